This is an optimization exercise on Yosys and OpenROAD, whose aim is small area, a short achievable clock period and few clock cycles, not a production implementation.
Where RTL was checked, it was by simulation tests only, not by an equivalence proof against the original.
Order is by start time. A run may have started before the one above it ended, and the first run may already hold edits.
The series may have gaps, and a smaller design here may also do less where the tests do not look.
No functional check of the RTL was part of runs 3 to 10, 12, 17, 18, 20 to 25, 27 and 28.

### flow/constraint.sdc
create_clock -name core_clock -period 12.0 [get_ports {clk}]
set_input_delay 2.4000 -clock core_clock [delete_from_list [all_inputs] [get_ports {clk}]]
set_output_delay 2.4000 -clock core_clock [all_outputs]
set_load 0.01 [all_outputs]
### flow/run.sh
#!/bin/bash
# synth_recipe.tcl (not shown) runs the flow's synth.tcl, then flattens the netlist and writes it again
# the make line also repeats each setting of config.mk as NAME=value (left out here)
make -C /OpenROAD-flow-scripts/flow DESIGN_CONFIG=/design/flow/config.mk WORK_HOME=/design/flow/orfs CLKGATE_MAP_FILE= SYNTH_SCRIPT=/design/flow/synth_recipe.tcl finish
### flow/design.v
`default_nettype none
package srls_pkg;
  localparam int SUM_W   = 42;   
  localparam int UW      = 44;   
  localparam int DVS_W   = 16;   
  localparam int MAG_W   = 28;   
  localparam int MUL_W   = 18;   
  localparam int PROD_W  = 2 * MUL_W;
  localparam int CNT_W   = 6;    
  localparam int DIV_MEAN_STEPS = SUM_W;
  localparam int DIV_MAP_STEPS  = MAG_W;
  localparam int SQRT_STEPS     = SUM_W / 2;
  localparam int SQRT_BIT0      = SUM_W - 2;
  localparam logic [14:0] LEVEL_MAX  = 15'd16384;
  localparam logic [11:0] RADIUS_MAX = 12'd4095;
  localparam int CFG_IDX_W = 3;
  localparam logic [CFG_IDX_W-1:0] REG_SMOOTHING_WEIGHT = 3'd0;
  localparam logic [CFG_IDX_W-1:0] REG_LEVEL_THRESHOLD  = 3'd1;
  localparam logic [CFG_IDX_W-1:0] REG_MAP_INPUT_SPAN   = 3'd2;
  localparam logic [CFG_IDX_W-1:0] REG_OUTPUT_LOW       = 3'd3;
  localparam logic [CFG_IDX_W-1:0] REG_OUTPUT_HIGH      = 3'd4;
  localparam logic [15:0] RST_SMOOTHING_WEIGHT = 16'd4588;
  localparam logic [14:0] RST_LEVEL_THRESHOLD  = 15'd1638;
  localparam logic [14:0] RST_MAP_INPUT_SPAN   = 15'd3277;
  localparam logic [11:0] RST_OUTPUT_LOW       = 12'd200;
  localparam logic [11:0] RST_OUTPUT_HIGH      = 12'd500;
  typedef struct packed {
    logic [15:0] smoothing_weight;
    logic [14:0] level_threshold;
    logic [14:0] map_input_span;
    logic [11:0] output_low;
    logic [11:0] output_high;
  } cfg_t;
  typedef struct packed {
    logic [14:0] rms_level;
    logic [14:0] smoothed_level;
    logic [11:0] radius;
  } result_t;
  typedef struct packed {
    logic inv;
    logic cin;
  } uop_t;
endpackage
`default_nettype wire
`default_nettype none
module srls_addsub (
  input  wire logic [srls_pkg::UW-1:0] a,
  input  wire logic [srls_pkg::UW-1:0] b,
  input  wire srls_pkg::uop_t          op,
  output logic      [srls_pkg::UW-1:0] res,
  output logic                         cout
);
  logic [srls_pkg::UW-1:0] b_eff;
  assign b_eff = op.inv ? ~b : b;
  assign {cout, res} = {1'b0, a} + {1'b0, b_eff} + {{srls_pkg::UW{1'b0}}, op.cin};
endmodule
`default_nettype wire
`default_nettype none
module srls_seq #(
  parameter int MAX_FRAMES = 256
) (
  input  wire logic                   clk,
  input  wire logic                   rst_n,
  input  wire srls_pkg::cfg_t         cfg,
  input  wire logic                   in_take,
  input  wire logic signed [15:0]     left_sample,
  input  wire logic signed [15:0]     right_sample,
  input  wire logic                   last_frame,
  output logic                        busy,
  output logic                        res_valid,
  input  wire logic                   slot_free,
  output srls_pkg::result_t           res
);
  localparam int CW = $clog2(MAX_FRAMES + 1);
  localparam logic [CW-1:0] MAX_CNT = CW'(MAX_FRAMES);
  localparam int UW = srls_pkg::UW;
  localparam int SW = srls_pkg::SUM_W;
  localparam int DW = srls_pkg::DVS_W;
  localparam int MW = srls_pkg::MUL_W;
  localparam int PW = srls_pkg::PROD_W;
  localparam int NW = srls_pkg::MAG_W;
  typedef enum logic [14:0] {
    S_IDLE = 15'h0001,
    S_SQL  = 15'h0002,
    S_SQR  = 15'h0004,
    S_ADD  = 15'h0008,
    S_DIV  = 15'h0010,
    S_SQRT = 15'h0020,
    S_SM1  = 15'h0040,
    S_SM2  = 15'h0080,
    S_SM3  = 15'h0100,
    S_SM4  = 15'h0200,
    S_MP1  = 15'h0400,
    S_MP2  = 15'h0800,
    S_MP3  = 15'h1000,
    S_MP4  = 15'h2000,
    S_OUT  = 15'h4000
  } state_t;
  state_t state_r, state_nxt;
  logic signed [15:0]  l_r, r_r;
  logic                last_r;
  logic [SW-1:0]       sum_r;
  logic [CW-1:0]       count_r;
  logic signed [PW-1:0] prod_r;
  logic [UW-1:0]       acc_r;
  logic [SW-1:0]       dvd_r;
  logic [DW-1:0]       rem_r, dvs_r;
  logic [srls_pkg::CNT_W-1:0] cnt_r;
  logic                mode_map_r;
  logic [SW-1:0]       root_r, bit_r;
  logic [14:0]         rms_r, smooth_r;
  logic                neg_r;
  logic [11:0]         rad_r;
  logic                room;
  logic [CW-1:0]       count_inc;
  logic [16:0]         w_comp;
  logic signed [12:0]  span_diff;
  logic [14:0]         span_eff;
  logic signed [MW-1:0] ma, mb;
  logic signed [PW-1:0] mul;
  logic [UW-1:0]       ua, ub, ures;
  srls_pkg::uop_t      uop;
  logic                ucout;
  logic [14:0]         sm_clamp;
  logic [UW-1:0]       mag;
  logic [11:0]         rad_sat;
  assign room      = count_r < MAX_CNT;
  assign count_inc = count_r + CW'(1);
  assign w_comp    = 17'h10000 - {1'b0, cfg.smoothing_weight};
  assign span_diff = $signed({1'b0, cfg.output_high}) - $signed({1'b0, cfg.output_low});
  assign span_eff  = (cfg.map_input_span == 15'd0) ? 15'd1 : cfg.map_input_span;
  always_comb begin
    ma = '0;
    mb = '0;
    unique case (state_r)
      S_SQL: begin
        ma = {{2{l_r[15]}}, l_r};
        mb = {{2{l_r[15]}}, l_r};
      end
      S_SQR: begin
        ma = {{2{r_r[15]}}, r_r};
        mb = {{2{r_r[15]}}, r_r};
      end
      S_SM1: begin
        ma = {3'b0, smooth_r};
        mb = {1'b0, w_comp};
      end
      S_SM2: begin
        ma = {3'b0, rms_r};
        mb = {2'b0, cfg.smoothing_weight};
      end
      S_MP1: begin
        ma = {{5{span_diff[12]}}, span_diff};
        mb = {3'b0, smooth_r};
      end
      default: begin
        ma = '0;
        mb = '0;
      end
    endcase
  end
  assign mul = ma * mb;
  always_comb begin
    ua  = '0;
    ub  = '0;
    uop.inv = 1'b0;
    uop.cin = 1'b0;
    unique case (state_r)
      S_SQR, S_ADD: begin
        ua = {2'b0, sum_r};
        ub = {10'b0, prod_r[PW-1:2]};
      end
      S_DIV: begin
        ua  = {27'b0, rem_r, dvd_r[SW-1]};
        ub  = {28'b0, dvs_r};
        uop.inv = 1'b1;
        uop.cin = 1'b1;
      end
      S_SQRT: begin
        ua  = {2'b0, dvd_r};
        ub  = {2'b0, root_r | bit_r};
        uop.inv = 1'b1;
        uop.cin = 1'b1;
      end
      S_SM2: begin
        ua = {{8{prod_r[PW-1]}}, prod_r};
        ub = 44'd32768;
      end
      S_SM3: begin
        ua = acc_r;
        ub = {{8{prod_r[PW-1]}}, prod_r};
      end
      S_MP2: begin
        ua = {{7{prod_r[PW-1]}}, prod_r, 1'b0};
        ub = {29'b0, span_eff};
      end
      S_MP3: begin
        ua  = '0;
        ub  = acc_r;
        uop.inv = 1'b1;
        uop.cin = 1'b1;
      end
      S_MP4: begin
        ua  = {32'b0, cfg.output_low};
        ub  = {16'b0, dvd_r[NW-1:0]};
        uop.inv = neg_r;
        uop.cin = neg_r & (rem_r == '0);
      end
      default: begin
        ua  = '0;
        ub  = '0;
        uop.inv = 1'b0;
        uop.cin = 1'b0;
      end
    endcase
  end
  srls_addsub u_addsub (
    .a    (ua),
    .b    (ub),
    .op   (uop),
    .res  (ures),
    .cout (ucout)
  );
  assign sm_clamp = (acc_r[UW-1:16] > 28'd16384) ? srls_pkg::LEVEL_MAX : acc_r[30:16];
  assign mag      = acc_r[UW-1] ? ures : acc_r;
  always_comb begin
    if (ures[UW-1]) begin
      rad_sat = 12'd0;
    end else if (ures[UW-2:12] != '0) begin
      rad_sat = srls_pkg::RADIUS_MAX;
    end else begin
      rad_sat = ures[11:0];
    end
  end
  always_comb begin
    state_nxt = state_r;
    unique case (state_r)
      S_IDLE: if (in_take) state_nxt = S_SQL;
      S_SQL:  state_nxt = S_SQR;
      S_SQR:  state_nxt = S_ADD;
      S_ADD:  state_nxt = last_r ? S_DIV : S_IDLE;
      S_DIV: begin
        if (cnt_r == srls_pkg::CNT_W'(1)) state_nxt = mode_map_r ? S_MP4 : S_SQRT;
      end
      S_SQRT: if (cnt_r == srls_pkg::CNT_W'(1)) state_nxt = S_SM1;
      S_SM1:  state_nxt = S_SM2;
      S_SM2:  state_nxt = S_SM3;
      S_SM3:  state_nxt = S_SM4;
      S_SM4:  state_nxt = (sm_clamp > cfg.level_threshold) ? S_MP1 : S_OUT;
      S_MP1:  state_nxt = S_MP2;
      S_MP2:  state_nxt = S_MP3;
      S_MP3:  state_nxt = S_DIV;
      S_MP4:  state_nxt = S_OUT;
      S_OUT:  if (slot_free) state_nxt = S_IDLE;
      default: state_nxt = S_IDLE;
    endcase
  end
  always_ff @(posedge clk) begin
    if (!rst_n) begin
      state_r  <= S_IDLE;
      sum_r    <= '0;
      count_r  <= '0;
      smooth_r <= '0;
    end else begin
      state_r <= state_nxt;
      unique case (state_r)
        S_IDLE: begin
          if (in_take) begin
            l_r    <= left_sample;
            r_r    <= right_sample;
            last_r <= last_frame;
          end
        end
        S_SQL: prod_r <= mul;
        S_SQR: begin
          if (room) sum_r <= ures[SW-1:0];
          prod_r <= mul;
        end
        S_ADD: begin
          if (last_r) begin
            dvd_r      <= room ? ures[SW-1:0] : sum_r;
            dvs_r      <= room ? DW'({count_inc, 1'b0}) : DW'({count_r, 1'b0});
            rem_r      <= '0;
            cnt_r      <= srls_pkg::CNT_W'(srls_pkg::DIV_MEAN_STEPS);
            mode_map_r <= 1'b0;
            sum_r      <= '0;
            count_r    <= '0;
          end else if (room) begin
            sum_r   <= ures[SW-1:0];
            count_r <= count_inc;
          end
        end
        S_DIV: begin
          rem_r <= ucout ? ures[DW-1:0] : {rem_r[DW-2:0], dvd_r[SW-1]};
          dvd_r <= {dvd_r[SW-2:0], ucout};
          if (cnt_r == srls_pkg::CNT_W'(1) && !mode_map_r) begin
            root_r <= '0;
            bit_r  <= SW'(1) << srls_pkg::SQRT_BIT0;
            cnt_r  <= srls_pkg::CNT_W'(srls_pkg::SQRT_STEPS);
          end else begin
            cnt_r <= cnt_r - srls_pkg::CNT_W'(1);
          end
        end
        S_SQRT: begin
          if (ucout) begin
            dvd_r  <= ures[SW-1:0];
            root_r <= (root_r >> 1) | bit_r;
          end else begin
            root_r <= root_r >> 1;
          end
          bit_r <= bit_r >> 2;
          cnt_r <= cnt_r - srls_pkg::CNT_W'(1);
        end
        S_SM1: begin
          rms_r  <= (root_r > SW'(srls_pkg::LEVEL_MAX)) ? srls_pkg::LEVEL_MAX : root_r[14:0];
          prod_r <= mul;
        end
        S_SM2: begin
          acc_r  <= ures;
          prod_r <= mul;
        end
        S_SM3: acc_r <= ures;
        S_SM4: begin
          smooth_r <= sm_clamp;
          rad_r    <= cfg.output_low;
        end
        S_MP1: prod_r <= mul;
        S_MP2: acc_r <= ures;
        S_MP3: begin
          neg_r      <= acc_r[UW-1];
          dvd_r      <= {mag[NW-1:0], {(SW - NW){1'b0}}};
          dvs_r      <= {span_eff, 1'b0};
          rem_r      <= '0;
          cnt_r      <= srls_pkg::CNT_W'(srls_pkg::DIV_MAP_STEPS);
          mode_map_r <= 1'b1;
        end
        S_MP4: rad_r <= rad_sat;
        S_OUT: ;
        default: ;
      endcase
    end
  end
  assign busy      = (state_r != S_IDLE);
  assign res_valid = (state_r == S_OUT);
  assign res.rms_level      = rms_r;
  assign res.smoothed_level = smooth_r;
  assign res.radius         = rad_r;
endmodule
`default_nettype wire
`default_nettype none
module stereo_rms_level_smoother #(
  parameter int MAX_FRAMES = 256
) (
  input  wire logic                                 clk,
  input  wire logic                                 rst_n,
  input  wire logic                                 in_valid,
  output logic                                      in_stall,
  input  wire logic signed [15:0]                   in_left_sample,
  input  wire logic signed [15:0]                   in_right_sample,
  input  wire logic                                 in_last_frame,
  output logic                                      out_valid,
  input  wire logic                                 out_stall,
  output logic [14:0]                               out_rms_level,
  output logic [14:0]                               out_smoothed_level,
  output logic [11:0]                               out_radius,
  input  wire logic                                 cfg_we,
  input  wire logic [srls_pkg::CFG_IDX_W-1:0]       cfg_index,
  input  wire logic [15:0]                          cfg_wdata
);
  srls_pkg::cfg_t    cfg_r;
  srls_pkg::result_t res;
  srls_pkg::result_t out_res_r;
  logic              out_valid_r;
  logic              busy;
  logic              res_valid;
  logic              slot_free;
  logic              in_take;
  assign in_take   = in_valid && !busy;
  assign slot_free = !out_valid_r || !out_stall;
  always_ff @(posedge clk) begin
    if (!rst_n) begin
      cfg_r.smoothing_weight <= srls_pkg::RST_SMOOTHING_WEIGHT;
      cfg_r.level_threshold  <= srls_pkg::RST_LEVEL_THRESHOLD;
      cfg_r.map_input_span   <= srls_pkg::RST_MAP_INPUT_SPAN;
      cfg_r.output_low       <= srls_pkg::RST_OUTPUT_LOW;
      cfg_r.output_high      <= srls_pkg::RST_OUTPUT_HIGH;
    end else if (cfg_we) begin
      unique case (cfg_index)
        srls_pkg::REG_SMOOTHING_WEIGHT: cfg_r.smoothing_weight <= cfg_wdata;
        srls_pkg::REG_LEVEL_THRESHOLD:  cfg_r.level_threshold  <= cfg_wdata[14:0];
        srls_pkg::REG_MAP_INPUT_SPAN:   cfg_r.map_input_span   <= cfg_wdata[14:0];
        srls_pkg::REG_OUTPUT_LOW:       cfg_r.output_low       <= cfg_wdata[11:0];
        srls_pkg::REG_OUTPUT_HIGH:      cfg_r.output_high      <= cfg_wdata[11:0];
        default: ;
      endcase
    end
  end
  srls_seq #(
    .MAX_FRAMES (MAX_FRAMES)
  ) u_seq (
    .clk          (clk),
    .rst_n        (rst_n),
    .cfg          (cfg_r),
    .in_take      (in_take),
    .left_sample  (in_left_sample),
    .right_sample (in_right_sample),
    .last_frame   (in_last_frame),
    .busy         (busy),
    .res_valid    (res_valid),
    .slot_free    (slot_free),
    .res          (res)
  );
  always_ff @(posedge clk) begin
    if (!rst_n) begin
      out_valid_r <= 1'b0;
    end else if (res_valid && slot_free) begin
      out_valid_r <= 1'b1;
    end else if (!out_stall) begin
      out_valid_r <= 1'b0;
    end
  end
  always_ff @(posedge clk) begin
    if (res_valid && slot_free) begin
      out_res_r <= res;
    end
  end
  assign in_stall           = busy;
  assign out_valid          = out_valid_r;
  assign out_rms_level      = out_res_r.rms_level;
  assign out_smoothed_level = out_res_r.smoothed_level;
  assign out_radius         = out_res_r.radius;
endmodule
`default_nettype wire
### flow/config.mk
export PLATFORM = sky130hd
export DESIGN_NAME = stereo_rms_level_smoother
export DESIGN_NICKNAME = stereo_rms_level_smoother
export VERILOG_FILES = /design/flow/design.v
export SDC_FILE = /design/flow/constraint.sdc
export NUM_CORES = 4
export LEC_CHECK = 0
export CAP_MARGIN = 20
export CORE_MARGIN = 2
export CORE_UTILIZATION = 40
export SLEW_MARGIN = 20
==> reports/metrics.csv, run 1 <==
stage,metric,value,unit
synthesis,post-synthesis async set-or-reset flop share,0,%
route,via density per instance,6.01,
placement,detailed placer's ending HPWL,94.7,mm
finish,Layout Nets,4368,
clocking,hold bufs inserted after CTS,0,
placement,IO Port Bufs,100,
setup_path,Worst Path Required,12.36,ns
route,Initial DRC Count,4031,
timing,Final Critical Period,9.98,ns
route,ANT nets after route,0,
synthesis,"FF+latch count, synth",477,
synthesis,post-synth top area share,26.6,%
setup_path,crit path capture type,flip-flop,
synthesis,Post-synth EDFFs,325,
finish,Final Cell Area,40900,um2
global_routing,largest net degree at the start of global routing,92,
setup_path,CP max stage delay,0.66,ns
setup_path,critical path startpoint category,flip-flop,
clocking,Post-CTS Setup Bufs,0,
clocking,CTS tree,built,
finish,n_diodes,0,
timing,Worst Skew,0.0519,ns
route,drt first pass iters,9,
die,Row Count,111,
synthesis,Mapped Nets,4345,
clocking,Clock Sinks,477,
min_path,Hold WC Path Type,flip-flop to flip-flop,
global_routing,initial antenna violation count,1,
synthesis,count of unique library cells instantiated by Yosys,93,
synthesis,Syn Inst Count,3813,
synthesis,ys flop type,edfxtp_1,
timing,Max Clk Rate,0.100,GHz
route,routed via count,30400,
synthesis,synthesized area per cell,9.63,um2
route,drt total wl,128,mm
finish,multi-input logic area,21700,um2
timing,Worst-Margin Slew,1.07,ns
global_routing,first-pass GRT wire length,192,mm
synthesis,Commonest cells post-synth,"nand2_1, inv_1, edfxtp_1",
synthesis,Area contributors post-synth,"edfxtp_1, fa_1, dfxtp_1, ha_1, nand2_1",
clocking,clk buf depth,3,
setup_path,CP max stage cell,a21boi_1,
global_routing,gr ovfl total,0,
setup_path,"Top cell by count, worst path",fa_1,
finish,Area Growth Syn to Fin,11.5,%
die,IO Pins,101,
placement,dpl cell area,39000,um2
timing,"Slew Viols, Final",0,
die,die width,307,um
global_routing,vias in the first global route,29900,
setup_path,CP arrival,10.33,ns
flow_run,max-cap violation count,0,
clocking,total CTS buffers,53,
clocking,Post-CTS Resized,0,
synthesis,Syn. warnings,2,
finish,Fill cells,8670,
synthesis,cell taking the most area after synthesis,edfxtp_1,
synthesis,sequential fraction of the synthesis area,34.9,%
timing,Final Hold Viols,0,
clocking,Skew-Pair Late Insertion Delay,0.66,ns
finish,post-layout util,44.9,%
global_routing,All-Layer GR Usage,27.1,%
outcome,status,"complete, no violations",
clocking,clk slew on worst S/H paths,0.06,ns
clocking,root buffer cell,clkbuf_16,
setup_path,Worst Path Max Fanout,10,
die,die footprint,94200,um2
finish,FF+latch area,12800,um2
timing,RSZ-0062 raised after global routing,false,
timing,Tcrit/Tclk final,83.1,%
clocking,depth of the CTS H-tree,2,
die,die extent in y,307,um
synthesis,"count leader, synth",nand2_1,
setup_path,Setup CP Type,flip-flop to flip-flop,
timing,Slew headroom,28.1,%
die,initial cell density of the core,40.2,%
finish,layout cell share with drive strength beyond 1,6.44,%
timing,Fin Setup TNS,0,ns
placement,GP Congestion,0.961,
die,Core ar.,91200,um2
synthesis,Synth Cell Area,36700,um2
timing,final setup vio count,0,
route,DRC viols,0,
route,drt wl/cell,25.3,um
## cells by family (layout without fill, tap and decap cells)
kind of cell | count (synthesis) | after routing | synth area share (%)
buf+inv | 609 | 676 | 6.51
flops | 477 | 477 | 34.9
compound gates | 837 | 837 | 16.2
fa+ha+maj | 475 | 475 | 22.5
mux | 61 | 61 | 1.73
simple gates | 1236 | 1236 | 15.4
xor+xnor | 118 | 118 | 2.81
## flip-flops by register name, summed over array words and instances (netlist names), 6 cells and up
name,count
cfg_r,70
u_seq.acc_r,44
out_res_r,42
u_seq.dvd_r,42
u_seq.sum_r,42
u_seq.root_r,41
u_seq.prod_r,36
u_seq.bit_r,21
u_seq.l_r,16
u_seq.r_r,16
u_seq.rem_r,16
u_seq.dvs_r,15
u_seq.rms_r,15
u_seq.smooth_r,15
u_seq.state_r,15
u_seq.rad_r,12
u_seq.count_r,9
u_seq.cnt_r,6
## routing by layer
metal | up-vias | track usage [%] | part of all wire [%]
met3 | 324 | 4.88 | 9.9
met4 | 2 | 12.7 | 5.3
met1 | 15100 | 37.6 | 41
li1 | 13400 | - | -
met5 | - | 0 | 0.013
met2 | 1660 | 41.0 | 43
## final cells by class
class / count / share of cell area [%]
sequential: 477 / 31.3
clock buffer: 61 / 3.41
inverter: 408 / 3.74
tap: 1186 / 3.63
multi-input combinational: 2727 / 53.0
clock inverter: 38 / 1.26
timing repair buffer: 169 / 3.71
## layout by cell type, fill, tap and decap left out, drive strengths merged, types with 20 or more instances in the layout
master,n
nor3,42
dfxtp,152
inv,409
clkinv,25
mux2,20
nand2b,20
buf,70
clkdlybuf4s50,99
and3,21
a222oi,72
xnor2,65
a21boi,51
nor2b,26
nor4,33
xor2,53
clkbuf,61
a22o,21
and2,106
mux2i,41
fa,309
nor2,303
a22oi,140
edfxtp,325
a211oi,24
nand2,506
a21o,33
nand3,96
ha,166
a21oi,213
o21ai,112
a221oi,45
## final timing paths
check / start / endpoint / slack, ns / cells after the start
worst min-delay path: u_seq.rad_r[1]$_DFFE_PP_ / out_res_r[1]$_DFFE_PP_ / 0.42 / 0
worst max register to register: cfg_r[0]$_SDFFE_PN0P_ / u_seq.prod_r[33]$_DFFE_PP_ / 2.02 / 37
worst max-delay path: cfg_r[0]$_SDFFE_PN0P_ / u_seq.prod_r[33]$_DFFE_PP_ / 2.02 / 37
worst min register to register: u_seq.rad_r[1]$_DFFE_PP_ / out_res_r[1]$_DFFE_PP_ / 0.42 / 0
## through the flow
stage          cells  hold slack [ns]  setup WS [ns]
4_1_cts         5065            0.419           2.15
3_3_place_gp    4966            0.401           2.34
5_1_grt         5066            0.426           1.28
6_report        5066            0.418           2.02
3_5_place_dp    4966            0.405           2.22
2_1_floorplan   3813            0.400           3.41
## worst max-delay path, delay by kind of cell, from the launching register on
kind	cells	cell delay, ns
AOI/OAI and AO/OA	17	4.07
xor gates and xnor gates	1	0.14
adders and majority gates	9	4.02
buffers and inverters	5	0.26
DFF	1	0.32
and+or+nand+nor	5	0.87
Testbench counts, summed over its fixed seeds: cycles 42,788.
Power of run 1 is not shown: the default activity estimate is doubtful for this run.
==> inputs of run 2 (changes only) <==
==> flow/design.v (replaced) <==
`default_nettype none
package srls_pkg;
  localparam logic [15:0] RST_SMOOTHING_WEIGHT = 16'd4588;
  localparam logic [14:0] RST_LEVEL_THRESHOLD  = 15'd1638;
  localparam logic [14:0] RST_MAP_INPUT_SPAN   = 15'd3277;
  localparam logic [11:0] RST_OUTPUT_LOW       = 12'd200;
  localparam logic [11:0] RST_OUTPUT_HIGH      = 12'd500;
endpackage
`default_nettype wire
`default_nettype none
module srls_addsub (
  input  wire logic [15:0] l,
  input  wire logic [15:0] r,
  input  wire logic        en,
  input  wire logic [37:0] acc,
  output logic      [37:0] y
);
  logic [14:0] lu, ru;
  logic        ls, rs;
  logic [37:0] row0, row1;
  logic t1, t2, t3, t4, t5, t6, t7, t8, t9, t10, t11, t12, t13, t14, t15, t16, t17, t18, t19, t20, t21, t22, t23, t24, t25, t26, t27, t28, t29, t30, t31, t32, t33, t34, t35, t36, t37, t38, t39, t40, t41, t42, t43, t44, t45, t46, t47, t48, t49, t50, t51, t52, t53, t54, t55, t56, t57, t58, t59, t60, t61, t62, t63, t64, t65, t66, t67, t68, t69, t70, t71, t72, t73, t74, t75, t76, t77, t78, t79, t80, t81, t82, t83, t84, t85, t86, t87, t88, t89, t90, t91, t92, t93, t94, t95, t96, t97, t98, t99, t100, t101, t102, t103, t104, t105, t106, t107, t108, t109, t110, t111, t112, t113, t114, t115, t116, t117, t118, t119, t120, t121, t122, t123, t124, t125, t126, t127, t128, t129, t130, t131, t132, t133, t134, t135, t136, t137, t138, t139, t140, t141, t142, t143, t144, t145, t146, t147, t148, t149, t150, t151, t152, t153, t154, t155, t156, t157, t158, t159, t160, t161, t162, t163, t164, t165, t166, t167, t168, t169, t170, t171, t172, t173, t174, t175, t176, t177, t178, t179, t180, t181, t182, t183, t184, t185, t186, t187, t188, t189, t190, t191, t192, t193, t194, t195, t196, t197, t198, t199, t200, t201, t202, t203, t204, t205, t206, t207, t208, t209, t210, t211, t212, t213, t214, t215, t216, t217, t218, t219, t220, t221, t222, t223, t224, t225, t226, t227, t228, t229, t230, t231, t232, t233, t234, t235, t236, t237, t238, t239, t240, t241, t242, t243, t244, t245, t246, t247, t248, t249, t250, t251, t252, t253, t254, t255, t256, t257, t258, t259, t260, t261, t262, t263, t264, t265, t266, t267, t268, t269, t270, t271, t272, t273, t274, t275, t276, t277, t278, t279, t280, t281, t282, t283, t284, t285, t286, t287, t288, t289, t290, t291, t292, t293, t294, t295, t296, t297, t298, t299, t300, t301, t302, t303, t304, t305, t306, t307, t308, t309, t310, t311, t312, t313, t314, t315, t316, t317, t318, t319, t320, t321, t322, t323, t324, t325, t326, t327, t328, t329, t330, t331, t332, t333, t334, t335, t336, t337, t338, t339, t340, t341, t342, t343, t344, t345, t346, t347, t348, t349, t350, t351, t352, t353, t354, t355, t356, t357, t358, t359, t360, t361, t362, t363, t364, t365, t366, t367, t368, t369, t370, t371, t372, t373, t374, t375, t376, t377, t378, t379, t380, t381, t382, t383, t384, t385, t386, t387, t388, t389, t390, t391, t392, t393, t394, t395, t396, t397, t398, t399, t400, t401, t402, t403, t404, t405, t406, t407, t408, t409, t410, t411, t412, t413, t414, t415, t416, t417, t418, t419, t420, t421, t422, t423, t424, t425, t426, t427, t428, t429, t430, t431, t432, t433, t434, t435, t436, t437, t438, t439, t440, t441, t442, t443, t444, t445, t446, t447, t448, t449, t450, t451, t452, t453, t454, t455, t456, t457, t458, t459, t460, t461, t462, t463, t464, t465, t466, t467, t468, t469, t470, t471, t472, t473, t474, t475, t476, t477, t478, t479, t480, t481, t482, t483, t484, t485, t486, t487, t488, t489, t490, t491, t492, t493, t494, t495, t496, t497, t498, t499, t500, t501, t502, t503, t504, t505, t506, t507, t508, t509, t510, t511, t512, t513, t514, t515, t516, t517, t518, t519, t520, t521, t522, t523, t524, t525, t526, t527, t528, t529, t530, t531, t532, t533, t534, t535, t536, t537, t538;
  assign lu[0] = (l[0] ^ l[15]) & en;
  assign lu[1] = (l[1] ^ l[15]) & en;
  assign lu[2] = (l[2] ^ l[15]) & en;
  assign lu[3] = (l[3] ^ l[15]) & en;
  assign lu[4] = (l[4] ^ l[15]) & en;
  assign lu[5] = (l[5] ^ l[15]) & en;
  assign lu[6] = (l[6] ^ l[15]) & en;
  assign lu[7] = (l[7] ^ l[15]) & en;
  assign lu[8] = (l[8] ^ l[15]) & en;
  assign lu[9] = (l[9] ^ l[15]) & en;
  assign lu[10] = (l[10] ^ l[15]) & en;
  assign lu[11] = (l[11] ^ l[15]) & en;
  assign lu[12] = (l[12] ^ l[15]) & en;
  assign lu[13] = (l[13] ^ l[15]) & en;
  assign lu[14] = (l[14] ^ l[15]) & en;
  assign ls = l[15] & en;
  assign ru[0] = (r[0] ^ r[15]) & en;
  assign ru[1] = (r[1] ^ r[15]) & en;
  assign ru[2] = (r[2] ^ r[15]) & en;
  assign ru[3] = (r[3] ^ r[15]) & en;
  assign ru[4] = (r[4] ^ r[15]) & en;
  assign ru[5] = (r[5] ^ r[15]) & en;
  assign ru[6] = (r[6] ^ r[15]) & en;
  assign ru[7] = (r[7] ^ r[15]) & en;
  assign ru[8] = (r[8] ^ r[15]) & en;
  assign ru[9] = (r[9] ^ r[15]) & en;
  assign ru[10] = (r[10] ^ r[15]) & en;
  assign ru[11] = (r[11] ^ r[15]) & en;
  assign ru[12] = (r[12] ^ r[15]) & en;
  assign ru[13] = (r[13] ^ r[15]) & en;
  assign ru[14] = (r[14] ^ r[15]) & en;
  assign rs = r[15] & en;
  assign t1 = acc[8] ^ (rs & ru[9]) ^ (ru[4] & ru[5]);
  assign t2 = (acc[8] & (rs & ru[9])) | (acc[8] & (ru[4] & ru[5])) | ((rs & ru[9]) & (ru[4] & ru[5]));
  assign t3 = acc[9] ^ (rs & ru[10]);
  assign t4 = acc[9] & (rs & ru[10]);
  assign t5 = acc[10] ^ (rs & ru[11]) ^ (ru[5] & ru[6]);
  assign t6 = (acc[10] & (rs & ru[11])) | (acc[10] & (ru[5] & ru[6])) | ((rs & ru[11]) & (ru[5] & ru[6]));
  assign t7 = (ru[4] & ru[7]) ^ (ru[3] & ru[8]) ^ (ru[2] & ru[9]);
  assign t8 = ((ru[4] & ru[7]) & (ru[3] & ru[8])) | ((ru[4] & ru[7]) & (ru[2] & ru[9])) | ((ru[3] & ru[8]) & (ru[2] & ru[9]));
  assign t9 = (ru[1] & ru[10]) ^ (ru[0] & ru[11]);
  assign t10 = (ru[1] & ru[10]) & (ru[0] & ru[11]);
  assign t11 = acc[11] ^ (rs & ru[12]) ^ (ru[5] & ru[7]);
  assign t12 = (acc[11] & (rs & ru[12])) | (acc[11] & (ru[5] & ru[7])) | ((rs & ru[12]) & (ru[5] & ru[7]));
  assign t13 = (ru[4] & ru[8]) ^ (ru[3] & ru[9]) ^ (ru[2] & ru[10]);
  assign t14 = ((ru[4] & ru[8]) & (ru[3] & ru[9])) | ((ru[4] & ru[8]) & (ru[2] & ru[10])) | ((ru[3] & ru[9]) & (ru[2] & ru[10]));
  assign t15 = (ru[1] & ru[11]) ^ (ru[0] & ru[12]);
  assign t16 = (ru[1] & ru[11]) & (ru[0] & ru[12]);
  assign t17 = acc[12] ^ (rs & ru[13]) ^ (ru[6] & ru[7]);
  assign t18 = (acc[12] & (rs & ru[13])) | (acc[12] & (ru[6] & ru[7])) | ((rs & ru[13]) & (ru[6] & ru[7]));
  assign t19 = (ru[5] & ru[8]) ^ (ru[4] & ru[9]) ^ (ru[3] & ru[10]);
  assign t20 = ((ru[5] & ru[8]) & (ru[4] & ru[9])) | ((ru[5] & ru[8]) & (ru[3] & ru[10])) | ((ru[4] & ru[9]) & (ru[3] & ru[10]));
  assign t21 = (ru[2] & ru[11]) ^ (ru[1] & ru[12]) ^ (ru[0] & ru[13]);
  assign t22 = ((ru[2] & ru[11]) & (ru[1] & ru[12])) | ((ru[2] & ru[11]) & (ru[0] & ru[13])) | ((ru[1] & ru[12]) & (ru[0] & ru[13]));
  assign t23 = ru[7] ^ (ls & lu[13]) ^ (lu[6] & lu[7]);
  assign t24 = (ru[7] & (ls & lu[13])) | (ru[7] & (lu[6] & lu[7])) | ((ls & lu[13]) & (lu[6] & lu[7]));
  assign t25 = (lu[5] & lu[8]) ^ (lu[4] & lu[9]);
  assign t26 = (lu[5] & lu[8]) & (lu[4] & lu[9]);
  assign t27 = acc[13] ^ (rs & ru[14]) ^ (ru[6] & ru[8]);
  assign t28 = (acc[13] & (rs & ru[14])) | (acc[13] & (ru[6] & ru[8])) | ((rs & ru[14]) & (ru[6] & ru[8]));
  assign t29 = (ru[5] & ru[9]) ^ (ru[4] & ru[10]) ^ (ru[3] & ru[11]);
  assign t30 = ((ru[5] & ru[9]) & (ru[4] & ru[10])) | ((ru[5] & ru[9]) & (ru[3] & ru[11])) | ((ru[4] & ru[10]) & (ru[3] & ru[11]));
  assign t31 = (ru[2] & ru[12]) ^ (ru[1] & ru[13]) ^ (ru[0] & ru[14]);
  assign t32 = ((ru[2] & ru[12]) & (ru[1] & ru[13])) | ((ru[2] & ru[12]) & (ru[0] & ru[14])) | ((ru[1] & ru[13]) & (ru[0] & ru[14]));
  assign t33 = (ls & lu[14]) ^ (lu[6] & lu[8]) ^ (lu[5] & lu[9]);
  assign t34 = ((ls & lu[14]) & (lu[6] & lu[8])) | ((ls & lu[14]) & (lu[5] & lu[9])) | ((lu[6] & lu[8]) & (lu[5] & lu[9]));
  assign t35 = (lu[4] & lu[10]) ^ (lu[3] & lu[11]);
  assign t36 = (lu[4] & lu[10]) & (lu[3] & lu[11]);
  assign t37 = acc[14] ^ (ru[7] & ru[8]) ^ (ru[6] & ru[9]);
  assign t38 = (acc[14] & (ru[7] & ru[8])) | (acc[14] & (ru[6] & ru[9])) | ((ru[7] & ru[8]) & (ru[6] & ru[9]));
  assign t39 = (ru[5] & ru[10]) ^ (ru[4] & ru[11]) ^ (ru[3] & ru[12]);
  assign t40 = ((ru[5] & ru[10]) & (ru[4] & ru[11])) | ((ru[5] & ru[10]) & (ru[3] & ru[12])) | ((ru[4] & ru[11]) & (ru[3] & ru[12]));
  assign t41 = (ru[2] & ru[13]) ^ (ru[1] & ru[14]) ^ ru[8];
  assign t42 = ((ru[2] & ru[13]) & (ru[1] & ru[14])) | ((ru[2] & ru[13]) & ru[8]) | ((ru[1] & ru[14]) & ru[8]);
  assign t43 = (lu[7] & lu[8]) ^ (lu[6] & lu[9]) ^ (lu[5] & lu[10]);
  assign t44 = ((lu[7] & lu[8]) & (lu[6] & lu[9])) | ((lu[7] & lu[8]) & (lu[5] & lu[10])) | ((lu[6] & lu[9]) & (lu[5] & lu[10]));
  assign t45 = (lu[4] & lu[11]) ^ (lu[3] & lu[12]);
  assign t46 = (lu[4] & lu[11]) & (lu[3] & lu[12]);
  assign t47 = acc[15] ^ (ru[7] & ru[9]) ^ (ru[6] & ru[10]);
  assign t48 = (acc[15] & (ru[7] & ru[9])) | (acc[15] & (ru[6] & ru[10])) | ((ru[7] & ru[9]) & (ru[6] & ru[10]));
  assign t49 = (ru[5] & ru[11]) ^ (ru[4] & ru[12]) ^ (ru[3] & ru[13]);
  assign t50 = ((ru[5] & ru[11]) & (ru[4] & ru[12])) | ((ru[5] & ru[11]) & (ru[3] & ru[13])) | ((ru[4] & ru[12]) & (ru[3] & ru[13]));
  assign t51 = (ru[2] & ru[14]) ^ (lu[7] & lu[9]);
  assign t52 = (ru[2] & ru[14]) & (lu[7] & lu[9]);
  assign t53 = acc[16] ^ (ru[8] & ru[9]) ^ (ru[7] & ru[10]);
  assign t54 = (acc[16] & (ru[8] & ru[9])) | (acc[16] & (ru[7] & ru[10])) | ((ru[8] & ru[9]) & (ru[7] & ru[10]));
  assign t55 = (ru[6] & ru[11]) ^ (ru[5] & ru[12]) ^ (ru[4] & ru[13]);
  assign t56 = ((ru[6] & ru[11]) & (ru[5] & ru[12])) | ((ru[6] & ru[11]) & (ru[4] & ru[13])) | ((ru[5] & ru[12]) & (ru[4] & ru[13]));
  assign t57 = (ru[3] & ru[14]) ^ ru[9];
  assign t58 = (ru[3] & ru[14]) & ru[9];
  assign t59 = acc[17] ^ (ru[8] & ru[10]);
  assign t60 = acc[17] & (ru[8] & ru[10]);
  assign t61 = acc[18] ^ (ru[9] & ru[10]);
  assign t62 = acc[18] & (ru[9] & ru[10]);
  assign t63 = acc[4] ^ (rs & ru[5]) ^ (ru[2] & ru[3]);
  assign t64 = (acc[4] & (rs & ru[5])) | (acc[4] & (ru[2] & ru[3])) | ((rs & ru[5]) & (ru[2] & ru[3]));
  assign t65 = acc[5] ^ (rs & ru[6]);
  assign t66 = acc[5] & (rs & ru[6]);
  assign t67 = acc[6] ^ (rs & ru[7]) ^ (ru[3] & ru[4]);
  assign t68 = (acc[6] & (rs & ru[7])) | (acc[6] & (ru[3] & ru[4])) | ((rs & ru[7]) & (ru[3] & ru[4]));
  assign t69 = (ru[2] & ru[5]) ^ (ru[1] & ru[6]) ^ (ru[0] & ru[7]);
  assign t70 = ((ru[2] & ru[5]) & (ru[1] & ru[6])) | ((ru[2] & ru[5]) & (ru[0] & ru[7])) | ((ru[1] & ru[6]) & (ru[0] & ru[7]));
  assign t71 = ru[4] ^ (ls & lu[7]);
  assign t72 = ru[4] & (ls & lu[7]);
  assign t73 = acc[7] ^ (rs & ru[8]) ^ (ru[3] & ru[5]);
  assign t74 = (acc[7] & (rs & ru[8])) | (acc[7] & (ru[3] & ru[5])) | ((rs & ru[8]) & (ru[3] & ru[5]));
  assign t75 = (ru[2] & ru[6]) ^ (ru[1] & ru[7]) ^ (ru[0] & ru[8]);
  assign t76 = ((ru[2] & ru[6]) & (ru[1] & ru[7])) | ((ru[2] & ru[6]) & (ru[0] & ru[8])) | ((ru[1] & ru[7]) & (ru[0] & ru[8]));
  assign t77 = (ls & lu[8]) ^ (lu[3] & lu[5]);
  assign t78 = (ls & lu[8]) & (lu[3] & lu[5]);
  assign t79 = (ru[3] & ru[6]) ^ (ru[2] & ru[7]) ^ (ru[1] & ru[8]);
  assign t80 = ((ru[3] & ru[6]) & (ru[2] & ru[7])) | ((ru[3] & ru[6]) & (ru[1] & ru[8])) | ((ru[2] & ru[7]) & (ru[1] & ru[8]));
  assign t81 = (ru[0] & ru[9]) ^ ru[5] ^ (ls & lu[9]);
  assign t82 = ((ru[0] & ru[9]) & ru[5]) | ((ru[0] & ru[9]) & (ls & lu[9])) | (ru[5] & (ls & lu[9]));
  assign t83 = (lu[4] & lu[5]) ^ (lu[3] & lu[6]) ^ (lu[2] & lu[7]);
  assign t84 = ((lu[4] & lu[5]) & (lu[3] & lu[6])) | ((lu[4] & lu[5]) & (lu[2] & lu[7])) | ((lu[3] & lu[6]) & (lu[2] & lu[7]));
  assign t85 = (lu[1] & lu[8]) ^ (lu[0] & lu[9]);
  assign t86 = (lu[1] & lu[8]) & (lu[0] & lu[9]);
  assign t87 = (ru[4] & ru[6]) ^ (ru[3] & ru[7]) ^ (ru[2] & ru[8]);
  assign t88 = ((ru[4] & ru[6]) & (ru[3] & ru[7])) | ((ru[4] & ru[6]) & (ru[2] & ru[8])) | ((ru[3] & ru[7]) & (ru[2] & ru[8]));
  assign t89 = (ru[1] & ru[9]) ^ (ru[0] & ru[10]) ^ (ls & lu[10]);
  assign t90 = ((ru[1] & ru[9]) & (ru[0] & ru[10])) | ((ru[1] & ru[9]) & (ls & lu[10])) | ((ru[0] & ru[10]) & (ls & lu[10]));
  assign t91 = (lu[4] & lu[6]) ^ (lu[3] & lu[7]) ^ (lu[2] & lu[8]);
  assign t92 = ((lu[4] & lu[6]) & (lu[3] & lu[7])) | ((lu[4] & lu[6]) & (lu[2] & lu[8])) | ((lu[3] & lu[7]) & (lu[2] & lu[8]));
  assign t93 = (lu[1] & lu[9]) ^ (lu[0] & lu[10]) ^ t3;
  assign t94 = ((lu[1] & lu[9]) & (lu[0] & lu[10])) | ((lu[1] & lu[9]) & t3) | ((lu[0] & lu[10]) & t3);
  assign t95 = ru[6] ^ (ls & lu[11]) ^ (lu[5] & lu[6]);
  assign t96 = (ru[6] & (ls & lu[11])) | (ru[6] & (lu[5] & lu[6])) | ((ls & lu[11]) & (lu[5] & lu[6]));
  assign t97 = (lu[4] & lu[7]) ^ (lu[3] & lu[8]) ^ (lu[2] & lu[9]);
  assign t98 = ((lu[4] & lu[7]) & (lu[3] & lu[8])) | ((lu[4] & lu[7]) & (lu[2] & lu[9])) | ((lu[3] & lu[8]) & (lu[2] & lu[9]));
  assign t99 = (lu[1] & lu[10]) ^ (lu[0] & lu[11]) ^ lu[6];
  assign t100 = ((lu[1] & lu[10]) & (lu[0] & lu[11])) | ((lu[1] & lu[10]) & lu[6]) | ((lu[0] & lu[11]) & lu[6]);
  assign t101 = t9 ^ t7 ^ t5;
  assign t102 = (t9 & t7) | (t9 & t5) | (t7 & t5);
  assign t103 = (ls & lu[12]) ^ (lu[5] & lu[7]) ^ (lu[4] & lu[8]);
  assign t104 = ((ls & lu[12]) & (lu[5] & lu[7])) | ((ls & lu[12]) & (lu[4] & lu[8])) | ((lu[5] & lu[7]) & (lu[4] & lu[8]));
  assign t105 = (lu[3] & lu[9]) ^ (lu[2] & lu[10]) ^ (lu[1] & lu[11]);
  assign t106 = ((lu[3] & lu[9]) & (lu[2] & lu[10])) | ((lu[3] & lu[9]) & (lu[1] & lu[11])) | ((lu[2] & lu[10]) & (lu[1] & lu[11]));
  assign t107 = (lu[0] & lu[12]) ^ t15 ^ t13;
  assign t108 = ((lu[0] & lu[12]) & t15) | ((lu[0] & lu[12]) & t13) | (t15 & t13);
  assign t109 = t11 ^ t10 ^ t8;
  assign t110 = (t11 & t10) | (t11 & t8) | (t10 & t8);
  assign t111 = (lu[3] & lu[10]) ^ (lu[2] & lu[11]) ^ (lu[1] & lu[12]);
  assign t112 = ((lu[3] & lu[10]) & (lu[2] & lu[11])) | ((lu[3] & lu[10]) & (lu[1] & lu[12])) | ((lu[2] & lu[11]) & (lu[1] & lu[12]));
  assign t113 = (lu[0] & lu[13]) ^ lu[7] ^ t25;
  assign t114 = ((lu[0] & lu[13]) & lu[7]) | ((lu[0] & lu[13]) & t25) | (lu[7] & t25);
  assign t115 = t23 ^ t21 ^ t19;
  assign t116 = (t23 & t21) | (t23 & t19) | (t21 & t19);
  assign t117 = t17 ^ t16 ^ t14;
  assign t118 = (t17 & t16) | (t17 & t14) | (t16 & t14);
  assign t119 = (lu[2] & lu[12]) ^ (lu[1] & lu[13]) ^ (lu[0] & lu[14]);
  assign t120 = ((lu[2] & lu[12]) & (lu[1] & lu[13])) | ((lu[2] & lu[12]) & (lu[0] & lu[14])) | ((lu[1] & lu[13]) & (lu[0] & lu[14]));
  assign t121 = t35 ^ t33 ^ t31;
  assign t122 = (t35 & t33) | (t35 & t31) | (t33 & t31);
  assign t123 = t29 ^ t27 ^ t26;
  assign t124 = (t29 & t27) | (t29 & t26) | (t27 & t26);
  assign t125 = t24 ^ t22 ^ t20;
  assign t126 = (t24 & t22) | (t24 & t20) | (t22 & t20);
  assign t127 = (lu[2] & lu[13]) ^ (lu[1] & lu[14]) ^ lu[8];
  assign t128 = ((lu[2] & lu[13]) & (lu[1] & lu[14])) | ((lu[2] & lu[13]) & lu[8]) | ((lu[1] & lu[14]) & lu[8]);
  assign t129 = t45 ^ t43 ^ t41;
  assign t130 = (t45 & t43) | (t45 & t41) | (t43 & t41);
  assign t131 = t39 ^ t37 ^ t36;
  assign t132 = (t39 & t37) | (t39 & t36) | (t37 & t36);
  assign t133 = t34 ^ t32 ^ t30;
  assign t134 = (t34 & t32) | (t34 & t30) | (t32 & t30);
  assign t135 = (lu[6] & lu[10]) ^ (lu[5] & lu[11]) ^ (lu[4] & lu[12]);
  assign t136 = ((lu[6] & lu[10]) & (lu[5] & lu[11])) | ((lu[6] & lu[10]) & (lu[4] & lu[12])) | ((lu[5] & lu[11]) & (lu[4] & lu[12]));
  assign t137 = (lu[3] & lu[13]) ^ (lu[2] & lu[14]) ^ t51;
  assign t138 = ((lu[3] & lu[13]) & (lu[2] & lu[14])) | ((lu[3] & lu[13]) & t51) | ((lu[2] & lu[14]) & t51);
  assign t139 = t49 ^ t47 ^ t46;
  assign t140 = (t49 & t47) | (t49 & t46) | (t47 & t46);
  assign t141 = t44 ^ t42 ^ t40;
  assign t142 = (t44 & t42) | (t44 & t40) | (t42 & t40);
  assign t143 = (lu[8] & lu[9]) ^ (lu[7] & lu[10]) ^ (lu[6] & lu[11]);
  assign t144 = ((lu[8] & lu[9]) & (lu[7] & lu[10])) | ((lu[8] & lu[9]) & (lu[6] & lu[11])) | ((lu[7] & lu[10]) & (lu[6] & lu[11]));
  assign t145 = (lu[5] & lu[12]) ^ (lu[4] & lu[13]) ^ (lu[3] & lu[14]);
  assign t146 = ((lu[5] & lu[12]) & (lu[4] & lu[13])) | ((lu[5] & lu[12]) & (lu[3] & lu[14])) | ((lu[4] & lu[13]) & (lu[3] & lu[14]));
  assign t147 = lu[9] ^ t57 ^ t55;
  assign t148 = (lu[9] & t57) | (lu[9] & t55) | (t57 & t55);
  assign t149 = t53 ^ t52 ^ t50;
  assign t150 = (t53 & t52) | (t53 & t50) | (t52 & t50);
  assign t151 = (ru[7] & ru[11]) ^ (ru[6] & ru[12]) ^ (ru[5] & ru[13]);
  assign t152 = ((ru[7] & ru[11]) & (ru[6] & ru[12])) | ((ru[7] & ru[11]) & (ru[5] & ru[13])) | ((ru[6] & ru[12]) & (ru[5] & ru[13]));
  assign t153 = (ru[4] & ru[14]) ^ (lu[8] & lu[10]) ^ (lu[7] & lu[11]);
  assign t154 = ((ru[4] & ru[14]) & (lu[8] & lu[10])) | ((ru[4] & ru[14]) & (lu[7] & lu[11])) | ((lu[8] & lu[10]) & (lu[7] & lu[11]));
  assign t155 = (lu[6] & lu[12]) ^ (lu[5] & lu[13]) ^ (lu[4] & lu[14]);
  assign t156 = ((lu[6] & lu[12]) & (lu[5] & lu[13])) | ((lu[6] & lu[12]) & (lu[4] & lu[14])) | ((lu[5] & lu[13]) & (lu[4] & lu[14]));
  assign t157 = t59 ^ t58 ^ t56;
  assign t158 = (t59 & t58) | (t59 & t56) | (t58 & t56);
  assign t159 = (ru[8] & ru[11]) ^ (ru[7] & ru[12]) ^ (ru[6] & ru[13]);
  assign t160 = ((ru[8] & ru[11]) & (ru[7] & ru[12])) | ((ru[8] & ru[11]) & (ru[6] & ru[13])) | ((ru[7] & ru[12]) & (ru[6] & ru[13]));
  assign t161 = (ru[5] & ru[14]) ^ ru[10] ^ (lu[9] & lu[10]);
  assign t162 = ((ru[5] & ru[14]) & ru[10]) | ((ru[5] & ru[14]) & (lu[9] & lu[10])) | (ru[10] & (lu[9] & lu[10]));
  assign t163 = (lu[8] & lu[11]) ^ (lu[7] & lu[12]) ^ (lu[6] & lu[13]);
  assign t164 = ((lu[8] & lu[11]) & (lu[7] & lu[12])) | ((lu[8] & lu[11]) & (lu[6] & lu[13])) | ((lu[7] & lu[12]) & (lu[6] & lu[13]));
  assign t165 = (lu[5] & lu[14]) ^ lu[10] ^ t61;
  assign t166 = ((lu[5] & lu[14]) & lu[10]) | ((lu[5] & lu[14]) & t61) | (lu[10] & t61);
  assign t167 = acc[19] ^ (ru[9] & ru[11]) ^ (ru[8] & ru[12]);
  assign t168 = (acc[19] & (ru[9] & ru[11])) | (acc[19] & (ru[8] & ru[12])) | ((ru[9] & ru[11]) & (ru[8] & ru[12]));
  assign t169 = (ru[7] & ru[13]) ^ (ru[6] & ru[14]) ^ (lu[9] & lu[11]);
  assign t170 = ((ru[7] & ru[13]) & (ru[6] & ru[14])) | ((ru[7] & ru[13]) & (lu[9] & lu[11])) | ((ru[6] & ru[14]) & (lu[9] & lu[11]));
  assign t171 = (lu[8] & lu[12]) ^ (lu[7] & lu[13]);
  assign t172 = (lu[8] & lu[12]) & (lu[7] & lu[13]);
  assign t173 = acc[20] ^ (ru[10] & ru[11]) ^ (ru[9] & ru[12]);
  assign t174 = (acc[20] & (ru[10] & ru[11])) | (acc[20] & (ru[9] & ru[12])) | ((ru[10] & ru[11]) & (ru[9] & ru[12]));
  assign t175 = (ru[8] & ru[13]) ^ (ru[7] & ru[14]) ^ ru[11];
  assign t176 = ((ru[8] & ru[13]) & (ru[7] & ru[14])) | ((ru[8] & ru[13]) & ru[11]) | ((ru[7] & ru[14]) & ru[11]);
  assign t177 = (lu[10] & lu[11]) ^ (lu[9] & lu[12]);
  assign t178 = (lu[10] & lu[11]) & (lu[9] & lu[12]);
  assign t179 = acc[21] ^ (ru[10] & ru[12]);
  assign t180 = acc[21] & (ru[10] & ru[12]);
  assign t181 = acc[22] ^ (ru[11] & ru[12]);
  assign t182 = acc[22] & (ru[11] & ru[12]);
  assign t183 = acc[0] ^ (rs & ru[0]) ^ (rs & ru[1]);
  assign t184 = (acc[0] & (rs & ru[0])) | (acc[0] & (rs & ru[1])) | ((rs & ru[0]) & (rs & ru[1]));
  assign t185 = (ru[0] & ru[1]) ^ ru[1];
  assign t186 = (ru[0] & ru[1]) & ru[1];
  assign t187 = acc[1] ^ (rs & ru[2]);
  assign t188 = acc[1] & (rs & ru[2]);
  assign t189 = acc[2] ^ (rs & ru[3]) ^ (ru[1] & ru[2]);
  assign t190 = (acc[2] & (rs & ru[3])) | (acc[2] & (ru[1] & ru[2])) | ((rs & ru[3]) & (ru[1] & ru[2]));
  assign t191 = (ru[0] & ru[3]) ^ ru[2] ^ (ls & lu[3]);
  assign t192 = ((ru[0] & ru[3]) & ru[2]) | ((ru[0] & ru[3]) & (ls & lu[3])) | (ru[2] & (ls & lu[3]));
  assign t193 = acc[3] ^ (rs & ru[4]) ^ (ru[1] & ru[3]);
  assign t194 = (acc[3] & (rs & ru[4])) | (acc[3] & (ru[1] & ru[3])) | ((rs & ru[4]) & (ru[1] & ru[3]));
  assign t195 = (ru[0] & ru[4]) ^ (ls & lu[4]);
  assign t196 = (ru[0] & ru[4]) & (ls & lu[4]);
  assign t197 = (ru[1] & ru[4]) ^ (ru[0] & ru[5]) ^ ru[3];
  assign t198 = ((ru[1] & ru[4]) & (ru[0] & ru[5])) | ((ru[1] & ru[4]) & ru[3]) | ((ru[0] & ru[5]) & ru[3]);
  assign t199 = (ls & lu[5]) ^ (lu[2] & lu[3]) ^ (lu[1] & lu[4]);
  assign t200 = ((ls & lu[5]) & (lu[2] & lu[3])) | ((ls & lu[5]) & (lu[1] & lu[4])) | ((lu[2] & lu[3]) & (lu[1] & lu[4]));
  assign t201 = (lu[0] & lu[5]) ^ lu[3];
  assign t202 = (lu[0] & lu[5]) & lu[3];
  assign t203 = (ru[2] & ru[4]) ^ (ru[1] & ru[5]) ^ (ru[0] & ru[6]);
  assign t204 = ((ru[2] & ru[4]) & (ru[1] & ru[5])) | ((ru[2] & ru[4]) & (ru[0] & ru[6])) | ((ru[1] & ru[5]) & (ru[0] & ru[6]));
  assign t205 = (ls & lu[6]) ^ (lu[2] & lu[4]) ^ (lu[1] & lu[5]);
  assign t206 = ((ls & lu[6]) & (lu[2] & lu[4])) | ((ls & lu[6]) & (lu[1] & lu[5])) | ((lu[2] & lu[4]) & (lu[1] & lu[5]));
  assign t207 = (lu[0] & lu[6]) ^ t65 ^ t64;
  assign t208 = ((lu[0] & lu[6]) & t65) | ((lu[0] & lu[6]) & t64) | (t65 & t64);
  assign t209 = (lu[3] & lu[4]) ^ (lu[2] & lu[5]) ^ (lu[1] & lu[6]);
  assign t210 = ((lu[3] & lu[4]) & (lu[2] & lu[5])) | ((lu[3] & lu[4]) & (lu[1] & lu[6])) | ((lu[2] & lu[5]) & (lu[1] & lu[6]));
  assign t211 = (lu[0] & lu[7]) ^ lu[4] ^ t71;
  assign t212 = ((lu[0] & lu[7]) & lu[4]) | ((lu[0] & lu[7]) & t71) | (lu[4] & t71);
  assign t213 = t69 ^ t67 ^ t66;
  assign t214 = (t69 & t67) | (t69 & t66) | (t67 & t66);
  assign t215 = (lu[2] & lu[6]) ^ (lu[1] & lu[7]) ^ (lu[0] & lu[8]);
  assign t216 = ((lu[2] & lu[6]) & (lu[1] & lu[7])) | ((lu[2] & lu[6]) & (lu[0] & lu[8])) | ((lu[1] & lu[7]) & (lu[0] & lu[8]));
  assign t217 = t77 ^ t75 ^ t73;
  assign t218 = (t77 & t75) | (t77 & t73) | (t75 & t73);
  assign t219 = t72 ^ t70 ^ t68;
  assign t220 = (t72 & t70) | (t72 & t68) | (t70 & t68);
  assign t221 = lu[5] ^ t1 ^ t85;
  assign t222 = (lu[5] & t1) | (lu[5] & t85) | (t1 & t85);
  assign t223 = t83 ^ t81 ^ t79;
  assign t224 = (t83 & t81) | (t83 & t79) | (t81 & t79);
  assign t225 = t78 ^ t76 ^ t74;
  assign t226 = (t78 & t76) | (t78 & t74) | (t76 & t74);
  assign t227 = t2 ^ t93 ^ t91;
  assign t228 = (t2 & t93) | (t2 & t91) | (t93 & t91);
  assign t229 = t89 ^ t87 ^ t86;
  assign t230 = (t89 & t87) | (t89 & t86) | (t87 & t86);
  assign t231 = t84 ^ t82 ^ t80;
  assign t232 = (t84 & t82) | (t84 & t80) | (t82 & t80);
  assign t233 = t4 ^ t101 ^ t99;
  assign t234 = (t4 & t101) | (t4 & t99) | (t101 & t99);
  assign t235 = t97 ^ t95 ^ t94;
  assign t236 = (t97 & t95) | (t97 & t94) | (t95 & t94);
  assign t237 = t92 ^ t90 ^ t88;
  assign t238 = (t92 & t90) | (t92 & t88) | (t90 & t88);
  assign t239 = t6 ^ t109 ^ t107;
  assign t240 = (t6 & t109) | (t6 & t107) | (t109 & t107);
  assign t241 = t105 ^ t103 ^ t102;
  assign t242 = (t105 & t103) | (t105 & t102) | (t103 & t102);
  assign t243 = t100 ^ t98 ^ t96;
  assign t244 = (t100 & t98) | (t100 & t96) | (t98 & t96);
  assign t245 = t12 ^ t117 ^ t115;
  assign t246 = (t12 & t117) | (t12 & t115) | (t117 & t115);
  assign t247 = t113 ^ t111 ^ t110;
  assign t248 = (t113 & t111) | (t113 & t110) | (t111 & t110);
  assign t249 = t108 ^ t106 ^ t104;
  assign t250 = (t108 & t106) | (t108 & t104) | (t106 & t104);
  assign t251 = t18 ^ t125 ^ t123;
  assign t252 = (t18 & t125) | (t18 & t123) | (t125 & t123);
  assign t253 = t121 ^ t119 ^ t118;
  assign t254 = (t121 & t119) | (t121 & t118) | (t119 & t118);
  assign t255 = t116 ^ t114 ^ t112;
  assign t256 = (t116 & t114) | (t116 & t112) | (t114 & t112);
  assign t257 = t28 ^ t133 ^ t131;
  assign t258 = (t28 & t133) | (t28 & t131) | (t133 & t131);
  assign t259 = t129 ^ t127 ^ t126;
  assign t260 = (t129 & t127) | (t129 & t126) | (t127 & t126);
  assign t261 = t124 ^ t122 ^ t120;
  assign t262 = (t124 & t122) | (t124 & t120) | (t122 & t120);
  assign t263 = t38 ^ t141 ^ t139;
  assign t264 = (t38 & t141) | (t38 & t139) | (t141 & t139);
  assign t265 = t137 ^ t135 ^ t134;
  assign t266 = (t137 & t135) | (t137 & t134) | (t135 & t134);
  assign t267 = t132 ^ t130 ^ t128;
  assign t268 = (t132 & t130) | (t132 & t128) | (t130 & t128);
  assign t269 = t48 ^ t149 ^ t147;
  assign t270 = (t48 & t149) | (t48 & t147) | (t149 & t147);
  assign t271 = t145 ^ t143 ^ t142;
  assign t272 = (t145 & t143) | (t145 & t142) | (t143 & t142);
  assign t273 = t140 ^ t138 ^ t136;
  assign t274 = (t140 & t138) | (t140 & t136) | (t138 & t136);
  assign t275 = t54 ^ t157 ^ t155;
  assign t276 = (t54 & t157) | (t54 & t155) | (t157 & t155);
  assign t277 = t153 ^ t151 ^ t150;
  assign t278 = (t153 & t151) | (t153 & t150) | (t151 & t150);
  assign t279 = t148 ^ t146 ^ t144;
  assign t280 = (t148 & t146) | (t148 & t144) | (t146 & t144);
  assign t281 = t60 ^ t165 ^ t163;
  assign t282 = (t60 & t165) | (t60 & t163) | (t165 & t163);
  assign t283 = t161 ^ t159 ^ t158;
  assign t284 = (t161 & t159) | (t161 & t158) | (t159 & t158);
  assign t285 = t156 ^ t154 ^ t152;
  assign t286 = (t156 & t154) | (t156 & t152) | (t154 & t152);
  assign t287 = (lu[6] & lu[14]) ^ t62 ^ t171;
  assign t288 = ((lu[6] & lu[14]) & t62) | ((lu[6] & lu[14]) & t171) | (t62 & t171);
  assign t289 = t169 ^ t167 ^ t166;
  assign t290 = (t169 & t167) | (t169 & t166) | (t167 & t166);
  assign t291 = t164 ^ t162 ^ t160;
  assign t292 = (t164 & t162) | (t164 & t160) | (t162 & t160);
  assign t293 = (lu[8] & lu[13]) ^ (lu[7] & lu[14]) ^ lu[11];
  assign t294 = ((lu[8] & lu[13]) & (lu[7] & lu[14])) | ((lu[8] & lu[13]) & lu[11]) | ((lu[7] & lu[14]) & lu[11]);
  assign t295 = t177 ^ t175 ^ t173;
  assign t296 = (t177 & t175) | (t177 & t173) | (t175 & t173);
  assign t297 = t172 ^ t170 ^ t168;
  assign t298 = (t172 & t170) | (t172 & t168) | (t170 & t168);
  assign t299 = (ru[9] & ru[13]) ^ (ru[8] & ru[14]) ^ (lu[10] & lu[12]);
  assign t300 = ((ru[9] & ru[13]) & (ru[8] & ru[14])) | ((ru[9] & ru[13]) & (lu[10] & lu[12])) | ((ru[8] & ru[14]) & (lu[10] & lu[12]));
  assign t301 = (lu[9] & lu[13]) ^ (lu[8] & lu[14]) ^ t179;
  assign t302 = ((lu[9] & lu[13]) & (lu[8] & lu[14])) | ((lu[9] & lu[13]) & t179) | ((lu[8] & lu[14]) & t179);
  assign t303 = t178 ^ t176 ^ t174;
  assign t304 = (t178 & t176) | (t178 & t174) | (t176 & t174);
  assign t305 = (ru[10] & ru[13]) ^ (ru[9] & ru[14]) ^ ru[12];
  assign t306 = ((ru[10] & ru[13]) & (ru[9] & ru[14])) | ((ru[10] & ru[13]) & ru[12]) | ((ru[9] & ru[14]) & ru[12]);
  assign t307 = (lu[11] & lu[12]) ^ (lu[10] & lu[13]) ^ (lu[9] & lu[14]);
  assign t308 = ((lu[11] & lu[12]) & (lu[10] & lu[13])) | ((lu[11] & lu[12]) & (lu[9] & lu[14])) | ((lu[10] & lu[13]) & (lu[9] & lu[14]));
  assign t309 = lu[12] ^ t181 ^ t180;
  assign t310 = (lu[12] & t181) | (lu[12] & t180) | (t181 & t180);
  assign t311 = acc[23] ^ (ru[11] & ru[13]) ^ (ru[10] & ru[14]);
  assign t312 = (acc[23] & (ru[11] & ru[13])) | (acc[23] & (ru[10] & ru[14])) | ((ru[11] & ru[13]) & (ru[10] & ru[14]));
  assign t313 = (lu[11] & lu[13]) ^ (lu[10] & lu[14]);
  assign t314 = (lu[11] & lu[13]) & (lu[10] & lu[14]);
  assign t315 = acc[24] ^ (ru[12] & ru[13]) ^ (ru[11] & ru[14]);
  assign t316 = (acc[24] & (ru[12] & ru[13])) | (acc[24] & (ru[11] & ru[14])) | ((ru[12] & ru[13]) & (ru[11] & ru[14]));
  assign t317 = ru[13] ^ (lu[12] & lu[13]);
  assign t318 = ru[13] & (lu[12] & lu[13]);
  assign t319 = (ls & lu[0]) ^ (ls & lu[1]) ^ (lu[0] & lu[1]);
  assign t320 = ((ls & lu[0]) & (ls & lu[1])) | ((ls & lu[0]) & (lu[0] & lu[1])) | ((ls & lu[1]) & (lu[0] & lu[1]));
  assign t321 = (ru[0] & ru[2]) ^ (ls & lu[2]) ^ (lu[0] & lu[2]);
  assign t322 = ((ru[0] & ru[2]) & (ls & lu[2])) | ((ru[0] & ru[2]) & (lu[0] & lu[2])) | ((ls & lu[2]) & (lu[0] & lu[2]));
  assign t323 = t187 ^ t186;
  assign t324 = t187 & t186;
  assign t325 = (lu[1] & lu[2]) ^ (lu[0] & lu[3]) ^ lu[2];
  assign t326 = ((lu[1] & lu[2]) & (lu[0] & lu[3])) | ((lu[1] & lu[2]) & lu[2]) | ((lu[0] & lu[3]) & lu[2]);
  assign t327 = t191 ^ t189 ^ t188;
  assign t328 = (t191 & t189) | (t191 & t188) | (t189 & t188);
  assign t329 = (lu[1] & lu[3]) ^ (lu[0] & lu[4]) ^ t195;
  assign t330 = ((lu[1] & lu[3]) & (lu[0] & lu[4])) | ((lu[1] & lu[3]) & t195) | ((lu[0] & lu[4]) & t195);
  assign t331 = t193 ^ t192 ^ t190;
  assign t332 = (t193 & t192) | (t193 & t190) | (t192 & t190);
  assign t333 = t63 ^ t201 ^ t199;
  assign t334 = (t63 & t201) | (t63 & t199) | (t201 & t199);
  assign t335 = t197 ^ t196 ^ t194;
  assign t336 = (t197 & t196) | (t197 & t194) | (t196 & t194);
  assign t337 = t207 ^ t205 ^ t203;
  assign t338 = (t207 & t205) | (t207 & t203) | (t205 & t203);
  assign t339 = t202 ^ t200 ^ t198;
  assign t340 = (t202 & t200) | (t202 & t198) | (t200 & t198);
  assign t341 = t213 ^ t211 ^ t209;
  assign t342 = (t213 & t211) | (t213 & t209) | (t211 & t209);
  assign t343 = t208 ^ t206 ^ t204;
  assign t344 = (t208 & t206) | (t208 & t204) | (t206 & t204);
  assign t345 = t219 ^ t217 ^ t215;
  assign t346 = (t219 & t217) | (t219 & t215) | (t217 & t215);
  assign t347 = t214 ^ t212 ^ t210;
  assign t348 = (t214 & t212) | (t214 & t210) | (t212 & t210);
  assign t349 = t225 ^ t223 ^ t221;
  assign t350 = (t225 & t223) | (t225 & t221) | (t223 & t221);
  assign t351 = t220 ^ t218 ^ t216;
  assign t352 = (t220 & t218) | (t220 & t216) | (t218 & t216);
  assign t353 = t231 ^ t229 ^ t227;
  assign t354 = (t231 & t229) | (t231 & t227) | (t229 & t227);
  assign t355 = t226 ^ t224 ^ t222;
  assign t356 = (t226 & t224) | (t226 & t222) | (t224 & t222);
  assign t357 = t237 ^ t235 ^ t233;
  assign t358 = (t237 & t235) | (t237 & t233) | (t235 & t233);
  assign t359 = t232 ^ t230 ^ t228;
  assign t360 = (t232 & t230) | (t232 & t228) | (t230 & t228);
  assign t361 = t243 ^ t241 ^ t239;
  assign t362 = (t243 & t241) | (t243 & t239) | (t241 & t239);
  assign t363 = t238 ^ t236 ^ t234;
  assign t364 = (t238 & t236) | (t238 & t234) | (t236 & t234);
  assign t365 = t249 ^ t247 ^ t245;
  assign t366 = (t249 & t247) | (t249 & t245) | (t247 & t245);
  assign t367 = t244 ^ t242 ^ t240;
  assign t368 = (t244 & t242) | (t244 & t240) | (t242 & t240);
  assign t369 = t255 ^ t253 ^ t251;
  assign t370 = (t255 & t253) | (t255 & t251) | (t253 & t251);
  assign t371 = t250 ^ t248 ^ t246;
  assign t372 = (t250 & t248) | (t250 & t246) | (t248 & t246);
  assign t373 = t261 ^ t259 ^ t257;
  assign t374 = (t261 & t259) | (t261 & t257) | (t259 & t257);
  assign t375 = t256 ^ t254 ^ t252;
  assign t376 = (t256 & t254) | (t256 & t252) | (t254 & t252);
  assign t377 = t267 ^ t265 ^ t263;
  assign t378 = (t267 & t265) | (t267 & t263) | (t265 & t263);
  assign t379 = t262 ^ t260 ^ t258;
  assign t380 = (t262 & t260) | (t262 & t258) | (t260 & t258);
  assign t381 = t273 ^ t271 ^ t269;
  assign t382 = (t273 & t271) | (t273 & t269) | (t271 & t269);
  assign t383 = t268 ^ t266 ^ t264;
  assign t384 = (t268 & t266) | (t268 & t264) | (t266 & t264);
  assign t385 = t279 ^ t277 ^ t275;
  assign t386 = (t279 & t277) | (t279 & t275) | (t277 & t275);
  assign t387 = t274 ^ t272 ^ t270;
  assign t388 = (t274 & t272) | (t274 & t270) | (t272 & t270);
  assign t389 = t285 ^ t283 ^ t281;
  assign t390 = (t285 & t283) | (t285 & t281) | (t283 & t281);
  assign t391 = t280 ^ t278 ^ t276;
  assign t392 = (t280 & t278) | (t280 & t276) | (t278 & t276);
  assign t393 = t291 ^ t289 ^ t287;
  assign t394 = (t291 & t289) | (t291 & t287) | (t289 & t287);
  assign t395 = t286 ^ t284 ^ t282;
  assign t396 = (t286 & t284) | (t286 & t282) | (t284 & t282);
  assign t397 = t297 ^ t295 ^ t293;
  assign t398 = (t297 & t295) | (t297 & t293) | (t295 & t293);
  assign t399 = t292 ^ t290 ^ t288;
  assign t400 = (t292 & t290) | (t292 & t288) | (t290 & t288);
  assign t401 = t303 ^ t301 ^ t299;
  assign t402 = (t303 & t301) | (t303 & t299) | (t301 & t299);
  assign t403 = t298 ^ t296 ^ t294;
  assign t404 = (t298 & t296) | (t298 & t294) | (t296 & t294);
  assign t405 = t309 ^ t307 ^ t305;
  assign t406 = (t309 & t307) | (t309 & t305) | (t307 & t305);
  assign t407 = t304 ^ t302 ^ t300;
  assign t408 = (t304 & t302) | (t304 & t300) | (t302 & t300);
  assign t409 = t182 ^ t313 ^ t311;
  assign t410 = (t182 & t313) | (t182 & t311) | (t313 & t311);
  assign t411 = t310 ^ t308 ^ t306;
  assign t412 = (t310 & t308) | (t310 & t306) | (t308 & t306);
  assign t413 = (lu[11] & lu[14]) ^ lu[13] ^ t317;
  assign t414 = ((lu[11] & lu[14]) & lu[13]) | ((lu[11] & lu[14]) & t317) | (lu[13] & t317);
  assign t415 = t315 ^ t314 ^ t312;
  assign t416 = (t315 & t314) | (t315 & t312) | (t314 & t312);
  assign t417 = acc[25] ^ (ru[12] & ru[14]) ^ (lu[12] & lu[14]);
  assign t418 = (acc[25] & (ru[12] & ru[14])) | (acc[25] & (lu[12] & lu[14])) | ((ru[12] & ru[14]) & (lu[12] & lu[14]));
  assign t419 = t318 ^ t316;
  assign t420 = t318 & t316;
  assign t421 = acc[26] ^ (ru[13] & ru[14]) ^ ru[14];
  assign t422 = (acc[26] & (ru[13] & ru[14])) | (acc[26] & ru[14]) | ((ru[13] & ru[14]) & ru[14]);
  assign t423 = (lu[13] & lu[14]) ^ lu[14];
  assign t424 = (lu[13] & lu[14]) & lu[14];
  assign t425 = lu[1] ^ t185;
  assign t426 = lu[1] & t185;
  assign t427 = t184 ^ t323 ^ t321;
  assign t428 = (t184 & t323) | (t184 & t321) | (t323 & t321);
  assign t429 = t327 ^ t325 ^ t324;
  assign t430 = (t327 & t325) | (t327 & t324) | (t325 & t324);
  assign t431 = t331 ^ t329 ^ t328;
  assign t432 = (t331 & t329) | (t331 & t328) | (t329 & t328);
  assign t433 = t335 ^ t333 ^ t332;
  assign t434 = (t335 & t333) | (t335 & t332) | (t333 & t332);
  assign t435 = t339 ^ t337 ^ t336;
  assign t436 = (t339 & t337) | (t339 & t336) | (t337 & t336);
  assign t437 = t343 ^ t341 ^ t340;
  assign t438 = (t343 & t341) | (t343 & t340) | (t341 & t340);
  assign t439 = t347 ^ t345 ^ t344;
  assign t440 = (t347 & t345) | (t347 & t344) | (t345 & t344);
  assign t441 = t351 ^ t349 ^ t348;
  assign t442 = (t351 & t349) | (t351 & t348) | (t349 & t348);
  assign t443 = t355 ^ t353 ^ t352;
  assign t444 = (t355 & t353) | (t355 & t352) | (t353 & t352);
  assign t445 = t359 ^ t357 ^ t356;
  assign t446 = (t359 & t357) | (t359 & t356) | (t357 & t356);
  assign t447 = t363 ^ t361 ^ t360;
  assign t448 = (t363 & t361) | (t363 & t360) | (t361 & t360);
  assign t449 = t367 ^ t365 ^ t364;
  assign t450 = (t367 & t365) | (t367 & t364) | (t365 & t364);
  assign t451 = t371 ^ t369 ^ t368;
  assign t452 = (t371 & t369) | (t371 & t368) | (t369 & t368);
  assign t453 = t375 ^ t373 ^ t372;
  assign t454 = (t375 & t373) | (t375 & t372) | (t373 & t372);
  assign t455 = t379 ^ t377 ^ t376;
  assign t456 = (t379 & t377) | (t379 & t376) | (t377 & t376);
  assign t457 = t383 ^ t381 ^ t380;
  assign t458 = (t383 & t381) | (t383 & t380) | (t381 & t380);
  assign t459 = t387 ^ t385 ^ t384;
  assign t460 = (t387 & t385) | (t387 & t384) | (t385 & t384);
  assign t461 = t391 ^ t389 ^ t388;
  assign t462 = (t391 & t389) | (t391 & t388) | (t389 & t388);
  assign t463 = t395 ^ t393 ^ t392;
  assign t464 = (t395 & t393) | (t395 & t392) | (t393 & t392);
  assign t465 = t399 ^ t397 ^ t396;
  assign t466 = (t399 & t397) | (t399 & t396) | (t397 & t396);
  assign t467 = t403 ^ t401 ^ t400;
  assign t468 = (t403 & t401) | (t403 & t400) | (t401 & t400);
  assign t469 = t407 ^ t405 ^ t404;
  assign t470 = (t407 & t405) | (t407 & t404) | (t405 & t404);
  assign t471 = t411 ^ t409 ^ t408;
  assign t472 = (t411 & t409) | (t411 & t408) | (t409 & t408);
  assign t473 = t415 ^ t413 ^ t412;
  assign t474 = (t415 & t413) | (t415 & t412) | (t413 & t412);
  assign t475 = t419 ^ t417 ^ t416;
  assign t476 = (t419 & t417) | (t419 & t416) | (t417 & t416);
  assign t477 = t423 ^ t421 ^ t420;
  assign t478 = (t423 & t421) | (t423 & t420) | (t421 & t420);
  assign t479 = acc[27] ^ t424;
  assign t480 = acc[27] & t424;
  assign t481 = t183 ^ t319;
  assign t482 = t183 & t319;
  assign t483 = t320 ^ t427 ^ t426;
  assign t484 = (t320 & t427) | (t320 & t426) | (t427 & t426);
  assign t485 = t322 ^ t429 ^ t428;
  assign t486 = (t322 & t429) | (t322 & t428) | (t429 & t428);
  assign t487 = t326 ^ t431 ^ t430;
  assign t488 = (t326 & t431) | (t326 & t430) | (t431 & t430);
  assign t489 = t330 ^ t433 ^ t432;
  assign t490 = (t330 & t433) | (t330 & t432) | (t433 & t432);
  assign t491 = t334 ^ t435 ^ t434;
  assign t492 = (t334 & t435) | (t334 & t434) | (t435 & t434);
  assign t493 = t338 ^ t437 ^ t436;
  assign t494 = (t338 & t437) | (t338 & t436) | (t437 & t436);
  assign t495 = t342 ^ t439 ^ t438;
  assign t496 = (t342 & t439) | (t342 & t438) | (t439 & t438);
  assign t497 = t346 ^ t441 ^ t440;
  assign t498 = (t346 & t441) | (t346 & t440) | (t441 & t440);
  assign t499 = t350 ^ t443 ^ t442;
  assign t500 = (t350 & t443) | (t350 & t442) | (t443 & t442);
  assign t501 = t354 ^ t445 ^ t444;
  assign t502 = (t354 & t445) | (t354 & t444) | (t445 & t444);
  assign t503 = t358 ^ t447 ^ t446;
  assign t504 = (t358 & t447) | (t358 & t446) | (t447 & t446);
  assign t505 = t362 ^ t449 ^ t448;
  assign t506 = (t362 & t449) | (t362 & t448) | (t449 & t448);
  assign t507 = t366 ^ t451 ^ t450;
  assign t508 = (t366 & t451) | (t366 & t450) | (t451 & t450);
  assign t509 = t370 ^ t453 ^ t452;
  assign t510 = (t370 & t453) | (t370 & t452) | (t453 & t452);
  assign t511 = t374 ^ t455 ^ t454;
  assign t512 = (t374 & t455) | (t374 & t454) | (t455 & t454);
  assign t513 = t378 ^ t457 ^ t456;
  assign t514 = (t378 & t457) | (t378 & t456) | (t457 & t456);
  assign t515 = t382 ^ t459 ^ t458;
  assign t516 = (t382 & t459) | (t382 & t458) | (t459 & t458);
  assign t517 = t386 ^ t461 ^ t460;
  assign t518 = (t386 & t461) | (t386 & t460) | (t461 & t460);
  assign t519 = t390 ^ t463 ^ t462;
  assign t520 = (t390 & t463) | (t390 & t462) | (t463 & t462);
  assign t521 = t394 ^ t465 ^ t464;
  assign t522 = (t394 & t465) | (t394 & t464) | (t465 & t464);
  assign t523 = t398 ^ t467 ^ t466;
  assign t524 = (t398 & t467) | (t398 & t466) | (t467 & t466);
  assign t525 = t402 ^ t469 ^ t468;
  assign t526 = (t402 & t469) | (t402 & t468) | (t469 & t468);
  assign t527 = t406 ^ t471 ^ t470;
  assign t528 = (t406 & t471) | (t406 & t470) | (t471 & t470);
  assign t529 = t410 ^ t473 ^ t472;
  assign t530 = (t410 & t473) | (t410 & t472) | (t473 & t472);
  assign t531 = t414 ^ t475 ^ t474;
  assign t532 = (t414 & t475) | (t414 & t474) | (t475 & t474);
  assign t533 = t418 ^ t477 ^ t476;
  assign t534 = (t418 & t477) | (t418 & t476) | (t477 & t476);
  assign t535 = t422 ^ t479 ^ t478;
  assign t536 = (t422 & t479) | (t422 & t478) | (t479 & t478);
  assign t537 = acc[28] ^ t480;
  assign t538 = acc[28] & t480;
  assign row0 = {acc[37], acc[36], acc[35], acc[34], acc[33], acc[32], acc[31], acc[30], t538, t536, t534, t532, t530, t528, t526, t524, t522, t520, t518, t516, t514, t512, t510, t508, t506, t504, t502, t500, t498, t496, t494, t492, t490, t488, t486, t484, t482, t481};
  assign row1 = {1'b0, 1'b0, 1'b0, 1'b0, 1'b0, 1'b0, 1'b0, 1'b0, acc[29], t537, t535, t533, t531, t529, t527, t525, t523, t521, t519, t517, t515, t513, t511, t509, t507, t505, t503, t501, t499, t497, t495, t493, t491, t489, t487, t485, t483, t425};
  assign y = row0 + row1;
endmodule
`default_nettype wire
`default_nettype none
module srls_seq;
endmodule
`default_nettype wire
`default_nettype none
module stereo_rms_level_smoother (
  input  wire logic                 clk,
  input  wire logic                 rst_n,
  input  wire logic                 in_valid,
  output logic                      in_stall,
  input  wire logic signed [15:0]   in_left_sample,
  input  wire logic signed [15:0]   in_right_sample,
  input  wire logic                 in_last_frame,
  output logic                      out_valid,
  input  wire logic                 out_stall,
  output logic [14:0]               out_rms_level,
  output logic [14:0]               out_smoothed_level,
  output logic [11:0]               out_radius,
  input  wire logic                 cfg_we,
  input  wire logic [2:0]           cfg_index,
  input  wire logic [15:0]          cfg_wdata
);
  logic [15:0] cfg_w;
  logic [14:0] cfg_th, cfg_span;
  logic [11:0] cfg_lo, cfg_hi;
  always_ff @(posedge clk) begin
    if (!rst_n) begin
      cfg_w    <= srls_pkg::RST_SMOOTHING_WEIGHT;
      cfg_th   <= srls_pkg::RST_LEVEL_THRESHOLD;
      cfg_span <= srls_pkg::RST_MAP_INPUT_SPAN;
      cfg_lo   <= srls_pkg::RST_OUTPUT_LOW;
      cfg_hi   <= srls_pkg::RST_OUTPUT_HIGH;
    end else if (cfg_we) begin
      case (cfg_index)
        3'd0: cfg_w    <= cfg_wdata;
        3'd1: cfg_th   <= cfg_wdata[14:0];
        3'd2: cfg_span <= cfg_wdata[14:0];
        3'd3: cfg_lo   <= cfg_wdata[11:0];
        3'd4: cfg_hi   <= cfg_wdata[11:0];
        default: ;
      endcase
    end
  end
  logic signed [15:0] l_r, r_r;
  logic               last_r, v_r;
  logic               closed_r;
  logic               a_ready;
  assign in_stall = ((v_r && last_r) || closed_r) && !a_ready;
  always_ff @(posedge clk) begin
    l_r    <= in_left_sample;
    r_r    <= in_right_sample;
    last_r <= in_last_frame;
    v_r    <= rst_n && in_valid && !in_stall;
  end
  logic [37:0] sum_r, sum_add;
  logic [8:0]  n_r, n_add;
  logic        acc_en, handoff;
  assign acc_en = v_r && !n_r[8];
  srls_addsub u_acc (
    .l   (l_r),
    .r   (r_r),
    .en  (acc_en),
    .acc (sum_r),
    .y   (sum_add)
  );
  assign n_add   = n_r + 9'(acc_en);
  assign handoff = ((v_r && last_r) || closed_r) && a_ready;
  always_ff @(posedge clk) begin
    if (!rst_n || handoff) begin
      sum_r    <= '0;
      n_r      <= '0;
      closed_r <= 1'b0;
    end else begin
      sum_r <= sum_add;
      n_r   <= n_add;
      if (v_r && last_r) closed_r <= 1'b1;
    end
  end
  logic        a_busy, a_done;
  logic [4:0]  a_cnt;
  logic [29:0] dq;
  logic [7:0]  dr;
  logic [8:0]  nd;
  logic [1:0]  qp;
  logic [16:0] sr;
  logic [14:0] root;
  logic [30:0] acc;
  logic        b_free, xfer;
  logic [8:0]  x1, x2;
  logic        g1, g2;
  logic [7:0]  r1, r2;
  logic [18:0] sx, st;
  logic        gs;
  logic [16:0] w_c, hadd;
  logic        sbit;
  assign a_ready = !a_busy;
  assign x1 = {dr, dq[29]};
  assign g1 = x1 >= nd;
  assign r1 = g1 ? 8'(x1 - nd) : x1[7:0];
  assign x2 = {r1, dq[28]};
  assign g2 = x2 >= nd;
  assign r2 = g2 ? 8'(x2 - nd) : x2[7:0];
  assign sx = {sr, qp};
  assign st = {2'b0, root, 2'b01};
  assign gs = sx >= st;
  assign w_c  = 17'h10000 - {1'b0, cfg_w};
  assign sbit = out_smoothed_level[4'(5'd16 - a_cnt)];
  always_comb begin
    case ({root[0], sbit})
      2'b10:   hadd = {1'b0, cfg_w};
      2'b01:   hadd = w_c;
      2'b11:   hadd = 17'h10000;
      default: hadd = '0;
    endcase
  end
  assign xfer = a_done && b_free;
  always_ff @(posedge clk) begin
    if (!rst_n) begin
      a_busy <= 1'b0;
      a_done <= 1'b0;
    end else if (handoff) begin
      a_busy <= 1'b1;
      a_done <= 1'b0;
    end else if (xfer) begin
      a_busy <= 1'b0;
      a_done <= 1'b0;
    end else if (a_busy && a_cnt == 5'd16) begin
      a_done <= 1'b1;
    end
  end
  always_ff @(posedge clk) begin
    if (handoff) begin
      dr    <= sum_add[37:31];
      dq    <= sum_add[30:1];
      nd    <= n_add;
      qp    <= 2'b00;
      sr    <= '0;
      root  <= '0;
      acc   <= 31'd1;
      a_cnt <= '0;
    end else if (a_busy && !a_done) begin
      a_cnt <= a_cnt + 5'd1;
      dr    <= r2;
      dq    <= {dq[27:0], 2'b00};
      qp    <= {g1, g2};
      if (a_cnt <= 5'd15) begin
        sr   <= gs ? 17'(sx - st) : sx[16:0];
        root <= {root[13:0], gs};
      end
      if (a_cnt >= 5'd2) begin
        acc <= {acc[29:0], 1'b0} + 31'(hadd);
      end
    end
  end
  logic        b_busy;
  logic [4:0]  b_cnt;
  logic        b_map;
  logic [26:0] pm;
  logic [14:0] br;
  logic        ovf;
  logic [14:0] d_eff, hh;
  logic        neg;
  logic [11:0] amag;
  logic [12:0] dlt;
  logic [15:0] bx;
  logic        bg;
  logic [13:0] rs;
  logic [11:0] rad;
  logic        ov_r;
  assign b_free = !b_busy && (!out_valid || !out_stall);
  assign dlt   = {1'b0, cfg_hi} - {1'b0, cfg_lo};
  assign neg   = dlt[12];
  assign amag  = neg ? 12'(-dlt) : dlt[11:0];
  assign d_eff = (cfg_span == 15'd0) ? 15'd1 : cfg_span;
  assign hh    = 15'(d_eff - 15'(neg)) >> 1;
  assign bx = {br, pm[11]};
  assign bg = bx >= {1'b0, d_eff};
  assign rs = neg ? (14'(cfg_lo) - 14'(pm[11:0])) : (14'(cfg_lo) + 14'(pm[11:0]));
  always_comb begin
    if (ov_r)            rad = neg ? 12'd0 : 12'd4095;
    else if (rs[13])     rad = 12'd0;
    else if (rs[12])     rad = 12'd4095;
    else                 rad = rs[11:0];
  end
  always_ff @(posedge clk) begin
    if (!rst_n) begin
      b_busy             <= 1'b0;
      out_valid          <= 1'b0;
      out_smoothed_level <= '0;
    end else begin
      if (out_valid && !out_stall) out_valid <= 1'b0;
      if (xfer) begin
        b_busy             <= 1'b1;
        b_cnt              <= '0;
        out_rms_level      <= root;
        out_smoothed_level <= acc[30:16];
        pm                 <= '0;
      end else if (b_busy) begin
        b_cnt <= b_cnt + 5'd1;
        if (b_cnt == 5'd0) begin
          if (out_smoothed_level <= cfg_th) begin
            out_radius <= cfg_lo;
            out_valid  <= 1'b1;
            b_busy     <= 1'b0;
          end
        end
        if (b_cnt <= 5'd11) begin
          pm <= {pm[25:0], 1'b0} + (amag[4'(5'd11 - b_cnt)] ? 27'(out_smoothed_level) : 27'd0);
        end else if (b_cnt == 5'd12) begin
          pm <= pm + 27'(hh);
        end else if (b_cnt == 5'd13) begin
          br   <= pm[26:12];
          ov_r <= pm[26:12] >= d_eff;
        end else if (b_cnt <= 5'd25) begin
          br        <= bg ? 15'(bx - {1'b0, d_eff}) : bx[14:0];
          pm[11:0]  <= {pm[10:0], bg};
        end else begin
          out_radius <= rad;
          out_valid  <= 1'b1;
          b_busy     <= 1'b0;
        end
      end
    end
  end
endmodule
`default_nettype wire
==> run 2 against run 1 <==
Against the previous run: final cell count is 4.3% lower; highest routed layer is now met4; clock skew is 0.0074 ns higher; register-to-register slack better by 1.7 ns; first-iteration DRC count shrank 52%.
==> reports/metrics.csv, run 2 <==
stage,metric,value,unit,change
setup_path,CP max stage cell,fa_1,,
synthesis,multiplexer share of the synthesized area,1.94,%,+0.21 points
placement,pre-CTS setup slack,3.85,ns,+1.62 ns
setup_path,CP max stage delay,0.57,ns,-0.09 ns
die,initial cell density of the core,40.2,%,about the same
finish,"commonest non-fill, non-tap cell in the layout",inv_1,,
setup_path,Worst Path Max Fanout,36,,+26
clocking,depth of the CTS H-tree,2,,unchanged
synthesis,Syn Inst Count,3728,,-2.2%
die,die width,285,um,-7.1%
route,Initial DRC Count,1946,,-52%
synthesis,xor/xnor share of the synthesized area,6.68,%,+3.9 points
die,Core ar.,78600,um2,-14%
route,drt first pass iters,5,,-4
global_routing,largest net degree at the start of global routing,96,,+4.3%
timing,Tcrit/Tclk final,68.6,%,-15 points
timing,Slew headroom,28.8,%,+0.72 points
timing,Worst-Margin Slew,1.07,ns,-0.000726 ns
synthesis,Post-synth EDFFs,121,,-63%
timing,Worst Skew,0.0593,ns,+0.00743 ns
global_routing,All-Layer GR Usage,22.2,%,-4.8 points
setup_path,Worst R2R Path Depth,28,,-24%
synthesis,count of unique library cells instantiated by Yosys,93,,unchanged
finish,n_diodes,0,,unchanged
flow_run,max-cap violation count,0,,unchanged
finish,Area Growth Syn to Fin,10.9,%,
route,routed via count,25500,,-16%
min_path,Hold WC Path Type,flip-flop to flip-flop,,
setup_path,critical path startpoint category,flip-flop,,
finish,number of flip-flops under the largest register name,38,,-46%
finish,Layout Nets,4300,,-1.6%
setup_path,CP arrival,8.53,ns,-1.80 ns
timing,Final Critical Period,8.23,ns,-1.75 ns
synthesis,simple-gate share of the synthesized area,17.2,%,+1.8 points
synthesis,synthesized area per cell,8.48,um2,-12%
setup_path,r2r startpoint,n_r[8]$_SDFF_PP0_,,
global_routing,GR met3 Demand/Resource,3.33,%,-1.6 points
route,ANT nets after route,0,,unchanged
clocking,clk buf depth,3,,unchanged
synthesis,"count leader, synth",inv_1,,
finish,post-layout util,44.6,%,-0.23 points
clocking,total CTS buffers,44,,-17%
global_routing,gr ovfl total,0,,unchanged
synthesis,post-synth top area share,15.6,%,-11 points
synthesis,Mapped Nets,4266,,-1.8%
placement,detailed placer's ending HPWL,70.9,mm,-25%
synthesis,sequential fraction of the synthesis area,26.8,%,-8.1 points
setup_path,Setup CP Type,flip-flop to flip-flop,,
global_routing,vias in the first global route,24800,,-17%
global_routing,initial antenna violation count,1,,unchanged
die,die extent in y,285,um,-7.1%
setup_path,R2R Setup Slk,3.77,ns,+1.75 ns
die,die footprint,81300,um2,-14%
timing,RSZ-0062 raised after global routing,false,,
synthesis,Synth Cell Area,31600,um2,-14%
clocking,Post-CTS Setup Bufs,0,,unchanged
finish,Largest Register,sum_r,,
clocking,CTS tree,built,,
synthesis,adder-cell share of the synthesized area,24.9,%,+2.4 points
synthesis,largest family of logic cells by synthesized area,adder cells,,
global_routing,first-pass GRT wire length,143,mm,-26%
die,Row Count,103,,-7.2%
route,drt total wl,90.9,mm,-29%
setup_path,crit path capture type,flip-flop,,
clocking,Post-CTS Resized,0,,unchanged
route,via density per instance,5.25,,-13%
placement,IO Port Bufs,100,,unchanged
outcome,status,"complete, no violations",,
global_routing,GR peak layer,met2,,
synthesis,ys flop type,dfxtp_1,,
min_path,Worst Min Path Start,acc[5]$_SDFFE_PP0P_,,
min_path,WHS Path Cells,2,,+2
timing,Final Hold Viols,0,,unchanged
clocking,Skew-Pair Late Insertion Delay,0.63,ns,-0.03 ns
synthesis,cell taking the most area after synthesis,fa_1,,
clocking,hold bufs inserted after CTS,0,,unchanged
timing,PnR worst setup slack,3.77,ns,+1.75 ns
synthesis,Area contributors post-synth,"fa_1, dfxtp_1, edfxtp_1, ha_1, inv_1",,
route,DRC viols,0,,unchanged
timing,Max Clk Rate,0.122,GHz,+21%
route,drt wl/cell,18.7,um,-26%
synthesis,post-synthesis async set-or-reset flop share,0,%,unchanged
placement,GP Congestion,0.976,,+1.6%
timing,"Slew Viols, Final",0,,unchanged
global_routing,met1 usage,32.1,%,-5.5 points
synthesis,Syn. warnings,1,,-1
setup_path,Worst Path Required,12.30,ns,-0.06 ns
synthesis,"FF+latch count, synth",363,,-24%
finish,layout cell share with drive strength beyond 1,4.34,%,-2.1 points
synthesis,Commonest cells post-synth,"inv_1, nand2_1, nor2_1",,
timing,final setup vio count,0,,unchanged
min_path,Hold EP,acc[5]$_SDFFE_PP0P_,,
timing,Fin Setup TNS,0,ns,unchanged
clocking,root buffer cell,clkbuf_16,,
synthesis,Compound-Gate Fraction of Synth Area,15.0,%,-1.2 points
setup_path,reg-to-reg endpoint,dr[1]$_DFFE_PP_,,
global_routing,met2 usage,34.8,%,-6.3 points
finish,Top Registers,"sum_r: 38 flops, acc: 31 flops, dq: 30 flops",,
clocking,Clock Sinks,363,,-24%
finish,most frequent cells in the layout,"inv_1, nand2_1, nor2_1",,
clocking,clk slew on worst S/H paths,0.06,ns,about the same
die,IO Pins,101,,unchanged
==> run 2: cell count changes in the layout (fill, tap and decap cells not counted), moves of 43 or more <==
cell	before	now
inv_1	404	476
dfxtp_1	152	242
a22oi_1	140	7
nor2_1	300	381
edfxtp_1	325	121
o21ai_0	96	199
a222oi_1	72	1
xnor2_1	64	145
ha_1	166	235
fa_1	309	246
and2_1	106	14
xor2_1	53	96
==> run 2: layout make-up <==
| cell class | count | area, um2 |
|---|---|---|
| clock inverters | 23 | 259 |
| multi-input cells | 2748 | 20800 |
| well taps | 1050 | 1310 |
| flip-flops and latches | 363 | 8480 |
| inverters | 478 | 1790 |
| fillers | 7820 | 43500 |
| repair buffers | 127 | 1200 |
| clock buffers | 59 | 1220 |
==> run 2: logic make-up (layout without fill, tap and decap cells) <==
logic type / after synthesis / after routing
flip-flops: 363 / 363
buffers and inverters: 617 / 687
XOR/XNOR: 241 / 241
adder cells (fa/ha/maj): 481 / 481
multiplexers: 56 / 56
AO/OA/AOI/OAI: 742 / 742
AND/OR/NAND/NOR: 1228 / 1228
==> run 2: worst max-delay path: cells and delay by family (launching register included) <==
kind,cells,cell delay [ns]
buffers and inverters,8,0.96
AND/OR/NAND/NOR,5,1.38
adder cells (fa/ha/maj),7,3.42
XOR/XNOR,1,0.20
AO/OA/AOI/OAI,7,1.65
flip-flops,1,0.32
==> run 2: routing by layer <==
layer	vias to the layer above	wire (um)
met2	708	40300
met4	0	2060
li1	12400	-
met5	-	0
met3	120	5990
met1	12200	42500
==> run 2: worst max-delay path by stage <==
stage / startpoint / cells past startpoint / end / slack (ns)
floorplan: l_r[15]$_DFF_P_ / 27 / dr[1]$_DFFE_PP_ / 4.50
global placement: n_r[8]$_SDFF_PP0_ / 28 / dr[1]$_DFFE_PP_ / 3.97
detailed placement: n_r[8]$_SDFF_PP0_ / 28 / dr[5]$_DFFE_PP_ / 3.85
CTS: n_r[8]$_SDFF_PP0_ / 28 / dr[1]$_DFFE_PP_ / 3.84
global route: n_r[8]$_SDFF_PP0_ / 28 / dr[1]$_DFFE_PP_ / 3.20
finish: n_r[8]$_SDFF_PP0_ / 28 / dr[1]$_DFFE_PP_ / 3.77
==> run 2: metrics by stage <==
stage	std cells	cell area (um2)	hold WS [ns]
detailed placement	4766	33600	0.452
floorplan	3728	31600	0.406
global placement	4766	33600	0.445
finish	4848	35100	0.458
global route	4848	35100	0.483
CTS	4848	35100	0.455
Testbench counts for the RTL of run 2, summed over its fixed seeds: cycles 7,300.
Power of run 2 is not shown: the default activity estimate is doubtful for this run.
==> inputs of run 3 (changes only) <==
==> flow/design.v (replaced) <==
`default_nettype none
package srls_pkg;
  localparam logic [15:0] RST_SMOOTHING_WEIGHT = 16'd4588;
  localparam logic [14:0] RST_LEVEL_THRESHOLD  = 15'd1638;
  localparam logic [14:0] RST_MAP_INPUT_SPAN   = 15'd3277;
  localparam logic [11:0] RST_OUTPUT_LOW       = 12'd200;
  localparam logic [11:0] RST_OUTPUT_HIGH      = 12'd500;
endpackage
`default_nettype wire
`default_nettype none
module srls_addsub (
  input  wire logic [15:0] lm,
  input  wire logic [15:0] rm,
  input  wire logic [37:0] as_,
  input  wire logic [37:0] ac,
  output logic      [37:0] ys,
  output logic      [37:0] yc
);
  logic t1, t2, t3, t4, t5, t6, t7, t8, t9, t10, t11, t12, t13, t14, t15, t16, t17, t18, t19, t20, t21, t22, t23, t24, t25, t26, t27, t28, t29, t30, t31, t32, t33, t34, t35, t36, t37, t38, t39, t40, t41, t42, t43, t44, t45, t46, t47, t48, t49, t50, t51, t52, t53, t54, t55, t56, t57, t58, t59, t60, t61, t62, t63, t64, t65, t66, t67, t68, t69, t70, t71, t72, t73, t74, t75, t76, t77, t78, t79, t80, t81, t82, t83, t84, t85, t86, t87, t88, t89, t90, t91, t92, t93, t94, t95, t96, t97, t98, t99, t100, t101, t102, t103, t104, t105, t106, t107, t108, t109, t110, t111, t112, t113, t114, t115, t116, t117, t118, t119, t120, t121, t122, t123, t124, t125, t126, t127, t128, t129, t130, t131, t132, t133, t134, t135, t136, t137, t138, t139, t140, t141, t142, t143, t144, t145, t146, t147, t148, t149, t150, t151, t152, t153, t154, t155, t156, t157, t158, t159, t160, t161, t162, t163, t164, t165, t166, t167, t168, t169, t170, t171, t172, t173, t174, t175, t176, t177, t178, t179, t180, t181, t182, t183, t184, t185, t186, t187, t188, t189, t190, t191, t192, t193, t194, t195, t196, t197, t198, t199, t200, t201, t202, t203, t204, t205, t206, t207, t208, t209, t210, t211, t212, t213, t214, t215, t216, t217, t218, t219, t220, t221, t222, t223, t224, t225, t226, t227, t228, t229, t230, t231, t232, t233, t234, t235, t236, t237, t238, t239, t240, t241, t242, t243, t244, t245, t246, t247, t248, t249, t250, t251, t252, t253, t254, t255, t256, t257, t258, t259, t260, t261, t262, t263, t264, t265, t266, t267, t268, t269, t270, t271, t272, t273, t274, t275, t276, t277, t278, t279, t280, t281, t282, t283, t284, t285, t286, t287, t288, t289, t290, t291, t292, t293, t294, t295, t296, t297, t298, t299, t300, t301, t302, t303, t304, t305, t306, t307, t308, t309, t310, t311, t312, t313, t314, t315, t316, t317, t318, t319, t320, t321, t322, t323, t324, t325, t326, t327, t328, t329, t330, t331, t332, t333, t334, t335, t336, t337, t338, t339, t340, t341, t342, t343, t344, t345, t346, t347, t348, t349, t350, t351, t352, t353, t354, t355, t356, t357, t358, t359, t360, t361, t362, t363, t364, t365, t366, t367, t368, t369, t370, t371, t372, t373, t374, t375, t376, t377, t378, t379, t380, t381, t382, t383, t384, t385, t386, t387, t388, t389, t390, t391, t392, t393, t394, t395, t396, t397, t398, t399, t400, t401, t402, t403, t404, t405, t406, t407, t408, t409, t410, t411, t412, t413, t414, t415, t416, t417, t418, t419, t420, t421, t422, t423, t424, t425, t426, t427, t428, t429, t430, t431, t432, t433, t434, t435, t436, t437, t438, t439, t440, t441, t442, t443, t444, t445, t446, t447, t448, t449, t450, t451, t452, t453, t454, t455, t456, t457, t458, t459, t460, t461, t462, t463, t464, t465, t466, t467, t468, t469, t470, t471, t472, t473, t474, t475, t476, t477, t478, t479, t480, t481, t482, t483, t484, t485, t486, t487, t488, t489, t490, t491, t492, t493, t494, t495, t496, t497, t498, t499, t500, t501, t502, t503, t504, t505, t506, t507, t508, t509, t510, t511, t512, t513, t514, t515, t516, t517, t518, t519, t520, t521, t522, t523, t524, t525, t526;
  assign t1 = lm[5] ^ (lm[0] & lm[9]);
  assign t2 = lm[5] & (lm[0] & lm[9]);
  assign t3 = lm[6] ^ (lm[0] & lm[11]) ^ (lm[1] & lm[10]);
  assign t4 = (lm[6] & (lm[0] & lm[11])) | (lm[6] & (lm[1] & lm[10])) | ((lm[0] & lm[11]) & (lm[1] & lm[10]));
  assign t5 = (lm[2] & lm[9]) ^ (lm[3] & lm[8]);
  assign t6 = (lm[2] & lm[9]) & (lm[3] & lm[8]);
  assign t7 = (lm[0] & lm[12]) ^ (lm[1] & lm[11]) ^ (lm[2] & lm[10]);
  assign t8 = ((lm[0] & lm[12]) & (lm[1] & lm[11])) | ((lm[0] & lm[12]) & (lm[2] & lm[10])) | ((lm[1] & lm[11]) & (lm[2] & lm[10]));
  assign t9 = (lm[3] & lm[9]) ^ (lm[4] & lm[8]);
  assign t10 = (lm[3] & lm[9]) & (lm[4] & lm[8]);
  assign t11 = lm[7] ^ (lm[0] & lm[13]) ^ (lm[1] & lm[12]);
  assign t12 = (lm[7] & (lm[0] & lm[13])) | (lm[7] & (lm[1] & lm[12])) | ((lm[0] & lm[13]) & (lm[1] & lm[12]));
  assign t13 = (lm[2] & lm[11]) ^ (lm[3] & lm[10]) ^ (lm[4] & lm[9]);
  assign t14 = ((lm[2] & lm[11]) & (lm[3] & lm[10])) | ((lm[2] & lm[11]) & (lm[4] & lm[9])) | ((lm[3] & lm[10]) & (lm[4] & lm[9]));
  assign t15 = (lm[5] & lm[8]) ^ (lm[6] & lm[7]) ^ rm[7];
  assign t16 = ((lm[5] & lm[8]) & (lm[6] & lm[7])) | ((lm[5] & lm[8]) & rm[7]) | ((lm[6] & lm[7]) & rm[7]);
  assign t17 = (rm[0] & rm[13]) ^ (rm[1] & rm[12]);
  assign t18 = (rm[0] & rm[13]) & (rm[1] & rm[12]);
  assign t19 = (lm[0] & lm[14]) ^ (lm[1] & lm[13]) ^ (lm[2] & lm[12]);
  assign t20 = ((lm[0] & lm[14]) & (lm[1] & lm[13])) | ((lm[0] & lm[14]) & (lm[2] & lm[12])) | ((lm[1] & lm[13]) & (lm[2] & lm[12]));
  assign t21 = (lm[3] & lm[11]) ^ (lm[4] & lm[10]) ^ (lm[5] & lm[9]);
  assign t22 = ((lm[3] & lm[11]) & (lm[4] & lm[10])) | ((lm[3] & lm[11]) & (lm[5] & lm[9])) | ((lm[4] & lm[10]) & (lm[5] & lm[9]));
  assign t23 = (lm[6] & lm[8]) ^ (rm[0] & rm[14]) ^ (rm[1] & rm[13]);
  assign t24 = ((lm[6] & lm[8]) & (rm[0] & rm[14])) | ((lm[6] & lm[8]) & (rm[1] & rm[13])) | ((rm[0] & rm[14]) & (rm[1] & rm[13]));
  assign t25 = (rm[2] & rm[12]) ^ (rm[3] & rm[11]);
  assign t26 = (rm[2] & rm[12]) & (rm[3] & rm[11]);
  assign t27 = lm[8] ^ (lm[1] & lm[14]) ^ (lm[2] & lm[13]);
  assign t28 = (lm[8] & (lm[1] & lm[14])) | (lm[8] & (lm[2] & lm[13])) | ((lm[1] & lm[14]) & (lm[2] & lm[13]));
  assign t29 = (lm[3] & lm[12]) ^ (lm[4] & lm[11]) ^ (lm[5] & lm[10]);
  assign t30 = ((lm[3] & lm[12]) & (lm[4] & lm[11])) | ((lm[3] & lm[12]) & (lm[5] & lm[10])) | ((lm[4] & lm[11]) & (lm[5] & lm[10]));
  assign t31 = (lm[6] & lm[9]) ^ (lm[7] & lm[8]) ^ rm[8];
  assign t32 = ((lm[6] & lm[9]) & (lm[7] & lm[8])) | ((lm[6] & lm[9]) & rm[8]) | ((lm[7] & lm[8]) & rm[8]);
  assign t33 = (rm[1] & rm[14]) ^ (rm[2] & rm[13]) ^ (rm[3] & rm[12]);
  assign t34 = ((rm[1] & rm[14]) & (rm[2] & rm[13])) | ((rm[1] & rm[14]) & (rm[3] & rm[12])) | ((rm[2] & rm[13]) & (rm[3] & rm[12]));
  assign t35 = (rm[4] & rm[11]) ^ (rm[5] & rm[10]);
  assign t36 = (rm[4] & rm[11]) & (rm[5] & rm[10]);
  assign t37 = (lm[2] & lm[14]) ^ (lm[3] & lm[13]) ^ (lm[4] & lm[12]);
  assign t38 = ((lm[2] & lm[14]) & (lm[3] & lm[13])) | ((lm[2] & lm[14]) & (lm[4] & lm[12])) | ((lm[3] & lm[13]) & (lm[4] & lm[12]));
  assign t39 = (lm[5] & lm[11]) ^ (lm[6] & lm[10]) ^ (lm[7] & lm[9]);
  assign t40 = ((lm[5] & lm[11]) & (lm[6] & lm[10])) | ((lm[5] & lm[11]) & (lm[7] & lm[9])) | ((lm[6] & lm[10]) & (lm[7] & lm[9]));
  assign t41 = (rm[2] & rm[14]) ^ (rm[3] & rm[13]) ^ (rm[4] & rm[12]);
  assign t42 = ((rm[2] & rm[14]) & (rm[3] & rm[13])) | ((rm[2] & rm[14]) & (rm[4] & rm[12])) | ((rm[3] & rm[13]) & (rm[4] & rm[12]));
  assign t43 = lm[9] ^ (lm[3] & lm[14]) ^ (lm[4] & lm[13]);
  assign t44 = (lm[9] & (lm[3] & lm[14])) | (lm[9] & (lm[4] & lm[13])) | ((lm[3] & lm[14]) & (lm[4] & lm[13]));
  assign t45 = (lm[5] & lm[12]) ^ (lm[6] & lm[11]) ^ (lm[7] & lm[10]);
  assign t46 = ((lm[5] & lm[12]) & (lm[6] & lm[11])) | ((lm[5] & lm[12]) & (lm[7] & lm[10])) | ((lm[6] & lm[11]) & (lm[7] & lm[10]));
  assign t47 = (lm[8] & lm[9]) ^ rm[9] ^ (rm[3] & rm[14]);
  assign t48 = ((lm[8] & lm[9]) & rm[9]) | ((lm[8] & lm[9]) & (rm[3] & rm[14])) | (rm[9] & (rm[3] & rm[14]));
  assign t49 = (lm[4] & lm[14]) ^ (lm[5] & lm[13]) ^ (lm[6] & lm[12]);
  assign t50 = ((lm[4] & lm[14]) & (lm[5] & lm[13])) | ((lm[4] & lm[14]) & (lm[6] & lm[12])) | ((lm[5] & lm[13]) & (lm[6] & lm[12]));
  assign t51 = lm[10] ^ (lm[5] & lm[14]) ^ (lm[6] & lm[13]);
  assign t52 = (lm[10] & (lm[5] & lm[14])) | (lm[10] & (lm[6] & lm[13])) | ((lm[5] & lm[14]) & (lm[6] & lm[13]));
  assign t53 = lm[3] ^ (lm[0] & lm[5]);
  assign t54 = lm[3] & (lm[0] & lm[5]);
  assign t55 = lm[4] ^ (lm[0] & lm[7]) ^ (lm[1] & lm[6]);
  assign t56 = (lm[4] & (lm[0] & lm[7])) | (lm[4] & (lm[1] & lm[6])) | ((lm[0] & lm[7]) & (lm[1] & lm[6]));
  assign t57 = (lm[2] & lm[5]) ^ (lm[3] & lm[4]);
  assign t58 = (lm[2] & lm[5]) & (lm[3] & lm[4]);
  assign t59 = (lm[0] & lm[8]) ^ (lm[1] & lm[7]) ^ (lm[2] & lm[6]);
  assign t60 = ((lm[0] & lm[8]) & (lm[1] & lm[7])) | ((lm[0] & lm[8]) & (lm[2] & lm[6])) | ((lm[1] & lm[7]) & (lm[2] & lm[6]));
  assign t61 = (lm[3] & lm[5]) ^ (rm[0] & rm[8]);
  assign t62 = (lm[3] & lm[5]) & (rm[0] & rm[8]);
  assign t63 = t1 ^ (lm[1] & lm[8]) ^ (lm[2] & lm[7]);
  assign t64 = (t1 & (lm[1] & lm[8])) | (t1 & (lm[2] & lm[7])) | ((lm[1] & lm[8]) & (lm[2] & lm[7]));
  assign t65 = (lm[3] & lm[6]) ^ (lm[4] & lm[5]) ^ rm[5];
  assign t66 = ((lm[3] & lm[6]) & (lm[4] & lm[5])) | ((lm[3] & lm[6]) & rm[5]) | ((lm[4] & lm[5]) & rm[5]);
  assign t67 = (rm[0] & rm[9]) ^ (rm[1] & rm[8]) ^ (rm[2] & rm[7]);
  assign t68 = ((rm[0] & rm[9]) & (rm[1] & rm[8])) | ((rm[0] & rm[9]) & (rm[2] & rm[7])) | ((rm[1] & rm[8]) & (rm[2] & rm[7]));
  assign t69 = t2 ^ (lm[0] & lm[10]) ^ (lm[1] & lm[9]);
  assign t70 = (t2 & (lm[0] & lm[10])) | (t2 & (lm[1] & lm[9])) | ((lm[0] & lm[10]) & (lm[1] & lm[9]));
  assign t71 = (lm[2] & lm[8]) ^ (lm[3] & lm[7]) ^ (lm[4] & lm[6]);
  assign t72 = ((lm[2] & lm[8]) & (lm[3] & lm[7])) | ((lm[2] & lm[8]) & (lm[4] & lm[6])) | ((lm[3] & lm[7]) & (lm[4] & lm[6]));
  assign t73 = (rm[0] & rm[10]) ^ (rm[1] & rm[9]) ^ (rm[2] & rm[8]);
  assign t74 = ((rm[0] & rm[10]) & (rm[1] & rm[9])) | ((rm[0] & rm[10]) & (rm[2] & rm[8])) | ((rm[1] & rm[9]) & (rm[2] & rm[8]));
  assign t75 = (rm[3] & rm[7]) ^ (rm[4] & rm[6]);
  assign t76 = (rm[3] & rm[7]) & (rm[4] & rm[6]);
  assign t77 = t3 ^ t5 ^ (lm[4] & lm[7]);
  assign t78 = (t3 & t5) | (t3 & (lm[4] & lm[7])) | (t5 & (lm[4] & lm[7]));
  assign t79 = (lm[5] & lm[6]) ^ rm[6] ^ (rm[0] & rm[11]);
  assign t80 = ((lm[5] & lm[6]) & rm[6]) | ((lm[5] & lm[6]) & (rm[0] & rm[11])) | (rm[6] & (rm[0] & rm[11]));
  assign t81 = (rm[1] & rm[10]) ^ (rm[2] & rm[9]) ^ (rm[3] & rm[8]);
  assign t82 = ((rm[1] & rm[10]) & (rm[2] & rm[9])) | ((rm[1] & rm[10]) & (rm[3] & rm[8])) | ((rm[2] & rm[9]) & (rm[3] & rm[8]));
  assign t83 = (rm[4] & rm[7]) ^ (rm[5] & rm[6]) ^ as_[10];
  assign t84 = ((rm[4] & rm[7]) & (rm[5] & rm[6])) | ((rm[4] & rm[7]) & as_[10]) | ((rm[5] & rm[6]) & as_[10]);
  assign t85 = t4 ^ t6 ^ t7;
  assign t86 = (t4 & t6) | (t4 & t7) | (t6 & t7);
  assign t87 = t9 ^ (lm[5] & lm[7]) ^ (rm[0] & rm[12]);
  assign t88 = (t9 & (lm[5] & lm[7])) | (t9 & (rm[0] & rm[12])) | ((lm[5] & lm[7]) & (rm[0] & rm[12]));
  assign t89 = (rm[1] & rm[11]) ^ (rm[2] & rm[10]) ^ (rm[3] & rm[9]);
  assign t90 = ((rm[1] & rm[11]) & (rm[2] & rm[10])) | ((rm[1] & rm[11]) & (rm[3] & rm[9])) | ((rm[2] & rm[10]) & (rm[3] & rm[9]));
  assign t91 = (rm[4] & rm[8]) ^ (rm[5] & rm[7]) ^ as_[11];
  assign t92 = ((rm[4] & rm[8]) & (rm[5] & rm[7])) | ((rm[4] & rm[8]) & as_[11]) | ((rm[5] & rm[7]) & as_[11]);
  assign t93 = t8 ^ t10 ^ t11;
  assign t94 = (t8 & t10) | (t8 & t11) | (t10 & t11);
  assign t95 = t13 ^ t15 ^ t17;
  assign t96 = (t13 & t15) | (t13 & t17) | (t15 & t17);
  assign t97 = (rm[2] & rm[11]) ^ (rm[3] & rm[10]) ^ (rm[4] & rm[9]);
  assign t98 = ((rm[2] & rm[11]) & (rm[3] & rm[10])) | ((rm[2] & rm[11]) & (rm[4] & rm[9])) | ((rm[3] & rm[10]) & (rm[4] & rm[9]));
  assign t99 = (rm[5] & rm[8]) ^ (rm[6] & rm[7]) ^ as_[12];
  assign t100 = ((rm[5] & rm[8]) & (rm[6] & rm[7])) | ((rm[5] & rm[8]) & as_[12]) | ((rm[6] & rm[7]) & as_[12]);
  assign t101 = t12 ^ t14 ^ t16;
  assign t102 = (t12 & t14) | (t12 & t16) | (t14 & t16);
  assign t103 = t18 ^ t19 ^ t21;
  assign t104 = (t18 & t19) | (t18 & t21) | (t19 & t21);
  assign t105 = t23 ^ t25 ^ (rm[4] & rm[10]);
  assign t106 = (t23 & t25) | (t23 & (rm[4] & rm[10])) | (t25 & (rm[4] & rm[10]));
  assign t107 = (rm[5] & rm[9]) ^ (rm[6] & rm[8]) ^ as_[13];
  assign t108 = ((rm[5] & rm[9]) & (rm[6] & rm[8])) | ((rm[5] & rm[9]) & as_[13]) | ((rm[6] & rm[8]) & as_[13]);
  assign t109 = t20 ^ t22 ^ t24;
  assign t110 = (t20 & t22) | (t20 & t24) | (t22 & t24);
  assign t111 = t26 ^ t27 ^ t29;
  assign t112 = (t26 & t27) | (t26 & t29) | (t27 & t29);
  assign t113 = t31 ^ t33 ^ t35;
  assign t114 = (t31 & t33) | (t31 & t35) | (t33 & t35);
  assign t115 = (rm[6] & rm[9]) ^ (rm[7] & rm[8]) ^ as_[14];
  assign t116 = ((rm[6] & rm[9]) & (rm[7] & rm[8])) | ((rm[6] & rm[9]) & as_[14]) | ((rm[7] & rm[8]) & as_[14]);
  assign t117 = t28 ^ t30 ^ t32;
  assign t118 = (t28 & t30) | (t28 & t32) | (t30 & t32);
  assign t119 = t34 ^ t36 ^ t37;
  assign t120 = (t34 & t36) | (t34 & t37) | (t36 & t37);
  assign t121 = t39 ^ t41 ^ (rm[5] & rm[11]);
  assign t122 = (t39 & t41) | (t39 & (rm[5] & rm[11])) | (t41 & (rm[5] & rm[11]));
  assign t123 = (rm[6] & rm[10]) ^ (rm[7] & rm[9]) ^ as_[15];
  assign t124 = ((rm[6] & rm[10]) & (rm[7] & rm[9])) | ((rm[6] & rm[10]) & as_[15]) | ((rm[7] & rm[9]) & as_[15]);
  assign t125 = t38 ^ t40 ^ t42;
  assign t126 = (t38 & t40) | (t38 & t42) | (t40 & t42);
  assign t127 = t43 ^ t45 ^ t47;
  assign t128 = (t43 & t45) | (t43 & t47) | (t45 & t47);
  assign t129 = (rm[4] & rm[13]) ^ (rm[5] & rm[12]) ^ (rm[6] & rm[11]);
  assign t130 = ((rm[4] & rm[13]) & (rm[5] & rm[12])) | ((rm[4] & rm[13]) & (rm[6] & rm[11])) | ((rm[5] & rm[12]) & (rm[6] & rm[11]));
  assign t131 = (rm[7] & rm[10]) ^ (rm[8] & rm[9]) ^ as_[16];
  assign t132 = ((rm[7] & rm[10]) & (rm[8] & rm[9])) | ((rm[7] & rm[10]) & as_[16]) | ((rm[8] & rm[9]) & as_[16]);
  assign t133 = t44 ^ t46 ^ t48;
  assign t134 = (t44 & t46) | (t44 & t48) | (t46 & t48);
  assign t135 = t49 ^ (lm[7] & lm[11]) ^ (lm[8] & lm[10]);
  assign t136 = (t49 & (lm[7] & lm[11])) | (t49 & (lm[8] & lm[10])) | ((lm[7] & lm[11]) & (lm[8] & lm[10]));
  assign t137 = (rm[4] & rm[14]) ^ (rm[5] & rm[13]) ^ (rm[6] & rm[12]);
  assign t138 = ((rm[4] & rm[14]) & (rm[5] & rm[13])) | ((rm[4] & rm[14]) & (rm[6] & rm[12])) | ((rm[5] & rm[13]) & (rm[6] & rm[12]));
  assign t139 = (rm[7] & rm[11]) ^ (rm[8] & rm[10]) ^ as_[17];
  assign t140 = ((rm[7] & rm[11]) & (rm[8] & rm[10])) | ((rm[7] & rm[11]) & as_[17]) | ((rm[8] & rm[10]) & as_[17]);
  assign t141 = t50 ^ t51 ^ (lm[7] & lm[12]);
  assign t142 = (t50 & t51) | (t50 & (lm[7] & lm[12])) | (t51 & (lm[7] & lm[12]));
  assign t143 = (lm[8] & lm[11]) ^ (lm[9] & lm[10]) ^ rm[10];
  assign t144 = ((lm[8] & lm[11]) & (lm[9] & lm[10])) | ((lm[8] & lm[11]) & rm[10]) | ((lm[9] & lm[10]) & rm[10]);
  assign t145 = (rm[5] & rm[14]) ^ (rm[6] & rm[13]) ^ (rm[7] & rm[12]);
  assign t146 = ((rm[5] & rm[14]) & (rm[6] & rm[13])) | ((rm[5] & rm[14]) & (rm[7] & rm[12])) | ((rm[6] & rm[13]) & (rm[7] & rm[12]));
  assign t147 = (rm[8] & rm[11]) ^ (rm[9] & rm[10]) ^ as_[18];
  assign t148 = ((rm[8] & rm[11]) & (rm[9] & rm[10])) | ((rm[8] & rm[11]) & as_[18]) | ((rm[9] & rm[10]) & as_[18]);
  assign t149 = t52 ^ (lm[6] & lm[14]) ^ (lm[7] & lm[13]);
  assign t150 = (t52 & (lm[6] & lm[14])) | (t52 & (lm[7] & lm[13])) | ((lm[6] & lm[14]) & (lm[7] & lm[13]));
  assign t151 = (lm[8] & lm[12]) ^ (lm[9] & lm[11]) ^ (rm[6] & rm[14]);
  assign t152 = ((lm[8] & lm[12]) & (lm[9] & lm[11])) | ((lm[8] & lm[12]) & (rm[6] & rm[14])) | ((lm[9] & lm[11]) & (rm[6] & rm[14]));
  assign t153 = (rm[7] & rm[13]) ^ (rm[8] & rm[12]) ^ (rm[9] & rm[11]);
  assign t154 = ((rm[7] & rm[13]) & (rm[8] & rm[12])) | ((rm[7] & rm[13]) & (rm[9] & rm[11])) | ((rm[8] & rm[12]) & (rm[9] & rm[11]));
  assign t155 = lm[11] ^ (lm[7] & lm[14]) ^ (lm[8] & lm[13]);
  assign t156 = (lm[11] & (lm[7] & lm[14])) | (lm[11] & (lm[8] & lm[13])) | ((lm[7] & lm[14]) & (lm[8] & lm[13]));
  assign t157 = (lm[9] & lm[12]) ^ (lm[10] & lm[11]) ^ rm[11];
  assign t158 = ((lm[9] & lm[12]) & (lm[10] & lm[11])) | ((lm[9] & lm[12]) & rm[11]) | ((lm[10] & lm[11]) & rm[11]);
  assign t159 = (rm[7] & rm[14]) ^ (rm[8] & rm[13]) ^ (rm[9] & rm[12]);
  assign t160 = ((rm[7] & rm[14]) & (rm[8] & rm[13])) | ((rm[7] & rm[14]) & (rm[9] & rm[12])) | ((rm[8] & rm[13]) & (rm[9] & rm[12]));
  assign t161 = (lm[8] & lm[14]) ^ (lm[9] & lm[13]) ^ (lm[10] & lm[12]);
  assign t162 = ((lm[8] & lm[14]) & (lm[9] & lm[13])) | ((lm[8] & lm[14]) & (lm[10] & lm[12])) | ((lm[9] & lm[13]) & (lm[10] & lm[12]));
  assign t163 = lm[12] ^ (lm[9] & lm[14]) ^ (lm[10] & lm[13]);
  assign t164 = (lm[12] & (lm[9] & lm[14])) | (lm[12] & (lm[10] & lm[13])) | ((lm[9] & lm[14]) & (lm[10] & lm[13]));
  assign t165 = lm[2] ^ (lm[0] & lm[3]) ^ (lm[1] & lm[2]);
  assign t166 = (lm[2] & (lm[0] & lm[3])) | (lm[2] & (lm[1] & lm[2])) | ((lm[0] & lm[3]) & (lm[1] & lm[2]));
  assign t167 = (lm[0] & lm[4]) ^ (lm[1] & lm[3]);
  assign t168 = (lm[0] & lm[4]) & (lm[1] & lm[3]);
  assign t169 = t53 ^ (lm[1] & lm[4]) ^ (lm[2] & lm[3]);
  assign t170 = (t53 & (lm[1] & lm[4])) | (t53 & (lm[2] & lm[3])) | ((lm[1] & lm[4]) & (lm[2] & lm[3]));
  assign t171 = rm[3] ^ (rm[0] & rm[5]) ^ (rm[1] & rm[4]);
  assign t172 = (rm[3] & (rm[0] & rm[5])) | (rm[3] & (rm[1] & rm[4])) | ((rm[0] & rm[5]) & (rm[1] & rm[4]));
  assign t173 = t54 ^ (lm[0] & lm[6]) ^ (lm[1] & lm[5]);
  assign t174 = (t54 & (lm[0] & lm[6])) | (t54 & (lm[1] & lm[5])) | ((lm[0] & lm[6]) & (lm[1] & lm[5]));
  assign t175 = (lm[2] & lm[4]) ^ (rm[0] & rm[6]) ^ (rm[1] & rm[5]);
  assign t176 = ((lm[2] & lm[4]) & (rm[0] & rm[6])) | ((lm[2] & lm[4]) & (rm[1] & rm[5])) | ((rm[0] & rm[6]) & (rm[1] & rm[5]));
  assign t177 = (rm[2] & rm[4]) ^ as_[5];
  assign t178 = (rm[2] & rm[4]) & as_[5];
  assign t179 = t55 ^ t57 ^ rm[4];
  assign t180 = (t55 & t57) | (t55 & rm[4]) | (t57 & rm[4]);
  assign t181 = (rm[0] & rm[7]) ^ (rm[1] & rm[6]) ^ (rm[2] & rm[5]);
  assign t182 = ((rm[0] & rm[7]) & (rm[1] & rm[6])) | ((rm[0] & rm[7]) & (rm[2] & rm[5])) | ((rm[1] & rm[6]) & (rm[2] & rm[5]));
  assign t183 = (rm[3] & rm[4]) ^ as_[6] ^ ac[6];
  assign t184 = ((rm[3] & rm[4]) & as_[6]) | ((rm[3] & rm[4]) & ac[6]) | (as_[6] & ac[6]);
  assign t185 = t56 ^ t58 ^ t59;
  assign t186 = (t56 & t58) | (t56 & t59) | (t58 & t59);
  assign t187 = t61 ^ (rm[1] & rm[7]) ^ (rm[2] & rm[6]);
  assign t188 = (t61 & (rm[1] & rm[7])) | (t61 & (rm[2] & rm[6])) | ((rm[1] & rm[7]) & (rm[2] & rm[6]));
  assign t189 = (rm[3] & rm[5]) ^ as_[7] ^ ac[7];
  assign t190 = ((rm[3] & rm[5]) & as_[7]) | ((rm[3] & rm[5]) & ac[7]) | (as_[7] & ac[7]);
  assign t191 = t60 ^ t62 ^ t63;
  assign t192 = (t60 & t62) | (t60 & t63) | (t62 & t63);
  assign t193 = t65 ^ t67 ^ (rm[3] & rm[6]);
  assign t194 = (t65 & t67) | (t65 & (rm[3] & rm[6])) | (t67 & (rm[3] & rm[6]));
  assign t195 = (rm[4] & rm[5]) ^ as_[8] ^ ac[8];
  assign t196 = ((rm[4] & rm[5]) & as_[8]) | ((rm[4] & rm[5]) & ac[8]) | (as_[8] & ac[8]);
  assign t197 = t64 ^ t66 ^ t68;
  assign t198 = (t64 & t66) | (t64 & t68) | (t66 & t68);
  assign t199 = t69 ^ t71 ^ t73;
  assign t200 = (t69 & t71) | (t69 & t73) | (t71 & t73);
  assign t201 = t75 ^ as_[9] ^ ac[9];
  assign t202 = (t75 & as_[9]) | (t75 & ac[9]) | (as_[9] & ac[9]);
  assign t203 = t70 ^ t72 ^ t74;
  assign t204 = (t70 & t72) | (t70 & t74) | (t72 & t74);
  assign t205 = t76 ^ t77 ^ t79;
  assign t206 = (t76 & t77) | (t76 & t79) | (t77 & t79);
  assign t207 = t81 ^ t83 ^ ac[10];
  assign t208 = (t81 & t83) | (t81 & ac[10]) | (t83 & ac[10]);
  assign t209 = t78 ^ t80 ^ t82;
  assign t210 = (t78 & t80) | (t78 & t82) | (t80 & t82);
  assign t211 = t84 ^ t85 ^ t87;
  assign t212 = (t84 & t85) | (t84 & t87) | (t85 & t87);
  assign t213 = t89 ^ t91 ^ ac[11];
  assign t214 = (t89 & t91) | (t89 & ac[11]) | (t91 & ac[11]);
  assign t215 = t86 ^ t88 ^ t90;
  assign t216 = (t86 & t88) | (t86 & t90) | (t88 & t90);
  assign t217 = t92 ^ t93 ^ t95;
  assign t218 = (t92 & t93) | (t92 & t95) | (t93 & t95);
  assign t219 = t97 ^ t99 ^ ac[12];
  assign t220 = (t97 & t99) | (t97 & ac[12]) | (t99 & ac[12]);
  assign t221 = t94 ^ t96 ^ t98;
  assign t222 = (t94 & t96) | (t94 & t98) | (t96 & t98);
  assign t223 = t100 ^ t101 ^ t103;
  assign t224 = (t100 & t101) | (t100 & t103) | (t101 & t103);
  assign t225 = t105 ^ t107 ^ ac[13];
  assign t226 = (t105 & t107) | (t105 & ac[13]) | (t107 & ac[13]);
  assign t227 = t102 ^ t104 ^ t106;
  assign t228 = (t102 & t104) | (t102 & t106) | (t104 & t106);
  assign t229 = t108 ^ t109 ^ t111;
  assign t230 = (t108 & t109) | (t108 & t111) | (t109 & t111);
  assign t231 = t113 ^ t115 ^ ac[14];
  assign t232 = (t113 & t115) | (t113 & ac[14]) | (t115 & ac[14]);
  assign t233 = t110 ^ t112 ^ t114;
  assign t234 = (t110 & t112) | (t110 & t114) | (t112 & t114);
  assign t235 = t116 ^ t117 ^ t119;
  assign t236 = (t116 & t117) | (t116 & t119) | (t117 & t119);
  assign t237 = t121 ^ t123 ^ ac[15];
  assign t238 = (t121 & t123) | (t121 & ac[15]) | (t123 & ac[15]);
  assign t239 = t118 ^ t120 ^ t122;
  assign t240 = (t118 & t120) | (t118 & t122) | (t120 & t122);
  assign t241 = t124 ^ t125 ^ t127;
  assign t242 = (t124 & t125) | (t124 & t127) | (t125 & t127);
  assign t243 = t129 ^ t131 ^ ac[16];
  assign t244 = (t129 & t131) | (t129 & ac[16]) | (t131 & ac[16]);
  assign t245 = t126 ^ t128 ^ t130;
  assign t246 = (t126 & t128) | (t126 & t130) | (t128 & t130);
  assign t247 = t132 ^ t133 ^ t135;
  assign t248 = (t132 & t133) | (t132 & t135) | (t133 & t135);
  assign t249 = t137 ^ t139 ^ ac[17];
  assign t250 = (t137 & t139) | (t137 & ac[17]) | (t139 & ac[17]);
  assign t251 = t134 ^ t136 ^ t138;
  assign t252 = (t134 & t136) | (t134 & t138) | (t136 & t138);
  assign t253 = t140 ^ t141 ^ t143;
  assign t254 = (t140 & t141) | (t140 & t143) | (t141 & t143);
  assign t255 = t145 ^ t147 ^ ac[18];
  assign t256 = (t145 & t147) | (t145 & ac[18]) | (t147 & ac[18]);
  assign t257 = t142 ^ t144 ^ t146;
  assign t258 = (t142 & t144) | (t142 & t146) | (t144 & t146);
  assign t259 = t148 ^ t149 ^ t151;
  assign t260 = (t148 & t149) | (t148 & t151) | (t149 & t151);
  assign t261 = t153 ^ as_[19] ^ ac[19];
  assign t262 = (t153 & as_[19]) | (t153 & ac[19]) | (as_[19] & ac[19]);
  assign t263 = t150 ^ t152 ^ t154;
  assign t264 = (t150 & t152) | (t150 & t154) | (t152 & t154);
  assign t265 = t155 ^ t157 ^ t159;
  assign t266 = (t155 & t157) | (t155 & t159) | (t157 & t159);
  assign t267 = (rm[10] & rm[11]) ^ as_[20] ^ ac[20];
  assign t268 = ((rm[10] & rm[11]) & as_[20]) | ((rm[10] & rm[11]) & ac[20]) | (as_[20] & ac[20]);
  assign t269 = t156 ^ t158 ^ t160;
  assign t270 = (t156 & t158) | (t156 & t160) | (t158 & t160);
  assign t271 = t161 ^ (rm[8] & rm[14]) ^ (rm[9] & rm[13]);
  assign t272 = (t161 & (rm[8] & rm[14])) | (t161 & (rm[9] & rm[13])) | ((rm[8] & rm[14]) & (rm[9] & rm[13]));
  assign t273 = (rm[10] & rm[12]) ^ as_[21] ^ ac[21];
  assign t274 = ((rm[10] & rm[12]) & as_[21]) | ((rm[10] & rm[12]) & ac[21]) | (as_[21] & ac[21]);
  assign t275 = t162 ^ t163 ^ (lm[11] & lm[12]);
  assign t276 = (t162 & t163) | (t162 & (lm[11] & lm[12])) | (t163 & (lm[11] & lm[12]));
  assign t277 = rm[12] ^ (rm[9] & rm[14]) ^ (rm[10] & rm[13]);
  assign t278 = (rm[12] & (rm[9] & rm[14])) | (rm[12] & (rm[10] & rm[13])) | ((rm[9] & rm[14]) & (rm[10] & rm[13]));
  assign t279 = (rm[11] & rm[12]) ^ as_[22] ^ ac[22];
  assign t280 = ((rm[11] & rm[12]) & as_[22]) | ((rm[11] & rm[12]) & ac[22]) | (as_[22] & ac[22]);
  assign t281 = t164 ^ (lm[10] & lm[14]) ^ (lm[11] & lm[13]);
  assign t282 = (t164 & (lm[10] & lm[14])) | (t164 & (lm[11] & lm[13])) | ((lm[10] & lm[14]) & (lm[11] & lm[13]));
  assign t283 = (rm[10] & rm[14]) ^ (rm[11] & rm[13]) ^ as_[23];
  assign t284 = ((rm[10] & rm[14]) & (rm[11] & rm[13])) | ((rm[10] & rm[14]) & as_[23]) | ((rm[11] & rm[13]) & as_[23]);
  assign t285 = lm[13] ^ (lm[11] & lm[14]) ^ (lm[12] & lm[13]);
  assign t286 = (lm[13] & (lm[11] & lm[14])) | (lm[13] & (lm[12] & lm[13])) | ((lm[11] & lm[14]) & (lm[12] & lm[13]));
  assign t287 = rm[13] ^ (rm[11] & rm[14]) ^ (rm[12] & rm[13]);
  assign t288 = (rm[13] & (rm[11] & rm[14])) | (rm[13] & (rm[12] & rm[13])) | ((rm[11] & rm[14]) & (rm[12] & rm[13]));
  assign t289 = lm[1] ^ (lm[0] & lm[1]) ^ rm[1];
  assign t290 = (lm[1] & (lm[0] & lm[1])) | (lm[1] & rm[1]) | ((lm[0] & lm[1]) & rm[1]);
  assign t291 = (lm[0] & lm[2]) ^ (rm[0] & rm[2]);
  assign t292 = (lm[0] & lm[2]) & (rm[0] & rm[2]);
  assign t293 = t165 ^ rm[2] ^ (rm[0] & rm[3]);
  assign t294 = (t165 & rm[2]) | (t165 & (rm[0] & rm[3])) | (rm[2] & (rm[0] & rm[3]));
  assign t295 = (rm[1] & rm[2]) ^ as_[2];
  assign t296 = (rm[1] & rm[2]) & as_[2];
  assign t297 = t166 ^ t167 ^ (rm[0] & rm[4]);
  assign t298 = (t166 & t167) | (t166 & (rm[0] & rm[4])) | (t167 & (rm[0] & rm[4]));
  assign t299 = (rm[1] & rm[3]) ^ as_[3] ^ ac[3];
  assign t300 = ((rm[1] & rm[3]) & as_[3]) | ((rm[1] & rm[3]) & ac[3]) | (as_[3] & ac[3]);
  assign t301 = t168 ^ t169 ^ t171;
  assign t302 = (t168 & t169) | (t168 & t171) | (t169 & t171);
  assign t303 = (rm[2] & rm[3]) ^ as_[4] ^ ac[4];
  assign t304 = ((rm[2] & rm[3]) & as_[4]) | ((rm[2] & rm[3]) & ac[4]) | (as_[4] & ac[4]);
  assign t305 = t170 ^ t172 ^ t173;
  assign t306 = (t170 & t172) | (t170 & t173) | (t172 & t173);
  assign t307 = t175 ^ t177 ^ ac[5];
  assign t308 = (t175 & t177) | (t175 & ac[5]) | (t177 & ac[5]);
  assign t309 = t174 ^ t176 ^ t178;
  assign t310 = (t174 & t176) | (t174 & t178) | (t176 & t178);
  assign t311 = t179 ^ t181 ^ t183;
  assign t312 = (t179 & t181) | (t179 & t183) | (t181 & t183);
  assign t313 = t180 ^ t182 ^ t184;
  assign t314 = (t180 & t182) | (t180 & t184) | (t182 & t184);
  assign t315 = t185 ^ t187 ^ t189;
  assign t316 = (t185 & t187) | (t185 & t189) | (t187 & t189);
  assign t317 = t186 ^ t188 ^ t190;
  assign t318 = (t186 & t188) | (t186 & t190) | (t188 & t190);
  assign t319 = t191 ^ t193 ^ t195;
  assign t320 = (t191 & t193) | (t191 & t195) | (t193 & t195);
  assign t321 = t192 ^ t194 ^ t196;
  assign t322 = (t192 & t194) | (t192 & t196) | (t194 & t196);
  assign t323 = t197 ^ t199 ^ t201;
  assign t324 = (t197 & t199) | (t197 & t201) | (t199 & t201);
  assign t325 = t198 ^ t200 ^ t202;
  assign t326 = (t198 & t200) | (t198 & t202) | (t200 & t202);
  assign t327 = t203 ^ t205 ^ t207;
  assign t328 = (t203 & t205) | (t203 & t207) | (t205 & t207);
  assign t329 = t204 ^ t206 ^ t208;
  assign t330 = (t204 & t206) | (t204 & t208) | (t206 & t208);
  assign t331 = t209 ^ t211 ^ t213;
  assign t332 = (t209 & t211) | (t209 & t213) | (t211 & t213);
  assign t333 = t210 ^ t212 ^ t214;
  assign t334 = (t210 & t212) | (t210 & t214) | (t212 & t214);
  assign t335 = t215 ^ t217 ^ t219;
  assign t336 = (t215 & t217) | (t215 & t219) | (t217 & t219);
  assign t337 = t216 ^ t218 ^ t220;
  assign t338 = (t216 & t218) | (t216 & t220) | (t218 & t220);
  assign t339 = t221 ^ t223 ^ t225;
  assign t340 = (t221 & t223) | (t221 & t225) | (t223 & t225);
  assign t341 = t222 ^ t224 ^ t226;
  assign t342 = (t222 & t224) | (t222 & t226) | (t224 & t226);
  assign t343 = t227 ^ t229 ^ t231;
  assign t344 = (t227 & t229) | (t227 & t231) | (t229 & t231);
  assign t345 = t228 ^ t230 ^ t232;
  assign t346 = (t228 & t230) | (t228 & t232) | (t230 & t232);
  assign t347 = t233 ^ t235 ^ t237;
  assign t348 = (t233 & t235) | (t233 & t237) | (t235 & t237);
  assign t349 = t234 ^ t236 ^ t238;
  assign t350 = (t234 & t236) | (t234 & t238) | (t236 & t238);
  assign t351 = t239 ^ t241 ^ t243;
  assign t352 = (t239 & t241) | (t239 & t243) | (t241 & t243);
  assign t353 = t240 ^ t242 ^ t244;
  assign t354 = (t240 & t242) | (t240 & t244) | (t242 & t244);
  assign t355 = t245 ^ t247 ^ t249;
  assign t356 = (t245 & t247) | (t245 & t249) | (t247 & t249);
  assign t357 = t246 ^ t248 ^ t250;
  assign t358 = (t246 & t248) | (t246 & t250) | (t248 & t250);
  assign t359 = t251 ^ t253 ^ t255;
  assign t360 = (t251 & t253) | (t251 & t255) | (t253 & t255);
  assign t361 = t252 ^ t254 ^ t256;
  assign t362 = (t252 & t254) | (t252 & t256) | (t254 & t256);
  assign t363 = t257 ^ t259 ^ t261;
  assign t364 = (t257 & t259) | (t257 & t261) | (t259 & t261);
  assign t365 = t258 ^ t260 ^ t262;
  assign t366 = (t258 & t260) | (t258 & t262) | (t260 & t262);
  assign t367 = t263 ^ t265 ^ t267;
  assign t368 = (t263 & t265) | (t263 & t267) | (t265 & t267);
  assign t369 = t264 ^ t266 ^ t268;
  assign t370 = (t264 & t266) | (t264 & t268) | (t266 & t268);
  assign t371 = t269 ^ t271 ^ t273;
  assign t372 = (t269 & t271) | (t269 & t273) | (t271 & t273);
  assign t373 = t270 ^ t272 ^ t274;
  assign t374 = (t270 & t272) | (t270 & t274) | (t272 & t274);
  assign t375 = t275 ^ t277 ^ t279;
  assign t376 = (t275 & t277) | (t275 & t279) | (t277 & t279);
  assign t377 = t276 ^ t278 ^ t280;
  assign t378 = (t276 & t278) | (t276 & t280) | (t278 & t280);
  assign t379 = t281 ^ t283 ^ ac[23];
  assign t380 = (t281 & t283) | (t281 & ac[23]) | (t283 & ac[23]);
  assign t381 = t282 ^ t284 ^ t285;
  assign t382 = (t282 & t284) | (t282 & t285) | (t284 & t285);
  assign t383 = t287 ^ as_[24] ^ ac[24];
  assign t384 = (t287 & as_[24]) | (t287 & ac[24]) | (as_[24] & ac[24]);
  assign t385 = t286 ^ t288 ^ (lm[12] & lm[14]);
  assign t386 = (t286 & t288) | (t286 & (lm[12] & lm[14])) | (t288 & (lm[12] & lm[14]));
  assign t387 = (rm[12] & rm[14]) ^ as_[25] ^ ac[25];
  assign t388 = ((rm[12] & rm[14]) & as_[25]) | ((rm[12] & rm[14]) & ac[25]) | (as_[25] & ac[25]);
  assign t389 = lm[14] ^ (lm[13] & lm[14]) ^ rm[14];
  assign t390 = (lm[14] & (lm[13] & lm[14])) | (lm[14] & rm[14]) | ((lm[13] & lm[14]) & rm[14]);
  assign t391 = (rm[13] & rm[14]) ^ as_[26] ^ ac[26];
  assign t392 = ((rm[13] & rm[14]) & as_[26]) | ((rm[13] & rm[14]) & ac[26]) | (as_[26] & ac[26]);
  assign t393 = t289 ^ (rm[0] & rm[1]);
  assign t394 = t289 & (rm[0] & rm[1]);
  assign t395 = t290 ^ t291 ^ as_[1];
  assign t396 = (t290 & t291) | (t290 & as_[1]) | (t291 & as_[1]);
  assign t397 = t292 ^ t293 ^ t295;
  assign t398 = (t292 & t293) | (t292 & t295) | (t293 & t295);
  assign t399 = t294 ^ t296 ^ t297;
  assign t400 = (t294 & t296) | (t294 & t297) | (t296 & t297);
  assign t401 = t298 ^ t300 ^ t301;
  assign t402 = (t298 & t300) | (t298 & t301) | (t300 & t301);
  assign t403 = t302 ^ t304 ^ t305;
  assign t404 = (t302 & t304) | (t302 & t305) | (t304 & t305);
  assign t405 = t306 ^ t308 ^ t309;
  assign t406 = (t306 & t308) | (t306 & t309) | (t308 & t309);
  assign t407 = t310 ^ t312 ^ t313;
  assign t408 = (t310 & t312) | (t310 & t313) | (t312 & t313);
  assign t409 = t314 ^ t316 ^ t317;
  assign t410 = (t314 & t316) | (t314 & t317) | (t316 & t317);
  assign t411 = t318 ^ t320 ^ t321;
  assign t412 = (t318 & t320) | (t318 & t321) | (t320 & t321);
  assign t413 = t322 ^ t324 ^ t325;
  assign t414 = (t322 & t324) | (t322 & t325) | (t324 & t325);
  assign t415 = t326 ^ t328 ^ t329;
  assign t416 = (t326 & t328) | (t326 & t329) | (t328 & t329);
  assign t417 = t330 ^ t332 ^ t333;
  assign t418 = (t330 & t332) | (t330 & t333) | (t332 & t333);
  assign t419 = t334 ^ t336 ^ t337;
  assign t420 = (t334 & t336) | (t334 & t337) | (t336 & t337);
  assign t421 = t338 ^ t340 ^ t341;
  assign t422 = (t338 & t340) | (t338 & t341) | (t340 & t341);
  assign t423 = t342 ^ t344 ^ t345;
  assign t424 = (t342 & t344) | (t342 & t345) | (t344 & t345);
  assign t425 = t346 ^ t348 ^ t349;
  assign t426 = (t346 & t348) | (t346 & t349) | (t348 & t349);
  assign t427 = t350 ^ t352 ^ t353;
  assign t428 = (t350 & t352) | (t350 & t353) | (t352 & t353);
  assign t429 = t354 ^ t356 ^ t357;
  assign t430 = (t354 & t356) | (t354 & t357) | (t356 & t357);
  assign t431 = t358 ^ t360 ^ t361;
  assign t432 = (t358 & t360) | (t358 & t361) | (t360 & t361);
  assign t433 = t362 ^ t364 ^ t365;
  assign t434 = (t362 & t364) | (t362 & t365) | (t364 & t365);
  assign t435 = t366 ^ t368 ^ t369;
  assign t436 = (t366 & t368) | (t366 & t369) | (t368 & t369);
  assign t437 = t370 ^ t372 ^ t373;
  assign t438 = (t370 & t372) | (t370 & t373) | (t372 & t373);
  assign t439 = t374 ^ t376 ^ t377;
  assign t440 = (t374 & t376) | (t374 & t377) | (t376 & t377);
  assign t441 = t378 ^ t380 ^ t381;
  assign t442 = (t378 & t380) | (t378 & t381) | (t380 & t381);
  assign t443 = t382 ^ t384 ^ t385;
  assign t444 = (t382 & t384) | (t382 & t385) | (t384 & t385);
  assign t445 = t386 ^ t388 ^ t389;
  assign t446 = (t386 & t388) | (t386 & t389) | (t388 & t389);
  assign t447 = t390 ^ t392 ^ as_[27];
  assign t448 = (t390 & t392) | (t390 & as_[27]) | (t392 & as_[27]);
  assign t449 = lm[15] ^ rm[15] ^ as_[28];
  assign t450 = (lm[15] & rm[15]) | (lm[15] & as_[28]) | (rm[15] & as_[28]);
  assign t451 = t393 ^ as_[0];
  assign t452 = t393 & as_[0];
  assign t453 = t394 ^ t395 ^ ac[1];
  assign t454 = (t394 & t395) | (t394 & ac[1]) | (t395 & ac[1]);
  assign t455 = t396 ^ t397 ^ ac[2];
  assign t456 = (t396 & t397) | (t396 & ac[2]) | (t397 & ac[2]);
  assign t457 = t398 ^ t399 ^ t299;
  assign t458 = (t398 & t399) | (t398 & t299) | (t399 & t299);
  assign t459 = t400 ^ t401 ^ t303;
  assign t460 = (t400 & t401) | (t400 & t303) | (t401 & t303);
  assign t461 = t402 ^ t403 ^ t307;
  assign t462 = (t402 & t403) | (t402 & t307) | (t403 & t307);
  assign t463 = t404 ^ t405 ^ t311;
  assign t464 = (t404 & t405) | (t404 & t311) | (t405 & t311);
  assign t465 = t406 ^ t407 ^ t315;
  assign t466 = (t406 & t407) | (t406 & t315) | (t407 & t315);
  assign t467 = t408 ^ t409 ^ t319;
  assign t468 = (t408 & t409) | (t408 & t319) | (t409 & t319);
  assign t469 = t410 ^ t411 ^ t323;
  assign t470 = (t410 & t411) | (t410 & t323) | (t411 & t323);
  assign t471 = t412 ^ t413 ^ t327;
  assign t472 = (t412 & t413) | (t412 & t327) | (t413 & t327);
  assign t473 = t414 ^ t415 ^ t331;
  assign t474 = (t414 & t415) | (t414 & t331) | (t415 & t331);
  assign t475 = t416 ^ t417 ^ t335;
  assign t476 = (t416 & t417) | (t416 & t335) | (t417 & t335);
  assign t477 = t418 ^ t419 ^ t339;
  assign t478 = (t418 & t419) | (t418 & t339) | (t419 & t339);
  assign t479 = t420 ^ t421 ^ t343;
  assign t480 = (t420 & t421) | (t420 & t343) | (t421 & t343);
  assign t481 = t422 ^ t423 ^ t347;
  assign t482 = (t422 & t423) | (t422 & t347) | (t423 & t347);
  assign t483 = t424 ^ t425 ^ t351;
  assign t484 = (t424 & t425) | (t424 & t351) | (t425 & t351);
  assign t485 = t426 ^ t427 ^ t355;
  assign t486 = (t426 & t427) | (t426 & t355) | (t427 & t355);
  assign t487 = t428 ^ t429 ^ t359;
  assign t488 = (t428 & t429) | (t428 & t359) | (t429 & t359);
  assign t489 = t430 ^ t431 ^ t363;
  assign t490 = (t430 & t431) | (t430 & t363) | (t431 & t363);
  assign t491 = t432 ^ t433 ^ t367;
  assign t492 = (t432 & t433) | (t432 & t367) | (t433 & t367);
  assign t493 = t434 ^ t435 ^ t371;
  assign t494 = (t434 & t435) | (t434 & t371) | (t435 & t371);
  assign t495 = t436 ^ t437 ^ t375;
  assign t496 = (t436 & t437) | (t436 & t375) | (t437 & t375);
  assign t497 = t438 ^ t439 ^ t379;
  assign t498 = (t438 & t439) | (t438 & t379) | (t439 & t379);
  assign t499 = t440 ^ t441 ^ t383;
  assign t500 = (t440 & t441) | (t440 & t383) | (t441 & t383);
  assign t501 = t442 ^ t443 ^ t387;
  assign t502 = (t442 & t443) | (t442 & t387) | (t443 & t387);
  assign t503 = t444 ^ t445 ^ t391;
  assign t504 = (t444 & t445) | (t444 & t391) | (t445 & t391);
  assign t505 = t446 ^ t447 ^ ac[27];
  assign t506 = (t446 & t447) | (t446 & ac[27]) | (t447 & ac[27]);
  assign t507 = t448 ^ t449 ^ ac[28];
  assign t508 = (t448 & t449) | (t448 & ac[28]) | (t449 & ac[28]);
  assign t509 = t450 ^ as_[29] ^ ac[29];
  assign t510 = (t450 & as_[29]) | (t450 & ac[29]) | (as_[29] & ac[29]);
  assign t511 = as_[30] ^ ac[30];
  assign t512 = as_[30] & ac[30];
  assign t513 = as_[31] ^ ac[31];
  assign t514 = as_[31] & ac[31];
  assign t515 = as_[32] ^ ac[32];
  assign t516 = as_[32] & ac[32];
  assign t517 = as_[33] ^ ac[33];
  assign t518 = as_[33] & ac[33];
  assign t519 = as_[34] ^ ac[34];
  assign t520 = as_[34] & ac[34];
  assign t521 = as_[35] ^ ac[35];
  assign t522 = as_[35] & ac[35];
  assign t523 = as_[36] ^ ac[36];
  assign t524 = as_[36] & ac[36];
  assign t525 = as_[37] ^ ac[37];
  assign t526 = as_[37] & ac[37];
  assign ys = {t524, t522, t520, t518, t516, t514, t512, t510, t508, t506, t504, t502, t500, t498, t496, t494, t492, t490, t488, t486, t484, t482, t480, t478, t476, t474, t472, t470, t468, t466, t464, t462, t460, t458, t456, t454, t452, t451};
  assign yc = {t525, t523, t521, t519, t517, t515, t513, t511, t509, t507, t505, t503, t501, t499, t497, t495, t493, t491, t489, t487, t485, t483, t481, t479, t477, t475, t473, t471, t469, t467, t465, t463, t461, t459, t457, t455, t453, ac[0]};
endmodule
`default_nettype wire
`default_nettype none
module srls_seq (
  input  wire logic        clk,
  input  wire logic        rst_n,
  input  wire logic        start,
  input  wire logic [37:0] sum,
  input  wire logic [8:0]  n,
  input  wire logic [15:0] w,
  input  wire logic [14:0] s_prev,
  input  wire logic        b_idle,
  input  wire logic        out_stall,
  input  wire logic        out_valid,
  output logic             ready,
  output logic             ready_next,
  output logic             xfer,
  output logic [14:0]      rms,
  output logic [14:0]      smoothed
);
  logic        busy;
  logic [4:0]  cnt;
  logic [29:0] dq;
  logic [7:0]  dr;
  logic [8:0]  nd;
  logic [1:0]  qp;
  logic [16:0] sr;
  logic [14:0] root;
  logic [30:0] acc;
  logic        done;
  logic [9:0]  x1, x2;
  logic [7:0]  r1;
  logic [19:0] sx;
  logic        sbit, rbit, sbit_r;
  logic [15:0] sp;
  logic [16:0] hadd;
  assign done  = busy && cnt == 5'd17;
  assign ready = !busy || (done && b_idle && !out_valid);
  assign xfer  = done && b_idle && (!out_valid || !out_stall);
  assign ready_next = !start && (!busy || (cnt >= 5'd16 && b_idle && !out_valid));
  assign x1 = {1'b0, dr, dq[29]} - {1'b0, nd};
  assign r1 = x1[9] ? {dr[6:0], dq[29]} : x1[7:0];
  assign x2 = {1'b0, r1, dq[28]} - {1'b0, nd};
  assign sx = {1'b0, sr, qp} - {3'b0, root, 2'b01};
  assign rbit = root[0];
  assign sp   = {1'b0, s_prev};
  assign sbit = sp[4'(5'd15 - cnt)];
  always_comb begin
    case ({rbit, sbit_r})
      2'b10:   hadd = {1'b0, w};
      2'b01:   hadd = {1'b0, ~w};
      2'b11:   hadd = 17'h10000;
      default: hadd = '0;
    endcase
  end
  always_ff @(posedge clk) begin
    if (!rst_n) begin
      busy <= 1'b0;
    end else if (start) begin
      busy <= 1'b1;
    end else if (xfer) begin
      busy <= 1'b0;
    end
  end
  always_ff @(posedge clk) begin
    if (start) begin
      dr   <= sum[37:31];
      dq   <= sum[30:1];
      nd   <= n;
      qp   <= 2'b00;
      sr   <= '0;
      root <= '0;
      acc  <= 31'd1;
      cnt  <= '0;
    end else if (busy && !done) begin
      cnt    <= cnt + 5'd1;
      sbit_r <= sbit;
      dr  <= x2[9] ? {r1[6:0], dq[28]} : x2[7:0];
      dq  <= {dq[27:0], 2'b00};
      qp  <= {!x1[9], !x2[9]};
      if (cnt <= 5'd15) begin
        sr   <= sx[19] ? {sr[14:0], qp} : sx[16:0];
        root <= {root[13:0], !sx[19]};
      end
      if (cnt >= 5'd2) begin
        acc <= {acc[29:0], (sbit_r && !rbit)} + 31'(hadd);
      end
    end
  end
  assign rms      = root;
  assign smoothed = acc[30:16];
endmodule
module srls_map (
  input  wire logic        clk,
  input  wire logic        rst_n,
  input  wire logic        load,
  input  wire logic [14:0] rms,
  input  wire logic [14:0] smoothed,
  input  wire logic [14:0] th,
  input  wire logic [14:0] d,
  input  wire logic [11:0] lo,
  input  wire logic [11:0] hi,
  input  wire logic        out_stall,
  output logic             idle,
  output logic             out_valid,
  output logic [14:0]      out_rms,
  output logic [14:0]      out_sm,
  output logic [11:0]      out_rad
);
  logic        busy;
  logic [3:0]  cnt;
  logic [27:0] pr;
  logic        ovf;
  logic [12:0] dlt;
  logic        neg;
  logic [11:0] amag;
  logic [15:0] h;
  logic [17:0] t;
  logic [16:0] ov;
  logic [15:0] x1, x2;
  logic [14:0] r1;
  logic [13:0] rs;
  logic [11:0] rad;
  assign idle = !busy;
  assign dlt  = {1'b0, hi} - {1'b0, lo};
  assign neg  = dlt[12];
  assign amag = neg ? 12'(-dlt) : dlt[11:0];
  assign h    = 16'((d - 15'(neg)) >> 1);
  assign t  = 18'(pr[27:12]) + (pr[0] ? 18'(out_sm) : 18'd0)
                             + (pr[1] ? {2'b0, out_sm, 1'b0} : 18'd0);
  assign ov = {1'b0, pr[27:12]} - {2'b0, d};
  assign x1 = {pr[26:12], pr[11]} - {1'b0, d};
  assign r1 = x1[15] ? pr[25:11] : x1[14:0];
  assign x2 = {r1, pr[10]} - {1'b0, d};
  assign rs = neg ? (14'(lo) - 14'(pr[11:0])) : (14'(lo) + 14'(pr[11:0]));
  always_comb begin
    if (ovf)          rad = neg ? 12'd0 : 12'd4095;
    else if (rs[13])  rad = 12'd0;
    else if (rs[12])  rad = 12'd4095;
    else              rad = rs[11:0];
  end
  always_ff @(posedge clk) begin
    if (!rst_n) begin
      busy      <= 1'b0;
      out_valid <= 1'b0;
      out_sm    <= '0;
    end else begin
      if (out_valid && !out_stall) out_valid <= 1'b0;
      if (load) begin
        busy    <= 1'b1;
        cnt     <= '0;
        out_rms <= rms;
        out_sm  <= smoothed;
        pr      <= {h, amag};
      end else if (busy) begin
        cnt <= cnt + 4'd1;
        if (cnt == 4'd0 && out_sm <= th) begin
          out_rad   <= lo;
          out_valid <= 1'b1;
          busy      <= 1'b0;
        end
        if (cnt <= 4'd5) begin
          pr <= {t, pr[11:2]};
        end else if (cnt == 4'd6) begin
          ovf <= !ov[16];
        end else if (cnt <= 4'd12) begin
          pr <= {1'b0, x2[15] ? {r1[13:0], pr[10]} : x2[14:0], pr[9:0], !x1[15], !x2[15]};
        end else begin
          out_rad   <= rad;
          out_valid <= 1'b1;
          busy      <= 1'b0;
        end
      end
    end
  end
endmodule
`default_nettype wire
`default_nettype none
module stereo_rms_level_smoother (
  input  wire logic                 clk,
  input  wire logic                 rst_n,
  input  wire logic                 in_valid,
  output logic                      in_stall,
  input  wire logic signed [15:0]   in_left_sample,
  input  wire logic signed [15:0]   in_right_sample,
  input  wire logic                 in_last_frame,
  output logic                      out_valid,
  input  wire logic                 out_stall,
  output logic [14:0]               out_rms_level,
  output logic [14:0]               out_smoothed_level,
  output logic [11:0]               out_radius,
  input  wire logic                 cfg_we,
  input  wire logic [2:0]           cfg_index,
  input  wire logic [15:0]          cfg_wdata
);
  logic [15:0] cfg_w;
  logic [14:0] cfg_th, cfg_d;
  logic [11:0] cfg_lo, cfg_hi;
  always_ff @(posedge clk) begin
    if (!rst_n) begin
      cfg_w  <= srls_pkg::RST_SMOOTHING_WEIGHT;
      cfg_th <= srls_pkg::RST_LEVEL_THRESHOLD;
      cfg_d  <= srls_pkg::RST_MAP_INPUT_SPAN;
      cfg_lo <= srls_pkg::RST_OUTPUT_LOW;
      cfg_hi <= srls_pkg::RST_OUTPUT_HIGH;
    end else if (cfg_we) begin
      case (cfg_index)
        3'd0: cfg_w  <= cfg_wdata;
        3'd1: cfg_th <= cfg_wdata[14:0];
        3'd2: cfg_d  <= (cfg_wdata[14:0] == 15'd0) ? 15'd1 : cfg_wdata[14:0];
        3'd3: cfg_lo <= cfg_wdata[11:0];
        3'd4: cfg_hi <= cfg_wdata[11:0];
        default: ;
      endcase
    end
  end
  logic [15:0] lm_r, rm_r;
  logic        v_r, en_r, last_r;
  logic        closed_r;
  logic        a_ready, a_ready_next;
  logic        take, en_next, closing;
  logic [37:0] sum_r, carry_r, acc_s, acc_c, sum_s, sum_c, total;
  logic [8:0]  n_r, n_add;
  logic        handoff;
  assign closing  = v_r && last_r;
  assign handoff  = closed_r && a_ready;
  assign in_stall = (closing && !a_ready_next) || (closed_r && !a_ready);
  assign take     = rst_n && in_valid && !in_stall;
  assign n_add    = n_r + 9'(en_r);
  assign en_next  = take && (closing || closed_r || !n_add[8]);
  always_ff @(posedge clk) begin
    v_r    <= take;
    en_r   <= en_next;
    last_r <= in_last_frame;
    lm_r   <= en_next ? 16'(in_left_sample[15]  ? -in_left_sample  : in_left_sample)  : 16'd0;
    rm_r   <= en_next ? 16'(in_right_sample[15] ? -in_right_sample : in_right_sample) : 16'd0;
  end
  assign acc_s = handoff ? 38'd0 : sum_r;
  assign acc_c = handoff ? 38'd0 : carry_r;
  srls_addsub u_acc (
    .lm  (lm_r),
    .rm  (rm_r),
    .as_ (acc_s),
    .ac  (acc_c),
    .ys  (sum_s),
    .yc  (sum_c)
  );
  assign total = sum_r + carry_r;
  always_ff @(posedge clk) begin
    if (!rst_n) begin
      sum_r    <= '0;
      carry_r  <= '0;
      n_r      <= '0;
      closed_r <= 1'b0;
    end else begin
      sum_r    <= sum_s;
      carry_r  <= sum_c;
      n_r      <= handoff ? 9'(en_r) : n_add;
      closed_r <= closing || (closed_r && !handoff);
    end
  end
  logic        xfer, b_idle;
  logic [14:0] rms, smoothed;
  srls_seq u_level (
    .clk      (clk),
    .rst_n    (rst_n),
    .start    (handoff),
    .sum      (total),
    .n        (n_r),
    .w        (cfg_w),
    .s_prev   (out_smoothed_level),
    .b_idle   (b_idle),
    .out_stall(out_stall),
    .out_valid(out_valid),
    .ready    (a_ready),
    .ready_next (a_ready_next),
    .xfer     (xfer),
    .rms      (rms),
    .smoothed (smoothed)
  );
  srls_map u_map (
    .clk       (clk),
    .rst_n     (rst_n),
    .load      (xfer),
    .rms       (rms),
    .smoothed  (smoothed),
    .th        (cfg_th),
    .d         (cfg_d),
    .lo        (cfg_lo),
    .hi        (cfg_hi),
    .out_stall (out_stall),
    .idle      (b_idle),
    .out_valid (out_valid),
    .out_rms   (out_rms_level),
    .out_sm    (out_smoothed_level),
    .out_rad   (out_radius)
  );
endmodule
`default_nettype wire
==> run 3 against run 2 <==
Against the previous run: still clean on timing, DRC and antenna; sequential share of layout area increased by 0.25 points; non-clock buffer count decreased by 6; largest cell class unchanged; core utilization increased by 0.18 points; register-to-register slack improved by 2.5 ns; cell area increased by 2.7%; worst setup slack improved by 2.5 ns; critical endpoint is now u_map.pr[23]$_DFFE_PP_; die area increased by 2.6%.
==> reports/metrics.csv, run 3 <==
stage,metric,value,unit,change
clocking,Post-CTS Resized,0,,unchanged
clocking,clk buf depth,3,,unchanged
setup_path,Worst Path Max Fanout,29,,-19%
finish,most frequent cells in the layout,"nand2_1, inv_1, dfxtp_1",,
timing,Fin Setup TNS,0,ns,unchanged
synthesis,post-synthesis async set-or-reset flop share,0,%,unchanged
finish,Layout Nets,4345,,+1.0%
timing,RSZ-0062 raised after global routing,false,,
clocking,depth of the CTS H-tree,2,,unchanged
synthesis,Area contributors post-synth,"dfxtp_1, fa_1, edfxtp_1, ha_1, nand2_1",,
finish,Largest Register,sum_r,,
setup_path,Worst Path Required,12.43,ns,+0.13 ns
placement,GP Congestion,0.872,,-11%
synthesis,synthesized area per cell,8.59,um2,+1.3%
die,Row Count,104,,+0.97%
synthesis,"count leader, synth",nand2_1,,
placement,detailed placer's ending HPWL,61.7,mm,-13%
timing,Worst Skew,0.0374,ns,-0.0219 ns
finish,Fill cells,7958,,+1.8%
synthesis,count of unique library cells instantiated by Yosys,87,,-6.5%
route,met1 WL,39.1,mm,-7.9%
timing,Worst-Margin Slew,1.18,ns,+0.119 ns
placement,IO Port Bufs,100,,unchanged
synthesis,post-synth top area share,17.2,%,+1.6 points
finish,"commonest non-fill, non-tap cell in the layout",nand2_1,,
setup_path,CP arrival,6.19,ns,-2.34 ns
clocking,total CTS buffers,48,,+9.1%
route,drt wl/cell,16.8,um,-11%
route,met3 routed WL,4.56,mm,-24%
synthesis,Syn. warnings,3,,+2
finish,number of flip-flops under the largest register name,38,,unchanged
clocking,Skew-Pair Late Insertion Delay,0.61,ns,-0.02 ns
clocking,clk slew on worst S/H paths,0.06,ns,about the same
route,routed via count,25300,,-0.54%
finish,layout cell share with drive strength beyond 1,4.31,%,-0.039 points
synthesis,Synth Cell Area,32400,um2,+2.6%
clocking,hold bufs inserted after CTS,0,,unchanged
timing,final setup vio count,0,,unchanged
die,Core ar.,80400,um2,+2.3%
route,Initial DRC Count,1496,,-23%
timing,"Slew Viols, Final",0,,unchanged
route,Max Used Layer,met4,,
global_routing,vias in the first global route,24600,,-0.79%
route,ANT nets after route,0,,unchanged
die,initial cell density of the core,40.4,%,+0.13 points
finish,Top Registers,"sum_r: 38 flops, carry_r: 37 flops, u_level.acc: 31 flops",,
synthesis,ys flop type,dfxtp_1,,
clocking,Post-CTS Setup Bufs,0,,unchanged
timing,Final Hold Viols,0,,unchanged
setup_path,Setup CP Type,flip-flop to flip-flop,,
finish,Area Growth Syn to Fin,11.0,%,about the same
synthesis,sequential fraction of the synthesis area,27.1,%,+0.30 points
die,IO Pins,101,,unchanged
setup_path,Worst R2R Path Depth,19,,-32%
timing,Tcrit/Tclk final,48.0,%,-21 points
synthesis,Syn Inst Count,3776,,+1.3%
timing,Final Critical Period,5.76,ns,-2.47 ns
clocking,root buffer cell,clkbuf_16,,
global_routing,initial antenna violation count,2,,+1
route,drt first pass iters,7,,+2
route,DRC viols,0,,unchanged
synthesis,Commonest cells post-synth,"nand2_1, inv_1, dfxtp_1",,
global_routing,first-pass GRT wire length,133,mm,-7.2%
die,die extent in y,289,um,+1.3%
setup_path,critical path startpoint category,flip-flop,,
global_routing,All-Layer GR Usage,19.7,%,-2.5 points
clocking,Clock Sinks,386,,+6.3%
route,WL met2,36.2,mm,-10%
clocking,CTS tree,built,,
timing,Max Clk Rate,0.174,GHz,+43%
global_routing,largest net degree at the start of global routing,107,,+11%
min_path,WHS Path Cells,0,,-2
synthesis,cell taking the most area after synthesis,dfxtp_1,,
die,die footprint,83400,um2,+2.6%
synthesis,"FF+latch count, synth",386,,+6.3%
outcome,status,"complete, no violations",,
min_path,Hold WC Path Type,flip-flop to flip-flop,,
die,die width,289,um,+1.3%
synthesis,Mapped Nets,4329,,+1.5%
route,drt total wl,82.0,mm,-9.7%
timing,Slew headroom,20.7,%,-8.1 points
route,via density per instance,5.18,,-1.5%
global_routing,gr ovfl total,0,,unchanged
setup_path,crit path capture type,flip-flop,,
flow_run,max-cap violation count,0,,unchanged
synthesis,Post-synth EDFFs,107,,-12%
==> run 3: changes by cell type after synthesis, moves of 27 or more <==
cell	change
and2_1	+235
dfxtp_1	+37
o21ai_0	-27
xnor2_1	-34
nor2_1	-190
nand2_1	+70
o21ai_1	+35
==> run 3: cell families (layout without fill, tap and decap cells) <==
kind of cell | Yosys count | count (layout) | share of synthesized area (%)
AND/OR/NAND/NOR | 1258 | 1258 | 18.3
buffers and inverters | 621 | 677 | 7.28
multiplexers | 41 | 41 | 1.47
flip-flops | 386 | 386 | 27.1
other | 0 | 1 | 0
XOR/XNOR | 188 | 188 | 5.13
AO/OA/AOI/OAI | 786 | 786 | 15.6
adder cells (fa/ha/maj) | 496 | 496 | 25.1
==> run 3: worst paths after layout <==
kind	from	endpoint	slack, ns
hold / removal	n_r[0]$_SDFF_PN0_	u_level.nd[0]$_DFFE_PP_	0.44
setup reg to reg	cfg_d[5]$_SDFFE_PN0P_	u_map.pr[23]$_DFFE_PP_	6.24
hold reg to reg	n_r[0]$_SDFF_PN0_	u_level.nd[0]$_DFFE_PP_	0.44
setup / recovery	cfg_d[5]$_SDFFE_PN0P_	u_map.pr[23]$_DFFE_PP_	6.24
==> run 3: critical path: stages, from the launching register on <==
cell,delay [ns]
dfxtp_1,0.44
inv_1,0.14
ha_1,0.37
o21ai_1,0.11
a211oi_1,0.24
o21a_1,0.23
o2111ai_1,0.14
a221oi_2,0.25
buf_4,0.34
mux2_2,0.37
ha_1,0.32
o21a_1,0.18
o31a_1,0.13
o41ai_2,0.26
o21ai_1,0.16
o22ai_4,0.32
xnor2_1,0.10
nor2_1,0.90
a222oi_1,0.29
a211oi_1,0.28
==> run 3: layout make-up <==
type / instances / area [um2] / share of cell area (%)
inverters: 466 / 1750 / 4.86
diodes: 1 / 2.50 / 0.00695
multi-input cells: 2769 / 21300 / 59.2
flip-flops and latches: 386 / 8800 / 24.4
clock buffers: 69 / 1480 / 4.10
well taps: 1060 / 1330 / 3.68
repair buffers: 121 / 1160 / 3.21
clock inverters: 21 / 174 / 0.483
==> run 3: through the flow <==
stage,util [%],cell area (um2),worst slack (ns),hold slack [ns],cells
after floorplan,-,32400,6.95,0.406,3776
after global placement,42.7,34400,6.29,0.423,4802
after detailed placement,42.7,34400,6.29,0.425,4802
after CTS,44.8,36000,6.22,0.440,4892
after global routing,44.8,36000,5.76,0.455,4893
final,44.8,36000,6.24,0.436,4893
==> run 3: routing by layer <==
layer	vias up	GRT usage (%)
met4	0	6.06
met1	12100	27.8
met3	122	2.83
li1	12600	-
met5	-	0
met2	565	31.3
Power of run 3 is not shown: the default activity estimate is doubtful for this run.
==> inputs of run 4 (changes only) <==
--- a/flow/config.mk
+++ b/flow/config.mk
@@ -6,4 +6,5 @@
 export NUM_CORES = 4
 export LEC_CHECK = 0
+export ABC_CLOCK_PERIOD_IN_PS = 4500
 export CAP_MARGIN = 20
 export CORE_MARGIN = 2
==> run 4 against run 3 <==
Against the previous run: sequential share of layout area stayed put; worst setup slack stayed put; global-route usage stayed put; first-iteration DRC count stayed put; cell area stayed put; flip-flop and latch count stayed put; synthesized area stayed put; still clean; via count stayed put; critical path depth stayed put; critical path type unchanged; register-to-register slack hardly changed; critical endpoint unchanged.
==> reports/metrics.csv, run 4 <==
stage,metric,value,unit,change
outcome,status,"complete, no violations",,
global_routing,vias in the first global route,24600,,unchanged
global_routing,initial antenna violation count,2,,unchanged
timing,Worst Skew,0.0374,ns,unchanged
die,Row Count,104,,unchanged
global_routing,met2 usage,31.3,%,unchanged
clocking,Skew-Pair Late Insertion Delay,0.61,ns,about the same
setup_path,Setup CP Type,flip-flop to flip-flop,,
setup_path,CP arrival,6.19,ns,about the same
clocking,depth of the CTS H-tree,2,,unchanged
die,die width,289,um,unchanged
route,Initial DRC Count,1496,,unchanged
synthesis,multiplexer share of the synthesized area,1.47,%,unchanged
global_routing,All-Layer GR Usage,19.7,%,unchanged
synthesis,count of unique library cells instantiated by Yosys,87,,unchanged
timing,final setup vio count,0,,unchanged
synthesis,post-synth top area share,17.2,%,unchanged
finish,Area Growth Syn to Fin,11.0,%,unchanged
timing,Fin Setup TNS,0,ns,unchanged
route,drt total wl,82.0,mm,unchanged
clocking,CTS tree,built,,
synthesis,synthesized area per cell,8.59,um2,unchanged
route,via density per instance,5.18,,unchanged
setup_path,crit path from,cfg_d[5]$_SDFFE_PN0P_,,
setup_path,Worst Path Required,12.43,ns,about the same
clocking,total CTS buffers,48,,unchanged
finish,Final Cell Area,36000,um2,unchanged
min_path,Hold WC Path Type,flip-flop to flip-flop,,
synthesis,post-synthesis async set-or-reset flop share,0,%,unchanged
clocking,root buffer cell,clkbuf_16,,
timing,Slew headroom,20.7,%,unchanged
synthesis,Post-synth EDFFs,107,,unchanged
placement,IO Port Bufs,100,,unchanged
placement,dpl cell area,34400,um2,unchanged
synthesis,Area contributors post-synth,"dfxtp_1, fa_1, edfxtp_1, ha_1, nand2_1",,
flow_run,max-cap violation count,0,,unchanged
synthesis,Mapped Nets,4329,,unchanged
setup_path,crit path capture type,flip-flop,,
synthesis,Commonest cells post-synth,"nand2_1, inv_1, dfxtp_1",,
clocking,Post-CTS Setup Bufs,0,,unchanged
clocking,Clock Sinks,386,,unchanged
finish,post-layout util,44.8,%,unchanged
route,drt wl/cell,16.8,um,unchanged
synthesis,Syn. warnings,3,,unchanged
clocking,clk buf depth,3,,unchanged
die,IO Pins,101,,unchanged
finish,Largest Register,sum_r,,
die,initial cell density of the core,40.4,%,unchanged
timing,RSZ-0062 raised after global routing,false,,
setup_path,r2r startpoint,cfg_d[5]$_SDFFE_PN0P_,,
timing,Final Hold Viols,0,,unchanged
global_routing,met1 usage,27.8,%,unchanged
clocking,hold bufs inserted after CTS,0,,unchanged
synthesis,Compound-Gate Fraction of Synth Area,15.6,%,unchanged
route,drt first pass iters,7,,unchanged
synthesis,Syn Inst Count,3776,,unchanged
placement,GP Congestion,0.872,,unchanged
synthesis,"FF+latch count, synth",386,,unchanged
route,routed via count,25300,,unchanged
synthesis,largest family of logic cells by synthesized area,adder cells,,
finish,Top Registers,"sum_r: 38 flops, carry_r: 37 flops, u_level.acc: 31 flops",,
synthesis,sequential fraction of the synthesis area,27.1,%,unchanged
timing,Worst-Margin Slew,1.18,ns,unchanged
synthesis,cell taking the most area after synthesis,dfxtp_1,,
synthesis,Synth Cell Area,32400,um2,unchanged
timing,Tcrit/Tclk final,48.0,%,unchanged
clocking,Post-CTS Resized,0,,unchanged
route,ANT nets after route,0,,unchanged
global_routing,first-pass GRT wire length,133,mm,unchanged
finish,Layout Nets,4345,,unchanged
route,DRC viols,0,,unchanged
die,die extent in y,289,um,unchanged
timing,"Slew Viols, Final",0,,unchanged
global_routing,gr ovfl total,0,,unchanged
synthesis,simple-gate share of the synthesized area,18.3,%,unchanged
finish,"commonest non-fill, non-tap cell in the layout",nand2_1,,
setup_path,critical path startpoint category,flip-flop,,
global_routing,GR peak layer,met2,,
synthesis,xor/xnor share of the synthesized area,5.13,%,unchanged
synthesis,ys flop type,dfxtp_1,,
finish,most frequent cells in the layout,"nand2_1, inv_1, dfxtp_1",,
finish,number of flip-flops under the largest register name,38,,unchanged
synthesis,"count leader, synth",nand2_1,,
timing,Final Critical Period,5.76,ns,unchanged
clocking,clk slew on worst S/H paths,0.06,ns,about the same
global_routing,largest net degree at the start of global routing,107,,unchanged
placement,detailed placer's ending HPWL,61.7,mm,unchanged
die,die footprint,83400,um2,unchanged
synthesis,adder-cell share of the synthesized area,25.1,%,unchanged
min_path,Worst Min Path Start,n_r[0]$_SDFF_PN0_,,
global_routing,GR met3 Demand/Resource,2.83,%,unchanged
finish,layout cell share with drive strength beyond 1,4.31,%,unchanged
setup_path,Worst Path Max Fanout,29,,unchanged
die,Core ar.,80400,um2,unchanged
timing,Max Clk Rate,0.174,GHz,unchanged
-- run 4: stage by stage --
step | setup slack, ns | std cells | hold WS (ns)
floorplan | 6.95 | 3776 | 0.406
global placement | 6.29 | 4802 | 0.423
detailed placement | 6.29 | 4802 | 0.425
CTS | 6.22 | 4892 | 0.440
global route | 5.76 | 4893 | 0.455
finish | 6.24 | 4893 | 0.436
-- run 4: worst max-delay path, stage by stage, from the launching register on --
cell and delay [ns]:
dfxtp_1 0.44, inv_1 0.14, ha_1 0.37, o21ai_1 0.11, a211oi_1 0.24, o21a_1 0.23, o2111ai_1 0.14, a221oi_2 0.25
buf_4 0.34, mux2_2 0.37, ha_1 0.32, o21a_1 0.18, o31a_1 0.13, o41ai_2 0.26, o21ai_1 0.16, o22ai_4 0.32
xnor2_1 0.10, nor2_1 0.90, a222oi_1 0.29, a211oi_1 0.28
-- run 4: logic make-up (layout without fill, tap and decap cells) --
kind of cell	Yosys count	in the layout
mux	41	41
buf+inv	621	677
fa+ha+maj	496	496
simple gates	1258	1258
other cells	0	1
flops	386	386
compound gates	786	786
xor+xnor	188	188
-- run 4: layout make-up --
| type | instances | area [um2] |
|---|---|---|
| antenna | 1 | 2.50 |
| tap | 1060 | 1330 |
| clock buffer | 69 | 1480 |
| timing repair buffer | 121 | 1160 |
| inverter | 466 | 1750 |
| fill | 7958 | 44400 |
| clock inverter | 21 | 174 |
| multi-input combinational | 2769 | 21300 |
| sequential | 386 | 8800 |
-- run 4: path summary, 6_finish.rpt --
kind	to	slack (ns)	cells past startpoint
min	u_level.nd[0]$_DFFE_PP_	0.44	0
max	u_map.pr[23]$_DFFE_PP_	6.24	19
min reg2reg	u_level.nd[0]$_DFFE_PP_	0.44	0
max reg2reg	u_map.pr[23]$_DFFE_PP_	6.24	19
-- run 4: layer usage --
metal	part of all wire (%)	vias to the layer above
li1	-	12600
met1	48	12100
met2	44	565
met3	5.6	122
met4	2.7	0
met5	0	-
Power of run 4 is not shown: the default activity estimate is doubtful for this run.
==> inputs of run 5 (changes only) <==
--- a/flow/design.v
+++ b/flow/design.v
@@ -553,4 +553,5 @@
   input  wire logic        rst_n,
   input  wire logic        start,
+  input  wire logic        closed_n,
   input  wire logic [37:0] sum,
   input  wire logic [8:0]  n,
@@ -558,36 +559,51 @@
   input  wire logic [14:0] s_prev,
   input  wire logic        b_idle,
+  input  wire logic        b_idle_n,
+  input  wire logic        ov,
+  input  wire logic        ov_n,
   input  wire logic        out_stall,
-  input  wire logic        out_valid,
   output logic             ready,
-  output logic             ready_next,
+  output logic             ready_n,
+  output logic             ready2_n,
   output logic             xfer,
   output logic [14:0]      rms,
   output logic [14:0]      smoothed
 );
-  logic        busy;
+  logic        busy, done;
   logic [4:0]  cnt;
   logic [29:0] dq;
-  logic [7:0]  dr;
+  logic [9:0]  dr;
   logic [8:0]  nd;
   logic [1:0]  qp;
-  logic [16:0] sr;
+  logic [18:0] sr;
   logic [14:0] root;
   logic [30:0] acc;
-  logic        done;
-  logic [9:0]  x1, x2;
-  logic [7:0]  r1;
-  logic [19:0] sx;
+  logic        busy_n, done_n, start_n;
+  logic [4:0]  cnt_n;
+  logic        step;
+  logic [9:0]  x1, x2, y1, y2;
+  logic [18:0] sx, sy;
   logic        sbit, rbit, sbit_r;
   logic [15:0] sp;
   logic [16:0] hadd;
-  assign done  = busy && cnt == 5'd17;
-  assign ready = !busy || (done && b_idle && !out_valid);
-  assign xfer  = done && b_idle && (!out_valid || !out_stall);
-  assign ready_next = !start && (!busy || (cnt >= 5'd16 && b_idle && !out_valid));
-  assign x1 = {1'b0, dr, dq[29]} - {1'b0, nd};
-  assign r1 = x1[9] ? {dr[6:0], dq[29]} : x1[7:0];
-  assign x2 = {1'b0, r1, dq[28]} - {1'b0, nd};
-  assign sx = {1'b0, sr, qp} - {3'b0, root, 2'b01};
+  assign step = busy && !done;
+  assign xfer = done && b_idle && (!ov || !out_stall);
+  assign busy_n   = rst_n && (start || (busy && !xfer));
+  assign done_n   = rst_n && !start && busy && !xfer && (done || cnt == 5'd16);
+  assign cnt_n    = start ? 5'd0 : (step ? cnt + 5'd1 : cnt);
+  assign ready_n  = !busy_n || (done_n && b_idle_n && !ov_n);
+  assign start_n  = closed_n && ready_n;
+  assign ready2_n = !start_n && (!busy_n || ((done_n || cnt_n == 5'd16) && b_idle_n && !ov_n));
+  always_ff @(posedge clk) begin
+    busy  <= busy_n;
+    done  <= done_n;
+    ready <= ready_n;
+  end
+  assign y1 = {dr[8:0], dq[29]};
+  assign x1 = dr[9] ? (y1 + {1'b0, nd}) : (y1 - {1'b0, nd});
+  assign y2 = {x1[8:0], dq[28]};
+  assign x2 = x1[9] ? (y2 + {1'b0, nd}) : (y2 - {1'b0, nd});
+  assign sy = {sr[16:0], qp};
+  assign sx = sr[18] ? (sy + {2'b0, root, 2'b11}) : (sy - {2'b0, root, 2'b01});
   assign rbit = root[0];
   assign sp   = {1'b0, s_prev};
@@ -602,15 +618,6 @@
   end
   always_ff @(posedge clk) begin
-    if (!rst_n) begin
-      busy <= 1'b0;
-    end else if (start) begin
-      busy <= 1'b1;
-    end else if (xfer) begin
-      busy <= 1'b0;
-    end
-  end
-  always_ff @(posedge clk) begin
     if (start) begin
-      dr   <= sum[37:31];
+      dr   <= {3'b0, sum[37:31]};
       dq   <= sum[30:1];
       nd   <= n;
@@ -620,13 +627,13 @@
       acc  <= 31'd1;
       cnt  <= '0;
-    end else if (busy && !done) begin
-      cnt    <= cnt + 5'd1;
+    end else if (step) begin
+      cnt    <= cnt_n;
       sbit_r <= sbit;
-      dr  <= x2[9] ? {r1[6:0], dq[28]} : x2[7:0];
-      dq  <= {dq[27:0], 2'b00};
-      qp  <= {!x1[9], !x2[9]};
-      if (cnt <= 5'd15) begin
-        sr   <= sx[19] ? {sr[14:0], qp} : sx[16:0];
-        root <= {root[13:0], !sx[19]};
+      dr     <= x2;
+      dq     <= {dq[27:0], 2'b00};
+      qp     <= {!x1[9], !x2[9]};
+      if (!cnt[4]) begin
+        sr   <= sx;
+        root <= {root[13:0], !sx[18]};
       end
       if (cnt >= 5'd2) begin
@@ -650,13 +657,15 @@
   input  wire logic        out_stall,
   output logic             idle,
+  output logic             idle_n,
   output logic             out_valid,
+  output logic             ov_n,
   output logic [14:0]      out_rms,
   output logic [14:0]      out_sm,
   output logic [11:0]      out_rad
 );
-  logic        busy;
+  logic        busy, above, ovf;
   logic [3:0]  cnt;
   logic [27:0] pr;
-  logic        ovf;
+  logic        fin, busy_n;
   logic [12:0] dlt;
   logic        neg;
@@ -665,9 +674,12 @@
   logic [17:0] t;
   logic [16:0] ov;
-  logic [15:0] x1, x2;
-  logic [14:0] r1;
+  logic [16:0] x1, x2, y1, y2;
   logic [13:0] rs;
   logic [11:0] rad;
-  assign idle = !busy;
+  assign fin    = busy && ((cnt == 4'd0 && !above) || cnt == 4'd13);
+  assign busy_n = rst_n && (load || (busy && !fin));
+  assign ov_n   = rst_n && (fin || (out_valid && out_stall));
+  assign idle   = !busy;
+  assign idle_n = !busy_n;
   assign dlt  = {1'b0, hi} - {1'b0, lo};
   assign neg  = dlt[12];
@@ -677,7 +689,8 @@
                              + (pr[1] ? {2'b0, out_sm, 1'b0} : 18'd0);
   assign ov = {1'b0, pr[27:12]} - {2'b0, d};
-  assign x1 = {pr[26:12], pr[11]} - {1'b0, d};
-  assign r1 = x1[15] ? pr[25:11] : x1[14:0];
-  assign x2 = {r1, pr[10]} - {1'b0, d};
+  assign y1 = {pr[27:12], pr[11]};
+  assign x1 = pr[27] ? (y1 + {2'b0, d}) : (y1 - {2'b0, d});
+  assign y2 = {x1[15:0], pr[10]};
+  assign x2 = x1[16] ? (y2 + {2'b0, d}) : (y2 - {2'b0, d});
   assign rs = neg ? (14'(lo) - 14'(pr[11:0])) : (14'(lo) + 14'(pr[11:0]));
   always_comb begin
@@ -688,34 +701,29 @@
   end
   always_ff @(posedge clk) begin
+    busy      <= busy_n;
+    out_valid <= ov_n;
     if (!rst_n) begin
-      busy      <= 1'b0;
-      out_valid <= 1'b0;
-      out_sm    <= '0;
-    end else begin
-      if (out_valid && !out_stall) out_valid <= 1'b0;
-      if (load) begin
-        busy    <= 1'b1;
-        cnt     <= '0;
-        out_rms <= rms;
-        out_sm  <= smoothed;
-        pr      <= {h, amag};
-      end else if (busy) begin
-        cnt <= cnt + 4'd1;
-        if (cnt == 4'd0 && out_sm <= th) begin
-          out_rad   <= lo;
-          out_valid <= 1'b1;
-          busy      <= 1'b0;
-        end
-        if (cnt <= 4'd5) begin
-          pr <= {t, pr[11:2]};
-        end else if (cnt == 4'd6) begin
-          ovf <= !ov[16];
-        end else if (cnt <= 4'd12) begin
-          pr <= {1'b0, x2[15] ? {r1[13:0], pr[10]} : x2[14:0], pr[9:0], !x1[15], !x2[15]};
-        end else begin
-          out_rad   <= rad;
-          out_valid <= 1'b1;
-          busy      <= 1'b0;
-        end
+      out_sm <= '0;
+    end else if (load) begin
+      out_sm <= smoothed;
+    end
+  end
+  always_ff @(posedge clk) begin
+    if (load) begin
+      cnt     <= '0;
+      above   <= smoothed > th;
+      out_rms <= rms;
+      pr      <= {h, amag};
+    end else if (busy) begin
+      cnt <= cnt + 4'd1;
+      if (cnt <= 4'd5) begin
+        pr <= {t, pr[11:2]};
+      end else if (cnt == 4'd6) begin
+        ovf <= !ov[16];
+      end else if (cnt <= 4'd12) begin
+        pr <= {x2[15:0], pr[9:0], !x1[16], !x2[16]};
+      end
+      if (fin) begin
+        out_rad <= above ? rad : lo;
       end
     end
@@ -764,6 +772,6 @@
   logic [15:0] lm_r, rm_r;
   logic        v_r, en_r, last_r;
-  logic        closed_r;
-  logic        a_ready, a_ready_next;
+  logic        closed_r, closed_n, stall_r;
+  logic        a_ready, a_ready_n, a_ready2_n;
   logic        take, en_next, closing;
   logic [37:0] sum_r, carry_r, acc_s, acc_c, sum_s, sum_c, total;
@@ -772,14 +780,16 @@
   assign closing  = v_r && last_r;
   assign handoff  = closed_r && a_ready;
-  assign in_stall = (closing && !a_ready_next) || (closed_r && !a_ready);
-  assign take     = rst_n && in_valid && !in_stall;
+  assign in_stall = stall_r;
+  assign take     = rst_n && in_valid && !stall_r;
   assign n_add    = n_r + 9'(en_r);
   assign en_next  = take && (closing || closed_r || !n_add[8]);
+  assign closed_n = rst_n && (closing || (closed_r && !handoff));
   always_ff @(posedge clk) begin
-    v_r    <= take;
-    en_r   <= en_next;
-    last_r <= in_last_frame;
-    lm_r   <= en_next ? 16'(in_left_sample[15]  ? -in_left_sample  : in_left_sample)  : 16'd0;
-    rm_r   <= en_next ? 16'(in_right_sample[15] ? -in_right_sample : in_right_sample) : 16'd0;
+    v_r     <= take;
+    en_r    <= en_next;
+    last_r  <= in_last_frame;
+    stall_r <= rst_n && ((take && in_last_frame && !a_ready2_n) || (closed_n && !a_ready_n));
+    lm_r    <= en_next ? 16'(in_left_sample[15]  ? -in_left_sample  : in_left_sample)  : 16'd0;
+    rm_r    <= en_next ? 16'(in_right_sample[15] ? -in_right_sample : in_right_sample) : 16'd0;
   end
   assign acc_s = handoff ? 38'd0 : sum_r;
@@ -804,25 +814,29 @@
       carry_r  <= sum_c;
       n_r      <= handoff ? 9'(en_r) : n_add;
-      closed_r <= closing || (closed_r && !handoff);
+      closed_r <= closed_n;
     end
   end
-  logic        xfer, b_idle;
+  logic        xfer, b_idle, b_idle_n, ov_n;
   logic [14:0] rms, smoothed;
   srls_seq u_level (
-    .clk      (clk),
-    .rst_n    (rst_n),
-    .start    (handoff),
-    .sum      (total),
-    .n        (n_r),
-    .w        (cfg_w),
-    .s_prev   (out_smoothed_level),
-    .b_idle   (b_idle),
-    .out_stall(out_stall),
-    .out_valid(out_valid),
-    .ready    (a_ready),
-    .ready_next (a_ready_next),
-    .xfer     (xfer),
-    .rms      (rms),
-    .smoothed (smoothed)
+    .clk       (clk),
+    .rst_n     (rst_n),
+    .start     (handoff),
+    .closed_n  (closed_n),
+    .sum       (total),
+    .n         (n_r),
+    .w         (cfg_w),
+    .s_prev    (out_smoothed_level),
+    .b_idle    (b_idle),
+    .b_idle_n  (b_idle_n),
+    .ov        (out_valid),
+    .ov_n      (ov_n),
+    .out_stall (out_stall),
+    .ready     (a_ready),
+    .ready_n   (a_ready_n),
+    .ready2_n  (a_ready2_n),
+    .xfer      (xfer),
+    .rms       (rms),
+    .smoothed  (smoothed)
   );
   srls_map u_map (
@@ -838,5 +852,7 @@
     .out_stall (out_stall),
     .idle      (b_idle),
+    .idle_n    (b_idle_n),
     .out_valid (out_valid),
+    .ov_n      (ov_n),
     .out_rms   (out_rms_level),
     .out_sm    (out_smoothed_level),
--- a/flow/config.mk
+++ b/flow/config.mk
@@ -6,5 +6,4 @@
 export NUM_CORES = 4
 export LEC_CHECK = 0
-export ABC_CLOCK_PERIOD_IN_PS = 4500
 export CAP_MARGIN = 20
 export CORE_MARGIN = 2
==> run 5 against run 4 <==
Against the previous run: still clean; sequential share of layout area increased by 0.11 points; register-to-register slack got worse by 1.1 ns; critical path depth up 5; synthesized cell count up 0.50%; non-clock buffer count down 2; synthesized area is 0.56% higher; final cell count rose by 0.53%; routed wire length shrank 5.0%; core utilization up 0.16 points; clock skew down 0.0014 ns; first-iteration DRC count decreased by 11%; via count shrank 1.9%.
==> reports/metrics.csv, run 5 <==
stage,metric,value,unit,change
outcome,status,"complete, no violations",,
route,drt wl/cell,15.8,um,-5.5%
synthesis,Mapped Nets,4354,,+0.58%
clocking,total CTS buffers,50,,+4.2%
clocking,root buffer cell,clkbuf_16,,
timing,final setup vio count,0,,unchanged
finish,number of flip-flops under the largest register name,38,,unchanged
clocking,hold bufs inserted after CTS,0,,unchanged
synthesis,count of unique library cells instantiated by Yosys,78,,-10%
setup_path,Worst Path Max Fanout,6,,-79%
global_routing,vias in the first global route,24800,,+0.75%
route,drt total wl,77.9,mm,-5.0%
synthesis,cell taking the most area after synthesis,dfxtp_1,,
finish,"commonest non-fill, non-tap cell in the layout",nand2_1,,
global_routing,gr ovfl total,0,,unchanged
placement,detailed placer's ending HPWL,59.2,mm,-4.0%
finish,Largest Register,sum_r,,
synthesis,Syn Inst Count,3795,,+0.50%
timing,Final Critical Period,6.89,ns,+1.13 ns
setup_path,CP arrival,7.22,ns,+1.03 ns
clocking,clk buf depth,3,,unchanged
global_routing,first-pass GRT wire length,129,mm,-2.4%
die,initial cell density of the core,40.4,%,+0.093 points
die,Row Count,104,,unchanged
route,ANT nets after route,0,,unchanged
synthesis,post-synth top area share,17.8,%,+0.58 points
synthesis,Commonest cells post-synth,"nand2_1, inv_1, dfxtp_1",,
route,drt first pass iters,7,,unchanged
die,IO Pins,101,,unchanged
setup_path,critical path startpoint category,flip-flop,,
synthesis,Area contributors post-synth,"dfxtp_1, fa_1, ha_1, edfxtp_1, nand2_1",,
finish,Layout Nets,4376,,+0.71%
global_routing,initial antenna violation count,0,,-2
timing,Fin Setup TNS,0,ns,unchanged
synthesis,Post-synth EDFFs,103,,-3.7%
route,routed via count,24800,,-1.9%
synthesis,Synth Cell Area,32600,um2,+0.56%
timing,Slew headroom,32.3,%,+12 points
clocking,Post-CTS Setup Bufs,0,,unchanged
finish,Top Registers,"sum_r: 38 flops, carry_r: 37 flops, u_level.acc: 31 flops",,
setup_path,Setup CP Type,flip-flop to flip-flop,,
finish,most frequent cells in the layout,"nand2_1, inv_1, dfxtp_1",,
timing,Max Clk Rate,0.145,GHz,-16%
finish,n_diodes,0,,-1
timing,Worst-Margin Slew,1.01,ns,-0.173 ns
setup_path,crit path capture type,flip-flop,,
die,die width,290,um,+0.27%
timing,Tcrit/Tclk final,57.4,%,+9.4 points
timing,Worst Skew,0.0359,ns,-0.00144 ns
timing,"Slew Viols, Final",0,,unchanged
timing,Final Hold Viols,0,,unchanged
synthesis,Syn. warnings,3,,unchanged
finish,Area Growth Syn to Fin,11.2,%,
clocking,depth of the CTS H-tree,2,,unchanged
synthesis,post-synthesis async set-or-reset flop share,0,%,unchanged
setup_path,CP max stage cell,xor2_1,,
route,Initial DRC Count,1334,,-11%
synthesis,synthesized area per cell,8.60,um2,about the same
clocking,Post-CTS Resized,0,,unchanged
min_path,Hold WC Path Type,flip-flop to flip-flop,,
synthesis,"count leader, synth",nand2_1,,
global_routing,largest net degree at the start of global routing,95,,-11%
clocking,Skew-Pair Late Insertion Delay,0.61,ns,about the same
placement,IO Port Bufs,100,,unchanged
clocking,Clock Sinks,393,,+1.8%
die,die footprint,83900,um2,+0.55%
global_routing,All-Layer GR Usage,18.9,%,-0.81 points
setup_path,critical-path cell list,nor4_1 -> and2_1 -> nor2_1 -> xnor2_1 -> ha_1 -> or4_1 -> o22a_1 -> a21oi_1 -> a21oi_1 -> o21ai_0 -> nand2b_1 -> xor2_1 -> o21ai_0 -> fa_1 -> a211oi_1 -> nor2_1 -> o41ai_1 -> o21ai_0 -> o31a_1 -> a21o_1 -> a21oi_1 -> o21ai_0 -> xnor2_1 -> a21oi_1,,
setup_path,CP max stage delay,0.59,ns,-0.31 ns
synthesis,sequential fraction of the synthesis area,27.3,%,+0.16 points
route,via density per instance,5.05,,-2.5%
finish,layout cell share with drive strength beyond 1,3.42,%,-0.89 points
setup_path,Worst Path Required,12.33,ns,-0.10 ns
die,die extent in y,290,um,+0.27%
clocking,CTS tree,built,,
route,DRC viols,0,,unchanged
die,Core ar.,80700,um2,+0.32%
flow_run,max-cap violation count,0,,unchanged
synthesis,"FF+latch count, synth",393,,+1.8%
clocking,clk slew on worst S/H paths,0.06,ns,about the same
placement,GP Congestion,0.934,,+7.1%
synthesis,ys flop type,dfxtp_1,,
timing,RSZ-0062 raised after global routing,false,,
## run 5: cell families (layout without fill, tap and decap cells)
group,count (synthesis),after routing,synth area share (%)
AOI/OAI and AO/OA,739,739,14.3
xor gates and xnor gates,273,273,7.33
adders and majority gates,502,502,24.9
buffers and inverters,565,629,6.51
DFF,393,393,27.3
muxes,16,16,0.660
and+or+nand+nor,1307,1307,19.1
## run 5: cell type report
class,count,area [um2]
clock buffers,71,1470
well taps,1060,1330
repair buffers,119,1140
inverters,416,1560
fillers,8003,44400
clock inverters,23,248
multi-input cells,2837,21600
flip-flops and latches,393,8900
## run 5: metal layers
layer,GRT usage (%),up-vias,share of wire (%)
li1,-,12600,-
met1,26.5,11700,49
met2,31.3,412,46
met3,1.95,95,3.6
met4,4.76,0,2.2
met5,0,-,0
## run 5: critical path: cells and delay by family (launching register included)
family                   cells  cell delay, ns
flip-flops                   1            0.35
AO/OA/AOI/OAI               13            2.82
XOR/XNOR                     3            0.88
AND/OR/NAND/NOR              6            1.76
adder cells (fa/ha/maj)      2            0.78
## run 5: worst paths after layout
check                                            from                      end  slack [ns]  cells past startpoint
worst max-delay path            cfg_d[2]$_SDFFE_PN1P_    u_map.pr[0]$_DFFE_PP_        5.11                     24
worst min-delay path                n_r[0]$_SDFF_PN0_  u_level.nd[0]$_DFFE_PP_        0.45                      0
worst max register to register  cfg_d[2]$_SDFFE_PN1P_    u_map.pr[0]$_DFFE_PP_        5.11                     24
worst min register to register      n_r[0]$_SDFF_PN0_  u_level.nd[0]$_DFFE_PP_        0.45                      0
## run 5: per-stage QoR
stage	utilization, %	setup WS (ns)	cell area (um2)	hold slack [ns]	cells
floorplan	-	6.32	32600	0.412	3795
global placement	42.8	5.16	34600	0.436	4825
detailed placement	42.8	5.12	34600	0.434	4825
CTS	45.0	5.14	36300	0.447	4919
global route	45.0	4.43	36300	0.451	4919
finish	45.0	5.11	36300	0.446	4919
Power of run 5 is not shown: the default activity estimate is doubtful for this run.
==> inputs of run 6 (changes only) <==
--- a/flow/design.v
+++ b/flow/design.v
@@ -547,4 +547,36 @@
   assign yc = {t525, t523, t521, t519, t517, t515, t513, t511, t509, t507, t505, t503, t501, t499, t497, t495, t493, t491, t489, t487, t485, t483, t481, t479, t477, t475, t473, t471, t469, t467, t465, t463, t461, t459, t457, t455, t453, ac[0]};
 endmodule
+module srls_add #(
+  parameter int W = 8
+) (
+  input  wire logic [W-1:0] a,
+  input  wire logic [W-1:0] b,
+  input  wire logic         ci,
+  output logic      [W-1:0] s,
+  output logic              co
+);
+  logic [W-1:0] p, g, pp, gg;
+  always_comb begin
+    p  = a ^ b;
+    g  = a & b;
+    pp = p;
+    gg = g;
+    gg[0] = g[0] | (p[0] & ci);
+    for (int i = 1; (1 << i) <= W; i++) begin
+      for (int j = (1 << i) - 1; j < W; j += (1 << i)) begin
+        gg[j] = gg[j] | (pp[j] & gg[j - (1 << (i - 1))]);
+        pp[j] = pp[j] & pp[j - (1 << (i - 1))];
+      end
+    end
+    for (int i = $clog2(W); i > 0; i--) begin
+      for (int j = (1 << i) + (1 << (i - 1)) - 1; j < W; j += (1 << i)) begin
+        gg[j] = gg[j] | (pp[j] & gg[j - (1 << (i - 1))]);
+        pp[j] = pp[j] & pp[j - (1 << (i - 1))];
+      end
+    end
+  end
+  assign s  = p ^ {gg[W-2:0], ci};
+  assign co = gg[W-1];
+endmodule
 `default_nettype wire
 `default_nettype none
@@ -600,10 +632,17 @@
     ready <= ready_n;
   end
+  logic x1_co, x2_co, sx_co, acc_co;
   assign y1 = {dr[8:0], dq[29]};
-  assign x1 = dr[9] ? (y1 + {1'b0, nd}) : (y1 - {1'b0, nd});
+  srls_add #(10) u_x1 (.a(y1), .b({1'b0, nd} ^ {10{!dr[9]}}), .ci(!dr[9]), .s(x1), .co(x1_co));
   assign y2 = {x1[8:0], dq[28]};
-  assign x2 = x1[9] ? (y2 + {1'b0, nd}) : (y2 - {1'b0, nd});
+  srls_add #(10) u_x2 (.a(y2), .b({1'b0, nd} ^ {10{!x1[9]}}), .ci(!x1[9]), .s(x2), .co(x2_co));
   assign sy = {sr[16:0], qp};
-  assign sx = sr[18] ? (sy + {2'b0, root, 2'b11}) : (sy - {2'b0, root, 2'b01});
+  srls_add #(19) u_sx (
+    .a  (sy),
+    .b  ({{2'b0, root} ^ {17{!sr[18]}}, 1'b1, sr[18]}),
+    .ci (!sr[18]),
+    .s  (sx),
+    .co (sx_co)
+  );
   assign rbit = root[0];
   assign sp   = {1'b0, s_prev};
@@ -617,4 +656,12 @@
     endcase
   end
+  logic [30:0] acc_n;
+  srls_add #(31) u_acc (
+    .a  ({acc[29:0], 1'b0}),
+    .b  (31'(hadd)),
+    .ci (sbit_r && !rbit),
+    .s  (acc_n),
+    .co (acc_co)
+  );
   always_ff @(posedge clk) begin
     if (start) begin
@@ -638,5 +685,5 @@
       end
       if (cnt >= 5'd2) begin
-        acc <= {acc[29:0], (sbit_r && !rbit)} + 31'(hadd);
+        acc <= acc_n;
       end
     end
@@ -677,4 +724,6 @@
   logic [13:0] rs;
   logic [11:0] rad;
+  logic [14:0] ab_s;
+  srls_add #(15) u_ab (.a(th), .b(~smoothed), .ci(1'b1), .s(ab_s), .co(ab_co));
   assign fin    = busy && ((cnt == 4'd0 && !above) || cnt == 4'd13);
   assign busy_n = rst_n && (load || (busy && !fin));
@@ -682,16 +731,25 @@
   assign idle   = !busy;
   assign idle_n = !busy_n;
-  assign dlt  = {1'b0, hi} - {1'b0, lo};
-  assign neg  = dlt[12];
-  assign amag = neg ? 12'(-dlt) : dlt[11:0];
-  assign h    = 16'((d - 15'(neg)) >> 1);
-  assign t  = 18'(pr[27:12]) + (pr[0] ? 18'(out_sm) : 18'd0)
-                             + (pr[1] ? {2'b0, out_sm, 1'b0} : 18'd0);
-  assign ov = {1'b0, pr[27:12]} - {2'b0, d};
+  logic        dlt_co, amag_co, dm_co, t_co, ov_co, x1_co, x2_co, rs_co, ab_co;
+  logic [14:0] dm;
+  logic [17:0] m0, m1, m2, cs_s, cs_c;
+  srls_add #(13) u_dlt (.a({1'b0, hi}), .b(~{1'b0, lo}), .ci(1'b1), .s(dlt), .co(dlt_co));
+  assign neg = dlt[12];
+  srls_add #(12) u_amag (.a(dlt[11:0] ^ {12{neg}}), .b(12'd0), .ci(neg), .s(amag), .co(amag_co));
+  srls_add #(15) u_dm (.a(d), .b({15{neg}}), .ci(1'b0), .s(dm), .co(dm_co));
+  assign h = {2'b0, dm[14:1]};
+  assign m0   = {2'b0, pr[27:12]};
+  assign m1   = pr[0] ? {3'b0, out_sm} : 18'd0;
+  assign m2   = pr[1] ? {2'b0, out_sm, 1'b0} : 18'd0;
+  assign cs_s = m0 ^ m1 ^ m2;
+  assign cs_c = (m0 & m1) | (m0 & m2) | (m1 & m2);
+  srls_add #(18) u_t (.a(cs_s), .b({cs_c[16:0], 1'b0}), .ci(1'b0), .s(t), .co(t_co));
+  srls_add #(16) u_ov (.a(pr[27:12]), .b(~{1'b0, d}), .ci(1'b1), .s(ov[15:0]), .co(ov_co));
+  assign ov[16] = !ov_co;
   assign y1 = {pr[27:12], pr[11]};
-  assign x1 = pr[27] ? (y1 + {2'b0, d}) : (y1 - {2'b0, d});
+  srls_add #(17) u_x1 (.a(y1), .b({2'b0, d} ^ {17{!pr[27]}}), .ci(!pr[27]), .s(x1), .co(x1_co));
   assign y2 = {x1[15:0], pr[10]};
-  assign x2 = x1[16] ? (y2 + {2'b0, d}) : (y2 - {2'b0, d});
-  assign rs = neg ? (14'(lo) - 14'(pr[11:0])) : (14'(lo) + 14'(pr[11:0]));
+  srls_add #(17) u_x2 (.a(y2), .b({2'b0, d} ^ {17{!x1[16]}}), .ci(!x1[16]), .s(x2), .co(x2_co));
+  srls_add #(14) u_rs (.a(14'(lo)), .b(14'(pr[11:0]) ^ {14{neg}}), .ci(neg), .s(rs), .co(rs_co));
   always_comb begin
     if (ovf)          rad = neg ? 12'd0 : 12'd4095;
@@ -712,5 +770,5 @@
     if (load) begin
       cnt     <= '0;
-      above   <= smoothed > th;
+      above   <= !ab_co;
       out_rms <= rms;
       pr      <= {h, amag};
@@ -785,4 +843,20 @@
   assign en_next  = take && (closing || closed_r || !n_add[8]);
   assign closed_n = rst_n && (closing || (closed_r && !handoff));
+  logic [15:0] l_abs, r_abs;
+  logic        l_co, r_co;
+  srls_add #(16) u_labs (
+    .a  (in_left_sample ^ {16{in_left_sample[15]}}),
+    .b  (16'd0),
+    .ci (in_left_sample[15]),
+    .s  (l_abs),
+    .co (l_co)
+  );
+  srls_add #(16) u_rabs (
+    .a  (in_right_sample ^ {16{in_right_sample[15]}}),
+    .b  (16'd0),
+    .ci (in_right_sample[15]),
+    .s  (r_abs),
+    .co (r_co)
+  );
   always_ff @(posedge clk) begin
     v_r     <= take;
@@ -790,6 +864,6 @@
     last_r  <= in_last_frame;
     stall_r <= rst_n && ((take && in_last_frame && !a_ready2_n) || (closed_n && !a_ready_n));
-    lm_r    <= en_next ? 16'(in_left_sample[15]  ? -in_left_sample  : in_left_sample)  : 16'd0;
-    rm_r    <= en_next ? 16'(in_right_sample[15] ? -in_right_sample : in_right_sample) : 16'd0;
+    lm_r    <= en_next ? l_abs : 16'd0;
+    rm_r    <= en_next ? r_abs : 16'd0;
   end
   assign acc_s = handoff ? 38'd0 : sum_r;
@@ -803,5 +877,12 @@
     .yc  (sum_c)
   );
-  assign total = sum_r + carry_r;
+  logic total_co;
+  srls_add #(38) u_cpa (
+    .a  (sum_r),
+    .b  (carry_r),
+    .ci (1'b0),
+    .s  (total),
+    .co (total_co)
+  );
   always_ff @(posedge clk) begin
     if (!rst_n) begin
==> run 6 against run 5 <==
Against the previous run: routed wire length is 5.6% lower; synthesized cell count is 10% lower; synthesized area decreased by 3.3%; register-to-register slack improved by 0.38 ns.
==> reports/metrics.csv, run 6 <==
stage,metric,value,unit,change
finish,"commonest non-fill, non-tap cell in the layout",nand2_1,,
setup_path,Setup CP Type,flip-flop to flip-flop,,
min_path,Hold WC Path Type,flip-flop to flip-flop,,
route,drt wl/cell,16.3,um,+3.1%
timing,"Slew Viols, Final",0,,unchanged
outcome,status,"complete, no violations",,
synthesis,Mapped Nets,4052,,-6.9%
die,die width,285,um,-1.6%
route,drt first pass iters,5,,-2
clocking,CTS tree,built,,
synthesis,Area contributors post-synth,"fa_1, dfxtp_1, ha_1, edfxtp_1, nand2_1",,
synthesis,xor/xnor share of the synthesized area,6.80,%,-0.53 points
setup_path,CP arrival,6.96,ns,-0.26 ns
placement,detailed placer's ending HPWL,55.2,mm,-6.8%
setup_path,Worst R2R Path Depth,27,,+13%
clocking,Post-CTS Setup Bufs,0,,unchanged
placement,IO Port Bufs,100,,unchanged
synthesis,Post-synth EDFFs,102,,-0.97%
clocking,total CTS buffers,48,,-4.0%
finish,Largest Register,sum_r,,
clocking,Skew-Pair Late Insertion Delay,0.59,ns,-0.02 ns
finish,Area Growth Syn to Fin,11.2,%,about the same
finish,Top Registers,"sum_r: 38 flops, carry_r: 37 flops, u_level.acc: 31 flops",,
min_path,Hold EP,u_level.nd[0]$_DFFE_PP_,,
clocking,clk slew on worst S/H paths,0.06,ns,about the same
clocking,Post-CTS Resized,0,,unchanged
synthesis,largest family of logic cells by synthesized area,adder cells,,
setup_path,Worst Path Max Fanout,11,,+5
min_path,Worst Min Path Start,n_r[0]$_SDFF_PN0_,,
die,Row Count,102,,-1.9%
setup_path,crit path capture type,flip-flop,,
timing,Worst-Margin Slew,0.983,ns,-0.0292 ns
finish,number of flip-flops under the largest register name,38,,unchanged
clocking,clk buf depth,3,,unchanged
flow_run,max-cap violation count,0,,unchanged
setup_path,reg-to-reg endpoint,u_level.dr[9]$_SDFFE_PP0P_,,
synthesis,multiplexer share of the synthesized area,0.385,%,-0.27 points
route,drt total wl,73.5,mm,-5.6%
setup_path,r2r startpoint,u_level.dr[9]$_SDFFE_PP0P_,,
synthesis,post-synth top area share,21.2,%,+3.4 points
timing,Max Clk Rate,0.154,GHz,+5.8%
synthesis,synthesized area per cell,9.26,um2,+7.7%
global_routing,first-pass GRT wire length,121,mm,-6.3%
timing,Slew headroom,34.4,%,+2.1 points
synthesis,"FF+latch count, synth",393,,unchanged
timing,Final Hold Viols,0,,unchanged
synthesis,cell taking the most area after synthesis,fa_1,,
placement,GP Congestion,0.864,,-7.5%
synthesis,Syn Inst Count,3406,,-10%
clocking,Clock Sinks,393,,unchanged
timing,RSZ-0062 raised after global routing,false,,
synthesis,post-synthesis async set-or-reset flop share,0,%,unchanged
die,die footprint,81100,um2,-3.3%
die,Core ar.,77700,um2,-3.7%
finish,Layout Nets,4069,,-7.0%
global_routing,initial antenna violation count,2,,+2
finish,layout cell share with drive strength beyond 1,3.64,%,+0.22 points
global_routing,gr ovfl total,0,,unchanged
synthesis,ys flop type,dfxtp_1,,
timing,Tcrit/Tclk final,54.3,%,-3.2 points
synthesis,adder-cell share of the synthesized area,31.3,%,+6.4 points
setup_path,critical path startpoint category,flip-flop,,
synthesis,simple-gate share of the synthesized area,17.2,%,-1.9 points
finish,multi-input logic area,20700,um2,-4.5%
synthesis,"count leader, synth",nand2_1,,
clocking,root buffer cell,clkbuf_16,,
die,die extent in y,285,um,-1.6%
timing,Final Critical Period,6.51,ns,-0.381 ns
timing,Worst Skew,0.0249,ns,-0.0110 ns
finish,most frequent cells in the layout,"nand2_1, inv_1, fa_1",,
synthesis,Commonest cells post-synth,"nand2_1, inv_1, fa_1",,
route,ANT nets after route,0,,unchanged
global_routing,vias in the first global route,22400,,-9.6%
route,Initial DRC Count,1310,,-1.8%
timing,Fin Setup TNS,0,ns,unchanged
setup_path,R2R Setup Slk,5.49,ns,+0.38 ns
clocking,depth of the CTS H-tree,2,,unchanged
route,via density per instance,4.90,,-2.9%
global_routing,All-Layer GR Usage,18.5,%,-0.45 points
timing,final setup vio count,0,,unchanged
setup_path,Worst Path Required,12.45,ns,+0.12 ns
synthesis,Synth Cell Area,31600,um2,-3.3%
min_path,WHS Path Cells,0,,unchanged
route,routed via count,22100,,-11%
global_routing,largest net degree at the start of global routing,89,,-6.3%
route,DRC viols,0,,unchanged
finish,FF+latch area,8890,um2,-0.11%
synthesis,count of unique library cells instantiated by Yosys,60,,-23%
synthesis,Syn. warnings,14,,+11
clocking,hold bufs inserted after CTS,0,,unchanged
die,IO Pins,101,,unchanged
synthesis,Compound-Gate Fraction of Synth Area,9.69,%,-4.6 points
die,initial cell density of the core,40.6,%,+0.15 points
synthesis,sequential fraction of the synthesis area,28.2,%,+0.90 points
finish,Fill cells,7492,,-6.4%
## run 6: worst max-delay path: stages (launching register included)
cell and delay, ns:
dfxtp_1 0.67, xnor2_1 0.23, fa_1 0.49, a21o_1 0.18, a21o_1 0.20, a21o_1 0.18, a21o_1 0.20, a21o_1 0.18
a21o_1 0.19, fa_1 0.40, xor2_1 0.15, buf_4 0.19, xnor2_1 0.31, o21ai_0 0.16, fa_1 0.43, a21o_1 0.18
a21oi_1 0.21, nor2b_1 0.07, o21ai_0 0.15, nand2b_1 0.12, a21o_1 0.19, a21o_1 0.18, fa_1 0.38, xnor2_1 0.27
xnor2_1 0.16, nand2_1 0.09, xor2_1 0.19, nor2_1 0.05
## run 6: worst max path at each step
stage                                     from                    endpoint  slack (ns)  cells past startpoint
detailed placement  u_level.dr[9]$_SDFFE_PP0P_  u_level.dr[9]$_SDFFE_PP0P_        5.42                     27
CTS                 u_level.dr[9]$_SDFFE_PP0P_  u_level.dr[9]$_SDFFE_PP0P_        5.39                     27
global placement    u_level.dr[9]$_SDFFE_PP0P_  u_level.dr[9]$_SDFFE_PP0P_        5.47                     27
finish              u_level.dr[9]$_SDFFE_PP0P_  u_level.dr[9]$_SDFFE_PP0P_        5.49                     27
global route        u_level.dr[9]$_SDFFE_PP0P_  u_level.dr[9]$_SDFFE_PP0P_        5.02                     27
floorplan           u_level.dr[9]$_SDFFE_PP0P_  u_level.dr[9]$_SDFFE_PP0P_        5.45                     27
## run 6: layout make-up
cell class	count	share of cell area, %
multi-input cells	2472	58.9
diodes	1	0.00714
repair buffers	119	3.25
well taps	1040	3.71
flip-flops and latches	393	25.3
clock inverters	9	0.271
clock buffers	80	4.35
inverters	389	4.17
## run 6: cells by family (layout without fill, tap and decap cells)
kind of cell,Yosys count,in the layout
fa+ha+maj,589,589
simple gates,1154,1154
buf+inv,541,597
flops,393,393
other cells,0,1
xor+xnor,245,245
mux,7,7
compound gates,477,477
## run 6: per-layer routing
layer | vias to the layer above | share of wire (%) | GRT usage (%)
met2 | 421 | 45 | 29.6
met5 | - | 0 | 0
met1 | 10600 | 48 | 26.2
met3 | 96 | 4.9 | 2.54
met4 | 0 | 2.4 | 5.03
li1 | 11000 | - | -
## run 6: per-stage QoR
step / setup slack, ns / instances / hold WS (ns) / util (%) / cell area (um2)
after floorplan: 5.45 / 3406 / 0.406 / - / 31600
after global placement: 5.47 / 4413 / 0.422 / 43.0 / 33400
after detailed placement: 5.42 / 4413 / 0.428 / 43.0 / 33400
after CTS: 5.39 / 4502 / 0.443 / 45.1 / 35100
after global routing: 5.02 / 4502 / 0.467 / 45.1 / 35100
final: 5.49 / 4503 / 0.444 / 45.1 / 35100
Power of run 6 is not shown: the default activity estimate is doubtful for this run.
==> inputs of run 7 (changes only) <==
--- a/flow/design.v
+++ b/flow/design.v
@@ -632,9 +632,9 @@
     ready <= ready_n;
   end
-  logic x1_co, x2_co, sx_co, acc_co;
+  logic sx_co, acc_co;
   assign y1 = {dr[8:0], dq[29]};
-  srls_add #(10) u_x1 (.a(y1), .b({1'b0, nd} ^ {10{!dr[9]}}), .ci(!dr[9]), .s(x1), .co(x1_co));
+  assign x1 = 10'(({y1, 1'b1} + {{1'b0, nd} ^ {10{!dr[9]}}, !dr[9]}) >> 1);
   assign y2 = {x1[8:0], dq[28]};
-  srls_add #(10) u_x2 (.a(y2), .b({1'b0, nd} ^ {10{!x1[9]}}), .ci(!x1[9]), .s(x2), .co(x2_co));
+  assign x2 = 10'(({y2, 1'b1} + {{1'b0, nd} ^ {10{!x1[9]}}, !x1[9]}) >> 1);
   assign sy = {sr[16:0], qp};
   srls_add #(19) u_sx (
@@ -731,5 +731,5 @@
   assign idle   = !busy;
   assign idle_n = !busy_n;
-  logic        dlt_co, amag_co, dm_co, t_co, ov_co, x1_co, x2_co, rs_co, ab_co;
+  logic        dlt_co, amag_co, dm_co, t_co, ov_co, ab_co;
   logic [14:0] dm;
   logic [17:0] m0, m1, m2, cs_s, cs_c;
@@ -748,8 +748,8 @@
   assign ov[16] = !ov_co;
   assign y1 = {pr[27:12], pr[11]};
-  srls_add #(17) u_x1 (.a(y1), .b({2'b0, d} ^ {17{!pr[27]}}), .ci(!pr[27]), .s(x1), .co(x1_co));
+  assign x1 = 17'(({y1, 1'b1} + {{2'b0, d} ^ {17{!pr[27]}}, !pr[27]}) >> 1);
   assign y2 = {x1[15:0], pr[10]};
-  srls_add #(17) u_x2 (.a(y2), .b({2'b0, d} ^ {17{!x1[16]}}), .ci(!x1[16]), .s(x2), .co(x2_co));
-  srls_add #(14) u_rs (.a(14'(lo)), .b(14'(pr[11:0]) ^ {14{neg}}), .ci(neg), .s(rs), .co(rs_co));
+  assign x2 = 17'(({y2, 1'b1} + {{2'b0, d} ^ {17{!x1[16]}}, !x1[16]}) >> 1);
+  assign rs = 14'(({14'(lo), 1'b1} + {14'(pr[11:0]) ^ {14{neg}}, neg}) >> 1);
   always_comb begin
     if (ovf)          rad = neg ? 12'd0 : 12'd4095;
@@ -844,19 +844,6 @@
   assign closed_n = rst_n && (closing || (closed_r && !handoff));
   logic [15:0] l_abs, r_abs;
-  logic        l_co, r_co;
-  srls_add #(16) u_labs (
-    .a  (in_left_sample ^ {16{in_left_sample[15]}}),
-    .b  (16'd0),
-    .ci (in_left_sample[15]),
-    .s  (l_abs),
-    .co (l_co)
-  );
-  srls_add #(16) u_rabs (
-    .a  (in_right_sample ^ {16{in_right_sample[15]}}),
-    .b  (16'd0),
-    .ci (in_right_sample[15]),
-    .s  (r_abs),
-    .co (r_co)
-  );
+  assign l_abs = 16'(in_left_sample[15]  ? -in_left_sample  : in_left_sample);
+  assign r_abs = 16'(in_right_sample[15] ? -in_right_sample : in_right_sample);
   always_ff @(posedge clk) begin
     v_r     <= take;
==> run 7 against run 6 <==
Against the previous run: global-route usage is 1.0 points higher; final cell count grew 2.6%; non-clock buffer count grew 8; worst hold slack better by 0.0044 ns; fmax rose by 16%; sequential share of layout area down 0.23 points; critical path type unchanged; worst setup slack improved by 0.88 ns; still clean on timing, DRC and antenna; critical path depth fell by 3; critical endpoint is now u_map.pr[24]$_DFFE_PP_; via count is 4.8% higher.
==> reports/metrics.csv, run 7 <==
stage,metric,value,unit,change
clocking,root buffer cell,clkbuf_16,,
synthesis,cell taking the most area after synthesis,fa_1,,
die,die extent in y,286,um,+0.41%
route,drt total wl,78.8,mm,+7.2%
finish,Area Growth Syn to Fin,11.3,%,about the same
global_routing,gr ovfl total,0,,unchanged
timing,Tcrit/Tclk final,46.9,%,-7.3 points
finish,n_diodes,0,,-1
setup_path,"Top cell by count, worst path",a21o_1,,
synthesis,ys flop type,dfxtp_1,,
synthesis,Compound-Gate Fraction of Synth Area,11.4,%,+1.7 points
synthesis,count of unique library cells instantiated by Yosys,68,,+13%
synthesis,simple-gate share of the synthesized area,17.7,%,+0.46 points
global_routing,vias in the first global route,23000,,+2.5%
timing,Slew headroom,30.9,%,-3.4 points
placement,dpl cell area,33800,um2,+0.97%
timing,final hold slack,0.449,ns,+0.00438 ns
timing,Max Clk Rate,0.178,GHz,+16%
clocking,clk slew on worst S/H paths,0.06,ns,about the same
finish,Fill cells,7782,,+3.9%
clocking,Clock Sinks,393,,unchanged
setup_path,kind of cell adding the most delay to the critical path,compound AO/OA/AOI/OAI gates,,
synthesis,Synth Cell Area,31800,um2,+0.82%
die,Core ar.,78900,um2,+1.5%
global_routing,initial antenna violation count,0,,-2
route,drt first pass iters,6,,+1
min_path,Hold WC Path Type,flip-flop to flip-flop,,
synthesis,multiplexer share of the synthesized area,0.676,%,+0.29 points
route,drt wl/cell,17.1,um,+4.5%
route,DRC viols,0,,unchanged
die,Row Count,103,,+0.98%
placement,GP Congestion,0.884,,+2.2%
die,die width,286,um,+0.41%
clocking,hold bufs inserted after CTS,0,,unchanged
clocking,depth of the CTS H-tree,2,,unchanged
finish,most frequent cells in the layout,"nand2_1, inv_1, fa_1",,
setup_path,CP arrival,5.94,ns,-1.02 ns
outcome,status,"complete, no violations",,
setup_path,Worst R2R Path Depth,24,,-11%
timing,Worst-Margin Slew,1.04,ns,+0.0531 ns
timing,Fin Setup TNS,0,ns,unchanged
timing,RSZ-0062 raised after global routing,false,,
die,IO Pins,101,,unchanged
synthesis,Area contributors post-synth,"fa_1, dfxtp_1, ha_1, edfxtp_1, nand2_1",,
setup_path,r2r startpoint,cfg_lo[0]$_SDFFE_PN0P_,,
clocking,Skew-Pair Late Insertion Delay,0.61,ns,+0.02 ns
synthesis,Post-synth EDFFs,102,,unchanged
synthesis,post-synth top area share,19.0,%,-2.2 points
finish,Layout Nets,4141,,+1.8%
clocking,Post-CTS Resized,0,,unchanged
clocking,clk buf depth,3,,unchanged
die,initial cell density of the core,40.3,%,-0.26 points
min_path,Worst Min Path Start,n_r[0]$_SDFF_PN0_,,
setup_path,crit path capture type,flip-flop,,
synthesis,adder-cell share of the synthesized area,28.8,%,-2.5 points
timing,Final Hold Viols,0,,unchanged
clocking,Post-CTS Setup Bufs,0,,unchanged
global_routing,largest net degree at the start of global routing,83,,-6.7%
route,via density per instance,5.01,,+2.2%
clocking,total CTS buffers,46,,-4.2%
placement,IO Port Bufs,100,,unchanged
synthesis,Syn Inst Count,3510,,+3.1%
synthesis,"count leader, synth",nand2_1,,
finish,layout cell share with drive strength beyond 1,3.92,%,+0.28 points
setup_path,cell depth of the worst setup path,24,,-11%
synthesis,xor/xnor share of the synthesized area,7.08,%,+0.27 points
setup_path,critical path startpoint category,flip-flop,,
finish,"commonest non-fill, non-tap cell in the layout",nand2_1,,
setup_path,CP bufs+invs,3,,+2
setup_path,Worst Path Max Fanout,26,,+15
timing,"Slew Viols, Final",0,,unchanged
synthesis,Syn. warnings,11,,-3
synthesis,Commonest cells post-synth,"nand2_1, inv_1, fa_1",,
setup_path,Worst Path Required,12.31,ns,-0.14 ns
min_path,WHS Path Cells,0,,unchanged
finish,Final Cell Area,35400,um2,+0.92%
synthesis,Mapped Nets,4119,,+1.7%
global_routing,All-Layer GR Usage,19.5,%,+1.0 points
synthesis,largest family of logic cells by synthesized area,adder cells,,
min_path,Hold EP,u_level.nd[0]$_DFFE_PP_,,
setup_path,critical-path cell list,ha_1 -> inv_1 -> fa_1 -> a21o_1 -> a21o_1 -> a31oi_2 -> o31ai_2 -> and2_1 -> buf_4 -> inv_1 -> and2_1 -> fa_1 -> a21o_1 -> a21oi_1 -> o21bai_1 -> a21o_1 -> a21o_1 -> a211oi_1 -> o21bai_1 -> a21o_1 -> a21o_1 -> fa_1 -> xnor2_1 -> a22oi_1,,
setup_path,CP max stage cell,buf_4,,
flow_run,max-cap violation count,0,,unchanged
finish,number of flip-flops under the largest register name,38,,unchanged
route,ANT nets after route,0,,unchanged
global_routing,first-pass GRT wire length,128,mm,+5.4%
route,routed via count,23100,,+4.8%
synthesis,synthesized area per cell,9.06,um2,-2.2%
die,die footprint,81800,um2,+0.81%
setup_path,reg-to-reg endpoint,u_map.pr[24]$_DFFE_PP_,,
setup_path,R2R Setup Slk,6.37,ns,+0.88 ns
setup_path,Setup CP Type,flip-flop to flip-flop,,
timing,Final Critical Period,5.63,ns,-0.878 ns
route,Initial DRC Count,1397,,+6.6%
clocking,CTS tree,built,,
finish,Top Registers,"sum_r: 38 flops, carry_r: 37 flops, u_level.acc: 31 flops",,
timing,Worst Skew,0.0203,ns,-0.00460 ns
timing,final setup vio count,0,,unchanged
setup_path,CP max stage delay,0.39,ns,-0.28 ns
finish,Largest Register,sum_r,,
synthesis,sequential fraction of the synthesis area,27.9,%,-0.23 points
synthesis,"FF+latch count, synth",393,,unchanged
synthesis,post-synthesis async set-or-reset flop share,0,%,unchanged
placement,detailed placer's ending HPWL,58.3,mm,+5.7%
## run 7: cells by family (layout without fill, tap and decap cells)
| group | Yosys count | in the layout |
|---|---|---|
| AND/OR/NAND/NOR | 1204 | 1204 |
| adder cells (fa/ha/maj) | 552 | 552 |
| AO/OA/AOI/OAI | 551 | 551 |
| buffers and inverters | 537 | 597 |
| flip-flops | 393 | 393 |
| XOR/XNOR | 257 | 257 |
| multiplexers | 16 | 16 |
## run 7: per-layer routing
metal	routed length, um	global-route usage (%)
met1	37700	27.5
met2	36300	32.0
met3	3010	1.94
met4	1770	5.03
met5	0	0
## run 7: stage by stage
stage | utilization [%] | instances | setup WS, ns
finish | 44.9 | 4620 | 6.37
global route | 44.9 | 4620 | 6.08
CTS | 44.9 | 4620 | 6.40
detailed placement | 42.8 | 4534 | 6.44
global placement | 42.8 | 4534 | 6.52
floorplan | - | 3510 | 6.11
## run 7: cell type report
class,count,area [um2],share of cell area (%)
Clock buffer,60,1290,3.66
Clock inverter,26,324,0.916
Inverter,384,1440,4.08
Multi-Input combinational cell,2580,20900,59.1
Sequential cell,393,8890,25.1
Tap cell,1050,1310,3.71
Timing Repair Buffer,127,1200,3.39
## run 7: how the worst max path moves through the flow
| stage | from | endpoint | slack [ns] |
|---|---|---|---|
| 3_3_place_gp | cfg_lo[0]$_SDFFE_PN0P_ | u_map.pr[24]$_DFFE_PP_ | 6.52 |
| 4_1_cts | cfg_lo[0]$_SDFFE_PN0P_ | u_map.pr[24]$_DFFE_PP_ | 6.40 |
| 5_1_grt | cfg_lo[0]$_SDFFE_PN0P_ | u_map.pr[24]$_DFFE_PP_ | 6.08 |
| 6_report | cfg_lo[0]$_SDFFE_PN0P_ | u_map.pr[24]$_DFFE_PP_ | 6.37 |
| 3_5_place_dp | cfg_lo[0]$_SDFFE_PN0P_ | u_map.pr[24]$_DFFE_PP_ | 6.44 |
| 2_1_floorplan | u_map.pr[27]$_SDFFE_PP0P_ | u_map.pr[21]$_DFFE_PP_ | 6.11 |
Power of run 7 is not shown: the default activity estimate is doubtful for this run.
==> inputs of run 8 (changes only) <==
--- a/flow/design.v
+++ b/flow/design.v
@@ -712,5 +712,5 @@
 );
   logic        busy, above, ovf;
-  logic [3:0]  cnt;
+  logic [4:0]  cnt;
   logic [27:0] pr;
   logic        fin, busy_n;
@@ -721,10 +721,10 @@
   logic [17:0] t;
   logic [16:0] ov;
-  logic [16:0] x1, x2, y1, y2;
+  logic [16:0] x1, y1;
   logic [13:0] rs;
   logic [11:0] rad;
   logic [14:0] ab_s;
   srls_add #(15) u_ab (.a(th), .b(~smoothed), .ci(1'b1), .s(ab_s), .co(ab_co));
-  assign fin    = busy && ((cnt == 4'd0 && !above) || cnt == 4'd13);
+  assign fin    = busy && ((cnt == 5'd0 && !above) || cnt == 5'd19);
   assign busy_n = rst_n && (load || (busy && !fin));
   assign ov_n   = rst_n && (fin || (out_valid && out_stall));
@@ -749,6 +749,4 @@
   assign y1 = {pr[27:12], pr[11]};
   assign x1 = 17'(({y1, 1'b1} + {{2'b0, d} ^ {17{!pr[27]}}, !pr[27]}) >> 1);
-  assign y2 = {x1[15:0], pr[10]};
-  assign x2 = 17'(({y2, 1'b1} + {{2'b0, d} ^ {17{!x1[16]}}, !x1[16]}) >> 1);
   assign rs = 14'(({14'(lo), 1'b1} + {14'(pr[11:0]) ^ {14{neg}}, neg}) >> 1);
   always_comb begin
@@ -774,11 +772,11 @@
       pr      <= {h, amag};
     end else if (busy) begin
-      cnt <= cnt + 4'd1;
-      if (cnt <= 4'd5) begin
+      cnt <= cnt + 5'd1;
+      if (cnt <= 5'd5) begin
         pr <= {t, pr[11:2]};
-      end else if (cnt == 4'd6) begin
+      end else if (cnt == 5'd6) begin
         ovf <= !ov[16];
-      end else if (cnt <= 4'd12) begin
-        pr <= {x2[15:0], pr[9:0], !x1[16], !x2[16]};
+      end else if (cnt <= 5'd18) begin
+        pr <= {x1[15:0], pr[10:0], !x1[16]};
       end
       if (fin) begin
==> run 8 against run 7 <==
Against the previous run: fmax is 9.6% higher; worst setup slack better by 0.49 ns; largest cell class unchanged; core utilization is essentially flat; first-iteration DRC count shrank 14%; register-to-register slack improved by 0.49 ns; routed wire length is 7.4% lower; die area fell by 1.8%; critical path depth shrank 8; sequential share of layout area increased by 0.53 points; global-route usage down 1.2 points; critical path type unchanged.
==> reports/metrics.csv, run 8 <==
stage,metric,value,unit,change
route,routed via count,22600,,-2.2%
route,ANT nets after route,0,,unchanged
flow_run,max-cap violation count,0,,unchanged
die,die extent in y,283,um,-0.88%
clocking,Post-CTS Resized,0,,unchanged
global_routing,gr ovfl total,0,,unchanged
clocking,clk buf depth,3,,unchanged
route,drt total wl,73.0,mm,-7.4%
synthesis,Syn. warnings,11,,unchanged
timing,Worst Skew,0.0351,ns,+0.0148 ns
placement,GP Congestion,0.856,,-3.1%
finish,Largest Register,sum_r,,
finish,n_diodes,0,,unchanged
timing,RSZ-0062 raised after global routing,false,,
die,initial cell density of the core,40.4,%,+0.067 points
synthesis,Commonest cells post-synth,"nand2_1, inv_1, fa_1",,
outcome,status,"complete, no violations",,
global_routing,initial antenna violation count,1,,+1
route,DRC viols,0,,unchanged
global_routing,met1 usage,24.6,%,-2.9 points
min_path,Hold WC Path Type,flip-flop to flip-flop,,
timing,Max Clk Rate,0.195,GHz,+9.6%
synthesis,cell taking the most area after synthesis,fa_1,,
clocking,hold bufs inserted after CTS,0,,unchanged
timing,Final Critical Period,5.14,ns,-0.491 ns
synthesis,Area contributors post-synth,"fa_1, dfxtp_1, edfxtp_1, ha_1, nand2_1",,
global_routing,vias in the first global route,22800,,-0.86%
clocking,Clock Sinks,394,,+0.25%
finish,Layout Nets,4045,,-2.3%
placement,detailed placer's ending HPWL,54.4,mm,-6.7%
finish,most frequent cells in the layout,"nand2_1, inv_1, fa_1",,
setup_path,Setup CP Type,flip-flop to flip-flop,,
timing,Tcrit/Tclk final,42.8,%,-4.1 points
synthesis,Mapped Nets,4029,,-2.2%
finish,Top Registers,"sum_r: 38 flops, carry_r: 37 flops, u_level.acc: 31 flops",,
setup_path,R2R Setup Slk,6.86,ns,+0.49 ns
global_routing,GR peak layer,met2,,
route,drt first pass iters,5,,-1
route,via density per instance,4.99,,-0.40%
clocking,CTS tree,built,,
synthesis,post-synthesis async set-or-reset flop share,0,%,unchanged
setup_path,Worst Path Required,12.31,ns,about the same
clocking,total CTS buffers,47,,+2.2%
synthesis,Post-synth EDFFs,102,,unchanged
global_routing,largest net degree at the start of global routing,92,,+11%
clocking,root buffer cell,clkbuf_16,,
timing,Final Hold Viols,0,,unchanged
synthesis,synthesized area per cell,9.07,um2,+0.10%
clocking,depth of the CTS H-tree,2,,unchanged
clocking,clk slew on worst S/H paths,0.06,ns,about the same
timing,Slew headroom,33.6,%,+2.7 points
setup_path,CP arrival,5.45,ns,-0.49 ns
finish,number of flip-flops under the largest register name,38,,unchanged
finish,Area Growth Syn to Fin,11.2,%,about the same
finish,layout cell share with drive strength beyond 1,3.98,%,+0.056 points
finish,Fill cells,7615,,-2.1%
synthesis,Synth Cell Area,31200,um2,-1.8%
synthesis,"FF+latch count, synth",394,,+0.25%
synthesis,"count leader, synth",nand2_1,,
timing,final hold slack,0.436,ns,-0.0125 ns
die,Core ar.,77300,um2,-1.9%
synthesis,ys flop type,dfxtp_1,,
placement,IO Port Bufs,100,,unchanged
die,die footprint,80400,um2,-1.8%
die,IO Pins,101,,unchanged
die,Row Count,102,,-0.97%
route,Initial DRC Count,1208,,-14%
global_routing,first-pass GRT wire length,120,mm,-5.7%
timing,Worst-Margin Slew,0.971,ns,-0.0650 ns
timing,final setup vio count,0,,unchanged
setup_path,crit path capture type,flip-flop,,
setup_path,Worst Path Max Fanout,35,,+35%
timing,"Slew Viols, Final",0,,unchanged
die,die width,283,um,-0.88%
synthesis,sequential fraction of the synthesis area,28.5,%,+0.57 points
global_routing,GR met3 Demand/Resource,2.26,%,+0.32 points
clocking,Post-CTS Setup Bufs,0,,unchanged
clocking,Skew-Pair Late Insertion Delay,0.61,ns,about the same
finish,post-layout util,44.9,%,about the same
synthesis,Syn Inst Count,3444,,-1.9%
synthesis,count of unique library cells instantiated by Yosys,84,,+24%
finish,"commonest non-fill, non-tap cell in the layout",nand2_1,,
synthesis,post-synth top area share,19.0,%,-0.040 points
setup_path,critical path startpoint category,flip-flop,,
route,drt wl/cell,16.1,um,-5.6%
global_routing,All-Layer GR Usage,18.3,%,-1.2 points
global_routing,met2 usage,30.9,%,-1.0 points
timing,Fin Setup TNS,0,ns,unchanged
-- run 8: changes by cell type after synthesis, moves of 12 or more --
cell,previous run,this run
nor3_1,15,30
xnor2_1,183,143
nand2_1,534,548
a21o_1,96,60
ha_1,250,232
inv_1,383,367
o21ai_0,91,103
-- run 8: kinds of logic (layout without fill, tap and decap cells) --
family          count (synthesis)  count (layout)  share of synthesized area [%]
simple gates                 1228            1228                           18.3
compound gates                536             536                           11.7
fa+ha+maj                     530             530                           28.3
buf+inv                       522             573                           6.37
flops                         394             394                           28.5
xor+xnor                      222             222                           6.22
mux                            12              12                          0.553
-- run 8: critical path, stage by stage, from the launching register on --
cell	delay (ns)
dfxtp_1	0.50
ha_1	0.20
inv_1	0.05
fa_1	0.42
a211oi_2	0.28
o211a_1	0.25
o211ai_2	0.11
and2_4	0.35
xnor2_1	0.20
ha_1	0.38
a21o_1	0.20
a21oi_1	0.22
o311ai_4	0.17
a2111oi_4	0.37
o21bai_1	0.16
a311oi_2	0.87
a211oi_1	0.09
-- run 8: metrics by stage --
step / cell area, um2 / setup WS (ns) / instances
final: 34700 / 6.86 / 4535
after global routing: 34700 / 6.53 / 4535
after CTS: 34700 / 6.88 / 4535
after detailed placement: 33100 / 6.88 / 4451
after global placement: 33100 / 7.00 / 4451
after floorplan: 31200 / 7.00 / 3444
-- run 8: final cells by class --
class / instances / area, um2 / share of cell area, %
multi-input cells: 2528 / 20400 / 58.6
flip-flops and latches: 394 / 8910 / 25.6
inverters: 370 / 1400 / 4.03
clock buffers: 62 / 1320 / 3.81
well taps: 1040 / 1300 / 3.75
repair buffers: 119 / 1140 / 3.28
clock inverters: 22 / 294 / 0.846
-- run 8: routing by layer --
metal / wire length [um] / vias to the layer above / part of all wire [%]
met5: 0 / - / 0
met4: 1750 / 0 / 2.4
met3: 2620 / 97 / 3.6
met2: 34100 / 365 / 47
met1: 34500 / 10900 / 47
li1: - / 11200 / -
-- run 8: final timing paths --
kind	to	depth (start not counted)	start
hold reg to reg	u_level.nd[0]$_DFFE_PP_	0	n_r[0]$_SDFF_PN0_
setup reg to reg	u_map.out_rad[9]$_DFFE_PP_	16	cfg_lo[0]$_SDFFE_PN0P_
hold / removal	u_level.nd[0]$_DFFE_PP_	0	n_r[0]$_SDFF_PN0_
setup / recovery	u_map.out_rad[9]$_DFFE_PP_	16	cfg_lo[0]$_SDFFE_PN0P_
Power of run 8 is not shown: the default activity estimate is doubtful for this run.
==> inputs of run 9 (changes only) <==
--- a/flow/design.v
+++ b/flow/design.v
@@ -614,5 +614,5 @@
   logic [4:0]  cnt_n;
   logic        step;
-  logic [9:0]  x1, x2, y1, y2;
+  logic [9:0]  x1, x2, y1;
   logic [18:0] sx, sy;
   logic        sbit, rbit, sbit_r;
@@ -632,9 +632,13 @@
     ready <= ready_n;
   end
-  logic sx_co, acc_co;
+  logic        sx_co, acc_co;
+  logic [11:0] y4, ca, cb;
+  logic [10:0] nd3;
   assign y1 = {dr[8:0], dq[29]};
   assign x1 = 10'(({y1, 1'b1} + {{1'b0, nd} ^ {10{!dr[9]}}, !dr[9]}) >> 1);
-  assign y2 = {x1[8:0], dq[28]};
-  assign x2 = 10'(({y2, 1'b1} + {{1'b0, nd} ^ {10{!x1[9]}}, !x1[9]}) >> 1);
+  assign y4 = {dr, dq[29], dq[28]};
+  assign ca = 12'(({y4, 1'b1} + {dr[9] ? {1'b0, nd3} : ~{3'b0, nd}, !dr[9]}) >> 1);
+  assign cb = 12'(({y4, 1'b1} + {dr[9] ? {3'b0, nd} : ~{1'b0, nd3}, !dr[9]}) >> 1);
+  assign x2 = x1[9] ? ca[9:0] : cb[9:0];
   assign sy = {sr[16:0], qp};
   srls_add #(19) u_sx (
@@ -669,4 +673,5 @@
       dq   <= sum[30:1];
       nd   <= n;
+      nd3  <= 11'(n) + {1'b0, n, 1'b0};
       qp   <= 2'b00;
       sr   <= '0;
==> run 9 against run 8 <==
Against the previous run: largest cell class unchanged; register-to-register slack about the same; critical path depth up 5; still clean; critical endpoint is now u_map.pr[22]$_DFFE_PP_; via count is 0.69% higher.
==> reports/metrics.csv, run 9 <==
stage,metric,value,unit,change
route,via density per instance,4.98,,-0.13%
finish,Fill cells,7716,,+1.3%
setup_path,R2R Setup Slk,6.85,ns,about the same
route,DRC viols,0,,unchanged
synthesis,Mapped Nets,4057,,+0.69%
setup_path,CP arrival,5.46,ns,about the same
synthesis,Syn. warnings,11,,unchanged
timing,Max Clk Rate,0.194,GHz,-0.11%
synthesis,Compound-Gate Fraction of Synth Area,11.1,%,-0.60 points
global_routing,All-Layer GR Usage,18.2,%,-0.11 points
global_routing,first-pass GRT wire length,121,mm,+0.19%
die,die extent in y,285,um,+0.65%
clocking,depth of the CTS H-tree,2,,unchanged
synthesis,ys flop type,dfxtp_1,,
min_path,Hold WC Path Type,flip-flop to flip-flop,,
clocking,CTS tree,built,,
synthesis,xor/xnor share of the synthesized area,6.23,%,about the same
setup_path,critical path startpoint category,flip-flop,,
clocking,total CTS buffers,49,,+4.3%
synthesis,Synth Cell Area,31700,um2,+1.3%
clocking,Clock Sinks,403,,+2.3%
timing,Fin Setup TNS,0,ns,unchanged
finish,n_diodes,0,,unchanged
timing,Slew headroom,26.5,%,-7.1 points
synthesis,"count leader, synth",nand2_1,,
synthesis,adder-cell share of the synthesized area,28.3,%,-0.035 points
timing,Worst-Margin Slew,1.10,ns,+0.132 ns
synthesis,synthesized area per cell,9.14,um2,+0.74%
clocking,Post-CTS Resized,0,,unchanged
global_routing,vias in the first global route,22900,,+0.33%
die,Row Count,103,,+0.98%
setup_path,r2r startpoint,cfg_lo[0]$_SDFFE_PN0P_,,
synthesis,sequential fraction of the synthesis area,29.0,%,+0.48 points
setup_path,CP Capture Point,u_map.pr[22]$_DFFE_PP_,,
clocking,clk slew on worst S/H paths,0.06,ns,about the same
finish,"commonest non-fill, non-tap cell in the layout",nand2_1,,
timing,"Slew Viols, Final",0,,unchanged
timing,Final Hold Viols,0,,unchanged
finish,most frequent cells in the layout,"nand2_1, inv_1, fa_1",,
die,initial cell density of the core,40.3,%,-0.13 points
timing,Final Critical Period,5.15,ns,+0.00586 ns
route,routed via count,22800,,+0.69%
route,drt total wl,72.9,mm,about the same
placement,detailed placer's ending HPWL,53.9,mm,-1.0%
finish,layout cell share with drive strength beyond 1,4.17,%,+0.20 points
synthesis,Post-synth EDFFs,111,,+8.8%
timing,RSZ-0062 raised after global routing,false,,
finish,Area Growth Syn to Fin,11.1,%,about the same
synthesis,largest family of logic cells by synthesized area,adder cells,,
route,drt first pass iters,5,,unchanged
outcome,status,"complete, no violations",,
global_routing,gr ovfl total,0,,unchanged
setup_path,crit path capture type,flip-flop,,
clocking,Skew-Pair Late Insertion Delay,0.61,ns,about the same
setup_path,Worst Path Required,12.31,ns,about the same
global_routing,largest net degree at the start of global routing,94,,+2.2%
route,ANT nets after route,0,,unchanged
finish,Largest Register,sum_r,,
synthesis,"FF+latch count, synth",403,,+2.3%
route,drt wl/cell,15.9,um,-0.90%
die,IO Pins,101,,unchanged
setup_path,Worst Path Max Fanout,33,,-5.7%
finish,number of flip-flops under the largest register name,38,,unchanged
flow_run,max-cap violation count,0,,unchanged
synthesis,post-synthesis async set-or-reset flop share,0,%,unchanged
timing,final setup vio count,0,,unchanged
synthesis,count of unique library cells instantiated by Yosys,90,,+7.1%
synthesis,Area contributors post-synth,"fa_1, dfxtp_1, edfxtp_1, ha_1, nand2_1",,
setup_path,Worst R2R Path Depth,21,,+5
setup_path,crit path from,cfg_lo[0]$_SDFFE_PN0P_,,
synthesis,simple-gate share of the synthesized area,18.2,%,-0.16 points
synthesis,Syn Inst Count,3464,,+0.58%
die,Core ar.,78600,um2,+1.6%
synthesis,Commonest cells post-synth,"nand2_1, inv_1, fa_1",,
clocking,Post-CTS Setup Bufs,0,,unchanged
finish,Top Registers,"sum_r: 38 flops, carry_r: 37 flops, u_level.acc: 31 flops",,
min_path,Worst Min Path Start,u_level.sr[16]$_SDFFE_PP0P_,,
synthesis,cell taking the most area after synthesis,fa_1,,
clocking,clk buf depth,3,,unchanged
placement,GP Congestion,0.856,,about the same
synthesis,multiplexer share of the synthesized area,0.763,%,+0.21 points
clocking,hold bufs inserted after CTS,0,,unchanged
synthesis,post-synth top area share,18.8,%,-0.18 points
route,Initial DRC Count,1231,,+1.9%
timing,Worst Skew,0.0231,ns,-0.0120 ns
die,die footprint,81400,um2,+1.3%
placement,IO Port Bufs,100,,unchanged
clocking,root buffer cell,clkbuf_16,,
setup_path,Setup CP Type,flip-flop to flip-flop,,
global_routing,initial antenna violation count,0,,-1
setup_path,reg-to-reg endpoint,u_map.pr[22]$_DFFE_PP_,,
die,die width,285,um,+0.65%
timing,Tcrit/Tclk final,42.9,%,+0.049 points
finish,Layout Nets,4074,,+0.72%
==> run 9: changes by cell type after synthesis, moves of 8 or more <==
cell      delta
o31ai_1      +8
inv_1       +13
nor2_1      -13
mux2i_1      +8
edfxtp_1     +9
a21o_1       -9
==> run 9: layer usage <==
layer | routed length (um) | share of wire [%] | GRT usage [%] | vias to the layer above
met5 | 0 | 0 | 0 | -
li1 | - | - | - | 11300
met3 | 2860 | 3.9 | 1.90 | 102
met1 | 35100 | 48 | 25.5 | 10900
met4 | 1730 | 2.4 | 5.00 | 0
met2 | 33300 | 46 | 29.8 | 443
==> run 9: layout make-up <==
type | instances | area (um2) | area share [%]
clock buffers | 71 | 1400 | 3.99
clock inverters | 21 | 239 | 0.679
inverters | 382 | 1440 | 4.09
multi-input cells | 2525 | 20500 | 58.2
flip-flops and latches | 403 | 9180 | 26.1
well taps | 1050 | 1310 | 3.73
repair buffers | 120 | 1150 | 3.26
==> run 9: through the flow <==
| step | hold slack, ns | std cells | area [um2] | setup slack, ns | utilization [%] |
|---|---|---|---|---|---|
| final | 0.453 | 4572 | 35200 | 6.85 | 44.8 |
| after global routing | 0.481 | 4572 | 35200 | 6.40 | 44.8 |
| after CTS | 0.457 | 4572 | 35200 | 6.83 | 44.8 |
| after detailed placement | 0.449 | 4480 | 33500 | 6.86 | 42.7 |
| after global placement | 0.442 | 4480 | 33500 | 6.91 | 42.7 |
| after floorplan | 0.406 | 3464 | 31700 | 7.29 | - |
==> run 9: how the worst min path moves through the flow <==
stage	to	slack (ns)	cells past startpoint
final	u_level.sr[16]$_SDFFE_PP0P_	0.45	2
after global routing	u_level.sr[9]$_SDFFE_PP0P_	0.48	2
after CTS	u_level.sr[16]$_SDFFE_PP0P_	0.46	2
after floorplan	u_map.out_rms[0]$_DFFE_PP_	0.41	0
after global placement	u_level.sr[16]$_SDFFE_PP0P_	0.44	2
after detailed placement	u_level.sr[16]$_SDFFE_PP0P_	0.45	2
==> run 9: critical path: stages, from the launching register on <==
cell and delay [ns]:
dfxtp_1 0.39, ha_1 0.24, inv_1 0.06, fa_1 0.21, a21o_1 0.16, o21ai_1 0.10
a21oi_2 0.23, o211a_4 0.54, inv_4 0.30, and2_1 0.27, fa_1 0.42, o21ai_0 0.25
nand2_1 0.14, a31oi_4 0.20, o21ai_2 0.11, maj3_1 0.36, a21o_1 0.18, ha_1 0.19
nor3_1 0.17, a21oi_1 0.08, xnor2_1 0.16, a21oi_1 0.08
==> run 9: kinds of logic (layout without fill, tap and decap cells) <==
logic type      after synthesis  in the layout
compound gates              522            522
xor+xnor                    222            222
fa+ha+maj                   538            538
buf+inv                     536            594
flops                       403            403
mux                          19             19
simple gates               1224           1224
Power of run 9 is not shown: the default activity estimate is doubtful for this run.
==> inputs of run 10 (changes only) <==
--- a/flow/design.v
+++ b/flow/design.v
@@ -661,11 +661,15 @@
   end
   logic [30:0] acc_n;
-  srls_add #(31) u_acc (
-    .a  ({acc[29:0], 1'b0}),
-    .b  (31'(hadd)),
-    .ci (sbit_r && !rbit),
-    .s  (acc_n),
+  logic [17:0] acc_lo;
+  logic [13:0] acc_hi1;
+  assign acc_lo = 18'(({1'b0, acc[15:0], 1'b0, 1'b1} + {1'b0, hadd, (sbit_r && !rbit)}) >> 1);
+  srls_add #(14) u_acc (
+    .a  (acc[29:16]),
+    .b  (14'd0),
+    .ci (1'b1),
+    .s  (acc_hi1),
     .co (acc_co)
   );
+  assign acc_n = {acc_lo[17] ? acc_hi1 : acc[29:16], acc_lo[16:0]};
   always_ff @(posedge clk) begin
     if (start) begin
@@ -720,5 +724,4 @@
   logic [27:0] pr;
   logic        fin, busy_n;
-  logic [12:0] dlt;
   logic        neg;
   logic [11:0] amag;
@@ -739,9 +742,11 @@
   logic [14:0] dm;
   logic [17:0] m0, m1, m2, cs_s, cs_c;
-  srls_add #(13) u_dlt (.a({1'b0, hi}), .b(~{1'b0, lo}), .ci(1'b1), .s(dlt), .co(dlt_co));
-  assign neg = dlt[12];
-  srls_add #(12) u_amag (.a(dlt[11:0] ^ {12{neg}}), .b(12'd0), .ci(neg), .s(amag), .co(amag_co));
-  srls_add #(15) u_dm (.a(d), .b({15{neg}}), .ci(1'b0), .s(dm), .co(dm_co));
-  assign h = {2'b0, dm[14:1]};
+  logic [11:0] dhl, dlh;
+  assign neg = hi < lo;
+  srls_add #(12) u_dhl (.a(hi), .b(~lo), .ci(1'b1), .s(dhl), .co(dlt_co));
+  srls_add #(12) u_dlh (.a(lo), .b(~hi), .ci(1'b1), .s(dlh), .co(amag_co));
+  assign amag = neg ? dlh : dhl;
+  srls_add #(15) u_dm (.a(d), .b({15{1'b1}}), .ci(1'b0), .s(dm), .co(dm_co));
+  assign h = neg ? {2'b0, dm[14:1]} : {2'b0, d[14:1]};
   assign m0   = {2'b0, pr[27:12]};
   assign m1   = pr[0] ? {3'b0, out_sm} : 18'd0;
==> run 10 against run 9 <==
Against the previous run: still clean; clock-buffer cell count decreased by 3; first-iteration DRC count increased by 6.9%; routed wire length increased by 1.8%; final cell count increased by 0.55%; core utilization increased by 0.10 points; synthesized cell count increased by 0.49%; highest routed layer unchanged.
==> reports/metrics.csv, run 10 <==
stage,metric,value,unit,change
outcome,status,"complete, no violations",,
timing,Worst-Margin Slew,1.03,ns,-0.0719 ns
timing,Final Critical Period,5.10,ns,-0.0440 ns
synthesis,Synth Cell Area,31600,um2,-0.27%
timing,Final Hold Viols,0,,unchanged
synthesis,Syn. warnings,10,,-1
setup_path,crit path capture type,flip-flop,,
finish,most frequent cells in the layout,"nand2_1, inv_1, fa_1",,
route,drt total wl,74.2,mm,+1.8%
route,Initial DRC Count,1316,,+6.9%
finish,Area Growth Syn to Fin,11.7,%,
clocking,Skew-Pair Late Insertion Delay,0.60,ns,about the same
global_routing,gr ovfl total,0,,unchanged
global_routing,All-Layer GR Usage,18.5,%,+0.36 points
timing,"Slew Viols, Final",0,,unchanged
finish,Top Registers,"sum_r: 38 flops, carry_r: 37 flops, u_level.acc: 31 flops",,
synthesis,ys flop type,dfxtp_1,,
synthesis,synthesized area per cell,9.07,um2,-0.76%
min_path,Hold WC Path Type,flip-flop to flip-flop,,
finish,Fill cells,7704,,-0.16%
route,DRC viols,0,,unchanged
placement,GP Congestion,0.845,,-1.2%
timing,Slew headroom,31.0,%,+4.5 points
finish,number of flip-flops under the largest register name,38,,unchanged
synthesis,"FF+latch count, synth",403,,unchanged
route,routed via count,22900,,+0.56%
finish,Layout Nets,4097,,+0.56%
finish,Largest Register,sum_r,,
die,die extent in y,285,um,-0.13%
setup_path,Worst R2R Path Depth,19,,-9.5%
timing,RSZ-0062 raised after global routing,false,,
die,die footprint,81200,um2,-0.27%
timing,Worst Skew,0.0305,ns,+0.00735 ns
clocking,Post-CTS Setup Bufs,0,,unchanged
finish,n_diodes,0,,unchanged
clocking,Post-CTS Resized,0,,unchanged
clocking,clk buf depth,3,,unchanged
clocking,depth of the CTS H-tree,2,,unchanged
min_path,WHS Path Cells,2,,unchanged
synthesis,count of unique library cells instantiated by Yosys,75,,-17%
clocking,total CTS buffers,50,,+2.0%
timing,Fin Setup TNS,0,ns,unchanged
global_routing,largest net degree at the start of global routing,90,,-4.3%
clocking,clk slew on worst S/H paths,0.06,ns,about the same
synthesis,"count leader, synth",nand2_1,,
synthesis,post-synthesis async set-or-reset flop share,0,%,unchanged
die,initial cell density of the core,40.2,%,-0.11 points
setup_path,Worst Path Max Fanout,41,,+24%
route,drt wl/cell,16.1,um,+1.2%
route,drt first pass iters,5,,unchanged
setup_path,Worst Path Required,12.40,ns,+0.09 ns
synthesis,Post-synth EDFFs,113,,+1.8%
synthesis,sequential fraction of the synthesis area,29.1,%,+0.14 points
flow_run,max-cap violation count,0,,unchanged
finish,"commonest non-fill, non-tap cell in the layout",nand2_1,,
route,via density per instance,4.98,,about the same
clocking,CTS tree,built,,
synthesis,Area contributors post-synth,"fa_1, dfxtp_1, edfxtp_1, ha_1, nand2_1",,
synthesis,Syn Inst Count,3481,,+0.49%
global_routing,first-pass GRT wire length,123,mm,+1.7%
timing,final setup vio count,0,,unchanged
die,IO Pins,101,,unchanged
synthesis,Commonest cells post-synth,"nand2_1, inv_1, fa_1",,
die,Row Count,103,,unchanged
route,ANT nets after route,0,,unchanged
setup_path,Setup CP Type,flip-flop to flip-flop,,
die,Core ar.,78600,um2,unchanged
timing,Max Clk Rate,0.196,GHz,+0.86%
synthesis,Mapped Nets,4072,,+0.37%
setup_path,CP arrival,5.50,ns,+0.04 ns
die,die width,285,um,-0.13%
clocking,Clock Sinks,403,,unchanged
setup_path,critical path startpoint category,flip-flop,,
clocking,root buffer cell,clkbuf_16,,
timing,Tcrit/Tclk final,42.5,%,-0.37 points
clocking,hold bufs inserted after CTS,0,,unchanged
finish,layout cell share with drive strength beyond 1,4.54,%,+0.37 points
synthesis,post-synth top area share,18.6,%,-0.20 points
placement,detailed placer's ending HPWL,55.3,mm,+2.7%
global_routing,initial antenna violation count,1,,+1
synthesis,cell taking the most area after synthesis,fa_1,,
placement,IO Port Bufs,100,,unchanged
global_routing,vias in the first global route,23100,,+1.0%
run 10: changes by cell type after synthesis, moves of 8 or more:
cell | previous run | this run
nor2_1 | 193 | 169
o21ai_1 | 7 | 34
xnor2_1 | 147 | 133
a311oi_1 | 13 | 2
o21a_1 | 14 | 6
a21oi_1 | 115 | 148
a311oi_2 | 2 | 11
mux2i_1 | 14 | 26
o21ai_0 | 104 | 86
inv_1 | 380 | 408
run 10: critical path: stages, from the launching register on:
cell and delay (ns):
dfxtp_1 0.40, ha_1 0.26, fa_1 0.41, inv_1 0.07
a21o_1 0.14, a311oi_2 0.14, a211oi_1 0.50, o21a_2 0.24
buf_4 0.46, xnor2_1 0.14, ha_1 0.38, nand2_1 0.10
nor3_1 0.22, o2111ai_1 0.15, o211a_1 0.27, o21ai_1 0.21
a41o_1 0.24, a31oi_1 0.11, buf_4 0.21, a311oi_2 0.23
run 10: per-layer routing:
layer  vias up  wire, um  global-route usage [%]
met5         -         0                       0
met4         0      1420                    4.40
met1     11000     36200                    26.2
li1      11400         -                       -
met2       420     33500                    30.2
met3        97      3090                    2.34
run 10: layout make-up:
class / count / area (um2) / area share (%)
Clock inverter: 25 / 320 / 0.908
Sequential cell: 403 / 9200 / 26.1
Multi-Input combinational cell: 2519 / 20300 / 57.5
Tap cell: 1050 / 1310 / 3.73
Inverter: 409 / 1540 / 4.36
Clock buffer: 68 / 1430 / 4.06
Timing Repair Buffer: 123 / 1170 / 3.32
run 10: path summary, 6_finish.rpt:
kind / from / end / slack [ns]
worst max-delay path: cfg_lo[0]$_SDFFE_PN0P_ / u_map.out_rad[3]$_DFFE_PP_ / 6.90
worst min-delay path: u_level.sr[3]$_SDFFE_PP0P_ / u_level.sr[3]$_SDFFE_PP0P_ / 0.45
worst max register to register: cfg_lo[0]$_SDFFE_PN0P_ / u_map.out_rad[3]$_DFFE_PP_ / 6.90
worst min register to register: u_level.sr[3]$_SDFFE_PP0P_ / u_level.sr[3]$_SDFFE_PP0P_ / 0.45
run 10: metrics by stage:
step / setup WS (ns) / hold slack [ns] / instance area, um2 / instances / utilization (%)
floorplan: 6.85 / 0.436 / 31600 / 3481 / -
global placement: 7.04 / 0.444 / 33500 / 4504 / 42.6
detailed placement: 6.90 / 0.449 / 33500 / 4504 / 42.6
CTS: 6.88 / 0.457 / 35300 / 4597 / 44.9
global route: 6.52 / 0.474 / 35300 / 4597 / 44.9
finish: 6.90 / 0.455 / 35300 / 4597 / 44.9
run 10: kinds of logic after synthesis:
logic type / Yosys count / share of synthesized area, %
xor gates and xnor gates: 204 / 5.68
adders and majority gates: 534 / 28.1
AOI/OAI and AO/OA: 540 / 11.2
DFF: 403 / 29.1
muxes: 32 / 1.18
and+or+nand+nor: 1209 / 18.0
buffers and inverters: 559 / 6.68
Power of run 10 is not shown: the default activity estimate is doubtful for this run.
==> inputs of run 11 (changes only) <==
--- a/flow/design.v
+++ b/flow/design.v
@@ -547,36 +547,4 @@
   assign yc = {t525, t523, t521, t519, t517, t515, t513, t511, t509, t507, t505, t503, t501, t499, t497, t495, t493, t491, t489, t487, t485, t483, t481, t479, t477, t475, t473, t471, t469, t467, t465, t463, t461, t459, t457, t455, t453, ac[0]};
 endmodule
-module srls_add #(
-  parameter int W = 8
-) (
-  input  wire logic [W-1:0] a,
-  input  wire logic [W-1:0] b,
-  input  wire logic         ci,
-  output logic      [W-1:0] s,
-  output logic              co
-);
-  logic [W-1:0] p, g, pp, gg;
-  always_comb begin
-    p  = a ^ b;
-    g  = a & b;
-    pp = p;
-    gg = g;
-    gg[0] = g[0] | (p[0] & ci);
-    for (int i = 1; (1 << i) <= W; i++) begin
-      for (int j = (1 << i) - 1; j < W; j += (1 << i)) begin
-        gg[j] = gg[j] | (pp[j] & gg[j - (1 << (i - 1))]);
-        pp[j] = pp[j] & pp[j - (1 << (i - 1))];
-      end
-    end
-    for (int i = $clog2(W); i > 0; i--) begin
-      for (int j = (1 << i) + (1 << (i - 1)) - 1; j < W; j += (1 << i)) begin
-        gg[j] = gg[j] | (pp[j] & gg[j - (1 << (i - 1))]);
-        pp[j] = pp[j] & pp[j - (1 << (i - 1))];
-      end
-    end
-  end
-  assign s  = p ^ {gg[W-2:0], ci};
-  assign co = gg[W-1];
-endmodule
 `default_nettype wire
 `default_nettype none
@@ -614,5 +582,5 @@
   logic [4:0]  cnt_n;
   logic        step;
-  logic [9:0]  x1, x2, y1;
+  logic [9:0]  x1, x2, y1, y2;
   logic [18:0] sx, sy;
   logic        sbit, rbit, sbit_r;
@@ -632,21 +600,10 @@
     ready <= ready_n;
   end
-  logic        sx_co, acc_co;
-  logic [11:0] y4, ca, cb;
-  logic [10:0] nd3;
   assign y1 = {dr[8:0], dq[29]};
   assign x1 = 10'(({y1, 1'b1} + {{1'b0, nd} ^ {10{!dr[9]}}, !dr[9]}) >> 1);
-  assign y4 = {dr, dq[29], dq[28]};
-  assign ca = 12'(({y4, 1'b1} + {dr[9] ? {1'b0, nd3} : ~{3'b0, nd}, !dr[9]}) >> 1);
-  assign cb = 12'(({y4, 1'b1} + {dr[9] ? {3'b0, nd} : ~{1'b0, nd3}, !dr[9]}) >> 1);
-  assign x2 = x1[9] ? ca[9:0] : cb[9:0];
+  assign y2 = {x1[8:0], dq[28]};
+  assign x2 = 10'(({y2, 1'b1} + {{1'b0, nd} ^ {10{!x1[9]}}, !x1[9]}) >> 1);
   assign sy = {sr[16:0], qp};
-  srls_add #(19) u_sx (
-    .a  (sy),
-    .b  ({{2'b0, root} ^ {17{!sr[18]}}, 1'b1, sr[18]}),
-    .ci (!sr[18]),
-    .s  (sx),
-    .co (sx_co)
-  );
+  assign sx = 19'(({sy, 1'b1} + {{2'b0, root} ^ {17{!sr[18]}}, 1'b1, sr[18], !sr[18]}) >> 1);
   assign rbit = root[0];
   assign sp   = {1'b0, s_prev};
@@ -660,16 +617,4 @@
     endcase
   end
-  logic [30:0] acc_n;
-  logic [17:0] acc_lo;
-  logic [13:0] acc_hi1;
-  assign acc_lo = 18'(({1'b0, acc[15:0], 1'b0, 1'b1} + {1'b0, hadd, (sbit_r && !rbit)}) >> 1);
-  srls_add #(14) u_acc (
-    .a  (acc[29:16]),
-    .b  (14'd0),
-    .ci (1'b1),
-    .s  (acc_hi1),
-    .co (acc_co)
-  );
-  assign acc_n = {acc_lo[17] ? acc_hi1 : acc[29:16], acc_lo[16:0]};
   always_ff @(posedge clk) begin
     if (start) begin
@@ -677,5 +622,4 @@
       dq   <= sum[30:1];
       nd   <= n;
-      nd3  <= 11'(n) + {1'b0, n, 1'b0};
       qp   <= 2'b00;
       sr   <= '0;
@@ -694,5 +638,5 @@
       end
       if (cnt >= 5'd2) begin
-        acc <= acc_n;
+        acc <= {acc[29:0], (sbit_r && !rbit)} + 31'(hadd);
       end
     end
@@ -721,7 +665,8 @@
 );
   logic        busy, above, ovf;
-  logic [4:0]  cnt;
+  logic [3:0]  cnt;
   logic [27:0] pr;
   logic        fin, busy_n;
+  logic [12:0] dlt;
   logic        neg;
   logic [11:0] amag;
@@ -729,35 +674,24 @@
   logic [17:0] t;
   logic [16:0] ov;
-  logic [16:0] x1, y1;
+  logic [16:0] x1, x2, y1, y2;
   logic [13:0] rs;
   logic [11:0] rad;
-  logic [14:0] ab_s;
-  srls_add #(15) u_ab (.a(th), .b(~smoothed), .ci(1'b1), .s(ab_s), .co(ab_co));
-  assign fin    = busy && ((cnt == 5'd0 && !above) || cnt == 5'd19);
+  assign fin    = busy && ((cnt == 4'd0 && !above) || cnt == 4'd13);
   assign busy_n = rst_n && (load || (busy && !fin));
   assign ov_n   = rst_n && (fin || (out_valid && out_stall));
   assign idle   = !busy;
   assign idle_n = !busy_n;
-  logic        dlt_co, amag_co, dm_co, t_co, ov_co, ab_co;
-  logic [14:0] dm;
-  logic [17:0] m0, m1, m2, cs_s, cs_c;
-  logic [11:0] dhl, dlh;
-  assign neg = hi < lo;
-  srls_add #(12) u_dhl (.a(hi), .b(~lo), .ci(1'b1), .s(dhl), .co(dlt_co));
-  srls_add #(12) u_dlh (.a(lo), .b(~hi), .ci(1'b1), .s(dlh), .co(amag_co));
-  assign amag = neg ? dlh : dhl;
-  srls_add #(15) u_dm (.a(d), .b({15{1'b1}}), .ci(1'b0), .s(dm), .co(dm_co));
-  assign h = neg ? {2'b0, dm[14:1]} : {2'b0, d[14:1]};
-  assign m0   = {2'b0, pr[27:12]};
-  assign m1   = pr[0] ? {3'b0, out_sm} : 18'd0;
-  assign m2   = pr[1] ? {2'b0, out_sm, 1'b0} : 18'd0;
-  assign cs_s = m0 ^ m1 ^ m2;
-  assign cs_c = (m0 & m1) | (m0 & m2) | (m1 & m2);
-  srls_add #(18) u_t (.a(cs_s), .b({cs_c[16:0], 1'b0}), .ci(1'b0), .s(t), .co(t_co));
-  srls_add #(16) u_ov (.a(pr[27:12]), .b(~{1'b0, d}), .ci(1'b1), .s(ov[15:0]), .co(ov_co));
-  assign ov[16] = !ov_co;
+  assign dlt  = {1'b0, hi} - {1'b0, lo};
+  assign neg  = dlt[12];
+  assign amag = neg ? 12'(-dlt) : dlt[11:0];
+  assign h    = 16'((d - 15'(neg)) >> 1);
+  assign t  = 18'(pr[27:12]) + (pr[0] ? 18'(out_sm) : 18'd0)
+                             + (pr[1] ? {2'b0, out_sm, 1'b0} : 18'd0);
+  assign ov = 17'(({1'b0, pr[27:12], 1'b1} + {~{2'b0, d}, 1'b1}) >> 1);
   assign y1 = {pr[27:12], pr[11]};
   assign x1 = 17'(({y1, 1'b1} + {{2'b0, d} ^ {17{!pr[27]}}, !pr[27]}) >> 1);
-  assign rs = 14'(({14'(lo), 1'b1} + {14'(pr[11:0]) ^ {14{neg}}, neg}) >> 1);
+  assign y2 = {x1[15:0], pr[10]};
+  assign x2 = 17'(({y2, 1'b1} + {{2'b0, d} ^ {17{!x1[16]}}, !x1[16]}) >> 1);
+  assign rs = neg ? (14'(lo) - 14'(pr[11:0])) : (14'(lo) + 14'(pr[11:0]));
   always_comb begin
     if (ovf)          rad = neg ? 12'd0 : 12'd4095;
@@ -778,15 +712,15 @@
     if (load) begin
       cnt     <= '0;
-      above   <= !ab_co;
+      above   <= smoothed > th;
       out_rms <= rms;
       pr      <= {h, amag};
     end else if (busy) begin
-      cnt <= cnt + 5'd1;
-      if (cnt <= 5'd5) begin
+      cnt <= cnt + 4'd1;
+      if (cnt <= 4'd5) begin
         pr <= {t, pr[11:2]};
-      end else if (cnt == 5'd6) begin
+      end else if (cnt == 4'd6) begin
         ovf <= !ov[16];
-      end else if (cnt <= 5'd18) begin
-        pr <= {x1[15:0], pr[10:0], !x1[16]};
+      end else if (cnt <= 4'd12) begin
+        pr <= {x2[15:0], pr[9:0], !x1[16], !x2[16]};
       end
       if (fin) begin
@@ -851,7 +785,4 @@
   assign en_next  = take && (closing || closed_r || !n_add[8]);
   assign closed_n = rst_n && (closing || (closed_r && !handoff));
-  logic [15:0] l_abs, r_abs;
-  assign l_abs = 16'(in_left_sample[15]  ? -in_left_sample  : in_left_sample);
-  assign r_abs = 16'(in_right_sample[15] ? -in_right_sample : in_right_sample);
   always_ff @(posedge clk) begin
     v_r     <= take;
@@ -859,6 +790,6 @@
     last_r  <= in_last_frame;
     stall_r <= rst_n && ((take && in_last_frame && !a_ready2_n) || (closed_n && !a_ready_n));
-    lm_r    <= en_next ? l_abs : 16'd0;
-    rm_r    <= en_next ? r_abs : 16'd0;
+    lm_r    <= en_next ? 16'(in_left_sample[15]  ? -in_left_sample  : in_left_sample)  : 16'd0;
+    rm_r    <= en_next ? 16'(in_right_sample[15] ? -in_right_sample : in_right_sample) : 16'd0;
   end
   assign acc_s = handoff ? 38'd0 : sum_r;
@@ -872,12 +803,5 @@
     .yc  (sum_c)
   );
-  logic total_co;
-  srls_add #(38) u_cpa (
-    .a  (sum_r),
-    .b  (carry_r),
-    .ci (1'b0),
-    .s  (total),
-    .co (total_co)
-  );
+  assign total = sum_r + carry_r;
   always_ff @(posedge clk) begin
     if (!rst_n) begin
==> run 11 against run 10 <==
Against the previous run: still clean; global-route usage is 1.2 points higher; cell area is 4.7% higher; clock skew is 0.0067 ns higher; critical endpoint is now u_map.pr[0]$_DFFE_PP_; largest cell class unchanged.
==> reports/metrics.csv, run 11 <==
stage,metric,value,unit,change
outcome,status,"complete, no violations",,
global_routing,vias in the first global route,25700,,+11%
synthesis,xor/xnor share of the synthesized area,6.80,%,+1.1 points
finish,Fill cells,8069,,+4.7%
route,drt first pass iters,5,,unchanged
timing,"Slew Viols, Final",0,,unchanged
placement,GP Congestion,0.887,,+5.0%
finish,n_diodes,0,,unchanged
finish,layout cell share with drive strength beyond 1,4.02,%,-0.51 points
finish,Area Growth Syn to Fin,10.7,%,
clocking,depth of the CTS H-tree,2,,unchanged
synthesis,"FF+latch count, synth",393,,-2.5%
finish,"commonest non-fill, non-tap cell in the layout",nand2_1,,
timing,final setup vio count,0,,unchanged
synthesis,Mapped Nets,4448,,+9.2%
placement,IO Port Bufs,100,,unchanged
global_routing,largest net degree at the start of global routing,90,,unchanged
die,IO Pins,101,,unchanged
route,DRC viols,0,,unchanged
die,initial cell density of the core,40.5,%,+0.33 points
die,Row Count,105,,+1.9%
die,Core ar.,82400,um2,+4.8%
timing,Max Clk Rate,0.205,GHz,+4.8%
finish,number of flip-flops under the largest register name,38,,unchanged
route,ANT nets after route,0,,unchanged
clocking,root buffer cell,clkbuf_16,,
synthesis,Syn. warnings,3,,-7
timing,Slew headroom,32.0,%,+0.99 points
clocking,hold bufs inserted after CTS,0,,unchanged
setup_path,CP arrival,5.19,ns,-0.31 ns
synthesis,Syn Inst Count,3894,,+12%
timing,Final Critical Period,4.87,ns,-0.233 ns
timing,Final Hold Viols,0,,unchanged
setup_path,CP max stage cell,dfxtp_2,,
flow_run,max-cap violation count,0,,unchanged
die,die footprint,85700,um2,+5.6%
placement,detailed placer's ending HPWL,63.8,mm,+15%
clocking,Clock Sinks,393,,-2.5%
clocking,total CTS buffers,48,,-4.0%
route,Initial DRC Count,1654,,+26%
global_routing,first-pass GRT wire length,138,mm,+13%
finish,most frequent cells in the layout,"nand2_1, inv_1, dfxtp_1",,
synthesis,synthesized area per cell,8.57,um2,-5.6%
synthesis,sequential fraction of the synthesis area,26.7,%,-2.5 points
route,drt total wl,84.5,mm,+14%
synthesis,largest family of logic cells by synthesized area,adder cells,,
setup_path,crit path capture type,flip-flop,,
setup_path,critical-path cell list,xnor2_1 -> ha_1 -> a21o_1 -> a21oi_2 -> a2bb2oi_1 -> nand3_1 -> buf_4 -> xnor2_1 -> ha_1 -> a21o_1 -> a21o_1 -> a21o_1 -> a31o_2 -> nor3_1 -> a21oi_1 -> a311oi_1 -> xnor2_1 -> a31oi_1,,
synthesis,Area contributors post-synth,"dfxtp_1, fa_1, ha_1, edfxtp_1, nand2_1",,
clocking,Post-CTS Resized,0,,unchanged
synthesis,Synth Cell Area,33400,um2,+5.7%
global_routing,initial antenna violation count,0,,-1
synthesis,adder-cell share of the synthesized area,24.1,%,-4.1 points
clocking,clk slew on worst S/H paths,0.06,ns,about the same
setup_path,Worst Path Max Fanout,21,,-49%
setup_path,Setup CP Type,flip-flop to flip-flop,,
timing,Worst-Margin Slew,1.02,ns,-0.0131 ns
min_path,Hold WC Path Type,flip-flop to flip-flop,,
timing,Fin Setup TNS,0,ns,unchanged
synthesis,cell taking the most area after synthesis,dfxtp_1,,
clocking,clk buf depth,3,,unchanged
setup_path,CP max stage delay,0.73,ns,+0.23 ns
die,die width,293,um,+2.7%
route,via density per instance,5.22,,+4.8%
synthesis,Compound-Gate Fraction of Synth Area,15.2,%,+4.0 points
setup_path,Worst Path Required,12.32,ns,-0.08 ns
timing,RSZ-0062 raised after global routing,false,,
route,routed via count,26200,,+14%
setup_path,kind of cell adding the most delay to the critical path,compound AO/OA/AOI/OAI gates,,
synthesis,"count leader, synth",nand2_1,,
synthesis,post-synthesis async set-or-reset flop share,0,%,unchanged
finish,Top Registers,"sum_r: 38 flops, carry_r: 37 flops, u_level.acc: 31 flops",,
synthesis,Post-synth EDFFs,103,,-8.8%
setup_path,"Top cell by count, worst path",a21o_1,,
synthesis,count of unique library cells instantiated by Yosys,91,,+21%
finish,Largest Register,sum_r,,
setup_path,critical path startpoint category,flip-flop,,
synthesis,multiplexer share of the synthesized area,0.664,%,-0.52 points
synthesis,Commonest cells post-synth,"nand2_1, inv_1, dfxtp_1",,
timing,Tcrit/Tclk final,40.6,%,-1.9 points
finish,Layout Nets,4466,,+9.0%
timing,Worst Skew,0.0372,ns,+0.00673 ns
synthesis,ys flop type,dfxtp_1,,
synthesis,post-synth top area share,17.4,%,-1.2 points
clocking,CTS tree,built,,
setup_path,CP bufs+invs,1,,-2
clocking,Post-CTS Setup Bufs,0,,unchanged
global_routing,All-Layer GR Usage,19.8,%,+1.2 points
route,drt wl/cell,16.8,um,+4.2%
global_routing,gr ovfl total,0,,unchanged
clocking,Skew-Pair Late Insertion Delay,0.60,ns,about the same
die,die extent in y,293,um,+2.7%
synthesis,simple-gate share of the synthesized area,20.1,%,+2.1 points
==> run 11: cell types whose count changed after synthesis, moves of 28 or more <==
cell / previous run / this run
nand3_1: 51 / 79
a21oi_1: 148 / 194
o21ai_0: 86 / 173
fa_1: 293 / 241
xnor2_1: 133 / 177
o21a_1: 6 / 36
nor2_1: 169 / 202
nor3_1: 30 / 68
==> run 11: final timing paths <==
path	startpoint	to	slack (ns)	cells past startpoint
max	u_map.pr[27]$_SDFFE_PP0P_	u_map.pr[0]$_DFFE_PP_	7.13	18
min	n_r[0]$_SDFF_PN0_	u_level.nd[0]$_DFFE_PP_	0.43	0
max reg2reg	u_map.pr[27]$_SDFFE_PP0P_	u_map.pr[0]$_DFFE_PP_	7.13	18
min reg2reg	n_r[0]$_SDFF_PN0_	u_level.nd[0]$_DFFE_PP_	0.43	0
==> run 11: metal layers <==
metal	GRT usage, %	routed length (um)	vias to the layer above
met5	0	0	-
met1	28.0	40600	12500
met3	2.12	3860	110
li1	-	-	13100
met2	32.4	38300	553
met4	4.58	1750	0
==> run 11: cell type report <==
| type | count | area (um2) | area share [%] |
|---|---|---|---|
| Multi-Input combinational cell | 2936 | 22300 | 60.4 |
| Inverter | 407 | 1530 | 4.14 |
| Clock inverter | 25 | 258 | 0.698 |
| Timing Repair Buffer | 126 | 1190 | 3.23 |
| Tap cell | 1070 | 1340 | 3.63 |
| Clock buffer | 64 | 1390 | 3.75 |
| Sequential cell | 393 | 8900 | 24.1 |
==> run 11: logic make-up (layout without fill, tap and decap cells) <==
kind of cell,count (synthesis),after routing
AND/OR/NAND/NOR,1381,1381
AO/OA/AOI/OAI,782,782
buffers and inverters,565,622
adder cells (fa/ha/maj),497,497
flip-flops,393,393
XOR/XNOR,259,259
multiplexers,17,17
==> run 11: through the flow <==
| stage | setup WS, ns | std cells | hold WS (ns) | cell area [um2] | util (%) |
|---|---|---|---|---|---|
| global route | 6.82 | 5021 | 0.450 | 36900 | 44.8 |
| floorplan | 7.29 | 3894 | 0.412 | 33400 | - |
| detailed placement | 6.77 | 4932 | 0.422 | 35300 | 42.8 |
| global placement | 6.82 | 4932 | 0.423 | 35300 | 42.8 |
| CTS | 6.74 | 5021 | 0.436 | 36900 | 44.8 |
| finish | 7.13 | 5021 | 0.434 | 36900 | 44.8 |
Testbench counts for the RTL of run 11, summed over its fixed seeds: cycles 6,957.
Power of run 11 is not shown: the default activity estimate is doubtful for this run.
==> inputs of run 12 (changes only) <==
--- a/flow/design.v
+++ b/flow/design.v
@@ -547,4 +547,36 @@
   assign yc = {t525, t523, t521, t519, t517, t515, t513, t511, t509, t507, t505, t503, t501, t499, t497, t495, t493, t491, t489, t487, t485, t483, t481, t479, t477, t475, t473, t471, t469, t467, t465, t463, t461, t459, t457, t455, t453, ac[0]};
 endmodule
+module srls_add #(
+  parameter int W = 8
+) (
+  input  wire logic [W-1:0] a,
+  input  wire logic [W-1:0] b,
+  input  wire logic         ci,
+  output logic      [W-1:0] s,
+  output logic              co
+);
+  logic [W-1:0] p, g, pp, gg;
+  always_comb begin
+    p  = a ^ b;
+    g  = a & b;
+    pp = p;
+    gg = g;
+    gg[0] = g[0] | (p[0] & ci);
+    for (int i = 1; (1 << i) <= W; i++) begin
+      for (int j = (1 << i) - 1; j < W; j += (1 << i)) begin
+        gg[j] = gg[j] | (pp[j] & gg[j - (1 << (i - 1))]);
+        pp[j] = pp[j] & pp[j - (1 << (i - 1))];
+      end
+    end
+    for (int i = $clog2(W); i > 0; i--) begin
+      for (int j = (1 << i) + (1 << (i - 1)) - 1; j < W; j += (1 << i)) begin
+        gg[j] = gg[j] | (pp[j] & gg[j - (1 << (i - 1))]);
+        pp[j] = pp[j] & pp[j - (1 << (i - 1))];
+      end
+    end
+  end
+  assign s  = p ^ {gg[W-2:0], ci};
+  assign co = gg[W-1];
+endmodule
 `default_nettype wire
 `default_nettype none
@@ -567,4 +599,5 @@
   output logic             ready2_n,
   output logic             xfer,
+  output logic             pre,
   output logic [14:0]      rms,
   output logic [14:0]      smoothed
@@ -582,5 +615,5 @@
   logic [4:0]  cnt_n;
   logic        step;
-  logic [9:0]  x1, x2, y1, y2;
+  logic [9:0]  x1, x2, y1;
   logic [18:0] sx, sy;
   logic        sbit, rbit, sbit_r;
@@ -588,5 +621,6 @@
   logic [16:0] hadd;
   assign step = busy && !done;
-  assign xfer = done && b_idle && (!ov || !out_stall);
+  assign pre  = done && b_idle;
+  assign xfer = pre && (!ov || !out_stall);
   assign busy_n   = rst_n && (start || (busy && !xfer));
   assign done_n   = rst_n && !start && busy && !xfer && (done || cnt == 5'd16);
@@ -600,10 +634,21 @@
     ready <= ready_n;
   end
+  logic        sx_co, acc_co;
+  logic [11:0] y4, ca, cb;
+  logic [10:0] nd3;
   assign y1 = {dr[8:0], dq[29]};
   assign x1 = 10'(({y1, 1'b1} + {{1'b0, nd} ^ {10{!dr[9]}}, !dr[9]}) >> 1);
-  assign y2 = {x1[8:0], dq[28]};
-  assign x2 = 10'(({y2, 1'b1} + {{1'b0, nd} ^ {10{!x1[9]}}, !x1[9]}) >> 1);
+  assign y4 = {dr, dq[29], dq[28]};
+  assign ca = 12'(({y4, 1'b1} + {dr[9] ? {1'b0, nd3} : ~{3'b0, nd}, !dr[9]}) >> 1);
+  assign cb = 12'(({y4, 1'b1} + {dr[9] ? {3'b0, nd} : ~{1'b0, nd3}, !dr[9]}) >> 1);
+  assign x2 = (ca[9:0] & {10{x1[9]}}) | (cb[9:0] & {10{!x1[9]}});
   assign sy = {sr[16:0], qp};
-  assign sx = 19'(({sy, 1'b1} + {{2'b0, root} ^ {17{!sr[18]}}, 1'b1, sr[18], !sr[18]}) >> 1);
+  srls_add #(19) u_sx (
+    .a  (sy),
+    .b  ({{2'b0, root} ^ {17{!sr[18]}}, 1'b1, sr[18]}),
+    .ci (!sr[18]),
+    .s  (sx),
+    .co (sx_co)
+  );
   assign rbit = root[0];
   assign sp   = {1'b0, s_prev};
@@ -617,4 +662,16 @@
     endcase
   end
+  logic [30:0] acc_n;
+  logic [17:0] acc_lo;
+  logic [13:0] acc_hi1;
+  assign acc_lo = 18'(({1'b0, acc[15:0], 1'b0, 1'b1} + {1'b0, hadd, (sbit_r && !rbit)}) >> 1);
+  srls_add #(14) u_acc (
+    .a  (acc[29:16]),
+    .b  (14'd0),
+    .ci (1'b1),
+    .s  (acc_hi1),
+    .co (acc_co)
+  );
+  assign acc_n = {acc_lo[17] ? acc_hi1 : acc[29:16], acc_lo[16:0]};
   always_ff @(posedge clk) begin
     if (start) begin
@@ -622,4 +679,5 @@
       dq   <= sum[30:1];
       nd   <= n;
+      nd3  <= 11'(n) + {1'b0, n, 1'b0};
       qp   <= 2'b00;
       sr   <= '0;
@@ -638,5 +696,5 @@
       end
       if (cnt >= 5'd2) begin
-        acc <= {acc[29:0], (sbit_r && !rbit)} + 31'(hadd);
+        acc <= acc_n;
       end
     end
@@ -648,4 +706,5 @@
   input  wire logic        clk,
   input  wire logic        rst_n,
+  input  wire logic        pre,
   input  wire logic        load,
   input  wire logic [14:0] rms,
@@ -664,34 +723,41 @@
   output logic [11:0]      out_rad
 );
-  logic        busy, above, ovf;
-  logic [3:0]  cnt;
+  logic        busy, above, ovf, neg;
+  logic [4:0]  cnt;
   logic [27:0] pr;
   logic        fin, busy_n;
-  logic [12:0] dlt;
-  logic        neg;
-  logic [11:0] amag;
+  logic [11:0] amag, dhl, dlh;
   logic [15:0] h;
-  logic [17:0] t;
-  logic [16:0] ov;
-  logic [16:0] x1, x2, y1, y2;
+  logic [14:0] dm, ab_s;
+  logic [17:0] t, m0, m1, m2, cs_s, cs_c;
+  logic [15:0] ov;
+  logic [16:0] x1, y1;
   logic [13:0] rs;
   logic [11:0] rad;
-  assign fin    = busy && ((cnt == 4'd0 && !above) || cnt == 4'd13);
+  logic        dhl_co, dlh_co, dm_co, t_co, ov_co, ab_co;
+  assign fin    = busy && ((cnt == 5'd0 && !above) || cnt == 5'd18);
   assign busy_n = rst_n && (load || (busy && !fin));
   assign ov_n   = rst_n && (fin || (out_valid && out_stall));
   assign idle   = !busy;
   assign idle_n = !busy_n;
-  assign dlt  = {1'b0, hi} - {1'b0, lo};
-  assign neg  = dlt[12];
-  assign amag = neg ? 12'(-dlt) : dlt[11:0];
-  assign h    = 16'((d - 15'(neg)) >> 1);
-  assign t  = 18'(pr[27:12]) + (pr[0] ? 18'(out_sm) : 18'd0)
-                             + (pr[1] ? {2'b0, out_sm, 1'b0} : 18'd0);
-  assign ov = 17'(({1'b0, pr[27:12], 1'b1} + {~{2'b0, d}, 1'b1}) >> 1);
+  always_ff @(posedge clk) begin
+    neg <= hi < lo;
+  end
+  srls_add #(12) u_dhl (.a(hi), .b(~lo), .ci(1'b1), .s(dhl), .co(dhl_co));
+  srls_add #(12) u_dlh (.a(lo), .b(~hi), .ci(1'b1), .s(dlh), .co(dlh_co));
+  assign amag = neg ? dlh : dhl;
+  srls_add #(15) u_dm (.a(d), .b({15{1'b1}}), .ci(1'b0), .s(dm), .co(dm_co));
+  assign h = neg ? {2'b0, dm[14:1]} : {2'b0, d[14:1]};
+  srls_add #(15) u_ab (.a(th), .b(~smoothed), .ci(1'b1), .s(ab_s), .co(ab_co));
+  assign m0   = {2'b0, pr[27:12]};
+  assign m1   = pr[0] ? {3'b0, out_sm} : 18'd0;
+  assign m2   = pr[1] ? {2'b0, out_sm, 1'b0} : 18'd0;
+  assign cs_s = m0 ^ m1 ^ m2;
+  assign cs_c = (m0 & m1) | (m0 & m2) | (m1 & m2);
+  srls_add #(18) u_t (.a(cs_s), .b({cs_c[16:0], 1'b0}), .ci(1'b0), .s(t), .co(t_co));
+  srls_add #(16) u_ov (.a(pr[27:12]), .b(~{1'b0, d}), .ci(1'b1), .s(ov), .co(ov_co));
   assign y1 = {pr[27:12], pr[11]};
   assign x1 = 17'(({y1, 1'b1} + {{2'b0, d} ^ {17{!pr[27]}}, !pr[27]}) >> 1);
-  assign y2 = {x1[15:0], pr[10]};
-  assign x2 = 17'(({y2, 1'b1} + {{2'b0, d} ^ {17{!x1[16]}}, !x1[16]}) >> 1);
-  assign rs = neg ? (14'(lo) - 14'(pr[11:0])) : (14'(lo) + 14'(pr[11:0]));
+  assign rs = 14'(({14'(lo), 1'b1} + {14'(pr[11:0]) ^ {14{neg}}, neg}) >> 1);
   always_comb begin
     if (ovf)          rad = neg ? 12'd0 : 12'd4095;
@@ -708,19 +774,22 @@
       out_sm <= smoothed;
     end
-  end
-  always_ff @(posedge clk) begin
     if (load) begin
-      cnt     <= '0;
-      above   <= smoothed > th;
       out_rms <= rms;
-      pr      <= {h, amag};
+    end
+  end
+  always_ff @(posedge clk) begin
+    if (pre) begin
+      cnt   <= '0;
+      above <= !ab_co;
+      pr    <= {h, amag};
     end else if (busy) begin
-      cnt <= cnt + 4'd1;
-      if (cnt <= 4'd5) begin
+      cnt <= cnt + 5'd1;
+      if (cnt <= 5'd5) begin
         pr <= {t, pr[11:2]};
-      end else if (cnt == 4'd6) begin
-        ovf <= !ov[16];
-      end else if (cnt <= 4'd12) begin
-        pr <= {x2[15:0], pr[9:0], !x1[16], !x2[16]};
+      end else begin
+        pr <= {x1[15:0], pr[10:0], !x1[16]};
+      end
+      if (cnt == 5'd6) begin
+        ovf <= ov_co;
       end
       if (fin) begin
@@ -777,5 +846,5 @@
   logic [37:0] sum_r, carry_r, acc_s, acc_c, sum_s, sum_c, total;
   logic [8:0]  n_r, n_add;
-  logic        handoff;
+  logic        handoff, fresh_r;
   assign closing  = v_r && last_r;
   assign handoff  = closed_r && a_ready;
@@ -785,4 +854,7 @@
   assign en_next  = take && (closing || closed_r || !n_add[8]);
   assign closed_n = rst_n && (closing || (closed_r && !handoff));
+  logic [15:0] l_abs, r_abs;
+  assign l_abs = 16'(in_left_sample[15]  ? -in_left_sample  : in_left_sample);
+  assign r_abs = 16'(in_right_sample[15] ? -in_right_sample : in_right_sample);
   always_ff @(posedge clk) begin
     v_r     <= take;
@@ -790,9 +862,9 @@
     last_r  <= in_last_frame;
     stall_r <= rst_n && ((take && in_last_frame && !a_ready2_n) || (closed_n && !a_ready_n));
-    lm_r    <= en_next ? 16'(in_left_sample[15]  ? -in_left_sample  : in_left_sample)  : 16'd0;
-    rm_r    <= en_next ? 16'(in_right_sample[15] ? -in_right_sample : in_right_sample) : 16'd0;
+    lm_r    <= en_next ? l_abs : 16'd0;
+    rm_r    <= en_next ? r_abs : 16'd0;
   end
-  assign acc_s = handoff ? 38'd0 : sum_r;
-  assign acc_c = handoff ? 38'd0 : carry_r;
+  assign acc_s = (handoff || fresh_r) ? 38'd0 : sum_r;
+  assign acc_c = (handoff || fresh_r) ? 38'd0 : carry_r;
   srls_addsub u_acc (
     .lm  (lm_r),
@@ -803,19 +875,25 @@
     .yc  (sum_c)
   );
-  assign total = sum_r + carry_r;
+  logic total_co;
+  srls_add #(38) u_cpa (
+    .a  (sum_r),
+    .b  (carry_r),
+    .ci (1'b0),
+    .s  (total),
+    .co (total_co)
+  );
   always_ff @(posedge clk) begin
+    sum_r   <= sum_s;
+    carry_r <= sum_c;
+    fresh_r <= !rst_n;
     if (!rst_n) begin
-      sum_r    <= '0;
-      carry_r  <= '0;
       n_r      <= '0;
       closed_r <= 1'b0;
     end else begin
-      sum_r    <= sum_s;
-      carry_r  <= sum_c;
       n_r      <= handoff ? 9'(en_r) : n_add;
       closed_r <= closed_n;
     end
   end
-  logic        xfer, b_idle, b_idle_n, ov_n;
+  logic        xfer, pre, b_idle, b_idle_n, ov_n;
   logic [14:0] rms, smoothed;
   srls_seq u_level (
@@ -837,4 +915,5 @@
     .ready2_n  (a_ready2_n),
     .xfer      (xfer),
+    .pre       (pre),
     .rms       (rms),
     .smoothed  (smoothed)
@@ -843,4 +922,5 @@
     .clk       (clk),
     .rst_n     (rst_n),
+    .pre       (pre),
     .load      (xfer),
     .rms       (rms),
==> run 12 against run 11 <==
Against the previous run: critical path type is now input port to flip-flop; clock-buffer cell count rose by 10; critical endpoint is now stall_r$_DFF_P_; cell area fell by 5.2%; non-clock buffer count decreased by 2; highest routed layer unchanged; synthesized area fell by 5.9%.
==> reports/metrics.csv, run 12 <==
stage,metric,value,unit,change
finish,multi-input logic area,20000,um2,-10%
route,drt first pass iters,5,,unchanged
clocking,Skew-Pair Late Insertion Delay,0.61,ns,about the same
die,Row Count,102,,-2.9%
clocking,Clock Sinks,405,,+3.1%
route,drt total wl,73.9,mm,-13%
placement,IO Port Bufs,100,,unchanged
finish,FF+latch area,9240,um2,+3.8%
setup_path,Setup CP Type,input port to flip-flop,,
clocking,total CTS buffers,48,,unchanged
finish,Final Cell Area,35000,um2,-5.2%
setup_path,Worst Path Max Fanout,31,,+48%
timing,Max Clk Rate,0.196,GHz,-4.7%
placement,detailed placer's ending HPWL,54.5,mm,-15%
clocking,hold bufs inserted after CTS,0,,unchanged
global_routing,vias in the first global route,22900,,-11%
synthesis,post-synth top area share,18.7,%,+1.3 points
clocking,Post-CTS Setup Bufs,0,,unchanged
clocking,Post-CTS Resized,0,,unchanged
setup_path,Worst Path Required,12.49,ns,+0.17 ns
die,die width,284,um,-3.0%
global_routing,largest net degree at the start of global routing,93,,+3.3%
synthesis,adder-cell share of the synthesized area,28.6,%,+4.6 points
finish,layout cell share with drive strength beyond 1,3.97,%,-0.053 points
synthesis,Synth Cell Area,31400,um2,-5.9%
synthesis,Mapped Nets,4053,,-8.9%
outcome,status,"complete, no violations",,
synthesis,count of unique library cells instantiated by Yosys,77,,-15%
synthesis,cell taking the most area after synthesis,fa_1,,
timing,final setup vio count,0,,unchanged
synthesis,"count leader, synth",nand2_1,,
synthesis,sequential fraction of the synthesis area,29.4,%,+2.8 points
flow_run,max-cap violation count,0,,unchanged
synthesis,"FF+latch count, synth",405,,+3.1%
placement,dpl cell area,33300,um2,-5.5%
synthesis,Post-synth EDFFs,113,,+9.7%
setup_path,CP max stage cell,clkinv_1,,
die,die footprint,80700,um2,-5.9%
setup_path,crit path capture type,flip-flop,,
timing,RSZ-0062 raised after global routing,false,,
global_routing,initial antenna violation count,0,,unchanged
setup_path,R2R Setup Slk,7.41,ns,+0.28 ns
die,IO Pins,101,,unchanged
clocking,clk buf depth,3,,unchanged
route,Initial DRC Count,1457,,-12%
route,DRC viols,0,,unchanged
finish,number of flip-flops under the largest register name,38,,unchanged
min_path,Hold WC Path Type,flip-flop to flip-flop,,
finish,most frequent cells in the layout,"nand2_1, inv_1, fa_1",,
setup_path,CP max stage delay,0.93,ns,+0.20 ns
route,drt wl/cell,16.2,um,-3.8%
synthesis,Syn Inst Count,3454,,-11%
die,initial cell density of the core,40.4,%,-0.060 points
die,Core ar.,77600,um2,-5.8%
synthesis,Area contributors post-synth,"fa_1, dfxtp_1, edfxtp_1, ha_1, nand2_1",,
setup_path,critical path startpoint category,input port,,
synthesis,multiplexer share of the synthesized area,1.35,%,+0.69 points
finish,Largest Register,sum_r,,
route,routed via count,22900,,-13%
clocking,CTS tree,built,,
global_routing,All-Layer GR Usage,18.4,%,-1.3 points
synthesis,synthesized area per cell,9.08,um2,+6.0%
timing,"Slew Viols, Final",0,,unchanged
clocking,root buffer cell,clkbuf_16,,
route,via density per instance,5.02,,-3.9%
synthesis,simple-gate share of the synthesized area,16.5,%,-3.6 points
timing,Fin Setup TNS,0,ns,unchanged
setup_path,kind of cell adding the most delay to the critical path,buffers and inverters,,
synthesis,largest family of logic cells by synthesized area,adder cells,,
setup_path,critical-path cell list,clkdlybuf4s50_1 -> nand2_1 -> nand2_1 -> clkinv_1 -> a21oi_1 -> nand2b_1 -> o41ai_1 -> a2bb2oi_1 -> a21oi_1,,
finish,Fill cells,7577,,-6.1%
finish,Layout Nets,4084,,-8.6%
timing,Final Hold Viols,0,,unchanged
global_routing,first-pass GRT wire length,121,mm,-12%
synthesis,xor/xnor share of the synthesized area,5.67,%,-1.1 points
clocking,clk slew on worst S/H paths,0.06,ns,about the same
global_routing,gr ovfl total,0,,unchanged
timing,Tcrit/Tclk final,42.6,%,+2.0 points
route,ANT nets after route,0,,unchanged
finish,Top Registers,"sum_r: 38 flops, carry_r: 37 flops, u_level.acc: 31 flops",,
timing,Slew headroom,34.4,%,+2.4 points
setup_path,CP bufs+invs,2,,+1
setup_path,CP arrival,5.60,ns,+0.41 ns
placement,GP Congestion,0.831,,-6.3%
clocking,depth of the CTS H-tree,2,,unchanged
finish,Area Growth Syn to Fin,11.5,%,
finish,"commonest non-fill, non-tap cell in the layout",nand2_1,,
timing,Final Critical Period,5.11,ns,+0.240 ns
timing,Worst-Margin Slew,0.980,ns,-0.0379 ns
synthesis,Compound-Gate Fraction of Synth Area,11.6,%,-3.6 points
synthesis,Syn. warnings,10,,+7
synthesis,post-synthesis async set-or-reset flop share,0,%,unchanged
timing,Worst Skew,0.0288,ns,-0.00845 ns
synthesis,ys flop type,dfxtp_1,,
synthesis,Commonest cells post-synth,"nand2_1, inv_1, fa_1",,
die,die extent in y,284,um,-3.0%
[run 12: cell count changes in the layout (fill, tap and decap cells not counted), moves of 15 or more]
cell and delta:
xnor2_1 -51, o21a_1 -16, a221oi_1 -15, a21boi_0 -60, and2_1 -105, nor2_1 -42
nand3_1 -25, mux2i_1 +20, a31oi_1 -15, or3_1 -19, fa_1 +52, o21ai_0 -37
[run 12: path summary, 6_finish.rpt]
check,from,end,cells after the start
worst max-delay path,out_stall,stall_r$_DFF_P_,9
worst min-delay path,cfg_th[0]$_SDFFE_PN0P_,cfg_th[0]$_SDFFE_PN0P_,2
worst max register to register,u_map.pr[1]$_DFFE_PP_,u_map.pr[24]$_DFFE_PP_,14
worst min register to register,cfg_th[0]$_SDFFE_PN0P_,cfg_th[0]$_SDFFE_PN0P_,2
[run 12: per-stage QoR]
stage,util [%],hold slack (ns),worst slack (ns),cells
6_report,45.1,0.455,6.89,4566
5_1_grt,45.1,0.471,6.58,4565
4_1_cts,45.1,0.458,6.88,4565
3_5_place_dp,43.0,0.450,6.25,4475
3_3_place_gp,43.0,0.445,6.36,4475
2_1_floorplan,-,0.423,7.92,3454
[run 12: worst min-delay path: cells and delay by family, from the launching register on]
kind,cells,cell delay [ns]
AOI/OAI and AO/OA,1,0.05
and+or+nand+nor,1,0.05
DFF,1,0.31
[run 12: final cells by class]
class / count / share of cell area, %
multi-input combinational: 2489 / 57.3
inverter: 417 / 4.48
sequential: 405 / 26.4
tap: 1040 / 3.72
timing repair buffer: 124 / 3.38
clock inverter: 16 / 0.683
antenna: 1 / 0.00715
clock buffer: 74 / 4.03
[run 12: routing by layer]
metal	vias up	part of all wire, %	GRT usage (%)
met1	11000	47	25.0
li1	11400	-	-
met5	-	0	0
met2	423	47	30.9
met4	0	2.5	5.13
met3	108	3.9	2.41
[run 12: cell families (layout without fill, tap and decap cells)]
| logic type | count (synthesis) | in the layout |
|---|---|---|
| AND/OR/NAND/NOR | 1128 | 1128 |
| AO/OA/AOI/OAI | 579 | 579 |
| buffers and inverters | 560 | 631 |
| adder cells (fa/ha/maj) | 542 | 542 |
| flip-flops | 405 | 405 |
| XOR/XNOR | 203 | 203 |
| multiplexers | 37 | 37 |
| other | 0 | 1 |
Power of run 12 is not shown: the default activity estimate is doubtful for this run.
==> inputs of run 13 (changes only) <==
--- a/flow/design.v
+++ b/flow/design.v
@@ -603,5 +603,5 @@
   output logic [14:0]      smoothed
 );
-  logic        busy, done;
+  logic        busy, done, dfull, sready;
   logic [4:0]  cnt;
   logic [29:0] dq;
@@ -612,7 +612,7 @@
   logic [14:0] root;
   logic [30:0] acc;
-  logic        busy_n, done_n, start_n;
+  logic        busy_n, done_n, dfull_n, load_n, run_n;
   logic [4:0]  cnt_n;
-  logic        step;
+  logic        step, dstep, go, sready_n;
   logic [9:0]  x1, x2, y1;
   logic [18:0] sx, sy;
@@ -620,17 +620,24 @@
   logic [15:0] sp;
   logic [16:0] hadd;
-  assign step = busy && !done;
-  assign pre  = done && b_idle;
-  assign xfer = pre && (!ov || !out_stall);
-  assign busy_n   = rst_n && (start || (busy && !xfer));
-  assign done_n   = rst_n && !start && busy && !xfer && (done || cnt == 5'd16);
-  assign cnt_n    = start ? 5'd0 : (step ? cnt + 5'd1 : cnt);
-  assign ready_n  = !busy_n || (done_n && b_idle_n && !ov_n);
-  assign start_n  = closed_n && ready_n;
-  assign ready2_n = !start_n && (!busy_n || ((done_n || cnt_n == 5'd16) && b_idle_n && !ov_n));
+  assign step  = busy && !done;
+  assign dstep = step && cnt <= 5'd14;
+  assign pre   = done && b_idle;
+  assign xfer  = pre && (!ov || !out_stall);
+  assign go    = sready && (start || (dfull && !step));
+  assign busy_n   = rst_n && (go || (busy && !xfer));
+  assign done_n   = rst_n && !go && busy && !xfer && (done || cnt == 5'd16);
+  assign cnt_n    = go ? 5'd0 : (step ? cnt + 5'd1 : cnt);
+  assign dfull_n  = rst_n && (start || (dfull && !(dstep && cnt == 5'd14)));
+  assign sready_n = !busy_n || (done_n && b_idle_n && !ov_n);
+  assign run_n    = busy_n && !done_n;
+  assign ready_n  = !dfull_n;
+  assign load_n   = closed_n && !dfull_n;
+  assign ready2_n = !load_n && (!dfull_n || (run_n && cnt_n == 5'd14));
+  assign ready    = !dfull;
   always_ff @(posedge clk) begin
-    busy  <= busy_n;
-    done  <= done_n;
-    ready <= ready_n;
+    busy   <= busy_n;
+    done   <= done_n;
+    dfull  <= dfull_n;
+    sready <= sready_n;
   end
   logic        sx_co, acc_co;
@@ -676,8 +683,15 @@
   always_ff @(posedge clk) begin
     if (start) begin
-      dr   <= {3'b0, sum[37:31]};
-      dq   <= sum[30:1];
-      nd   <= n;
-      nd3  <= 11'(n) + {1'b0, n, 1'b0};
+      dr  <= {3'b0, sum[37:31]};
+      dq  <= sum[30:1];
+      nd  <= n;
+      nd3 <= 11'(n) + {1'b0, n, 1'b0};
+    end else if (dstep) begin
+      dr  <= x2;
+      dq  <= {dq[27:0], 2'b00};
+    end
+  end
+  always_ff @(posedge clk) begin
+    if (go) begin
       qp   <= 2'b00;
       sr   <= '0;
@@ -688,6 +702,4 @@
       cnt    <= cnt_n;
       sbit_r <= sbit;
-      dr     <= x2;
-      dq     <= {dq[27:0], 2'b00};
       qp     <= {!x1[9], !x2[9]};
       if (!cnt[4]) begin
==> run 13 against run 12 <==
Against the previous run: worst hold slack worse by 0.00050 ns; via count is 0.20% higher; core utilization grew 0.11 points; die area barely moved; synthesized cell count barely moved; highest routed layer unchanged; clock skew grew 0.0022 ns.
==> reports/metrics.csv, run 13 <==
stage,metric,value,unit,change
finish,Largest Register,sum_r,,
timing,final setup vio count,0,,unchanged
synthesis,post-synth top area share,18.7,%,about the same
global_routing,GR peak layer,met2,,
timing,Final Hold Viols,0,,unchanged
finish,Fill cells,7608,,+0.41%
synthesis,Synth Cell Area,31400,um2,about the same
route,drt wl/cell,16.2,um,-0.17%
die,initial cell density of the core,40.4,%,about the same
timing,Final Critical Period,4.46,ns,-0.647 ns
setup_path,Setup CP Type,flip-flop to flip-flop,,
outcome,status,"complete, no violations",,
route,routed via count,23000,,+0.20%
clocking,Post-CTS Resized,0,,unchanged
timing,final hold slack,0.454,ns,-0.000500 ns
setup_path,CP Capture Point,u_map.pr[25]$_DFFE_PP_,,
synthesis,synthesized area per cell,9.09,um2,about the same
finish,Area Growth Syn to Fin,11.8,%,
synthesis,post-synthesis async set-or-reset flop share,0,%,unchanged
setup_path,Worst Path Required,12.33,ns,-0.16 ns
route,Initial DRC Count,1236,,-15%
route,drt first pass iters,6,,+1
global_routing,vias in the first global route,23000,,+0.58%
timing,Max Clk Rate,0.224,GHz,+14%
global_routing,first-pass GRT wire length,122,mm,+0.92%
flow_run,max-cap violation count,0,,unchanged
timing,"Slew Viols, Final",0,,unchanged
clocking,depth of the CTS H-tree,2,,unchanged
timing,Slew headroom,32.6,%,-1.8 points
synthesis,sequential fraction of the synthesis area,29.5,%,+0.057 points
clocking,Clock Sinks,406,,+0.25%
route,drt total wl,73.6,mm,-0.32%
finish,"commonest non-fill, non-tap cell in the layout",nand2_1,,
setup_path,Worst Path Max Fanout,17,,-45%
synthesis,Syn. warnings,10,,unchanged
placement,IO Port Bufs,100,,unchanged
route,ANT nets after route,0,,unchanged
setup_path,R2R Setup Slk,7.54,ns,+0.13 ns
synthesis,Commonest cells post-synth,"nand2_1, inv_1, dfxtp_1, fa_1, ha_1",,
finish,most frequent cells in the layout,"nand2_1, inv_1, fa_1",,
clocking,hold bufs inserted after CTS,0,,unchanged
global_routing,initial antenna violation count,0,,unchanged
timing,Worst Skew,0.0310,ns,+0.00221 ns
timing,RSZ-0062 raised after global routing,false,,
synthesis,ys flop type,dfxtp_1,,
setup_path,crit path from,u_map.pr[1]$_DFFE_PP_,,
clocking,Post-CTS Setup Bufs,0,,unchanged
die,die footprint,80700,um2,about the same
setup_path,crit path capture type,flip-flop,,
setup_path,Worst R2R Path Depth,17,,+3
clocking,Skew-Pair Late Insertion Delay,0.60,ns,about the same
clocking,total CTS buffers,48,,unchanged
timing,Worst-Margin Slew,1.00,ns,+0.0249 ns
setup_path,r2r startpoint,u_map.pr[1]$_DFFE_PP_,,
route,DRC viols,0,,unchanged
synthesis,"FF+latch count, synth",406,,+0.25%
die,Row Count,102,,unchanged
synthesis,count of unique library cells instantiated by Yosys,74,,-3.9%
global_routing,GR met3 Demand/Resource,2.52,%,+0.11 points
global_routing,All-Layer GR Usage,18.5,%,+0.041 points
synthesis,cell taking the most area after synthesis,dfxtp_1,,
setup_path,CP arrival,4.80,ns,-0.80 ns
synthesis,Area contributors post-synth,"dfxtp_1, fa_1, edfxtp_1, ha_1, nand2_1",,
global_routing,gr ovfl total,0,,unchanged
global_routing,met1 usage,25.5,%,+0.48 points
die,IO Pins,101,,unchanged
global_routing,largest net degree at the start of global routing,70,,-25%
finish,Layout Nets,4079,,-0.12%
synthesis,"count leader, synth",nand2_1,,
min_path,Hold WC Path Type,flip-flop to flip-flop,,
finish,number of flip-flops under the largest register name,38,,unchanged
global_routing,met2 usage,30.6,%,-0.31 points
clocking,root buffer cell,clkbuf_16,,
setup_path,critical path startpoint category,flip-flop,,
setup_path,reg-to-reg endpoint,u_map.pr[25]$_DFFE_PP_,,
synthesis,Mapped Nets,4051,,-0.049%
timing,Tcrit/Tclk final,37.2,%,-5.4 points
clocking,clk buf depth,3,,unchanged
placement,GP Congestion,0.823,,-1.1%
timing,Fin Setup TNS,0,ns,unchanged
clocking,clk slew on worst S/H paths,0.06,ns,about the same
die,Core ar.,77600,um2,unchanged
placement,detailed placer's ending HPWL,54.8,mm,+0.49%
clocking,CTS tree,built,,
synthesis,Syn Inst Count,3452,,-0.058%
finish,n_diodes,0,,-1
finish,Top Registers,"sum_r: 38 flops, carry_r: 37 flops, u_level.acc: 31 flops",,
route,via density per instance,5.04,,+0.35%
die,die extent in y,284,um,about the same
die,die width,284,um,about the same
synthesis,Post-synth EDFFs,113,,unchanged
finish,layout cell share with drive strength beyond 1,4.23,%,+0.26 points
-- run 13: cell count changes after synthesis, sizes merged, moves of 9 or more --
cell,before,now
xnor2,126,115
clkbuf,121,131
a21oi,199,223
xor2,77,89
o221a,12,2
inv,415,402
o21a,20,30
nand3,54,42
buf,22,13
nor3,57,46
-- run 13: metal layers --
metal  routed length [um]  vias up
met2                33800      464
met3                 3620       91
met5                    0        -
li1                     -    11400
met1                34600    11000
met4                 1610        0
-- run 13: stage by stage --
stage | setup slack, ns | cell area (um2) | utilization [%] | instances
final | 7.54 | 35100 | 45.2 | 4559
after detailed placement | 7.38 | 33300 | 43.0 | 4470
after CTS | 7.50 | 35100 | 45.2 | 4559
after floorplan | 7.95 | 31400 | - | 3452
after global routing | 7.15 | 35100 | 45.2 | 4559
after global placement | 7.38 | 33300 | 43.0 | 4470
-- run 13: worst min-delay path by stage --
stage | start | to | slack, ns | depth (start not counted)
after floorplan | u_level.root[0]$_SDFFE_PP0P_ | u_map.out_rms[0]$_DFFE_PP_ | 0.40 | 0
after global placement | cfg_th[0]$_SDFFE_PN0P_ | cfg_th[0]$_SDFFE_PN0P_ | 0.44 | 2
after detailed placement | cfg_th[0]$_SDFFE_PN0P_ | cfg_th[0]$_SDFFE_PN0P_ | 0.45 | 2
after CTS | cfg_th[0]$_SDFFE_PN0P_ | cfg_th[0]$_SDFFE_PN0P_ | 0.45 | 2
after global routing | cfg_th[0]$_SDFFE_PN0P_ | cfg_th[0]$_SDFFE_PN0P_ | 0.46 | 2
final | cfg_th[0]$_SDFFE_PN0P_ | cfg_th[0]$_SDFFE_PN0P_ | 0.45 | 2
-- run 13: cell type report --
cell class	instances	area (um2)	area share (%)
clock buffers	71	1520	4.32
clock inverters	18	219	0.624
inverters	402	1510	4.30
multi-input cells	2500	20100	57.3
flip-flops and latches	406	9260	26.4
well taps	1040	1300	3.71
repair buffers	122	1170	3.32
-- run 13: logic make-up after synthesis --
| family | synth area share (%) |
|---|---|
| and+or+nand+nor | 16.4 |
| buffers and inverters | 6.57 |
| DFF | 29.5 |
| muxes | 1.14 |
| AOI/OAI and AO/OA | 12.1 |
| adders and majority gates | 28.6 |
| xor gates and xnor gates | 5.69 |
-- run 13: critical path, cell delays in order, from the launching register on --
cell and delay, ns:
edfxtp_1 0.84, nand2_1 0.17, fa_1 0.58, inv_1 0.06, ha_1 0.28, a21o_1 0.18
a21o_1 0.20, a21o_1 0.21, nand3_1 0.09, nand2_1 0.07, nand4_1 0.13, a31oi_1 0.14
a21boi_0 0.36, inv_1 0.10, fa_1 0.38, xor2_1 0.17, nor3_1 0.16, a221oi_1 0.07
Testbench counts for the RTL of run 13, summed over its fixed seeds: cycles 6,944.
Power of run 13 is not shown: the default activity estimate is doubtful for this run.
==> inputs of run 14 (changes only) <==
--- a/flow/design.v
+++ b/flow/design.v
@@ -747,5 +747,5 @@
   logic [13:0] rs;
   logic [11:0] rad;
-  logic        dhl_co, dlh_co, dm_co, t_co, ov_co, ab_co;
+  logic        dhl_co, dlh_co, dm_co, ov_co, ab_co;
   assign fin    = busy && ((cnt == 5'd0 && !above) || cnt == 5'd18);
   assign busy_n = rst_n && (load || (busy && !fin));
@@ -767,5 +767,5 @@
   assign cs_s = m0 ^ m1 ^ m2;
   assign cs_c = (m0 & m1) | (m0 & m2) | (m1 & m2);
-  srls_add #(18) u_t (.a(cs_s), .b({cs_c[16:0], 1'b0}), .ci(1'b0), .s(t), .co(t_co));
+  assign t    = cs_s + {cs_c[16:0], 1'b0};
   srls_add #(16) u_ov (.a(pr[27:12]), .b(~{1'b0, d}), .ci(1'b1), .s(ov), .co(ov_co));
   assign y1 = {pr[27:12], pr[11]};
==> run 14 against run 13 <==
Against the previous run: core utilization is 0.20 points higher; largest cell class unchanged; still clean on timing, DRC and antenna; synthesized cell count increased by 1.2%; non-clock buffer count grew 3; critical endpoint unchanged; flip-flop and latch count unchanged; synthesized area grew 0.53%; fmax is 4.0% higher.
==> reports/metrics.csv, run 14 <==
stage,metric,value,unit,change
outcome,status,"complete, no violations",,
placement,pre-CTS setup slack,7.43,ns,+0.0461 ns
timing,Worst-Margin Slew,1.04,ns,+0.0345 ns
finish,Layout Nets,4116,,+0.91%
route,routed via count,23300,,+1.4%
timing,Max Clk Rate,0.233,GHz,+4.0%
clocking,depth of the CTS H-tree,2,,unchanged
synthesis,Commonest cells post-synth,"nand2_1, inv_1, dfxtp_1",,
synthesis,Syn Inst Count,3492,,+1.2%
clocking,Skew-Pair Late Insertion Delay,0.63,ns,+0.03 ns
synthesis,count of unique library cells instantiated by Yosys,70,,-5.4%
global_routing,vias in the first global route,23400,,+1.7%
synthesis,Syn. warnings,9,,-1
finish,Largest Register,sum_r,,
finish,most frequent cells in the layout,"nand2_1, inv_1, dfxtp_1",,
finish,FF+latch area,9260,um2,unchanged
synthesis,"count leader, synth",nand2_1,,
route,drt wl/cell,16.3,um,+0.99%
placement,IO Port Bufs,100,,unchanged
setup_path,Worst Path Max Fanout,17,,unchanged
die,Row Count,102,,unchanged
finish,Area Growth Syn to Fin,11.8,%,about the same
setup_path,Worst Path Required,12.36,ns,+0.03 ns
global_routing,initial antenna violation count,1,,+1
finish,Top Registers,"sum_r: 38 flops, carry_r: 37 flops, u_level.acc: 31 flops",,
timing,"Slew Viols, Final",0,,unchanged
route,ANT nets after route,0,,unchanged
clocking,Post-CTS Setup Bufs,0,,unchanged
synthesis,largest family of logic cells by synthesized area,adder cells,,
timing,Slew headroom,30.4,%,-2.2 points
finish,layout cell share with drive strength beyond 1,4.26,%,+0.028 points
clocking,total CTS buffers,50,,+4.2%
route,drt total wl,75.1,mm,+2.0%
clocking,CTS tree,built,,
synthesis,"FF+latch count, synth",406,,unchanged
finish,"commonest non-fill, non-tap cell in the layout",nand2_1,,
timing,RSZ-0062 raised after global routing,false,,
timing,Final Hold Viols,0,,unchanged
synthesis,Mapped Nets,4084,,+0.81%
finish,number of flip-flops under the largest register name,38,,unchanged
synthesis,Synth Cell Area,31600,um2,+0.53%
synthesis,Area contributors post-synth,"dfxtp_1, fa_1, edfxtp_1, ha_1, nand2_1",,
synthesis,Compound-Gate Fraction of Synth Area,12.1,%,about the same
clocking,root buffer cell,clkbuf_16,,
placement,detailed placer's ending HPWL,55.3,mm,+1.1%
synthesis,sequential fraction of the synthesis area,29.3,%,-0.16 points
finish,fin cells,4606,,+1.0%
min_path,Hold WC Path Type,flip-flop to flip-flop,,
flow_run,max-cap violation count,0,,unchanged
clocking,clk slew on worst S/H paths,0.06,ns,about the same
clocking,Post-CTS Resized,0,,unchanged
synthesis,cell taking the most area after synthesis,dfxtp_1,,
synthesis,post-synth top area share,18.6,%,-0.099 points
route,Initial DRC Count,1243,,+0.57%
synthesis,ys flop type,dfxtp_1,,
synthesis,xor/xnor share of the synthesized area,5.77,%,+0.081 points
clocking,Clock Sinks,406,,unchanged
die,IO Pins,101,,unchanged
placement,GP Congestion,0.830,,+0.88%
finish,Fill cells,7539,,-0.91%
synthesis,adder-cell share of the synthesized area,28.0,%,-0.57 points
die,die width,285,um,+0.26%
setup_path,critical path startpoint category,flip-flop,,
global_routing,first-pass GRT wire length,124,mm,+1.4%
finish,post-layout util,45.4,%,+0.20 points
timing,PnR worst setup slack,7.71,ns,+0.172 ns
timing,Tcrit/Tclk final,35.8,%,-1.4 points
synthesis,Post-synth EDFFs,113,,unchanged
setup_path,crit path capture type,flip-flop,,
die,initial cell density of the core,40.6,%,+0.15 points
global_routing,largest net degree at the start of global routing,74,,+5.7%
synthesis,multiplexer share of the synthesized area,1.16,%,+0.014 points
timing,Fin Setup TNS,0,ns,unchanged
synthesis,post-synthesis async set-or-reset flop share,0,%,unchanged
route,drt first pass iters,5,,-1
setup_path,Setup CP Type,flip-flop to flip-flop,,
timing,final setup vio count,0,,unchanged
synthesis,synthesized area per cell,9.04,um2,-0.62%
global_routing,gr ovfl total,0,,unchanged
placement,placed cell count,4512,,+0.94%
die,die footprint,81100,um2,+0.53%
clocking,clk buf depth,3,,unchanged
finish,multi-input logic area,20300,um2,+1.1%
clocking,hold bufs inserted after CTS,0,,unchanged
setup_path,CP arrival,4.65,ns,-0.15 ns
global_routing,All-Layer GR Usage,18.7,%,+0.23 points
route,via density per instance,5.05,,+0.33%
die,die extent in y,285,um,+0.26%
synthesis,simple-gate share of the synthesized area,17.2,%,+0.82 points
route,DRC viols,0,,unchanged
die,Core ar.,77700,um2,+0.16%
timing,Worst Skew,0.0587,ns,+0.0277 ns
finish,n_diodes,0,,unchanged
timing,Final Critical Period,4.29,ns,-0.172 ns
==> run 14: cell count changes after synthesis, moves of 8 or more <==
cell / change
nor2_1: +38
a21oi_1: -24
and2_1: +22
nand2b_1: +20
inv_1: -14
o21ai_0: -13
a22oi_1: +11
a211oi_1: +10
nor3_1: -8
or3_1: +8
==> run 14: worst max-delay path: stages (launching register included) <==
cell and delay (ns):
edfxtp_1 0.74, and2_1 0.34, fa_1 0.51, ha_1 0.16, inv_1 0.06, fa_1 0.40, nor2b_1 0.11, o21ai_0 0.15
a21boi_0 0.38, o211ai_1 0.19, a21o_1 0.24, a31oi_1 0.26, a31o_2 0.23, xnor2_1 0.12, a311oi_1 0.10
==> run 14: layout make-up <==
class	count	share of cell area, %
clock inverter	35	1.12
sequential	406	26.2
timing repair buffer	125	3.37
tap	1040	3.69
multi-input combinational	2553	57.6
inverter	388	4.13
clock buffer	59	3.88
==> run 14: logic make-up after synthesis <==
group                      count (synthesis)
and+or+nand+nor                         1164
AOI/OAI and AO/OA                        612
adders and majority gates                535
buffers and inverters                    533
DFF                                      406
xor gates and xnor gates                 208
muxes                                     34
==> run 14: per-stage QoR <==
| step | instance area [um2] | hold WS, ns |
|---|---|---|
| 2_1_floorplan | 31600 | 0.421 |
| 3_3_place_gp | 33500 | 0.447 |
| 3_5_place_dp | 33500 | 0.448 |
| 4_1_cts | 35300 | 0.456 |
| 5_1_grt | 35300 | 0.474 |
| 6_report | 35300 | 0.454 |
==> run 14: metal layers <==
metal | wire length, um | vias up | part of all wire (%) | global-route usage [%]
li1 | - | 11500 | - | -
met1 | 35300 | 11200 | 47 | 25.6
met2 | 34200 | 443 | 46 | 30.8
met3 | 3550 | 123 | 4.7 | 2.59
met4 | 2020 | 0 | 2.7 | 5.61
met5 | 0 | - | 0 | 0
==> run 14: path summary, 6_finish.rpt <==
| path | startpoint | to | slack (ns) | cells after the start |
|---|---|---|---|---|
| worst max-delay path | u_map.pr[1]$_DFFE_PP_ | u_map.pr[25]$_DFFE_PP_ | 7.71 | 14 |
| worst min-delay path | u_level.sr[5]$_SDFFE_PP0P_ | u_level.sr[5]$_SDFFE_PP0P_ | 0.45 | 2 |
| worst max register to register | u_map.pr[1]$_DFFE_PP_ | u_map.pr[25]$_DFFE_PP_ | 7.71 | 14 |
| worst min register to register | u_level.sr[5]$_SDFFE_PP0P_ | u_level.sr[5]$_SDFFE_PP0P_ | 0.45 | 2 |
Testbench counts for the RTL of run 14, summed over its fixed seeds: cycles 6,944.
Power of run 14 is not shown: the default activity estimate is doubtful for this run.
==> inputs of run 15 (changes only) <==
--- a/flow/config.mk
+++ b/flow/config.mk
@@ -8,4 +8,4 @@
 export CAP_MARGIN = 20
 export CORE_MARGIN = 2
-export CORE_UTILIZATION = 40
+export CORE_UTILIZATION = 60
 export SLEW_MARGIN = 20
==> run 15 against run 14 <==
Against the previous run: still clean on timing, DRC and antenna; critical endpoint is now carry_r[14]$_DFF_P_; die area fell by 33%; largest cell class unchanged; final cell count down 7.8%; global-route usage up 10 points; fmax fell by 3.9%; synthesized cell count unchanged; register-to-register slack worse by 0.17 ns; core utilization up 21 points; clock-buffer cell count rose by 6.
==> reports/metrics.csv, run 15 <==
stage,metric,value,unit,change
outcome,status,"complete, no violations",,
clocking,CTS tree,built,,
clocking,Post-CTS Setup Bufs,0,,unchanged
timing,"Slew Viols, Final",0,,unchanged
clocking,Clock Sinks,406,,unchanged
finish,most frequent cells in the layout,"nand2_1, inv_1, dfxtp_1",,
synthesis,ys flop type,dfxtp_1,,
timing,Worst Skew,0.0180,ns,-0.0407 ns
global_routing,initial antenna violation count,0,,-1
synthesis,"count leader, synth",nand2_1,,
synthesis,Commonest cells post-synth,"nand2_1, inv_1, dfxtp_1",,
clocking,Skew-Pair Late Insertion Delay,0.60,ns,-0.03 ns
finish,"commonest non-fill, non-tap cell in the layout",nand2_1,,
global_routing,gr ovfl total,0,,unchanged
timing,Final Critical Period,4.47,ns,+0.174 ns
clocking,clk slew on worst S/H paths,0.06,ns,about the same
finish,Final Cell Area,34600,um2,-2.0%
route,ANT nets after route,0,,unchanged
global_routing,All-Layer GR Usage,29.0,%,+10 points
route,via density per instance,5.67,,+12%
setup_path,crit path from,u_level.dfull$_DFF_P_,,
finish,layout cell share with drive strength beyond 1,3.74,%,-0.53 points
finish,n_diodes,0,,unchanged
global_routing,first-pass GRT wire length,126,mm,+1.6%
synthesis,Post-synth EDFFs,113,,unchanged
synthesis,"FF+latch count, synth",406,,unchanged
synthesis,count of unique library cells instantiated by Yosys,70,,unchanged
die,Row Count,84,,-18%
timing,Slew headroom,30.8,%,+0.38 points
finish,FF+latch area,9260,um2,unchanged
route,drt first pass iters,5,,unchanged
setup_path,Worst Path Max Fanout,54,,+37
timing,Final Hold Viols,0,,unchanged
route,met1 WL,32.8,mm,-7.1%
synthesis,Syn. warnings,9,,unchanged
die,Core ar.,52200,um2,-33%
route,drt total wl,76.9,mm,+2.3%
setup_path,reg-to-reg endpoint,carry_r[14]$_DFF_P_,,
placement,pre-CTS setup slack,7.31,ns,-0.117 ns
global_routing,vias in the first global route,25100,,+7.1%
synthesis,Synth Cell Area,31600,um2,unchanged
die,initial cell density of the core,60.4,%,+20 points
setup_path,CP arrival,4.94,ns,+0.29 ns
synthesis,Area contributors post-synth,"dfxtp_1, fa_1, edfxtp_1, ha_1, nand2_1",,
setup_path,r2r startpoint,u_level.dfull$_DFF_P_,,
clocking,Post-CTS Resized,0,,unchanged
clocking,hold bufs inserted after CTS,0,,unchanged
timing,RSZ-0062 raised after global routing,false,,
timing,Worst-Margin Slew,1.03,ns,-0.00561 ns
synthesis,cell taking the most area after synthesis,dfxtp_1,,
finish,multi-input logic area,20300,um2,about the same
route,WL met2,37.2,mm,+8.8%
finish,Top Registers,"sum_r: 38 flops, carry_r: 37 flops, u_level.acc: 31 flops",,
clocking,clk buf depth,3,,unchanged
synthesis,Mapped Nets,4084,,unchanged
clocking,root buffer cell,clkbuf_16,,
finish,Area Growth Syn to Fin,9.57,%,
synthesis,post-synth top area share,18.6,%,unchanged
die,IO Pins,101,,unchanged
placement,detailed placer's ending HPWL,57.8,mm,+4.4%
min_path,Worst Min Path Start,u_level.acc[13]$_SDFFE_PP0P_,,
setup_path,Worst R2R Path Depth,12,,-2
setup_path,CP max stage delay,0.53,ns,-0.21 ns
setup_path,crit path capture type,flip-flop,,
flow_run,max-cap violation count,0,,unchanged
setup_path,Worst Path Required,12.48,ns,+0.12 ns
placement,dpl cell area,33100,um2,-1.4%
route,Initial DRC Count,1415,,+14%
finish,Largest Register,sum_r,,
setup_path,R2R Setup Slk,7.53,ns,-0.17 ns
synthesis,Syn Inst Count,3492,,unchanged
timing,Max Clk Rate,0.224,GHz,-3.9%
placement,GP Congestion,0.889,,+7.1%
route,drt wl/cell,18.1,um,+11%
timing,final setup vio count,0,,unchanged
setup_path,Setup CP Type,flip-flop to flip-flop,,
route,DRC viols,0,,unchanged
setup_path,critical-path cell list,nand2b_2 -> inv_1 -> buf_4 -> nor2_4 -> buf_4 -> nand2_1 -> fa_1 -> fa_1 -> fa_1 -> fa_1 -> inv_1 -> fa_1,,
route,met3 routed WL,3.87,mm,+8.8%
setup_path,critical path startpoint category,flip-flop,,
route,Max Used Layer,met4,,
synthesis,synthesized area per cell,9.04,um2,unchanged
global_routing,largest net degree at the start of global routing,74,,unchanged
die,die width,233,um,-18%
clocking,depth of the CTS H-tree,2,,unchanged
route,routed via count,24100,,+3.4%
timing,final hold slack,0.457,ns,+0.00293 ns
synthesis,post-synthesis async set-or-reset flop share,0,%,unchanged
setup_path,CP Capture Point,carry_r[14]$_DFF_P_,,
timing,Fin Setup TNS,0,ns,unchanged
synthesis,sequential fraction of the synthesis area,29.3,%,unchanged
setup_path,CP max stage cell,fa_1,,
placement,IO Port Bufs,100,,unchanged
clocking,total CTS buffers,48,,-4.0%
timing,PnR worst setup slack,7.53,ns,-0.174 ns
setup_path,"Top cell by count, worst path",fa_1,,
timing,Tcrit/Tclk final,37.2,%,+1.4 points
die,die footprint,54400,um2,-33%
finish,number of flip-flops under the largest register name,38,,unchanged
min_path,Hold WC Path Type,flip-flop to flip-flop,,
die,die extent in y,233,um,-18%
finish,Layout Nets,4112,,-0.097%
finish,Fill cells,4358,,-42%
-- run 15: cell counts after synthesis --
No cell type changed its count.
-- run 15: cell families (layout without fill, tap and decap cells) --
family / after synthesis / in the layout / synth area share [%]
AO/OA/AOI/OAI: 612 / 612 / 12.1
XOR/XNOR: 208 / 208 / 5.77
adder cells (fa/ha/maj): 535 / 535 / 28.0
buffers and inverters: 533 / 601 / 6.38
flip-flops: 406 / 406 / 29.3
multiplexers: 34 / 34 / 1.16
AND/OR/NAND/NOR: 1164 / 1164 / 17.2
-- run 15: layer usage --
| layer | vias up | GRT usage, % |
|---|---|---|
| met5 | - | 0 |
| met4 | 0 | 11.3 |
| met3 | 174 | 3.64 |
| met2 | 598 | 51.2 |
| met1 | 11800 | 36.2 |
| li1 | 11500 | - |
-- run 15: worst min path at each step --
stage | endpoint | depth (start not counted) | slack [ns]
detailed placement | cfg_th[0]$_SDFFE_PN0P_ | 2 | 0.45
finish | u_level.acc[13]$_SDFFE_PP0P_ | 2 | 0.46
floorplan | u_map.out_rms[0]$_DFFE_PP_ | 0 | 0.42
global placement | cfg_th[0]$_SDFFE_PN0P_ | 2 | 0.44
global route | u_level.acc[13]$_SDFFE_PP0P_ | 2 | 0.48
CTS | cfg_th[0]$_SDFFE_PN0P_ | 2 | 0.46
-- run 15: final cells by class --
type / instances / share of cell area, %
Sequential cell: 406 / 26.8
Timing Repair Buffer: 123 / 3.45
Tap cell: 688 / 2.49
Inverter: 388 / 4.22
Clock inverter: 25 / 0.547
Clock buffer: 65 / 3.75
Multi-Input combinational cell: 2553 / 58.8
-- run 15: through the flow --
step / instances / util (%)
floorplan: 3492 / -
global placement: 4157 / 63.3
detailed placement: 4157 / 63.3
CTS: 4247 / 66.1
global route: 4248 / 66.2
finish: 4248 / 66.2
-- run 15: critical path: cells and delay by family, from the launching register on --
| kind | cells | cell delay [ns] |
|---|---|---|
| fa+ha+maj | 5 | 2.35 |
| flops | 1 | 0.46 |
| simple gates | 3 | 0.62 |
| buf+inv | 4 | 0.86 |
Power of run 15 is not shown: the default activity estimate is doubtful for this run.
==> inputs of run 16 (changes only) <==
--- a/flow/config.mk
+++ b/flow/config.mk
@@ -6,6 +6,6 @@
 export NUM_CORES = 4
 export LEC_CHECK = 0
-export CAP_MARGIN = 20
+export CAP_MARGIN = 85
 export CORE_MARGIN = 2
-export CORE_UTILIZATION = 60
-export SLEW_MARGIN = 20
+export CORE_UTILIZATION = 40
+export SLEW_MARGIN = 85
==> run 16 against run 15 <==
Against the previous run: register-to-register slack got worse by 3.0 ns; via count grew 0.54%; first-iteration DRC count down 17%; largest cell class unchanged; non-clock buffer count up 168; global-route usage down 9.8 points; clock skew rose by 0.015 ns; die area up 49%; sequential share of layout area shrank 2.3 points; routed wire length is 1.3% higher.
==> reports/metrics.csv, run 16 <==
stage,metric,value,unit,change
global_routing,GR met3 Demand/Resource,2.63,%,-1.0 points
setup_path,Setup CP Type,flip-flop to flip-flop,,
setup_path,Worst Path Required,12.48,ns,about the same
clocking,Skew-Pair Late Insertion Delay,0.60,ns,about the same
synthesis,multiplexer share of the synthesized area,1.16,%,unchanged
finish,"commonest non-fill, non-tap cell in the layout",nand2_1,,
flow_run,max-cap violation count,0,,unchanged
synthesis,Syn Inst Count,3492,,unchanged
setup_path,CP arrival,7.96,ns,+3.02 ns
min_path,Hold WC Path Type,flip-flop to flip-flop,,
setup_path,critical-path cell list,buf_8 -> buf_8 -> nand2_1 -> o21ai_1 -> ha_2 -> nor4b_2 -> clkdlybuf4s50_1 -> a2111oi_4 -> clkdlybuf4s50_1 -> clkdlybuf4s50_1 -> clkdlybuf4s50_1 -> clkdlybuf4s50_1 -> clkdlybuf4s50_1 -> clkdlybuf4s50_1 -> clkdlybuf4s50_1 -> clkdlybuf4s50_1 -> clkdlybuf4s50_1 -> clkdlybuf4s50_1 -> o211ai_1 -> a21oi_1 -> a21oi_1,,
global_routing,gr ovfl total,0,,unchanged
finish,Top Registers,"sum_r: 38 flops, carry_r: 37 flops, u_level.acc: 31 flops",,
synthesis,ys flop type,dfxtp_1,,
setup_path,CP max stage cell,clkdlybuf4s50_1,,
synthesis,"FF+latch count, synth",406,,unchanged
route,DRC viols,0,,unchanged
setup_path,critical path startpoint category,flip-flop,,
clocking,Post-CTS Resized,0,,unchanged
finish,number of flip-flops under the largest register name,38,,unchanged
synthesis,largest family of logic cells by synthesized area,adder cells,,
synthesis,Area contributors post-synth,"dfxtp_1, fa_1, edfxtp_1, ha_1, nand2_1",,
synthesis,Mapped Nets,4084,,unchanged
timing,Slew headroom,85.2,%,+54 points
die,Core ar.,77700,um2,+49%
timing,final setup vio count,0,,unchanged
finish,Layout Nets,4282,,+4.1%
global_routing,met2 usage,32.5,%,-19 points
placement,detailed placer's ending HPWL,60.5,mm,+4.8%
synthesis,count of unique library cells instantiated by Yosys,70,,unchanged
clocking,clk slew on worst S/H paths,0.06,ns,about the same
route,Initial DRC Count,1172,,-17%
timing,Fin Setup TNS,0,ns,unchanged
setup_path,CP bufs+invs,13,,+9
clocking,Post-CTS Setup Bufs,0,,unchanged
route,via density per instance,5.07,,-11%
timing,Max Clk Rate,0.134,GHz,-40%
global_routing,initial antenna violation count,0,,unchanged
die,initial cell density of the core,40.6,%,-20 points
global_routing,met1 usage,25.5,%,-11 points
setup_path,crit path capture type,flip-flop,,
clocking,CTS tree,built,,
synthesis,Syn. warnings,9,,unchanged
synthesis,adder-cell share of the synthesized area,28.0,%,unchanged
global_routing,All-Layer GR Usage,19.2,%,-9.8 points
timing,"Slew Viols, Final",0,,unchanged
synthesis,post-synthesis async set-or-reset flop share,0,%,unchanged
timing,Final Critical Period,7.48,ns,+3.01 ns
placement,GP Congestion,0.830,,-6.6%
timing,Worst Skew,0.0330,ns,+0.0151 ns
synthesis,Synth Cell Area,31600,um2,unchanged
route,drt first pass iters,5,,unchanged
clocking,hold bufs inserted after CTS,0,,unchanged
synthesis,synthesized area per cell,9.04,um2,unchanged
global_routing,first-pass GRT wire length,128,mm,+1.3%
die,Row Count,102,,+21%
finish,Area Growth Syn to Fin,22.4,%,
finish,Fill cells,7114,,+63%
placement,IO Port Bufs,100,,unchanged
synthesis,post-synth top area share,18.6,%,unchanged
finish,layout cell share with drive strength beyond 1,15.6,%,+12 points
clocking,root buffer cell,clkbuf_16,,
synthesis,Post-synth EDFFs,113,,unchanged
clocking,depth of the CTS H-tree,2,,unchanged
timing,Tcrit/Tclk final,62.3,%,+25 points
clocking,total CTS buffers,50,,+4.2%
setup_path,kind of cell adding the most delay to the critical path,buffers and inverters,,
route,drt total wl,77.9,mm,+1.3%
die,die footprint,81100,um2,+49%
finish,most frequent cells in the layout,"nand2_1, inv_1, fa_1",,
finish,Largest Register,sum_r,,
synthesis,simple-gate share of the synthesized area,17.2,%,unchanged
route,ANT nets after route,0,,unchanged
clocking,Clock Sinks,406,,unchanged
global_routing,vias in the first global route,24500,,-2.2%
route,routed via count,24200,,+0.54%
die,die extent in y,285,um,+22%
timing,RSZ-0062 raised after global routing,false,,
outcome,status,"complete, no violations",,
timing,Final Hold Viols,0,,unchanged
die,die width,285,um,+22%
global_routing,GR peak layer,met2,,
timing,Worst-Margin Slew,0.218,ns,-0.816 ns
clocking,clk buf depth,3,,unchanged
die,IO Pins,101,,unchanged
synthesis,"count leader, synth",nand2_1,,
setup_path,"Top cell by count, worst path",clkdlybuf4s50_1,,
synthesis,cell taking the most area after synthesis,dfxtp_1,,
global_routing,largest net degree at the start of global routing,40,,-46%
setup_path,Worst Path Max Fanout,17,,-69%
synthesis,Commonest cells post-synth,"nand2_1, inv_1, dfxtp_1",,
setup_path,CP max stage delay,0.52,ns,about the same
synthesis,xor/xnor share of the synthesized area,5.77,%,unchanged
synthesis,Compound-Gate Fraction of Synth Area,12.1,%,unchanged
synthesis,sequential fraction of the synthesis area,29.3,%,unchanged
route,drt wl/cell,16.3,um,-9.8%
[run 16: cells by family (layout without fill, tap and decap cells)]
group           count (synthesis)  count (layout)
other cells                     0               1
fa+ha+maj                     535             535
mux                            34              34
simple gates                 1164            1164
buf+inv                       533             773
compound gates                612             612
flops                         406             406
xor+xnor                      208             208
[run 16: area by class of cell]
cell class              instances  area [um2]  share of cell area [%]
diodes                          1        2.50                 0.00648
clock buffers                  74        1530                    3.96
clock inverters                20         208                   0.538
inverters                     388        1470                    3.80
multi-input cells            2553       21900                    56.6
flip-flops and latches        406        9470                    24.5
well taps                    1040        1300                    3.37
repair buffers                291        2790                    7.22
[run 16: worst register-to-register path: stages (launching register included)]
cell             delay [ns]
dfxtp_1                0.34
buf_8                  0.12
buf_8                  0.19
nand2_1                0.08
o21ai_1                0.11
ha_2                   0.37
nor4b_2                0.19
clkdlybuf4s50_1        0.47
a2111oi_4              0.27
clkdlybuf4s50_1        0.52
clkdlybuf4s50_1        0.48
clkdlybuf4s50_1        0.48
clkdlybuf4s50_1        0.48
clkdlybuf4s50_1        0.48
clkdlybuf4s50_1        0.47
clkdlybuf4s50_1        0.49
clkdlybuf4s50_1        0.48
clkdlybuf4s50_1        0.48
clkdlybuf4s50_1        0.49
o211ai_1               0.09
a21oi_1                0.19
a21oi_1                0.09
[run 16: final timing paths]
kind	from	to	slack, ns	depth (start not counted)
max	u_level.dr[9]$_SDFFE_PP0P_	u_level.dr[8]$_SDFFE_PP0P_	4.52	21
min	u_level.sr[5]$_SDFFE_PP0P_	u_level.sr[5]$_SDFFE_PP0P_	0.46	2
max reg2reg	u_level.dr[9]$_SDFFE_PP0P_	u_level.dr[8]$_SDFFE_PP0P_	4.52	21
min reg2reg	u_level.sr[5]$_SDFFE_PP0P_	u_level.sr[5]$_SDFFE_PP0P_	0.46	2
[run 16: through the flow]
| stage | cell area, um2 | hold WS (ns) | utilization (%) | setup WS (ns) | cells |
|---|---|---|---|---|---|
| floorplan | 31600 | 0.421 | - | 7.99 | 3492 |
| global placement | 33500 | 0.447 | 43.1 | 7.45 | 4512 |
| detailed placement | 35900 | 0.453 | 46.2 | 5.94 | 4643 |
| CTS | 37600 | 0.461 | 48.4 | 6.58 | 4737 |
| global route | 38600 | 0.479 | 49.7 | 4.32 | 4772 |
| finish | 38600 | 0.458 | 49.7 | 4.52 | 4773 |
[run 16: routing by layer]
metal | routed length (um) | vias up
met5 | 0 | -
met4 | 2300 | 0
met3 | 3910 | 132
met2 | 36700 | 518
met1 | 34900 | 11700
li1 | - | 11900
Power of run 16 is not shown: the default activity estimate is doubtful for this run.
==> inputs of run 17 (changes only) <==
--- a/flow/design.v
+++ b/flow/design.v
@@ -732,4 +732,5 @@
   output logic             ov_n,
   output logic [14:0]      out_rms,
+  output logic [14:0]      s_cur,
   output logic [14:0]      out_sm,
   output logic [11:0]      out_rad
@@ -763,6 +764,6 @@
   srls_add #(15) u_ab (.a(th), .b(~smoothed), .ci(1'b1), .s(ab_s), .co(ab_co));
   assign m0   = {2'b0, pr[27:12]};
-  assign m1   = pr[0] ? {3'b0, out_sm} : 18'd0;
-  assign m2   = pr[1] ? {2'b0, out_sm, 1'b0} : 18'd0;
+  assign m1   = pr[0] ? {3'b0, s_cur} : 18'd0;
+  assign m2   = pr[1] ? {2'b0, s_cur, 1'b0} : 18'd0;
   assign cs_s = m0 ^ m1 ^ m2;
   assign cs_c = (m0 & m1) | (m0 & m2) | (m1 & m2);
@@ -782,10 +783,11 @@
     out_valid <= ov_n;
     if (!rst_n) begin
-      out_sm <= '0;
+      s_cur <= '0;
     end else if (load) begin
-      out_sm <= smoothed;
+      s_cur <= smoothed;
     end
     if (load) begin
       out_rms <= rms;
+      out_sm  <= smoothed;
     end
   end
@@ -908,5 +910,5 @@
   end
   logic        xfer, pre, b_idle, b_idle_n, ov_n;
-  logic [14:0] rms, smoothed;
+  logic [14:0] rms, smoothed, s_cur;
   srls_seq u_level (
     .clk       (clk),
@@ -917,5 +919,5 @@
     .n         (n_r),
     .w         (cfg_w),
-    .s_prev    (out_smoothed_level),
+    .s_prev    (s_cur),
     .b_idle    (b_idle),
     .b_idle_n  (b_idle_n),
@@ -948,4 +950,5 @@
     .ov_n      (ov_n),
     .out_rms   (out_rms_level),
+    .s_cur     (s_cur),
     .out_sm    (out_smoothed_level),
     .out_rad   (out_radius)
--- a/flow/config.mk
+++ b/flow/config.mk
@@ -6,6 +6,6 @@
 export NUM_CORES = 4
 export LEC_CHECK = 0
-export CAP_MARGIN = 85
+export CAP_MARGIN = 60
 export CORE_MARGIN = 2
 export CORE_UTILIZATION = 40
-export SLEW_MARGIN = 85
+export SLEW_MARGIN = 60
==> run 17 against run 16 <==
Against the previous run: final cell count is 3.1% lower; die area is 0.90% higher; worst setup slack better by 2.6 ns; sequential share of layout area is 2.8 points higher; synthesized area is 0.92% higher; critical path depth is 8 lower; via count is 3.8% lower; cell area is 7.6% lower; routed wire length is 2.7% lower; highest routed layer unchanged.
==> reports/metrics.csv, run 17 <==
stage,metric,value,unit,change
clocking,total CTS buffers,50,,unchanged
finish,most frequent cells in the layout,"nand2_1, inv_1, fa_1",,
timing,Final Hold Viols,0,,unchanged
die,Row Count,103,,+0.98%
global_routing,first-pass GRT wire length,124,mm,-2.4%
synthesis,adder-cell share of the synthesized area,27.8,%,-0.25 points
placement,dpl cell area,33900,um2,-5.4%
min_path,Hold WC Path Type,flip-flop to flip-flop,,
route,routed via count,23300,,-3.8%
setup_path,Setup CP Type,flip-flop to flip-flop,,
finish,layout cell share with drive strength beyond 1,5.37,%,-10 points
timing,Tcrit/Tclk final,41.0,%,-21 points
timing,"Slew Viols, Final",0,,unchanged
route,DRC viols,0,,unchanged
setup_path,CP Capture Point,carry_r[17]$_DFF_P_,,
synthesis,Synth Cell Area,31800,um2,+0.92%
setup_path,crit path capture type,flip-flop,,
die,die extent in y,286,um,+0.45%
clocking,Clock Sinks,421,,+3.7%
setup_path,Worst Path Max Fanout,73,,+56
route,drt total wl,75.8,mm,-2.7%
synthesis,post-synthesis async set-or-reset flop share,0,%,unchanged
setup_path,crit path from,u_level.dfull$_DFF_P_,,
timing,Max Clk Rate,0.203,GHz,+52%
synthesis,largest family of logic cells by synthesized area,adder cells,,
clocking,Post-CTS Resized,0,,unchanged
placement,IO Port Bufs,100,,unchanged
outcome,status,"complete, no violations",,
synthesis,Syn. warnings,9,,unchanged
global_routing,All-Layer GR Usage,18.7,%,-0.48 points
finish,Final Cell Area,35700,um2,-7.6%
die,die footprint,81900,um2,+0.90%
route,ANT nets after route,0,,unchanged
setup_path,CP arrival,5.42,ns,-2.54 ns
finish,Layout Nets,4127,,-3.6%
finish,n_diodes,0,,-1
synthesis,sequential fraction of the synthesis area,30.5,%,+1.1 points
clocking,Post-CTS Setup Bufs,0,,unchanged
synthesis,ys flop type,dfxtp_1,,
global_routing,gr ovfl total,0,,unchanged
timing,final hold slack,0.454,ns,-0.00338 ns
synthesis,Compound-Gate Fraction of Synth Area,11.5,%,-0.64 points
synthesis,"FF+latch count, synth",421,,+3.7%
route,drt first pass iters,7,,+2
setup_path,Worst Path Required,12.50,ns,+0.02 ns
die,initial cell density of the core,40.4,%,-0.22 points
timing,Final Critical Period,4.92,ns,-2.56 ns
setup_path,R2R Setup Slk,7.08,ns,+2.56 ns
clocking,Skew-Pair Late Insertion Delay,0.63,ns,+0.03 ns
min_path,WHS Path Cells,2,,unchanged
timing,final setup vio count,0,,unchanged
synthesis,Syn Inst Count,3497,,+0.14%
finish,Top Registers,"sum_r: 38 flops, carry_r: 37 flops, u_level.acc: 31 flops",,
synthesis,multiplexer share of the synthesized area,1.08,%,-0.081 points
synthesis,Post-synth EDFFs,128,,+13%
die,die width,286,um,+0.45%
clocking,clk slew on worst S/H paths,0.06,ns,about the same
timing,Slew headroom,56.6,%,-29 points
clocking,clk buf depth,3,,unchanged
route,Initial DRC Count,1366,,+17%
finish,Largest Register,sum_r,,
synthesis,simple-gate share of the synthesized area,17.1,%,-0.085 points
synthesis,synthesized area per cell,9.11,um2,+0.77%
setup_path,r2r startpoint,u_level.dfull$_DFF_P_,,
clocking,CTS tree,built,,
synthesis,Mapped Nets,4089,,+0.12%
synthesis,count of unique library cells instantiated by Yosys,76,,+8.6%
synthesis,post-synth top area share,18.4,%,-0.17 points
finish,Area Growth Syn to Fin,12.0,%,
die,IO Pins,101,,unchanged
timing,PnR worst setup slack,7.08,ns,+2.56 ns
global_routing,vias in the first global route,23200,,-5.4%
global_routing,largest net degree at the start of global routing,74,,+85%
clocking,root buffer cell,clkbuf_16,,
timing,Worst-Margin Slew,0.646,ns,+0.428 ns
clocking,hold bufs inserted after CTS,0,,unchanged
flow_run,max-cap violation count,0,,unchanged
synthesis,cell taking the most area after synthesis,dfxtp_1,,
clocking,depth of the CTS H-tree,2,,unchanged
setup_path,critical path startpoint category,flip-flop,,
die,Core ar.,78900,um2,+1.5%
synthesis,Area contributors post-synth,"dfxtp_1, fa_1, edfxtp_1, ha_1, nand2_1",,
global_routing,initial antenna violation count,0,,unchanged
setup_path,Worst R2R Path Depth,13,,-38%
placement,detailed placer's ending HPWL,56.5,mm,-6.6%
route,drt wl/cell,16.4,um,+0.40%
route,via density per instance,5.03,,-0.77%
finish,"commonest non-fill, non-tap cell in the layout",nand2_1,,
placement,pre-CTS setup slack,6.99,ns,+1.04 ns
timing,Fin Setup TNS,0,ns,unchanged
synthesis,"count leader, synth",nand2_1,,
timing,Worst Skew,0.0623,ns,+0.0293 ns
finish,number of flip-flops under the largest register name,38,,unchanged
placement,GP Congestion,0.855,,+3.1%
timing,RSZ-0062 raised after global routing,false,,
synthesis,Commonest cells post-synth,"nand2_1, inv_1, dfxtp_1",,
synthesis,xor/xnor share of the synthesized area,5.74,%,-0.037 points
finish,Fill cells,7615,,+7.0%
setup_path,reg-to-reg endpoint,carry_r[17]$_DFF_P_,,
## run 17: area by class of cell
class	count	area, um2	area share, %
inverters	387	1450	4.07
flip-flops and latches	421	9750	27.3
well taps	1050	1310	3.68
clock buffers	64	1380	3.86
multi-input cells	2545	20200	56.7
clock inverters	29	300	0.842
repair buffers	130	1260	3.53
## run 17: worst min-delay path by stage
stage | from | end | slack [ns]
floorplan | u_level.root[0]$_SDFFE_PP0P_ | u_map.out_rms[0]$_DFFE_PP_ | 0.40
global placement | u_level.acc[13]$_SDFFE_PP0P_ | u_level.acc[13]$_SDFFE_PP0P_ | 0.44
detailed placement | cfg_th[0]$_SDFFE_PN0P_ | cfg_th[0]$_SDFFE_PN0P_ | 0.45
CTS | cfg_th[0]$_SDFFE_PN0P_ | cfg_th[0]$_SDFFE_PN0P_ | 0.46
global route | u_level.acc[15]$_SDFFE_PP0P_ | u_level.acc[15]$_SDFFE_PP0P_ | 0.47
finish | u_level.acc[6]$_SDFFE_PP0P_ | u_level.acc[6]$_SDFFE_PP0P_ | 0.45
## run 17: metal layers
metal | global-route usage, % | up-vias | routed length (um)
li1 | - | 11600 | -
met1 | 26.4 | 11200 | 36700
met2 | 30.6 | 435 | 34600
met3 | 2.74 | 75 | 3140
met4 | 4.03 | 0 | 1340
met5 | 0 | - | 0
## run 17: worst max-delay path, stage by stage (launching register included)
cell	delay, ns
dfxtp_1	0.48
nand2b_2	0.18
buf_6	0.40
inv_1	0.08
buf_4	0.30
nor2_4	0.35
buf_4	0.45
nand2_1	0.16
fa_1	0.54
fa_1	0.45
fa_1	0.42
fa_1	0.51
inv_1	0.05
fa_1	0.43
## run 17: stage by stage
stage / utilization (%) / std cells
floorplan: - / 3497
global placement: 42.9 / 4526
detailed placement: 43.0 / 4531
CTS: 45.2 / 4624
global route: 45.2 / 4626
finish: 45.2 / 4626
## run 17: kinds of logic (layout without fill, tap and decap cells)
logic type                 Yosys count  in the layout
AOI/OAI and AO/OA                  592            592
xor gates and xnor gates           207            207
buffers and inverters              531            610
and+or+nand+nor                   1180           1180
adders and majority gates          535            535
DFF                                421            421
muxes                               31             31
Power of run 17 is not shown: the default activity estimate is doubtful for this run.
==> inputs of run 18 (changes only) <==
--- a/flow/design.v
+++ b/flow/design.v
@@ -860,12 +860,13 @@
   logic [37:0] sum_r, carry_r, acc_s, acc_c, sum_s, sum_c, total;
   logic [8:0]  n_r, n_add;
-  logic        handoff, fresh_r;
+  logic        handoff, clr_r, accept_r, stall_n;
   assign closing  = v_r && last_r;
   assign handoff  = closed_r && a_ready;
   assign in_stall = stall_r;
-  assign take     = rst_n && in_valid && !stall_r;
+  assign take     = rst_n && in_valid && accept_r;
   assign n_add    = n_r + 9'(en_r);
   assign en_next  = take && (closing || closed_r || !n_add[8]);
   assign closed_n = rst_n && (closing || (closed_r && !handoff));
+  assign stall_n  = rst_n && ((take && in_last_frame && !a_ready2_n) || (closed_n && !a_ready_n));
   logic [15:0] l_abs, r_abs;
   assign l_abs = 16'(in_left_sample[15]  ? -in_left_sample  : in_left_sample);
@@ -875,10 +876,11 @@
     en_r    <= en_next;
     last_r  <= in_last_frame;
-    stall_r <= rst_n && ((take && in_last_frame && !a_ready2_n) || (closed_n && !a_ready_n));
+    stall_r  <= stall_n;
+    accept_r <= !stall_n;
     lm_r    <= en_next ? l_abs : 16'd0;
     rm_r    <= en_next ? r_abs : 16'd0;
   end
-  assign acc_s = (handoff || fresh_r) ? 38'd0 : sum_r;
-  assign acc_c = (handoff || fresh_r) ? 38'd0 : carry_r;
+  assign acc_s = clr_r ? 38'd0 : sum_r;
+  assign acc_c = clr_r ? 38'd0 : carry_r;
   srls_addsub u_acc (
     .lm  (lm_r),
@@ -900,5 +902,5 @@
     sum_r   <= sum_s;
     carry_r <= sum_c;
-    fresh_r <= !rst_n;
+    clr_r   <= !rst_n || (closed_n && a_ready_n);
     if (!rst_n) begin
       n_r      <= '0;
==> run 18 against run 17 <==
Against the previous run: worst setup slack gained 0.68 ns; largest cell class unchanged; fmax grew 16%; register-to-register slack gained 0.68 ns; die area grew 0.80%.
==> reports/metrics.csv, run 18 <==
stage,metric,value,unit,change
synthesis,synthesized area per cell,9.16,um2,+0.60%
setup_path,kind of cell adding the most delay to the critical path,compound AO/OA/AOI/OAI gates,,
finish,most frequent cells in the layout,"nand2_1, inv_1, fa_1",,
setup_path,Worst R2R Path Depth,13,,unchanged
synthesis,cell taking the most area after synthesis,dfxtp_1,,
clocking,root buffer cell,clkbuf_16,,
die,initial cell density of the core,40.5,%,+0.13 points
global_routing,All-Layer GR Usage,18.0,%,-0.78 points
setup_path,R2R Setup Slk,7.76,ns,+0.68 ns
timing,Worst-Margin Slew,0.577,ns,-0.0691 ns
min_path,WHS Path Cells,2,,unchanged
route,drt wl/cell,15.9,um,-3.2%
finish,Fill cells,7723,,+1.4%
route,drt first pass iters,5,,-2
die,die footprint,82500,um2,+0.80%
route,routed via count,23100,,-0.69%
min_path,Hold WC Path Type,flip-flop to flip-flop,,
synthesis,Syn Inst Count,3504,,+0.20%
die,die extent in y,287,um,+0.40%
finish,Top Registers,"sum_r: 38 flops, carry_r: 37 flops, u_level.acc: 31 flops",,
clocking,hold bufs inserted after CTS,0,,unchanged
setup_path,crit path capture type,flip-flop,,
route,Initial DRC Count,1229,,-10%
synthesis,"FF+latch count, synth",422,,+0.24%
setup_path,CP max stage delay,0.56,ns,+0.02 ns
synthesis,Commonest cells post-synth,"nand2_1, inv_1, dfxtp_1",,
clocking,Skew-Pair Late Insertion Delay,0.61,ns,-0.02 ns
clocking,Post-CTS Setup Bufs,0,,unchanged
timing,Fin Setup TNS,0,ns,unchanged
placement,detailed placer's ending HPWL,54.7,mm,-3.1%
outcome,status,"complete, no violations",,
clocking,total CTS buffers,49,,-2.0%
global_routing,largest net degree at the start of global routing,87,,+18%
finish,"commonest non-fill, non-tap cell in the layout",nand2_1,,
finish,Area Growth Syn to Fin,11.6,%,
timing,Final Critical Period,4.24,ns,-0.676 ns
setup_path,r2r startpoint,u_map.pr[0]$_DFFE_PP_,,
synthesis,post-synthesis async set-or-reset flop share,0,%,unchanged
synthesis,post-synth top area share,18.3,%,-0.085 points
setup_path,critical path startpoint category,flip-flop,,
timing,final hold slack,0.455,ns,+0.000414 ns
global_routing,vias in the first global route,23100,,-0.56%
timing,"Slew Viols, Final",0,,unchanged
synthesis,count of unique library cells instantiated by Yosys,80,,+5.3%
synthesis,"count leader, synth",nand2_1,,
clocking,CTS tree,built,,
finish,layout cell share with drive strength beyond 1,5.21,%,-0.16 points
global_routing,initial antenna violation count,2,,+2
setup_path,CP arrival,4.55,ns,-0.87 ns
route,drt total wl,73.3,mm,-3.3%
synthesis,ys flop type,dfxtp_1,,
finish,multi-input logic area,20400,um2,+0.88%
setup_path,Worst Path Max Fanout,13,,-82%
finish,Largest Register,sum_r,,
synthesis,Syn. warnings,9,,unchanged
setup_path,Worst Path Required,12.31,ns,-0.19 ns
timing,Slew headroom,61.5,%,+4.9 points
timing,final setup vio count,0,,unchanged
setup_path,critical-path cell list,buf_4 -> and2_1 -> fa_1 -> ha_1 -> a211oi_1 -> o21ai_0 -> a311oi_1 -> a211oi_1 -> a31oi_1 -> xor2_1 -> nor2_1 -> a211oi_1 -> a21oi_1,,
synthesis,Area contributors post-synth,"dfxtp_1, fa_1, edfxtp_1, ha_1, nand2_1",,
timing,RSZ-0062 raised after global routing,false,,
timing,Tcrit/Tclk final,35.4,%,-5.6 points
clocking,depth of the CTS H-tree,2,,unchanged
min_path,Hold EP,u_level.sr[7]$_SDFFE_PP0P_,,
timing,Max Clk Rate,0.236,GHz,+16%
route,DRC viols,0,,unchanged
clocking,clk buf depth,3,,unchanged
die,Core ar.,79300,um2,+0.49%
global_routing,gr ovfl total,0,,unchanged
setup_path,CP max stage cell,fa_1,,
flow_run,max-cap violation count,0,,unchanged
timing,Worst Skew,0.0283,ns,-0.0340 ns
die,Row Count,103,,unchanged
finish,number of flip-flops under the largest register name,38,,unchanged
timing,Final Hold Viols,0,,unchanged
synthesis,Synth Cell Area,32100,um2,+0.81%
placement,IO Port Bufs,100,,unchanged
clocking,Clock Sinks,422,,+0.24%
synthesis,sequential fraction of the synthesis area,30.3,%,-0.18 points
finish,Layout Nets,4123,,-0.097%
global_routing,first-pass GRT wire length,121,mm,-2.9%
setup_path,CP bufs+invs,1,,-4
finish,n_diodes,0,,unchanged
die,die width,287,um,+0.40%
route,ANT nets after route,0,,unchanged
die,IO Pins,101,,unchanged
min_path,Worst Min Path Start,u_level.sr[7]$_SDFFE_PP0P_,,
setup_path,"Top cell by count, worst path",a211oi_1,,
finish,FF+latch area,9760,um2,+0.14%
route,via density per instance,5.00,,-0.61%
synthesis,Mapped Nets,4096,,+0.17%
setup_path,reg-to-reg endpoint,u_map.pr[24]$_DFFE_PP_,,
clocking,Post-CTS Resized,0,,unchanged
setup_path,Setup CP Type,flip-flop to flip-flop,,
clocking,clk slew on worst S/H paths,0.06,ns,about the same
placement,GP Congestion,0.842,,-1.6%
synthesis,Post-synth EDFFs,128,,unchanged
==> run 18: layout make-up <==
type	instances	share of cell area (%)
clock buffer	67	3.88
clock inverter	25	0.779
timing repair buffer	126	3.44
inverter	387	4.05
sequential	422	27.3
multi-input combinational	2545	56.9
tap	1050	3.67
==> run 18: cell families (layout without fill, tap and decap cells) <==
kind of cell               Yosys count  count (layout)  share of synthesized area (%)
and+or+nand+nor                   1146            1146                           16.5
adders and majority gates          535             535                           27.6
xor gates and xnor gates           208             208                           5.72
buffers and inverters              537             605                           6.37
DFF                                422             422                           30.3
muxes                               29              29                          0.982
AOI/OAI and AO/OA                  627             627                           12.5
==> run 18: routing by layer <==
metal | vias to the layer above | share of wire [%] | track usage [%] | wire length (um)
met5 | - | 0.014 | 0 | 10
li1 | 11600 | - | - | -
met4 | 2 | 2.3 | 4.70 | 1710
met2 | 363 | 45 | 29.5 | 32800
met3 | 113 | 4.1 | 2.60 | 2990
met1 | 11000 | 49 | 24.7 | 35800
==> run 18: metrics by stage <==
stage	util, %	worst slack (ns)	instance area, um2	std cells
floorplan	-	7.79	32100	3504
global placement	42.9	7.20	34000	4523
detailed placement	43.1	7.19	34100	4530
CTS	45.2	7.77	35800	4622
global route	45.2	7.40	35800	4622
finish	45.2	7.76	35800	4622
==> run 18: worst max-delay path by stage <==
stage,slack [ns],end,startpoint,cells past startpoint
2_1_floorplan,7.79,rm_r[13]$_SDFF_PN0_,in_right_sample[3],6
3_3_place_gp,7.20,rm_r[13]$_SDFF_PN0_,in_right_sample[2],7
3_5_place_dp,7.19,rm_r[13]$_SDFF_PN0_,in_right_sample[2],7
4_1_cts,7.77,u_map.pr[24]$_DFFE_PP_,u_map.pr[0]$_DFFE_PP_,13
5_1_grt,7.40,u_map.pr[24]$_DFFE_PP_,u_map.pr[0]$_DFFE_PP_,13
6_report,7.76,u_map.pr[24]$_DFFE_PP_,u_map.pr[0]$_DFFE_PP_,13
==> run 18: worst reg2reg max path: cells and delay by family, from the launching register on <==
| family | cells | cell delay [ns] |
|---|---|---|
| flip-flops | 1 | 0.53 |
| XOR/XNOR | 1 | 0.19 |
| AND/OR/NAND/NOR | 2 | 0.24 |
| AO/OA/AOI/OAI | 7 | 1.94 |
| adder cells (fa/ha/maj) | 2 | 0.80 |
| buffers and inverters | 1 | 0.25 |
Power of run 18 is not shown: the default activity estimate is doubtful for this run.
==> inputs of run 19 (changes only) <==
==> flow/design.v: back to that of run 14 <==
==> run 19 against run 18 <==
Against the previous run: synthesized area shrank 1.7%; worst setup slack improved by 0.11 ns; global-route usage is 0.67 points higher; critical endpoint is now out_smoothed_level[14]; sequential share of layout area down 0.99 points; core utilization grew 0.36 points; synthesized cell count fell by 0.34%; final cell count down 0.19%; routed wire length grew 2.2%; critical path type is now flip-flop to output pin; via count grew 1.3%; die area is 1.7% lower; non-clock buffer count up 6; still clean.
==> reports/metrics.csv, run 19 <==
stage,metric,value,unit,change
die,Core ar.,77700,um2,-1.9%
synthesis,Post-synth EDFFs,113,,-12%
timing,Final Critical Period,4.14,ns,-0.108 ns
synthesis,sequential fraction of the synthesis area,29.3,%,-0.97 points
die,Row Count,102,,-0.97%
timing,final setup vio count,0,,unchanged
clocking,root buffer cell,clkbuf_16,,
clocking,Clock Sinks,406,,-3.8%
global_routing,vias in the first global route,23500,,+1.8%
clocking,clk slew on worst S/H paths,0.06,ns,about the same
synthesis,Commonest cells post-synth,"nand2_1, inv_1, dfxtp_1",,
synthesis,post-synth top area share,18.6,%,+0.25 points
setup_path,CP max stage delay,0.61,ns,+0.05 ns
die,die extent in y,285,um,-0.84%
die,initial cell density of the core,40.6,%,+0.098 points
setup_path,CP max stage cell,clkdlybuf4s50_1,,
setup_path,CP bufs+invs,1,,unchanged
timing,"Slew Viols, Final",0,,unchanged
finish,Largest Register,sum_r,,
route,DRC viols,0,,unchanged
timing,PnR worst setup slack,7.86,ns,+0.108 ns
route,routed via count,23400,,+1.3%
clocking,Post-CTS Setup Bufs,0,,unchanged
timing,RSZ-0062 raised after global routing,false,,
synthesis,count of unique library cells instantiated by Yosys,70,,-13%
synthesis,Synth Cell Area,31600,um2,-1.7%
synthesis,Mapped Nets,4084,,-0.29%
route,Initial DRC Count,1189,,-3.3%
synthesis,Syn Inst Count,3492,,-0.34%
finish,"commonest non-fill, non-tap cell in the layout",nand2_1,,
placement,detailed placer's ending HPWL,55.6,mm,+1.6%
clocking,clk buf depth,3,,unchanged
min_path,Hold WC Path Type,flip-flop to flip-flop,,
clocking,Skew-Pair Late Insertion Delay,0.61,ns,about the same
die,IO Pins,101,,unchanged
finish,Top Registers,"sum_r: 38 flops, carry_r: 37 flops, u_level.acc: 31 flops",,
setup_path,Setup CP Type,flip-flop to output pin,,
clocking,hold bufs inserted after CTS,0,,unchanged
setup_path,crit path capture type,output pin,,
synthesis,synthesized area per cell,9.04,um2,-1.4%
timing,Slew headroom,61.1,%,-0.39 points
global_routing,All-Layer GR Usage,18.6,%,+0.67 points
finish,most frequent cells in the layout,"nand2_1, inv_1, fa_1",,
synthesis,"FF+latch count, synth",406,,-3.8%
finish,Area Growth Syn to Fin,12.2,%,
route,drt total wl,74.9,mm,+2.2%
route,ANT nets after route,0,,unchanged
finish,layout cell share with drive strength beyond 1,5.46,%,+0.25 points
placement,pre-CTS setup slack,7.42,ns,+0.224 ns
setup_path,kind of cell adding the most delay to the critical path,buffers and inverters,,
placement,GP Congestion,0.830,,-1.4%
timing,Worst-Margin Slew,0.582,ns,+0.00487 ns
die,die footprint,81100,um2,-1.7%
synthesis,"count leader, synth",nand2_1,,
clocking,depth of the CTS H-tree,2,,unchanged
die,die width,285,um,-0.84%
synthesis,ys flop type,dfxtp_1,,
global_routing,first-pass GRT wire length,124,mm,+2.2%
clocking,Post-CTS Resized,0,,unchanged
global_routing,initial antenna violation count,0,,-2
setup_path,critical-path cell list,clkdlybuf4s50_1,,
setup_path,critical path startpoint category,flip-flop,,
global_routing,largest net degree at the start of global routing,74,,-15%
outcome,status,"complete, no violations",,
global_routing,gr ovfl total,0,,unchanged
synthesis,Syn. warnings,9,,unchanged
timing,Tcrit/Tclk final,34.5,%,-0.90 points
synthesis,post-synthesis async set-or-reset flop share,0,%,unchanged
setup_path,Worst Path Max Fanout,5,,-8
flow_run,max-cap violation count,0,,unchanged
placement,IO Port Bufs,100,,unchanged
route,via density per instance,5.08,,+1.5%
timing,Max Clk Rate,0.242,GHz,+2.6%
synthesis,cell taking the most area after synthesis,dfxtp_1,,
setup_path,Worst Path Required,9.60,ns,-2.71 ns
finish,number of flip-flops under the largest register name,38,,unchanged
timing,Worst Skew,0.0343,ns,+0.00604 ns
synthesis,Area contributors post-synth,"dfxtp_1, fa_1, edfxtp_1, ha_1, nand2_1",,
route,drt wl/cell,16.2,um,+2.4%
clocking,CTS tree,built,,
timing,Final Hold Viols,0,,unchanged
timing,Fin Setup TNS,0,ns,unchanged
route,drt first pass iters,5,,unchanged
finish,Layout Nets,4123,,unchanged
setup_path,CP arrival,1.74,ns,-2.81 ns
clocking,total CTS buffers,50,,+2.0%
placement,placed cell count,4517,,-0.29%
finish,fin cells,4613,,-0.19%
## run 19: worst reg2reg max path: cells and delay by family (launching register included)
family                     cells  cell delay [ns]
AOI/OAI and AO/OA              7             1.55
buffers and inverters          1             0.06
adders and majority gates      3             1.10
xor gates and xnor gates       1             0.12
DFF                            1             0.52
and+or+nand+nor                2             0.36
## run 19: stage by stage
stage | utilization, % | hold slack, ns | area [um2]
after CTS | 45.5 | 0.456 | 35400
after global placement | 43.1 | 0.447 | 33500
final | 45.6 | 0.454 | 35400
after floorplan | - | 0.421 | 31600
after global routing | 45.6 | 0.474 | 35400
after detailed placement | 43.3 | 0.448 | 33700
## run 19: logic make-up (layout without fill, tap and decap cells)
| group | Yosys count | after routing | synth area share, % |
|---|---|---|---|
| AND/OR/NAND/NOR | 1164 | 1164 | 17.2 |
| AO/OA/AOI/OAI | 612 | 612 | 12.1 |
| adder cells (fa/ha/maj) | 535 | 535 | 28.0 |
| buffers and inverters | 533 | 613 | 6.38 |
| flip-flops | 406 | 406 | 29.3 |
| XOR/XNOR | 208 | 208 | 5.77 |
| multiplexers | 34 | 34 | 1.16 |
| other | 0 | 1 | 0 |
## run 19: cell type report
class / instances / area, um2
fillers: 7546 / 42300
repair buffers: 132 / 1290
inverters: 388 / 1460
diodes: 1 / 2.50
multi-input cells: 2553 / 20400
flip-flops and latches: 406 / 9300
clock inverters: 26 / 299
well taps: 1040 / 1300
clock buffers: 67 / 1400
## run 19: per-layer routing
layer / routed length (um) / track usage (%) / up-vias
li1: - / - / 11500
met1: 35100 / 25.2 / 11300
met2: 34600 / 30.9 / 431
met3: 3450 / 2.84 / 127
met4: 1810 / 5.28 / 0
met5: 0 / 0 / -
## run 19: final timing paths
check,from,endpoint,slack (ns),cells after the start
max,u_map.out_sm[14]$_SDFFE_PN0P_,out_smoothed_level[14],7.86,1
min,u_level.sr[5]$_SDFFE_PP0P_,u_level.sr[5]$_SDFFE_PP0P_,0.45,2
max reg2reg,u_map.pr[0]$_DFFE_PP_,u_map.pr[25]$_DFFE_PP_,8.01,14
min reg2reg,u_level.sr[5]$_SDFFE_PP0P_,u_level.sr[5]$_SDFFE_PP0P_,0.45,2
Testbench counts for the RTL of run 19, summed over its fixed seeds: cycles 6,944.
Power of run 19 is not shown: the default activity estimate is doubtful for this run.
==> inputs of run 20 (changes only) <==
--- a/flow/design.v
+++ b/flow/design.v
@@ -732,4 +732,5 @@
   output logic             ov_n,
   output logic [14:0]      out_rms,
+  output logic [14:0]      s_cur,
   output logic [14:0]      out_sm,
   output logic [11:0]      out_rad
@@ -739,5 +740,5 @@
   logic [27:0] pr;
   logic        fin, busy_n;
-  logic [11:0] amag, dhl, dlh;
+  logic [11:0] amag;
   logic [15:0] h;
   logic [14:0] dm, ab_s;
@@ -747,5 +748,5 @@
   logic [13:0] rs;
   logic [11:0] rad;
-  logic        dhl_co, dlh_co, dm_co, ov_co, ab_co;
+  logic        dhl_co, dm_co, ov_co, ab_co;
   assign fin    = busy && ((cnt == 5'd0 && !above) || cnt == 5'd18);
   assign busy_n = rst_n && (load || (busy && !fin));
@@ -756,13 +757,11 @@
     neg <= hi < lo;
   end
-  srls_add #(12) u_dhl (.a(hi), .b(~lo), .ci(1'b1), .s(dhl), .co(dhl_co));
-  srls_add #(12) u_dlh (.a(lo), .b(~hi), .ci(1'b1), .s(dlh), .co(dlh_co));
-  assign amag = neg ? dlh : dhl;
+  srls_add #(12) u_dhl (.a(neg ? lo : hi), .b(~(neg ? hi : lo)), .ci(1'b1), .s(amag), .co(dhl_co));
   srls_add #(15) u_dm (.a(d), .b({15{1'b1}}), .ci(1'b0), .s(dm), .co(dm_co));
   assign h = neg ? {2'b0, dm[14:1]} : {2'b0, d[14:1]};
   srls_add #(15) u_ab (.a(th), .b(~smoothed), .ci(1'b1), .s(ab_s), .co(ab_co));
   assign m0   = {2'b0, pr[27:12]};
-  assign m1   = pr[0] ? {3'b0, out_sm} : 18'd0;
-  assign m2   = pr[1] ? {2'b0, out_sm, 1'b0} : 18'd0;
+  assign m1   = pr[0] ? {3'b0, s_cur} : 18'd0;
+  assign m2   = pr[1] ? {2'b0, s_cur, 1'b0} : 18'd0;
   assign cs_s = m0 ^ m1 ^ m2;
   assign cs_c = (m0 & m1) | (m0 & m2) | (m1 & m2);
@@ -782,10 +781,11 @@
     out_valid <= ov_n;
     if (!rst_n) begin
-      out_sm <= '0;
+      s_cur <= '0;
     end else if (load) begin
-      out_sm <= smoothed;
+      s_cur <= smoothed;
     end
     if (load) begin
       out_rms <= rms;
+      out_sm  <= smoothed;
     end
   end
@@ -858,25 +858,36 @@
   logic [37:0] sum_r, carry_r, acc_s, acc_c, sum_s, sum_c, total;
   logic [8:0]  n_r, n_add;
-  logic        handoff, fresh_r;
+  logic        handoff, clr_r, accept_r, stall_n;
   assign closing  = v_r && last_r;
   assign handoff  = closed_r && a_ready;
   assign in_stall = stall_r;
-  assign take     = rst_n && in_valid && !stall_r;
+  assign take     = rst_n && in_valid && accept_r;
   assign n_add    = n_r + 9'(en_r);
   assign en_next  = take && (closing || closed_r || !n_add[8]);
   assign closed_n = rst_n && (closing || (closed_r && !handoff));
+  assign stall_n  = rst_n && ((take && in_last_frame && !a_ready2_n) || (closed_n && !a_ready_n));
   logic [15:0] l_abs, r_abs;
-  assign l_abs = 16'(in_left_sample[15]  ? -in_left_sample  : in_left_sample);
-  assign r_abs = 16'(in_right_sample[15] ? -in_right_sample : in_right_sample);
+  always_comb begin
+    logic lo_or, ro_or;
+    lo_or = 1'b0;
+    ro_or = 1'b0;
+    for (int i = 0; i < 16; i++) begin
+      l_abs[i] = in_left_sample[i]  ^ (in_left_sample[15]  & lo_or);
+      r_abs[i] = in_right_sample[i] ^ (in_right_sample[15] & ro_or);
+      lo_or    = lo_or | in_left_sample[i];
+      ro_or    = ro_or | in_right_sample[i];
+    end
+  end
   always_ff @(posedge clk) begin
     v_r     <= take;
     en_r    <= en_next;
     last_r  <= in_last_frame;
-    stall_r <= rst_n && ((take && in_last_frame && !a_ready2_n) || (closed_n && !a_ready_n));
+    stall_r  <= stall_n;
+    accept_r <= !stall_n;
     lm_r    <= en_next ? l_abs : 16'd0;
     rm_r    <= en_next ? r_abs : 16'd0;
   end
-  assign acc_s = (handoff || fresh_r) ? 38'd0 : sum_r;
-  assign acc_c = (handoff || fresh_r) ? 38'd0 : carry_r;
+  assign acc_s = clr_r ? 38'd0 : sum_r;
+  assign acc_c = clr_r ? 38'd0 : carry_r;
   srls_addsub u_acc (
     .lm  (lm_r),
@@ -898,5 +909,5 @@
     sum_r   <= sum_s;
     carry_r <= sum_c;
-    fresh_r <= !rst_n;
+    clr_r   <= !rst_n || (closed_n && a_ready_n);
     if (!rst_n) begin
       n_r      <= '0;
@@ -908,5 +919,5 @@
   end
   logic        xfer, pre, b_idle, b_idle_n, ov_n;
-  logic [14:0] rms, smoothed;
+  logic [14:0] rms, smoothed, s_cur;
   srls_seq u_level (
     .clk       (clk),
@@ -917,5 +928,5 @@
     .n         (n_r),
     .w         (cfg_w),
-    .s_prev    (out_smoothed_level),
+    .s_prev    (s_cur),
     .b_idle    (b_idle),
     .b_idle_n  (b_idle_n),
@@ -948,4 +959,5 @@
     .ov_n      (ov_n),
     .out_rms   (out_rms_level),
+    .s_cur     (s_cur),
     .out_sm    (out_smoothed_level),
     .out_rad   (out_radius)
==> run 20 against run 19 <==
Against the previous run: still clean on timing, DRC and antenna; first-iteration DRC count fell by 13%; flip-flop and latch count rose by 16; non-clock buffer count unchanged; worst setup slack got worse by 0.29 ns; global-route usage fell by 0.54 points; synthesized cell count stayed put; synthesized area is 1.7% higher; largest cell class unchanged.
==> reports/metrics.csv, run 20 <==
stage,metric,value,unit,change
synthesis,ys flop type,dfxtp_1,,
clocking,clk buf depth,3,,unchanged
synthesis,Compound-Gate Fraction of Synth Area,12.3,%,+0.22 points
timing,Fin Setup TNS,0,ns,unchanged
clocking,Skew-Pair Late Insertion Delay,0.60,ns,about the same
setup_path,crit path capture type,flip-flop,,
finish,Largest Register,sum_r,,
finish,Area Growth Syn to Fin,11.6,%,
route,drt wl/cell,15.9,um,-2.4%
finish,layout cell share with drive strength beyond 1,5.84,%,+0.38 points
die,IO Pins,101,,unchanged
timing,"Slew Viols, Final",0,,unchanged
flow_run,max-cap violation count,0,,unchanged
setup_path,Worst Path Max Fanout,5,,unchanged
timing,Tcrit/Tclk final,36.9,%,+2.4 points
synthesis,adder-cell share of the synthesized area,27.1,%,-0.93 points
synthesis,xor/xnor share of the synthesized area,5.62,%,-0.15 points
synthesis,largest family of logic cells by synthesized area,adder cells,,
synthesis,Area contributors post-synth,"dfxtp_1, fa_1, edfxtp_1, ha_1, nand2_1",,
finish,fin cells,4615,,+0.043%
clocking,depth of the CTS H-tree,2,,unchanged
placement,IO Port Bufs,100,,unchanged
clocking,clk slew on worst S/H paths,0.06,ns,about the same
placement,placed cell count,4524,,+0.15%
setup_path,crit path from,in_right_sample[0],,
synthesis,post-synthesis async set-or-reset flop share,0,%,unchanged
timing,Max Clk Rate,0.226,GHz,-6.5%
setup_path,CP arrival,4.89,ns,+3.15 ns
timing,RSZ-0062 raised after global routing,false,,
timing,Slew headroom,62.0,%,+0.87 points
route,DRC viols,0,,unchanged
finish,Final Cell Area,35800,um2,+1.2%
synthesis,post-synth top area share,18.3,%,-0.25 points
clocking,root buffer cell,clkbuf_16,,
route,routed via count,23100,,-1.2%
setup_path,Worst R2R Path Depth,13,,-1
placement,pre-CTS setup slack,6.95,ns,-0.471 ns
finish,most frequent cells in the layout,"nand2_1, inv_1, fa_1",,
global_routing,vias in the first global route,23100,,-1.9%
timing,final setup vio count,0,,unchanged
die,Core ar.,79300,um2,+2.0%
timing,Final Critical Period,4.43,ns,+0.290 ns
placement,detailed placer's ending HPWL,55.4,mm,-0.32%
min_path,Worst Min Path Start,u_level.sr[13]$_SDFFE_PP0P_,,
outcome,status,"complete, no violations",,
die,die footprint,82500,um2,+1.7%
synthesis,Post-synth EDFFs,128,,+13%
route,ANT nets after route,0,,unchanged
setup_path,Setup CP Type,input port to flip-flop,,
synthesis,Syn. warnings,9,,unchanged
timing,Worst-Margin Slew,0.570,ns,-0.0119 ns
synthesis,"FF+latch count, synth",422,,+3.9%
route,drt total wl,73.2,mm,-2.3%
global_routing,gr ovfl total,0,,unchanged
synthesis,Syn Inst Count,3492,,unchanged
timing,PnR worst setup slack,7.57,ns,-0.290 ns
synthesis,"count leader, synth",nand2_1,,
synthesis,synthesized area per cell,9.19,um2,+1.7%
synthesis,cell taking the most area after synthesis,dfxtp_1,,
synthesis,sequential fraction of the synthesis area,30.3,%,+0.97 points
synthesis,Commonest cells post-synth,"nand2_1, inv_1, dfxtp_1",,
die,die extent in y,287,um,+0.85%
route,drt first pass iters,5,,unchanged
finish,number of flip-flops under the largest register name,38,,unchanged
global_routing,initial antenna violation count,1,,+1
min_path,Hold EP,u_level.sr[13]$_SDFFE_PP0P_,,
clocking,total CTS buffers,49,,-2.0%
clocking,Clock Sinks,422,,+3.9%
placement,GP Congestion,0.848,,+2.1%
finish,Top Registers,"sum_r: 38 flops, carry_r: 37 flops, u_level.acc: 31 flops",,
clocking,CTS tree,built,,
global_routing,All-Layer GR Usage,18.1,%,-0.54 points
setup_path,R2R Setup Slk,7.85,ns,-0.16 ns
timing,Worst Skew,0.0332,ns,-0.00117 ns
synthesis,Mapped Nets,4076,,-0.20%
placement,dpl cell area,34200,um2,+1.7%
setup_path,r2r startpoint,u_map.pr[0]$_DFFE_PP_,,
min_path,WHS Path Cells,2,,unchanged
global_routing,first-pass GRT wire length,122,mm,-1.5%
clocking,Post-CTS Resized,0,,unchanged
synthesis,simple-gate share of the synthesized area,17.0,%,-0.19 points
global_routing,largest net degree at the start of global routing,87,,+18%
synthesis,multiplexer share of the synthesized area,1.45,%,+0.29 points
route,via density per instance,5.01,,-1.3%
setup_path,critical path startpoint category,input port,,
route,Initial DRC Count,1037,,-13%
finish,Layout Nets,4109,,-0.34%
clocking,Post-CTS Setup Bufs,0,,unchanged
synthesis,count of unique library cells instantiated by Yosys,78,,+11%
setup_path,Worst Path Required,12.46,ns,+2.86 ns
die,Row Count,103,,+0.98%
clocking,hold bufs inserted after CTS,0,,unchanged
min_path,Hold WC Path Type,flip-flop to flip-flop,,
die,die width,287,um,+0.85%
synthesis,Synth Cell Area,32100,um2,+1.7%
die,initial cell density of the core,40.5,%,-0.098 points
timing,Final Hold Viols,0,,unchanged
finish,"commonest non-fill, non-tap cell in the layout",nand2_1,,
setup_path,reg-to-reg endpoint,u_map.pr[24]$_DFFE_PP_,,
run 20: cell count changes in the layout (fill, tap and decap cells not counted), sizes merged, moves of 12 or more:
| cell | before | now |
|---|---|---|
| and2 | 203 | 143 |
| a21boi | 8 | 62 |
| a21oi | 199 | 154 |
| nand2 | 537 | 552 |
| a22oi | 15 | 3 |
| edfxtp | 113 | 128 |
| nor2b | 19 | 54 |
| nor2 | 193 | 155 |
| nand2b | 44 | 68 |
| o21ai | 134 | 153 |
run 20: routing by layer:
metal	global-route usage, %	up-vias	wire, um
met1	25.8	11100	36200
met3	2.24	77	2870
met5	0	-	0
met4	3.75	0	1180
li1	-	11600	-
met2	29.5	357	33000
run 20: through the flow:
stage / hold WS (ns) / utilization (%)
6_report: 0.456 / 45.2
5_1_grt: 0.480 / 45.2
4_1_cts: 0.460 / 45.2
3_5_place_dp: 0.451 / 43.2
3_3_place_gp: 0.448 / 42.9
2_1_floorplan: 0.421 / -
run 20: worst max-delay path: stages:
cell,delay (ns)
clkdlybuf4s50_1,0.48
or4_4,0.57
or3_4,0.36
or4_4,0.46
nor4_4,0.18
nand2b_2,0.11
o21ai_2,0.13
xor2_1,0.15
nor2_1,0.05
run 20: cell type report:
| class | instances | area, um2 |
|---|---|---|
| clock buffers | 64 | 1400 |
| repair buffers | 132 | 1280 |
| well taps | 1050 | 1310 |
| flip-flops and latches | 422 | 9760 |
| clock inverters | 26 | 185 |
| multi-input cells | 2544 | 20500 |
| inverters | 376 | 1410 |
| fillers | 7740 | 43400 |
| diodes | 1 | 2.50 |
run 20: cells by family after synthesis:
kind of cell | Yosys count
simple gates | 1154
mux | 43
flops | 422
fa+ha+maj | 527
xor+xnor | 206
compound gates | 614
buf+inv | 526
run 20: how the worst max path moves through the flow:
stage	endpoint	slack [ns]	cells after the start
2_1_floorplan	rm_r[14]$_SDFF_PN0_	7.59	8
3_3_place_gp	rm_r[14]$_SDFF_PN0_	6.95	9
3_5_place_dp	rm_r[14]$_SDFF_PN0_	6.95	9
4_1_cts	rm_r[14]$_SDFF_PN0_	7.58	9
5_1_grt	rm_r[14]$_SDFF_PN0_	7.44	9
6_report	rm_r[14]$_SDFF_PN0_	7.57	9
Power of run 20 is not shown: the default activity estimate is doubtful for this run.
==> inputs of run 21 (changes only) <==
--- a/flow/design.v
+++ b/flow/design.v
@@ -740,5 +740,5 @@
   logic [27:0] pr;
   logic        fin, busy_n;
-  logic [11:0] amag;
+  logic [11:0] amag, dhl, dlh;
   logic [15:0] h;
   logic [14:0] dm, ab_s;
@@ -748,5 +748,5 @@
   logic [13:0] rs;
   logic [11:0] rad;
-  logic        dhl_co, dm_co, ov_co, ab_co;
+  logic        dhl_co, dlh_co, dm_co, ov_co, ab_co;
   assign fin    = busy && ((cnt == 5'd0 && !above) || cnt == 5'd18);
   assign busy_n = rst_n && (load || (busy && !fin));
@@ -757,5 +757,7 @@
     neg <= hi < lo;
   end
-  srls_add #(12) u_dhl (.a(neg ? lo : hi), .b(~(neg ? hi : lo)), .ci(1'b1), .s(amag), .co(dhl_co));
+  srls_add #(12) u_dhl (.a(hi), .b(~lo), .ci(1'b1), .s(dhl), .co(dhl_co));
+  srls_add #(12) u_dlh (.a(lo), .b(~hi), .ci(1'b1), .s(dlh), .co(dlh_co));
+  assign amag = neg ? dlh : dhl;
   srls_add #(15) u_dm (.a(d), .b({15{1'b1}}), .ci(1'b0), .s(dm), .co(dm_co));
   assign h = neg ? {2'b0, dm[14:1]} : {2'b0, d[14:1]};
@@ -868,15 +870,6 @@
   assign stall_n  = rst_n && ((take && in_last_frame && !a_ready2_n) || (closed_n && !a_ready_n));
   logic [15:0] l_abs, r_abs;
-  always_comb begin
-    logic lo_or, ro_or;
-    lo_or = 1'b0;
-    ro_or = 1'b0;
-    for (int i = 0; i < 16; i++) begin
-      l_abs[i] = in_left_sample[i]  ^ (in_left_sample[15]  & lo_or);
-      r_abs[i] = in_right_sample[i] ^ (in_right_sample[15] & ro_or);
-      lo_or    = lo_or | in_left_sample[i];
-      ro_or    = ro_or | in_right_sample[i];
-    end
-  end
+  assign l_abs = 16'(in_left_sample[15]  ? -in_left_sample  : in_left_sample);
+  assign r_abs = 16'(in_right_sample[15] ? -in_right_sample : in_right_sample);
   always_ff @(posedge clk) begin
     v_r     <= take;
--- a/flow/config.mk
+++ b/flow/config.mk
@@ -6,6 +6,6 @@
 export NUM_CORES = 4
 export LEC_CHECK = 0
-export CAP_MARGIN = 60
+export CAP_MARGIN = 70
 export CORE_MARGIN = 2
 export CORE_UTILIZATION = 40
-export SLEW_MARGIN = 60
+export SLEW_MARGIN = 70
==> run 21 against run 20 <==
Against the previous run: still clean; synthesized cell count increased by 0.34%; clock skew increased by 0.0089 ns; die area unchanged; cell area increased by 0.75%; global-route usage decreased by 0.13 points; first-iteration DRC count increased by 31%; clock-buffer cell count increased by 1; non-clock buffer count increased by 7; fmax increased by 5.9%; final cell count increased by 0.39%; critical path type unchanged; critical endpoint is now rm_r[13]$_SDFF_PN0_; highest routed layer is now met5.
==> reports/metrics.csv, run 21 <==
stage,metric,value,unit,change
timing,Max Clk Rate,0.239,GHz,+5.9%
finish,most frequent cells in the layout,"nand2_1, inv_1, fa_1",,
setup_path,critical-path cell list,clkdlybuf4s50_1 -> or4_1 -> or3_1 -> or3_1 -> o31ai_1 -> xor2_1 -> nor2_1,,
placement,pre-CTS setup slack,7.20,ns,+0.256 ns
clocking,Post-CTS Setup Bufs,0,,unchanged
global_routing,All-Layer GR Usage,18.0,%,-0.13 points
clocking,Post-CTS Resized,0,,unchanged
route,routed via count,23200,,+0.43%
timing,Fin Setup TNS,0,ns,unchanged
synthesis,"count leader, synth",nand2_1,,
die,IO Pins,101,,unchanged
route,Initial DRC Count,1361,,+31%
route,ANT nets after route,0,,unchanged
finish,Largest Register,sum_r,,
placement,detailed placer's ending HPWL,55.1,mm,-0.56%
setup_path,CP bufs+invs,1,,unchanged
outcome,status,"complete, no violations",,
clocking,Clock Sinks,422,,unchanged
finish,Fill cells,7688,,-0.67%
route,DRC viols,0,,unchanged
die,die width,287,um,unchanged
setup_path,Setup CP Type,input port to flip-flop,,
setup_path,critical path startpoint category,input port,,
setup_path,Worst Path Max Fanout,4,,-1
finish,Top Registers,"sum_r: 38 flops, carry_r: 37 flops, u_level.acc: 31 flops",,
die,Row Count,103,,unchanged
synthesis,sequential fraction of the synthesis area,30.3,%,unchanged
die,initial cell density of the core,40.5,%,unchanged
clocking,root buffer cell,clkbuf_16,,
placement,placed cell count,4538,,+0.31%
timing,PnR worst setup slack,7.82,ns,+0.248 ns
timing,Final Hold Viols,0,,unchanged
timing,Tcrit/Tclk final,34.8,%,-2.1 points
synthesis,"FF+latch count, synth",422,,unchanged
finish,"commonest non-fill, non-tap cell in the layout",nand2_1,,
synthesis,Syn. warnings,9,,unchanged
synthesis,Syn Inst Count,3504,,+0.34%
global_routing,first-pass GRT wire length,121,mm,-0.75%
timing,"Slew Viols, Final",0,,unchanged
timing,final setup vio count,0,,unchanged
synthesis,Area contributors post-synth,"dfxtp_1, fa_1, edfxtp_1, ha_1, nand2_1",,
timing,Final Critical Period,4.18,ns,-0.248 ns
finish,layout cell share with drive strength beyond 1,6.22,%,+0.39 points
finish,fin cells,4633,,+0.39%
setup_path,kind of cell adding the most delay to the critical path,simple AND/OR/NAND/NOR gates,,
flow_run,max-cap violation count,0,,unchanged
clocking,depth of the CTS H-tree,2,,unchanged
global_routing,initial antenna violation count,1,,unchanged
synthesis,Post-synth EDFFs,128,,unchanged
global_routing,vias in the first global route,23100,,+0.15%
synthesis,synthesized area per cell,9.16,um2,-0.34%
timing,RSZ-0062 raised after global routing,false,,
setup_path,CP max stage cell,or4_1,,
timing,Slew headroom,70.8,%,+8.8 points
synthesis,Mapped Nets,4096,,+0.49%
die,die extent in y,287,um,unchanged
finish,number of flip-flops under the largest register name,38,,unchanged
route,drt wl/cell,15.8,um,-0.19%
finish,Area Growth Syn to Fin,12.5,%,
synthesis,post-synth top area share,18.3,%,unchanged
route,drt total wl,73.3,mm,+0.20%
clocking,total CTS buffers,48,,-2.0%
synthesis,Synth Cell Area,32100,um2,unchanged
synthesis,post-synthesis async set-or-reset flop share,0,%,unchanged
finish,n_diodes,0,,-1
synthesis,ys flop type,dfxtp_1,,
die,Core ar.,79300,um2,unchanged
synthesis,cell taking the most area after synthesis,dfxtp_1,,
route,via density per instance,5.01,,about the same
clocking,CTS tree,built,,
min_path,Hold WC Path Type,flip-flop to flip-flop,,
clocking,clk slew on worst S/H paths,0.06,ns,about the same
clocking,Skew-Pair Late Insertion Delay,0.61,ns,about the same
finish,Layout Nets,4135,,+0.63%
setup_path,R2R Setup Slk,7.86,ns,about the same
synthesis,Commonest cells post-synth,"nand2_1, inv_1, dfxtp_1",,
setup_path,"Top cell by count, worst path",or3_1,,
placement,IO Port Bufs,100,,unchanged
timing,Worst-Margin Slew,0.437,ns,-0.133 ns
global_routing,largest net degree at the start of global routing,75,,-14%
synthesis,count of unique library cells instantiated by Yosys,80,,+2.6%
setup_path,Worst Path Required,12.47,ns,about the same
timing,Worst Skew,0.0421,ns,+0.00895 ns
route,drt first pass iters,5,,unchanged
placement,GP Congestion,0.842,,-0.68%
setup_path,CP arrival,4.65,ns,-0.24 ns
setup_path,crit path capture type,flip-flop,,
clocking,hold bufs inserted after CTS,0,,unchanged
global_routing,gr ovfl total,0,,unchanged
setup_path,CP max stage delay,0.56,ns,about the same
die,die footprint,82500,um2,unchanged
clocking,clk buf depth,3,,unchanged
## run 21: changes by cell type in the layout (fill, tap and decap cells not counted), sizes merged, moves of 10 or more
cell | previous run | this run
o21ai | 153 | 140
buf | 32 | 47
inv | 379 | 389
o22ai | 2 | 16
nand2b | 68 | 54
a211oi | 27 | 41
a21oi | 154 | 164
o21a | 32 | 18
nand2 | 552 | 528
o221a | 12 | 0
nor2 | 155 | 193
## run 21: final timing paths
path,endpoint,start,cells past startpoint
worst min-delay path,u_level.sr[7]$_SDFFE_PP0P_,u_level.sr[7]$_SDFFE_PP0P_,2
worst min register to register,u_level.sr[7]$_SDFFE_PP0P_,u_level.sr[7]$_SDFFE_PP0P_,2
worst max register to register,u_map.pr[25]$_DFFE_PP_,u_map.pr[0]$_DFFE_PP_,16
worst max-delay path,rm_r[13]$_SDFF_PN0_,in_right_sample[2],7
## run 21: per-stage QoR
stage          hold slack, ns  instance area (um2)  utilization [%]
2_1_floorplan           0.421                32100                -
3_3_place_gp            0.444                34000             42.9
3_5_place_dp            0.449                34300             43.3
4_1_cts                 0.458                36000             45.4
5_1_grt                 0.479                36100             45.5
6_report                0.454                36100             45.5
## run 21: cells by family after synthesis
family | synth area share (%)
buffers and inverters | 6.37
flip-flops | 30.3
AND/OR/NAND/NOR | 16.5
adder cells (fa/ha/maj) | 27.6
AO/OA/AOI/OAI | 12.5
XOR/XNOR | 5.72
multiplexers | 0.982
## run 21: worst min-delay path, cell delays in order, from the launching register on
cell     delay [ns]
dfxtp_1        0.31
nand2_1        0.05
a21oi_1        0.05
## run 21: cell type report
cell class	count	area, um2	share of cell area [%]
clock inverter	25	260	0.721
tap	1050	1310	3.64
sequential	422	9780	27.1
multi-input combinational	2545	20500	56.7
timing repair buffer	139	1400	3.87
inverter	387	1460	4.03
clock buffer	65	1430	3.97
## run 21: layer usage
layer  vias to the layer above  global-route usage [%]  routed length (um)
li1                      11600                       -                   -
met1                     11200                    25.2               35600
met2                       378                    29.8               33500
met3                        71                    2.20                3040
met4                         2                    3.82                1130
met5                         -                       0                   9
Power of run 21 is not shown: the default activity estimate is doubtful for this run.
==> inputs of run 22 (changes only) <==
--- a/flow/config.mk
+++ b/flow/config.mk
@@ -6,6 +6,6 @@
 export NUM_CORES = 4
 export LEC_CHECK = 0
-export CAP_MARGIN = 70
+export CAP_MARGIN = 50
 export CORE_MARGIN = 2
 export CORE_UTILIZATION = 40
-export SLEW_MARGIN = 70
+export SLEW_MARGIN = 50
==> run 22 against run 21 <==
Against the previous run: worst hold slack improved by 0.00063 ns; fmax fell by 1.8%; synthesized cell count did not move; sequential share of layout area rose by 0.20 points; routed wire length fell by 0.78%; cell area fell by 1.1%; register-to-register slack got worse by 0.11 ns; clock skew fell by 0.0092 ns; die area did not move; global-route usage barely moved; core utilization fell by 0.49 points.
==> reports/metrics.csv, run 22 <==
stage,metric,value,unit,change
clocking,Clock Sinks,422,,unchanged
die,die extent in y,287,um,unchanged
clocking,depth of the CTS H-tree,2,,unchanged
finish,FF+latch area,9740,um2,-0.36%
route,drt total wl,72.8,mm,-0.78%
timing,Final Critical Period,4.25,ns,+0.0747 ns
synthesis,ys flop type,dfxtp_1,,
route,DRC viols,0,,unchanged
die,IO Pins,101,,unchanged
clocking,clk buf depth,3,,unchanged
finish,"commonest non-fill, non-tap cell in the layout",nand2_1,,
timing,RSZ-0062 raised after global routing,false,,
placement,GP Congestion,0.842,,unchanged
global_routing,largest net degree at the start of global routing,87,,+16%
timing,Tcrit/Tclk final,35.4,%,+0.62 points
finish,Layout Nets,4121,,-0.34%
placement,IO Port Bufs,100,,unchanged
setup_path,"Top cell by count, worst path",a211oi_1,,
timing,Max Clk Rate,0.235,GHz,-1.8%
clocking,hold bufs inserted after CTS,0,,unchanged
finish,Fill cells,7815,,+1.7%
synthesis,Commonest cells post-synth,"nand2_1, inv_1, dfxtp_1",,
die,initial cell density of the core,40.5,%,unchanged
route,Initial DRC Count,1225,,-10%
synthesis,sequential fraction of the synthesis area,30.3,%,unchanged
synthesis,Mapped Nets,4096,,unchanged
synthesis,largest family of logic cells by synthesized area,adder cells,,
finish,Largest Register,sum_r,,
min_path,Worst Min Path Start,u_level.sr[7]$_SDFFE_PP0P_,,
global_routing,vias in the first global route,22900,,-0.80%
die,Row Count,103,,unchanged
synthesis,Syn Inst Count,3504,,unchanged
clocking,Post-CTS Setup Bufs,0,,unchanged
flow_run,max-cap violation count,0,,unchanged
setup_path,crit path capture type,flip-flop,,
synthesis,"count leader, synth",nand2_1,,
clocking,clk slew on worst S/H paths,0.06,ns,about the same
setup_path,CP arrival,4.56,ns,-0.09 ns
global_routing,All-Layer GR Usage,17.9,%,-0.039 points
synthesis,xor/xnor share of the synthesized area,5.72,%,unchanged
global_routing,initial antenna violation count,1,,unchanged
setup_path,CP max stage delay,0.68,ns,+0.12 ns
timing,"Slew Viols, Final",0,,unchanged
setup_path,kind of cell adding the most delay to the critical path,compound AO/OA/AOI/OAI gates,,
synthesis,post-synth top area share,18.3,%,unchanged
clocking,Skew-Pair Late Insertion Delay,0.61,ns,about the same
timing,Worst Skew,0.0329,ns,-0.00918 ns
min_path,WHS Path Cells,2,,unchanged
synthesis,"FF+latch count, synth",422,,unchanged
synthesis,Synth Cell Area,32100,um2,unchanged
synthesis,Syn. warnings,9,,unchanged
setup_path,Setup CP Type,flip-flop to flip-flop,,
synthesis,multiplexer share of the synthesized area,0.982,%,unchanged
timing,Final Hold Viols,0,,unchanged
timing,Worst-Margin Slew,0.703,ns,+0.266 ns
finish,number of flip-flops under the largest register name,38,,unchanged
clocking,root buffer cell,clkbuf_16,,
placement,detailed placer's ending HPWL,54.3,mm,-1.4%
synthesis,adder-cell share of the synthesized area,27.6,%,unchanged
synthesis,Post-synth EDFFs,128,,unchanged
setup_path,CP bufs+invs,0,,-1
route,routed via count,23200,,+0.060%
die,die footprint,82500,um2,unchanged
finish,post-layout util,45.1,%,-0.49 points
min_path,Hold EP,u_level.sr[7]$_SDFFE_PP0P_,,
timing,Fin Setup TNS,0,ns,unchanged
finish,most frequent cells in the layout,"nand2_1, inv_1, fa_1",,
finish,layout cell share with drive strength beyond 1,4.48,%,-1.7 points
synthesis,synthesized area per cell,9.16,um2,unchanged
clocking,total CTS buffers,50,,+4.2%
route,drt first pass iters,5,,unchanged
setup_path,R2R Setup Slk,7.75,ns,-0.11 ns
synthesis,post-synthesis async set-or-reset flop share,0,%,unchanged
synthesis,simple-gate share of the synthesized area,16.5,%,unchanged
setup_path,CP max stage cell,edfxtp_1,,
die,Core ar.,79300,um2,unchanged
route,via density per instance,5.03,,+0.36%
finish,Top Registers,"sum_r: 38 flops, carry_r: 37 flops, u_level.acc: 31 flops",,
finish,Final Cell Area,35700,um2,-1.1%
setup_path,r2r startpoint,u_map.pr[0]$_DFFE_PP_,,
setup_path,Worst Path Max Fanout,18,,+14
setup_path,critical path startpoint category,flip-flop,,
synthesis,cell taking the most area after synthesis,dfxtp_1,,
route,ANT nets after route,0,,unchanged
setup_path,critical-path cell list,and2_1 -> fa_1 -> ha_1 -> a211oi_1 -> o21ai_0 -> a311oi_1 -> a211oi_1 -> a31oi_1 -> xor2_1 -> nor2_1 -> a211oi_1 -> a21oi_1,,
timing,final setup vio count,0,,unchanged
min_path,Hold WC Path Type,flip-flop to flip-flop,,
global_routing,gr ovfl total,0,,unchanged
die,die width,287,um,unchanged
clocking,Post-CTS Resized,0,,unchanged
setup_path,Worst Path Required,12.31,ns,-0.16 ns
synthesis,Compound-Gate Fraction of Synth Area,12.5,%,unchanged
timing,Slew headroom,53.1,%,-18 points
timing,final hold slack,0.455,ns,+0.000635 ns
synthesis,count of unique library cells instantiated by Yosys,80,,unchanged
placement,dpl cell area,34000,um2,-0.77%
global_routing,first-pass GRT wire length,120,mm,-0.41%
synthesis,Area contributors post-synth,"dfxtp_1, fa_1, edfxtp_1, ha_1, nand2_1",,
setup_path,Worst R2R Path Depth,12,,-4
route,drt wl/cell,15.8,um,-0.48%
clocking,CTS tree,built,,
outcome,status,"complete, no violations",,
finish,Area Growth Syn to Fin,11.3,%,
finish,n_diodes,0,,unchanged
setup_path,reg-to-reg endpoint,u_map.pr[24]$_DFFE_PP_,,
finish,multi-input logic area,20400,um2,-0.47%
-- run 22: layout make-up --
type | instances | share of cell area, %
sequential | 422 | 27.3
clock buffer | 66 | 4.05
timing repair buffer | 123 | 3.31
inverter | 387 | 4.07
multi-input combinational | 2545 | 57.0
clock inverter | 26 | 0.575
tap | 1050 | 3.68
-- run 22: worst register-to-register path, delay by kind of cell, from the launching register on --
family	cells	cell delay, ns
AOI/OAI and AO/OA	7	1.91
adders and majority gates	2	0.80
DFF	1	0.68
and+or+nand+nor	2	0.39
xor gates and xnor gates	1	0.19
-- run 22: worst max-delay path by stage --
stage,startpoint,endpoint,slack [ns],cells after the start
2_1_floorplan,in_right_sample[3],rm_r[13]$_SDFF_PN0_,7.79,6
3_3_place_gp,in_right_sample[2],rm_r[13]$_SDFF_PN0_,7.20,7
3_5_place_dp,in_right_sample[2],rm_r[13]$_SDFF_PN0_,7.20,7
4_1_cts,u_map.pr[0]$_DFFE_PP_,u_map.pr[24]$_DFFE_PP_,7.74,12
5_1_grt,u_map.pr[0]$_DFFE_PP_,u_map.pr[24]$_DFFE_PP_,7.38,12
6_report,u_map.pr[0]$_DFFE_PP_,u_map.pr[24]$_DFFE_PP_,7.75,12
-- run 22: metal layers --
layer	global-route usage (%)	vias up	wire length, um
met4	4.22	2	1420
li1	-	11600	-
met2	29.4	422	32600
met5	0	-	9
met1	25.4	11100	35800
met3	1.89	89	2870
-- run 22: kinds of logic after synthesis --
| family | count (synthesis) |
|---|---|
| fa+ha+maj | 535 |
| simple gates | 1146 |
| buf+inv | 537 |
| xor+xnor | 208 |
| mux | 29 |
| compound gates | 627 |
| flops | 422 |
-- run 22: per-stage QoR --
step | worst slack, ns | instances
after global placement | 7.20 | 4523
after detailed placement | 7.20 | 4527
after floorplan | 7.79 | 3504
after global routing | 7.38 | 4619
final | 7.75 | 4619
after CTS | 7.74 | 4619
Power of run 22 is not shown: the default activity estimate is doubtful for this run.
==> inputs of run 23 (changes only) <==
--- a/flow/design.v
+++ b/flow/design.v
@@ -732,5 +732,4 @@
   output logic             ov_n,
   output logic [14:0]      out_rms,
-  output logic [14:0]      s_cur,
   output logic [14:0]      out_sm,
   output logic [11:0]      out_rad
@@ -749,5 +748,5 @@
   logic [11:0] rad;
   logic        dhl_co, dlh_co, dm_co, ov_co, ab_co;
-  assign fin    = busy && ((cnt == 5'd0 && !above) || cnt == 5'd18);
+  assign fin    = busy && ((cnt == 5'd0 && !above) || cnt == 5'd17);
   assign busy_n = rst_n && (load || (busy && !fin));
   assign ov_n   = rst_n && (fin || (out_valid && out_stall));
@@ -764,6 +763,6 @@
   srls_add #(15) u_ab (.a(th), .b(~smoothed), .ci(1'b1), .s(ab_s), .co(ab_co));
   assign m0   = {2'b0, pr[27:12]};
-  assign m1   = pr[0] ? {3'b0, s_cur} : 18'd0;
-  assign m2   = pr[1] ? {2'b0, s_cur, 1'b0} : 18'd0;
+  assign m1   = pr[0] ? {3'b0, out_sm} : 18'd0;
+  assign m2   = pr[1] ? {2'b0, out_sm, 1'b0} : 18'd0;
   assign cs_s = m0 ^ m1 ^ m2;
   assign cs_c = (m0 & m1) | (m0 & m2) | (m1 & m2);
@@ -772,5 +771,5 @@
   assign y1 = {pr[27:12], pr[11]};
   assign x1 = 17'(({y1, 1'b1} + {{2'b0, d} ^ {17{!pr[27]}}, !pr[27]}) >> 1);
-  assign rs = 14'(({14'(lo), 1'b1} + {14'(pr[11:0]) ^ {14{neg}}, neg}) >> 1);
+  assign rs = 14'(({14'(lo), 1'b1} + {14'({pr[10:0], !x1[16]}) ^ {14{neg}}, neg}) >> 1);
   always_comb begin
     if (ovf)          rad = neg ? 12'd0 : 12'd4095;
@@ -783,11 +782,10 @@
     out_valid <= ov_n;
     if (!rst_n) begin
-      s_cur <= '0;
+      out_sm <= '0;
     end else if (load) begin
-      s_cur <= smoothed;
+      out_sm <= smoothed;
     end
     if (load) begin
       out_rms <= rms;
-      out_sm  <= smoothed;
     end
   end
@@ -860,13 +858,12 @@
   logic [37:0] sum_r, carry_r, acc_s, acc_c, sum_s, sum_c, total;
   logic [8:0]  n_r, n_add;
-  logic        handoff, clr_r, accept_r, stall_n;
+  logic        handoff, fresh_r;
   assign closing  = v_r && last_r;
   assign handoff  = closed_r && a_ready;
   assign in_stall = stall_r;
-  assign take     = rst_n && in_valid && accept_r;
+  assign take     = rst_n && in_valid && !stall_r;
   assign n_add    = n_r + 9'(en_r);
   assign en_next  = take && (closing || closed_r || !n_add[8]);
   assign closed_n = rst_n && (closing || (closed_r && !handoff));
-  assign stall_n  = rst_n && ((take && in_last_frame && !a_ready2_n) || (closed_n && !a_ready_n));
   logic [15:0] l_abs, r_abs;
   assign l_abs = 16'(in_left_sample[15]  ? -in_left_sample  : in_left_sample);
@@ -876,11 +873,10 @@
     en_r    <= en_next;
     last_r  <= in_last_frame;
-    stall_r  <= stall_n;
-    accept_r <= !stall_n;
+    stall_r <= rst_n && ((take && in_last_frame && !a_ready2_n) || (closed_n && !a_ready_n));
     lm_r    <= en_next ? l_abs : 16'd0;
     rm_r    <= en_next ? r_abs : 16'd0;
   end
-  assign acc_s = clr_r ? 38'd0 : sum_r;
-  assign acc_c = clr_r ? 38'd0 : carry_r;
+  assign acc_s = (handoff || fresh_r) ? 38'd0 : sum_r;
+  assign acc_c = (handoff || fresh_r) ? 38'd0 : carry_r;
   srls_addsub u_acc (
     .lm  (lm_r),
@@ -902,5 +898,5 @@
     sum_r   <= sum_s;
     carry_r <= sum_c;
-    clr_r   <= !rst_n || (closed_n && a_ready_n);
+    fresh_r <= !rst_n;
     if (!rst_n) begin
       n_r      <= '0;
@@ -912,5 +908,5 @@
   end
   logic        xfer, pre, b_idle, b_idle_n, ov_n;
-  logic [14:0] rms, smoothed, s_cur;
+  logic [14:0] rms, smoothed;
   srls_seq u_level (
     .clk       (clk),
@@ -921,5 +917,5 @@
     .n         (n_r),
     .w         (cfg_w),
-    .s_prev    (s_cur),
+    .s_prev    (out_smoothed_level),
     .b_idle    (b_idle),
     .b_idle_n  (b_idle_n),
@@ -952,5 +948,4 @@
     .ov_n      (ov_n),
     .out_rms   (out_rms_level),
-    .s_cur     (s_cur),
     .out_sm    (out_smoothed_level),
     .out_rad   (out_radius)
--- a/flow/config.mk
+++ b/flow/config.mk
@@ -6,6 +6,6 @@
 export NUM_CORES = 4
 export LEC_CHECK = 0
-export CAP_MARGIN = 50
+export CAP_MARGIN = 60
 export CORE_MARGIN = 2
 export CORE_UTILIZATION = 40
-export SLEW_MARGIN = 50
+export SLEW_MARGIN = 60
==> run 23 against run 22 <==
Against the previous run: still clean on timing, DRC and antenna; core utilization hardly changed; fmax decreased by 26%; register-to-register slack worse by 1.5 ns; first-iteration DRC count up 8.7%; cell area down 0.73%; largest cell class unchanged.
==> reports/metrics.csv, run 23 <==
stage,metric,value,unit,change
synthesis,Mapped Nets,4092,,-0.098%
synthesis,post-synth top area share,18.6,%,+0.23 points
clocking,clk slew on worst S/H paths,0.06,ns,about the same
finish,number of flip-flops under the largest register name,38,,unchanged
timing,Max Clk Rate,0.174,GHz,-26%
clocking,Clock Sinks,406,,-3.8%
die,Row Count,103,,unchanged
finish,Top Registers,"sum_r: 38 flops, carry_r: 37 flops, u_level.acc: 31 flops",,
clocking,total CTS buffers,49,,-2.0%
synthesis,"FF+latch count, synth",406,,-3.8%
synthesis,"count leader, synth",nand2_1,,
timing,RSZ-0062 raised after global routing,false,,
timing,Fin Setup TNS,0,ns,unchanged
min_path,WHS Path Cells,2,,unchanged
setup_path,CP max stage cell,edfxtp_1,,
finish,Largest Register,sum_r,,
setup_path,cell depth of the worst setup path,22,,+10
setup_path,crit path capture type,flip-flop,,
clocking,Post-CTS Resized,0,,unchanged
global_routing,initial antenna violation count,0,,-1
timing,"Slew Viols, Final",0,,unchanged
synthesis,Syn. warnings,9,,unchanged
route,drt total wl,74.5,mm,+2.5%
route,Initial DRC Count,1331,,+8.7%
placement,IO Port Bufs,100,,unchanged
clocking,hold bufs inserted after CTS,0,,unchanged
setup_path,critical path startpoint category,flip-flop,,
finish,n_diodes,0,,unchanged
setup_path,Setup CP Type,flip-flop to flip-flop,,
global_routing,largest net degree at the start of global routing,72,,-17%
min_path,Hold WC Path Type,flip-flop to flip-flop,,
flow_run,max-cap violation count,0,,unchanged
die,Core ar.,78600,um2,-0.81%
placement,GP Congestion,0.880,,+4.5%
outcome,status,"complete, no violations",,
finish,Area Growth Syn to Fin,12.2,%,
timing,Worst-Margin Slew,0.580,ns,-0.123 ns
route,ANT nets after route,0,,unchanged
clocking,Skew-Pair Late Insertion Delay,0.63,ns,+0.02 ns
timing,Final Critical Period,5.76,ns,+1.51 ns
timing,Slew headroom,61.3,%,+8.1 points
setup_path,critical-path cell list,buf_4 -> buf_4 -> xnor2_1 -> ha_1 -> nor2b_4 -> o2111ai_1 -> and3_1 -> or3_1 -> and3_4 -> o21ai_0 -> xor2_1 -> ha_1 -> a21oi_1 -> o21ai_0 -> a21o_1 -> o21ai_0 -> nand2b_1 -> a21oi_1 -> o21ai_1 -> nor4b_1 -> a31oi_4 -> o221a_2,,
synthesis,cell taking the most area after synthesis,dfxtp_1,,
finish,layout cell share with drive strength beyond 1,5.68,%,+1.2 points
route,via density per instance,5.02,,-0.27%
synthesis,Syn Inst Count,3500,,-0.11%
setup_path,kind of cell adding the most delay to the critical path,compound AO/OA/AOI/OAI gates,,
clocking,CTS tree,built,,
die,die width,285,um,-0.78%
timing,Tcrit/Tclk final,48.0,%,+13 points
synthesis,synthesized area per cell,9.03,um2,-1.5%
global_routing,gr ovfl total,0,,unchanged
setup_path,CP bufs+invs,2,,+2
setup_path,CP max stage delay,0.50,ns,-0.18 ns
synthesis,post-synthesis async set-or-reset flop share,0,%,unchanged
synthesis,Post-synth EDFFs,113,,-12%
timing,Final Hold Viols,0,,unchanged
synthesis,Commonest cells post-synth,"nand2_1, inv_1, dfxtp_1",,
finish,Layout Nets,4127,,+0.15%
finish,"commonest non-fill, non-tap cell in the layout",nand2_1,,
synthesis,count of unique library cells instantiated by Yosys,78,,-2.5%
setup_path,Worst Path Max Fanout,11,,-7
clocking,root buffer cell,clkbuf_16,,
synthesis,sequential fraction of the synthesis area,29.3,%,-1.0 points
global_routing,All-Layer GR Usage,18.6,%,+0.63 points
clocking,clk buf depth,3,,unchanged
setup_path,CP arrival,6.11,ns,+1.55 ns
global_routing,first-pass GRT wire length,123,mm,+2.2%
route,drt wl/cell,16.1,um,+2.3%
die,IO Pins,101,,unchanged
timing,final setup vio count,0,,unchanged
timing,Worst Skew,0.0379,ns,+0.00499 ns
die,die footprint,81200,um2,-1.6%
die,die extent in y,285,um,-0.78%
die,initial cell density of the core,40.2,%,-0.31 points
synthesis,Area contributors post-synth,"dfxtp_1, fa_1, edfxtp_1, ha_1, nand2_1",,
clocking,depth of the CTS H-tree,2,,unchanged
route,routed via count,23200,,-0.12%
synthesis,Synth Cell Area,31600,um2,-1.6%
setup_path,Worst Path Required,12.35,ns,+0.04 ns
clocking,Post-CTS Setup Bufs,0,,unchanged
placement,detailed placer's ending HPWL,55.6,mm,+2.3%
setup_path,"Top cell by count, worst path",o21ai_0,,
setup_path,Worst R2R Path Depth,22,,+10
global_routing,vias in the first global route,23300,,+1.9%
synthesis,ys flop type,dfxtp_1,,
route,drt first pass iters,5,,unchanged
route,DRC viols,0,,unchanged
finish,most frequent cells in the layout,"nand2_1, inv_1, fa_1",,
-- run 23: cell count changes after synthesis, moves of 16 or more --
| cell | change |
|---|---|
| nand2b_1 | -24 |
| nor2b_1 | -38 |
| a211oi_1 | -18 |
| a21oi_1 | +50 |
| a21boi_0 | -63 |
| and2_1 | +61 |
| inv_1 | +24 |
| xnor2_1 | +16 |
-- run 23: routing by layer --
metal	wire (um)	GRT usage (%)	up-vias
li1	-	-	11500
met1	35100	25.5	11000
met2	34200	30.6	521
met3	3640	2.59	109
met4	1680	5.30	0
met5	0	0	-
-- run 23: worst paths after layout --
kind                                                  start  slack [ns]                          end
worst max-delay path             u_map.pr[27]$_SDFFCE_PP0P_        6.24   u_map.out_rad[7]$_DFFE_PP_
worst min-delay path            u_level.acc[5]$_SDFFE_PP0P_        0.46  u_level.acc[5]$_SDFFE_PP0P_
worst max register to register   u_map.pr[27]$_SDFFCE_PP0P_        6.24   u_map.out_rad[7]$_DFFE_PP_
worst min register to register  u_level.acc[5]$_SDFFE_PP0P_        0.46  u_level.acc[5]$_SDFFE_PP0P_
-- run 23: worst min-delay path: cells and delay by family (launching register included) --
family           cells  cell delay [ns]
AO/OA/AOI/OAI        1             0.05
flip-flops           1             0.31
AND/OR/NAND/NOR      1             0.05
-- run 23: kinds of logic after synthesis --
group                    synth area share, %
XOR/XNOR                                5.82
adder cells (fa/ha/maj)                 28.0
buffers and inverters                   6.74
flip-flops                              29.3
AO/OA/AOI/OAI                           11.8
multiplexers                            1.26
AND/OR/NAND/NOR                         17.0
-- run 23: layout make-up --
class,instances,area [um2]
fillers,7596,43200
well taps,1050,1310
multi-input cells,2537,20300
clock buffers,66,1400
flip-flops and latches,406,9290
inverters,411,1550
repair buffers,130,1280
clock inverters,26,302
-- run 23: per-stage QoR --
stage | worst slack (ns) | area [um2] | hold WS, ns | instances | util, %
4_1_cts | 6.39 | 35400 | 0.458 | 4625 | 45.0
2_1_floorplan | 6.87 | 31600 | 0.421 | 3500 | -
3_5_place_dp | 6.42 | 33700 | 0.449 | 4533 | 42.9
6_report | 6.24 | 35400 | 0.455 | 4626 | 45.1
3_3_place_gp | 6.11 | 33500 | 0.444 | 4525 | 42.6
5_1_grt | 5.84 | 35400 | 0.479 | 4626 | 45.1
Power of run 23 is not shown: the default activity estimate is doubtful for this run.
==> inputs of run 24 (changes only) <==
--- a/flow/design.v
+++ b/flow/design.v
@@ -732,4 +732,5 @@
   output logic             ov_n,
   output logic [14:0]      out_rms,
+  output logic [14:0]      s_cur,
   output logic [14:0]      out_sm,
   output logic [11:0]      out_rad
@@ -763,6 +764,6 @@
   srls_add #(15) u_ab (.a(th), .b(~smoothed), .ci(1'b1), .s(ab_s), .co(ab_co));
   assign m0   = {2'b0, pr[27:12]};
-  assign m1   = pr[0] ? {3'b0, out_sm} : 18'd0;
-  assign m2   = pr[1] ? {2'b0, out_sm, 1'b0} : 18'd0;
+  assign m1   = pr[0] ? {3'b0, s_cur} : 18'd0;
+  assign m2   = pr[1] ? {2'b0, s_cur, 1'b0} : 18'd0;
   assign cs_s = m0 ^ m1 ^ m2;
   assign cs_c = (m0 & m1) | (m0 & m2) | (m1 & m2);
@@ -782,10 +783,11 @@
     out_valid <= ov_n;
     if (!rst_n) begin
-      out_sm <= '0;
+      s_cur <= '0;
     end else if (load) begin
-      out_sm <= smoothed;
+      s_cur <= smoothed;
     end
     if (load) begin
       out_rms <= rms;
+      out_sm  <= smoothed;
     end
   end
@@ -858,12 +860,13 @@
   logic [37:0] sum_r, carry_r, acc_s, acc_c, sum_s, sum_c, total;
   logic [8:0]  n_r, n_add;
-  logic        handoff, fresh_r;
+  logic        handoff, clr_r, accept_r, stall_n;
   assign closing  = v_r && last_r;
   assign handoff  = closed_r && a_ready;
   assign in_stall = stall_r;
-  assign take     = rst_n && in_valid && !stall_r;
+  assign take     = rst_n && in_valid && accept_r;
   assign n_add    = n_r + 9'(en_r);
   assign en_next  = take && (closing || closed_r || !n_add[8]);
   assign closed_n = rst_n && (closing || (closed_r && !handoff));
+  assign stall_n  = rst_n && ((take && in_last_frame && !a_ready2_n) || (closed_n && !a_ready_n));
   logic [15:0] l_abs, r_abs;
   assign l_abs = 16'(in_left_sample[15]  ? -in_left_sample  : in_left_sample);
@@ -873,10 +876,11 @@
     en_r    <= en_next;
     last_r  <= in_last_frame;
-    stall_r <= rst_n && ((take && in_last_frame && !a_ready2_n) || (closed_n && !a_ready_n));
+    stall_r  <= stall_n;
+    accept_r <= !stall_n;
     lm_r    <= en_next ? l_abs : 16'd0;
     rm_r    <= en_next ? r_abs : 16'd0;
   end
-  assign acc_s = (handoff || fresh_r) ? 38'd0 : sum_r;
-  assign acc_c = (handoff || fresh_r) ? 38'd0 : carry_r;
+  assign acc_s = clr_r ? 38'd0 : sum_r;
+  assign acc_c = clr_r ? 38'd0 : carry_r;
   srls_addsub u_acc (
     .lm  (lm_r),
@@ -898,5 +902,5 @@
     sum_r   <= sum_s;
     carry_r <= sum_c;
-    fresh_r <= !rst_n;
+    clr_r   <= !rst_n || (closed_n && a_ready_n);
     if (!rst_n) begin
       n_r      <= '0;
@@ -908,5 +912,5 @@
   end
   logic        xfer, pre, b_idle, b_idle_n, ov_n;
-  logic [14:0] rms, smoothed;
+  logic [14:0] rms, smoothed, s_cur;
   srls_seq u_level (
     .clk       (clk),
@@ -917,5 +921,5 @@
     .n         (n_r),
     .w         (cfg_w),
-    .s_prev    (out_smoothed_level),
+    .s_prev    (s_cur),
     .b_idle    (b_idle),
     .b_idle_n  (b_idle_n),
@@ -948,4 +952,5 @@
     .ov_n      (ov_n),
     .out_rms   (out_rms_level),
+    .s_cur     (s_cur),
     .out_sm    (out_smoothed_level),
     .out_rad   (out_radius)
==> run 24 against run 23 <==
Against the previous run: core utilization decreased by 0.050 points; synthesized area up 2.2%; final cell count grew 1.6%; cell area up 2.0%; flip-flop and latch count is 16 higher; worst hold slack improved by 0.00094 ns; synthesized cell count rose by 1.7%; fmax rose by 15%; sequential share of layout area increased by 0.79 points; register-to-register slack better by 0.75 ns.
==> reports/metrics.csv, run 24 <==
stage,metric,value,unit,change
outcome,status,"complete, no violations",,
route,ANT nets after route,0,,unchanged
finish,most frequent cells in the layout,"nand2_1, inv_1, fa_1",,
timing,Max Clk Rate,0.200,GHz,+15%
route,drt first pass iters,5,,unchanged
placement,IO Port Bufs,100,,unchanged
route,Initial DRC Count,1204,,-9.5%
die,die width,288,um,+1.1%
setup_path,crit path capture type,flip-flop,,
placement,GP Congestion,0.844,,-4.0%
finish,Largest Register,sum_r,,
clocking,clk buf depth,3,,unchanged
synthesis,multiplexer share of the synthesized area,1.07,%,-0.19 points
synthesis,synthesized area per cell,9.07,um2,+0.54%
die,die footprint,83000,um2,+2.2%
route,drt total wl,73.9,mm,-0.90%
die,Row Count,104,,+0.97%
synthesis,Syn. warnings,9,,unchanged
synthesis,post-synthesis async set-or-reset flop share,0,%,unchanged
min_path,Hold WC Path Type,flip-flop to flip-flop,,
setup_path,CP arrival,5.45,ns,-0.66 ns
synthesis,Post-synth EDFFs,128,,+13%
timing,"Slew Viols, Final",0,,unchanged
die,initial cell density of the core,40.2,%,+0.041 points
global_routing,vias in the first global route,23300,,-0.17%
setup_path,Worst R2R Path Depth,21,,-4.5%
synthesis,Area contributors post-synth,"dfxtp_1, fa_1, edfxtp_1, ha_1, nand2_1",,
synthesis,simple-gate share of the synthesized area,16.9,%,-0.17 points
route,DRC viols,0,,unchanged
global_routing,gr ovfl total,0,,unchanged
timing,Fin Setup TNS,0,ns,unchanged
finish,"commonest non-fill, non-tap cell in the layout",nand2_1,,
global_routing,initial antenna violation count,3,,+3
finish,Top Registers,"sum_r: 38 flops, carry_r: 37 flops, u_level.acc: 31 flops",,
setup_path,Setup CP Type,flip-flop to flip-flop,,
die,Core ar.,80300,um2,+2.1%
global_routing,largest net degree at the start of global routing,97,,+35%
synthesis,"count leader, synth",nand2_1,,
synthesis,xor/xnor share of the synthesized area,5.86,%,+0.036 points
synthesis,Compound-Gate Fraction of Synth Area,12.2,%,+0.36 points
synthesis,Commonest cells post-synth,"nand2_1, inv_1, dfxtp_1",,
clocking,clk slew on worst S/H paths,0.06,ns,about the same
min_path,Worst Min Path Start,u_level.sr[7]$_SDFFE_PP0P_,,
timing,Slew headroom,61.0,%,-0.31 points
timing,RSZ-0062 raised after global routing,false,,
finish,Area Growth Syn to Fin,12.0,%,
finish,number of flip-flops under the largest register name,38,,unchanged
synthesis,Synth Cell Area,32300,um2,+2.2%
global_routing,All-Layer GR Usage,18.1,%,-0.44 points
min_path,WHS Path Cells,2,,unchanged
timing,Worst-Margin Slew,0.584,ns,+0.00359 ns
synthesis,sequential fraction of the synthesis area,30.1,%,+0.82 points
die,die extent in y,288,um,+1.1%
synthesis,adder-cell share of the synthesized area,27.4,%,-0.61 points
clocking,total CTS buffers,50,,+2.0%
clocking,root buffer cell,clkbuf_16,,
die,IO Pins,101,,unchanged
finish,layout cell share with drive strength beyond 1,5.33,%,-0.35 points
route,via density per instance,4.98,,-0.75%
clocking,Clock Sinks,422,,+3.9%
synthesis,largest family of logic cells by synthesized area,adder cells,,
timing,final setup vio count,0,,unchanged
clocking,Skew-Pair Late Insertion Delay,0.62,ns,about the same
synthesis,"FF+latch count, synth",422,,+3.9%
setup_path,reg-to-reg endpoint,u_map.out_rad[7]$_DFFE_PP_,,
setup_path,r2r startpoint,u_map.pr[27]$_SDFFCE_PP0P_,,
min_path,Hold EP,u_level.sr[7]$_SDFFE_PP0P_,,
clocking,hold bufs inserted after CTS,0,,unchanged
synthesis,ys flop type,dfxtp_1,,
clocking,CTS tree,built,,
route,routed via count,23400,,+0.86%
finish,n_diodes,0,,unchanged
synthesis,cell taking the most area after synthesis,dfxtp_1,,
timing,Final Critical Period,5.01,ns,-0.751 ns
clocking,depth of the CTS H-tree,2,,unchanged
synthesis,Syn Inst Count,3559,,+1.7%
synthesis,count of unique library cells instantiated by Yosys,76,,-2.6%
timing,Tcrit/Tclk final,41.8,%,-6.3 points
setup_path,Worst Path Max Fanout,8,,-3
timing,Worst Skew,0.0448,ns,+0.00688 ns
route,drt wl/cell,15.7,um,-2.5%
setup_path,Worst Path Required,12.44,ns,+0.09 ns
synthesis,post-synth top area share,18.2,%,-0.34 points
flow_run,max-cap violation count,0,,unchanged
clocking,Post-CTS Setup Bufs,0,,unchanged
clocking,Post-CTS Resized,0,,unchanged
setup_path,critical path startpoint category,flip-flop,,
timing,Final Hold Viols,0,,unchanged
global_routing,first-pass GRT wire length,122,mm,-0.47%
finish,Layout Nets,4192,,+1.6%
setup_path,R2R Setup Slk,6.99,ns,+0.75 ns
timing,final hold slack,0.456,ns,+0.000943 ns
finish,post-layout util,45.0,%,-0.050 points
synthesis,Mapped Nets,4151,,+1.4%
placement,detailed placer's ending HPWL,55.4,mm,-0.43%
-- run 24: metrics by stage --
step                      worst slack, ns  instances  instance area, um2
after floorplan                      7.46       3559               32300
after global placement               6.92       4598               34300
after detailed placement             7.03       4606               34400
after CTS                            7.01       4699               36100
after global routing                 6.57       4701               36200
final                                6.99       4701               36200
-- run 24: cell families after synthesis --
| logic type | count (synthesis) |
|---|---|
| adder cells (fa/ha/maj) | 535 |
| flip-flops | 422 |
| XOR/XNOR | 216 |
| buffers and inverters | 559 |
| multiplexers | 31 |
| AO/OA/AOI/OAI | 612 |
| AND/OR/NAND/NOR | 1184 |
-- run 24: routing by layer --
layer / global-route usage [%] / wire length [um]
met5: 0 / 21
met4: 4.12 / 1380
met3: 2.34 / 2960
met2: 29.8 / 33600
met1: 25.5 / 35900
-- run 24: layout make-up --
cell class | instances | area (um2)
fillers | 7792 | 44100
multi-input cells | 2578 | 20600
flip-flops and latches | 422 | 9760
inverters | 419 | 1570
clock buffers | 66 | 1440
well taps | 1060 | 1330
repair buffers | 129 | 1270
clock inverters | 27 | 229
-- run 24: how the worst max path moves through the flow --
| stage | slack [ns] | end | cells after the start | from |
|---|---|---|---|---|
| 2_1_floorplan | 7.46 | u_map.out_rad[11]$_DFFE_PP_ | 21 | u_map.pr[27]$_SDFFCE_PP0P_ |
| 3_3_place_gp | 6.92 | u_map.out_rad[11]$_DFFE_PP_ | 19 | u_map.pr[27]$_SDFFCE_PP0P_ |
| 3_5_place_dp | 7.03 | u_map.out_rad[5]$_DFFE_PP_ | 21 | u_map.pr[27]$_SDFFCE_PP0P_ |
| 4_1_cts | 7.01 | u_map.out_rad[11]$_DFFE_PP_ | 21 | u_map.pr[27]$_SDFFCE_PP0P_ |
| 5_1_grt | 6.57 | u_map.out_rad[11]$_DFFE_PP_ | 21 | u_map.pr[27]$_SDFFCE_PP0P_ |
| 6_report | 6.99 | u_map.out_rad[7]$_DFFE_PP_ | 21 | u_map.pr[27]$_SDFFCE_PP0P_ |
-- run 24: worst max-delay path: stages, from the launching register on --
cell and delay, ns:
edfxtp_1 0.55, buf_4 0.26, buf_6 0.15, xnor2_1 0.12, ha_1 0.38, a211oi_2 0.20
nor2_1 0.09, or2_4 0.25, o311ai_4 0.30, o21ai_2 0.17, xnor2_1 0.15, ha_1 0.31
a21oi_1 0.15, o21bai_1 0.10, a21oi_1 0.20, o21a_1 0.19, o21bai_1 0.07, a21oi_1 0.26
nand2b_1 0.16, nor2b_1 0.36, nor2_1 0.20, a211oi_1 0.27
Power of run 24 is not shown: the default activity estimate is doubtful for this run.
==> inputs of run 25 (changes only) <==
--- a/flow/design.v
+++ b/flow/design.v
@@ -606,8 +606,8 @@
   logic [4:0]  cnt;
   logic [29:0] dq;
-  logic [9:0]  dr;
+  logic [8:0]  dr;
   logic [8:0]  nd;
   logic [1:0]  qp;
-  logic [18:0] sr;
+  logic [16:0] sr;
   logic [14:0] root;
   logic [30:0] acc;
@@ -643,16 +643,16 @@
   logic        sx_co, acc_co;
   logic [11:0] y4, ca, cb;
-  logic [10:0] nd3;
-  assign y1 = {dr[8:0], dq[29]};
-  assign x1 = 10'(({y1, 1'b1} + {{1'b0, nd} ^ {10{!dr[9]}}, !dr[9]}) >> 1);
-  assign y4 = {dr, dq[29], dq[28]};
-  assign ca = 12'(({y4, 1'b1} + {dr[9] ? {1'b0, nd3} : ~{3'b0, nd}, !dr[9]}) >> 1);
-  assign cb = 12'(({y4, 1'b1} + {dr[9] ? {3'b0, nd} : ~{1'b0, nd3}, !dr[9]}) >> 1);
+  logic [9:0]  nd3;
+  assign y1 = {dr, dq[29]};
+  assign x1 = 10'(({y1, 1'b1} + {{1'b0, nd} ^ {10{!dr[8]}}, !dr[8]}) >> 1);
+  assign y4 = {dr[8], dr, dq[29], dq[28]};
+  assign ca = 12'(({y4, 1'b1} + {dr[8] ? {2'b0, nd3} : ~{3'b0, nd}, !dr[8]}) >> 1);
+  assign cb = 12'(({y4, 1'b1} + {dr[8] ? {3'b0, nd} : ~{2'b0, nd3}, !dr[8]}) >> 1);
   assign x2 = (ca[9:0] & {10{x1[9]}}) | (cb[9:0] & {10{!x1[9]}});
-  assign sy = {sr[16:0], qp};
+  assign sy = {sr, qp};
   srls_add #(19) u_sx (
     .a  (sy),
-    .b  ({{2'b0, root} ^ {17{!sr[18]}}, 1'b1, sr[18]}),
-    .ci (!sr[18]),
+    .b  ({{2'b0, root} ^ {17{!sr[16]}}, 1'b1, sr[16]}),
+    .ci (!sr[16]),
     .s  (sx),
     .co (sx_co)
@@ -683,10 +683,10 @@
   always_ff @(posedge clk) begin
     if (start) begin
-      dr  <= {3'b0, sum[37:31]};
+      dr  <= {2'b0, sum[37:31]};
       dq  <= sum[30:1];
       nd  <= n;
-      nd3 <= 11'(n) + {1'b0, n, 1'b0};
+      nd3 <= 10'(n) + {n, 1'b0};
     end else if (dstep) begin
-      dr  <= x2;
+      dr  <= x2[8:0];
       dq  <= {dq[27:0], 2'b00};
     end
@@ -704,5 +704,5 @@
       qp     <= {!x1[9], !x2[9]};
       if (!cnt[4]) begin
-        sr   <= sx;
+        sr   <= sx[16:0];
         root <= {root[13:0], !sx[18]};
       end
@@ -732,5 +732,4 @@
   output logic             ov_n,
   output logic [14:0]      out_rms,
-  output logic [14:0]      s_cur,
   output logic [14:0]      out_sm,
   output logic [11:0]      out_rad
@@ -749,5 +748,5 @@
   logic [11:0] rad;
   logic        dhl_co, dlh_co, dm_co, ov_co, ab_co;
-  assign fin    = busy && ((cnt == 5'd0 && !above) || cnt == 5'd17);
+  assign fin    = busy && ((cnt == 5'd0 && !above) || cnt == 5'd18);
   assign busy_n = rst_n && (load || (busy && !fin));
   assign ov_n   = rst_n && (fin || (out_valid && out_stall));
@@ -764,6 +763,6 @@
   srls_add #(15) u_ab (.a(th), .b(~smoothed), .ci(1'b1), .s(ab_s), .co(ab_co));
   assign m0   = {2'b0, pr[27:12]};
-  assign m1   = pr[0] ? {3'b0, s_cur} : 18'd0;
-  assign m2   = pr[1] ? {2'b0, s_cur, 1'b0} : 18'd0;
+  assign m1   = pr[0] ? {3'b0, out_sm} : 18'd0;
+  assign m2   = pr[1] ? {2'b0, out_sm, 1'b0} : 18'd0;
   assign cs_s = m0 ^ m1 ^ m2;
   assign cs_c = (m0 & m1) | (m0 & m2) | (m1 & m2);
@@ -772,5 +771,5 @@
   assign y1 = {pr[27:12], pr[11]};
   assign x1 = 17'(({y1, 1'b1} + {{2'b0, d} ^ {17{!pr[27]}}, !pr[27]}) >> 1);
-  assign rs = 14'(({14'(lo), 1'b1} + {14'({pr[10:0], !x1[16]}) ^ {14{neg}}, neg}) >> 1);
+  assign rs = 14'(({14'(lo), 1'b1} + {14'(pr[11:0]) ^ {14{neg}}, neg}) >> 1);
   always_comb begin
     if (ovf)          rad = neg ? 12'd0 : 12'd4095;
@@ -783,11 +782,10 @@
     out_valid <= ov_n;
     if (!rst_n) begin
-      s_cur <= '0;
+      out_sm <= '0;
     end else if (load) begin
-      s_cur <= smoothed;
+      out_sm <= smoothed;
     end
     if (load) begin
       out_rms <= rms;
-      out_sm  <= smoothed;
     end
   end
@@ -860,13 +858,12 @@
   logic [37:0] sum_r, carry_r, acc_s, acc_c, sum_s, sum_c, total;
   logic [8:0]  n_r, n_add;
-  logic        handoff, clr_r, accept_r, stall_n;
+  logic        handoff, fresh_r;
   assign closing  = v_r && last_r;
   assign handoff  = closed_r && a_ready;
   assign in_stall = stall_r;
-  assign take     = rst_n && in_valid && accept_r;
+  assign take     = rst_n && in_valid && !stall_r;
   assign n_add    = n_r + 9'(en_r);
   assign en_next  = take && (closing || closed_r || !n_add[8]);
   assign closed_n = rst_n && (closing || (closed_r && !handoff));
-  assign stall_n  = rst_n && ((take && in_last_frame && !a_ready2_n) || (closed_n && !a_ready_n));
   logic [15:0] l_abs, r_abs;
   assign l_abs = 16'(in_left_sample[15]  ? -in_left_sample  : in_left_sample);
@@ -876,11 +873,10 @@
     en_r    <= en_next;
     last_r  <= in_last_frame;
-    stall_r  <= stall_n;
-    accept_r <= !stall_n;
+    stall_r <= rst_n && ((take && in_last_frame && !a_ready2_n) || (closed_n && !a_ready_n));
     lm_r    <= en_next ? l_abs : 16'd0;
     rm_r    <= en_next ? r_abs : 16'd0;
   end
-  assign acc_s = clr_r ? 38'd0 : sum_r;
-  assign acc_c = clr_r ? 38'd0 : carry_r;
+  assign acc_s = (handoff || fresh_r) ? 38'd0 : sum_r;
+  assign acc_c = (handoff || fresh_r) ? 38'd0 : carry_r;
   srls_addsub u_acc (
     .lm  (lm_r),
@@ -902,5 +898,5 @@
     sum_r   <= sum_s;
     carry_r <= sum_c;
-    clr_r   <= !rst_n || (closed_n && a_ready_n);
+    fresh_r <= !rst_n;
     if (!rst_n) begin
       n_r      <= '0;
@@ -912,5 +908,5 @@
   end
   logic        xfer, pre, b_idle, b_idle_n, ov_n;
-  logic [14:0] rms, smoothed, s_cur;
+  logic [14:0] rms, smoothed;
   srls_seq u_level (
     .clk       (clk),
@@ -921,5 +917,5 @@
     .n         (n_r),
     .w         (cfg_w),
-    .s_prev    (s_cur),
+    .s_prev    (out_smoothed_level),
     .b_idle    (b_idle),
     .b_idle_n  (b_idle_n),
@@ -952,5 +948,4 @@
     .ov_n      (ov_n),
     .out_rms   (out_rms_level),
-    .s_cur     (s_cur),
     .out_sm    (out_smoothed_level),
     .out_rad   (out_radius)
==> run 25 against run 24 <==
Against the previous run: worst hold slack got worse by 0.00088 ns; non-clock buffer count unchanged; final cell count decreased by 1.8%; worst setup slack improved by 0.65 ns; first-iteration DRC count increased by 21%; synthesized cell count decreased by 1.8%; via count increased by 0.94%; register-to-register slack improved by 0.65 ns; sequential share of layout area decreased by 0.88 points; clock-buffer cell count increased by 5; critical path type unchanged; critical endpoint is now carry_r[16]$_DFF_P_.
==> reports/metrics.csv, run 25 <==
stage,metric,value,unit,change
setup_path,Worst Path Required,12.47,ns,+0.03 ns
clocking,Post-CTS Setup Bufs,0,,unchanged
placement,detailed placer's ending HPWL,56.4,mm,+1.8%
finish,layout cell share with drive strength beyond 1,5.52,%,+0.19 points
die,die extent in y,285,um,-1.0%
route,drt first pass iters,5,,unchanged
finish,fin cells,4618,,-1.8%
synthesis,Synth Cell Area,31600,um2,-2.0%
global_routing,vias in the first global route,23700,,+1.8%
timing,Max Clk Rate,0.229,GHz,+15%
global_routing,largest net degree at the start of global routing,71,,-27%
die,initial cell density of the core,40.3,%,about the same
synthesis,cell taking the most area after synthesis,dfxtp_1,,
setup_path,CP arrival,4.83,ns,-0.62 ns
die,die width,285,um,-1.0%
clocking,clk buf depth,3,,unchanged
synthesis,ys flop type,dfxtp_1,,
timing,Fin Setup TNS,0,ns,unchanged
min_path,Hold WC Path Type,flip-flop to flip-flop,,
setup_path,CP max stage delay,0.53,ns,-0.02 ns
clocking,depth of the CTS H-tree,2,,unchanged
setup_path,critical-path cell list,nand2b_2 -> buf_6 -> inv_1 -> nor2_4 -> buf_6 -> nand2_1 -> fa_1 -> fa_1 -> fa_1 -> fa_1 -> inv_1 -> fa_1,,
route,drt wl/cell,16.4,um,+4.6%
route,Initial DRC Count,1455,,+21%
synthesis,"FF+latch count, synth",404,,-4.3%
die,Row Count,103,,-0.96%
setup_path,"Top cell by count, worst path",fa_1,,
clocking,Clock Sinks,404,,-4.3%
route,drt total wl,75.9,mm,+2.8%
synthesis,Post-synth EDFFs,113,,-12%
synthesis,Syn. warnings,9,,unchanged
flow_run,max-cap violation count,0,,unchanged
route,DRC viols,0,,unchanged
synthesis,Syn Inst Count,3495,,-1.8%
finish,"commonest non-fill, non-tap cell in the layout",nand2_1,,
global_routing,first-pass GRT wire length,125,mm,+2.1%
synthesis,Mapped Nets,4087,,-1.5%
finish,n_diodes,0,,unchanged
finish,Layout Nets,4120,,-1.7%
placement,GP Congestion,0.856,,+1.4%
synthesis,synthesized area per cell,9.06,um2,-0.22%
setup_path,critical path startpoint category,flip-flop,,
timing,Final Critical Period,4.37,ns,-0.647 ns
finish,Top Registers,"sum_r: 38 flops, carry_r: 37 flops, u_level.acc: 31 flops",,
setup_path,CP max stage cell,fa_1,,
timing,Slew headroom,61.7,%,+0.78 points
finish,most frequent cells in the layout,"nand2_1, inv_1, fa_1",,
setup_path,crit path from,u_level.dfull$_DFF_P_,,
finish,Largest Register,sum_r,,
synthesis,post-synth top area share,18.4,%,+0.18 points
finish,Final Cell Area,35400,um2,-2.0%
synthesis,Area contributors post-synth,"dfxtp_1, fa_1, edfxtp_1, ha_1, nand2_1",,
synthesis,count of unique library cells instantiated by Yosys,87,,+14%
setup_path,r2r startpoint,u_level.dfull$_DFF_P_,,
clocking,CTS tree,built,,
clocking,total CTS buffers,49,,-2.0%
placement,placed cell count,4525,,-1.8%
clocking,hold bufs inserted after CTS,0,,unchanged
setup_path,Worst Path Max Fanout,70,,+62
timing,final setup vio count,0,,unchanged
timing,Worst-Margin Slew,0.573,ns,-0.0107 ns
synthesis,post-synthesis async set-or-reset flop share,0,%,unchanged
route,ANT nets after route,0,,unchanged
timing,RSZ-0062 raised after global routing,false,,
die,IO Pins,101,,unchanged
finish,number of flip-flops under the largest register name,38,,unchanged
clocking,Post-CTS Resized,0,,unchanged
clocking,Skew-Pair Late Insertion Delay,0.61,ns,about the same
timing,Tcrit/Tclk final,36.4,%,-5.4 points
die,Core ar.,78600,um2,-2.1%
setup_path,Setup CP Type,flip-flop to flip-flop,,
die,die footprint,81400,um2,-2.0%
route,via density per instance,5.12,,+2.8%
timing,Worst Skew,0.0216,ns,-0.0232 ns
finish,Area Growth Syn to Fin,12.0,%,about the same
synthesis,Commonest cells post-synth,"nand2_1, inv_1, dfxtp_1",,
global_routing,initial antenna violation count,0,,-3
finish,post-layout util,45.1,%,about the same
global_routing,All-Layer GR Usage,18.8,%,+0.67 points
synthesis,"count leader, synth",nand2_1,,
setup_path,crit path capture type,flip-flop,,
timing,Final Hold Viols,0,,unchanged
route,routed via count,23600,,+0.94%
placement,IO Port Bufs,100,,unchanged
synthesis,sequential fraction of the synthesis area,29.1,%,-0.99 points
clocking,clk slew on worst S/H paths,0.06,ns,about the same
clocking,root buffer cell,clkbuf_16,,
timing,"Slew Viols, Final",0,,unchanged
placement,dpl cell area,33700,um2,-2.0%
outcome,status,"complete, no violations",,
finish,Fill cells,7710,,-1.1%
min_path,Worst Min Path Start,u_level.sr[5]$_SDFFE_PP0P_,,
global_routing,gr ovfl total,0,,unchanged
==> run 25: changes by cell type after synthesis, sizes merged, moves of 26 or more <==
cell and delta:
and2 +56, a21boi -55, nor2b -47, a21oi +46
inv -44, nor3 +32, xnor2 -28, nor2 -26
==> run 25: worst max-delay path, delay by kind of cell, from the launching register on <==
family        cells  cell delay (ns)
fa+ha+maj         5             2.33
buf+inv           4             0.94
flops             1             0.48
simple gates      3             0.43
==> run 25: per-stage QoR <==
stage	hold WS (ns)	setup WS, ns
3_3_place_gp	0.444	6.52
5_1_grt	0.478	7.36
2_1_floorplan	0.421	7.83
4_1_cts	0.459	7.57
3_5_place_dp	0.450	7.27
6_report	0.455	7.63
==> run 25: layout make-up <==
cell class	count	area [um2]	share of cell area, %
multi-input combinational	2569	20500	58.0
timing repair buffer	129	1270	3.59
clock buffer	71	1460	4.12
inverter	375	1410	3.98
tap	1050	1310	3.71
sequential	404	9260	26.1
clock inverter	20	190	0.537
==> run 25: path summary, 6_finish.rpt <==
kind | to | slack, ns | cells after the start
worst max-delay path | carry_r[16]$_DFF_P_ | 7.63 | 12
worst min-delay path | u_level.sr[5]$_SDFFE_PP0P_ | 0.46 | 2
worst max register to register | carry_r[16]$_DFF_P_ | 7.63 | 12
worst min register to register | u_level.sr[5]$_SDFFE_PP0P_ | 0.46 | 2
==> run 25: per-layer routing <==
metal	track usage, %	vias to the layer above	part of all wire [%]
met5	0	-	0
met4	6.24	0	2.9
met3	2.40	112	4.6
met2	30.6	487	46
met1	25.9	11300	47
li1	-	11700	-
==> run 25: logic make-up after synthesis <==
kind of cell | after synthesis | synth area share (%)
simple gates | 1184 | 17.7
compound gates | 634 | 12.8
fa+ha+maj | 535 | 28.0
buf+inv | 522 | 6.29
flops | 404 | 29.1
xor+xnor | 190 | 5.26
mux | 26 | 0.917
Power of run 25 is not shown: the default activity estimate is doubtful for this run.
==> inputs of run 26 (changes only) <==
--- a/flow/design.v
+++ b/flow/design.v
@@ -606,8 +606,8 @@
   logic [4:0]  cnt;
   logic [29:0] dq;
-  logic [8:0]  dr;
+  logic [9:0]  dr;
   logic [8:0]  nd;
   logic [1:0]  qp;
-  logic [16:0] sr;
+  logic [18:0] sr;
   logic [14:0] root;
   logic [30:0] acc;
@@ -643,16 +643,16 @@
   logic        sx_co, acc_co;
   logic [11:0] y4, ca, cb;
-  logic [9:0]  nd3;
-  assign y1 = {dr, dq[29]};
-  assign x1 = 10'(({y1, 1'b1} + {{1'b0, nd} ^ {10{!dr[8]}}, !dr[8]}) >> 1);
-  assign y4 = {dr[8], dr, dq[29], dq[28]};
-  assign ca = 12'(({y4, 1'b1} + {dr[8] ? {2'b0, nd3} : ~{3'b0, nd}, !dr[8]}) >> 1);
-  assign cb = 12'(({y4, 1'b1} + {dr[8] ? {3'b0, nd} : ~{2'b0, nd3}, !dr[8]}) >> 1);
+  logic [10:0] nd3;
+  assign y1 = {dr[8:0], dq[29]};
+  assign x1 = 10'(({y1, 1'b1} + {{1'b0, nd} ^ {10{!dr[9]}}, !dr[9]}) >> 1);
+  assign y4 = {dr, dq[29], dq[28]};
+  assign ca = 12'(({y4, 1'b1} + {dr[9] ? {1'b0, nd3} : ~{3'b0, nd}, !dr[9]}) >> 1);
+  assign cb = 12'(({y4, 1'b1} + {dr[9] ? {3'b0, nd} : ~{1'b0, nd3}, !dr[9]}) >> 1);
   assign x2 = (ca[9:0] & {10{x1[9]}}) | (cb[9:0] & {10{!x1[9]}});
-  assign sy = {sr, qp};
+  assign sy = {sr[16:0], qp};
   srls_add #(19) u_sx (
     .a  (sy),
-    .b  ({{2'b0, root} ^ {17{!sr[16]}}, 1'b1, sr[16]}),
-    .ci (!sr[16]),
+    .b  ({{2'b0, root} ^ {17{!sr[18]}}, 1'b1, sr[18]}),
+    .ci (!sr[18]),
     .s  (sx),
     .co (sx_co)
@@ -683,10 +683,10 @@
   always_ff @(posedge clk) begin
     if (start) begin
-      dr  <= {2'b0, sum[37:31]};
+      dr  <= {3'b0, sum[37:31]};
       dq  <= sum[30:1];
       nd  <= n;
-      nd3 <= 10'(n) + {n, 1'b0};
+      nd3 <= 11'(n) + {1'b0, n, 1'b0};
     end else if (dstep) begin
-      dr  <= x2[8:0];
+      dr  <= x2;
       dq  <= {dq[27:0], 2'b00};
     end
@@ -704,5 +704,5 @@
       qp     <= {!x1[9], !x2[9]};
       if (!cnt[4]) begin
-        sr   <= sx[16:0];
+        sr   <= sx;
         root <= {root[13:0], !sx[18]};
       end
==> flow/flow/run.sh (new file) <==
#!/bin/bash
# The standard layout, with the port buffers made of plain buffers
# (sky130_fd_sc_hd__buf_2) instead of the resizer's default choice.
set -euo pipefail
export BUFFER_PORTS_ARGS="-buffer_cell sky130_fd_sc_hd__buf_2"
bash standard.sh > standard.log 2>&1
==> flow/standard.sh (new file) <==
#!/bin/bash
# synth_recipe.tcl (not shown) runs the flow's synth.tcl, then flattens the netlist and writes it again
# the make line also repeats each setting of config.mk as NAME=value (left out here)
make -C /OpenROAD-flow-scripts/flow DESIGN_CONFIG=/design/flow/config.mk WORK_HOME=/design/flow/orfs CLKGATE_MAP_FILE= SYNTH_SCRIPT=/design/flow/synth_recipe.tcl "${@:-finish}"
removed: flow/run.sh
==> run 26 against run 25 <==
Against the previous run: still clean on timing, DRC and antenna; non-clock buffer count did not move; clock skew rose by 0.0097 ns; synthesized area fell by 0.30%; clock-buffer cell count fell by 1; global-route usage fell by 0.18 points; sequential share of layout area rose by 0.58 points; core utilization fell by 0.26 points; via count fell by 1.6%; routed wire length fell by 1.4%; die area fell by 0.30%; cell area fell by 1.7%; flip-flop and latch count rose by 2.
==> reports/metrics.csv, run 26 <==
stage,metric,value,unit,change
outcome,status,"complete, no violations",,
flow_run,max-cap violation count,0,,unchanged
synthesis,"FF+latch count, synth",406,,+0.50%
timing,Max Clk Rate,0.240,GHz,+4.8%
global_routing,largest net degree at the start of global routing,74,,+4.2%
die,Row Count,102,,-0.97%
die,initial cell density of the core,40.6,%,+0.34 points
finish,multi-input logic area,20400,um2,-0.91%
setup_path,Worst R2R Path Depth,15,,+3
finish,layout cell share with drive strength beyond 1,8.16,%,+2.6 points
global_routing,vias in the first global route,23200,,-2.3%
placement,detailed placer's ending HPWL,55.9,mm,-0.84%
setup_path,CP arrival,4.50,ns,-0.33 ns
synthesis,synthesized area per cell,9.04,um2,-0.22%
route,drt first pass iters,7,,+2
die,die extent in y,285,um,-0.15%
setup_path,Worst Path Max Fanout,10,,-86%
timing,Final Hold Viols,0,,unchanged
synthesis,ys flop type,dfxtp_1,,
finish,FF+latch area,9300,um2,+0.46%
finish,Fill cells,7518,,-2.5%
finish,Largest Register,sum_r,,
route,Initial DRC Count,1287,,-12%
route,drt wl/cell,16.2,um,-1.2%
finish,n_diodes,0,,unchanged
route,via density per instance,5.05,,-1.3%
synthesis,post-synthesis async set-or-reset flop share,0,%,unchanged
setup_path,reg-to-reg endpoint,u_map.pr[25]$_DFFE_PP_,,
finish,Layout Nets,4119,,-0.024%
finish,post-layout util,44.8,%,-0.26 points
global_routing,first-pass GRT wire length,123,mm,-1.7%
clocking,clk slew on worst S/H paths,0.06,ns,about the same
timing,Tcrit/Tclk final,34.7,%,-1.7 points
clocking,CTS tree,built,,
setup_path,critical path startpoint category,flip-flop,,
route,routed via count,23300,,-1.6%
finish,"commonest non-fill, non-tap cell in the layout",nand2_1,,
global_routing,All-Layer GR Usage,18.6,%,-0.18 points
die,die footprint,81100,um2,-0.30%
clocking,Post-CTS Resized,0,,unchanged
synthesis,cell taking the most area after synthesis,dfxtp_1,,
synthesis,Syn. warnings,9,,unchanged
clocking,Skew-Pair Late Insertion Delay,0.62,ns,about the same
clocking,clk buf depth,3,,unchanged
route,drt total wl,74.8,mm,-1.4%
timing,Final Critical Period,4.16,ns,-0.201 ns
placement,GP Congestion,0.842,,-1.6%
clocking,total CTS buffers,49,,unchanged
setup_path,crit path from,u_map.pr[0]$_DFFE_PP_,,
global_routing,initial antenna violation count,0,,unchanged
timing,Fin Setup TNS,0,ns,unchanged
setup_path,crit path capture type,flip-flop,,
finish,Area Growth Syn to Fin,10.4,%,
finish,most frequent cells in the layout,"nand2_1, inv_1, fa_1",,
finish,Top Registers,"sum_r: 38 flops, carry_r: 37 flops, u_level.acc: 31 flops",,
clocking,root buffer cell,clkbuf_16,,
route,ANT nets after route,0,,unchanged
setup_path,Setup CP Type,flip-flop to flip-flop,,
timing,Worst Skew,0.0313,ns,+0.00970 ns
clocking,depth of the CTS H-tree,2,,unchanged
synthesis,Mapped Nets,4084,,-0.073%
timing,final hold slack,0.454,ns,-0.000810 ns
die,IO Pins,101,,unchanged
clocking,Clock Sinks,406,,+0.50%
synthesis,post-synth top area share,18.6,%,+0.18 points
placement,IO Port Bufs,100,,unchanged
setup_path,r2r startpoint,u_map.pr[0]$_DFFE_PP_,,
setup_path,R2R Setup Slk,7.84,ns,+0.20 ns
timing,RSZ-0062 raised after global routing,false,,
synthesis,"count leader, synth",nand2_1,,
timing,Slew headroom,62.9,%,+1.1 points
synthesis,count of unique library cells instantiated by Yosys,70,,-20%
setup_path,Worst Path Required,12.33,ns,-0.14 ns
clocking,Post-CTS Setup Bufs,0,,unchanged
min_path,Hold WC Path Type,flip-flop to flip-flop,,
die,Core ar.,77700,um2,-1.1%
timing,"Slew Viols, Final",0,,unchanged
die,die width,285,um,-0.15%
route,DRC viols,0,,unchanged
clocking,hold bufs inserted after CTS,0,,unchanged
timing,Worst-Margin Slew,0.557,ns,-0.0162 ns
synthesis,Area contributors post-synth,"dfxtp_1, fa_1, edfxtp_1, ha_1, nand2_1",,
synthesis,sequential fraction of the synthesis area,29.3,%,+0.22 points
synthesis,Synth Cell Area,31600,um2,-0.30%
synthesis,Syn Inst Count,3492,,-0.086%
global_routing,gr ovfl total,0,,unchanged
setup_path,CP Capture Point,u_map.pr[25]$_DFFE_PP_,,
finish,number of flip-flops under the largest register name,38,,unchanged
synthesis,Post-synth EDFFs,113,,unchanged
timing,final setup vio count,0,,unchanged
synthesis,Commonest cells post-synth,"nand2_1, inv_1, dfxtp_1",,
## run 26: changes by cell type in the layout (fill, tap and decap cells not counted), sizes merged, moves of 13 or more
cell,before,now
buf,29,129
nor3,66,38
a21oi,212,199
clkdlybuf4s50,100,0
nor2,177,193
o21ai,148,134
nand2b,27,44
a21o,38,60
xnor2,100,117
inv,375,392
## run 26: metrics by stage
| step | instances | worst slack, ns | instance area [um2] |
|---|---|---|---|
| 6_report | 4606 | 7.84 | 34800 |
| 5_1_grt | 4606 | 7.56 | 34800 |
| 4_1_cts | 4606 | 7.81 | 34800 |
| 3_5_place_dp | 4516 | 7.76 | 33100 |
| 3_3_place_gp | 4509 | 7.75 | 33000 |
| 2_1_floorplan | 3492 | 7.99 | 31600 |
## run 26: layout make-up
class | instances | share of cell area (%)
Multi-Input combinational cell | 2553 | 58.4
Timing Repair Buffer | 129 | 2.16
Clock buffer | 70 | 4.21
Clock inverter | 20 | 0.603
Sequential cell | 406 | 26.7
Tap cell | 1040 | 3.74
Inverter | 388 | 4.18
## run 26: critical path, stage by stage (launching register included)
cell and delay, ns:
edfxtp_1 0.56, buf_4 0.26, and2_1 0.19, fa_1 0.53, ha_1 0.16, inv_1 0.05
fa_1 0.40, nor2b_1 0.11, o21ai_0 0.15, a21boi_0 0.39, o211ai_1 0.16, a21o_1 0.22
a31oi_1 0.24, a31o_2 0.23, xnor2_1 0.12, a311oi_1 0.10
## run 26: cell families after synthesis
logic type	after synthesis	share of synthesized area [%]
AND/OR/NAND/NOR	1164	17.2
flip-flops	406	29.3
adder cells (fa/ha/maj)	535	28.0
AO/OA/AOI/OAI	612	12.1
XOR/XNOR	208	5.77
multiplexers	34	1.16
buffers and inverters	533	6.38
## run 26: worst min-delay path by stage
stage | slack [ns] | cells past startpoint | endpoint | start
global route | 0.48 | 2 | u_level.acc[13]$_SDFFE_PP0P_ | u_level.acc[13]$_SDFFE_PP0P_
finish | 0.45 | 2 | u_level.sr[5]$_SDFFE_PP0P_ | u_level.sr[5]$_SDFFE_PP0P_
CTS | 0.46 | 2 | u_level.acc[2]$_SDFFE_PP0P_ | u_level.acc[2]$_SDFFE_PP0P_
global placement | 0.45 | 2 | u_level.sr[9]$_SDFFE_PP0P_ | u_level.sr[9]$_SDFFE_PP0P_
floorplan | 0.42 | 0 | u_map.out_rms[0]$_DFFE_PP_ | u_level.root[0]$_SDFFE_PP0P_
detailed placement | 0.45 | 2 | u_level.sr[5]$_SDFFE_PP0P_ | u_level.sr[5]$_SDFFE_PP0P_
## run 26: metal layers
metal | vias up | GRT usage, % | share of wire (%)
li1 | 11500 | - | -
met2 | 493 | 30.8 | 46
met5 | - | 0 | 0
met1 | 11100 | 25.6 | 47
met4 | 0 | 4.84 | 2.1
met3 | 86 | 2.60 | 5.2
Testbench counts for the RTL of run 26, summed over its fixed seeds: cycles 6,944.
Power of run 26 is not shown: the default activity estimate is doubtful for this run.
==> inputs of run 27 (changes only) <==
--- a/flow/design.v
+++ b/flow/design.v
@@ -858,5 +858,5 @@
   logic [37:0] sum_r, carry_r, acc_s, acc_c, sum_s, sum_c, total;
   logic [8:0]  n_r, n_add;
-  logic        handoff, fresh_r;
+  logic        handoff, clr_r;
   assign closing  = v_r && last_r;
   assign handoff  = closed_r && a_ready;
@@ -877,6 +877,6 @@
     rm_r    <= en_next ? r_abs : 16'd0;
   end
-  assign acc_s = (handoff || fresh_r) ? 38'd0 : sum_r;
-  assign acc_c = (handoff || fresh_r) ? 38'd0 : carry_r;
+  assign acc_s = clr_r ? 38'd0 : sum_r;
+  assign acc_c = clr_r ? 38'd0 : carry_r;
   srls_addsub u_acc (
     .lm  (lm_r),
@@ -898,5 +898,5 @@
     sum_r   <= sum_s;
     carry_r <= sum_c;
-    fresh_r <= !rst_n;
+    clr_r   <= !rst_n || (closed_n && a_ready_n);
     if (!rst_n) begin
       n_r      <= '0;
==> run 27 against run 26 <==
Against the previous run: largest cell class unchanged; non-clock buffer count shrank 3; global-route usage shrank 0.54 points; fmax grew 0.21%; cell area grew 0.68%.
==> reports/metrics.csv, run 27 <==
stage,metric,value,unit,change
setup_path,Worst Path Required,12.46,ns,+0.13 ns
global_routing,vias in the first global route,22800,,-1.5%
timing,final setup vio count,0,,unchanged
clocking,clk slew on worst S/H paths,0.06,ns,about the same
finish,most frequent cells in the layout,"nand2_1, inv_1, fa_1",,
clocking,root buffer cell,clkbuf_16,,
finish,"commonest non-fill, non-tap cell in the layout",nand2_1,,
synthesis,post-synth top area share,18.4,%,-0.16 points
setup_path,CP Capture Point,carry_r[18]$_DFF_P_,,
setup_path,r2r startpoint,lm_r[9]$_SDFF_PN0_,,
min_path,Hold WC Path Type,flip-flop to flip-flop,,
synthesis,Syn Inst Count,3502,,+0.29%
timing,Tcrit/Tclk final,34.6,%,-0.072 points
global_routing,met2 usage,29.8,%,-0.92 points
finish,post-layout util,44.5,%,-0.35 points
timing,final hold slack,0.456,ns,+0.00153 ns
die,initial cell density of the core,40.4,%,-0.24 points
clocking,Post-CTS Resized,0,,unchanged
finish,Top Registers,"sum_r: 38 flops, carry_r: 37 flops, u_level.acc: 31 flops",,
route,drt wl/cell,15.9,um,-2.2%
die,IO Pins,101,,unchanged
global_routing,first-pass GRT wire length,121,mm,-1.7%
route,routed via count,23100,,-0.79%
synthesis,Compound-Gate Fraction of Synth Area,12.8,%,+0.65 points
timing,Max Clk Rate,0.241,GHz,+0.21%
synthesis,xor/xnor share of the synthesized area,5.59,%,-0.19 points
route,DRC viols,0,,unchanged
die,Core ar.,78900,um2,+1.5%
global_routing,GR peak layer,met2,,
clocking,Post-CTS Setup Bufs,0,,unchanged
global_routing,initial antenna violation count,6,,+6
setup_path,Setup CP Type,flip-flop to flip-flop,,
route,ANT nets after route,0,,unchanged
setup_path,Worst R2R Path Depth,10,,-5
synthesis,adder-cell share of the synthesized area,27.8,%,-0.24 points
timing,RSZ-0062 raised after global routing,false,,
finish,Largest Register,sum_r,,
synthesis,largest family of logic cells by synthesized area,adder cells,,
synthesis,synthesized area per cell,9.09,um2,+0.59%
placement,detailed placer's ending HPWL,54.7,mm,-2.1%
clocking,total CTS buffers,49,,unchanged
timing,Final Critical Period,4.16,ns,-0.00870 ns
timing,Fin Setup TNS,0,ns,unchanged
global_routing,All-Layer GR Usage,18.1,%,-0.54 points
synthesis,post-synthesis async set-or-reset flop share,0,%,unchanged
clocking,clk buf depth,3,,unchanged
setup_path,reg-to-reg endpoint,carry_r[18]$_DFF_P_,,
synthesis,Area contributors post-synth,"dfxtp_1, fa_1, edfxtp_1, ha_1, nand2_1",,
global_routing,GR met3 Demand/Resource,2.15,%,-0.45 points
setup_path,Worst Path Max Fanout,13,,+3
finish,Area Growth Syn to Fin,10.2,%,
synthesis,sequential fraction of the synthesis area,29.1,%,-0.25 points
die,die footprint,81800,um2,+0.86%
finish,Layout Nets,4123,,+0.097%
die,die width,286,um,+0.43%
clocking,Skew-Pair Late Insertion Delay,0.61,ns,about the same
global_routing,met1 usage,25.1,%,-0.51 points
synthesis,Commonest cells post-synth,"nand2_1, inv_1, dfxtp_1",,
route,drt first pass iters,5,,-2
timing,"Slew Viols, Final",0,,unchanged
setup_path,critical path startpoint category,flip-flop,,
synthesis,Mapped Nets,4094,,+0.24%
flow_run,max-cap violation count,0,,unchanged
timing,Worst Skew,0.0329,ns,+0.00160 ns
timing,Slew headroom,60.9,%,-1.9 points
setup_path,CP arrival,4.61,ns,+0.11 ns
route,via density per instance,4.99,,-1.2%
finish,number of flip-flops under the largest register name,38,,unchanged
synthesis,multiplexer share of the synthesized area,1.22,%,+0.065 points
synthesis,simple-gate share of the synthesized area,17.2,%,+0.051 points
synthesis,ys flop type,dfxtp_1,,
synthesis,cell taking the most area after synthesis,dfxtp_1,,
finish,layout cell share with drive strength beyond 1,7.75,%,-0.41 points
clocking,hold bufs inserted after CTS,0,,unchanged
clocking,Clock Sinks,406,,unchanged
synthesis,Syn. warnings,9,,unchanged
route,Initial DRC Count,1220,,-5.2%
route,drt total wl,73.5,mm,-1.8%
timing,Final Hold Viols,0,,unchanged
min_path,WHS Path Cells,2,,unchanged
synthesis,count of unique library cells instantiated by Yosys,87,,+24%
global_routing,largest net degree at the start of global routing,82,,+11%
placement,dpl cell area,33400,um2,+0.71%
die,die extent in y,286,um,+0.43%
synthesis,Synth Cell Area,31800,um2,+0.88%
synthesis,Post-synth EDFFs,113,,unchanged
synthesis,"FF+latch count, synth",406,,unchanged
finish,Final Cell Area,35100,um2,+0.68%
setup_path,crit path capture type,flip-flop,,
global_routing,gr ovfl total,0,,unchanged
setup_path,R2R Setup Slk,7.84,ns,about the same
outcome,status,"complete, no violations",,
finish,Fill cells,7663,,+1.9%
clocking,CTS tree,built,,
placement,IO Port Bufs,100,,unchanged
die,Row Count,103,,+0.98%
placement,GP Congestion,0.864,,+2.6%
timing,Worst-Margin Slew,0.585,ns,+0.0282 ns
clocking,depth of the CTS H-tree,2,,unchanged
synthesis,"count leader, synth",nand2_1,,
setup_path,crit path from,lm_r[9]$_SDFF_PN0_,,
-- run 27: area by class of cell --
class / instances / area [um2] / area share [%]
Clock buffer: 73 / 1450 / 4.13
Sequential cell: 406 / 9290 / 26.5
Clock inverter: 19 / 191 / 0.546
Multi-Input combinational cell: 2565 / 20700 / 58.9
Tap cell: 1050 / 1310 / 3.75
Inverter: 383 / 1440 / 4.11
Timing Repair Buffer: 126 / 722 / 2.06
Antenna cell: 2 / 5.00 / 0.0143
-- run 27: per-layer routing --
metal | wire, um | vias to the layer above
li1 | - | 11600
met1 | 35700 | 11000
met2 | 33200 | 367
met3 | 2900 | 93
met4 | 1660 | 4
met5 | 23 | -
-- run 27: kinds of logic (layout without fill, tap and decap cells) --
family / count (synthesis) / in the layout
xor gates and xnor gates: 203 / 203
buffers and inverters: 531 / 601
and+or+nand+nor: 1175 / 1175
other: 0 / 2
AOI/OAI and AO/OA: 616 / 616
adders and majority gates: 535 / 535
DFF: 406 / 406
muxes: 36 / 36
-- run 27: how the worst min path moves through the flow --
stage                                 start                           to  slack [ns]
6_report         u_level.sr[9]$_SDFFE_PP0P_   u_level.sr[9]$_SDFFE_PP0P_        0.46
5_1_grt         u_level.acc[9]$_SDFFE_PP0P_  u_level.acc[9]$_SDFFE_PP0P_        0.47
4_1_cts          u_level.sr[9]$_SDFFE_PP0P_   u_level.sr[9]$_SDFFE_PP0P_        0.46
3_5_place_dp    u_level.acc[9]$_SDFFE_PP0P_  u_level.acc[9]$_SDFFE_PP0P_        0.45
3_3_place_gp    u_level.acc[9]$_SDFFE_PP0P_  u_level.acc[9]$_SDFFE_PP0P_        0.44
2_1_floorplan  u_level.root[0]$_SDFFE_PP0P_   u_map.out_rms[0]$_DFFE_PP_        0.42
-- run 27: per-stage QoR --
step,cells,setup slack [ns]
2_1_floorplan,3502,7.83
3_3_place_gp,4526,7.58
3_5_place_dp,4529,7.56
4_1_cts,4621,7.82
5_1_grt,4622,7.69
6_report,4624,7.84
-- run 27: worst max-delay path: stages (launching register included) --
cell	delay [ns]
dfxtp_1	0.69
inv_1	0.21
fa_1	0.49
fa_1	0.56
inv_1	0.07
fa_1	0.52
inv_1	0.06
fa_1	0.42
fa_1	0.52
inv_1	0.05
fa_1	0.44
Power of run 27 is not shown: the default activity estimate is doubtful for this run.
--- run 28: outline of the changes from run 27 ---
flow/design.v: 954 -> 960 lines; modules unchanged: 3
  srls_addsub: edited, 538 -> 540 lines, shown in part
  stereo_rms_level_smoother: edited, 139 -> 143 lines
==> module srls_addsub as of run 28, first 10 of 540 lines <==
module srls_addsub (
  input  wire logic [15:0] lm,
  input  wire logic [15:0] rm,
  input  wire logic [15:0] lmn,
  input  wire logic [15:0] rmn,
  input  wire logic [37:0] as_,
  input  wire logic [37:0] ac,
  output logic      [37:0] ys,
  output logic      [37:0] yc
);
==> module stereo_rms_level_smoother, changes in run 28 <==
@@ -37,5 +37,5 @@
     end
   end
-  logic [15:0] lm_r, rm_r;
+  logic [15:0] lm_r, rm_r, lmn_r, rmn_r;
   logic        v_r, en_r, last_r;
   logic        closed_r, closed_n, stall_r;
@@ -62,4 +62,6 @@
     lm_r    <= en_next ? l_abs : 16'd0;
     rm_r    <= en_next ? r_abs : 16'd0;
+    lmn_r   <= en_next ? ~l_abs : 16'hffff;
+    rmn_r   <= en_next ? ~r_abs : 16'hffff;
   end
   assign acc_s = clr_r ? 38'd0 : sum_r;
@@ -68,4 +70,6 @@
     .lm  (lm_r),
     .rm  (rm_r),
+    .lmn (lmn_r),
+    .rmn (rmn_r),
     .as_ (acc_s),
     .ac  (acc_c),
==> run 28 against run 27 <==
Against the previous run: core utilization barely moved; synthesized cell count fell by 0.11%; die area rose by 1.4%; register-to-register slack barely moved; routed wire length barely moved; via count barely moved; synthesized area rose by 1.4%; clock skew fell by 0.0097 ns; critical endpoint is now carry_r[12]$_DFF_P_; largest cell class unchanged; highest routed layer unchanged.
==> reports/metrics.csv, run 28 <==
stage,metric,value,unit,change
finish,multi-input logic area,20500,um2,-0.95%
route,DRC viols,0,,unchanged
global_routing,vias in the first global route,23100,,+0.98%
synthesis,sequential fraction of the synthesis area,30.4,%,+1.3 points
setup_path,"Top cell by count, worst path",fa_1,,
setup_path,Setup CP Type,flip-flop to flip-flop,,
finish,FF+latch area,9830,um2,+5.8%
synthesis,Synth Cell Area,32300,um2,+1.4%
finish,n_diodes,0,,-2
synthesis,Commonest cells post-synth,"inv_1, nand2_1, dfxtp_1",,
die,die footprint,83000,um2,+1.4%
global_routing,initial antenna violation count,4,,-2
setup_path,CP max stage delay,0.53,ns,-0.16 ns
route,routed via count,23100,,+0.017%
synthesis,Syn Inst Count,3498,,-0.11%
timing,Worst-Margin Slew,0.582,ns,-0.00310 ns
clocking,hold bufs inserted after CTS,0,,unchanged
outcome,status,"complete, no violations",,
route,Initial DRC Count,1359,,+11%
synthesis,count of unique library cells instantiated by Yosys,70,,-20%
synthesis,post-synth top area share,19.9,%,+1.5 points
setup_path,Worst Path Max Fanout,8,,-5
timing,Final Critical Period,4.15,ns,-0.00525 ns
synthesis,Syn. warnings,9,,unchanged
synthesis,cell taking the most area after synthesis,dfxtp_1,,
placement,placed cell count,4559,,+0.66%
setup_path,Worst Path Required,12.47,ns,about the same
synthesis,Area contributors post-synth,"dfxtp_1, fa_1, edfxtp_1, ha_1, inv_1",,
synthesis,"FF+latch count, synth",434,,+6.9%
route,ANT nets after route,0,,unchanged
timing,Final Hold Viols,0,,unchanged
finish,Largest Register,sum_r,,
synthesis,ys flop type,dfxtp_1,,
clocking,CTS tree,built,,
die,Core ar.,80200,um2,+1.6%
timing,RSZ-0062 raised after global routing,false,,
global_routing,first-pass GRT wire length,122,mm,+0.67%
finish,Layout Nets,4147,,+0.58%
setup_path,crit path capture type,flip-flop,,
timing,Fin Setup TNS,0,ns,unchanged
route,drt first pass iters,7,,+2
finish,fin cells,4655,,+0.67%
synthesis,post-synthesis async set-or-reset flop share,0,%,unchanged
die,die width,288,um,+0.70%
synthesis,"count leader, synth",inv_1,,
setup_path,critical-path cell list,clkinv_1 -> nor2_1 -> fa_1 -> fa_1 -> fa_1 -> inv_1 -> fa_1 -> fa_1 -> inv_1 -> fa_1,,
global_routing,All-Layer GR Usage,18.1,%,about the same
timing,Worst Skew,0.0231,ns,-0.00975 ns
finish,Fill cells,7857,,+2.5%
die,IO Pins,101,,unchanged
clocking,clk slew on worst S/H paths,0.06,ns,about the same
setup_path,CP max stage cell,fa_1,,
die,Row Count,104,,+0.97%
clocking,depth of the CTS H-tree,2,,unchanged
synthesis,Mapped Nets,4092,,-0.049%
clocking,Post-CTS Setup Bufs,0,,unchanged
global_routing,gr ovfl total,0,,unchanged
timing,Slew headroom,61.2,%,+0.26 points
clocking,Clock Sinks,434,,+6.9%
die,die extent in y,288,um,+0.70%
global_routing,largest net degree at the start of global routing,75,,-8.5%
finish,number of flip-flops under the largest register name,38,,unchanged
flow_run,max-cap violation count,0,,unchanged
synthesis,Post-synth EDFFs,113,,unchanged
timing,final setup vio count,0,,unchanged
finish,Top Registers,"sum_r: 38 flops, carry_r: 37 flops, u_level.acc: 31 flops",,
finish,"commonest non-fill, non-tap cell in the layout",inv_1,,
timing,Max Clk Rate,0.241,GHz,+0.13%
placement,GP Congestion,0.826,,-4.4%
clocking,total CTS buffers,51,,+4.1%
clocking,clk buf depth,3,,unchanged
route,via density per instance,4.96,,-0.65%
synthesis,synthesized area per cell,9.23,um2,+1.5%
clocking,root buffer cell,clkbuf_16,,
clocking,Skew-Pair Late Insertion Delay,0.61,ns,about the same
min_path,Hold WC Path Type,flip-flop to flip-flop,,
placement,detailed placer's ending HPWL,56.0,mm,+2.3%
finish,most frequent cells in the layout,"inv_1, nand2_1, dfxtp_1",,
die,initial cell density of the core,40.3,%,-0.081 points
finish,Area Growth Syn to Fin,10.5,%,
finish,layout cell share with drive strength beyond 1,7.51,%,-0.24 points
clocking,Post-CTS Resized,0,,unchanged
placement,IO Port Bufs,100,,unchanged
setup_path,CP arrival,4.62,ns,about the same
timing,Tcrit/Tclk final,34.6,%,-0.044 points
setup_path,critical path startpoint category,flip-flop,,
route,drt total wl,73.5,mm,about the same
route,drt wl/cell,15.8,um,-0.62%
timing,"Slew Viols, Final",0,,unchanged
[run 28: cell types whose count changed in the layout (fill, tap and decap cells not counted), sizes merged, moves of 17 or more]
cell	before	now
nand2b	56	162
and2	149	51
nand2	552	425
dfxtp	293	321
nor2	179	196
nor2b	58	127
inv	385	431
a21oi	131	160
[run 28: final cells by class]
type	count	area share (%)
clock buffer	71	4.31
clock inverter	24	0.512
inverter	429	4.52
multi-input combinational	2512	57.3
sequential	434	27.5
tap	1060	3.72
timing repair buffer	125	2.05
[run 28: path summary, 6_finish.rpt]
check,startpoint,end,slack (ns),depth (start not counted)
hold / removal,u_level.acc[5]$_SDFFE_PP0P_,u_level.acc[5]$_SDFFE_PP0P_,0.45,2
hold reg to reg,u_level.acc[5]$_SDFFE_PP0P_,u_level.acc[5]$_SDFFE_PP0P_,0.45,2
setup reg to reg,lm_r[1]$_SDFF_PN0_,carry_r[12]$_DFF_P_,7.85,10
setup / recovery,lm_r[1]$_SDFF_PN0_,carry_r[12]$_DFF_P_,7.85,10
[run 28: critical path: cells and delay by family (launching register included)]
family / cells / cell delay, ns
adder cells (fa/ha/maj): 6 / 2.86
flip-flops: 1 / 0.49
buffers and inverters: 3 / 0.45
AND/OR/NAND/NOR: 1 / 0.23
[run 28: logic make-up (layout without fill, tap and decap cells)]
group,Yosys count,after routing,synth area share [%]
buffers and inverters,552,649,6.51
and+or+nand+nor,1125,1125,16.7
DFF,434,434,30.4
adders and majority gates,537,537,27.6
AOI/OAI and AO/OA,612,612,12.1
muxes,30,30,1.02
xor gates and xnor gates,208,208,5.64
[run 28: stage by stage]
stage / cell area, um2 / util, % / worst slack, ns / hold WS, ns
floorplan: 32300 / - / 8.11 / 0.436
global placement: 33800 / 42.2 / 7.57 / 0.445
detailed placement: 33900 / 42.3 / 7.82 / 0.450
CTS: 35700 / 44.5 / 7.81 / 0.459
global route: 35700 / 44.5 / 7.62 / 0.476
finish: 35700 / 44.5 / 7.85 / 0.454
[run 28: routing by layer]
metal | wire [um] | global-route usage (%) | vias up
met5 | 11 | 0 | -
met3 | 3330 | 2.23 | 97
met4 | 1830 | 4.75 | 2
li1 | - | - | 11600
met2 | 32600 | 29.0 | 419
met1 | 35700 | 25.7 | 11000
Power of run 28 is not shown: the default activity estimate is doubtful for this run.

what the ideal ports hide:
How much do the figures lean on ideal ports? The routed layouts below were timed once more, with nothing changed but the port constraints. Step 1 (the two cells are an assumption about what drives the block):
set clk [get_ports {clk}]
set_driving_cell -lib_cell sky130_fd_sc_hd__clkbuf_16 $clk
set_driving_cell -lib_cell sky130_fd_sc_hd__buf_2 [delete_from_list [all_inputs] $clk]
Step 2 times the ports against the registers' clock, not the clock port: input delays grow and output delays shrink by t, the midpoint of the rising clock arrivals with the driver on. a / b / c = ideal / step 1 / step 2; a / b = the first two.
run | shift t [ns] | slack for setup (ns) | hold WS [ns] | worst setup path after step 2 | clock arrival spread, ns
run 1 | 0.700 | 2.023 / 2.023 / 2.023 | 0.418 / 0.418 / 0.418 | register to register | 0.052 / 0.052
run 2 | 0.661 | 3.770 / 3.770 / 3.770 | 0.458 / 0.458 / 0.458 | register to register | 0.067 / 0.067
run 3 | 0.653 | 6.238 / 6.238 / 6.238 | 0.436 / 0.436 / 0.436 | register to register | 0.039 / 0.039
run 4 | 0.653 | 6.238 / 6.238 / 6.238 | 0.436 / 0.436 / 0.436 | register to register | 0.039 / 0.039
run 5 | 0.653 | 5.109 / 5.109 / 5.109 | 0.446 / 0.446 / 0.446 | register to register | 0.038 / 0.039
run 6 | 0.649 | 5.489 / 5.489 / 5.489 | 0.444 / 0.444 / 0.444 | register to register | 0.035 / 0.035
run 7 | 0.659 | 6.368 / 6.368 / 6.368 | 0.449 / 0.449 / 0.449 | register to register | 0.021 / 0.021
run 8 | 0.649 | 6.859 / 6.859 / 6.707 | 0.436 / 0.436 / 0.436 | input to register | 0.038 / 0.038
run 9 | 0.653 | 6.853 / 6.853 / 6.568 | 0.453 / 0.453 / 0.453 | input to register | 0.024 / 0.025
run 10 | 0.653 | 6.897 / 6.897 / 6.897 | 0.455 / 0.455 / 0.455 | register to register | 0.037 / 0.037
run 11 | 0.647 | 7.130 / 7.130 / 7.130 | 0.434 / 0.434 / 0.434 | register to register | 0.039 / 0.039
run 12 | 0.655 | 6.889 / 6.926 / 6.270 | 0.455 / 0.455 / 0.455 | input to register | 0.029 / 0.029
run 13 | 0.645 | 7.536 / 7.536 / 7.390 | 0.454 / 0.454 / 0.454 | input to register | 0.033 / 0.032
run 14 | 0.664 | 7.709 / 7.709 / 7.407 | 0.454 / 0.454 / 0.454 | input to register | 0.065 / 0.066
run 15 | 0.651 | 7.535 / 7.535 / 7.105 | 0.457 / 0.457 / 0.457 | input to register | 0.018 / 0.018
run 16 | 0.645 | 4.524 / 4.524 / 4.524 | 0.458 / 0.458 / 0.458 | register to register | 0.038 / 0.038
run 17 | 0.657 | 7.080 / 7.080 / 7.080 | 0.454 / 0.454 / 0.454 | register to register | 0.063 / 0.064
run 18 | 0.651 | 7.756 / 7.756 / 7.202 | 0.455 / 0.455 / 0.455 | input to register | 0.035 / 0.035
run 19 | 0.649 | 7.863 / 7.803 / 7.403 | 0.454 / 0.454 / 0.454 | input to register | 0.035 / 0.035
run 20 | 0.642 | 7.574 / 7.610 / 6.968 | 0.456 / 0.456 / 0.456 | input to register | 0.036 / 0.036
run 21 | 0.647 | 7.821 / 7.860 / 7.213 | 0.454 / 0.454 / 0.454 | input to register | 0.044 / 0.043
run 22 | 0.645 | 7.747 / 7.747 / 7.222 | 0.455 / 0.455 / 0.455 | input to register | 0.036 / 0.036
run 23 | 0.664 | 6.236 / 6.236 / 6.236 | 0.455 / 0.455 / 0.455 | register to register | 0.038 / 0.038
run 24 | 0.656 | 6.988 / 6.988 / 6.988 | 0.456 / 0.456 / 0.456 | register to register | 0.051 / 0.052
run 25 | 0.646 | 7.635 / 7.635 / 7.289 | 0.455 / 0.455 / 0.455 | input to register | 0.029 / 0.028
run 26 | 0.661 | 7.836 / 7.836 / 7.769 | 0.454 / 0.454 / 0.454 | input to register | 0.034 / 0.034
run 27 | 0.653 | 7.845 / 7.845 / 7.552 | 0.456 / 0.456 / 0.456 | input to register | 0.034 / 0.033
run 28 | 0.655 | 7.850 / 7.850 / 7.850 | 0.454 / 0.454 / 0.454 | register to register | 0.023 / 0.023
After both steps setup and hold are still met in every run listed. For run 12, which loses most, drivers alone change the setup slack by +0.037 ns; drivers and shift together by -0.619 ns.
